Context: an optimization exercise on an open-source flow, tuned for small area, a short achievable clock period and few clock cycles per item. The choices shown serve that exercise and are no tape-out recipe.
Where RTL was checked, it was by simulation tests only, not by an equivalence proof against the original.
Order is by start time. A run may have started before the one above it ended, and the first run may already hold edits.
Some runs may be left out. An edit can pass the tests and still lose a function that they never use.
The RTL of runs 1, 5 to 12, 34 and 35 was laid out without a check of its function.

**flow/constraint.sdc**
```tcl
create_clock -name core_clock -period 9.0 [get_ports {clk}]
set_input_delay 1.8000 -clock core_clock [delete_from_list [all_inputs] [get_ports {clk}]]
set_output_delay 1.8000 -clock core_clock [all_outputs]
set_load 0.01 [all_outputs]
```
**flow/design.v**
```verilog
package idct_pkg;
        localparam int COEF_W = 16;
        localparam int ACC_W = 25;
        localparam int SAMPLE_W = 18;
        typedef logic signed [COEF_W-1:0] coef_t;
        typedef logic signed [ACC_W-1:0] acc_t;
        typedef logic signed [SAMPLE_W-1:0] sample_t;
        typedef logic [8*COEF_W-1:0] coef_vec_t;
        typedef logic [4*ACC_W-1:0] half_vec_t;
        typedef logic [8*SAMPLE_W-1:0] sample_vec_t;
        localparam acc_t W0 = 25'sd64;
        localparam acc_t W1 = 25'sd89;
        localparam acc_t W2 = 25'sd83;
        localparam acc_t W3 = 25'sd75;
        localparam acc_t W5 = 25'sd50;
        localparam acc_t W6 = 25'sd36;
        localparam acc_t W7 = 25'sd18;
endpackage
`timescale 1ns/1ps
module idct_even (
        input  logic                  clk,
        input  logic                  reset,
        input  idct_pkg::coef_vec_t   coef_q,
        output idct_pkg::half_vec_t   even
);
        idct_pkg::acc_t x0;
        idct_pkg::acc_t x2;
        idct_pkg::acc_t x4;
        idct_pkg::acc_t x6;
        idct_pkg::acc_t dc_sum;
        idct_pkg::acc_t dc_dif;
        idct_pkg::acc_t rot_a;
        idct_pkg::acc_t rot_b;
        idct_pkg::half_vec_t even_d;
        assign x0 = $signed(coef_q[idct_pkg::COEF_W*0 +: idct_pkg::COEF_W]);
        assign x2 = $signed(coef_q[idct_pkg::COEF_W*2 +: idct_pkg::COEF_W]);
        assign x4 = $signed(coef_q[idct_pkg::COEF_W*4 +: idct_pkg::COEF_W]);
        assign x6 = $signed(coef_q[idct_pkg::COEF_W*6 +: idct_pkg::COEF_W]);
        assign dc_sum = idct_pkg::W0 * (x0 + x4);
        assign dc_dif = idct_pkg::W0 * (x0 - x4);
        assign rot_a  = idct_pkg::W2 * x2 + idct_pkg::W6 * x6;
        assign rot_b  = idct_pkg::W6 * x2 - idct_pkg::W2 * x6;
        assign even_d[idct_pkg::ACC_W*0 +: idct_pkg::ACC_W] = dc_sum + rot_a;
        assign even_d[idct_pkg::ACC_W*1 +: idct_pkg::ACC_W] = dc_dif + rot_b;
        assign even_d[idct_pkg::ACC_W*2 +: idct_pkg::ACC_W] = dc_dif - rot_b;
        assign even_d[idct_pkg::ACC_W*3 +: idct_pkg::ACC_W] = dc_sum - rot_a;
        always_ff @(posedge clk or posedge reset) begin
                if (reset) begin
                        even <= '0;
                end else begin
                        even <= even_d;
                end
        end
endmodule
`timescale 1ns/1ps
module idct_odd (
        input  logic                  clk,
        input  logic                  reset,
        input  idct_pkg::coef_vec_t   coef_q,
        output idct_pkg::half_vec_t   odd
);
        idct_pkg::acc_t x1;
        idct_pkg::acc_t x3;
        idct_pkg::acc_t x5;
        idct_pkg::acc_t x7;
        idct_pkg::half_vec_t odd_d;
        assign x1 = $signed(coef_q[idct_pkg::COEF_W*1 +: idct_pkg::COEF_W]);
        assign x3 = $signed(coef_q[idct_pkg::COEF_W*3 +: idct_pkg::COEF_W]);
        assign x5 = $signed(coef_q[idct_pkg::COEF_W*5 +: idct_pkg::COEF_W]);
        assign x7 = $signed(coef_q[idct_pkg::COEF_W*7 +: idct_pkg::COEF_W]);
        assign odd_d[idct_pkg::ACC_W*0 +: idct_pkg::ACC_W] = idct_pkg::W1 * x1
                         + idct_pkg::W3 * x3
                         + idct_pkg::W5 * x5
                         + idct_pkg::W7 * x7;
        assign odd_d[idct_pkg::ACC_W*1 +: idct_pkg::ACC_W] = idct_pkg::W3 * x1
                         - idct_pkg::W7 * x3
                         - idct_pkg::W1 * x5
                         - idct_pkg::W5 * x7;
        assign odd_d[idct_pkg::ACC_W*2 +: idct_pkg::ACC_W] = idct_pkg::W5 * x1
                         - idct_pkg::W1 * x3
                         + idct_pkg::W7 * x5
                         + idct_pkg::W3 * x7;
        assign odd_d[idct_pkg::ACC_W*3 +: idct_pkg::ACC_W] = idct_pkg::W7 * x1
                         - idct_pkg::W5 * x3
                         + idct_pkg::W3 * x5
                         - idct_pkg::W1 * x7;
        always_ff @(posedge clk or posedge reset) begin
                if (reset) begin
                        odd <= '0;
                end else begin
                        odd <= odd_d;
                end
        end
endmodule
`timescale 1ns/1ps
module idct_butterfly #(
        parameter int ROUND_SHIFT = 7
) (
        input  logic                    clk,
        input  logic                    reset,
        input  idct_pkg::half_vec_t     even,
        input  idct_pkg::half_vec_t     odd,
        output idct_pkg::sample_vec_t   samples
);
        localparam idct_pkg::acc_t ROUND_ADD = idct_pkg::acc_t'(1) <<< (ROUND_SHIFT - 1);
        idct_pkg::sample_vec_t samples_d;
        for (genvar k = 0; k < 4; k++) begin : g_bfly
                idct_pkg::acc_t sum_rnd;
                idct_pkg::acc_t dif_rnd;
                assign sum_rnd = even[idct_pkg::ACC_W*k +: idct_pkg::ACC_W] + odd[idct_pkg::ACC_W*k +: idct_pkg::ACC_W] + ROUND_ADD;
                assign dif_rnd = even[idct_pkg::ACC_W*k +: idct_pkg::ACC_W] - odd[idct_pkg::ACC_W*k +: idct_pkg::ACC_W] + ROUND_ADD;
                assign samples_d[idct_pkg::SAMPLE_W*k +: idct_pkg::SAMPLE_W]       = idct_pkg::SAMPLE_W'(sum_rnd >>> ROUND_SHIFT);
                assign samples_d[idct_pkg::SAMPLE_W*(7-k) +: idct_pkg::SAMPLE_W] = idct_pkg::SAMPLE_W'(dif_rnd >>> ROUND_SHIFT);
        end
        always_ff @(posedge clk or posedge reset) begin
                if (reset) begin
                        samples <= '0;
                end else begin
                        samples <= samples_d;
                end
        end
endmodule
`timescale 1ns/1ps
module idct_flow_ctrl (
        input  logic                  clk,
        input  logic                  reset,
        input  logic                  in_req,
        input  idct_pkg::coef_vec_t   coef,
        input  logic                  out_ack,
        output logic                  in_ack,
        output logic                  out_req,
        output idct_pkg::coef_vec_t   coef_q
);
        localparam logic [1:0] LATENCY = 2'd3;
        logic [1:0] lat_cnt;
        logic out_idle;
        logic capture;
        assign out_idle = !out_req && !out_ack && (lat_cnt == 2'd0);
        assign capture = in_req && !in_ack && out_idle;
        always_ff @(posedge clk or posedge reset) begin
                if (reset) begin
                        in_ack <= 1'b0;
                end else if (capture) begin
                        in_ack <= 1'b1;
                end else if (in_ack && !in_req) begin
                        in_ack <= 1'b0;
                end
        end
        always_ff @(posedge clk or posedge reset) begin
                if (reset) begin
                        coef_q <= '0;
                end else if (capture) begin
                        coef_q <= coef;
                end
        end
        always_ff @(posedge clk or posedge reset) begin
                if (reset) begin
                        lat_cnt <= 2'd0;
                end else if (capture) begin
                        lat_cnt <= LATENCY;
                end else if (lat_cnt != 2'd0) begin
                        lat_cnt <= lat_cnt - 2'd1;
                end
        end
        always_ff @(posedge clk or posedge reset) begin
                if (reset) begin
                        out_req <= 1'b0;
                end else if (lat_cnt == 2'd1) begin
                        out_req <= 1'b1;
                end else if (out_req && out_ack) begin
                        out_req <= 1'b0;
                end
        end
endmodule
`timescale 1ns/1ps
module idct8_top #(
        parameter int ROUND_SHIFT = 7
) (
        input  logic                    clk,
        input  logic                    reset,
        input  logic                    in_req,
        input  idct_pkg::coef_vec_t     coef,
        input  logic                    out_ack,
        output logic                    in_ack,
        output logic                    out_req,
        output idct_pkg::sample_vec_t   samples
);
        idct_pkg::coef_vec_t coef_q;
        idct_pkg::half_vec_t even;
        idct_pkg::half_vec_t odd;
        idct_flow_ctrl idct_flow_ctrl_inst (
                .clk     (clk),
                .reset   (reset),
                .in_req  (in_req),
                .coef    (coef),
                .out_ack (out_ack),
                .in_ack  (in_ack),
                .out_req (out_req),
                .coef_q  (coef_q)
        );
        idct_even idct_even_inst (
                .clk    (clk),
                .reset  (reset),
                .coef_q (coef_q),
                .even   (even)
        );
        idct_odd idct_odd_inst (
                .clk    (clk),
                .reset  (reset),
                .coef_q (coef_q),
                .odd    (odd)
        );
        idct_butterfly #(
                .ROUND_SHIFT (ROUND_SHIFT)
        ) idct_butterfly_inst (
                .clk     (clk),
                .reset   (reset),
                .even    (even),
                .odd     (odd),
                .samples (samples)
        );
endmodule
```
**flow/run.sh**
```bash
#!/bin/bash
# synth_recipe.tcl (not shown) runs the flow's synth.tcl, then flattens the netlist and writes it again
# the make line also repeats each setting of config.mk as NAME=value (left out here)
make -C /OpenROAD-flow-scripts/flow DESIGN_CONFIG=/design/flow/config.mk WORK_HOME=/design/flow/orfs CLKGATE_MAP_FILE= SYNTH_SCRIPT=/design/flow/synth_recipe.tcl finish
```
**flow/config.mk**
```make
export PLATFORM = sky130hd
export DESIGN_NAME = idct8_top
export DESIGN_NICKNAME = idct8_top
export VERILOG_FILES = /design/flow/design.v
export SDC_FILE = /design/flow/constraint.sdc
export NUM_CORES = 4
export LEC_CHECK = 0
export CAP_MARGIN = 20
export CORE_MARGIN = 2
export CORE_UTILIZATION = 40
export SLEW_MARGIN = 20
```
==> flow_metrics.tcl, run 1 <==
set metrics [dict create \
    status "finished clean" \
    cts_setup_buffers 0 \
    clockBufferDepth 3 \
    fin_area_um2 75800 \
    cp-start-kind "flip-flop" \
    die_area_um2 174000 \
    synthTopCellsByCount "inv_1 (1541), ha_1 (1375), fa_1 (554), dfrtp_1 (474), xnor2_1 (448)" \
    r2r-start "idct_flow_ctrl_inst.coef_q[119]$_DFFE_PP0P_" \
    fin_crit_ns 7.67 \
    cap_violations 0 \
    synth_ff_type "dfrtp_1" \
    fin_nets 9725 \
    drv_slew 0 \
    synthArstFlopShare_pct 100 \
    postSynthNetCount 9412 \
    post_drt_wl_per_cell_um 21.2 \
    first_iter_violations 2889 \
    routed-via-count 51800 \
    ant_nets 0 \
    insertion_delay_ns 0.77 \
    crit_path_end_kind "flip-flop" \
    grt_pass1_wl_mm 319 \
    htreeDepth 2 \
    initial_core_util_pct 40.2 \
    period_share_pct 85.2 \
    place.gp.congestion 0.964 \
    met1_usage_pct 31.2 \
    die_y_um 417 \
    drcViolationCount 0 \
    grt_busiest_layer "met2" \
    syn-instance-count 7351 \
    critical_path.max_fanout 8 \
    setup_viol 0 \
    skew_ns 0.0939 \
    synthXorXnorAreaFrac_pct 8.48 \
    critPathLaunch "idct_flow_ctrl_inst.coef_q[119]$_DFFE_PP0P_" \
    grt_max_degree 155 \
    ctsResizeCount 0 \
    clock_sinks 474 \
    hold_violations 0 \
    worstSetupPathType "flip-flop to flip-flop" \
    yosysTopAreaCell "ha_1" \
    synth-compound-area-share_pct 12.7 \
    ios 278 \
    drt-pass1-iter-count 6 \
    antenna_found_initial 8 \
    ys_ff_latch 474 \
    cp_data_arrival_time_ns 8.32 \
    coreArea_um2 169000 \
    max_slew.worst_pin.slew_ns 1.26 \
    synth_comb_area_leader "adder cells" \
    drive_gt1_share_pct 4.16 \
    tns_ns 0 \
    fmax_mhz 130 \
    die_w_um 417 \
    synthMuxAreaShare_pct 2.21 \
    yosysMostFrequentCell "inv_1" \
    grt-ovfl-total 0 \
    cts_hold_repair.buffers 0 \
    place_area_um2 73700 \
    rows 151 \
    syn_area_per_cell_um2 9.26 \
    synth_cell_types 91 \
    min_path_type "flip-flop to flip-flop" \
    synth-seq-area-share_pct 17.4 \
    slew_headroom_pct 15.3 \
    met3_usage_pct 2.07 \
    cts_tree "built" \
    synth_adder_area_share_pct 41.6 \
    hp-start "idct_flow_ctrl_inst.in_ack$_DFFE_PP0P_" \
    grt_pass1_vias 53600 \
    dp_hpwl_mm 183 \
    cp.required_ns 9.65 \
    syn_to_final_growth_pct 11.4 \
    synthSimpleGateAreaFrac_pct 8.81 \
    synth_area_leaders "ha_1 (25%), dfrtp_1 (17%), fa_1 (16%)" \
    port_buffers 277 \
    drt_wl_total_mm 210 \
    synth_edf_count 0 \
    path_clk_slew_ns 0.06 \
    syn_area_um2 68100 \
    synth_warnings 4 \
    fin_ws_ns 1.33 \
    rsz0062_at_grt "false" \
    cts-root-buf "clkbuf_16" \
    cts_made_buffers 61 \
    avgViaCountPerCell 5.21 \
    synth_top_area_share_pct 25.3 \
    grt.met2_usage_pct 42.3 \
    grtUsageTotal_pct 24.3 \
    post-place-ws_ns 1.19 \
]
-- metrics by stage --
step / hold slack [ns] / cells / utilization (%)
floorplan: 0.473 / 7351 / -
global placement: 0.493 / 9819 / 43.5
detailed placement: 0.497 / 9819 / 43.5
finish: 0.507 / 9933 / 44.8
CTS: 0.513 / 9929 / 44.8
global route: 0.556 / 9931 / 44.8
-- path summary, 6_finish.rpt --
path,endpoint,slack (ns),cells after the start
setup / recovery,idct_odd_inst.odd[74]$_DFF_PP0_,1.33,24
hold / removal,idct_flow_ctrl_inst.in_ack$_DFFE_PP0P_,0.51,2
setup reg to reg,idct_odd_inst.odd[74]$_DFF_PP0_,1.33,24
hold reg to reg,idct_flow_ctrl_inst.in_ack$_DFFE_PP0P_,0.51,2
max in group asynchronous,idct_flow_ctrl_inst.coef_q[36]$_DFFE_PP0P_,5.89,4
min in group asynchronous,idct_butterfly_inst.samples[115]$_DFF_PP0_,1.65,3
-- flip-flops by register name, indices dropped and copies added (netlist names) --
name / count
idct_butterfly_inst.samples: 144
idct_flow_ctrl_inst.coef_q: 128
idct_odd_inst.odd: 100
idct_even_inst.even: 98
idct_flow_ctrl_inst.lat_cnt: 2
idct_flow_ctrl_inst.in_ack: 1
idct_flow_ctrl_inst.out_req: 1
-- per-layer routing --
metal  vias to the layer above  share of wire [%]
met1                     25400                 44
met5                         -              0.013
met4                         4                4.1
met3                       271                3.7
met2                      1074                 48
li1                      25000                  -
-- cell usage in the layout (no fill, tap or decap), types with 62 or more instances in the layout --
cell / instances
xnor2_1: 448
a21o_1: 141
nand2b_1: 82
o21a_1: 70
o21bai_1: 75
mux2_2: 129
clkbuf_16: 62
o21ai_0: 225
nand2_1: 237
nor2b_1: 86
clkdlybuf4s50_1: 277
ha_1: 1375
nor2_1: 354
inv_1: 1540
dfrtp_1: 474
xor2_1: 204
a21oi_1: 427
nand3_1: 103
nor3_1: 138
fa_1: 554
-- final cells by class --
cell class | count | area, um^2
tap | 2218 | 2780
clock buffer | 72 | 1640
multi-input combinational | 5282 | 50200
antenna | 4 | 10.0
fill | 16300 | 93400
inverter | 1545 | 5800
timing repair buffer | 300 | 2980
sequential | 474 | 11900
clock inverter | 38 | 538
-- kinds of logic (layout without fill, tap and decap cells) --
family                   count (synthesis)  in the layout
adder cells (fa/ha/maj)               1929           1929
buffers and inverters                 1595           1955
AO/OA/AOI/OAI                         1333           1333
AND/OR/NAND/NOR                       1231           1231
XOR/XNOR                               655            655
flip-flops                             474            474
multiplexers                           134            134
other                                    0              4
-- worst max-delay path: stages, from the launching register on --
cell	delay, ns
dfrtp_1	0.66
ha_1	0.39
fa_1	0.55
inv_1	0.05
fa_1	0.49
inv_1	0.05
ha_1	0.33
a21boi_0	0.40
o21ai_0	0.14
nand2b_1	0.18
a31oi_1	0.21
o311a_1	0.45
a2111oi_1	0.79
nor3_1	0.16
xor2_1	0.20
fa_1	0.54
inv_1	0.05
fa_1	0.43
ha_1	0.36
and3_1	0.23
nand3_1	0.09
a211o_1	0.25
and3_1	0.14
a311oi_1	0.28
xnor2_1	0.16
Power of run 1 is not shown: default switching activity piles up to over one toggle a cycle in this logic, so the estimate is an artifact.
==> run 2, diff against run 1 <==
--- a/flow/design.v
+++ b/flow/design.v
@@ -19,6 +19,4 @@
 `timescale 1ns/1ps
 module idct_even (
-        input  logic                  clk,
-        input  logic                  reset,
         input  idct_pkg::coef_vec_t   coef_q,
         output idct_pkg::half_vec_t   even
@@ -45,16 +43,8 @@
         assign even_d[idct_pkg::ACC_W*2 +: idct_pkg::ACC_W] = dc_dif - rot_b;
         assign even_d[idct_pkg::ACC_W*3 +: idct_pkg::ACC_W] = dc_sum - rot_a;
-        always_ff @(posedge clk or posedge reset) begin
-                if (reset) begin
-                        even <= '0;
-                end else begin
-                        even <= even_d;
-                end
-        end
+        assign even = even_d;
 endmodule
 `timescale 1ns/1ps
 module idct_odd (
-        input  logic                  clk,
-        input  logic                  reset,
         input  idct_pkg::coef_vec_t   coef_q,
         output idct_pkg::half_vec_t   odd
@@ -85,11 +75,5 @@
                          + idct_pkg::W3 * x5
                          - idct_pkg::W1 * x7;
-        always_ff @(posedge clk or posedge reset) begin
-                if (reset) begin
-                        odd <= '0;
-                end else begin
-                        odd <= odd_d;
-                end
-        end
+        assign odd = odd_d;
 endmodule
 `timescale 1ns/1ps
@@ -97,6 +81,4 @@
         parameter int ROUND_SHIFT = 7
 ) (
-        input  logic                    clk,
-        input  logic                    reset,
         input  idct_pkg::half_vec_t     even,
         input  idct_pkg::half_vec_t     odd,
@@ -113,11 +95,5 @@
                 assign samples_d[idct_pkg::SAMPLE_W*(7-k) +: idct_pkg::SAMPLE_W] = idct_pkg::SAMPLE_W'(dif_rnd >>> ROUND_SHIFT);
         end
-        always_ff @(posedge clk or posedge reset) begin
-                if (reset) begin
-                        samples <= '0;
-                end else begin
-                        samples <= samples_d;
-                end
-        end
+        assign samples = samples_d;
 endmodule
 `timescale 1ns/1ps
@@ -132,10 +108,7 @@
         output idct_pkg::coef_vec_t   coef_q
 );
-        localparam logic [1:0] LATENCY = 2'd3;
-        logic [1:0] lat_cnt;
-        logic out_idle;
+        logic full;
         logic capture;
-        assign out_idle = !out_req && !out_ack && (lat_cnt == 2'd0);
-        assign capture = in_req && !in_ack && out_idle;
+        assign capture = in_req && !in_ack && !full;
         always_ff @(posedge clk or posedge reset) begin
                 if (reset) begin
@@ -149,16 +122,9 @@
         always_ff @(posedge clk or posedge reset) begin
                 if (reset) begin
-                        coef_q <= '0;
+                        full <= 1'b0;
                 end else if (capture) begin
-                        coef_q <= coef;
-                end
-        end
-        always_ff @(posedge clk or posedge reset) begin
-                if (reset) begin
-                        lat_cnt <= 2'd0;
-                end else if (capture) begin
-                        lat_cnt <= LATENCY;
-                end else if (lat_cnt != 2'd0) begin
-                        lat_cnt <= lat_cnt - 2'd1;
+                        full <= 1'b1;
+                end else if (out_req && out_ack) begin
+                        full <= 1'b0;
                 end
         end
@@ -166,8 +132,13 @@
                 if (reset) begin
                         out_req <= 1'b0;
-                end else if (lat_cnt == 2'd1) begin
-                        out_req <= 1'b1;
                 end else if (out_req && out_ack) begin
                         out_req <= 1'b0;
+                end else if (full && !out_req && !out_ack) begin
+                        out_req <= 1'b1;
+                end
+        end
+        always_ff @(posedge clk) begin
+                if (!full) begin
+                        coef_q <= coef;
                 end
         end
@@ -186,7 +157,8 @@
         output idct_pkg::sample_vec_t   samples
 );
-        idct_pkg::coef_vec_t coef_q;
-        idct_pkg::half_vec_t even;
-        idct_pkg::half_vec_t odd;
+        idct_pkg::coef_vec_t   coef_q;
+        idct_pkg::half_vec_t   even;
+        idct_pkg::half_vec_t   odd;
+        idct_pkg::sample_vec_t samples_d;
         idct_flow_ctrl idct_flow_ctrl_inst (
                 .clk     (clk),
@@ -200,12 +172,8 @@
         );
         idct_even idct_even_inst (
-                .clk    (clk),
-                .reset  (reset),
                 .coef_q (coef_q),
                 .even   (even)
         );
         idct_odd idct_odd_inst (
-                .clk    (clk),
-                .reset  (reset),
                 .coef_q (coef_q),
                 .odd    (odd)
@@ -214,9 +182,10 @@
                 .ROUND_SHIFT (ROUND_SHIFT)
         ) idct_butterfly_inst (
-                .clk     (clk),
-                .reset   (reset),
                 .even    (even),
                 .odd     (odd),
-                .samples (samples)
+                .samples (samples_d)
         );
+        always_ff @(posedge clk) begin
+                samples <= samples_d;
+        end
 endmodule
==> run 2 against run 1 <==
Compared with the run above:
- final cell count decreased by 5.5%
- final area decreased by 7.1%
- wire length decreased by 8.7%
- critical path type unchanged
- highest routed layer is now met4
==> flow_metrics.tcl, run 2 <==
set metrics [dict create \
    ys_ff_latch 275 \
    whs_endpoint "idct_flow_ctrl_inst.full$_DFFE_PP0P_" \
    syn-instance-count 6720 \
    r2r_cells 43 \
    ant_nets 0 \
    die_area_um2 153000 \
    synth_area_leaders "ha_1 (29%), fa_1 (19%), inv_1 (9.4%)" \
    final_cell_mix "inv_1 (1497), ha_1 (1356), fa_1 (546), xnor2_1 (413), buf_4 (410)" \
    clock_sinks 275 \
    slowest_stage "fa_1" \
    synthMuxAreaShare_pct 0.155 \
    fmax_mhz 114 \
    cts-root-buf "clkbuf_16" \
    first_iter_violations 2264 \
    cpMostUsedCell "ha_4" \
    synthXorXnorAreaFrac_pct 9.53 \
    tns_ns 0 \
    drv_slew 0 \
    coreArea_um2 149000 \
    period_share_pct 97.6 \
    avgViaCountPerCell 5.12 \
    rows 142 \
    syn_area_per_cell_um2 8.92 \
    timing.rr.end "samples[125]$_DFF_P_" \
    synthTopCellsByCount "inv_1 (1504), ha_1 (1382), fa_1 (555), xnor2_1 (441), a21oi_1 (397)" \
    synthSimpleGateAreaFrac_pct 8.41 \
    syn_area_um2 59900 \
    cts_tree "built" \
    place_area_um2 67800 \
    dp_hpwl_mm 172 \
    syn_to_final_growth_pct 17.6 \
    fin_area_um2 70500 \
    reg_top3 "samples: 144 flops, idct_flow_ctrl_inst.coef_q: 128 flops" \
    htreeDepth 2 \
    fin_crit_ns 8.79 \
    synth_adder_area_share_pct 47.4 \
    yosysTopAreaCell "ha_1" \
    max_slew.worst_pin.slew_ns 1.16 \
    slew_headroom_pct 22.1 \
    routed-via-count 48000 \
    grtUsageTotal_pct 25.0 \
    drt_wl_total_mm 192 \
    dpl.cell_count 9277 \
    hold_violations 0 \
    die_w_um 391 \
    grt-ovfl-total 0 \
    fin_nets 9484 \
    synth_ff_type "dfxtp_1" \
    place.gp.congestion 0.983 \
    hp-start "idct_flow_ctrl_inst.out_req$_DFFE_PP0P_" \
    insertion_delay_ns 0.62 \
    antenna_found_initial 5 \
    n_fill_cell 14400 \
    rrSetupSlack_ns 0.21 \
    drive_gt1_share_pct 9.59 \
    synth-compound-area-share_pct 13.5 \
    synth_comb_area_leader "adder cells" \
    final_common_cell "inv_1" \
    top_register "samples" \
    synthArstFlopShare_pct 1.09 \
    stdcell_count 9386 \
    post_drt_wl_per_cell_um 20.5 \
    die_y_um 391 \
    final-seq-area_um2 6800 \
    clockBufferDepth 3 \
    crit_path_end_kind "flip-flop" \
    grt_pass1_wl_mm 287 \
    worstSetupPathType "flip-flop to flip-flop" \
    largest_reg_flops 144 \
    drt-pass1-iter-count 8 \
    drcViolationCount 0 \
    path_clk_slew_ns 0.06 \
    synth_edf_count 128 \
    ios 278 \
    r2r-start "idct_flow_ctrl_inst.coef_q[82]$_DFFE_PN_" \
    multi_input_area_um2 48400 \
    grt_max_degree 56 \
    synth_top_area_share_pct 28.9 \
    cp.required_ns 9.48 \
    synth-seq-area-share_pct 11.3 \
    port_buffers 277 \
    critical_path.max_fanout 4 \
    grt_pass1_vias 49400 \
    setup_viol 0 \
    initial_core_util_pct 40.2 \
    cpPeakStageDelay_ns 0.55 \
    yosysMostFrequentCell "inv_1" \
    skew_ns 0.0314 \
    hold_path_depth 1 \
    cap_violations 0 \
    cts_made_buffers 37 \
    post-route-util_pct 47.2 \
    synth_warnings 2 \
    status "finished clean" \
    cp-start-kind "flip-flop" \
    synth_cell_types 90 \
    cp_data_arrival_time_ns 9.27 \
    min_path_type "flip-flop to flip-flop" \
    cts_hold_repair.buffers 0 \
    postSynthNetCount 8789 \
    antenna-diode-count 0 \
]
==> run 2: repair_timing <==
action	in CTS	in global routing
setup buffers	3	40
endpoints found under the setup margin	14	38
resized for setup	21	227
pin swaps	6	79
==> run 2: per-stage QoR <==
stage	worst slack, ns	hold WS, ns
floorplan	0.628	0.488
detailed placement	-0.388	0.483
global route	-0.0963	0.515
finish	0.213	0.493
CTS	0.00473	0.494
global placement	-0.381	0.481
==> run 2: how the worst max path moves through the flow <==
stage,end,depth (start not counted),slack (ns),startpoint
after floorplan,samples[53]$_DFF_P_,36,0.63,idct_flow_ctrl_inst.coef_q[50]$_DFFE_PN_
after global placement,samples[125]$_DFF_P_,42,-0.38,idct_flow_ctrl_inst.coef_q[81]$_DFFE_PN_
after detailed placement,samples[125]$_DFF_P_,42,-0.39,idct_flow_ctrl_inst.coef_q[81]$_DFFE_PN_
after CTS,samples[89]$_DFF_P_,41,0.005,idct_flow_ctrl_inst.coef_q[115]$_DFFE_PN_
after global routing,samples[35]$_DFF_P_,37,-0.1,idct_flow_ctrl_inst.coef_q[82]$_DFFE_PN_
final,samples[125]$_DFF_P_,43,0.21,idct_flow_ctrl_inst.coef_q[82]$_DFFE_PN_
==> run 2: layout make-up <==
type / instances / share of cell area (%)
tap: 1944 / 3.45
clock inverter: 18 / 0.327
clock buffer: 48 / 1.49
sequential: 275 / 9.65
multi-input combinational: 4901 / 68.6
timing repair buffer: 693 / 8.41
inverter: 1507 / 8.04
==> run 2: critical path: cells and delay by family, from the launching register on <==
family                     cells  cell delay [ns]
DFF                            1             0.50
adders and majority gates     10             3.46
buffers and inverters          7             0.67
and+or+nand+nor                7             0.89
AOI/OAI and AO/OA             16             2.54
xor gates and xnor gates       3             0.60
==> run 2: cell families (layout without fill, tap and decap cells) <==
logic type                 Yosys count  in the layout
adders and majority gates         1937           1937
muxes                                9              9
xor gates and xnor gates           643            643
buffers and inverters             1544           2266
AOI/OAI and AO/OA                 1264           1264
and+or+nand+nor                   1048           1048
DFF                                275            275
==> run 2: layer usage <==
| layer | wire length (um) | global-route usage [%] |
|---|---|---|
| met1 | 86400 | 32.8 |
| met2 | 91000 | 43.1 |
| met3 | 7750 | 2.06 |
| met4 | 6930 | 8.18 |
| met5 | 0 | 0 |
Testbench counts for the RTL of run 2, summed over its fixed seeds: cycles 9,592, items 2,400.
Power of run 2 is left out for the same reason.
==> run 3, diff against run 2 <==
==> flow/design.v (replaced) <==
package idct_pkg;
        localparam int COEF_W = 16;
        localparam int ACC_W = 25;
        localparam int SAMPLE_W = 18;
        typedef logic signed [COEF_W-1:0] coef_t;
        typedef logic signed [ACC_W-1:0] acc_t;
        typedef logic signed [SAMPLE_W-1:0] sample_t;
        typedef logic [8*COEF_W-1:0] coef_vec_t;
        typedef logic [4*ACC_W-1:0] half_vec_t;
        typedef logic [8*SAMPLE_W-1:0] sample_vec_t;
        localparam acc_t W0 = 25'sd64;
        localparam acc_t W1 = 25'sd89;
        localparam acc_t W2 = 25'sd83;
        localparam acc_t W3 = 25'sd75;
        localparam acc_t W5 = 25'sd50;
        localparam acc_t W6 = 25'sd36;
        localparam acc_t W7 = 25'sd18;
endpackage
`timescale 1ns/1ps
module idct_fa (
        input  logic a,
        input  logic b,
        input  logic ci,
        output logic s,
        output logic co
);
        assign s  = a ^ b ^ ci;
        assign co = (a & b) | (ci & (a ^ b));
endmodule
`timescale 1ns/1ps
module idct_core (
        input  logic [127:0] coef_q,
        input  logic [3:1]   kst,
        output logic [17:0]  yp,
        output logic [17:0]  ym
);
        wire e_s1, e_c2;
        idct_fa u_e_s1 (.a(~1'b0), .b(kst[1]), .ci(kst[2]), .s(e_s1), .co(e_c2));
        wire e_s3, e_c4;
        assign e_s3 = kst[3] ^ coef_q[1];
        assign e_c4 = kst[3] & coef_q[1];
        wire e_s5, e_c6;
        assign e_s5 = kst[1] ^ kst[2];
        assign e_c6 = kst[1] & kst[2];
        wire e_s7, e_c8;
        idct_fa u_e_s7 (.a(coef_q[0]), .b(coef_q[38]), .ci(coef_q[37]), .s(e_s7), .co(e_c8));
        wire e_s9, e_c10;
        idct_fa u_e_s9 (.a(coef_q[34]), .b(coef_q[32]), .ci(coef_q[64]), .s(e_s9), .co(e_c10));
        wire e_s11, e_c12;
        idct_fa u_e_s11 (.a(coef_q[39]), .b(coef_q[38]), .ci(coef_q[35]), .s(e_s11), .co(e_c12));
        wire e_s13, e_c14;
        idct_fa u_e_s13 (.a(coef_q[33]), .b(coef_q[65]), .ci(coef_q[101]), .s(e_s13), .co(e_c14));
        wire e_s15, e_c16;
        assign e_s15 = coef_q[98] ^ e_c2;
        assign e_c16 = coef_q[98] & e_c2;
        wire e_s17, e_c18;
        idct_fa u_e_s17 (.a(coef_q[2]), .b(coef_q[40]), .ci(coef_q[39]), .s(e_s17), .co(e_c18));
        wire e_s19, e_c20;
        idct_fa u_e_s19 (.a(coef_q[36]), .b(coef_q[34]), .ci(coef_q[66]), .s(e_s19), .co(e_c20));
        wire e_s21, e_c22;
        idct_fa u_e_s21 (.a(coef_q[102]), .b(coef_q[99]), .ci(e_c4), .s(e_s21), .co(e_c22));
        wire e_s23, e_c24;
        idct_fa u_e_s23 (.a(coef_q[3]), .b(coef_q[41]), .ci(coef_q[40]), .s(e_s23), .co(e_c24));
        wire e_s25, e_c26;
        idct_fa u_e_s25 (.a(coef_q[37]), .b(coef_q[35]), .ci(coef_q[67]), .s(e_s25), .co(e_c26));
        wire e_s27, e_c28;
        assign e_s27 = coef_q[103] ^ coef_q[100];
        assign e_c28 = coef_q[103] & coef_q[100];
        wire e_s29, e_c30;
        idct_fa u_e_s29 (.a(coef_q[4]), .b(coef_q[42]), .ci(coef_q[41]), .s(e_s29), .co(e_c30));
        wire e_s31, e_c32;
        idct_fa u_e_s31 (.a(coef_q[38]), .b(coef_q[36]), .ci(coef_q[68]), .s(e_s31), .co(e_c32));
        wire e_s33, e_c34;
        assign e_s33 = coef_q[104] ^ coef_q[101];
        assign e_c34 = coef_q[104] & coef_q[101];
        wire e_s35, e_c36;
        idct_fa u_e_s35 (.a(coef_q[5]), .b(coef_q[43]), .ci(coef_q[42]), .s(e_s35), .co(e_c36));
        wire e_s37, e_c38;
        idct_fa u_e_s37 (.a(coef_q[39]), .b(coef_q[37]), .ci(coef_q[69]), .s(e_s37), .co(e_c38));
        wire e_s39, e_c40;
        assign e_s39 = coef_q[105] ^ coef_q[102];
        assign e_c40 = coef_q[105] & coef_q[102];
        wire e_s41, e_c42;
        idct_fa u_e_s41 (.a(coef_q[6]), .b(coef_q[44]), .ci(coef_q[43]), .s(e_s41), .co(e_c42));
        wire e_s43, e_c44;
        idct_fa u_e_s43 (.a(coef_q[40]), .b(coef_q[38]), .ci(coef_q[70]), .s(e_s43), .co(e_c44));
        wire e_s45, e_c46;
        assign e_s45 = coef_q[106] ^ coef_q[103];
        assign e_c46 = coef_q[106] & coef_q[103];
        wire e_s47, e_c48;
        idct_fa u_e_s47 (.a(coef_q[7]), .b(coef_q[45]), .ci(coef_q[44]), .s(e_s47), .co(e_c48));
        wire e_s49, e_c50;
        idct_fa u_e_s49 (.a(coef_q[41]), .b(coef_q[39]), .ci(coef_q[71]), .s(e_s49), .co(e_c50));
        wire e_s51, e_c52;
        assign e_s51 = coef_q[107] ^ coef_q[104];
        assign e_c52 = coef_q[107] & coef_q[104];
        wire e_s53, e_c54;
        idct_fa u_e_s53 (.a(coef_q[8]), .b(coef_q[46]), .ci(coef_q[45]), .s(e_s53), .co(e_c54));
        wire e_s55, e_c56;
        idct_fa u_e_s55 (.a(coef_q[42]), .b(coef_q[40]), .ci(coef_q[72]), .s(e_s55), .co(e_c56));
        wire e_s57, e_c58;
        assign e_s57 = coef_q[108] ^ coef_q[105];
        assign e_c58 = coef_q[108] & coef_q[105];
        wire e_s59, e_c60;
        idct_fa u_e_s59 (.a(1'b0), .b(~coef_q[9]), .ci(coef_q[47]), .s(e_s59), .co(e_c60));
        wire e_s61, e_c62;
        idct_fa u_e_s61 (.a(coef_q[46]), .b(coef_q[43]), .ci(coef_q[41]), .s(e_s61), .co(e_c62));
        wire e_s63, e_c64;
        idct_fa u_e_s63 (.a(coef_q[73]), .b(coef_q[109]), .ci(coef_q[106]), .s(e_s63), .co(e_c64));
        wire e_s65, e_c66;
        idct_fa u_e_s65 (.a(coef_q[10]), .b(~coef_q[47]), .ci(coef_q[44]), .s(e_s65), .co(e_c66));
        wire e_s67, e_c68;
        idct_fa u_e_s67 (.a(coef_q[42]), .b(coef_q[74]), .ci(coef_q[110]), .s(e_s67), .co(e_c68));
        wire e_s69, e_c70;
        idct_fa u_e_s69 (.a(coef_q[11]), .b(coef_q[45]), .ci(coef_q[43]), .s(e_s69), .co(e_c70));
        wire e_s71, e_c72;
        assign e_s71 = ~1'b0 ^ coef_q[12];
        assign e_c72 = ~1'b0 & coef_q[12];
        wire e_s73, e_c74;
        assign e_s73 = kst[1] ^ kst[2];
        assign e_c74 = kst[1] & kst[2];
        wire e_s75, e_c76;
        idct_fa u_e_s75 (.a(kst[2]), .b(kst[3]), .ci(coef_q[36]), .s(e_s75), .co(e_c76));
        wire e_s77, e_c78;
        idct_fa u_e_s77 (.a(coef_q[37]), .b(coef_q[36]), .ci(coef_q[33]), .s(e_s77), .co(e_c78));
        wire e_s79, e_c80;
        assign e_s79 = coef_q[99] ^ coef_q[96];
        assign e_c80 = coef_q[99] & coef_q[96];
        wire e_s81, e_c82;
        idct_fa u_e_s81 (.a(coef_q[100]), .b(coef_q[97]), .ci(e_c6), .s(e_s81), .co(e_c82));
        wire e_s83, e_c84;
        idct_fa u_e_s83 (.a(e_s1), .b(e_s7), .ci(e_s9), .s(e_s83), .co(e_c84));
        wire e_s85, e_c86;
        idct_fa u_e_s85 (.a(e_s3), .b(e_c8), .ci(e_c10), .s(e_s85), .co(e_c86));
        wire e_s87, e_c88;
        idct_fa u_e_s87 (.a(e_s11), .b(e_s13), .ci(e_s15), .s(e_s87), .co(e_c88));
        wire e_s89, e_c90;
        idct_fa u_e_s89 (.a(e_c12), .b(e_c14), .ci(e_s17), .s(e_s89), .co(e_c90));
        wire e_s91, e_c92;
        idct_fa u_e_s91 (.a(e_s19), .b(e_c16), .ci(e_s21), .s(e_s91), .co(e_c92));
        wire e_s93, e_c94;
        idct_fa u_e_s93 (.a(e_s27), .b(e_c18), .ci(e_c20), .s(e_s93), .co(e_c94));
        wire e_s95, e_c96;
        idct_fa u_e_s95 (.a(e_s23), .b(e_s25), .ci(e_c22), .s(e_s95), .co(e_c96));
        wire e_s97, e_c98;
        idct_fa u_e_s97 (.a(e_c28), .b(e_s33), .ci(e_c24), .s(e_s97), .co(e_c98));
        wire e_s99, e_c100;
        idct_fa u_e_s99 (.a(e_c26), .b(e_s29), .ci(e_s31), .s(e_s99), .co(e_c100));
        wire e_s101, e_c102;
        idct_fa u_e_s101 (.a(e_c34), .b(e_s39), .ci(e_c30), .s(e_s101), .co(e_c102));
        wire e_s103, e_c104;
        idct_fa u_e_s103 (.a(e_c32), .b(e_s35), .ci(e_s37), .s(e_s103), .co(e_c104));
        wire e_s105, e_c106;
        idct_fa u_e_s105 (.a(e_c40), .b(e_s45), .ci(e_c36), .s(e_s105), .co(e_c106));
        wire e_s107, e_c108;
        idct_fa u_e_s107 (.a(e_c38), .b(e_s41), .ci(e_s43), .s(e_s107), .co(e_c108));
        wire e_s109, e_c110;
        idct_fa u_e_s109 (.a(e_c46), .b(e_s51), .ci(e_c42), .s(e_s109), .co(e_c110));
        wire e_s111, e_c112;
        idct_fa u_e_s111 (.a(e_c44), .b(e_s47), .ci(e_s49), .s(e_s111), .co(e_c112));
        wire e_s113, e_c114;
        idct_fa u_e_s113 (.a(e_c52), .b(e_s57), .ci(e_c48), .s(e_s113), .co(e_c114));
        wire e_s115, e_c116;
        idct_fa u_e_s115 (.a(e_c50), .b(e_s53), .ci(e_s55), .s(e_s115), .co(e_c116));
        wire e_s117, e_c118;
        idct_fa u_e_s117 (.a(e_c58), .b(e_c54), .ci(e_c56), .s(e_s117), .co(e_c118));
        wire e_s119, e_c120;
        idct_fa u_e_s119 (.a(~e_s59), .b(e_s61), .ci(e_s63), .s(e_s119), .co(e_c120));
        wire e_s121, e_c122;
        idct_fa u_e_s121 (.a(coef_q[107]), .b(~e_c60), .ci(e_c62), .s(e_s121), .co(e_c122));
        wire e_s123, e_c124;
        idct_fa u_e_s123 (.a(e_c64), .b(e_s65), .ci(e_s67), .s(e_s123), .co(e_c124));
        wire e_s125, e_c126;
        idct_fa u_e_s125 (.a(coef_q[75]), .b(~coef_q[111]), .ci(coef_q[108]), .s(e_s125), .co(e_c126));
        wire e_s127, e_c128;
        idct_fa u_e_s127 (.a(e_c66), .b(e_c68), .ci(e_s69), .s(e_s127), .co(e_c128));
        wire e_s129, e_c130;
        idct_fa u_e_s129 (.a(coef_q[46]), .b(coef_q[44]), .ci(coef_q[76]), .s(e_s129), .co(e_c130));
        wire e_s131, e_c132;
        idct_fa u_e_s131 (.a(coef_q[109]), .b(e_s71), .ci(e_c70), .s(e_s131), .co(e_c132));
        wire e_s133, e_c134;
        idct_fa u_e_s133 (.a(coef_q[13]), .b(~coef_q[47]), .ci(coef_q[45]), .s(e_s133), .co(e_c134));
        wire e_s135, e_c136;
        idct_fa u_e_s135 (.a(coef_q[77]), .b(coef_q[110]), .ci(e_c72), .s(e_s135), .co(e_c136));
        wire e_s137, e_c138;
        idct_fa u_e_s137 (.a(coef_q[14]), .b(coef_q[46]), .ci(coef_q[78]), .s(e_s137), .co(e_c138));
        wire e_s139, e_c140;
        assign e_s139 = kst[2] ^ kst[3];
        assign e_c140 = kst[2] & kst[3];
        wire e_s141, e_c142;
        idct_fa u_e_s141 (.a(coef_q[34]), .b(coef_q[33]), .ci(coef_q[96]), .s(e_s141), .co(e_c142));
        wire e_s143, e_c144;
        idct_fa u_e_s143 (.a(coef_q[35]), .b(coef_q[34]), .ci(coef_q[97]), .s(e_s143), .co(e_c144));
        wire e_s145, e_c146;
        idct_fa u_e_s145 (.a(coef_q[35]), .b(coef_q[32]), .ci(coef_q[98]), .s(e_s145), .co(e_c146));
        wire e_s147, e_c148;
        idct_fa u_e_s147 (.a(e_s5), .b(e_s79), .ci(e_c76), .s(e_s147), .co(e_c148));
        wire e_s149, e_c150;
        idct_fa u_e_s149 (.a(e_c80), .b(e_c78), .ci(e_s81), .s(e_s149), .co(e_c150));
        wire e_s151, e_c152;
        idct_fa u_e_s151 (.a(e_c82), .b(e_c84), .ci(e_s85), .s(e_s151), .co(e_c152));
        wire e_s153, e_c154;
        idct_fa u_e_s153 (.a(e_c86), .b(e_s89), .ci(e_c88), .s(e_s153), .co(e_c154));
        wire e_s155, e_c156;
        idct_fa u_e_s155 (.a(e_c90), .b(e_s93), .ci(e_c92), .s(e_s155), .co(e_c156));
        wire e_s157, e_c158;
        idct_fa u_e_s157 (.a(e_c94), .b(e_s97), .ci(e_s99), .s(e_s157), .co(e_c158));
        wire e_s159, e_c160;
        idct_fa u_e_s159 (.a(e_c98), .b(e_c100), .ci(e_s101), .s(e_s159), .co(e_c160));
        wire e_s161, e_c162;
        idct_fa u_e_s161 (.a(e_c102), .b(e_c104), .ci(e_s105), .s(e_s161), .co(e_c162));
        wire e_s163, e_c164;
        idct_fa u_e_s163 (.a(e_c106), .b(e_c108), .ci(e_s109), .s(e_s163), .co(e_c164));
        wire e_s165, e_c166;
        idct_fa u_e_s165 (.a(e_c110), .b(e_c112), .ci(e_s113), .s(e_s165), .co(e_c166));
        wire e_s167, e_c168;
        idct_fa u_e_s167 (.a(e_c114), .b(e_c116), .ci(e_s117), .s(e_s167), .co(e_c168));
        wire e_s169, e_c170;
        idct_fa u_e_s169 (.a(e_c118), .b(e_c120), .ci(e_s121), .s(e_s169), .co(e_c170));
        wire e_s171, e_c172;
        idct_fa u_e_s171 (.a(e_s125), .b(e_c122), .ci(e_c124), .s(e_s171), .co(e_c172));
        wire e_s173, e_c174;
        idct_fa u_e_s173 (.a(e_c126), .b(e_s129), .ci(e_c128), .s(e_s173), .co(e_c174));
        wire e_s175, e_c176;
        idct_fa u_e_s175 (.a(e_c130), .b(e_s133), .ci(e_s135), .s(e_s175), .co(e_c176));
        wire e_s177, e_c178;
        idct_fa u_e_s177 (.a(~coef_q[111]), .b(e_c134), .ci(e_s137), .s(e_s177), .co(e_c178));
        wire e_s179, e_c180;
        idct_fa u_e_s179 (.a(coef_q[15]), .b(coef_q[47]), .ci(coef_q[79]), .s(e_s179), .co(e_c180));
        wire e_s181, e_c182;
        assign e_s181 = kst[2] ^ kst[3];
        assign e_c182 = kst[2] & kst[3];
        wire e_s183, e_c184;
        idct_fa u_e_s183 (.a(coef_q[33]), .b(coef_q[32]), .ci(e_s139), .s(e_s183), .co(e_c184));
        wire e_s185, e_c186;
        idct_fa u_e_s185 (.a(e_c140), .b(e_s73), .ci(e_s141), .s(e_s185), .co(e_c186));
        wire e_s187, e_c188;
        idct_fa u_e_s187 (.a(e_c74), .b(e_c142), .ci(e_s143), .s(e_s187), .co(e_c188));
        wire e_s189, e_c190;
        idct_fa u_e_s189 (.a(e_c144), .b(e_s145), .ci(e_s75), .s(e_s189), .co(e_c190));
        wire e_s191, e_c192;
        idct_fa u_e_s191 (.a(e_c146), .b(e_s77), .ci(e_s147), .s(e_s191), .co(e_c192));
        wire e_s193, e_c194;
        idct_fa u_e_s193 (.a(e_c148), .b(e_s83), .ci(e_s149), .s(e_s193), .co(e_c194));
        wire e_s195, e_c196;
        idct_fa u_e_s195 (.a(e_c150), .b(e_s87), .ci(e_s151), .s(e_s195), .co(e_c196));
        wire e_s197, e_c198;
        idct_fa u_e_s197 (.a(e_s91), .b(e_c152), .ci(e_s153), .s(e_s197), .co(e_c198));
        wire e_s199, e_c200;
        idct_fa u_e_s199 (.a(e_s95), .b(e_c154), .ci(e_s155), .s(e_s199), .co(e_c200));
        wire e_s201, e_c202;
        idct_fa u_e_s201 (.a(e_c96), .b(e_s157), .ci(e_c156), .s(e_s201), .co(e_c202));
        wire e_s203, e_c204;
        idct_fa u_e_s203 (.a(e_s103), .b(e_c158), .ci(e_s159), .s(e_s203), .co(e_c204));
        wire e_s205, e_c206;
        idct_fa u_e_s205 (.a(e_s107), .b(e_c160), .ci(e_s161), .s(e_s205), .co(e_c206));
        wire e_s207, e_c208;
        idct_fa u_e_s207 (.a(e_s111), .b(e_c162), .ci(e_s163), .s(e_s207), .co(e_c208));
        wire e_s209, e_c210;
        idct_fa u_e_s209 (.a(e_s115), .b(e_c164), .ci(e_s165), .s(e_s209), .co(e_c210));
        wire e_s211, e_c212;
        idct_fa u_e_s211 (.a(e_s119), .b(e_c166), .ci(e_s167), .s(e_s211), .co(e_c212));
        wire e_s213, e_c214;
        idct_fa u_e_s213 (.a(e_s123), .b(e_c168), .ci(e_s169), .s(e_s213), .co(e_c214));
        wire e_s215, e_c216;
        idct_fa u_e_s215 (.a(e_s127), .b(e_c170), .ci(e_s171), .s(e_s215), .co(e_c216));
        wire e_s217, e_c218;
        idct_fa u_e_s217 (.a(e_s131), .b(e_c172), .ci(e_s173), .s(e_s217), .co(e_c218));
        wire e_s219, e_c220;
        idct_fa u_e_s219 (.a(e_c132), .b(e_s175), .ci(e_c174), .s(e_s219), .co(e_c220));
        wire e_s221, e_c222;
        idct_fa u_e_s221 (.a(e_c136), .b(e_s177), .ci(e_c176), .s(e_s221), .co(e_c222));
        wire e_s223, e_c224;
        idct_fa u_e_s223 (.a(e_c138), .b(~e_s179), .ci(e_c178), .s(e_s223), .co(e_c224));
        wire o_s225, o_c226;
        assign o_s225 = kst[1] ^ coef_q[22];
        assign o_c226 = kst[1] & coef_q[22];
        wire o_s227, o_c228;
        idct_fa u_o_s227 (.a(kst[2]), .b(kst[3]), .ci(coef_q[23]), .s(o_s227), .co(o_c228));
        wire o_s229, o_c230;
        assign o_s229 = coef_q[20] ^ coef_q[19];
        assign o_c230 = coef_q[20] & coef_q[19];
        wire o_s231, o_c232;
        idct_fa u_o_s231 (.a(coef_q[24]), .b(coef_q[21]), .ci(coef_q[20]), .s(o_s231), .co(o_c232));
        wire o_s233, o_c234;
        assign o_s233 = coef_q[25] ^ coef_q[22];
        assign o_c234 = coef_q[25] & coef_q[22];
        wire o_s235, o_c236;
        assign o_s235 = coef_q[26] ^ coef_q[23];
        assign o_c236 = coef_q[26] & coef_q[23];
        wire o_s237, o_c238;
        assign o_s237 = coef_q[27] ^ coef_q[24];
        assign o_c238 = coef_q[27] & coef_q[24];
        wire o_s239, o_c240;
        assign o_s239 = coef_q[28] ^ coef_q[25];
        assign o_c240 = coef_q[28] & coef_q[25];
        wire o_s241, o_c242;
        assign o_s241 = coef_q[29] ^ coef_q[26];
        assign o_c242 = coef_q[29] & coef_q[26];
        wire o_s243, o_c244;
        assign o_s243 = coef_q[30] ^ coef_q[27];
        assign o_c244 = coef_q[30] & coef_q[27];
        wire o_s245, o_c246;
        assign o_s245 = ~coef_q[31] ^ coef_q[28];
        assign o_c246 = ~coef_q[31] & coef_q[28];
        wire o_s247, o_c248;
        assign o_s247 = kst[1] ^ kst[2];
        assign o_c248 = kst[1] & kst[2];
        wire o_s249, o_c250;
        idct_fa u_o_s249 (.a(kst[1]), .b(kst[3]), .ci(coef_q[20]), .s(o_s249), .co(o_c250));
        wire o_s251, o_c252;
        idct_fa u_o_s251 (.a(coef_q[17]), .b(coef_q[16]), .ci(coef_q[52]), .s(o_s251), .co(o_c252));
        wire o_s253, o_c254;
        idct_fa u_o_s253 (.a(coef_q[21]), .b(coef_q[18]), .ci(coef_q[17]), .s(o_s253), .co(o_c254));
        wire o_s255, o_c256;
        idct_fa u_o_s255 (.a(coef_q[53]), .b(coef_q[52]), .ci(coef_q[50]), .s(o_s255), .co(o_c256));
        wire o_s257, o_c258;
        idct_fa u_o_s257 (.a(coef_q[19]), .b(coef_q[18]), .ci(coef_q[16]), .s(o_s257), .co(o_c258));
        wire o_s259, o_c260;
        idct_fa u_o_s259 (.a(coef_q[54]), .b(coef_q[53]), .ci(coef_q[51]), .s(o_s259), .co(o_c260));
        wire o_s261, o_c262;
        idct_fa u_o_s261 (.a(coef_q[48]), .b(coef_q[85]), .ci(coef_q[82]), .s(o_s261), .co(o_c262));
        wire o_s263, o_c264;
        idct_fa u_o_s263 (.a(coef_q[17]), .b(coef_q[55]), .ci(coef_q[54]), .s(o_s263), .co(o_c264));
        wire o_s265, o_c266;
        idct_fa u_o_s265 (.a(coef_q[52]), .b(coef_q[49]), .ci(coef_q[86]), .s(o_s265), .co(o_c266));
        wire o_s267, o_c268;
        idct_fa u_o_s267 (.a(coef_q[83]), .b(coef_q[82]), .ci(coef_q[118]), .s(o_s267), .co(o_c268));
        wire o_s269, o_c270;
        assign o_s269 = coef_q[115] ^ o_c226;
        assign o_c270 = coef_q[115] & o_c226;
        wire o_s271, o_c272;
        idct_fa u_o_s271 (.a(coef_q[18]), .b(coef_q[56]), .ci(coef_q[55]), .s(o_s271), .co(o_c272));
        wire o_s273, o_c274;
        idct_fa u_o_s273 (.a(coef_q[53]), .b(coef_q[50]), .ci(coef_q[87]), .s(o_s273), .co(o_c274));
        wire o_s275, o_c276;
        idct_fa u_o_s275 (.a(coef_q[84]), .b(coef_q[83]), .ci(coef_q[119]), .s(o_s275), .co(o_c276));
        wire o_s277, o_c278;
        idct_fa u_o_s277 (.a(coef_q[116]), .b(o_c230), .ci(o_c228), .s(o_s277), .co(o_c278));
        wire o_s279, o_c280;
        idct_fa u_o_s279 (.a(coef_q[21]), .b(coef_q[19]), .ci(coef_q[57]), .s(o_s279), .co(o_c280));
        wire o_s281, o_c282;
        idct_fa u_o_s281 (.a(coef_q[56]), .b(coef_q[54]), .ci(coef_q[51]), .s(o_s281), .co(o_c282));
        wire o_s283, o_c284;
        idct_fa u_o_s283 (.a(coef_q[88]), .b(coef_q[85]), .ci(coef_q[84]), .s(o_s283), .co(o_c284));
        wire o_s285, o_c286;
        idct_fa u_o_s285 (.a(coef_q[120]), .b(coef_q[117]), .ci(o_s233), .s(o_s285), .co(o_c286));
        wire o_s287, o_c288;
        idct_fa u_o_s287 (.a(coef_q[22]), .b(coef_q[20]), .ci(coef_q[58]), .s(o_s287), .co(o_c288));
        wire o_s289, o_c290;
        idct_fa u_o_s289 (.a(coef_q[57]), .b(coef_q[55]), .ci(coef_q[52]), .s(o_s289), .co(o_c290));
        wire o_s291, o_c292;
        idct_fa u_o_s291 (.a(coef_q[89]), .b(coef_q[86]), .ci(coef_q[85]), .s(o_s291), .co(o_c292));
        wire o_s293, o_c294;
        idct_fa u_o_s293 (.a(coef_q[121]), .b(coef_q[118]), .ci(o_c234), .s(o_s293), .co(o_c294));
        wire o_s295, o_c296;
        idct_fa u_o_s295 (.a(coef_q[23]), .b(coef_q[21]), .ci(coef_q[59]), .s(o_s295), .co(o_c296));
        wire o_s297, o_c298;
        idct_fa u_o_s297 (.a(coef_q[58]), .b(coef_q[56]), .ci(coef_q[53]), .s(o_s297), .co(o_c298));
        wire o_s299, o_c300;
        idct_fa u_o_s299 (.a(coef_q[90]), .b(coef_q[87]), .ci(coef_q[86]), .s(o_s299), .co(o_c300));
        wire o_s301, o_c302;
        idct_fa u_o_s301 (.a(coef_q[122]), .b(coef_q[119]), .ci(o_c236), .s(o_s301), .co(o_c302));
        wire o_s303, o_c304;
        idct_fa u_o_s303 (.a(coef_q[24]), .b(coef_q[22]), .ci(coef_q[60]), .s(o_s303), .co(o_c304));
        wire o_s305, o_c306;
        idct_fa u_o_s305 (.a(coef_q[59]), .b(coef_q[57]), .ci(coef_q[54]), .s(o_s305), .co(o_c306));
        wire o_s307, o_c308;
        idct_fa u_o_s307 (.a(coef_q[91]), .b(coef_q[88]), .ci(coef_q[87]), .s(o_s307), .co(o_c308));
        wire o_s309, o_c310;
        idct_fa u_o_s309 (.a(coef_q[123]), .b(coef_q[120]), .ci(o_c238), .s(o_s309), .co(o_c310));
        wire o_s311, o_c312;
        idct_fa u_o_s311 (.a(coef_q[25]), .b(coef_q[23]), .ci(coef_q[61]), .s(o_s311), .co(o_c312));
        wire o_s313, o_c314;
        idct_fa u_o_s313 (.a(coef_q[60]), .b(coef_q[58]), .ci(coef_q[55]), .s(o_s313), .co(o_c314));
        wire o_s315, o_c316;
        idct_fa u_o_s315 (.a(coef_q[92]), .b(coef_q[89]), .ci(coef_q[88]), .s(o_s315), .co(o_c316));
        wire o_s317, o_c318;
        idct_fa u_o_s317 (.a(coef_q[124]), .b(coef_q[121]), .ci(o_c240), .s(o_s317), .co(o_c318));
        wire o_s319, o_c320;
        idct_fa u_o_s319 (.a(coef_q[26]), .b(coef_q[24]), .ci(coef_q[62]), .s(o_s319), .co(o_c320));
        wire o_s321, o_c322;
        idct_fa u_o_s321 (.a(coef_q[61]), .b(coef_q[59]), .ci(coef_q[56]), .s(o_s321), .co(o_c322));
        wire o_s323, o_c324;
        idct_fa u_o_s323 (.a(coef_q[93]), .b(coef_q[90]), .ci(coef_q[89]), .s(o_s323), .co(o_c324));
        wire o_s325, o_c326;
        idct_fa u_o_s325 (.a(coef_q[125]), .b(coef_q[122]), .ci(o_c242), .s(o_s325), .co(o_c326));
        wire o_s327, o_c328;
        idct_fa u_o_s327 (.a(coef_q[27]), .b(coef_q[25]), .ci(~coef_q[63]), .s(o_s327), .co(o_c328));
        wire o_s329, o_c330;
        idct_fa u_o_s329 (.a(coef_q[62]), .b(coef_q[60]), .ci(coef_q[57]), .s(o_s329), .co(o_c330));
        wire o_s331, o_c332;
        idct_fa u_o_s331 (.a(coef_q[94]), .b(coef_q[91]), .ci(coef_q[90]), .s(o_s331), .co(o_c332));
        wire o_s333, o_c334;
        idct_fa u_o_s333 (.a(coef_q[126]), .b(coef_q[123]), .ci(o_c244), .s(o_s333), .co(o_c334));
        wire o_s335, o_c336;
        idct_fa u_o_s335 (.a(coef_q[29]), .b(coef_q[28]), .ci(coef_q[26]), .s(o_s335), .co(o_c336));
        wire o_s337, o_c338;
        idct_fa u_o_s337 (.a(~coef_q[63]), .b(coef_q[61]), .ci(coef_q[58]), .s(o_s337), .co(o_c338));
        wire o_s339, o_c340;
        idct_fa u_o_s339 (.a(~coef_q[95]), .b(coef_q[92]), .ci(coef_q[91]), .s(o_s339), .co(o_c340));
        wire o_s341, o_c342;
        assign o_s341 = ~coef_q[127] ^ coef_q[124];
        assign o_c342 = ~coef_q[127] & coef_q[124];
        wire o_s343, o_c344;
        idct_fa u_o_s343 (.a(coef_q[30]), .b(coef_q[29]), .ci(coef_q[27]), .s(o_s343), .co(o_c344));
        wire o_s345, o_c346;
        assign o_s345 = coef_q[62] ^ coef_q[59];
        assign o_c346 = coef_q[62] & coef_q[59];
        wire o_s347, o_c348;
        idct_fa u_o_s347 (.a(1'b0), .b(coef_q[31]), .ci(~coef_q[30]), .s(o_s347), .co(o_c348));
        wire o_s349, o_c350;
        idct_fa u_o_s349 (.a(kst[3]), .b(coef_q[19]), .ci(coef_q[16]), .s(o_s349), .co(o_c350));
        wire o_s351, o_c352;
        assign o_s351 = coef_q[51] ^ coef_q[50];
        assign o_c352 = coef_q[51] & coef_q[50];
        wire o_s353, o_c354;
        idct_fa u_o_s353 (.a(coef_q[51]), .b(coef_q[49]), .ci(coef_q[83]), .s(o_s353), .co(o_c354));
        wire o_s355, o_c356;
        idct_fa u_o_s355 (.a(coef_q[80]), .b(coef_q[115]), .ci(coef_q[112]), .s(o_s355), .co(o_c356));
        wire o_s357, o_c358;
        assign o_s357 = o_c248 ^ o_s249;
        assign o_c358 = o_c248 & o_s249;
        wire o_s359, o_c360;
        idct_fa u_o_s359 (.a(coef_q[84]), .b(coef_q[81]), .ci(coef_q[80]), .s(o_s359), .co(o_c360));
        wire o_s361, o_c362;
        idct_fa u_o_s361 (.a(coef_q[116]), .b(coef_q[113]), .ci(o_c250), .s(o_s361), .co(o_c362));
        wire o_s363, o_c364;
        idct_fa u_o_s363 (.a(o_c252), .b(o_s253), .ci(o_s255), .s(o_s363), .co(o_c364));
        wire o_s365, o_c366;
        idct_fa u_o_s365 (.a(coef_q[81]), .b(coef_q[117]), .ci(coef_q[114]), .s(o_s365), .co(o_c366));
        wire o_s367, o_c368;
        idct_fa u_o_s367 (.a(o_s225), .b(o_c254), .ci(o_c256), .s(o_s367), .co(o_c368));
        wire o_s369, o_c370;
        idct_fa u_o_s369 (.a(o_s257), .b(o_s259), .ci(o_s261), .s(o_s369), .co(o_c370));
        wire o_s371, o_c372;
        idct_fa u_o_s371 (.a(o_s229), .b(o_c258), .ci(o_c260), .s(o_s371), .co(o_c372));
        wire o_s373, o_c374;
        idct_fa u_o_s373 (.a(o_c262), .b(o_s263), .ci(o_s265), .s(o_s373), .co(o_c374));
        wire o_s375, o_c376;
        idct_fa u_o_s375 (.a(o_s267), .b(o_s227), .ci(o_s269), .s(o_s375), .co(o_c376));
        wire o_s377, o_c378;
        idct_fa u_o_s377 (.a(o_c264), .b(o_c266), .ci(o_c268), .s(o_s377), .co(o_c378));
        wire o_s379, o_c380;
        idct_fa u_o_s379 (.a(o_s271), .b(o_s273), .ci(o_s275), .s(o_s379), .co(o_c380));
        wire o_s381, o_c382;
        idct_fa u_o_s381 (.a(o_s231), .b(o_c270), .ci(o_s277), .s(o_s381), .co(o_c382));
        wire o_s383, o_c384;
        idct_fa u_o_s383 (.a(o_c272), .b(o_c274), .ci(o_c276), .s(o_s383), .co(o_c384));
        wire o_s385, o_c386;
        idct_fa u_o_s385 (.a(o_c232), .b(o_s279), .ci(o_s281), .s(o_s385), .co(o_c386));
        wire o_s387, o_c388;
        idct_fa u_o_s387 (.a(o_s283), .b(o_s285), .ci(o_c278), .s(o_s387), .co(o_c388));
        wire o_s389, o_c390;
        idct_fa u_o_s389 (.a(o_s235), .b(o_c280), .ci(o_c282), .s(o_s389), .co(o_c390));
        wire o_s391, o_c392;
        idct_fa u_o_s391 (.a(o_c284), .b(o_s287), .ci(o_s289), .s(o_s391), .co(o_c392));
        wire o_s393, o_c394;
        idct_fa u_o_s393 (.a(o_s291), .b(o_c286), .ci(o_s293), .s(o_s393), .co(o_c394));
        wire o_s395, o_c396;
        idct_fa u_o_s395 (.a(o_s237), .b(o_c288), .ci(o_c290), .s(o_s395), .co(o_c396));
        wire o_s397, o_c398;
        idct_fa u_o_s397 (.a(o_c292), .b(o_s295), .ci(o_s297), .s(o_s397), .co(o_c398));
        wire o_s399, o_c400;
        idct_fa u_o_s399 (.a(o_s299), .b(o_c294), .ci(o_s301), .s(o_s399), .co(o_c400));
        wire o_s401, o_c402;
        idct_fa u_o_s401 (.a(o_s239), .b(o_c296), .ci(o_c298), .s(o_s401), .co(o_c402));
        wire o_s403, o_c404;
        idct_fa u_o_s403 (.a(o_c300), .b(o_s303), .ci(o_s305), .s(o_s403), .co(o_c404));
        wire o_s405, o_c406;
        idct_fa u_o_s405 (.a(o_s307), .b(o_c302), .ci(o_s309), .s(o_s405), .co(o_c406));
        wire o_s407, o_c408;
        idct_fa u_o_s407 (.a(o_s241), .b(o_c304), .ci(o_c306), .s(o_s407), .co(o_c408));
        wire o_s409, o_c410;
        idct_fa u_o_s409 (.a(o_c308), .b(o_s311), .ci(o_s313), .s(o_s409), .co(o_c410));
        wire o_s411, o_c412;
        idct_fa u_o_s411 (.a(o_s315), .b(o_c310), .ci(o_s317), .s(o_s411), .co(o_c412));
        wire o_s413, o_c414;
        idct_fa u_o_s413 (.a(o_s243), .b(o_c312), .ci(o_c314), .s(o_s413), .co(o_c414));
        wire o_s415, o_c416;
        idct_fa u_o_s415 (.a(o_c316), .b(o_s319), .ci(o_s321), .s(o_s415), .co(o_c416));
        wire o_s417, o_c418;
        idct_fa u_o_s417 (.a(o_s323), .b(o_c318), .ci(o_s325), .s(o_s417), .co(o_c418));
        wire o_s419, o_c420;
        idct_fa u_o_s419 (.a(o_s245), .b(o_c320), .ci(o_c322), .s(o_s419), .co(o_c420));
        wire o_s421, o_c422;
        idct_fa u_o_s421 (.a(o_c324), .b(o_s327), .ci(o_s329), .s(o_s421), .co(o_c422));
        wire o_s423, o_c424;
        idct_fa u_o_s423 (.a(o_s331), .b(o_c326), .ci(o_s333), .s(o_s423), .co(o_c424));
        wire o_s425, o_c426;
        idct_fa u_o_s425 (.a(o_c246), .b(o_s341), .ci(o_c328), .s(o_s425), .co(o_c426));
        wire o_s427, o_c428;
        idct_fa u_o_s427 (.a(o_c330), .b(o_c332), .ci(o_s335), .s(o_s427), .co(o_c428));
        wire o_s429, o_c430;
        idct_fa u_o_s429 (.a(o_s337), .b(o_s339), .ci(o_c334), .s(o_s429), .co(o_c430));
        wire o_s431, o_c432;
        idct_fa u_o_s431 (.a(coef_q[93]), .b(coef_q[92]), .ci(coef_q[125]), .s(o_s431), .co(o_c432));
        wire o_s433, o_c434;
        idct_fa u_o_s433 (.a(o_c342), .b(o_s345), .ci(o_c336), .s(o_s433), .co(o_c434));
        wire o_s435, o_c436;
        idct_fa u_o_s435 (.a(o_c338), .b(o_c340), .ci(o_s343), .s(o_s435), .co(o_c436));
        wire o_s437, o_c438;
        idct_fa u_o_s437 (.a(coef_q[28]), .b(~coef_q[63]), .ci(coef_q[60]), .s(o_s437), .co(o_c438));
        wire o_s439, o_c440;
        idct_fa u_o_s439 (.a(coef_q[94]), .b(coef_q[93]), .ci(coef_q[126]), .s(o_s439), .co(o_c440));
        wire o_s441, o_c442;
        idct_fa u_o_s441 (.a(o_c346), .b(o_c344), .ci(~o_s347), .s(o_s441), .co(o_c442));
        wire o_s443, o_c444;
        idct_fa u_o_s443 (.a(1'b0), .b(coef_q[31]), .ci(~coef_q[29]), .s(o_s443), .co(o_c444));
        wire o_s445, o_c446;
        idct_fa u_o_s445 (.a(coef_q[61]), .b(~coef_q[95]), .ci(coef_q[94]), .s(o_s445), .co(o_c446));
        wire o_s447, o_c448;
        assign o_s447 = ~coef_q[127] ^ ~o_c348;
        assign o_c448 = ~coef_q[127] & ~o_c348;
        wire o_s449, o_c450;
        assign o_s449 = kst[1] ^ kst[2];
        assign o_c450 = kst[1] & kst[2];
        wire o_s451, o_c452;
        idct_fa u_o_s451 (.a(kst[2]), .b(coef_q[17]), .ci(coef_q[49]), .s(o_s451), .co(o_c452));
        wire o_s453, o_c454;
        assign o_s453 = coef_q[48] ^ coef_q[80];
        assign o_c454 = coef_q[48] & coef_q[80];
        wire o_s455, o_c456;
        idct_fa u_o_s455 (.a(kst[3]), .b(coef_q[18]), .ci(coef_q[50]), .s(o_s455), .co(o_c456));
        wire o_s457, o_c458;
        idct_fa u_o_s457 (.a(coef_q[49]), .b(coef_q[81]), .ci(coef_q[113]), .s(o_s457), .co(o_c458));
        wire o_s459, o_c460;
        idct_fa u_o_s459 (.a(coef_q[48]), .b(coef_q[82]), .ci(coef_q[114]), .s(o_s459), .co(o_c460));
        wire o_s461, o_c462;
        idct_fa u_o_s461 (.a(o_s247), .b(o_s351), .ci(o_s349), .s(o_s461), .co(o_c462));
        wire o_s463, o_c464;
        idct_fa u_o_s463 (.a(o_c352), .b(o_c350), .ci(o_s353), .s(o_s463), .co(o_c464));
        wire o_s465, o_c466;
        idct_fa u_o_s465 (.a(o_s355), .b(o_s251), .ci(o_s357), .s(o_s465), .co(o_c466));
        wire o_s467, o_c468;
        idct_fa u_o_s467 (.a(o_c354), .b(o_c356), .ci(o_s359), .s(o_s467), .co(o_c468));
        wire o_s469, o_c470;
        idct_fa u_o_s469 (.a(o_c358), .b(o_s361), .ci(o_s363), .s(o_s469), .co(o_c470));
        wire o_s471, o_c472;
        idct_fa u_o_s471 (.a(o_c360), .b(o_s365), .ci(o_c362), .s(o_s471), .co(o_c472));
        wire o_s473, o_c474;
        idct_fa u_o_s473 (.a(o_c364), .b(o_s367), .ci(o_s369), .s(o_s473), .co(o_c474));
        wire o_s475, o_c476;
        idct_fa u_o_s475 (.a(o_c366), .b(o_c368), .ci(o_c370), .s(o_s475), .co(o_c476));
        wire o_s477, o_c478;
        idct_fa u_o_s477 (.a(o_s371), .b(o_s373), .ci(o_s375), .s(o_s477), .co(o_c478));
        wire o_s479, o_c480;
        idct_fa u_o_s479 (.a(o_c372), .b(o_c374), .ci(o_s377), .s(o_s479), .co(o_c480));
        wire o_s481, o_c482;
        idct_fa u_o_s481 (.a(o_s379), .b(o_c376), .ci(o_s381), .s(o_s481), .co(o_c482));
        wire o_s483, o_c484;
        idct_fa u_o_s483 (.a(o_c378), .b(o_c380), .ci(o_s383), .s(o_s483), .co(o_c484));
        wire o_s485, o_c486;
        idct_fa u_o_s485 (.a(o_s385), .b(o_s387), .ci(o_c382), .s(o_s485), .co(o_c486));
        wire o_s487, o_c488;
        idct_fa u_o_s487 (.a(o_c384), .b(o_c386), .ci(o_s389), .s(o_s487), .co(o_c488));
        wire o_s489, o_c490;
        idct_fa u_o_s489 (.a(o_s391), .b(o_s393), .ci(o_c388), .s(o_s489), .co(o_c490));
        wire o_s491, o_c492;
        idct_fa u_o_s491 (.a(o_c390), .b(o_c392), .ci(o_s395), .s(o_s491), .co(o_c492));
        wire o_s493, o_c494;
        idct_fa u_o_s493 (.a(o_s397), .b(o_c394), .ci(o_s399), .s(o_s493), .co(o_c494));
        wire o_s495, o_c496;
        idct_fa u_o_s495 (.a(o_c396), .b(o_c398), .ci(o_s401), .s(o_s495), .co(o_c496));
        wire o_s497, o_c498;
        idct_fa u_o_s497 (.a(o_s403), .b(o_c400), .ci(o_s405), .s(o_s497), .co(o_c498));
        wire o_s499, o_c500;
        idct_fa u_o_s499 (.a(o_c402), .b(o_c404), .ci(o_s407), .s(o_s499), .co(o_c500));
        wire o_s501, o_c502;
        idct_fa u_o_s501 (.a(o_s409), .b(o_c406), .ci(o_s411), .s(o_s501), .co(o_c502));
        wire o_s503, o_c504;
        idct_fa u_o_s503 (.a(o_c408), .b(o_c410), .ci(o_s413), .s(o_s503), .co(o_c504));
        wire o_s505, o_c506;
        idct_fa u_o_s505 (.a(o_s415), .b(o_c412), .ci(o_s417), .s(o_s505), .co(o_c506));
        wire o_s507, o_c508;
        idct_fa u_o_s507 (.a(o_c414), .b(o_c416), .ci(o_s419), .s(o_s507), .co(o_c508));
        wire o_s509, o_c510;
        idct_fa u_o_s509 (.a(o_s421), .b(o_c418), .ci(o_s423), .s(o_s509), .co(o_c510));
        wire o_s511, o_c512;
        idct_fa u_o_s511 (.a(o_c420), .b(o_c422), .ci(o_s425), .s(o_s511), .co(o_c512));
        wire o_s513, o_c514;
        idct_fa u_o_s513 (.a(o_s427), .b(o_c424), .ci(o_s429), .s(o_s513), .co(o_c514));
        wire o_s515, o_c516;
        idct_fa u_o_s515 (.a(o_s431), .b(o_c426), .ci(o_c428), .s(o_s515), .co(o_c516));
        wire o_s517, o_c518;
        idct_fa u_o_s517 (.a(o_s433), .b(o_s435), .ci(o_c430), .s(o_s517), .co(o_c518));
        wire o_s519, o_c520;
        idct_fa u_o_s519 (.a(o_c432), .b(o_s437), .ci(o_s439), .s(o_s519), .co(o_c520));
        wire o_s521, o_c522;
        idct_fa u_o_s521 (.a(o_c434), .b(o_c436), .ci(o_s441), .s(o_s521), .co(o_c522));
        wire o_s523, o_c524;
        idct_fa u_o_s523 (.a(o_c438), .b(o_c440), .ci(~o_s443), .s(o_s523), .co(o_c524));
        wire o_s525, o_c526;
        idct_fa u_o_s525 (.a(o_s445), .b(o_s447), .ci(o_c442), .s(o_s525), .co(o_c526));
        wire o_s527, o_c528;
        idct_fa u_o_s527 (.a(coef_q[30]), .b(coef_q[62]), .ci(~coef_q[95]), .s(o_s527), .co(o_c528));
        wire o_s529, o_c530;
        idct_fa u_o_s529 (.a(~o_c444), .b(o_c446), .ci(o_c448), .s(o_s529), .co(o_c530));
        wire o_s531, o_c532;
        assign o_s531 = kst[3] ^ coef_q[16];
        assign o_c532 = kst[3] & coef_q[16];
        wire o_s533, o_c534;
        idct_fa u_o_s533 (.a(coef_q[112]), .b(o_c450), .ci(o_s453), .s(o_s533), .co(o_c534));
        wire o_s535, o_c536;
        idct_fa u_o_s535 (.a(o_c454), .b(o_c452), .ci(o_s455), .s(o_s535), .co(o_c536));
        wire o_s537, o_c538;
        idct_fa u_o_s537 (.a(o_c456), .b(o_c458), .ci(o_s459), .s(o_s537), .co(o_c538));
        wire o_s539, o_c540;
        idct_fa u_o_s539 (.a(o_c460), .b(o_c462), .ci(o_s463), .s(o_s539), .co(o_c540));
        wire o_s541, o_c542;
        idct_fa u_o_s541 (.a(o_c464), .b(o_s467), .ci(o_c466), .s(o_s541), .co(o_c542));
        wire o_s543, o_c544;
        idct_fa u_o_s543 (.a(o_c468), .b(o_s471), .ci(o_c470), .s(o_s543), .co(o_c544));
        wire o_s545, o_c546;
        idct_fa u_o_s545 (.a(o_c472), .b(o_c474), .ci(o_s475), .s(o_s545), .co(o_c546));
        wire o_s547, o_c548;
        idct_fa u_o_s547 (.a(o_c476), .b(o_s479), .ci(o_c478), .s(o_s547), .co(o_c548));
        wire o_s549, o_c550;
        idct_fa u_o_s549 (.a(o_c480), .b(o_s483), .ci(o_c482), .s(o_s549), .co(o_c550));
        wire o_s551, o_c552;
        idct_fa u_o_s551 (.a(o_c484), .b(o_s487), .ci(o_c486), .s(o_s551), .co(o_c552));
        wire o_s553, o_c554;
        idct_fa u_o_s553 (.a(o_c488), .b(o_s491), .ci(o_c490), .s(o_s553), .co(o_c554));
        wire o_s555, o_c556;
        idct_fa u_o_s555 (.a(o_c492), .b(o_s495), .ci(o_c494), .s(o_s555), .co(o_c556));
        wire o_s557, o_c558;
        idct_fa u_o_s557 (.a(o_c496), .b(o_s499), .ci(o_c498), .s(o_s557), .co(o_c558));
        wire o_s559, o_c560;
        idct_fa u_o_s559 (.a(o_c500), .b(o_s503), .ci(o_c502), .s(o_s559), .co(o_c560));
        wire o_s561, o_c562;
        idct_fa u_o_s561 (.a(o_c504), .b(o_s507), .ci(o_c506), .s(o_s561), .co(o_c562));
        wire o_s563, o_c564;
        idct_fa u_o_s563 (.a(o_c508), .b(o_s511), .ci(o_c510), .s(o_s563), .co(o_c564));
        wire o_s565, o_c566;
        idct_fa u_o_s565 (.a(o_c512), .b(o_s515), .ci(o_s517), .s(o_s565), .co(o_c566));
        wire o_s567, o_c568;
        idct_fa u_o_s567 (.a(o_s519), .b(o_c516), .ci(o_s521), .s(o_s567), .co(o_c568));
        wire o_s569, o_c570;
        idct_fa u_o_s569 (.a(o_c520), .b(o_s523), .ci(o_c522), .s(o_s569), .co(o_c570));
        wire o_s571, o_c572;
        idct_fa u_o_s571 (.a(o_s527), .b(o_c524), .ci(o_s529), .s(o_s571), .co(o_c572));
        wire o_s573, o_c574;
        idct_fa u_o_s573 (.a(coef_q[31]), .b(coef_q[63]), .ci(~o_c528), .s(o_s573), .co(o_c574));
        wire o_s575, o_c576;
        assign o_s575 = coef_q[48] ^ o_s449;
        assign o_c576 = coef_q[48] & o_s449;
        wire o_s577, o_c578;
        idct_fa u_o_s577 (.a(o_c532), .b(o_s451), .ci(o_s533), .s(o_s577), .co(o_c578));
        wire o_s579, o_c580;
        idct_fa u_o_s579 (.a(o_s457), .b(o_c534), .ci(o_s535), .s(o_s579), .co(o_c580));
        wire o_s581, o_c582;
        idct_fa u_o_s581 (.a(o_c536), .b(o_s537), .ci(o_s461), .s(o_s581), .co(o_c582));
        wire o_s583, o_c584;
        idct_fa u_o_s583 (.a(o_c538), .b(o_s465), .ci(o_s539), .s(o_s583), .co(o_c584));
        wire o_s585, o_c586;
        idct_fa u_o_s585 (.a(o_c540), .b(o_s469), .ci(o_s541), .s(o_s585), .co(o_c586));
        wire o_s587, o_c588;
        idct_fa u_o_s587 (.a(o_s473), .b(o_c542), .ci(o_s543), .s(o_s587), .co(o_c588));
        wire o_s589, o_c590;
        idct_fa u_o_s589 (.a(o_s477), .b(o_c544), .ci(o_s545), .s(o_s589), .co(o_c590));
        wire o_s591, o_c592;
        idct_fa u_o_s591 (.a(o_c546), .b(o_s481), .ci(o_s547), .s(o_s591), .co(o_c592));
        wire o_s593, o_c594;
        idct_fa u_o_s593 (.a(o_s485), .b(o_c548), .ci(o_s549), .s(o_s593), .co(o_c594));
        wire o_s595, o_c596;
        idct_fa u_o_s595 (.a(o_s489), .b(o_c550), .ci(o_s551), .s(o_s595), .co(o_c596));
        wire o_s597, o_c598;
        idct_fa u_o_s597 (.a(o_s493), .b(o_c552), .ci(o_s553), .s(o_s597), .co(o_c598));
        wire o_s599, o_c600;
        idct_fa u_o_s599 (.a(o_s497), .b(o_c554), .ci(o_s555), .s(o_s599), .co(o_c600));
        wire o_s601, o_c602;
        idct_fa u_o_s601 (.a(o_s501), .b(o_c556), .ci(o_s557), .s(o_s601), .co(o_c602));
        wire o_s603, o_c604;
        idct_fa u_o_s603 (.a(o_s505), .b(o_c558), .ci(o_s559), .s(o_s603), .co(o_c604));
        wire o_s605, o_c606;
        idct_fa u_o_s605 (.a(o_s509), .b(o_c560), .ci(o_s561), .s(o_s605), .co(o_c606));
        wire o_s607, o_c608;
        idct_fa u_o_s607 (.a(o_s513), .b(o_c562), .ci(o_s563), .s(o_s607), .co(o_c608));
        wire o_s609, o_c610;
        idct_fa u_o_s609 (.a(o_c514), .b(o_c564), .ci(o_s565), .s(o_s609), .co(o_c610));
        wire o_s611, o_c612;
        idct_fa u_o_s611 (.a(o_c518), .b(o_s567), .ci(o_c566), .s(o_s611), .co(o_c612));
        wire o_s613, o_c614;
        idct_fa u_o_s613 (.a(o_s525), .b(o_c568), .ci(o_s569), .s(o_s613), .co(o_c614));
        wire o_s615, o_c616;
        idct_fa u_o_s615 (.a(o_c526), .b(o_s571), .ci(o_c570), .s(o_s615), .co(o_c616));
        wire o_s617, o_c618;
        idct_fa u_o_s617 (.a(~o_s573), .b(o_c530), .ci(o_c572), .s(o_s617), .co(o_c618));
        wire yp_s619, yp_c620;
        assign yp_s619 = coef_q[32] ^ e_s181;
        assign yp_c620 = coef_q[32] & e_s181;
        wire yp_s621, yp_c622;
        idct_fa u_yp_s621 (.a(e_c182), .b(o_c576), .ci(e_s183), .s(yp_s621), .co(yp_c622));
        wire yp_s623, yp_c624;
        idct_fa u_yp_s623 (.a(e_c184), .b(e_s185), .ci(o_c578), .s(yp_s623), .co(yp_c624));
        wire yp_s625, yp_c626;
        idct_fa u_yp_s625 (.a(e_c186), .b(e_s187), .ci(o_c580), .s(yp_s625), .co(yp_c626));
        wire yp_s627, yp_c628;
        idct_fa u_yp_s627 (.a(e_c188), .b(e_s189), .ci(o_c582), .s(yp_s627), .co(yp_c628));
        wire yp_s629, yp_c630;
        idct_fa u_yp_s629 (.a(e_c190), .b(e_s191), .ci(o_c584), .s(yp_s629), .co(yp_c630));
        wire yp_s631, yp_c632;
        idct_fa u_yp_s631 (.a(e_c192), .b(e_s193), .ci(o_c586), .s(yp_s631), .co(yp_c632));
        wire yp_s633, yp_c634;
        idct_fa u_yp_s633 (.a(e_c194), .b(e_s195), .ci(o_c588), .s(yp_s633), .co(yp_c634));
        wire yp_s635, yp_c636;
        idct_fa u_yp_s635 (.a(e_c196), .b(e_s197), .ci(o_c590), .s(yp_s635), .co(yp_c636));
        wire yp_s637, yp_c638;
        idct_fa u_yp_s637 (.a(e_c198), .b(e_s199), .ci(o_c592), .s(yp_s637), .co(yp_c638));
        wire yp_s639, yp_c640;
        idct_fa u_yp_s639 (.a(e_c200), .b(e_s201), .ci(o_c594), .s(yp_s639), .co(yp_c640));
        wire yp_s641, yp_c642;
        idct_fa u_yp_s641 (.a(e_s203), .b(e_c202), .ci(o_c596), .s(yp_s641), .co(yp_c642));
        wire yp_s643, yp_c644;
        idct_fa u_yp_s643 (.a(e_c204), .b(e_s205), .ci(o_c598), .s(yp_s643), .co(yp_c644));
        wire yp_s645, yp_c646;
        idct_fa u_yp_s645 (.a(e_c206), .b(e_s207), .ci(o_c600), .s(yp_s645), .co(yp_c646));
        wire yp_s647, yp_c648;
        idct_fa u_yp_s647 (.a(e_c208), .b(e_s209), .ci(o_c602), .s(yp_s647), .co(yp_c648));
        wire yp_s649, yp_c650;
        idct_fa u_yp_s649 (.a(e_c210), .b(e_s211), .ci(o_c604), .s(yp_s649), .co(yp_c650));
        wire yp_s651, yp_c652;
        idct_fa u_yp_s651 (.a(e_c212), .b(e_s213), .ci(o_c606), .s(yp_s651), .co(yp_c652));
        wire yp_s653, yp_c654;
        idct_fa u_yp_s653 (.a(e_c214), .b(e_s215), .ci(o_c608), .s(yp_s653), .co(yp_c654));
        wire yp_s655, yp_c656;
        idct_fa u_yp_s655 (.a(e_c216), .b(e_s217), .ci(o_c610), .s(yp_s655), .co(yp_c656));
        wire yp_s657, yp_c658;
        idct_fa u_yp_s657 (.a(e_c218), .b(e_s219), .ci(o_s613), .s(yp_s657), .co(yp_c658));
        wire yp_s659, yp_c660;
        idct_fa u_yp_s659 (.a(e_s221), .b(e_c220), .ci(o_c614), .s(yp_s659), .co(yp_c660));
        wire yp_s661, yp_c662;
        idct_fa u_yp_s661 (.a(e_s223), .b(e_c222), .ci(o_s617), .s(yp_s661), .co(yp_c662));
        wire yp_s663, yp_c664;
        idct_fa u_yp_s663 (.a(e_c180), .b(o_c574), .ci(~e_c224), .s(yp_s663), .co(yp_c664));
        wire yp_s665, yp_c666;
        assign yp_s665 = o_s531 ^ yp_s619;
        assign yp_c666 = o_s531 & yp_s619;
        wire yp_s667, yp_c668;
        idct_fa u_yp_s667 (.a(yp_c620), .b(yp_s621), .ci(o_s577), .s(yp_s667), .co(yp_c668));
        wire yp_s669, yp_c670;
        idct_fa u_yp_s669 (.a(yp_c622), .b(o_s579), .ci(yp_s623), .s(yp_s669), .co(yp_c670));
        wire yp_s671, yp_c672;
        idct_fa u_yp_s671 (.a(o_s581), .b(yp_c624), .ci(yp_s625), .s(yp_s671), .co(yp_c672));
        wire yp_s673, yp_c674;
        idct_fa u_yp_s673 (.a(yp_c626), .b(yp_s627), .ci(o_s583), .s(yp_s673), .co(yp_c674));
        wire yp_s675, yp_c676;
        idct_fa u_yp_s675 (.a(yp_c628), .b(o_s585), .ci(yp_s629), .s(yp_s675), .co(yp_c676));
        wire yp_s677, yp_c678;
        idct_fa u_yp_s677 (.a(yp_c630), .b(o_s587), .ci(yp_s631), .s(yp_s677), .co(yp_c678));
        wire yp_s679, yp_c680;
        idct_fa u_yp_s679 (.a(o_s589), .b(yp_c632), .ci(yp_s633), .s(yp_s679), .co(yp_c680));
        wire yp_s681, yp_c682;
        idct_fa u_yp_s681 (.a(o_s591), .b(yp_c634), .ci(yp_s635), .s(yp_s681), .co(yp_c682));
        wire yp_s683, yp_c684;
        idct_fa u_yp_s683 (.a(yp_c636), .b(o_s593), .ci(yp_s637), .s(yp_s683), .co(yp_c684));
        wire yp_s685, yp_c686;
        idct_fa u_yp_s685 (.a(o_s595), .b(yp_c638), .ci(yp_s639), .s(yp_s685), .co(yp_c686));
        wire yp_s687, yp_c688;
        idct_fa u_yp_s687 (.a(o_s597), .b(yp_c640), .ci(yp_s641), .s(yp_s687), .co(yp_c688));
        wire yp_s689, yp_c690;
        idct_fa u_yp_s689 (.a(o_s599), .b(yp_c642), .ci(yp_s643), .s(yp_s689), .co(yp_c690));
        wire yp_s691, yp_c692;
        idct_fa u_yp_s691 (.a(o_s601), .b(yp_c644), .ci(yp_s645), .s(yp_s691), .co(yp_c692));
        wire yp_s693, yp_c694;
        idct_fa u_yp_s693 (.a(o_s603), .b(yp_c646), .ci(yp_s647), .s(yp_s693), .co(yp_c694));
        wire yp_s695, yp_c696;
        idct_fa u_yp_s695 (.a(o_s605), .b(yp_c648), .ci(yp_s649), .s(yp_s695), .co(yp_c696));
        wire yp_s697, yp_c698;
        idct_fa u_yp_s697 (.a(o_s607), .b(yp_c650), .ci(yp_s651), .s(yp_s697), .co(yp_c698));
        wire yp_s699, yp_c700;
        idct_fa u_yp_s699 (.a(o_s609), .b(yp_c652), .ci(yp_s653), .s(yp_s699), .co(yp_c700));
        wire yp_s701, yp_c702;
        idct_fa u_yp_s701 (.a(o_s611), .b(yp_c654), .ci(yp_s655), .s(yp_s701), .co(yp_c702));
        wire yp_s703, yp_c704;
        idct_fa u_yp_s703 (.a(o_c612), .b(yp_s657), .ci(yp_c656), .s(yp_s703), .co(yp_c704));
        wire yp_s705, yp_c706;
        idct_fa u_yp_s705 (.a(o_s615), .b(yp_c658), .ci(yp_s659), .s(yp_s705), .co(yp_c706));
        wire yp_s707, yp_c708;
        idct_fa u_yp_s707 (.a(o_c616), .b(yp_s661), .ci(yp_c660), .s(yp_s707), .co(yp_c708));
        wire yp_s709, yp_c710;
        idct_fa u_yp_s709 (.a(~yp_s663), .b(o_c618), .ci(yp_c662), .s(yp_s709), .co(yp_c710));
        wire [24:0] yp_a711, yp_b712, yp_r713;
        assign yp_a711 = {~1'b0, ~yp_c664, yp_s709, yp_c706, yp_s705, yp_c702, yp_c700, yp_c698, yp_c696, yp_c694, yp_c692, yp_c690, yp_c688, yp_c686, yp_c684, yp_c682, yp_c680, yp_c678, yp_c676, yp_c674, yp_c672, yp_c670, yp_c668, yp_c666, o_s575};
        assign yp_b712 = {1'b0, yp_c710, yp_c708, yp_s707, yp_c704, yp_s703, yp_s701, yp_s699, yp_s697, yp_s695, yp_s693, yp_s691, yp_s689, yp_s687, yp_s685, yp_s683, yp_s681, yp_s679, yp_s677, yp_s675, yp_s673, yp_s671, yp_s669, yp_s667, yp_s665};
        assign yp_r713 = yp_a711 + yp_b712;
        wire ym_s714, ym_c715;
        assign ym_s714 = ~1'b0 ^ e_c182;
        assign ym_c715 = ~1'b0 & e_c182;
        wire ym_s716, ym_c717;
        assign ym_s716 = e_c184 ^ e_s185;
        assign ym_c717 = e_c184 & e_s185;
        wire ym_s718, ym_c719;
        assign ym_s718 = e_c186 ^ e_s187;
        assign ym_c719 = e_c186 & e_s187;
        wire ym_s720, ym_c721;
        assign ym_s720 = e_c188 ^ e_s189;
        assign ym_c721 = e_c188 & e_s189;
        wire ym_s722, ym_c723;
        assign ym_s722 = e_c190 ^ e_s191;
        assign ym_c723 = e_c190 & e_s191;
        wire ym_s724, ym_c725;
        assign ym_s724 = e_c192 ^ e_s193;
        assign ym_c725 = e_c192 & e_s193;
        wire ym_s726, ym_c727;
        assign ym_s726 = e_c194 ^ e_s195;
        assign ym_c727 = e_c194 & e_s195;
        wire ym_s728, ym_c729;
        assign ym_s728 = e_c196 ^ e_s197;
        assign ym_c729 = e_c196 & e_s197;
        wire ym_s730, ym_c731;
        assign ym_s730 = e_c198 ^ e_s199;
        assign ym_c731 = e_c198 & e_s199;
        wire ym_s732, ym_c733;
        assign ym_s732 = e_c200 ^ e_s201;
        assign ym_c733 = e_c200 & e_s201;
        wire ym_s734, ym_c735;
        assign ym_s734 = e_s203 ^ e_c202;
        assign ym_c735 = e_s203 & e_c202;
        wire ym_s736, ym_c737;
        assign ym_s736 = e_c204 ^ e_s205;
        assign ym_c737 = e_c204 & e_s205;
        wire ym_s738, ym_c739;
        assign ym_s738 = e_c206 ^ e_s207;
        assign ym_c739 = e_c206 & e_s207;
        wire ym_s740, ym_c741;
        assign ym_s740 = e_c208 ^ e_s209;
        assign ym_c741 = e_c208 & e_s209;
        wire ym_s742, ym_c743;
        assign ym_s742 = e_c210 ^ e_s211;
        assign ym_c743 = e_c210 & e_s211;
        wire ym_s744, ym_c745;
        assign ym_s744 = e_c212 ^ e_s213;
        assign ym_c745 = e_c212 & e_s213;
        wire ym_s746, ym_c747;
        assign ym_s746 = e_c214 ^ e_s215;
        assign ym_c747 = e_c214 & e_s215;
        wire ym_s748, ym_c749;
        assign ym_s748 = e_c216 ^ e_s217;
        assign ym_c749 = e_c216 & e_s217;
        wire ym_s750, ym_c751;
        assign ym_s750 = e_c218 ^ e_s219;
        assign ym_c751 = e_c218 & e_s219;
        wire ym_s752, ym_c753;
        assign ym_s752 = e_s221 ^ e_c220;
        assign ym_c753 = e_s221 & e_c220;
        wire ym_s754, ym_c755;
        assign ym_s754 = e_s223 ^ e_c222;
        assign ym_c755 = e_s223 & e_c222;
        wire ym_s756, ym_c757;
        assign ym_s756 = ~e_c180 ^ o_c574;
        assign ym_c757 = ~e_c180 & o_c574;
        wire ym_s758, ym_c759;
        assign ym_s758 = coef_q[32] ^ e_s181;
        assign ym_c759 = coef_q[32] & e_s181;
        wire ym_s760, ym_c761;
        idct_fa u_ym_s760 (.a(~o_c576), .b(ym_s714), .ci(e_s183), .s(ym_s760), .co(ym_c761));
        wire ym_s762, ym_c763;
        idct_fa u_ym_s762 (.a(ym_c715), .b(~o_c578), .ci(ym_s716), .s(ym_s762), .co(ym_c763));
        wire ym_s764, ym_c765;
        idct_fa u_ym_s764 (.a(ym_c717), .b(ym_s718), .ci(~o_c580), .s(ym_s764), .co(ym_c765));
        wire ym_s766, ym_c767;
        idct_fa u_ym_s766 (.a(ym_c719), .b(ym_s720), .ci(~o_c582), .s(ym_s766), .co(ym_c767));
        wire ym_s768, ym_c769;
        idct_fa u_ym_s768 (.a(ym_c721), .b(ym_s722), .ci(~o_c584), .s(ym_s768), .co(ym_c769));
        wire ym_s770, ym_c771;
        idct_fa u_ym_s770 (.a(ym_c723), .b(ym_s724), .ci(~o_c586), .s(ym_s770), .co(ym_c771));
        wire ym_s772, ym_c773;
        idct_fa u_ym_s772 (.a(ym_c725), .b(ym_s726), .ci(~o_c588), .s(ym_s772), .co(ym_c773));
        wire ym_s774, ym_c775;
        idct_fa u_ym_s774 (.a(ym_c727), .b(ym_s728), .ci(~o_c590), .s(ym_s774), .co(ym_c775));
        wire ym_s776, ym_c777;
        idct_fa u_ym_s776 (.a(ym_c729), .b(~o_c592), .ci(ym_s730), .s(ym_s776), .co(ym_c777));
        wire ym_s778, ym_c779;
        idct_fa u_ym_s778 (.a(ym_c731), .b(ym_s732), .ci(~o_c594), .s(ym_s778), .co(ym_c779));
        wire ym_s780, ym_c781;
        idct_fa u_ym_s780 (.a(ym_s734), .b(ym_c733), .ci(~o_c596), .s(ym_s780), .co(ym_c781));
        wire ym_s782, ym_c783;
        idct_fa u_ym_s782 (.a(ym_s736), .b(ym_c735), .ci(~o_c598), .s(ym_s782), .co(ym_c783));
        wire ym_s784, ym_c785;
        idct_fa u_ym_s784 (.a(ym_c737), .b(ym_s738), .ci(~o_c600), .s(ym_s784), .co(ym_c785));
        wire ym_s786, ym_c787;
        idct_fa u_ym_s786 (.a(ym_c739), .b(ym_s740), .ci(~o_c602), .s(ym_s786), .co(ym_c787));
        wire ym_s788, ym_c789;
        idct_fa u_ym_s788 (.a(ym_c741), .b(ym_s742), .ci(~o_c604), .s(ym_s788), .co(ym_c789));
        wire ym_s790, ym_c791;
        idct_fa u_ym_s790 (.a(ym_c743), .b(ym_s744), .ci(~o_c606), .s(ym_s790), .co(ym_c791));
        wire ym_s792, ym_c793;
        idct_fa u_ym_s792 (.a(ym_c745), .b(ym_s746), .ci(~o_c608), .s(ym_s792), .co(ym_c793));
        wire ym_s794, ym_c795;
        idct_fa u_ym_s794 (.a(ym_c747), .b(ym_s748), .ci(~o_c610), .s(ym_s794), .co(ym_c795));
        wire ym_s796, ym_c797;
        idct_fa u_ym_s796 (.a(ym_c749), .b(ym_s750), .ci(~o_s613), .s(ym_s796), .co(ym_c797));
        wire ym_s798, ym_c799;
        idct_fa u_ym_s798 (.a(ym_s752), .b(ym_c751), .ci(~o_c614), .s(ym_s798), .co(ym_c799));
        wire ym_s800, ym_c801;
        idct_fa u_ym_s800 (.a(ym_s754), .b(ym_c753), .ci(~o_s617), .s(ym_s800), .co(ym_c801));
        wire ym_s802, ym_c803;
        idct_fa u_ym_s802 (.a(ym_s756), .b(e_c224), .ci(ym_c755), .s(ym_s802), .co(ym_c803));
        wire ym_s804, ym_c805;
        assign ym_s804 = ~o_s531 ^ ym_s758;
        assign ym_c805 = ~o_s531 & ym_s758;
        wire ym_s806, ym_c807;
        idct_fa u_ym_s806 (.a(ym_c759), .b(ym_s760), .ci(~o_s577), .s(ym_s806), .co(ym_c807));
        wire ym_s808, ym_c809;
        idct_fa u_ym_s808 (.a(ym_c761), .b(~o_s579), .ci(ym_s762), .s(ym_s808), .co(ym_c809));
        wire ym_s810, ym_c811;
        idct_fa u_ym_s810 (.a(~o_s581), .b(ym_c763), .ci(ym_s764), .s(ym_s810), .co(ym_c811));
        wire ym_s812, ym_c813;
        idct_fa u_ym_s812 (.a(ym_c765), .b(ym_s766), .ci(~o_s583), .s(ym_s812), .co(ym_c813));
        wire ym_s814, ym_c815;
        idct_fa u_ym_s814 (.a(ym_c767), .b(~o_s585), .ci(ym_s768), .s(ym_s814), .co(ym_c815));
        wire ym_s816, ym_c817;
        idct_fa u_ym_s816 (.a(ym_c769), .b(~o_s587), .ci(ym_s770), .s(ym_s816), .co(ym_c817));
        wire ym_s818, ym_c819;
        idct_fa u_ym_s818 (.a(~o_s589), .b(ym_c771), .ci(ym_s772), .s(ym_s818), .co(ym_c819));
        wire ym_s820, ym_c821;
        idct_fa u_ym_s820 (.a(~o_s591), .b(ym_c773), .ci(ym_s774), .s(ym_s820), .co(ym_c821));
        wire ym_s822, ym_c823;
        idct_fa u_ym_s822 (.a(ym_c775), .b(~o_s593), .ci(ym_s776), .s(ym_s822), .co(ym_c823));
        wire ym_s824, ym_c825;
        idct_fa u_ym_s824 (.a(~o_s595), .b(ym_c777), .ci(ym_s778), .s(ym_s824), .co(ym_c825));
        wire ym_s826, ym_c827;
        idct_fa u_ym_s826 (.a(~o_s597), .b(ym_c779), .ci(ym_s780), .s(ym_s826), .co(ym_c827));
        wire ym_s828, ym_c829;
        idct_fa u_ym_s828 (.a(~o_s599), .b(ym_c781), .ci(ym_s782), .s(ym_s828), .co(ym_c829));
        wire ym_s830, ym_c831;
        idct_fa u_ym_s830 (.a(~o_s601), .b(ym_c783), .ci(ym_s784), .s(ym_s830), .co(ym_c831));
        wire ym_s832, ym_c833;
        idct_fa u_ym_s832 (.a(~o_s603), .b(ym_c785), .ci(ym_s786), .s(ym_s832), .co(ym_c833));
        wire ym_s834, ym_c835;
        idct_fa u_ym_s834 (.a(~o_s605), .b(ym_c787), .ci(ym_s788), .s(ym_s834), .co(ym_c835));
        wire ym_s836, ym_c837;
        idct_fa u_ym_s836 (.a(~o_s607), .b(ym_c789), .ci(ym_s790), .s(ym_s836), .co(ym_c837));
        wire ym_s838, ym_c839;
        idct_fa u_ym_s838 (.a(~o_s609), .b(ym_c791), .ci(ym_s792), .s(ym_s838), .co(ym_c839));
        wire ym_s840, ym_c841;
        idct_fa u_ym_s840 (.a(~o_s611), .b(ym_c793), .ci(ym_s794), .s(ym_s840), .co(ym_c841));
        wire ym_s842, ym_c843;
        idct_fa u_ym_s842 (.a(~o_c612), .b(ym_s796), .ci(ym_c795), .s(ym_s842), .co(ym_c843));
        wire ym_s844, ym_c845;
        idct_fa u_ym_s844 (.a(~o_s615), .b(ym_c797), .ci(ym_s798), .s(ym_s844), .co(ym_c845));
        wire ym_s846, ym_c847;
        idct_fa u_ym_s846 (.a(~o_c616), .b(ym_s800), .ci(ym_c799), .s(ym_s846), .co(ym_c847));
        wire ym_s848, ym_c849;
        idct_fa u_ym_s848 (.a(~o_c618), .b(ym_s802), .ci(ym_c801), .s(ym_s848), .co(ym_c849));
        wire ym_s850, ym_c851;
        assign ym_s850 = ym_c757 ^ ym_c803;
        assign ym_c851 = ym_c757 & ym_c803;
        wire [24:0] ym_a852, ym_b853, ym_r854;
        assign ym_a852 = {~1'b0, ym_s850, ym_s848, ym_c845, ym_s844, ym_c841, ym_c839, ym_c837, ym_c835, ym_c833, ym_c831, ym_c829, ym_c827, ym_c825, ym_c823, ym_c821, ym_c819, ym_c817, ym_c815, ym_c813, ym_c811, ym_c809, ym_c807, ym_c805, ~o_s575};
        assign ym_b853 = {ym_c851, ym_c849, ym_c847, ym_s846, ym_c843, ym_s842, ym_s840, ym_s838, ym_s836, ym_s834, ym_s832, ym_s830, ym_s828, ym_s826, ym_s824, ym_s822, ym_s820, ym_s818, ym_s816, ym_s814, ym_s812, ym_s810, ym_s808, ym_s806, ym_s804};
        assign ym_r854 = ym_a852 + ym_b853;
        assign yp = yp_r713[24:7];
        assign ym = ym_r854[24:7];
endmodule
`timescale 1ns/1ps
module idct_flow_ctrl (
        input  logic                  clk,
        input  logic                  reset,
        input  logic                  in_req,
        input  idct_pkg::coef_vec_t   coef,
        input  logic                  out_ack,
        output logic                  in_ack,
        output logic                  out_req,
        output idct_pkg::coef_vec_t   coef_q,
        output logic [3:1]            kst,
        output logic                  wr_01,
        output logic                  wr_2,
        output logic                  wr_3
);
        localparam int CW = idct_pkg::COEF_W;
        logic [2:0] k;
        logic busy;
        logic have;
        logic wrote_01;
        logic wrote_2;
        logic open_out;
        logic capture;
        assign open_out = !have || (out_req && out_ack);
        assign wr_01    = busy && !wrote_01 && !wrote_2 && (k == 3'd1) && open_out;
        assign wr_2     = wrote_01;
        assign wr_3     = wrote_2;
        assign capture  = in_req && !in_ack && (!busy || wr_3);
        assign kst[1] = (k[1:0] == 2'd1);
        assign kst[2] = (k[1:0] == 2'd2);
        assign kst[3] = (k[1:0] == 2'd3);
        always_ff @(posedge clk or posedge reset) begin
                if (reset) begin
                        in_ack <= 1'b0;
                end else if (capture) begin
                        in_ack <= 1'b1;
                end else if (in_ack && !in_req) begin
                        in_ack <= 1'b0;
                end
        end
        always_ff @(posedge clk or posedge reset) begin
                if (reset) begin
                        busy <= 1'b0;
                end else if (capture) begin
                        busy <= 1'b1;
                end else if (wr_3) begin
                        busy <= 1'b0;
                end
        end
        always_ff @(posedge clk or posedge reset) begin
                if (reset) begin
                        wrote_01 <= 1'b0;
                        wrote_2  <= 1'b0;
                end else begin
                        wrote_01 <= wr_01;
                        wrote_2  <= wr_2;
                end
        end
        always_ff @(posedge clk) begin
                if (capture) begin
                        k <= 3'd0;
                end else begin
                        k <= k + 3'd1;
                end
        end
        always_ff @(posedge clk) begin
                if (capture) begin
                        coef_q <= coef;
                end else begin
                        coef_q[CW*2 +: CW] <=  coef_q[CW*6 +: CW];
                        coef_q[CW*4 +: CW] <= ~coef_q[CW*4 +: CW];
                        coef_q[CW*6 +: CW] <= ~coef_q[CW*2 +: CW];
                        coef_q[CW*1 +: CW] <= ~coef_q[CW*3 +: CW];
                        coef_q[CW*3 +: CW] <=  coef_q[CW*7 +: CW];
                        coef_q[CW*5 +: CW] <=  coef_q[CW*1 +: CW];
                        coef_q[CW*7 +: CW] <=  coef_q[CW*5 +: CW];
                end
        end
        always_ff @(posedge clk or posedge reset) begin
                if (reset) begin
                        have <= 1'b0;
                end else if (wr_3) begin
                        have <= 1'b1;
                end else if (out_req && out_ack) begin
                        have <= 1'b0;
                end
        end
        always_ff @(posedge clk or posedge reset) begin
                if (reset) begin
                        out_req <= 1'b0;
                end else if (out_req) begin
                        out_req <= !out_ack;
                end else begin
                        out_req <= (have || wr_3) && !out_ack;
                end
        end
endmodule
`timescale 1ns/1ps
module idct8_top #(
        parameter int ROUND_SHIFT = 7
) (
        input  logic                    clk,
        input  logic                    reset,
        input  logic                    in_req,
        input  idct_pkg::coef_vec_t     coef,
        input  logic                    out_ack,
        output logic                    in_ack,
        output logic                    out_req,
        output idct_pkg::sample_vec_t   samples
);
        localparam int SW = idct_pkg::SAMPLE_W;
        idct_pkg::coef_vec_t coef_q;
        logic [3:1]          kst;
        logic                wr_01;
        logic                wr_2;
        logic                wr_3;
        logic [SW-1:0]       yp;
        logic [SW-1:0]       ym;
        logic [SW-1:0]       yp_q;
        logic [SW-1:0]       ym_q;
        idct_flow_ctrl idct_flow_ctrl_inst (
                .clk     (clk),
                .reset   (reset),
                .in_req  (in_req),
                .coef    (coef),
                .out_ack (out_ack),
                .in_ack  (in_ack),
                .out_req (out_req),
                .coef_q  (coef_q),
                .kst     (kst),
                .wr_01   (wr_01),
                .wr_2    (wr_2),
                .wr_3    (wr_3)
        );
        idct_core idct_core_inst (
                .coef_q (coef_q),
                .kst    (kst),
                .yp     (yp),
                .ym     (ym)
        );
        always_ff @(posedge clk) begin
                yp_q <= yp;
                ym_q <= ym;
        end
        always_ff @(posedge clk) begin
                if (wr_01) begin
                        samples[SW*0 +: SW] <= yp_q;
                        samples[SW*7 +: SW] <= ym_q;
                        samples[SW*2 +: SW] <= yp;
                        samples[SW*5 +: SW] <= ym;
                end
                if (wr_2) begin
                        samples[SW*3 +: SW] <= yp;
                        samples[SW*4 +: SW] <= ym;
                end
                if (wr_3) begin
                        samples[SW*1 +: SW] <= yp;
                        samples[SW*6 +: SW] <= ym;
                end
        end
endmodule
==> run 3 against run 2 <==
Compared with the run above:
- highest routed layer unchanged
- still clean
- clock skew decreased by 0.0090 ns
- die area fell by 64%
- wire length decreased by 73%
- register-to-register slack better by 1.5 ns
- final area shrank 63%
==> flow_metrics.tcl, run 3 <==
set metrics [dict create \
    status "finished clean" \
    port_buffers 277 \
    first_iter_violations 655 \
    post_drt_wl_per_cell_um 18.2 \
    cp-start-kind "flip-flop" \
    cp_cell_sequence "inv_1, ha_1, xor2_1, ha_1, nand2b_1, fa_1, fa_1, inv_1, fa_1, fa_1, fa_1, inv_1, fa_1, fa_1, inv_1, ha_1, o21a_1, a21oi_1, o21ai_0, o221a_2, o311ai_1, a21boi_0, xnor2_1" \
    grt.met2_usage_pct 32.0 \
    hold_violations 0 \
    place.gp.congestion 0.884 \
    syn_area_um2 21100 \
    grtUsageTotal_pct 19.6 \
    reg_top3 "samples: 144 flops, idct_flow_ctrl_inst.coef_q: 128 flops" \
    synth_ff_type "edfxtp_1" \
    initial_core_util_pct 40.2 \
    cts_hold_repair.buffers 0 \
    synth-seq-area-share_pct 37.9 \
    rows 84 \
    final_cell_mix "inv_1 (510), fa_1 (355), clkdlybuf4s50_1 (277), edfxtp_1 (160), dfxtp_1 (151)" \
    cts_tree "built" \
    min_path_type "flip-flop to flip-flop" \
    ys_ff_latch 317 \
    insertion_delay_ns 0.56 \
    slew_headroom_pct 27.6 \
    ios 278 \
    r2r-start "idct_flow_ctrl_inst.k[0]$_SDFF_PP0_" \
    drt_wl_total_mm 51.1 \
    endpoint "samples[87]$_DFFE_PP_" \
    grt_pass1_wl_mm 79.9 \
    dp_hpwl_mm 42.5 \
    n_fill_cell 4720 \
    die_w_um 233 \
    grt_pass1_vias 14200 \
    r2r_cells 23 \
    grt_busiest_layer "met2" \
    clock_sinks 317 \
    coreArea_um2 52300 \
    cp_data_arrival_time_ns 7.65 \
    fin_nets 2684 \
    cp.required_ns 9.34 \
    max_slew.worst_pin.slew_ns 1.09 \
    fin_crit_ns 7.31 \
    cts-root-buf "clkbuf_16" \
    antenna_found_initial 0 \
    cap_violations 0 \
    drt-pass1-iter-count 5 \
    rsz0062_at_grt "false" \
    final_common_cell "inv_1" \
    postSynthNetCount 2391 \
    avgViaCountPerCell 4.62 \
    die_area_um2 54500 \
    grt_max_degree 111 \
    setup_viol 0 \
    critical_path.max_fanout 5 \
    synth_top_area_share_pct 33.7 \
    period_share_pct 81.2 \
    ctsResizeCount 0 \
    yosysTopAreaCell "fa_1" \
    skew_ns 0.0224 \
    path_clk_slew_ns 0.06 \
    synth_edf_count 160 \
    drv_slew 0 \
    drcViolationCount 0 \
    largest_reg_flops 144 \
    crit_path_end_kind "flip-flop" \
    met1_usage_pct 27.3 \
    syn-instance-count 1793 \
    rrSetupSlack_ns 1.69 \
    cpMostUsedCell "fa_1" \
    clockBufferDepth 3 \
    synth_area_leaders "fa_1 (34%), edfxtp_1 (23%), dfxtp_1 (14%)" \
    timing.rr.end "samples[87]$_DFFE_PP_" \
    cpPeakStageDelay_ns 0.63 \
    synthArstFlopShare_pct 1.89 \
    top_register "samples" \
    routed-via-count 12900 \
    met3_usage_pct 3.10 \
    synth_warnings 2 \
    fmax_mhz 137 \
    htreeDepth 2 \
    yosysMostFrequentCell "inv_1" \
    synthTopCellsByCount "inv_1 (510), fa_1 (355), edfxtp_1 (160), dfxtp_1 (151), nand2_1 (132)" \
    antenna-diode-count 0 \
    die_y_um 233 \
    synth_cell_types 62 \
    tns_ns 0 \
    syn_area_per_cell_um2 11.7 \
    critPathLaunch "idct_flow_ctrl_inst.k[0]$_SDFF_PP0_" \
    worstSetupPathType "flip-flop to flip-flop" \
    grt-ovfl-total 0 \
    slowest_stage "o311ai_1" \
    cts_setup_buffers 0 \
    cts_made_buffers 35 \
    drive_gt1_share_pct 3.93 \
    ant_nets 0 \
    syn_to_final_growth_pct 23.0 \
]
-- run 3: final cells by class --
type                            instances  area, um^2  area share, %
Clock buffer                           43         937           3.62
Clock inverter                         21         330           1.27
Inverter                              511        1920           7.41
Multi-Input combinational cell        938       11100           42.7
Sequential cell                       317        7980           30.8
Tap cell                              688         861           3.32
Timing Repair Buffer                  283        2820           10.9
-- run 3: kinds of logic (layout without fill, tap and decap cells) --
logic type / Yosys count / count (layout) / synth area share, %
AOI/OAI and AO/OA: 188 / 188 / 5.66
xor gates and xnor gates: 33 / 33 / 1.37
adders and majority gates: 466 / 466 / 40.3
buffers and inverters: 538 / 858 / 9.60
DFF: 317 / 317 / 37.9
muxes: 2 / 2 / 0.0951
and+or+nand+nor: 249 / 249 / 5.06
-- run 3: worst min-delay path by stage --
stage	start	endpoint	slack [ns]	cells past startpoint
after floorplan	yp_q[0]$_DFF_P_	samples[0]$_DFFE_PP_	0.39	0
after detailed placement	ym_q[9]$_DFF_P_	samples[135]$_DFFE_PP_	0.39	0
final	ym_q[14]$_DFF_P_	samples[140]$_DFFE_PP_	0.40	0
after CTS	ym_q[14]$_DFF_P_	samples[140]$_DFFE_PP_	0.39	0
after global placement	ym_q[4]$_DFF_P_	samples[130]$_DFFE_PP_	0.39	0
after global routing	ym_q[14]$_DFF_P_	samples[140]$_DFFE_PP_	0.40	0
-- run 3: worst max-delay path, delay by kind of cell, from the launching register on --
family / cells / cell delay (ns)
buffers and inverters: 4 / 0.27
adders and majority gates: 10 / 3.96
AOI/OAI and AO/OA: 6 / 1.60
xor gates and xnor gates: 2 / 0.70
and+or+nand+nor: 1 / 0.14
DFF: 1 / 0.41
-- run 3: routing by layer --
| layer | up-vias | part of all wire (%) |
|---|---|---|
| met5 | - | 0 |
| met4 | 0 | 2.1 |
| met3 | 61 | 4.8 |
| li1 | 6042 | - |
| met1 | 6503 | 46 |
| met2 | 332 | 47 |
-- run 3: through the flow --
stage,area [um^2],hold WS [ns],instances,setup WS (ns),util [%]
floorplan,21100,0.386,1793,2.59,-
global placement,24600,0.385,2737,1.95,47.1
detailed placement,24600,0.389,2737,1.80,47.1
CTS,25900,0.394,2801,1.74,49.5
global route,25900,0.397,2801,1.35,49.5
finish,25900,0.396,2801,1.69,49.5
Testbench counts for the RTL of run 3, summed over its fixed seeds: cycles 9,616, items 2,400.
Power of run 3 is left out for the same reason.
## Run 4: large edit since run 3, in outline
flow/design.v: 1117 -> 1161 lines; modules unchanged: 0
  idct_fa: edited, 10 -> 10 lines
  idct_ha: new, 9 lines
  idct_core: edited, 926 -> 958 lines, shown in part
  idct_flow_ctrl: edited, 96 -> 98 lines
  idct8_top: edited, 63 -> 64 lines
==> module idct_fa, changes in run 4 <==
@@ -7,4 +7,4 @@
 );
         assign s  = a ^ b ^ ci;
-        assign co = (a & b) | (ci & (a ^ b));
+        assign co = (a & b) | (a & ci) | (b & ci);
 endmodule
==> module idct_ha as of run 4 <==
module idct_ha (
        input  logic a,
        input  logic b,
        output logic s,
        output logic co
);
        assign s  = a ^ b;
        assign co = a & b;
endmodule
==> module idct_core, changes in run 4, first 38 of 1419 lines <==
@@ -1,3 +1,4 @@
 module idct_core (
+        input  logic         clk,
         input  logic [127:0] coef_q,
         input  logic [3:1]   kst,
@@ -5,12 +6,12 @@
         output logic [17:0]  ym
 );
+        logic [24:0] e_q0, e_q1;
+        logic [24:0] o_q0, o_q1;
         wire e_s1, e_c2;
-        idct_fa u_e_s1 (.a(~1'b0), .b(kst[1]), .ci(kst[2]), .s(e_s1), .co(e_c2));
+        idct_ha u_e_s1 (.a(~kst[1]), .b(~kst[2]), .s(e_s1), .co(e_c2));
         wire e_s3, e_c4;
-        assign e_s3 = kst[3] ^ coef_q[1];
-        assign e_c4 = kst[3] & coef_q[1];
+        idct_ha u_e_s3 (.a(kst[3]), .b(coef_q[1]), .s(e_s3), .co(e_c4));
         wire e_s5, e_c6;
-        assign e_s5 = kst[1] ^ kst[2];
-        assign e_c6 = kst[1] & kst[2];
+        idct_ha u_e_s5 (.a(kst[1]), .b(kst[2]), .s(e_s5), .co(e_c6));
         wire e_s7, e_c8;
         idct_fa u_e_s7 (.a(coef_q[0]), .b(coef_q[38]), .ci(coef_q[37]), .s(e_s7), .co(e_c8));
@@ -22,6 +23,5 @@
         idct_fa u_e_s13 (.a(coef_q[33]), .b(coef_q[65]), .ci(coef_q[101]), .s(e_s13), .co(e_c14));
         wire e_s15, e_c16;
-        assign e_s15 = coef_q[98] ^ e_c2;
-        assign e_c16 = coef_q[98] & e_c2;
+        idct_ha u_e_s15 (.a(coef_q[98]), .b(~e_c2), .s(e_s15), .co(e_c16));
         wire e_s17, e_c18;
         idct_fa u_e_s17 (.a(coef_q[2]), .b(coef_q[40]), .ci(coef_q[39]), .s(e_s17), .co(e_c18));
@@ -35,6 +35,5 @@
         idct_fa u_e_s25 (.a(coef_q[37]), .b(coef_q[35]), .ci(coef_q[67]), .s(e_s25), .co(e_c26));
         wire e_s27, e_c28;
-        assign e_s27 = coef_q[103] ^ coef_q[100];
-        assign e_c28 = coef_q[103] & coef_q[100];
+        idct_ha u_e_s27 (.a(coef_q[103]), .b(coef_q[100]), .s(e_s27), .co(e_c28));
         wire e_s29, e_c30;
==> module idct_flow_ctrl, changes in run 4 <==
@@ -20,10 +20,12 @@
         logic wrote_2;
         logic open_out;
+        logic free;
         logic capture;
         assign open_out = !have || (out_req && out_ack);
-        assign wr_01    = busy && !wrote_01 && !wrote_2 && (k == 3'd1) && open_out;
+        assign wr_01    = busy && !wrote_01 && !wrote_2 && (k == 3'd2) && open_out;
         assign wr_2     = wrote_01;
         assign wr_3     = wrote_2;
-        assign capture  = in_req && !in_ack && (!busy || wr_3);
+        assign free     = !in_ack && (!busy || wr_2);
+        assign capture  = in_req && free;
         assign kst[1] = (k[1:0] == 2'd1);
         assign kst[2] = (k[1:0] == 2'd2);
@@ -43,5 +45,5 @@
                 end else if (capture) begin
                         busy <= 1'b1;
-                end else if (wr_3) begin
+                end else if (wr_2) begin
                         busy <= 1'b0;
                 end
@@ -64,5 +66,5 @@
         end
         always_ff @(posedge clk) begin
-                if (capture) begin
+                if (free) begin
                         coef_q <= coef;
                 end else begin
==> module idct8_top, changes in run 4 <==
@@ -36,4 +36,5 @@
         );
         idct_core idct_core_inst (
+                .clk    (clk),
                 .coef_q (coef_q),
                 .kst    (kst),
--- a/flow/config.mk
+++ b/flow/config.mk
@@ -10,2 +10,4 @@
 export CORE_UTILIZATION = 40
 export SLEW_MARGIN = 20
+export SYNTH_HIERARCHICAL = 1
+export SYNTH_MINIMUM_KEEP_SIZE = 0
==> run 4 against run 3 <==
Compared with the run above:
- final area grew 3.1%
- wire length shrank 3.2%
- final cell count shrank 14%
- setup slack gained 3.4 ns
- critical path depth shrank 18
- clock-buffer cell count grew 14
- critical endpoint is now samples[17]$_DFFE_PP_
- largest cell class unchanged
==> flow_metrics.tcl, run 4 <==
set metrics [dict create \
    hold_violations 0 \
    postSynthNetCount 1997 \
    cts_tree "built" \
    period_share_pct 43.8 \
    syn_area_per_cell_um2 15.6 \
    synth_top_area_share_pct 33.1 \
    status "finished clean" \
    r2r_cells 13 \
    fin_crit_ns 3.94 \
    port_buffers 277 \
    syn_area_um2 21700 \
    antenna-diode-count 0 \
    met1_usage_pct 24.6 \
    cp.required_ns 9.18 \
    cts-root-buf "clkbuf_16" \
    grt_pass1_vias 13100 \
    n_fill_cell 4546 \
    drt-pass1-iter-count 5 \
    die_w_um 237 \
    ant_nets 0 \
    drv_slew 0 \
    synth-seq-area-share_pct 45.2 \
    cts_setup_buffers 0 \
    place.gp.congestion 0.884 \
    ys_ff_latch 409 \
    grt_pass1_wl_mm 76.9 \
    max_slew.worst_pin.slew_ns 0.987 \
    dpl.cell_count 2345 \
    tns_ns 0 \
    synth_warnings 9 \
    grt.met2_usage_pct 30.5 \
    critical_path.max_fanout 63 \
    ios 278 \
    htreeDepth 2 \
    yosysTopAreaCell "fa_1" \
    synthArstFlopShare_pct 1.47 \
    die_area_um2 56100 \
    stdcell_count 2421 \
    skew_ns 0.0273 \
    die_y_um 237 \
    ctsResizeCount 0 \
    fmax_mhz 254 \
    grt_max_degree 64 \
    crit_path_end_kind "flip-flop" \
    insertion_delay_ns 0.57 \
    coreArea_um2 53700 \
    min_path_type "flip-flop to flip-flop" \
    avgViaCountPerCell 4.79 \
    path_clk_slew_ns 0.06 \
    setup_viol 0 \
    met3_usage_pct 3.21 \
    synth_area_leaders "fa_1 (33%), dfxtp_1 (22%), edfxtp_1 (22%)" \
    routed-via-count 11600 \
    top_register "samples" \
    synth_edf_count 160 \
    cap_violations 0 \
    syn-instance-count 1394 \
    synth_cell_types 55 \
    clock_sinks 409 \
    clockBufferDepth 3 \
    cp_data_arrival_time_ns 4.12 \
    post_drt_wl_per_cell_um 20.4 \
    syn_to_final_growth_pct 23.1 \
    rows 85 \
    reg_top3 "samples: 144 flops, idct_flow_ctrl_inst.coef_q: 128 flops" \
    cts_made_buffers 42 \
    initial_core_util_pct 40.4 \
    synth_ff_type "dfxtp_1" \
    antenna_found_initial 0 \
    slew_headroom_pct 34.2 \
    drive_gt1_share_pct 9.57 \
    rsz0062_at_grt "false" \
    first_iter_violations 561 \
    grt_busiest_layer "met2" \
    fin_nets 2296 \
    drcViolationCount 0 \
    final_common_cell "fa_1" \
    final_cell_mix "fa_1 (359), clkdlybuf4s50_1 (277), dfxtp_1 (243), edfxtp_1 (160), inv_1 (124)" \
    hold_path_depth 0 \
    yosysMostFrequentCell "fa_1" \
    drt_wl_total_mm 49.4 \
    cts_hold_repair.buffers 0 \
    grt-ovfl-total 0 \
    cp-start-kind "primary input" \
    worstSetupPathType "primary input to flip-flop" \
    largest_reg_flops 144 \
    synthTopCellsByCount "fa_1 (359), dfxtp_1 (243), edfxtp_1 (160), inv_1 (124), ha_1 (112)" \
    grtUsageTotal_pct 18.1 \
    dp_hpwl_mm 40.4 \
]
==> run 4: stage by stage <==
stage                     hold WS (ns)  util [%]  area (um^2)  setup WS, ns
after floorplan                  0.386         -        21700          2.18
after global routing             0.405      49.8        26700          4.85
after detailed placement         0.389      47.0        25200          4.44
final                            0.402      49.8        26700          5.06
after CTS                        0.402      49.8        26700          5.04
after global placement           0.386      47.0        25200          4.50
==> run 4: kinds of logic (layout without fill, tap and decap cells) <==
group | after synthesis | in the layout | synth area share, %
fa+ha+maj | 471 | 471 | 39.6
flops | 409 | 409 | 45.2
compound gates | 153 | 153 | 4.71
buf+inv | 152 | 483 | 2.96
simple gates | 114 | 114 | 2.66
mux | 64 | 64 | 3.61
xor+xnor | 31 | 31 | 1.25
==> run 4: final cells by class <==
| class | count | area (um^2) | area share, % |
|---|---|---|---|
| clock buffer | 57 | 1220 | 4.57 |
| tap | 696 | 871 | 3.26 |
| sequential | 409 | 9820 | 36.8 |
| timing repair buffer | 283 | 2820 | 10.5 |
| multi-input combinational | 833 | 11300 | 42.1 |
| clock inverter | 19 | 262 | 0.979 |
| inverter | 124 | 465 | 1.74 |
==> run 4: per-layer routing <==
| layer | vias to the layer above | wire length [um] |
|---|---|---|
| li1 | 5303 | - |
| met1 | 5941 | 22500 |
| met2 | 297 | 23800 |
| met3 | 56 | 2270 |
| met4 | 0 | 853 |
| met5 | - | 0 |
==> run 4: critical path, stage by stage <==
cell and delay [ns]:
clkdlybuf4s50_1 0.49, nand2_1 0.06, a21o_1 0.21, nor4bb_4 0.72, buf_4 0.74
==> run 4: final timing paths <==
kind	startpoint	to	slack (ns)
setup reg to reg	idct_core_inst.e_q0[10]$_DFF_P_	samples[125]$_DFFE_PP_	5.07
min in group asynchronous	reset	idct_flow_ctrl_inst.out_req$_DFF_PP0_	1.56
hold / removal	yp_q[2]$_DFF_P_	samples[2]$_DFFE_PP_	0.40
setup / recovery	out_ack	samples[17]$_DFFE_PP_	5.06
max in group asynchronous	reset	idct_flow_ctrl_inst.wrote_2$_DFF_PP0_	7.18
hold reg to reg	yp_q[2]$_DFF_P_	samples[2]$_DFFE_PP_	0.40
==> run 4: per-module statistics from Yosys, one instance, submodules excluded <==
module	cells	flip-flops and latches	times used	cell area, um^2
idct_ha	1	0	63	12.5
idct_core	450	92	1	4140
idct_fa	1	0	359	20.0
idct8_top	180	180	1	5040
idct_flow_ctrl	342	137	1	4540
Testbench counts for the RTL of run 4, summed over its fixed seeds: cycles 9,624, items 2,400.
Power of run 4 is left out for the same reason.
==> run 5: too many edits to list; what changed since run 4 <==
flow/design.v: 1161 -> 1096 lines; modules unchanged: 2
  idct_core: edited, 958 -> 895 lines, shown in part
  idct_flow_ctrl: edited, 98 -> 96 lines
  idct8_top: edited, 64 -> 64 lines
==> module idct_core, changes in run 5, first 34 of 1493 lines <==
@@ -2,5 +2,5 @@
         input  logic         clk,
         input  logic [127:0] coef_q,
-        input  logic [3:1]   kst,
+        input  logic [1:0]   k_st,
         output logic [17:0]  yp,
         output logic [17:0]  ym
@@ -8,951 +8,888 @@
         logic [24:0] e_q0, e_q1;
         logic [24:0] o_q0, o_q1;
+        wire kc_3 = (k_st == 2'd0) | (k_st == 2'd1);
+        wire kc_a = (k_st == 2'd1) | (k_st == 2'd3);
+        wire kc_4 = (k_st == 2'd2);
+        wire kc_c = (k_st == 2'd2) | (k_st == 2'd3);
+        wire kc_6 = (k_st == 2'd1) | (k_st == 2'd2);
+        wire kc_9 = (k_st == 2'd0) | (k_st == 2'd3);
+        wire kc_e = (k_st == 2'd1) | (k_st == 2'd2) | (k_st == 2'd3);
+        wire kc_1 = (k_st == 2'd0);
+        wire kc_5 = (k_st == 2'd0) | (k_st == 2'd2);
+        wire kc_b = (k_st == 2'd0) | (k_st == 2'd1) | (k_st == 2'd3);
+        wire kc_d = (k_st == 2'd0) | (k_st == 2'd2) | (k_st == 2'd3);
         wire e_s1, e_c2;
-        idct_ha u_e_s1 (.a(~kst[1]), .b(~kst[2]), .s(e_s1), .co(e_c2));
+        idct_fa u_e_s1 (.a(coef_q[0]), .b(coef_q[38]), .ci(coef_q[37]), .s(e_s1), .co(e_c2));
         wire e_s3, e_c4;
-        idct_ha u_e_s3 (.a(kst[3]), .b(coef_q[1]), .s(e_s3), .co(e_c4));
+        idct_ha u_e_s3 (.a(coef_q[34]), .b(coef_q[32]), .s(e_s3), .co(e_c4));
         wire e_s5, e_c6;
-        idct_ha u_e_s5 (.a(kst[1]), .b(kst[2]), .s(e_s5), .co(e_c6));
+        idct_fa u_e_s5 (.a(coef_q[1]), .b(coef_q[39]), .ci(coef_q[38]), .s(e_s5), .co(e_c6));
         wire e_s7, e_c8;
-        idct_fa u_e_s7 (.a(coef_q[0]), .b(coef_q[38]), .ci(coef_q[37]), .s(e_s7), .co(e_c8));
+        idct_fa u_e_s7 (.a(coef_q[35]), .b(coef_q[33]), .ci(coef_q[65]), .s(e_s7), .co(e_c8));
         wire e_s9, e_c10;
==> module idct_flow_ctrl, changes in run 5 <==
@@ -8,5 +8,5 @@
         output logic                  out_req,
         output idct_pkg::coef_vec_t   coef_q,
-        output logic [3:1]            kst,
+        output logic [1:0]            k_st,
         output logic                  wr_01,
         output logic                  wr_2,
@@ -28,7 +28,5 @@
         assign free     = !in_ack && (!busy || wr_2);
         assign capture  = in_req && free;
-        assign kst[1] = (k[1:0] == 2'd1);
-        assign kst[2] = (k[1:0] == 2'd2);
-        assign kst[3] = (k[1:0] == 2'd3);
+        assign k_st = k[1:0];
         always_ff @(posedge clk or posedge reset) begin
                 if (reset) begin
==> module idct8_top, changes in run 5 <==
@@ -13,5 +13,5 @@
         localparam int SW = idct_pkg::SAMPLE_W;
         idct_pkg::coef_vec_t coef_q;
-        logic [3:1]          kst;
+        logic [1:0]          k_st;
         logic                wr_01;
         logic                wr_2;
@@ -30,5 +30,5 @@
                 .out_req (out_req),
                 .coef_q  (coef_q),
-                .kst     (kst),
+                .k_st    (k_st),
                 .wr_01   (wr_01),
                 .wr_2    (wr_2),
@@ -38,5 +38,5 @@
                 .clk    (clk),
                 .coef_q (coef_q),
-                .kst    (kst),
+                .k_st   (k_st),
                 .yp     (yp),
                 .ym     (ym)
==> run 5 against run 4 <==
Compared with the run above:
- wire length increased by 1.5%
- highest routed layer unchanged
- synthesized area decreased by 1.4%
- non-clock buffer count is 1 higher
- core utilization up 0.34 points
- setup slack improved by 0.091 ns
- die area down 1.4%
- fmax grew 2.4%
- synthesized cell count fell by 0.86%
- clock skew shrank 0.0017 ns
- sequential share of layout area up 0.33 points
- largest cell class unchanged
==> flow_metrics.tcl, run 5 <==
set metrics [dict create \
    syn_to_final_growth_pct 23.5 \
    cap_violations 0 \
    syn_area_per_cell_um2 15.5 \
    post_drt_wl_per_cell_um 20.9 \
    n_fill_cell 4494 \
    synthArstFlopShare_pct 1.47 \
    r2r_cells 7 \
    synth_warnings 9 \
    rrSetupSlack_ns 5.15 \
    antenna-diode-count 0 \
    skew_ns 0.0256 \
    fin_crit_ns 3.85 \
    grt_max_degree 67 \
    synth_ff_type "dfxtp_1" \
    dp_hpwl_mm 41.2 \
    port_buffers 277 \
    clockBufferDepth 3 \
    syn-instance-count 1382 \
    hold_violations 0 \
    top_register "samples" \
    fin_nets 2249 \
    rows 84 \
    synth_cell_types 61 \
    avgViaCountPerCell 4.86 \
    synth-seq-area-share_pct 45.8 \
    fmax_mhz 260 \
    whs_endpoint "samples[2]$_DFFE_PP_" \
    hp-start "yp_q[2]$_DFF_P_" \
    cts_hold_repair.buffers 0 \
    r2r-start "idct_flow_ctrl_inst.k[0]$_SDFF_PP0_" \
    drv_slew 0 \
    rsz0062_at_grt "false" \
    cts-root-buf "clkbuf_16" \
    grt-ovfl-total 0 \
    yosysTopAreaCell "fa_1" \
    htreeDepth 2 \
    synth_top_area_share_pct 33.5 \
    grt_pass1_wl_mm 78.0 \
    period_share_pct 42.8 \
    yosysMostFrequentCell "fa_1" \
    drive_gt1_share_pct 10.2 \
    die_w_um 235 \
    synth_edf_count 160 \
    synth_area_leaders "fa_1 (33%), dfxtp_1 (23%), edfxtp_1 (22%)" \
    ant_nets 0 \
    ctsResizeCount 0 \
    synthTopCellsByCount "fa_1 (358), dfxtp_1 (242), edfxtp_1 (160), a21oi_1 (85), inv_1 (85)" \
    timing.rr.end "idct_core_inst.o_q1[17]$_DFF_P_" \
    grt_pass1_vias 13200 \
    coreArea_um2 52800 \
    postSynthNetCount 1954 \
    first_iter_violations 614 \
    stdcell_count 2400 \
    status "finished clean" \
    crit_path_end_kind "flip-flop" \
    path_clk_slew_ns 0.06 \
    max_slew.worst_pin.slew_ns 0.960 \
    reg_top3 "samples: 144 flops, idct_flow_ctrl_inst.coef_q: 128 flops" \
    drt_wl_total_mm 50.2 \
    final_cell_mix "fa_1 (358), clkdlybuf4s50_1 (277), dfxtp_1 (242), edfxtp_1 (160)" \
    cts_made_buffers 43 \
    dpl.cell_count 2320 \
    drt-pass1-iter-count 5 \
    worstSetupPathType "flip-flop to flip-flop" \
    cts_tree "built" \
    setup_viol 0 \
    drcViolationCount 0 \
    critical_path.max_fanout 14 \
    die_y_um 235 \
    clock_sinks 408 \
    tns_ns 0 \
    grtUsageTotal_pct 18.5 \
    slew_headroom_pct 36.0 \
    hold_path_depth 0 \
    cp-start-kind "flip-flop" \
    final_common_cell "fa_1" \
    ios 278 \
    die_area_um2 55400 \
    insertion_delay_ns 0.57 \
    antenna_found_initial 1 \
    cts_setup_buffers 0 \
    min_path_type "flip-flop to flip-flop" \
    initial_core_util_pct 40.6 \
    ys_ff_latch 408 \
    cp_data_arrival_time_ns 4.30 \
    place.gp.congestion 0.886 \
    syn_area_um2 21400 \
    routed-via-count 11700 \
    cp.required_ns 9.45 \
    largest_reg_flops 144 \
]
run 5: cell types whose count changed after synthesis, sizes merged, moves of 4 or more:
cell and delta:
a21o -12, a21oi +24, and2 +4, buf +4, ha -30, inv -39, nand2 +21, nand3 +7
nand4 +5, o21a -6, o21ai +7
run 5: modules after synthesis (local to each module, per instance):
module,cells inside,copies in the design,flops+latches,area (um^2)
idct8_top,180,1,180,5040
idct_core,475,1,91,4320
idct_fa,1,358,0,20.0
idct_ha,1,27,0,12.5
idct_flow_ctrl,342,1,137,4540
run 5: stage by stage:
step / instance area, um^2 / hold slack [ns] / util, % / setup slack (ns)
after floorplan: 21400 / 0.386 / - / 2.18
after global placement: 24900 / 0.386 / 47.2 / 4.61
after detailed placement: 24900 / 0.389 / 47.2 / 4.56
after CTS: 26400 / 0.396 / 50.1 / 5.13
after global routing: 26400 / 0.408 / 50.1 / 4.91
final: 26400 / 0.396 / 50.1 / 5.15
run 5: area by class of cell:
class | instances | area, um^2 | share of cell area (%)
tap | 688 | 861 | 3.26
timing repair buffer | 284 | 2830 | 10.7
clock inverter | 25 | 327 | 1.24
clock buffer | 55 | 1200 | 4.55
inverter | 85 | 319 | 1.21
multi-input combinational | 855 | 11100 | 42.0
sequential | 408 | 9800 | 37.1
run 5: layer usage:
metal  part of all wire, %  GRT usage (%)
met4                   1.8           4.19
met3                   4.9           3.93
met1                    46           25.3
met2                    47           30.6
met5                     0              0
run 5: worst max path at each step:
stage / startpoint / to / slack (ns) / cells after the start
floorplan: out_ack / samples[0]$_DFFE_PP_ / 2.18 / 3
global placement: out_ack / samples[17]$_DFFE_PP_ / 4.61 / 5
detailed placement: out_ack / samples[143]$_DFFE_PP_ / 4.56 / 5
CTS: idct_flow_ctrl_inst.k[0]$_SDFF_PP0_ / idct_core_inst.o_q1[17]$_DFF_P_ / 5.13 / 7
global route: idct_core_inst.o_q0[8]$_DFF_P_ / samples[104]$_DFFE_PP_ / 4.91 / 10
finish: idct_flow_ctrl_inst.k[0]$_SDFF_PP0_ / idct_core_inst.o_q1[17]$_DFF_P_ / 5.15 / 7
run 5: critical path, cell delays in order (launching register included):
cell	delay [ns]
dfxtp_1	0.38
inv_1	0.16
ha_1	0.77
fa_1	0.57
fa_1	0.49
fa_1	0.42
fa_1	0.51
fa_1	0.41
run 5: kinds of logic (layout without fill, tap and decap cells):
| group | count (synthesis) | in the layout | synth area share [%] |
|---|---|---|---|
| mux | 65 | 65 | 3.71 |
| compound gates | 163 | 163 | 4.80 |
| flops | 408 | 408 | 45.8 |
| xor+xnor | 30 | 30 | 1.23 |
| simple gates | 157 | 157 | 3.73 |
| fa+ha+maj | 440 | 440 | 38.3 |
| buf+inv | 119 | 449 | 2.49 |
Power of run 5 is left out for the same reason.
==> run 6, diff against run 5 <==
==> flow/flow/run.sh (new file) <==
#!/bin/bash
# The standard layout (standard.sh, unchanged synthesis), with plain buf_1 cells as the
# input and output port buffers instead of the default clkdlybuf4s50_1
set -euo pipefail
bash standard.sh "BUFFER_PORTS_ARGS=-buffer_cell sky130_fd_sc_hd__buf_1" finish > standard.log 2>&1
==> flow/standard.sh (new file) <==
#!/bin/bash
# synth_recipe.tcl (not shown) runs the flow's synth.tcl, then flattens the netlist and writes it again
# the make line also repeats each setting of config.mk as NAME=value (left out here)
make -C /OpenROAD-flow-scripts/flow DESIGN_CONFIG=/design/flow/config.mk WORK_HOME=/design/flow/orfs CLKGATE_MAP_FILE= SYNTH_SCRIPT=/design/flow/synth_recipe.tcl "${@:-finish}"
removed: flow/run.sh
==> run 6 against run 5 <==
Compared with the run above:
- still clean on timing, DRC and antenna
- clock-buffer cell count grew 1
- first-iteration DRC count up 5.9%
- synthesized cell count unchanged
- sequential share of layout area rose by 2.7 points
- register-to-register slack worse by 0.03 ns
- global-route usage shrank 0.37 points
- fmax decreased by 0.82%
- flip-flop and latch count unchanged
- setup slack got worse by 0.032 ns
- die area is the same
- core utilization shrank 3.4 points
- critical path type unchanged
==> flow_metrics.tcl, run 6 <==
set metrics [dict create \
    cp_num_buf_inv 1 \
    timing.rr.end "samples[104]$_DFFE_PP_" \
    slew_headroom_pct 40.2 \
    antenna-diode-count 0 \
    min_path_type "flip-flop to flip-flop" \
    syn_area_um2 21400 \
    drt_wl_total_mm 49.3 \
    avgViaCountPerCell 4.87 \
    cts-root-buf "clkbuf_16" \
    cts_made_buffers 43 \
    crit_path_end_kind "flip-flop" \
    critical_path.max_fanout 6 \
    ant_nets 0 \
    grt_max_degree 69 \
    yosysMostFrequentCell "fa_1" \
    fin_ws_ns 5.12 \
    hold_violations 0 \
    largest_reg_flops 144 \
    clock_sinks 408 \
    fin_nets 2249 \
    drcViolationCount 0 \
    drt-pass1-iter-count 5 \
    die_w_um 235 \
    place.gp.congestion 0.868 \
    whs_endpoint "samples[131]$_DFFE_PP_" \
    setup_viol 0 \
    grt_pass1_vias 13000 \
    ys_ff_latch 408 \
    drive_gt1_share_pct 9.99 \
    status "finished clean" \
    reg_top3 "samples: 144 flops, idct_flow_ctrl_inst.coef_q: 128 flops" \
    synth_warnings 9 \
    cts_setup_buffers 0 \
    port_buffers 277 \
    die_y_um 235 \
    grt-ovfl-total 0 \
    synth_edf_count 160 \
    rows 84 \
    post_drt_wl_per_cell_um 20.5 \
    coreArea_um2 52800 \
    hold_path_depth 0 \
    fmax_mhz 258 \
    die_area_um2 55400 \
    ctsResizeCount 0 \
    cp.required_ns 9.25 \
    insertion_delay_ns 0.58 \
    path_clk_slew_ns 0.06 \
    slowest_stage "a311oi_1" \
    dp_hpwl_mm 40.3 \
    tns_ns 0 \
    clockBufferDepth 3 \
    final_common_cell "fa_1" \
    routed-via-count 11700 \
    r2r-start "idct_core_inst.o_q0[8]$_DFF_P_" \
    cts_hold_repair.buffers 0 \
    ios 278 \
    rrSetupSlack_ns 5.12 \
    skew_ns 0.0259 \
    cts_tree "built" \
    synth_ff_type "dfxtp_1" \
    initial_core_util_pct 40.6 \
    final_cell_mix "fa_1 (358), buf_1 (277), dfxtp_1 (242), edfxtp_1 (160)" \
    r2r_cells 10 \
    syn-instance-count 1382 \
    syn_to_final_growth_pct 15.2 \
    max_slew.worst_pin.slew_ns 0.896 \
    cp-start-kind "flip-flop" \
    synth-seq-area-share_pct 45.8 \
    grtUsageTotal_pct 18.2 \
    syn_area_per_cell_um2 15.5 \
    period_share_pct 43.1 \
    cp_top_family "compound AO/OA/AOI/OAI gates" \
    synth_cell_types 61 \
    yosysTopAreaCell "fa_1" \
    synthTopCellsByCount "fa_1 (358), dfxtp_1 (242), edfxtp_1 (160), a21oi_1 (85), inv_1 (85)" \
    hp-start "ym_q[5]$_DFF_P_" \
    synthArstFlopShare_pct 1.47 \
    synth_area_leaders "fa_1 (33%), dfxtp_1 (23%), edfxtp_1 (22%)" \
    post-place-ws_ns 4.91 \
    cp_data_arrival_time_ns 4.13 \
    fin_crit_ns 3.88 \
    first_iter_violations 650 \
    cap_violations 0 \
    cp_cell_sequence "inv_1, fa_1, fa_1, ha_1, nand4_1, a21oi_1, o31ai_1, a21oi_1, nor4_1, a311oi_1" \
    drv_slew 0 \
    cpPeakStageDelay_ns 0.67 \
    top_register "samples" \
    rsz0062_at_grt "false" \
    antenna_found_initial 0 \
    htreeDepth 2 \
    grt_pass1_wl_mm 76.2 \
    worstSetupPathType "flip-flop to flip-flop" \
    postSynthNetCount 1954 \
    synth_top_area_share_pct 33.5 \
]
## run 6: cell counts after synthesis
Identical to the previous run, type by type.
## run 6: area by class of cell
type,instances,area [um^2]
multi-input cells,855,11100
clock inverters,24,292
clock buffers,56,1200
well taps,688,861
flip-flops and latches,408,9800
repair buffers,284,1090
inverters,85,319
fillers,4651,28100
## run 6: logic make-up (layout without fill, tap and decap cells)
kind of cell / Yosys count / after routing / share of synthesized area [%]
adder cells (fa/ha/maj): 440 / 440 / 38.3
flip-flops: 408 / 408 / 45.8
AO/OA/AOI/OAI: 163 / 163 / 4.80
multiplexers: 65 / 65 / 3.71
AND/OR/NAND/NOR: 157 / 157 / 3.73
buffers and inverters: 119 / 449 / 2.49
XOR/XNOR: 30 / 30 / 1.23
## run 6: through the flow
step,hold slack [ns],area [um^2],std cells,utilization [%]
finish,0.397,24700,2400,46.7
global route,0.407,24700,2400,46.7
CTS,0.398,24700,2400,46.7
detailed placement,0.389,23200,2320,43.9
global placement,0.386,23200,2320,43.9
floorplan,0.386,21400,1382,-
## run 6: worst register-to-register path: cells and delay by family (launching register included)
family,cells,cell delay [ns]
compound gates,4,1.54
fa+ha+maj,3,1.31
flops,1,0.39
buf+inv,1,0.07
simple gates,2,0.25
## run 6: worst max path at each step
stage                                        start                     end  depth (start not counted)
CTS                 idct_core_inst.o_q0[9]$_DFF_P_  samples[104]$_DFFE_PP_                         10
finish              idct_core_inst.o_q0[8]$_DFF_P_  samples[104]$_DFFE_PP_                         10
global placement                           out_ack  samples[107]$_DFFE_PP_                          5
global route        idct_core_inst.o_q0[8]$_DFF_P_  samples[104]$_DFFE_PP_                         10
detailed placement                         out_ack  samples[107]$_DFFE_PP_                          5
floorplan                                  out_ack    samples[0]$_DFFE_PP_                          3
## run 6: layer usage
layer / part of all wire, % / up-vias / GRT usage [%] / wire (um)
met5: 0 / - / 0 / 0
met4: 2.1 / 0 / 5.08 / 1010
met3: 4.6 / 64 / 3.14 / 2250
met2: 47 / 305 / 29.8 / 23200
met1: 46 / 6012 / 25.1 / 22800
li1: - / 5314 / - / -
## run 6: Yosys stat by module (local to each module, per instance)
module	flip-flops and latches	times used	cells	cell area, um^2
idct_flow_ctrl	137	1	342	4540
idct_ha	0	27	1	12.5
idct8_top	180	1	180	5040
idct_core	91	1	475	4320
idct_fa	0	358	1	20.0
Power of run 6 is left out for the same reason.
==> run 7, diff against run 6 <==
--- a/flow/design.v
+++ b/flow/design.v
@@ -41,31 +41,29 @@
         input  logic         clk,
         input  logic [127:0] coef_q,
-        input  logic [1:0]   k_st,
+        input  logic [1:0]   k_nx,
         output logic [17:0]  yp,
         output logic [17:0]  ym
 );
+        logic [5:0] kc_q;
+        always_ff @(posedge clk) begin
+                kc_q[0] <= (k_nx == 2'd0) | (k_nx == 2'd1);
+                kc_q[1] <= (k_nx == 2'd1) | (k_nx == 2'd3);
+                kc_q[2] <= (k_nx == 2'd2);
+                kc_q[3] <= (k_nx == 2'd1) | (k_nx == 2'd2);
+                kc_q[4] <= (k_nx == 2'd1) | (k_nx == 2'd2) | (k_nx == 2'd3);
+                kc_q[5] <= (k_nx == 2'd0) | (k_nx == 2'd2) | (k_nx == 2'd3);
+        end
         logic [24:0] e_q0, e_q1;
         logic [24:0] o_q0, o_q1;
-        wire kc_3 = (k_st == 2'd0) | (k_st == 2'd1);
-        wire kc_a = (k_st == 2'd1) | (k_st == 2'd3);
-        wire kc_4 = (k_st == 2'd2);
-        wire kc_c = (k_st == 2'd2) | (k_st == 2'd3);
-        wire kc_6 = (k_st == 2'd1) | (k_st == 2'd2);
-        wire kc_9 = (k_st == 2'd0) | (k_st == 2'd3);
-        wire kc_e = (k_st == 2'd1) | (k_st == 2'd2) | (k_st == 2'd3);
-        wire kc_1 = (k_st == 2'd0);
-        wire kc_5 = (k_st == 2'd0) | (k_st == 2'd2);
-        wire kc_b = (k_st == 2'd0) | (k_st == 2'd1) | (k_st == 2'd3);
-        wire kc_d = (k_st == 2'd0) | (k_st == 2'd2) | (k_st == 2'd3);
         wire e_s1, e_c2;
-        idct_fa u_e_s1 (.a(coef_q[0]), .b(coef_q[38]), .ci(coef_q[37]), .s(e_s1), .co(e_c2));
+        idct_fa u_e_s1 (.a(~kc_q[3]), .b(coef_q[0]), .ci(coef_q[38]), .s(e_s1), .co(e_c2));
         wire e_s3, e_c4;
-        idct_ha u_e_s3 (.a(coef_q[34]), .b(coef_q[32]), .s(e_s3), .co(e_c4));
+        idct_ha u_e_s3 (.a(coef_q[37]), .b(coef_q[34]), .s(e_s3), .co(e_c4));
         wire e_s5, e_c6;
-        idct_fa u_e_s5 (.a(coef_q[1]), .b(coef_q[39]), .ci(coef_q[38]), .s(e_s5), .co(e_c6));
+        idct_fa u_e_s5 (.a(kc_q[4]), .b(coef_q[1]), .ci(coef_q[39]), .s(e_s5), .co(e_c6));
         wire e_s7, e_c8;
-        idct_fa u_e_s7 (.a(coef_q[35]), .b(coef_q[33]), .ci(coef_q[65]), .s(e_s7), .co(e_c8));
+        idct_fa u_e_s7 (.a(coef_q[38]), .b(coef_q[35]), .ci(coef_q[33]), .s(e_s7), .co(e_c8));
         wire e_s9, e_c10;
-        idct_ha u_e_s9 (.a(coef_q[101]), .b(coef_q[98]), .s(e_s9), .co(e_c10));
+        idct_ha u_e_s9 (.a(coef_q[65]), .b(coef_q[101]), .s(e_s9), .co(e_c10));
         wire e_s11, e_c12;
         idct_fa u_e_s11 (.a(coef_q[2]), .b(coef_q[40]), .ci(coef_q[39]), .s(e_s11), .co(e_c12));
@@ -123,15 +121,15 @@
         idct_fa u_e_s63 (.a(coef_q[11]), .b(coef_q[45]), .ci(coef_q[43]), .s(e_s63), .co(e_c64));
         wire e_s65, e_c66;
-        idct_ha u_e_s65 (.a(coef_q[36]), .b(coef_q[35]), .s(e_s65), .co(e_c66));
+        idct_ha u_e_s65 (.a(~kc_q[0]), .b(coef_q[36]), .s(e_s65), .co(e_c66));
         wire e_s67, e_c68;
-        idct_fa u_e_s67 (.a(coef_q[37]), .b(coef_q[36]), .ci(coef_q[33]), .s(e_s67), .co(e_c68));
+        idct_fa u_e_s67 (.a(kc_q[3]), .b(coef_q[37]), .ci(coef_q[36]), .s(e_s67), .co(e_c68));
         wire e_s69, e_c70;
-        idct_ha u_e_s69 (.a(coef_q[99]), .b(coef_q[96]), .s(e_s69), .co(e_c70));
+        idct_ha u_e_s69 (.a(coef_q[33]), .b(coef_q[99]), .s(e_s69), .co(e_c70));
         wire e_s71, e_c72;
-        idct_fa u_e_s71 (.a(coef_q[64]), .b(coef_q[100]), .ci(coef_q[97]), .s(e_s71), .co(e_c72));
+        idct_fa u_e_s71 (.a(coef_q[32]), .b(coef_q[64]), .ci(coef_q[100]), .s(e_s71), .co(e_c72));
         wire e_s73, e_c74;
-        idct_fa u_e_s73 (.a(kc_9), .b(e_s3), .ci(e_s1), .s(e_s73), .co(e_c74));
+        idct_fa u_e_s73 (.a(coef_q[97]), .b(e_s3), .ci(e_s1), .s(e_s73), .co(e_c74));
         wire e_s75, e_c76;
-        idct_fa u_e_s75 (.a(kc_e), .b(e_c4), .ci(e_s9), .s(e_s75), .co(e_c76));
+        idct_fa u_e_s75 (.a(coef_q[98]), .b(e_c4), .ci(e_s9), .s(e_s75), .co(e_c76));
         wire e_s77, e_c78;
         idct_fa u_e_s77 (.a(e_c2), .b(e_s5), .ci(e_s7), .s(e_s77), .co(e_c78));
@@ -187,11 +185,11 @@
         idct_fa u_e_s127 (.a(coef_q[14]), .b(coef_q[46]), .ci(coef_q[78]), .s(e_s127), .co(e_c128));
         wire e_s129, e_c130;
-        idct_ha u_e_s129 (.a(coef_q[34]), .b(coef_q[33]), .s(e_s129), .co(e_c130));
+        idct_ha u_e_s129 (.a(kc_q[1]), .b(coef_q[34]), .s(e_s129), .co(e_c130));
         wire e_s131, e_c132;
-        idct_fa u_e_s131 (.a(coef_q[35]), .b(coef_q[34]), .ci(coef_q[97]), .s(e_s131), .co(e_c132));
+        idct_fa u_e_s131 (.a(kc_q[2]), .b(coef_q[35]), .ci(coef_q[34]), .s(e_s131), .co(e_c132));
         wire e_s133, e_c134;
-        idct_fa u_e_s133 (.a(coef_q[32]), .b(coef_q[98]), .ci(kc_c), .s(e_s133), .co(e_c134));
+        idct_fa u_e_s133 (.a(coef_q[35]), .b(coef_q[32]), .ci(coef_q[98]), .s(e_s133), .co(e_c134));
         wire e_s135, e_c136;
-        idct_fa u_e_s135 (.a(kc_6), .b(e_c66), .ci(e_s69), .s(e_s135), .co(e_c136));
+        idct_fa u_e_s135 (.a(coef_q[96]), .b(e_c66), .ci(e_s69), .s(e_s135), .co(e_c136));
         wire e_s137, e_c138;
         idct_fa u_e_s137 (.a(e_c70), .b(e_c68), .ci(e_s71), .s(e_s137), .co(e_c138));
@@ -227,11 +225,11 @@
         idct_fa u_e_s167 (.a(coef_q[15]), .b(coef_q[47]), .ci(coef_q[79]), .s(e_s167), .co(e_c168));
         wire e_s169, e_c170;
-        idct_ha u_e_s169 (.a(coef_q[96]), .b(kc_a), .s(e_s169), .co(e_c170));
+        idct_ha u_e_s169 (.a(coef_q[33]), .b(coef_q[96]), .s(e_s169), .co(e_c170));
         wire e_s171, e_c172;
-        idct_fa u_e_s171 (.a(kc_4), .b(e_c130), .ci(e_s131), .s(e_s171), .co(e_c172));
+        idct_fa u_e_s171 (.a(coef_q[97]), .b(e_c130), .ci(e_s131), .s(e_s171), .co(e_c172));
         wire e_s173, e_c174;
         idct_fa u_e_s173 (.a(e_s65), .b(e_c132), .ci(e_s133), .s(e_s173), .co(e_c174));
         wire e_s175, e_c176;
-        idct_fa u_e_s175 (.a(e_s67), .b(e_c134), .ci(e_s135), .s(e_s175), .co(e_c176));
+        idct_fa u_e_s175 (.a(e_c134), .b(e_s67), .ci(e_s135), .s(e_s175), .co(e_c176));
         wire e_s177, e_c178;
         idct_fa u_e_s177 (.a(e_c136), .b(e_s137), .ci(e_s73), .s(e_s177), .co(e_c178));
@@ -267,135 +265,135 @@
         idct_fa u_e_s207 (.a(e_c128), .b(~e_s167), .ci(e_c166), .s(e_s207), .co(e_c208));
         wire o_s209, o_c210;
-        idct_ha u_o_s209 (.a(coef_q[22]), .b(coef_q[19]), .s(o_s209), .co(o_c210));
+        idct_ha u_o_s209 (.a(kc_q[0]), .b(coef_q[22]), .s(o_s209), .co(o_c210));
         wire o_s211, o_c212;
-        idct_fa u_o_s211 (.a(coef_q[23]), .b(coef_q[20]), .ci(coef_q[19]), .s(o_s211), .co(o_c212));
+        idct_fa u_o_s211 (.a(kc_q[5]), .b(coef_q[23]), .ci(coef_q[20]), .s(o_s211), .co(o_c212));
         wire o_s213, o_c214;
-        idct_fa u_o_s213 (.a(coef_q[24]), .b(coef_q[21]), .ci(coef_q[20]), .s(o_s213), .co(o_c214));
+        idct_fa u_o_s213 (.a(~kc_q[4]), .b(coef_q[24]), .ci(coef_q[21]), .s(o_s213), .co(o_c214));
         wire o_s215, o_c216;
-        idct_fa u_o_s215 (.a(coef_q[25]), .b(coef_q[22]), .ci(coef_q[21]), .s(o_s215), .co(o_c216));
+        idct_fa u_o_s215 (.a(~kc_q[4]), .b(coef_q[25]), .ci(coef_q[22]), .s(o_s215), .co(o_c216));
         wire o_s217, o_c218;
-        idct_fa u_o_s217 (.a(coef_q[26]), .b(coef_q[23]), .ci(coef_q[22]), .s(o_s217), .co(o_c218));
+        idct_fa u_o_s217 (.a(~kc_q[4]), .b(coef_q[26]), .ci(coef_q[23]), .s(o_s217), .co(o_c218));
         wire o_s219, o_c220;
-        idct_fa u_o_s219 (.a(coef_q[27]), .b(coef_q[24]), .ci(coef_q[23]), .s(o_s219), .co(o_c220));
+        idct_fa u_o_s219 (.a(~kc_q[4]), .b(coef_q[27]), .ci(coef_q[24]), .s(o_s219), .co(o_c220));
         wire o_s221, o_c222;
-        idct_fa u_o_s221 (.a(coef_q[28]), .b(coef_q[25]), .ci(coef_q[24]), .s(o_s221), .co(o_c222));
+        idct_fa u_o_s221 (.a(~kc_q[4]), .b(coef_q[28]), .ci(coef_q[25]), .s(o_s221), .co(o_c222));
         wire o_s223, o_c224;
-        idct_fa u_o_s223 (.a(coef_q[29]), .b(coef_q[26]), .ci(coef_q[25]), .s(o_s223), .co(o_c224));
+        idct_fa u_o_s223 (.a(~kc_q[4]), .b(coef_q[29]), .ci(coef_q[26]), .s(o_s223), .co(o_c224));
         wire o_s225, o_c226;
-        idct_fa u_o_s225 (.a(coef_q[30]), .b(coef_q[27]), .ci(coef_q[26]), .s(o_s225), .co(o_c226));
+        idct_fa u_o_s225 (.a(~kc_q[4]), .b(coef_q[30]), .ci(coef_q[27]), .s(o_s225), .co(o_c226));
         wire o_s227, o_c228;
-        idct_fa u_o_s227 (.a(~coef_q[31]), .b(coef_q[28]), .ci(coef_q[27]), .s(o_s227), .co(o_c228));
+        idct_fa u_o_s227 (.a(kc_q[4]), .b(coef_q[31]), .ci(~coef_q[28]), .s(o_s227), .co(o_c228));
         wire o_s229, o_c230;
-        idct_fa u_o_s229 (.a(coef_q[20]), .b(coef_q[17]), .ci(coef_q[16]), .s(o_s229), .co(o_c230));
+        idct_fa u_o_s229 (.a(~kc_q[2]), .b(coef_q[20]), .ci(coef_q[17]), .s(o_s229), .co(o_c230));
         wire o_s231, o_c232;
-        idct_fa u_o_s231 (.a(coef_q[21]), .b(coef_q[18]), .ci(coef_q[17]), .s(o_s231), .co(o_c232));
+        idct_fa u_o_s231 (.a(~kc_q[4]), .b(coef_q[21]), .ci(coef_q[18]), .s(o_s231), .co(o_c232));
         wire o_s233, o_c234;
-        idct_fa u_o_s233 (.a(coef_q[53]), .b(coef_q[52]), .ci(coef_q[50]), .s(o_s233), .co(o_c234));
+        idct_fa u_o_s233 (.a(coef_q[17]), .b(coef_q[53]), .ci(coef_q[52]), .s(o_s233), .co(o_c234));
         wire o_s235, o_c236;
-        idct_fa u_o_s235 (.a(coef_q[18]), .b(coef_q[16]), .ci(coef_q[54]), .s(o_s235), .co(o_c236));
+        idct_fa u_o_s235 (.a(coef_q[19]), .b(coef_q[18]), .ci(coef_q[16]), .s(o_s235), .co(o_c236));
         wire o_s237, o_c238;
-        idct_fa u_o_s237 (.a(coef_q[53]), .b(coef_q[51]), .ci(coef_q[48]), .s(o_s237), .co(o_c238));
+        idct_fa u_o_s237 (.a(coef_q[54]), .b(coef_q[53]), .ci(coef_q[51]), .s(o_s237), .co(o_c238));
         wire o_s239, o_c240;
-        idct_fa u_o_s239 (.a(coef_q[85]), .b(coef_q[82]), .ci(coef_q[81]), .s(o_s239), .co(o_c240));
+        idct_fa u_o_s239 (.a(coef_q[48]), .b(coef_q[85]), .ci(coef_q[82]), .s(o_s239), .co(o_c240));
         wire o_s241, o_c242;
-        idct_fa u_o_s241 (.a(coef_q[17]), .b(coef_q[55]), .ci(coef_q[54]), .s(o_s241), .co(o_c242));
+        idct_fa u_o_s241 (.a(coef_q[19]), .b(coef_q[17]), .ci(coef_q[55]), .s(o_s241), .co(o_c242));
         wire o_s243, o_c244;
-        idct_fa u_o_s243 (.a(coef_q[52]), .b(coef_q[49]), .ci(coef_q[86]), .s(o_s243), .co(o_c244));
+        idct_fa u_o_s243 (.a(coef_q[54]), .b(coef_q[52]), .ci(coef_q[49]), .s(o_s243), .co(o_c244));
         wire o_s245, o_c246;
-        idct_fa u_o_s245 (.a(coef_q[83]), .b(coef_q[82]), .ci(coef_q[118]), .s(o_s245), .co(o_c246));
+        idct_fa u_o_s245 (.a(coef_q[86]), .b(coef_q[83]), .ci(coef_q[82]), .s(o_s245), .co(o_c246));
         wire o_s247, o_c248;
-        idct_ha u_o_s247 (.a(coef_q[115]), .b(kc_d), .s(o_s247), .co(o_c248));
+        idct_ha u_o_s247 (.a(coef_q[118]), .b(coef_q[115]), .s(o_s247), .co(o_c248));
         wire o_s249, o_c250;
-        idct_fa u_o_s249 (.a(coef_q[18]), .b(coef_q[56]), .ci(coef_q[55]), .s(o_s249), .co(o_c250));
+        idct_fa u_o_s249 (.a(coef_q[20]), .b(coef_q[18]), .ci(coef_q[56]), .s(o_s249), .co(o_c250));
         wire o_s251, o_c252;
-        idct_fa u_o_s251 (.a(coef_q[53]), .b(coef_q[50]), .ci(coef_q[87]), .s(o_s251), .co(o_c252));
+        idct_fa u_o_s251 (.a(coef_q[55]), .b(coef_q[53]), .ci(coef_q[50]), .s(o_s251), .co(o_c252));
         wire o_s253, o_c254;
-        idct_fa u_o_s253 (.a(coef_q[84]), .b(coef_q[83]), .ci(coef_q[119]), .s(o_s253), .co(o_c254));
+        idct_fa u_o_s253 (.a(coef_q[87]), .b(coef_q[84]), .ci(coef_q[83]), .s(o_s253), .co(o_c254));
         wire o_s255, o_c256;
-        idct_fa u_o_s255 (.a(coef_q[116]), .b(kc_1), .ci(o_c212), .s(o_s255), .co(o_c256));
+        idct_fa u_o_s255 (.a(coef_q[119]), .b(coef_q[116]), .ci(o_c212), .s(o_s255), .co(o_c256));
         wire o_s257, o_c258;
-        idct_fa u_o_s257 (.a(coef_q[19]), .b(coef_q[57]), .ci(coef_q[56]), .s(o_s257), .co(o_c258));
+        idct_fa u_o_s257 (.a(coef_q[21]), .b(coef_q[19]), .ci(coef_q[57]), .s(o_s257), .co(o_c258));
         wire o_s259, o_c260;
-        idct_fa u_o_s259 (.a(coef_q[54]), .b(coef_q[51]), .ci(coef_q[88]), .s(o_s259), .co(o_c260));
+        idct_fa u_o_s259 (.a(coef_q[56]), .b(coef_q[54]), .ci(coef_q[51]), .s(o_s259), .co(o_c260));
         wire o_s261, o_c262;
-        idct_fa u_o_s261 (.a(coef_q[85]), .b(coef_q[84]), .ci(coef_q[120]), .s(o_s261), .co(o_c262));
+        idct_fa u_o_s261 (.a(coef_q[88]), .b(coef_q[85]), .ci(coef_q[84]), .s(o_s261), .co(o_c262));
         wire o_s263, o_c264;
-        idct_fa u_o_s263 (.a(coef_q[117]), .b(kc_1), .ci(o_c214), .s(o_s263), .co(o_c264));
+        idct_fa u_o_s263 (.a(coef_q[120]), .b(coef_q[117]), .ci(o_c214), .s(o_s263), .co(o_c264));
         wire o_s265, o_c266;
-        idct_fa u_o_s265 (.a(coef_q[20]), .b(coef_q[58]), .ci(coef_q[57]), .s(o_s265), .co(o_c266));
+        idct_fa u_o_s265 (.a(coef_q[22]), .b(coef_q[20]), .ci(coef_q[58]), .s(o_s265), .co(o_c266));
         wire o_s267, o_c268;
-        idct_fa u_o_s267 (.a(coef_q[55]), .b(coef_q[52]), .ci(coef_q[89]), .s(o_s267), .co(o_c268));
+        idct_fa u_o_s267 (.a(coef_q[57]), .b(coef_q[55]), .ci(coef_q[52]), .s(o_s267), .co(o_c268));
         wire o_s269, o_c270;
-        idct_fa u_o_s269 (.a(coef_q[86]), .b(coef_q[85]), .ci(coef_q[121]), .s(o_s269), .co(o_c270));
+        idct_fa u_o_s269 (.a(coef_q[89]), .b(coef_q[86]), .ci(coef_q[85]), .s(o_s269), .co(o_c270));
         wire o_s271, o_c272;
-        idct_fa u_o_s271 (.a(coef_q[118]), .b(kc_1), .ci(o_c216), .s(o_s271), .co(o_c272));
+        idct_fa u_o_s271 (.a(coef_q[121]), .b(coef_q[118]), .ci(o_c216), .s(o_s271), .co(o_c272));
         wire o_s273, o_c274;
-        idct_fa u_o_s273 (.a(coef_q[21]), .b(coef_q[59]), .ci(coef_q[58]), .s(o_s273), .co(o_c274));
+        idct_fa u_o_s273 (.a(coef_q[23]), .b(coef_q[21]), .ci(coef_q[59]), .s(o_s273), .co(o_c274));
         wire o_s275, o_c276;
-        idct_fa u_o_s275 (.a(coef_q[56]), .b(coef_q[53]), .ci(coef_q[90]), .s(o_s275), .co(o_c276));
+        idct_fa u_o_s275 (.a(coef_q[58]), .b(coef_q[56]), .ci(coef_q[53]), .s(o_s275), .co(o_c276));
         wire o_s277, o_c278;
-        idct_fa u_o_s277 (.a(coef_q[87]), .b(coef_q[86]), .ci(coef_q[122]), .s(o_s277), .co(o_c278));
+        idct_fa u_o_s277 (.a(coef_q[90]), .b(coef_q[87]), .ci(coef_q[86]), .s(o_s277), .co(o_c278));
         wire o_s279, o_c280;
-        idct_fa u_o_s279 (.a(coef_q[119]), .b(kc_1), .ci(o_c218), .s(o_s279), .co(o_c280));
+        idct_fa u_o_s279 (.a(coef_q[122]), .b(coef_q[119]), .ci(o_c218), .s(o_s279), .co(o_c280));
         wire o_s281, o_c282;
-        idct_fa u_o_s281 (.a(coef_q[22]), .b(coef_q[60]), .ci(coef_q[59]), .s(o_s281), .co(o_c282));
+        idct_fa u_o_s281 (.a(coef_q[24]), .b(coef_q[22]), .ci(coef_q[60]), .s(o_s281), .co(o_c282));
         wire o_s283, o_c284;
-        idct_fa u_o_s283 (.a(coef_q[57]), .b(coef_q[54]), .ci(coef_q[91]), .s(o_s283), .co(o_c284));
+        idct_fa u_o_s283 (.a(coef_q[59]), .b(coef_q[57]), .ci(coef_q[54]), .s(o_s283), .co(o_c284));
         wire o_s285, o_c286;
-        idct_fa u_o_s285 (.a(coef_q[88]), .b(coef_q[87]), .ci(coef_q[123]), .s(o_s285), .co(o_c286));
+        idct_fa u_o_s285 (.a(coef_q[91]), .b(coef_q[88]), .ci(coef_q[87]), .s(o_s285), .co(o_c286));
         wire o_s287, o_c288;
-        idct_fa u_o_s287 (.a(coef_q[120]), .b(kc_1), .ci(o_c220), .s(o_s287), .co(o_c288));
+        idct_fa u_o_s287 (.a(coef_q[123]), .b(coef_q[120]), .ci(o_c220), .s(o_s287), .co(o_c288));
         wire o_s289, o_c290;
-        idct_fa u_o_s289 (.a(coef_q[23]), .b(coef_q[61]), .ci(coef_q[60]), .s(o_s289), .co(o_c290));
+        idct_fa u_o_s289 (.a(coef_q[25]), .b(coef_q[23]), .ci(coef_q[61]), .s(o_s289), .co(o_c290));
         wire o_s291, o_c292;
-        idct_fa u_o_s291 (.a(coef_q[58]), .b(coef_q[55]), .ci(coef_q[92]), .s(o_s291), .co(o_c292));
+        idct_fa u_o_s291 (.a(coef_q[60]), .b(coef_q[58]), .ci(coef_q[55]), .s(o_s291), .co(o_c292));
         wire o_s293, o_c294;
-        idct_fa u_o_s293 (.a(coef_q[89]), .b(coef_q[88]), .ci(coef_q[124]), .s(o_s293), .co(o_c294));
+        idct_fa u_o_s293 (.a(coef_q[92]), .b(coef_q[89]), .ci(coef_q[88]), .s(o_s293), .co(o_c294));
         wire o_s295, o_c296;
-        idct_fa u_o_s295 (.a(coef_q[121]), .b(kc_1), .ci(o_c222), .s(o_s295), .co(o_c296));
+        idct_fa u_o_s295 (.a(coef_q[124]), .b(coef_q[121]), .ci(o_c222), .s(o_s295), .co(o_c296));
         wire o_s297, o_c298;
-        idct_fa u_o_s297 (.a(coef_q[24]), .b(coef_q[62]), .ci(coef_q[61]), .s(o_s297), .co(o_c298));
+        idct_fa u_o_s297 (.a(coef_q[26]), .b(coef_q[24]), .ci(coef_q[62]), .s(o_s297), .co(o_c298));
         wire o_s299, o_c300;
-        idct_fa u_o_s299 (.a(coef_q[59]), .b(coef_q[56]), .ci(coef_q[93]), .s(o_s299), .co(o_c300));
+        idct_fa u_o_s299 (.a(coef_q[61]), .b(coef_q[59]), .ci(coef_q[56]), .s(o_s299), .co(o_c300));
         wire o_s301, o_c302;
-        idct_fa u_o_s301 (.a(coef_q[90]), .b(coef_q[89]), .ci(coef_q[125]), .s(o_s301), .co(o_c302));
+        idct_fa u_o_s301 (.a(coef_q[93]), .b(coef_q[90]), .ci(coef_q[89]), .s(o_s301), .co(o_c302));
         wire o_s303, o_c304;
-        idct_fa u_o_s303 (.a(coef_q[122]), .b(kc_1), .ci(o_c224), .s(o_s303), .co(o_c304));
+        idct_fa u_o_s303 (.a(coef_q[125]), .b(coef_q[122]), .ci(o_c224), .s(o_s303), .co(o_c304));
         wire o_s305, o_c306;
-        idct_fa u_o_s305 (.a(coef_q[25]), .b(~coef_q[63]), .ci(coef_q[62]), .s(o_s305), .co(o_c306));
+        idct_fa u_o_s305 (.a(coef_q[27]), .b(coef_q[25]), .ci(~coef_q[63]), .s(o_s305), .co(o_c306));
         wire o_s307, o_c308;
-        idct_fa u_o_s307 (.a(coef_q[60]), .b(coef_q[57]), .ci(coef_q[94]), .s(o_s307), .co(o_c308));
+        idct_fa u_o_s307 (.a(coef_q[62]), .b(coef_q[60]), .ci(coef_q[57]), .s(o_s307), .co(o_c308));
         wire o_s309, o_c310;
-        idct_fa u_o_s309 (.a(coef_q[91]), .b(coef_q[90]), .ci(coef_q[126]), .s(o_s309), .co(o_c310));
+        idct_fa u_o_s309 (.a(coef_q[94]), .b(coef_q[91]), .ci(coef_q[90]), .s(o_s309), .co(o_c310));
         wire o_s311, o_c312;
-        idct_fa u_o_s311 (.a(coef_q[123]), .b(kc_1), .ci(o_c226), .s(o_s311), .co(o_c312));
+        idct_fa u_o_s311 (.a(coef_q[126]), .b(coef_q[123]), .ci(o_c226), .s(o_s311), .co(o_c312));
         wire o_s313, o_c314;
-        idct_fa u_o_s313 (.a(coef_q[29]), .b(coef_q[28]), .ci(coef_q[26]), .s(o_s313), .co(o_c314));
+        idct_fa u_o_s313 (.a(~kc_q[4]), .b(coef_q[29]), .ci(coef_q[28]), .s(o_s313), .co(o_c314));
         wire o_s315, o_c316;
-        idct_fa u_o_s315 (.a(~coef_q[63]), .b(coef_q[61]), .ci(coef_q[58]), .s(o_s315), .co(o_c316));
+        idct_fa u_o_s315 (.a(coef_q[26]), .b(~coef_q[63]), .ci(coef_q[61]), .s(o_s315), .co(o_c316));
         wire o_s317, o_c318;
-        idct_fa u_o_s317 (.a(~coef_q[95]), .b(coef_q[92]), .ci(coef_q[91]), .s(o_s317), .co(o_c318));
+        idct_fa u_o_s317 (.a(coef_q[58]), .b(~coef_q[95]), .ci(coef_q[92]), .s(o_s317), .co(o_c318));
         wire o_s319, o_c320;
-        idct_fa u_o_s319 (.a(~coef_q[127]), .b(coef_q[124]), .ci(kc_1), .s(o_s319), .co(o_c320));
+        idct_fa u_o_s319 (.a(coef_q[91]), .b(~coef_q[127]), .ci(coef_q[124]), .s(o_s319), .co(o_c320));
         wire o_s321, o_c322;
-        idct_fa u_o_s321 (.a(coef_q[30]), .b(coef_q[29]), .ci(coef_q[27]), .s(o_s321), .co(o_c322));
+        idct_fa u_o_s321 (.a(~kc_q[4]), .b(coef_q[30]), .ci(coef_q[29]), .s(o_s321), .co(o_c322));
         wire o_s323, o_c324;
-        idct_fa u_o_s323 (.a(coef_q[62]), .b(coef_q[59]), .ci(coef_q[93]), .s(o_s323), .co(o_c324));
+        idct_fa u_o_s323 (.a(coef_q[27]), .b(coef_q[62]), .ci(coef_q[59]), .s(o_s323), .co(o_c324));
         wire o_s325, o_c326;
-        idct_fa u_o_s325 (.a(~coef_q[31]), .b(coef_q[30]), .ci(coef_q[28]), .s(o_s325), .co(o_c326));
+        idct_fa u_o_s325 (.a(kc_q[4]), .b(~coef_q[31]), .ci(coef_q[30]), .s(o_s325), .co(o_c326));
         wire o_s327, o_c328;
         idct_ha u_o_s327 (.a(~coef_q[19]), .b(~coef_q[16]), .s(o_s327), .co(o_c328));
         wire o_s329, o_c330;
-        idct_fa u_o_s329 (.a(coef_q[52]), .b(coef_q[51]), .ci(coef_q[49]), .s(o_s329), .co(o_c330));
+        idct_fa u_o_s329 (.a(coef_q[16]), .b(coef_q[52]), .ci(coef_q[51]), .s(o_s329), .co(o_c330));
         wire o_s331, o_c332;
-        idct_fa u_o_s331 (.a(coef_q[83]), .b(coef_q[80]), .ci(coef_q[115]), .s(o_s331), .co(o_c332));
+        idct_fa u_o_s331 (.a(coef_q[49]), .b(coef_q[83]), .ci(coef_q[80]), .s(o_s331), .co(o_c332));
         wire o_s333, o_c334;
-        idct_fa u_o_s333 (.a(coef_q[84]), .b(coef_q[81]), .ci(coef_q[80]), .s(o_s333), .co(o_c334));
+        idct_fa u_o_s333 (.a(coef_q[50]), .b(coef_q[84]), .ci(coef_q[81]), .s(o_s333), .co(o_c334));
         wire o_s335, o_c336;
-        idct_fa u_o_s335 (.a(coef_q[116]), .b(coef_q[113]), .ci(kc_1), .s(o_s335), .co(o_c336));
+        idct_fa u_o_s335 (.a(coef_q[80]), .b(coef_q[116]), .ci(coef_q[113]), .s(o_s335), .co(o_c336));
         wire o_s337, o_c338;
         idct_ha u_o_s337 (.a(o_c230), .b(o_s231), .s(o_s337), .co(o_c338));
         wire o_s339, o_c340;
-        idct_fa u_o_s339 (.a(coef_q[117]), .b(coef_q[114]), .ci(kc_3), .s(o_s339), .co(o_c340));
+        idct_fa u_o_s339 (.a(coef_q[81]), .b(coef_q[117]), .ci(coef_q[114]), .s(o_s339), .co(o_c340));
         wire o_s341, o_c342;
         idct_fa u_o_s341 (.a(o_s209), .b(o_c232), .ci(o_c234), .s(o_s341), .co(o_c342));
@@ -403,7 +401,7 @@
         idct_fa u_o_s343 (.a(o_s235), .b(o_s237), .ci(o_s239), .s(o_s343), .co(o_c344));
         wire o_s345, o_c346;
-        idct_fa u_o_s345 (.a(o_c210), .b(o_c236), .ci(o_c238), .s(o_s345), .co(o_c346));
+        idct_fa u_o_s345 (.a(o_c210), .b(o_s247), .ci(o_c236), .s(o_s345), .co(o_c346));
         wire o_s347, o_c348;
-        idct_fa u_o_s347 (.a(o_c240), .b(o_s247), .ci(o_s241), .s(o_s347), .co(o_c348));
+        idct_fa u_o_s347 (.a(o_c238), .b(o_c240), .ci(o_s241), .s(o_s347), .co(o_c348));
         wire o_s349, o_c350;
         idct_fa u_o_s349 (.a(o_s243), .b(o_s245), .ci(o_s211), .s(o_s349), .co(o_c350));
@@ -455,21 +453,21 @@
         idct_fa u_o_s395 (.a(o_s305), .b(o_s307), .ci(o_s309), .s(o_s395), .co(o_c396));
         wire o_s397, o_c398;
-        idct_fa u_o_s397 (.a(o_s227), .b(o_c304), .ci(o_s311), .s(o_s397), .co(o_c398));
+        idct_fa u_o_s397 (.a(~o_s227), .b(o_c304), .ci(o_s311), .s(o_s397), .co(o_c398));
         wire o_s399, o_c400;
         idct_fa u_o_s399 (.a(o_c306), .b(o_c308), .ci(o_c310), .s(o_s399), .co(o_c400));
         wire o_s401, o_c402;
-        idct_fa u_o_s401 (.a(o_c228), .b(o_s313), .ci(o_s315), .s(o_s401), .co(o_c402));
+        idct_fa u_o_s401 (.a(~o_c228), .b(o_s313), .ci(o_s315), .s(o_s401), .co(o_c402));
         wire o_s403, o_c404;
         idct_fa u_o_s403 (.a(o_s317), .b(o_s319), .ci(o_c312), .s(o_s403), .co(o_c404));
         wire o_s405, o_c406;
-        idct_fa u_o_s405 (.a(coef_q[92]), .b(coef_q[125]), .ci(kc_1), .s(o_s405), .co(o_c406));
+        idct_fa u_o_s405 (.a(coef_q[93]), .b(coef_q[92]), .ci(coef_q[125]), .s(o_s405), .co(o_c406));
         wire o_s407, o_c408;
         idct_fa u_o_s407 (.a(o_c314), .b(o_c316), .ci(o_c318), .s(o_s407), .co(o_c408));
         wire o_s409, o_c410;
-        idct_fa u_o_s409 (.a(o_s321), .b(o_s323), .ci(o_c320), .s(o_s409), .co(o_c410));
+        idct_fa u_o_s409 (.a(o_c320), .b(o_s321), .ci(o_s323), .s(o_s409), .co(o_c410));
         wire o_s411, o_c412;
-        idct_fa u_o_s411 (.a(~coef_q[63]), .b(coef_q[60]), .ci(coef_q[94]), .s(o_s411), .co(o_c412));
+        idct_fa u_o_s411 (.a(coef_q[28]), .b(~coef_q[63]), .ci(coef_q[60]), .s(o_s411), .co(o_c412));
         wire o_s413, o_c414;
-        idct_fa u_o_s413 (.a(coef_q[93]), .b(coef_q[126]), .ci(kc_e), .s(o_s413), .co(o_c414));
+        idct_fa u_o_s413 (.a(coef_q[94]), .b(coef_q[93]), .ci(coef_q[126]), .s(o_s413), .co(o_c414));
         wire o_s415, o_c416;
         idct_fa u_o_s415 (.a(o_c322), .b(o_c324), .ci(o_s325), .s(o_s415), .co(o_c416));
@@ -481,9 +479,9 @@
         idct_ha u_o_s421 (.a(~coef_q[127]), .b(o_c326), .s(o_s421), .co(o_c422));
         wire o_s423, o_c424;
-        idct_fa u_o_s423 (.a(coef_q[17]), .b(coef_q[49]), .ci(coef_q[48]), .s(o_s423), .co(o_c424));
+        idct_fa u_o_s423 (.a(~kc_q[1]), .b(coef_q[17]), .ci(coef_q[49]), .s(o_s423), .co(o_c424));
         wire o_s425, o_c426;
-        idct_fa u_o_s425 (.a(coef_q[18]), .b(coef_q[50]), .ci(coef_q[49]), .s(o_s425), .co(o_c426));
+        idct_fa u_o_s425 (.a(~kc_q[3]), .b(coef_q[18]), .ci(coef_q[50]), .s(o_s425), .co(o_c426));
         wire o_s427, o_c428;
-        idct_ha u_o_s427 (.a(coef_q[81]), .b(coef_q[113]), .s(o_s427), .co(o_c428));
+        idct_ha u_o_s427 (.a(coef_q[49]), .b(coef_q[81]), .s(o_s427), .co(o_c428));
         wire o_s429, o_c430;
         idct_fa u_o_s429 (.a(coef_q[51]), .b(coef_q[50]), .ci(coef_q[48]), .s(o_s429), .co(o_c430));
@@ -491,5 +489,5 @@
         idct_fa u_o_s431 (.a(coef_q[82]), .b(coef_q[114]), .ci(~o_s327), .s(o_s431), .co(o_c432));
         wire o_s433, o_c434;
-        idct_fa u_o_s433 (.a(coef_q[112]), .b(kc_b), .ci(~o_c328), .s(o_s433), .co(o_c434));
+        idct_fa u_o_s433 (.a(coef_q[115]), .b(coef_q[112]), .ci(~o_c328), .s(o_s433), .co(o_c434));
         wire o_s435, o_c436;
         idct_fa u_o_s435 (.a(o_s329), .b(o_s331), .ci(o_s229), .s(o_s435), .co(o_c436));
@@ -497,5 +495,5 @@
         idct_fa u_o_s437 (.a(o_c330), .b(o_c332), .ci(o_s333), .s(o_s437), .co(o_c438));
         wire o_s439, o_c440;
-        idct_fa u_o_s439 (.a(o_s233), .b(o_s335), .ci(o_s337), .s(o_s439), .co(o_c440));
+        idct_fa u_o_s439 (.a(o_s335), .b(o_s233), .ci(o_s337), .s(o_s439), .co(o_c440));
         wire o_s441, o_c442;
         idct_fa u_o_s441 (.a(o_c334), .b(o_c336), .ci(o_s339), .s(o_s441), .co(o_c442));
@@ -547,11 +545,11 @@
         idct_fa u_o_s487 (.a(o_s407), .b(o_s409), .ci(o_c404), .s(o_s487), .co(o_c488));
         wire o_s489, o_c490;
-        idct_fa u_o_s489 (.a(o_s411), .b(o_c406), .ci(o_s413), .s(o_s489), .co(o_c490));
+        idct_fa u_o_s489 (.a(o_c406), .b(o_s411), .ci(o_s413), .s(o_s489), .co(o_c490));
         wire o_s491, o_c492;
-        idct_fa u_o_s491 (.a(o_c408), .b(o_s415), .ci(o_c410), .s(o_s491), .co(o_c492));
+        idct_fa u_o_s491 (.a(o_c408), .b(o_c410), .ci(o_s415), .s(o_s491), .co(o_c492));
         wire o_s493, o_c494;
-        idct_fa u_o_s493 (.a(~o_s417), .b(o_c412), .ci(o_s419), .s(o_s493), .co(o_c494));
+        idct_fa u_o_s493 (.a(~o_s417), .b(o_c412), .ci(o_c414), .s(o_s493), .co(o_c494));
         wire o_s495, o_c496;
-        idct_fa u_o_s495 (.a(o_c414), .b(o_s421), .ci(o_c416), .s(o_s495), .co(o_c496));
+        idct_fa u_o_s495 (.a(o_s419), .b(o_s421), .ci(o_c416), .s(o_s495), .co(o_c496));
         wire o_s497, o_c498;
         idct_fa u_o_s497 (.a(coef_q[30]), .b(coef_q[62]), .ci(~coef_q[95]), .s(o_s497), .co(o_c498));
@@ -559,7 +557,7 @@
         idct_fa u_o_s499 (.a(~o_c418), .b(o_c420), .ci(o_c422), .s(o_s499), .co(o_c500));
         wire o_s501, o_c502;
-        idct_ha u_o_s501 (.a(coef_q[80]), .b(coef_q[112]), .s(o_s501), .co(o_c502));
+        idct_ha u_o_s501 (.a(coef_q[48]), .b(coef_q[80]), .s(o_s501), .co(o_c502));
         wire o_s503, o_c504;
-        idct_fa u_o_s503 (.a(kc_9), .b(o_s427), .ci(o_c424), .s(o_s503), .co(o_c504));
+        idct_fa u_o_s503 (.a(coef_q[113]), .b(o_s427), .ci(o_c424), .s(o_s503), .co(o_c504));
         wire o_s505, o_c506;
         idct_fa u_o_s505 (.a(o_c428), .b(o_c426), .ci(o_s429), .s(o_s505), .co(o_c506));
@@ -595,5 +593,5 @@
         idct_fa u_o_s535 (.a(o_s489), .b(o_c486), .ci(o_s491), .s(o_s535), .co(o_c536));
         wire o_s537, o_c538;
-        idct_fa u_o_s537 (.a(o_s493), .b(o_c490), .ci(o_s495), .s(o_s537), .co(o_c538));
+        idct_fa u_o_s537 (.a(o_c490), .b(o_s493), .ci(o_c492), .s(o_s537), .co(o_c538));
         wire o_s539, o_c540;
         idct_fa u_o_s539 (.a(o_s497), .b(o_c494), .ci(o_s499), .s(o_s539), .co(o_c540));
@@ -601,7 +599,7 @@
         idct_fa u_o_s541 (.a(coef_q[31]), .b(coef_q[63]), .ci(~o_c498), .s(o_s541), .co(o_c542));
         wire o_s543, o_c544;
-        idct_ha u_o_s543 (.a(coef_q[16]), .b(coef_q[48]), .s(o_s543), .co(o_c544));
+        idct_ha u_o_s543 (.a(~kc_q[4]), .b(coef_q[16]), .s(o_s543), .co(o_c544));
         wire o_s545, o_c546;
-        idct_fa u_o_s545 (.a(kc_5), .b(o_s501), .ci(o_s423), .s(o_s545), .co(o_c546));
+        idct_fa u_o_s545 (.a(coef_q[112]), .b(o_s501), .ci(o_s423), .s(o_s545), .co(o_c546));
         wire o_s547, o_c548;
         idct_fa u_o_s547 (.a(o_c502), .b(o_s425), .ci(o_s503), .s(o_s547), .co(o_c548));
@@ -639,5 +637,5 @@
         idct_fa u_o_s579 (.a(o_c488), .b(o_s535), .ci(o_c534), .s(o_s579), .co(o_c580));
         wire o_s581, o_c582;
-        idct_fa u_o_s581 (.a(o_c492), .b(o_s537), .ci(o_c536), .s(o_s581), .co(o_c582));
+        idct_fa u_o_s581 (.a(o_s495), .b(o_c536), .ci(o_s537), .s(o_s581), .co(o_c582));
         wire o_s583, o_c584;
         idct_fa u_o_s583 (.a(o_c496), .b(o_s539), .ci(o_c538), .s(o_s583), .co(o_c584));
@@ -837,7 +835,7 @@
         assign ym_r776 = ym_a774 + ym_b775;
         always_ff @(posedge clk) begin
-                e_q0[0] <= coef_q[32];
+                e_q0[0] <= kc_q[0];
                 e_q0[1] <= coef_q[33];
-                e_q0[2] <= e_s129;
+                e_q0[2] <= e_s169;
                 e_q0[3] <= e_c170;
                 e_q0[4] <= e_c172;
@@ -860,7 +858,7 @@
                 e_q0[21] <= e_s207;
                 e_q0[22] <= e_c168;
-                e_q1[0] <= kc_3;
+                e_q1[0] <= coef_q[32];
                 e_q1[1] <= coef_q[32];
-                e_q1[2] <= e_s169;
+                e_q1[2] <= e_s129;
                 e_q1[3] <= e_s171;
                 e_q1[4] <= e_s173;
@@ -883,5 +881,5 @@
                 e_q1[21] <= e_c206;
                 e_q1[22] <= e_c208;
-                o_q0[0] <= kc_1;
+                o_q0[0] <= coef_q[48];
                 o_q0[1] <= o_c544;
                 o_q0[2] <= o_c546;
@@ -903,5 +901,5 @@
                 o_q0[18] <= o_c578;
                 o_q0[19] <= o_s581;
-                o_q0[20] <= o_s583;
+                o_q0[20] <= o_c582;
                 o_q0[21] <= o_s585;
                 o_q0[22] <= o_c542;
@@ -926,5 +924,5 @@
                 o_q1[18] <= o_s579;
                 o_q1[19] <= o_c580;
-                o_q1[20] <= o_c582;
+                o_q1[20] <= o_s583;
                 o_q1[21] <= o_c584;
                 o_q1[22] <= o_c586;
@@ -943,5 +941,5 @@
         output logic                  out_req,
         output idct_pkg::coef_vec_t   coef_q,
-        output logic [1:0]            k_st,
+        output logic [1:0]            k_nx,
         output logic                  wr_01,
         output logic                  wr_2,
@@ -963,5 +961,5 @@
         assign free     = !in_ack && (!busy || wr_2);
         assign capture  = in_req && free;
-        assign k_st = k[1:0];
+        assign k_nx = capture ? 2'd0 : k[1:0] + 2'd1;
         always_ff @(posedge clk or posedge reset) begin
                 if (reset) begin
@@ -1045,5 +1043,5 @@
         localparam int SW = idct_pkg::SAMPLE_W;
         idct_pkg::coef_vec_t coef_q;
-        logic [1:0]          k_st;
+        logic [1:0]          k_nx;
         logic                wr_01;
         logic                wr_2;
@@ -1062,5 +1060,5 @@
                 .out_req (out_req),
                 .coef_q  (coef_q),
-                .k_st    (k_st),
+                .k_nx    (k_nx),
                 .wr_01   (wr_01),
                 .wr_2    (wr_2),
@@ -1070,5 +1068,5 @@
                 .clk    (clk),
                 .coef_q (coef_q),
-                .k_st   (k_st),
+                .k_nx   (k_nx),
                 .yp     (yp),
                 .ym     (ym)
--- a/flow/config.mk
+++ b/flow/config.mk
@@ -6,4 +6,5 @@
 export NUM_CORES = 4
 export LEC_CHECK = 0
+export ABC_CLOCK_PERIOD_IN_PS = 2500
 export CAP_MARGIN = 20
 export CORE_MARGIN = 2
==> run 7 against run 6 <==
Compared with the run above:
- via count decreased by 2.7%
- largest cell class unchanged
- synthesized area down 0.85%
- core utilization is 0.056 points higher
- highest routed layer is now met5
- clock-buffer cell count increased by 7
- die area shrank 0.83%
- global-route usage rose by 0.47 points
- flip-flop and latch count up 6
- final area decreased by 0.28%
- first-iteration DRC count shrank 20%
- clock skew is 0.0060 ns lower
- synthesized cell count fell by 3.5%
==> flow_metrics.tcl, run 7 <==
set metrics [dict create \
    place.gp.congestion 0.867 \
    synthArstFlopShare_pct 1.45 \
    cts_tree "built" \
    top_layer "met5" \
    cts_hold_repair.buffers 0 \
    wl_met2_mm 23.4 \
    synth_comb_area_leader "adder cells" \
    clock_sinks 414 \
    avgViaCountPerCell 4.81 \
    grtUsageTotal_pct 18.6 \
    final_cell_mix "fa_1 (358), buf_1 (277), dfxtp_1 (248), edfxtp_1 (160), inv_1 (91)" \
    setup_viol 0 \
    hold_path_depth 0 \
    routed-via-count 11400 \
    reg_top3 "samples: 144 flops, idct_flow_ctrl_inst.coef_q: 128 flops" \
    dp_hpwl_mm 40.1 \
    post_drt_wl_per_cell_um 21.1 \
    die_w_um 234 \
    rsz0062_at_grt "false" \
    htreeDepth 2 \
    synthXorXnorAreaFrac_pct 1.16 \
    synth-compound-area-share_pct 4.59 \
    fmax_mhz 259 \
    largest_reg_flops 144 \
    ios 278 \
    hold_violations 0 \
    cts-root-buf "clkbuf_16" \
    ys_ff_latch 414 \
    rrSetupSlack_ns 5.15 \
    grt_pass1_vias 12600 \
    synth_ff_type "dfxtp_1" \
    critical_path.max_fanout 5 \
    yosysMostFrequentCell "fa_1" \
    insertion_delay_ns 0.58 \
    fin_crit_ns 3.85 \
    grt_max_degree 66 \
    top_register "samples" \
    drive_gt1_share_pct 10.3 \
    crit_path_end_kind "flip-flop" \
    synthTopCellsByCount "fa_1 (358), dfxtp_1 (248), edfxtp_1 (160), inv_1 (91), ha_1 (81)" \
    worstSetupPathType "flip-flop to flip-flop" \
    postSynthNetCount 1904 \
    cp.required_ns 9.36 \
    synthMuxAreaShare_pct 3.70 \
    cp_data_arrival_time_ns 4.21 \
    final_common_cell "fa_1" \
    cp-start-kind "flip-flop" \
    cts_made_buffers 45 \
    max_slew.worst_pin.slew_ns 0.991 \
    synth_warnings 9 \
    drt-pass1-iter-count 5 \
    yosysTopAreaCell "fa_1" \
    die_area_um2 54900 \
    initial_core_util_pct 40.4 \
    ctsResizeCount 0 \
    period_share_pct 42.8 \
    antenna_found_initial 4 \
    synth_area_leaders "fa_1 (34%), dfxtp_1 (23%), edfxtp_1 (23%)" \
    die_y_um 234 \
    synth_top_area_share_pct 33.8 \
    first_iter_violations 521 \
    grt_pass1_wl_mm 75.0 \
    dr_wl_met3_mm 2.99 \
    skew_ns 0.0199 \
    drcViolationCount 0 \
    syn_area_per_cell_um2 15.9 \
    grt-ovfl-total 0 \
    clockBufferDepth 3 \
    synth_adder_area_share_pct 38.5 \
    synthSimpleGateAreaFrac_pct 2.89 \
    cap_violations 0 \
    syn-instance-count 1333 \
    slew_headroom_pct 33.8 \
    r2r_cells 10 \
    syn_to_final_growth_pct 15.8 \
    wl_met1_mm 22.5 \
    coreArea_um2 52600 \
    ant_nets 0 \
    min_path_type "flip-flop to flip-flop" \
    drv_slew 0 \
    synth_cell_types 58 \
    synth-seq-area-share_pct 46.7 \
    cts_setup_buffers 0 \
    drt_wl_total_mm 49.9 \
    fin_nets 2209 \
    path_clk_slew_ns 0.06 \
    synth_edf_count 160 \
    tns_ns 0 \
    status "finished clean" \
    port_buffers 277 \
    rows 84 \
    syn_area_um2 21200 \
]
-- run 7: changes by cell type in the layout (fill, tap and decap cells not counted), moves of 7 or more --
cell     previous run  this run
a21oi_1            85        75
nand2_1            27        19
nand3_1            14         2
nand4_1            11         4
o21ai_0             6        19
o21ai_1            12         1
-- run 7: area by class of cell --
cell class,count,area [um^2]
Multi-Input combinational cell,803,10800
Fill cell,4674,28000
Tap cell,688,861
Inverter,91,342
Timing Repair Buffer,283,1080
Antenna cell,1,2.50
Clock buffer,63,1320
Sequential cell,414,9920
Clock inverter,21,239
-- run 7: routing by layer --
layer	GRT usage [%]	vias up
li1	-	5137
met1	26.2	5826
met2	29.8	335
met3	3.77	78
met4	4.52	4
met5	0	-
-- run 7: critical path: stages (launching register included) --
cell,delay (ns)
dfxtp_1,0.34
fa_1,0.56
fa_1,0.41
ha_1,0.24
or3_4,0.41
o221ai_2,0.21
a21oi_2,0.14
o41ai_4,0.52
o31a_1,0.36
a21oi_1,0.13
a31oi_1,0.30
-- run 7: worst paths after layout --
path | to | startpoint
max in group asynchronous | idct_flow_ctrl_inst.in_ack$_DFFE_PP0P_ | reset
worst min-delay path | samples[8]$_DFFE_PP_ | yp_q[8]$_DFF_P_
worst max register to register | samples[123]$_DFFE_PP_ | idct_core_inst.e_q0[3]$_DFF_P_
worst max-delay path | samples[123]$_DFFE_PP_ | idct_core_inst.e_q0[3]$_DFF_P_
worst min register to register | samples[8]$_DFFE_PP_ | yp_q[8]$_DFF_P_
min in group asynchronous | idct_flow_ctrl_inst.have$_DFFE_PP0P_ | reset
-- run 7: through the flow --
step                area (um^2)  cells  setup WS [ns]  utilization, %  hold slack, ns
floorplan                 21200   1333           3.43               -           0.355
global placement          23000   2279           5.13            43.8           0.385
detailed placement        23000   2279           5.05            43.8           0.389
CTS                       24600   2363           5.05            46.8           0.395
global route              24600   2363           4.83            46.8           0.406
finish                    24600   2364           5.15            46.8           0.397
-- run 7: logic make-up (layout without fill, tap and decap cells) --
logic type | count (synthesis) | after routing
other | 0 | 1
DFF | 414 | 414
muxes | 64 | 64
and+or+nand+nor | 120 | 120
adders and majority gates | 439 | 439
buffers and inverters | 116 | 458
AOI/OAI and AO/OA | 152 | 152
xor gates and xnor gates | 28 | 28
-- run 7: per-module statistics from Yosys (local to each module, per instance) --
module / times used / area (um^2)
idct_flow_ctrl: 1 / 4530
idct_fa: 358 / 20.0
idct_ha: 27 / 12.5
idct_core: 1 / 4150
idct8_top: 1 / 5040
Power of run 7 is left out for the same reason.
==> run 8, diff against run 7 <==
--- a/flow/config.mk
+++ b/flow/config.mk
@@ -6,5 +6,4 @@
 export NUM_CORES = 4
 export LEC_CHECK = 0
-export ABC_CLOCK_PERIOD_IN_PS = 2500
 export CAP_MARGIN = 20
 export CORE_MARGIN = 2
==> run 8 against run 7 <==
Compared with the run above:
- synthesized cell count did not move
- non-clock buffer count did not move
- critical path depth did not move
- via count did not move
- global-route usage did not move
- clock skew did not move
- sequential share of layout area did not move
- core utilization did not move
- wire length did not move
- register-to-register slack barely moved
- clock-buffer cell count did not move
- synthesized area did not move
- critical path type unchanged
==> flow_metrics.tcl, run 8 <==
set metrics [dict create \
    synth_adder_area_share_pct 38.5 \
    skew_ns 0.0199 \
    cts-root-buf "clkbuf_16" \
    postSynthNetCount 1904 \
    synth_area_leaders "fa_1 (34%), dfxtp_1 (23%), edfxtp_1 (23%)" \
    n_fill_cell 4674 \
    synthMuxAreaShare_pct 3.70 \
    syn_area_um2 21200 \
    slew_headroom_pct 33.8 \
    tns_ns 0 \
    yosysTopAreaCell "fa_1" \
    syn_to_final_growth_pct 15.8 \
    worstSetupPathType "flip-flop to flip-flop" \
    clock_sinks 414 \
    path_clk_slew_ns 0.06 \
    post_drt_wl_per_cell_um 21.1 \
    fmax_mhz 259 \
    drcViolationCount 0 \
    top_register "samples" \
    rows 84 \
    synth_top_area_share_pct 33.8 \
    die_y_um 234 \
    largest_reg_flops 144 \
    crit_path_end_kind "flip-flop" \
    synth_cell_types 58 \
    clockBufferDepth 3 \
    cts_tree "built" \
    synth-compound-area-share_pct 4.59 \
    hold_violations 0 \
    final_cell_mix "fa_1 (358), buf_1 (277), dfxtp_1 (248), edfxtp_1 (160), inv_1 (91)" \
    synth_comb_area_leader "adder cells" \
    grt_max_degree 66 \
    synth-seq-area-share_pct 46.7 \
    cts_setup_buffers 0 \
    drive_gt1_share_pct 10.3 \
    initial_core_util_pct 40.4 \
    drt_wl_total_mm 49.9 \
    ys_ff_latch 414 \
    min_path_type "flip-flop to flip-flop" \
    synth_ff_type "dfxtp_1" \
    cp-start-kind "flip-flop" \
    timing.rr.end "samples[123]$_DFFE_PP_" \
    rrSetupSlack_ns 5.15 \
    synthTopCellsByCount "fa_1 (358), dfxtp_1 (248), edfxtp_1 (160), inv_1 (91), ha_1 (81)" \
    cp.required_ns 9.36 \
    drv_slew 0 \
    critical_path.max_fanout 5 \
    max_slew.worst_pin.slew_ns 0.991 \
    synth_edf_count 160 \
    dp_hpwl_mm 40.1 \
    coreArea_um2 52600 \
    drt-pass1-iter-count 5 \
    synthArstFlopShare_pct 1.45 \
    reg_top3 "samples: 144 flops, idct_flow_ctrl_inst.coef_q: 128 flops" \
    synthXorXnorAreaFrac_pct 1.16 \
    synth_warnings 9 \
    status "finished clean" \
    first_iter_violations 521 \
    grtUsageTotal_pct 18.6 \
    grt_pass1_vias 12600 \
    htreeDepth 2 \
    period_share_pct 42.8 \
    grt-ovfl-total 0 \
    ctsResizeCount 0 \
    whs_endpoint "samples[8]$_DFFE_PP_" \
    cts_made_buffers 45 \
    setup_viol 0 \
    final_common_cell "fa_1" \
    synthSimpleGateAreaFrac_pct 2.89 \
    r2r_cells 10 \
    yosysMostFrequentCell "fa_1" \
    grt_pass1_wl_mm 75.0 \
    antenna_found_initial 4 \
    fin_crit_ns 3.85 \
    hp-start "yp_q[8]$_DFF_P_" \
    avgViaCountPerCell 4.81 \
    r2r-start "idct_core_inst.e_q0[3]$_DFF_P_" \
    port_buffers 277 \
    routed-via-count 11400 \
    ios 278 \
    cp_data_arrival_time_ns 4.21 \
    fin_nets 2209 \
    syn-instance-count 1333 \
    rsz0062_at_grt "false" \
    die_area_um2 54900 \
    insertion_delay_ns 0.58 \
    place.gp.congestion 0.867 \
    ant_nets 0 \
    cts_hold_repair.buffers 0 \
    hold_path_depth 0 \
    syn_area_per_cell_um2 15.9 \
    cap_violations 0 \
    die_w_um 234 \
]
==> run 8: kinds of logic (layout without fill, tap and decap cells) <==
kind of cell             after synthesis  in the layout
buffers and inverters                116            458
AO/OA/AOI/OAI                        152            152
multiplexers                          64             64
flip-flops                           414            414
other                                  0              1
adder cells (fa/ha/maj)              439            439
AND/OR/NAND/NOR                      120            120
XOR/XNOR                              28             28
==> run 8: critical path: stages, from the launching register on <==
cell	delay [ns]
dfxtp_1	0.34
fa_1	0.56
fa_1	0.41
ha_1	0.24
or3_4	0.41
o221ai_2	0.21
a21oi_2	0.14
o41ai_4	0.52
o31a_1	0.36
a21oi_1	0.13
a31oi_1	0.30
==> run 8: worst max path at each step <==
stage | start | end | slack, ns | cells past startpoint
after floorplan | out_ack | samples[0]$_DFFE_PP_ | 3.43 | 3
after global placement | idct_core_inst.e_q0[2]$_DFF_P_ | samples[34]$_DFFE_PP_ | 5.13 | 9
after detailed placement | idct_core_inst.e_q0[2]$_DFF_P_ | samples[52]$_DFFE_PP_ | 5.05 | 9
after CTS | idct_core_inst.e_q0[2]$_DFF_P_ | samples[52]$_DFFE_PP_ | 5.05 | 9
after global routing | idct_core_inst.e_q1[1]$_DFF_P_ | samples[64]$_DFFE_PP_ | 4.83 | 10
final | idct_core_inst.e_q0[3]$_DFF_P_ | samples[123]$_DFFE_PP_ | 5.15 | 10
==> run 8: metrics by stage <==
| stage | std cells | utilization [%] | instance area [um^2] | hold slack (ns) | setup WS [ns] |
|---|---|---|---|---|---|
| 6_report | 2364 | 46.8 | 24600 | 0.397 | 5.15 |
| 4_1_cts | 2363 | 46.8 | 24600 | 0.395 | 5.05 |
| 2_1_floorplan | 1333 | - | 21200 | 0.355 | 3.43 |
| 3_3_place_gp | 2279 | 43.8 | 23000 | 0.385 | 5.13 |
| 3_5_place_dp | 2279 | 43.8 | 23000 | 0.389 | 5.05 |
| 5_1_grt | 2363 | 46.8 | 24600 | 0.406 | 4.83 |
==> run 8: Yosys stat by module (local to each module, per instance) <==
module,copies in the design,cell area [um^2],cells
idct_flow_ctrl,1,4530,343
idct8_top,1,5040,180
idct_core,1,4150,425
idct_ha,27,12.5,1
idct_fa,358,20.0,1
==> run 8: metal layers <==
metal / vias to the layer above / global-route usage [%] / share of wire (%)
met5: - / 0 / 0.050
met4: 4 / 4.52 / 2.1
met3: 78 / 3.77 / 6.0
met2: 335 / 29.8 / 47
met1: 5826 / 26.2 / 45
li1: 5137 / - / -
==> run 8: layout make-up <==
class,count,area [um^2],share of cell area (%)
antenna,1,2.50,0.0102
clock buffer,63,1320,5.37
clock inverter,21,239,0.972
inverter,91,342,1.39
multi-input combinational,803,10800,44.0
sequential,414,9920,40.4
tap,688,861,3.50
timing repair buffer,283,1080,4.41
Power of run 8 is left out for the same reason.
==> run 9, diff against run 8 <==
--- a/flow/design.v
+++ b/flow/design.v
@@ -45,21 +45,29 @@
         output logic [17:0]  ym
 );
-        logic [5:0] kc_q;
+        logic [13:0] kc_q;
         always_ff @(posedge clk) begin
                 kc_q[0] <= (k_nx == 2'd0) | (k_nx == 2'd1);
                 kc_q[1] <= (k_nx == 2'd1) | (k_nx == 2'd3);
                 kc_q[2] <= (k_nx == 2'd2);
-                kc_q[3] <= (k_nx == 2'd1) | (k_nx == 2'd2);
-                kc_q[4] <= (k_nx == 2'd1) | (k_nx == 2'd2) | (k_nx == 2'd3);
-                kc_q[5] <= (k_nx == 2'd0) | (k_nx == 2'd2) | (k_nx == 2'd3);
+                kc_q[3] <= (k_nx == 2'd2) | (k_nx == 2'd3);
+                kc_q[4] <= (k_nx == 2'd1) | (k_nx == 2'd2);
+                kc_q[5] <= (k_nx == 2'd0) | (k_nx == 2'd3);
+                kc_q[6] <= (k_nx == 2'd1) | (k_nx == 2'd2) | (k_nx == 2'd3);
+                kc_q[7] <= (k_nx == 2'd0);
+                kc_q[8] <= (k_nx == 2'd0) | (k_nx == 2'd2);
+                kc_q[9] <= (k_nx == 2'd0) | (k_nx == 2'd1) | (k_nx == 2'd3);
+                kc_q[10] <= (k_nx == 2'd0) | (k_nx == 2'd2) | (k_nx == 2'd3);
+                kc_q[11] <= (k_nx == 2'd0);
+                kc_q[12] <= (k_nx == 2'd0);
+                kc_q[13] <= (k_nx == 2'd0);
         end
         logic [24:0] e_q0, e_q1;
         logic [24:0] o_q0, o_q1;
         wire e_s1, e_c2;
-        idct_fa u_e_s1 (.a(~kc_q[3]), .b(coef_q[0]), .ci(coef_q[38]), .s(e_s1), .co(e_c2));
+        idct_fa u_e_s1 (.a(kc_q[5]), .b(coef_q[0]), .ci(coef_q[38]), .s(e_s1), .co(e_c2));
         wire e_s3, e_c4;
         idct_ha u_e_s3 (.a(coef_q[37]), .b(coef_q[34]), .s(e_s3), .co(e_c4));
         wire e_s5, e_c6;
-        idct_fa u_e_s5 (.a(kc_q[4]), .b(coef_q[1]), .ci(coef_q[39]), .s(e_s5), .co(e_c6));
+        idct_fa u_e_s5 (.a(kc_q[6]), .b(coef_q[1]), .ci(coef_q[39]), .s(e_s5), .co(e_c6));
         wire e_s7, e_c8;
         idct_fa u_e_s7 (.a(coef_q[38]), .b(coef_q[35]), .ci(coef_q[33]), .s(e_s7), .co(e_c8));
@@ -121,7 +129,7 @@
         idct_fa u_e_s63 (.a(coef_q[11]), .b(coef_q[45]), .ci(coef_q[43]), .s(e_s63), .co(e_c64));
         wire e_s65, e_c66;
-        idct_ha u_e_s65 (.a(~kc_q[0]), .b(coef_q[36]), .s(e_s65), .co(e_c66));
+        idct_ha u_e_s65 (.a(kc_q[3]), .b(coef_q[36]), .s(e_s65), .co(e_c66));
         wire e_s67, e_c68;
-        idct_fa u_e_s67 (.a(kc_q[3]), .b(coef_q[37]), .ci(coef_q[36]), .s(e_s67), .co(e_c68));
+        idct_fa u_e_s67 (.a(kc_q[4]), .b(coef_q[37]), .ci(coef_q[36]), .s(e_s67), .co(e_c68));
         wire e_s69, e_c70;
         idct_ha u_e_s69 (.a(coef_q[33]), .b(coef_q[99]), .s(e_s69), .co(e_c70));
@@ -267,25 +275,25 @@
         idct_ha u_o_s209 (.a(kc_q[0]), .b(coef_q[22]), .s(o_s209), .co(o_c210));
         wire o_s211, o_c212;
-        idct_fa u_o_s211 (.a(kc_q[5]), .b(coef_q[23]), .ci(coef_q[20]), .s(o_s211), .co(o_c212));
+        idct_fa u_o_s211 (.a(kc_q[10]), .b(coef_q[23]), .ci(coef_q[20]), .s(o_s211), .co(o_c212));
         wire o_s213, o_c214;
-        idct_fa u_o_s213 (.a(~kc_q[4]), .b(coef_q[24]), .ci(coef_q[21]), .s(o_s213), .co(o_c214));
+        idct_fa u_o_s213 (.a(kc_q[7]), .b(coef_q[24]), .ci(coef_q[21]), .s(o_s213), .co(o_c214));
         wire o_s215, o_c216;
-        idct_fa u_o_s215 (.a(~kc_q[4]), .b(coef_q[25]), .ci(coef_q[22]), .s(o_s215), .co(o_c216));
+        idct_fa u_o_s215 (.a(kc_q[11]), .b(coef_q[25]), .ci(coef_q[22]), .s(o_s215), .co(o_c216));
         wire o_s217, o_c218;
-        idct_fa u_o_s217 (.a(~kc_q[4]), .b(coef_q[26]), .ci(coef_q[23]), .s(o_s217), .co(o_c218));
+        idct_fa u_o_s217 (.a(kc_q[11]), .b(coef_q[26]), .ci(coef_q[23]), .s(o_s217), .co(o_c218));
         wire o_s219, o_c220;
-        idct_fa u_o_s219 (.a(~kc_q[4]), .b(coef_q[27]), .ci(coef_q[24]), .s(o_s219), .co(o_c220));
+        idct_fa u_o_s219 (.a(kc_q[11]), .b(coef_q[27]), .ci(coef_q[24]), .s(o_s219), .co(o_c220));
         wire o_s221, o_c222;
-        idct_fa u_o_s221 (.a(~kc_q[4]), .b(coef_q[28]), .ci(coef_q[25]), .s(o_s221), .co(o_c222));
+        idct_fa u_o_s221 (.a(kc_q[12]), .b(coef_q[28]), .ci(coef_q[25]), .s(o_s221), .co(o_c222));
         wire o_s223, o_c224;
-        idct_fa u_o_s223 (.a(~kc_q[4]), .b(coef_q[29]), .ci(coef_q[26]), .s(o_s223), .co(o_c224));
+        idct_fa u_o_s223 (.a(kc_q[12]), .b(coef_q[29]), .ci(coef_q[26]), .s(o_s223), .co(o_c224));
         wire o_s225, o_c226;
-        idct_fa u_o_s225 (.a(~kc_q[4]), .b(coef_q[30]), .ci(coef_q[27]), .s(o_s225), .co(o_c226));
+        idct_fa u_o_s225 (.a(kc_q[12]), .b(coef_q[30]), .ci(coef_q[27]), .s(o_s225), .co(o_c226));
         wire o_s227, o_c228;
-        idct_fa u_o_s227 (.a(kc_q[4]), .b(coef_q[31]), .ci(~coef_q[28]), .s(o_s227), .co(o_c228));
+        idct_fa u_o_s227 (.a(kc_q[13]), .b(~coef_q[31]), .ci(coef_q[28]), .s(o_s227), .co(o_c228));
         wire o_s229, o_c230;
-        idct_fa u_o_s229 (.a(~kc_q[2]), .b(coef_q[20]), .ci(coef_q[17]), .s(o_s229), .co(o_c230));
+        idct_fa u_o_s229 (.a(kc_q[9]), .b(coef_q[20]), .ci(coef_q[17]), .s(o_s229), .co(o_c230));
         wire o_s231, o_c232;
-        idct_fa u_o_s231 (.a(~kc_q[4]), .b(coef_q[21]), .ci(coef_q[18]), .s(o_s231), .co(o_c232));
+        idct_fa u_o_s231 (.a(kc_q[7]), .b(coef_q[21]), .ci(coef_q[18]), .s(o_s231), .co(o_c232));
         wire o_s233, o_c234;
         idct_fa u_o_s233 (.a(coef_q[17]), .b(coef_q[53]), .ci(coef_q[52]), .s(o_s233), .co(o_c234));
@@ -369,5 +377,5 @@
         idct_fa u_o_s311 (.a(coef_q[126]), .b(coef_q[123]), .ci(o_c226), .s(o_s311), .co(o_c312));
         wire o_s313, o_c314;
-        idct_fa u_o_s313 (.a(~kc_q[4]), .b(coef_q[29]), .ci(coef_q[28]), .s(o_s313), .co(o_c314));
+        idct_fa u_o_s313 (.a(kc_q[13]), .b(coef_q[29]), .ci(coef_q[28]), .s(o_s313), .co(o_c314));
         wire o_s315, o_c316;
         idct_fa u_o_s315 (.a(coef_q[26]), .b(~coef_q[63]), .ci(coef_q[61]), .s(o_s315), .co(o_c316));
@@ -377,9 +385,9 @@
         idct_fa u_o_s319 (.a(coef_q[91]), .b(~coef_q[127]), .ci(coef_q[124]), .s(o_s319), .co(o_c320));
         wire o_s321, o_c322;
-        idct_fa u_o_s321 (.a(~kc_q[4]), .b(coef_q[30]), .ci(coef_q[29]), .s(o_s321), .co(o_c322));
+        idct_fa u_o_s321 (.a(kc_q[13]), .b(coef_q[30]), .ci(coef_q[29]), .s(o_s321), .co(o_c322));
         wire o_s323, o_c324;
         idct_fa u_o_s323 (.a(coef_q[27]), .b(coef_q[62]), .ci(coef_q[59]), .s(o_s323), .co(o_c324));
         wire o_s325, o_c326;
-        idct_fa u_o_s325 (.a(kc_q[4]), .b(~coef_q[31]), .ci(coef_q[30]), .s(o_s325), .co(o_c326));
+        idct_fa u_o_s325 (.a(kc_q[6]), .b(~coef_q[31]), .ci(coef_q[30]), .s(o_s325), .co(o_c326));
         wire o_s327, o_c328;
         idct_ha u_o_s327 (.a(~coef_q[19]), .b(~coef_q[16]), .s(o_s327), .co(o_c328));
@@ -453,9 +461,9 @@
         idct_fa u_o_s395 (.a(o_s305), .b(o_s307), .ci(o_s309), .s(o_s395), .co(o_c396));
         wire o_s397, o_c398;
-        idct_fa u_o_s397 (.a(~o_s227), .b(o_c304), .ci(o_s311), .s(o_s397), .co(o_c398));
+        idct_fa u_o_s397 (.a(o_s227), .b(o_c304), .ci(o_s311), .s(o_s397), .co(o_c398));
         wire o_s399, o_c400;
         idct_fa u_o_s399 (.a(o_c306), .b(o_c308), .ci(o_c310), .s(o_s399), .co(o_c400));
         wire o_s401, o_c402;
-        idct_fa u_o_s401 (.a(~o_c228), .b(o_s313), .ci(o_s315), .s(o_s401), .co(o_c402));
+        idct_fa u_o_s401 (.a(o_c228), .b(o_s313), .ci(o_s315), .s(o_s401), .co(o_c402));
         wire o_s403, o_c404;
         idct_fa u_o_s403 (.a(o_s317), .b(o_s319), .ci(o_c312), .s(o_s403), .co(o_c404));
@@ -479,7 +487,7 @@
         idct_ha u_o_s421 (.a(~coef_q[127]), .b(o_c326), .s(o_s421), .co(o_c422));
         wire o_s423, o_c424;
-        idct_fa u_o_s423 (.a(~kc_q[1]), .b(coef_q[17]), .ci(coef_q[49]), .s(o_s423), .co(o_c424));
+        idct_fa u_o_s423 (.a(kc_q[8]), .b(coef_q[17]), .ci(coef_q[49]), .s(o_s423), .co(o_c424));
         wire o_s425, o_c426;
-        idct_fa u_o_s425 (.a(~kc_q[3]), .b(coef_q[18]), .ci(coef_q[50]), .s(o_s425), .co(o_c426));
+        idct_fa u_o_s425 (.a(kc_q[5]), .b(coef_q[18]), .ci(coef_q[50]), .s(o_s425), .co(o_c426));
         wire o_s427, o_c428;
         idct_ha u_o_s427 (.a(coef_q[49]), .b(coef_q[81]), .s(o_s427), .co(o_c428));
@@ -599,5 +607,5 @@
         idct_fa u_o_s541 (.a(coef_q[31]), .b(coef_q[63]), .ci(~o_c498), .s(o_s541), .co(o_c542));
         wire o_s543, o_c544;
-        idct_ha u_o_s543 (.a(~kc_q[4]), .b(coef_q[16]), .s(o_s543), .co(o_c544));
+        idct_ha u_o_s543 (.a(kc_q[7]), .b(coef_q[16]), .s(o_s543), .co(o_c544));
         wire o_s545, o_c546;
         idct_fa u_o_s545 (.a(coef_q[112]), .b(o_s501), .ci(o_s423), .s(o_s545), .co(o_c546));
==> run 9 against run 8 <==
Compared with the run above:
- via count is 2.0% lower
- wire length is 3.8% lower
- non-clock buffer count increased by 1
- clock skew is 0.0021 ns lower
- final cell count decreased by 0.72%
- register-to-register slack worse by 0.11 ns
- critical path depth rose by 3
- fmax shrank 2.7%
- critical path type unchanged
- critical endpoint is now samples[106]$_DFFE_PP_
==> flow_metrics.tcl, run 9 <==
set metrics [dict create \
    place_area_um2 23000 \
    synth_ff_type "dfxtp_1" \
    crit_path_end_kind "flip-flop" \
    drive_gt1_share_pct 10.3 \
    place.gp.congestion 0.869 \
    met1_usage_pct 24.5 \
    ant_nets 0 \
    coreArea_um2 52400 \
    antenna_found_initial 0 \
    clock_sinks 419 \
    skew_ns 0.0179 \
    critical_path.max_fanout 4 \
    largest_reg_flops 144 \
    cts_hold_repair.buffers 0 \
    port_buffers 277 \
    ys_ff_latch 419 \
    slew_headroom_pct 30.5 \
    cp-start-kind "flip-flop" \
    cts_setup_buffers 0 \
    first_iter_violations 491 \
    synthArstFlopShare_pct 1.43 \
    rows 84 \
    hold_violations 0 \
    die_area_um2 54700 \
    syn-instance-count 1313 \
    fin_nets 2193 \
    post_drt_wl_per_cell_um 20.5 \
    die_w_um 234 \
    routed-via-count 11200 \
    synth_warnings 9 \
    stdcell_count 2347 \
    final_cell_mix "fa_1 (358), buf_1 (277), dfxtp_1 (253), edfxtp_1 (160)" \
    hp-start "yp_q[10]$_DFF_P_" \
    htreeDepth 2 \
    fmax_mhz 252 \
    period_share_pct 44.0 \
    synth_edf_count 160 \
    ios 278 \
    syn_area_um2 21100 \
    synth_top_area_share_pct 33.9 \
    critPathLaunch "idct_core_inst.o_q0[5]$_DFF_P_" \
    min_path_type "flip-flop to flip-flop" \
    cp.required_ns 9.39 \
    n_fill_cell 4618 \
    top_register "samples" \
    drt_wl_total_mm 48.1 \
    yosysTopAreaCell "fa_1" \
    drcViolationCount 0 \
    clockBufferDepth 3 \
    syn_to_final_growth_pct 15.7 \
    fin_crit_ns 3.96 \
    grt.met2_usage_pct 29.3 \
    grt_busiest_layer "met2" \
    dp_hpwl_mm 38.6 \
    cap_violations 0 \
    tns_ns 0 \
    post-route-util_pct 46.6 \
    grt_pass1_vias 12300 \
    postSynthNetCount 1885 \
    syn_area_per_cell_um2 16.1 \
    yosysMostFrequentCell "fa_1" \
    grt-ovfl-total 0 \
    status "finished clean" \
    grt_pass1_wl_mm 72.2 \
    max_slew.worst_pin.slew_ns 1.04 \
    synth_cell_types 50 \
    met3_usage_pct 3.55 \
    reg_top3 "samples: 144 flops, idct_flow_ctrl_inst.coef_q: 128 flops" \
    final_common_cell "fa_1" \
    worstSetupPathType "flip-flop to flip-flop" \
    r2r-start "idct_core_inst.o_q0[5]$_DFF_P_" \
    rsz0062_at_grt "false" \
    fin_area_um2 24500 \
    grt_max_degree 62 \
    multi_input_area_um2 10700 \
    insertion_delay_ns 0.58 \
    cts_made_buffers 46 \
    synthTopCellsByCount "fa_1 (358), dfxtp_1 (253), edfxtp_1 (160), ha_1 (82), inv_1 (82)" \
    grtUsageTotal_pct 17.9 \
    cp_data_arrival_time_ns 4.35 \
    dpl.cell_count 2261 \
    initial_core_util_pct 40.3 \
    antenna-diode-count 0 \
    synth_area_leaders "fa_1 (34%), dfxtp_1 (24%), edfxtp_1 (23%)" \
    synth-seq-area-share_pct 47.4 \
    ctsResizeCount 0 \
    avgViaCountPerCell 4.75 \
    die_y_um 234 \
    final-seq-area_um2 10000 \
    drv_slew 0 \
    cts_tree "built" \
    cts-root-buf "clkbuf_16" \
    path_clk_slew_ns 0.06 \
    drt-pass1-iter-count 4 \
    setup_viol 0 \
]
==> run 9: modules after synthesis (local to each module, per instance) <==
module / cells inside / copies in the design
idct_fa: 1 / 358
idct8_top: 180 / 1
idct_core: 405 / 1
idct_flow_ctrl: 343 / 1
idct_ha: 1 / 27
==> run 9: routing by layer <==
layer	up-vias	part of all wire, %
met5	-	0
met4	0	2.3
met3	69	4.8
met2	289	48
met1	5745	45
li1	5052	-
==> run 9: final timing paths <==
path / to / depth (start not counted) / slack [ns]
worst max-delay path: samples[106]$_DFFE_PP_ / 13 / 5.04
worst min-delay path: samples[10]$_DFFE_PP_ / 0 / 0.40
worst max register to register: samples[106]$_DFFE_PP_ / 13 / 5.04
worst min register to register: samples[10]$_DFFE_PP_ / 0 / 0.40
max in group asynchronous: idct_flow_ctrl_inst.wrote_01$_DFF_PP0_ / 2 / 7.60
min in group asynchronous: idct_flow_ctrl_inst.out_req$_DFF_PP0_ / 2 / 1.15
==> run 9: critical path, cell delays in order (launching register included) <==
cell and delay [ns]:
dfxtp_1 0.36, inv_1 0.07, fa_1 0.51, fa_1 0.42
ha_1 0.33, a21oi_1 0.16, nand2_1 0.10, o21ai_1 0.30
a2111oi_0 0.17, buf_4 0.18, o211a_1 0.23, o31a_1 0.37
o311a_1 0.34, nor3_2 0.25
==> run 9: cell type report <==
| cell class | count | area share (%) |
|---|---|---|
| clock buffers | 52 | 4.84 |
| well taps | 688 | 3.52 |
| clock inverters | 34 | 1.32 |
| flip-flops and latches | 419 | 41.0 |
| inverters | 82 | 1.26 |
| repair buffers | 284 | 4.46 |
| multi-input cells | 788 | 43.6 |
==> run 9: metrics by stage <==
stage / setup WS, ns / hold slack, ns
final: 5.04 / 0.397
after global routing: 4.81 / 0.406
after CTS: 5.04 / 0.393
after detailed placement: 4.97 / 0.389
after global placement: 5.01 / 0.386
after floorplan: 3.43 / 0.337
==> run 9: cells by family after synthesis <==
group                      synth area share [%]
AOI/OAI and AO/OA                          3.76
xor gates and xnor gates                   1.24
adders and majority gates                  38.7
buffers and inverters                      2.23
DFF                                        47.4
muxes                                      3.71
and+or+nand+nor                            2.93
Power of run 9 is left out for the same reason.
==> run 10, diff against run 9 <==
--- a/flow/config.mk
+++ b/flow/config.mk
@@ -9,4 +9,5 @@
 export CORE_MARGIN = 2
 export CORE_UTILIZATION = 40
+export CTS_BUF_LIST = sky130_fd_sc_hd__clkbuf_4 sky130_fd_sc_hd__clkbuf_8
 export SLEW_MARGIN = 20
 export SYNTH_HIERARCHICAL = 1
==> run 10 against run 9 <==
Compared with the run above:
- flip-flop and latch count is the same
- synthesized cell count unchanged
- worst hold slack worse by 0.0019 ns
- non-clock buffer count did not move
- global-route usage grew 0.38 points
- die area is the same
- via count is 1.5% higher
- register-to-register slack about the same
- clock skew up 0.015 ns
- setup slack better by 0.011 ns
- critical path type unchanged
==> flow_metrics.tcl, run 10 <==
set metrics [dict create \
    status "finished clean" \
    first_iter_violations 522 \
    clock_sinks 419 \
    hp-start "yp_q[6]$_DFF_P_" \
    cp_data_arrival_time_ns 4.40 \
    grt_busiest_layer "met2" \
    grt.met2_usage_pct 29.4 \
    path_clk_slew_ns 0.06 \
    reg_top3 "samples: 144 flops, idct_flow_ctrl_inst.coef_q: 128 flops" \
    met3_usage_pct 4.12 \
    rrSetupSlack_ns 5.05 \
    cts-root-buf "clkbuf_8" \
    die_w_um 234 \
    syn_area_um2 21100 \
    ant_nets 0 \
    drcViolationCount 0 \
    synth_top_area_share_pct 33.9 \
    skew_ns 0.0333 \
    largest_reg_flops 144 \
    cts_setup_buffers 0 \
    syn-instance-count 1313 \
    synth_ff_type "dfxtp_1" \
    grt_pass1_vias 12600 \
    yosysTopAreaCell "fa_1" \
    grt_max_degree 62 \
    dp_hpwl_mm 38.6 \
    worstSetupPathType "flip-flop to flip-flop" \
    fin_area_um2 24600 \
    timing.rr.end "samples[124]$_DFFE_PP_" \
    synth_area_leaders "fa_1 (34%), dfxtp_1 (24%), edfxtp_1 (23%)" \
    tns_ns 0 \
    n_fill_cell 4629 \
    grt_pass1_wl_mm 73.1 \
    synth_cell_types 50 \
    whs_endpoint "samples[6]$_DFFE_PP_" \
    drt-pass1-iter-count 4 \
    ios 278 \
    drive_gt1_share_pct 13.2 \
    cts_hold_repair.buffers 0 \
    die_area_um2 54700 \
    top_register "samples" \
    cp-start-kind "flip-flop" \
    place.gp.congestion 0.869 \
    port_buffers 277 \
    critical_path.max_fanout 4 \
    syn_to_final_growth_pct 16.3 \
    max_slew.worst_pin.slew_ns 1.03 \
    synthArstFlopShare_pct 1.43 \
    min_path_type "flip-flop to flip-flop" \
    routed-via-count 11300 \
    avgViaCountPerCell 4.73 \
    postSynthNetCount 1885 \
    hold_path_depth 0 \
    r2r-start "idct_core_inst.o_q0[5]$_DFF_P_" \
    insertion_delay_ns 0.64 \
    grt-ovfl-total 0 \
    cts_tree "built" \
    antenna_found_initial 1 \
    final_common_cell "fa_1" \
    period_share_pct 43.9 \
    crit_path_end_kind "flip-flop" \
    cap_violations 0 \
    met1_usage_pct 24.5 \
    rows 84 \
    initial_core_util_pct 40.3 \
    setup_viol 0 \
    fmax_mhz 253 \
    synthTopCellsByCount "fa_1 (358), dfxtp_1 (253), edfxtp_1 (160), ha_1 (82), inv_1 (82)" \
    r2r_cells 13 \
    drt_wl_total_mm 48.6 \
    cp.required_ns 9.44 \
    syn_area_per_cell_um2 16.1 \
    synth_warnings 9 \
    ctsResizeCount 0 \
    yosysMostFrequentCell "fa_1" \
    place_area_um2 23000 \
    fin_nets 2218 \
    htreeDepth 3 \
    die_y_um 234 \
    fin_crit_ns 3.95 \
    rsz0062_at_grt "false" \
    clockBufferDepth 3 \
    coreArea_um2 52400 \
    hold_violations 0 \
    slew_headroom_pct 31.5 \
    cts_made_buffers 71 \
    post_drt_wl_per_cell_um 20.3 \
    grtUsageTotal_pct 18.3 \
    ys_ff_latch 419 \
    drv_slew 0 \
    final_cell_mix "fa_1 (358), buf_1 (277), dfxtp_1 (253), edfxtp_1 (160), clkbuf_8 (88)" \
    synth_edf_count 160 \
    synth-seq-area-share_pct 47.4 \
]
## run 10: cell counts after synthesis
Identical to the previous run, type by type.
## run 10: worst max-delay path, stage by stage (launching register included)
cell and delay (ns):
dfxtp_1 0.36, inv_1 0.07, fa_1 0.51, fa_1 0.42, ha_1 0.32, a21oi_1 0.15, nand2_1 0.10, o21ai_1 0.30
a2111oi_0 0.17, buf_4 0.18, o211a_1 0.23, o31a_1 0.37, o311a_1 0.34, nor3_2 0.25
## run 10: final cells by class
class | instances | area (um^2) | area share (%)
Antenna cell | 1 | 2.50 | 0.0102
Clock buffer | 106 | 1350 | 5.47
Clock inverter | 24 | 285 | 1.16
Inverter | 82 | 308 | 1.25
Multi-Input combinational cell | 788 | 10700 | 43.4
Sequential cell | 419 | 10000 | 40.8
Tap cell | 688 | 861 | 3.50
Timing Repair Buffer | 284 | 1090 | 4.44
## run 10: how the worst max path moves through the flow
stage,depth (start not counted),slack [ns],from,end
global route,13,4.79,idct_core_inst.o_q0[5]$_DFF_P_,samples[124]$_DFFE_PP_
floorplan,3,3.43,out_ack,samples[0]$_DFFE_PP_
CTS,13,5.03,idct_core_inst.o_q0[5]$_DFF_P_,samples[124]$_DFFE_PP_
global placement,5,5.01,out_ack,samples[52]$_DFFE_PP_
finish,13,5.05,idct_core_inst.o_q0[5]$_DFF_P_,samples[124]$_DFFE_PP_
detailed placement,5,4.97,out_ack,samples[17]$_DFFE_PP_
## run 10: cells by family (layout without fill, tap and decap cells)
logic type,Yosys count,in the layout,share of synthesized area [%]
adder cells (fa/ha/maj),440,440,38.7
flip-flops,419,419,47.4
AO/OA/AOI/OAI,130,130,3.76
AND/OR/NAND/NOR,124,124,2.93
buffers and inverters,106,496,2.23
multiplexers,64,64,3.71
XOR/XNOR,30,30,1.24
other,0,1,0
## run 10: stage by stage
stage | util (%) | hold WS, ns | setup WS (ns) | instances
after global routing | 46.9 | 0.406 | 4.79 | 2392
final | 46.9 | 0.396 | 5.05 | 2392
after CTS | 46.9 | 0.393 | 5.03 | 2391
after detailed placement | 43.8 | 0.389 | 4.97 | 2261
after global placement | 43.8 | 0.386 | 5.01 | 2261
after floorplan | - | 0.337 | 3.43 | 1313
## run 10: layer usage
metal  up-vias  wire length, um
met5         -                0
met4         0             1160
met3        76             2790
met2       337            23200
met1      5797            21500
li1       5116                -
## run 10: per-module statistics from Yosys (local to each module, per instance)
module          times used  cell area [um^2]
idct8_top                1              5040
idct_flow_ctrl           1              4530
idct_core                1              4070
idct_fa                358              20.0
idct_ha                 27              12.5
Power of run 10 is left out for the same reason.
==> run 11, diff against run 10 <==
==> flow/flow/run.sh (replaced) <==
#!/bin/bash
# The standard layout (standard.sh, unchanged synthesis), with plain buf_1 cells as the
# input and output port buffers, and timing repair aiming 6 ns above the 9 ns constraint
set -euo pipefail
bash standard.sh "BUFFER_PORTS_ARGS=-buffer_cell sky130_fd_sc_hd__buf_1" SETUP_SLACK_MARGIN=6 finish > standard.log 2>&1
--- a/flow/config.mk
+++ b/flow/config.mk
@@ -9,5 +9,4 @@
 export CORE_MARGIN = 2
 export CORE_UTILIZATION = 40
-export CTS_BUF_LIST = sky130_fd_sc_hd__clkbuf_4 sky130_fd_sc_hd__clkbuf_8
 export SLEW_MARGIN = 20
 export SYNTH_HIERARCHICAL = 1
==> run 11 against run 10 <==
Compared with the run above:
- register-to-register slack improved by 0.29 ns
- via count increased by 1.6%
- highest routed layer unchanged
- synthesized area unchanged
- die area unchanged
- worst hold slack got worse by 0.0045 ns
==> flow_metrics.tcl, run 11 <==
set metrics [dict create \
    drt-pass1-iter-count 4 \
    top_register "samples" \
    grt_max_degree 59 \
    cp_cell_sequence "fa_1, fa_1, ha_4, a21oi_1, nand2_2, nor2_2, a2111oi_4, o211a_1, o31a_1, o311a_1, nor3_4" \
    synth-seq-area-share_pct 47.4 \
    first_iter_violations 556 \
    port_buffers 277 \
    slowest_stage "fa_1" \
    place_area_um2 23100 \
    synthMuxAreaShare_pct 3.71 \
    yosysTopAreaCell "fa_1" \
    cp-start-kind "flip-flop" \
    drive_gt1_share_pct 25.1 \
    die_area_um2 54700 \
    synthSimpleGateAreaFrac_pct 2.93 \
    synth_comb_area_leader "adder cells" \
    cts_tree "built" \
    fmax_mhz 273 \
    yosysMostFrequentCell "fa_1" \
    synthArstFlopShare_pct 1.43 \
    cp.required_ns 9.39 \
    cts-root-buf "clkbuf_16" \
    synth_area_leaders "fa_1 (34%), dfxtp_1 (24%), edfxtp_1 (23%)" \
    clockBufferDepth 3 \
    final_cell_mix "fa_1 (303), buf_1 (276), dfxtp_1 (198), edfxtp_1 (160), inv_1 (79)" \
    place.gp.congestion 0.841 \
    path_clk_slew_ns 0.06 \
    syn-instance-count 1313 \
    synthXorXnorAreaFrac_pct 1.24 \
    slew_headroom_pct 48.4 \
    drcViolationCount 0 \
    cts_made_buffers 44 \
    grt_pass1_vias 12800 \
    ys_ff_latch 419 \
    hold_violations 0 \
    largest_reg_flops 144 \
    worstSetupPathType "flip-flop to flip-flop" \
    antenna_found_initial 3 \
    rsz0062_at_grt "true" \
    status "finished clean" \
    routed-via-count 11500 \
    cts_hold_repair.buffers 0 \
    drv_slew 0 \
    fin_nets 2238 \
    setup_viol 0 \
    synth_top_area_share_pct 33.9 \
    ios 278 \
    syn_to_final_growth_pct 23.3 \
    syn_area_per_cell_um2 16.1 \
    synth_ff_type "dfxtp_1" \
    cpMostUsedCell "fa_1" \
    reg_top3 "samples: 144 flops, idct_flow_ctrl_inst.coef_q: 128 flops" \
    cap_violations 0 \
    syn_area_um2 21100 \
    postSynthNetCount 1885 \
    cp_data_arrival_time_ns 4.05 \
    critical_path.max_fanout 4 \
    coreArea_um2 52400 \
    synth_cell_types 50 \
    synth-compound-area-share_pct 3.76 \
    synthTopCellsByCount "fa_1 (358), dfxtp_1 (253), edfxtp_1 (160), ha_1 (82), inv_1 (82)" \
    drt_wl_total_mm 52.3 \
    fin_crit_ns 3.66 \
    post_drt_wl_per_cell_um 21.9 \
    rows 84 \
    insertion_delay_ns 0.58 \
    clock_sinks 419 \
    rrSetupSlack_ns 5.34 \
    synth_adder_area_share_pct 38.7 \
    crit_path_end_kind "flip-flop" \
    fin_area_um2 26100 \
    cpPeakStageDelay_ns 0.57 \
    initial_core_util_pct 40.3 \
    period_share_pct 40.7 \
    ant_nets 0 \
    dp_hpwl_mm 39.0 \
    grt-ovfl-total 0 \
    synth_edf_count 160 \
    grtUsageTotal_pct 19.3 \
    die_w_um 234 \
    tns_ns 0 \
    grt_pass1_wl_mm 76.9 \
    synth_warnings 9 \
    min_path_type "flip-flop to flip-flop" \
    die_y_um 234 \
    max_slew.worst_pin.slew_ns 0.774 \
    avgViaCountPerCell 4.81 \
    htreeDepth 2 \
    skew_ns 0.0233 \
    final_common_cell "fa_1" \
]
## run 11: final timing paths
check                                                start                                      to  depth (start not counted)
min in group asynchronous                            reset   idct_flow_ctrl_inst.out_req$_DFF_PP0_                          2
min                                       yp_q[16]$_DFF_P_                   samples[16]$_DFFE_PP_                          0
max in group asynchronous                            reset  idct_flow_ctrl_inst.wrote_01$_DFF_PP0_                          2
max reg2reg                idct_core_inst.e_q0[14]$_DFF_P_                  samples[124]$_DFFE_PP_                         11
max                        idct_core_inst.e_q0[14]$_DFF_P_                  samples[124]$_DFFE_PP_                         11
min reg2reg                               yp_q[16]$_DFF_P_                   samples[16]$_DFFE_PP_                          0
## run 11: repair_timing
| item | CTS | global route |
|---|---|---|
| setup endpoints to repair | 269 | 214 |
| gates resized for setup | 180 | 73 |
| pin swaps | 42 | 26 |
| setup buffers | 35 | 8 |
| cloned | 5 | 1 |
## run 11: cell families after synthesis
logic type	count (synthesis)
fa+ha+maj	440
simple gates	124
mux	64
compound gates	130
flops	419
xor+xnor	30
buf+inv	106
## run 11: layer usage
metal,vias up,track usage (%),wire length (um)
met5,-,0,0
met4,0,6.15,1600
met3,82,3.48,2670
met2,340,30.8,24800
met1,5941,26.8,23200
li1,5147,-,-
## run 11: Yosys stat by module, one instance, submodules excluded
module | cells inside | cell area [um^2]
idct8_top | 180 | 5040
idct_core | 405 | 4070
idct_flow_ctrl | 343 | 4530
idct_fa | 1 | 20.0
idct_ha | 1 | 12.5
## run 11: final cells by class
type | count | area (um^2)
antenna | 1 | 2.50
clock buffer | 62 | 1280
clock inverter | 20 | 153
fill | 4491 | 26400
inverter | 82 | 312
multi-input combinational | 791 | 11700
sequential | 419 | 10100
tap | 688 | 861
timing repair buffer | 327 | 1590
timing repair inverter | 1 | 5.00
## run 11: critical path, delay by kind of cell, from the launching register on
family                     cells  cell delay, ns
and+or+nand+nor                3            0.53
adders and majority gates      3            1.28
DFF                            1            0.34
AOI/OAI and AO/OA              5            1.33
## run 11: per-stage QoR
step                      util, %  cells  hold slack, ns  worst slack (ns)
after global placement       44.1   2259           0.386              5.10
final                        49.7   2391           0.391              5.34
after global routing         49.7   2390           0.401              5.20
after detailed placement     44.1   2259           0.389              5.03
after floorplan                 -   1313           0.337              5.50
after CTS                    49.0   2381           0.387              5.41
Power of run 11 is left out for the same reason.
==> run 12, diff against run 11 <==
==> flow/flow/run.sh (replaced) <==
#!/bin/bash
# The standard layout (standard.sh, unchanged synthesis), with plain buf_1 cells as the
# input and output port buffers instead of the default clkdlybuf4s50_1
set -euo pipefail
bash standard.sh "BUFFER_PORTS_ARGS=-buffer_cell sky130_fd_sc_hd__buf_1" finish > standard.log 2>&1
--- a/flow/config.mk
+++ b/flow/config.mk
@@ -9,4 +9,5 @@
 export CORE_MARGIN = 2
 export CORE_UTILIZATION = 40
+export SETUP_SLACK_MARGIN = 5
 export SLEW_MARGIN = 20
 export SYNTH_HIERARCHICAL = 1
==> run 12 against run 11 <==
Compared with the run above:
- sequential share of layout area rose by 2.1 points
- non-clock buffer count fell by 44
- synthesized area did not move
- die area did not move
- register-to-register slack got worse by 0.14 ns
- worst hold slack improved by 0.0070 ns
- first-iteration DRC count fell by 18%
- critical path depth rose by 2
- wire length fell by 7.0%
- via count fell by 3.7%
- clock-buffer cell count fell by 10
- final area fell by 6.2%
==> flow_metrics.tcl, run 12 <==
set metrics [dict create \
    status "finished clean" \
    slew_headroom_pct 29.3 \
    synthArstFlopShare_pct 1.43 \
    syn-instance-count 1313 \
    grt_pass1_vias 12500 \
    clock_sinks 419 \
    synth_area_leaders "fa_1 (34%), dfxtp_1 (24%), edfxtp_1 (23%)" \
    drt-pass1-iter-count 4 \
    setup_viol 0 \
    port_buffers 277 \
    synth_warnings 9 \
    rows 84 \
    die_area_um2 54700 \
    avgViaCountPerCell 4.73 \
    final_common_cell "fa_1" \
    grt_pass1_wl_mm 74.0 \
    cp_top_family "compound AO/OA/AOI/OAI gates" \
    post_drt_wl_per_cell_um 20.8 \
    cpPeakStageDelay_ns 0.49 \
    dp_hpwl_mm 38.7 \
    largest_reg_flops 144 \
    grt-ovfl-total 0 \
    antenna_found_initial 1 \
    synth-seq-area-share_pct 47.4 \
    cp_num_buf_inv 2 \
    critical_path.max_fanout 5 \
    routed-via-count 11100 \
    period_share_pct 42.3 \
    synth_edf_count 160 \
    initial_core_util_pct 40.3 \
    drive_gt1_share_pct 10.5 \
    die_w_um 234 \
    ant_nets 0 \
    synthTopCellsByCount "fa_1 (358), dfxtp_1 (253), edfxtp_1 (160), ha_1 (82), inv_1 (82)" \
    first_iter_violations 457 \
    crit_path_end_kind "flip-flop" \
    syn_area_per_cell_um2 16.1 \
    worstSetupPathType "flip-flop to flip-flop" \
    grt_max_degree 65 \
    drcViolationCount 0 \
    yosysTopAreaCell "fa_1" \
    fmax_mhz 263 \
    insertion_delay_ns 0.58 \
    clockBufferDepth 3 \
    top_register "samples" \
    ios 278 \
    final_cell_mix "fa_1 (358), buf_1 (277), dfxtp_1 (253), edfxtp_1 (160)" \
    cp_cell_sequence "inv_1, fa_1, fa_1, ha_1, a211oi_2, nand2_1, a21oi_1, a2111oi_1, buf_4, o211a_1, o31a_1, o311a_1, nor3_2" \
    syn_area_um2 21100 \
    yosysMostFrequentCell "fa_1" \
    antenna-diode-count 0 \
    synth_top_area_share_pct 33.9 \
    cts_tree "built" \
    cts-root-buf "clkbuf_16" \
    ys_ff_latch 419 \
    fin_nets 2191 \
    hold_violations 0 \
    syn_to_final_growth_pct 15.7 \
    cts_setup_buffers 0 \
    fin_crit_ns 3.81 \
    cp_data_arrival_time_ns 4.19 \
    grtUsageTotal_pct 18.4 \
    synth_ff_type "dfxtp_1" \
    postSynthNetCount 1885 \
    drt_wl_total_mm 48.6 \
    max_slew.worst_pin.slew_ns 1.06 \
    skew_ns 0.0173 \
    cts_made_buffers 45 \
    drv_slew 0 \
    coreArea_um2 52400 \
    place.gp.congestion 0.867 \
    cp-start-kind "flip-flop" \
    slowest_stage "fa_1" \
    synth_cell_types 50 \
    cp.required_ns 9.38 \
    cpMostUsedCell "fa_1" \
    die_y_um 234 \
    min_path_type "flip-flop to flip-flop" \
    rsz0062_at_grt "false" \
    fin_hold_ws_ns 0.398 \
    path_clk_slew_ns 0.06 \
    reg_top3 "samples: 144 flops, idct_flow_ctrl_inst.coef_q: 128 flops" \
    htreeDepth 2 \
    tns_ns 0 \
    cap_violations 0 \
]
## run 12: repair_timing
item	CTS	global route
hold buffers	0	0
gates resized for setup	0	6
endpoints found under the hold margin	0	0
setup endpoints to repair	0	14
## run 12: worst paths after layout
path | startpoint | endpoint | slack (ns) | cells past startpoint
hold / removal | ym_q[0]$_DFF_P_ | samples[126]$_DFFE_PP_ | 0.40 | 0
min in group asynchronous | reset | idct_flow_ctrl_inst.busy$_DFFE_PP0P_ | 1.16 | 2
max in group asynchronous | reset | idct_flow_ctrl_inst.wrote_01$_DFF_PP0_ | 7.56 | 2
hold reg to reg | ym_q[0]$_DFF_P_ | samples[126]$_DFFE_PP_ | 0.40 | 0
setup / recovery | idct_core_inst.o_q0[11]$_DFF_P_ | samples[124]$_DFFE_PP_ | 5.19 | 13
setup reg to reg | idct_core_inst.o_q0[11]$_DFF_P_ | samples[124]$_DFFE_PP_ | 5.19 | 13
## run 12: Yosys stat by module (local to each module, per instance)
module	flops+latches	cells inside	copies in the design	area [um^2]
idct_fa	0	1	358	20.0
idct8_top	180	180	1	5040
idct_core	102	405	1	4070
idct_ha	0	1	27	12.5
idct_flow_ctrl	137	343	1	4530
## run 12: per-layer routing
metal  GRT usage [%]  part of all wire, %  up-vias
met2            29.7                   47      294
met5               0                    0        -
met1            25.7                   46     5679
met3            3.02                  4.5       71
met4            5.38                  2.6        0
li1                -                    -     5044
## run 12: final cells by class
class,instances,area [um^2]
clock inverter,30,303
sequential,419,10000
multi-input combinational,788,10700
inverter,82,308
tap,688,861
fill,4610,28000
clock buffer,52,1190
timing repair buffer,283,1080
## run 12: through the flow
| stage | cell area [um^2] | worst slack (ns) | std cells | utilization (%) |
|---|---|---|---|---|
| finish | 24500 | 5.19 | 2342 | 46.7 |
| global route | 24500 | 5.01 | 2342 | 46.7 |
| CTS | 24400 | 5.02 | 2342 | 46.6 |
| detailed placement | 23000 | 4.89 | 2260 | 43.8 |
| global placement | 23000 | 4.89 | 2260 | 43.8 |
| floorplan | 21200 | 5.45 | 1313 | - |
## run 12: cell families (layout without fill, tap and decap cells)
family          count (synthesis)  in the layout  share of synthesized area (%)
xor+xnor                       30             30                           1.24
buf+inv                       106            447                           2.23
compound gates                130            130                           3.76
flops                         419            419                           47.4
mux                            64             64                           3.71
fa+ha+maj                     440            440                           38.7
simple gates                  124            124                           2.93
Power of run 12 is left out for the same reason.
==> run 13, diff against run 12 <==
--- a/flow/design.v
+++ b/flow/design.v
@@ -960,39 +960,44 @@
         logic wrote_01;
         logic wrote_2;
-        logic open_out;
-        logic free;
+        logic hold_q;
+        logic wa_q;
+        logic wb_q;
         logic capture;
-        assign open_out = !have || (out_req && out_ack);
-        assign wr_01    = busy && !wrote_01 && !wrote_2 && (k == 3'd2) && open_out;
-        assign wr_2     = wrote_01;
-        assign wr_3     = wrote_2;
-        assign free     = !in_ack && (!busy || wr_2);
-        assign capture  = in_req && free;
-        assign k_nx = capture ? 2'd0 : k[1:0] + 2'd1;
-        always_ff @(posedge clk or posedge reset) begin
-                if (reset) begin
-                        in_ack <= 1'b0;
-                end else if (capture) begin
-                        in_ack <= 1'b1;
-                end else if (in_ack && !in_req) begin
-                        in_ack <= 1'b0;
-                end
-        end
-        always_ff @(posedge clk or posedge reset) begin
-                if (reset) begin
-                        busy <= 1'b0;
-                end else if (capture) begin
-                        busy <= 1'b1;
-                end else if (wr_2) begin
-                        busy <= 1'b0;
-                end
-        end
+        logic in_ack_nx;
+        logic busy_nx;
+        logic have_nx;
+        logic out_req_nx;
+        logic first_nx;
+        assign wr_01   = wa_q || (wb_q && out_ack);
+        assign wr_2    = wrote_01;
+        assign wr_3    = wrote_2;
+        assign capture = in_req && !hold_q;
+        assign in_ack_nx  = capture || (in_ack && in_req);
+        assign busy_nx    = capture || (busy && !wr_2);
+        assign have_nx    = wr_3 || (have && !(out_req && out_ack));
+        assign out_req_nx = out_req ? !out_ack : ((have || wr_3) && !out_ack);
+        assign k_nx       = capture ? 2'd0 : k[1:0] + 2'd1;
+        assign first_nx   = busy_nx && !wr_01 && !wrote_01 && ((capture ? 3'd0 : k + 3'd1) == 3'd2);
         always_ff @(posedge clk or posedge reset) begin
                 if (reset) begin
+                        in_ack   <= 1'b0;
+                        busy     <= 1'b0;
+                        have     <= 1'b0;
+                        out_req  <= 1'b0;
                         wrote_01 <= 1'b0;
                         wrote_2  <= 1'b0;
+                        hold_q   <= 1'b0;
+                        wa_q     <= 1'b0;
+                        wb_q     <= 1'b0;
                 end else begin
+                        in_ack   <= in_ack_nx;
+                        busy     <= busy_nx;
+                        have     <= have_nx;
+                        out_req  <= out_req_nx;
                         wrote_01 <= wr_01;
                         wrote_2  <= wr_2;
+                        hold_q   <= in_ack_nx || (busy_nx && !wr_01);
+                        wa_q     <= first_nx && !have_nx;
+                        wb_q     <= first_nx && have_nx && out_req_nx;
                 end
         end
@@ -1005,5 +1010,5 @@
         end
         always_ff @(posedge clk) begin
-                if (free) begin
+                if (!hold_q) begin
                         coef_q <= coef;
                 end else begin
@@ -1017,22 +1022,4 @@
                 end
         end
-        always_ff @(posedge clk or posedge reset) begin
-                if (reset) begin
-                        have <= 1'b0;
-                end else if (wr_3) begin
-                        have <= 1'b1;
-                end else if (out_req && out_ack) begin
-                        have <= 1'b0;
-                end
-        end
-        always_ff @(posedge clk or posedge reset) begin
-                if (reset) begin
-                        out_req <= 1'b0;
-                end else if (out_req) begin
-                        out_req <= !out_ack;
-                end else begin
-                        out_req <= (have || wr_3) && !out_ack;
-                end
-        end
 endmodule
 `timescale 1ns/1ps
==> run 13 against run 12 <==
Compared with the run above:
- still clean on timing, DRC and antenna
- worst hold slack improved by 0.0020 ns
- non-clock buffer count unchanged
- fmax about the same
- setup slack got worse by 0.00085 ns
- synthesized area increased by 0.49%
- final cell count increased by 0.38%
- critical endpoint unchanged
- highest routed layer unchanged
==> flow_metrics.tcl, run 13 <==
set metrics [dict create \
    status "finished clean" \
    dp_hpwl_mm 38.5 \
    drv_slew 0 \
    post_drt_wl_per_cell_um 20.3 \
    synth_comb_area_leader "adder cells" \
    synth-compound-area-share_pct 3.50 \
    final_cell_mix "fa_1 (358), buf_1 (277), dfxtp_1 (253), edfxtp_1 (160), ha_1 (81)" \
    antenna_found_initial 0 \
    clockBufferDepth 3 \
    yosysMostFrequentCell "fa_1" \
    cp_top_family "compound AO/OA/AOI/OAI gates" \
    synth-seq-area-share_pct 47.5 \
    insertion_delay_ns 0.59 \
    fin_nets 2196 \
    final-seq-area_um2 10100 \
    ios 278 \
    final_common_cell "fa_1" \
    cp_num_buf_inv 2 \
    rows 84 \
    tns_ns 0 \
    die_area_um2 55000 \
    synth_warnings 9 \
    ys_ff_latch 422 \
    grt_max_degree 76 \
    grt-ovfl-total 0 \
    grt_pass1_wl_mm 72.3 \
    synthArstFlopShare_pct 2.13 \
    die_y_um 234 \
    synthXorXnorAreaFrac_pct 1.24 \
    synth_edf_count 160 \
    syn_area_per_cell_um2 16.2 \
    fin_hold_ws_ns 0.400 \
    rsz0062_at_grt "false" \
    reg_top3 "samples: 144 flops, idct_flow_ctrl_inst.coef_q: 128 flops" \
    syn_to_final_growth_pct 15.9 \
    cts_setup_buffers 0 \
    synth_ff_type "dfxtp_1" \
    cp_cell_sequence "inv_1, fa_1, fa_1, ha_1, a21oi_1, nand2_1, o21ai_2, a2111oi_1, buf_4, o211a_1, o31a_1, o311a_1, nor3_2" \
    critical_path.max_fanout 4 \
    period_share_pct 42.3 \
    drt_wl_total_mm 47.7 \
    ant_nets 0 \
    place.gp.congestion 0.840 \
    cpPeakStageDelay_ns 0.50 \
    port_buffers 277 \
    die_w_um 234 \
    hold_violations 0 \
    cts-root-buf "clkbuf_16" \
    drt-pass1-iter-count 4 \
    synth_adder_area_share_pct 38.5 \
    crit_path_end_kind "flip-flop" \
    multi_input_area_um2 10700 \
    synthMuxAreaShare_pct 4.27 \
    htreeDepth 2 \
    setup_viol 0 \
    synth_area_leaders "fa_1 (34%), dfxtp_1 (24%), edfxtp_1 (23%)" \
    grt_pass1_vias 12200 \
    fmax_mhz 263 \
    largest_reg_flops 144 \
    clock_sinks 422 \
    slew_headroom_pct 31.8 \
    yosysTopAreaCell "fa_1" \
    top_register "samples" \
    cpMostUsedCell "fa_1" \
    drive_gt1_share_pct 10.2 \
    cts_tree "built" \
    drcViolationCount 0 \
    fin_crit_ns 3.81 \
    cap_violations 0 \
    slowest_stage "fa_1" \
    synthTopCellsByCount "fa_1 (358), dfxtp_1 (253), edfxtp_1 (160), ha_1 (81), inv_1 (81)" \
    path_clk_slew_ns 0.06 \
    coreArea_um2 52600 \
    cp-start-kind "flip-flop" \
    synth_cell_types 50 \
    cp_data_arrival_time_ns 4.18 \
    n_fill_cell 4625 \
    avgViaCountPerCell 4.70 \
    skew_ns 0.0294 \
    routed-via-count 11100 \
    cts_made_buffers 46 \
    antenna-diode-count 0 \
    max_slew.worst_pin.slew_ns 1.02 \
    syn_area_um2 21300 \
    initial_core_util_pct 40.4 \
    worstSetupPathType "flip-flop to flip-flop" \
    syn-instance-count 1311 \
    grtUsageTotal_pct 17.9 \
    first_iter_violations 595 \
    synthSimpleGateAreaFrac_pct 2.78 \
    postSynthNetCount 1882 \
    min_path_type "flip-flop to flip-flop" \
    synth_top_area_share_pct 33.7 \
    cp.required_ns 9.38 \
]
-- run 13: cell types whose count changed after synthesis, moves of 10 or more --
cell     previous run  this run
nand2_1            16        64
nor3_1             51         4
a21oi_1            72        30
o21ai_0             5        45
mux2_2             47        14
mux2_4             17        50
a21oi_2            10         0
-- run 13: what timing repair did --
item	4_1_cts	5_1_grt
endpoints found under the setup margin	0	18
resized for setup	0	6
hold buffers	0	0
-- run 13: cell families (layout without fill, tap and decap cells) --
kind of cell,after synthesis,count (layout)
flops,422,422
fa+ha+maj,439,439
simple gates,130,130
xor+xnor,30,30
mux,64,64
buf+inv,99,451
compound gates,127,127
-- run 13: modules after synthesis, one instance, submodules excluded --
module,copies in the design,cell area [um^2]
idct_ha,27,12.5
idct_core,1,4070
idct_fa,358,20.0
idct_flow_ctrl,1,4630
idct8_top,1,5040
-- run 13: through the flow --
stage,instance area (um^2),cells,utilization (%),setup slack (ns)
finish,24600,2351,46.9,5.19
global route,24600,2351,46.9,5.01
CTS,24600,2351,46.8,5.01
detailed placement,23000,2265,43.9,5.03
global placement,23000,2265,43.9,5.12
floorplan,21300,1311,-,5.27
-- run 13: final timing paths --
| path | start | to | slack [ns] | depth (start not counted) |
|---|---|---|---|---|
| setup reg to reg | idct_core_inst.o_q0[5]$_DFF_P_ | samples[124]$_DFFE_PP_ | 5.19 | 13 |
| setup / recovery | idct_core_inst.o_q0[5]$_DFF_P_ | samples[124]$_DFFE_PP_ | 5.19 | 13 |
| hold / removal | yp_q[0]$_DFF_P_ | samples[0]$_DFFE_PP_ | 0.40 | 0 |
| hold reg to reg | yp_q[0]$_DFF_P_ | samples[0]$_DFFE_PP_ | 0.40 | 0 |
| max in group asynchronous | reset | idct_flow_ctrl_inst.hold_q$_DFF_PP0_ | 7.53 | 2 |
| min in group asynchronous | reset | idct_flow_ctrl_inst.busy$_DFF_PP0_ | 1.19 | 2 |
-- run 13: routing by layer --
layer	part of all wire, %	wire length [um]	global-route usage [%]	up-vias
li1	-	-	-	5020
met1	46	21900	25.4	5669
met2	46	22000	28.0	304
met3	5.3	2530	3.20	65
met4	2.6	1260	5.70	0
met5	0	0	0	-
-- run 13: final cells by class --
class,count,area share [%]
clock inverters,24,0.910
clock buffers,62,5.41
multi-input cells,790,43.5
repair buffers,283,4.41
inverters,82,1.26
flip-flops and latches,422,41.0
well taps,688,3.50
-- run 13: worst register-to-register path, delay by kind of cell (launching register included) --
family                   cells  cell delay, ns
AO/OA/AOI/OAI                6            1.43
adder cells (fa/ha/maj)      3            1.24
AND/OR/NAND/NOR              2            0.37
flip-flops                   1            0.35
buffers and inverters        2            0.22
Testbench counts for the RTL of run 13, summed over its fixed seeds: cycles 9,624, items 2,400.
Power of run 13 is left out for the same reason.
==> run 14: too many edits to list; what changed since run 13 <==
flow/design.v: 1089 -> 1289 lines; modules unchanged: 3
  idct_core: edited, 901 -> 1095 lines, shown in part
  idct_flow_ctrl: edited, 83 -> 89 lines
==> module idct_core, changes in run 14, first 38 of 1436 lines <==
@@ -6,29 +6,28 @@
         output logic [17:0]  ym
 );
-        logic [13:0] kc_q;
+        logic [8:0] kc_q;
         always_ff @(posedge clk) begin
-                kc_q[0] <= (k_nx == 2'd0) | (k_nx == 2'd1);
-                kc_q[1] <= (k_nx == 2'd1) | (k_nx == 2'd3);
-                kc_q[2] <= (k_nx == 2'd2);
-                kc_q[3] <= (k_nx == 2'd2) | (k_nx == 2'd3);
-                kc_q[4] <= (k_nx == 2'd1) | (k_nx == 2'd2);
-                kc_q[5] <= (k_nx == 2'd0) | (k_nx == 2'd3);
-                kc_q[6] <= (k_nx == 2'd1) | (k_nx == 2'd2) | (k_nx == 2'd3);
-                kc_q[7] <= (k_nx == 2'd0);
-                kc_q[8] <= (k_nx == 2'd0) | (k_nx == 2'd2);
-                kc_q[9] <= (k_nx == 2'd0) | (k_nx == 2'd1) | (k_nx == 2'd3);
-                kc_q[10] <= (k_nx == 2'd0) | (k_nx == 2'd2) | (k_nx == 2'd3);
-                kc_q[11] <= (k_nx == 2'd0);
-                kc_q[12] <= (k_nx == 2'd0);
-                kc_q[13] <= (k_nx == 2'd0);
+                kc_q[0] <= (k_nx == 2'd2) | (k_nx == 2'd3);
+                kc_q[1] <= (k_nx == 2'd1) | (k_nx == 2'd2);
+                kc_q[2] <= (k_nx == 2'd0) | (k_nx == 2'd3);
+                kc_q[3] <= (k_nx == 2'd1) | (k_nx == 2'd2) | (k_nx == 2'd3);
+                kc_q[4] <= (k_nx == 2'd2);
+                kc_q[5] <= (k_nx == 2'd3);
+                kc_q[6] <= (k_nx == 2'd1) | (k_nx == 2'd3);
+                kc_q[7] <= (k_nx == 2'd1);
+                kc_q[8] <= (k_nx == 2'd2) | (k_nx == 2'd3);
         end
         logic [24:0] e_q0, e_q1;
-        logic [24:0] o_q0, o_q1;
+        logic [24:0] o_q0, o_q1, o_q2;
+        logic [17:0] yp_qa, yp_qb;
+        logic yp_qc;
+        logic [17:0] ym_qa, ym_qb;
+        logic ym_qc;
         wire e_s1, e_c2;
==> module idct_flow_ctrl, changes in run 14 <==
@@ -19,5 +19,7 @@
         logic wrote_01;
         logic wrote_2;
-        logic hold_q;
+        logic ha_q;
+        logic hb_q;
+        logic hold;
         logic wa_q;
         logic wb_q;
@@ -31,11 +33,12 @@
         assign wr_2    = wrote_01;
         assign wr_3    = wrote_2;
-        assign capture = in_req && !hold_q;
+        assign hold    = ha_q || (hb_q && !out_ack);
+        assign capture = in_req && !hold;
         assign in_ack_nx  = capture || (in_ack && in_req);
-        assign busy_nx    = capture || (busy && !wr_2);
+        assign busy_nx    = capture || (busy && !wr_01);
         assign have_nx    = wr_3 || (have && !(out_req && out_ack));
         assign out_req_nx = out_req ? !out_ack : ((have || wr_3) && !out_ack);
         assign k_nx       = capture ? 2'd0 : k[1:0] + 2'd1;
-        assign first_nx   = busy_nx && !wr_01 && !wrote_01 && ((capture ? 3'd0 : k + 3'd1) == 3'd2);
+        assign first_nx   = busy_nx && ((capture ? 3'd0 : k + 3'd1) == 3'd3);
         always_ff @(posedge clk or posedge reset) begin
                 if (reset) begin
@@ -46,5 +49,6 @@
                         wrote_01 <= 1'b0;
                         wrote_2  <= 1'b0;
-                        hold_q   <= 1'b0;
+                        ha_q     <= 1'b0;
+                        hb_q     <= 1'b0;
                         wa_q     <= 1'b0;
                         wb_q     <= 1'b0;
@@ -56,5 +60,7 @@
                         wrote_01 <= wr_01;
                         wrote_2  <= wr_2;
-                        hold_q   <= in_ack_nx || (busy_nx && !wr_01);
+                        ha_q     <= in_ack_nx || (busy_nx && !(first_nx && !have_nx) &&
+                                                  !(first_nx && have_nx && out_req_nx));
+                        hb_q     <= !in_ack_nx && busy_nx && first_nx && have_nx && out_req_nx;
                         wa_q     <= first_nx && !have_nx;
                         wb_q     <= first_nx && have_nx && out_req_nx;
@@ -69,5 +75,5 @@
         end
         always_ff @(posedge clk) begin
-                if (!hold_q) begin
+                if (!hold) begin
                         coef_q <= coef;
                 end else begin
==> run 14 against run 13 <==
Compared with the run above:
- still clean on timing, DRC and antenna
- clock skew decreased by 0.011 ns
- fmax increased by 9.2%
- setup slack improved by 0.32 ns
- clock-buffer cell count increased by 12
- critical path depth decreased by 8
- global-route usage decreased by 1.2 points
==> flow_metrics.tcl, run 14 <==
set metrics [dict create \
    synth_area_leaders "fa_1 (31%), dfxtp_1 (29%), edfxtp_1 (20%)" \
    synthXorXnorAreaFrac_pct 1.13 \
    clockBufferDepth 3 \
    grt_pass1_wl_mm 79.1 \
    ios 278 \
    cp.required_ns 9.48 \
    syn-instance-count 1535 \
    ys_ff_latch 512 \
    slew_headroom_pct 39.1 \
    slowest_stage "a21oi_4" \
    rsz0062_at_grt "false" \
    crit_path_end_kind "flip-flop" \
    post_drt_wl_per_cell_um 19.1 \
    cts_setup_buffers 0 \
    hold_violations 0 \
    final_common_cell "fa_1" \
    antenna_found_initial 0 \
    synth_cell_types 57 \
    synth_adder_area_share_pct 36.8 \
    grt_pass1_vias 13800 \
    cap_violations 0 \
    synth_top_area_share_pct 30.8 \
    synth_warnings 9 \
    min_path_type "flip-flop to flip-flop" \
    die_w_um 249 \
    htreeDepth 2 \
    syn_to_final_growth_pct 15.6 \
    status "finished clean" \
    avgViaCountPerCell 4.71 \
    worstSetupPathType "primary input to flip-flop" \
    synthArstFlopShare_pct 1.95 \
    synthMuxAreaShare_pct 3.05 \
    die_area_um2 61900 \
    top_register "samples" \
    cts_tree "built" \
    place.gp.congestion 0.863 \
    cpPeakStageDelay_ns 0.73 \
    synthSimpleGateAreaFrac_pct 2.56 \
    drcViolationCount 0 \
    initial_core_util_pct 40.5 \
    critical_path.max_fanout 148 \
    cts_hold_repair.buffers 0 \
    cp_num_buf_inv 3 \
    synth_edf_count 160 \
    synth_ff_type "dfxtp_1" \
    coreArea_um2 59100 \
    antenna-diode-count 0 \
    port_buffers 277 \
    rows 89 \
    grt_max_degree 149 \
    syn_area_per_cell_um2 15.6 \
    routed-via-count 12500 \
    syn_area_um2 24000 \
    yosysMostFrequentCell "fa_1" \
    die_y_um 249 \
    clock_sinks 512 \
    insertion_delay_ns 0.60 \
    synthTopCellsByCount "fa_1 (369), dfxtp_1 (342), edfxtp_1 (160), ha_1 (115), inv_1 (115)" \
    first_iter_violations 636 \
    multi_input_area_um2 11500 \
    synth-seq-area-share_pct 49.7 \
    cp_data_arrival_time_ns 3.97 \
    fin_nets 2461 \
    ctsResizeCount 0 \
    grt-ovfl-total 0 \
    cp-start-kind "primary input" \
    synth-compound-area-share_pct 4.36 \
    dp_hpwl_mm 41.4 \
    cts-root-buf "clkbuf_16" \
    cts_made_buffers 52 \
    fmax_mhz 287 \
    drive_gt1_share_pct 8.90 \
    final-seq-area_um2 11900 \
    yosysTopAreaCell "fa_1" \
    max_slew.worst_pin.slew_ns 0.911 \
    path_clk_slew_ns 0.06 \
    tns_ns 0 \
    cp_cell_sequence "buf_1, inv_2, a21oi_4, buf_12, mux2_2" \
    fin_crit_ns 3.49 \
    ant_nets 0 \
    period_share_pct 38.7 \
    drt-pass1-iter-count 5 \
    setup_viol 0 \
    synth_comb_area_leader "adder cells" \
    largest_reg_flops 144 \
    drv_slew 0 \
    drt_wl_total_mm 50.7 \
    n_fill_cell 5136 \
    skew_ns 0.0185 \
    cp_top_family "buffers and inverters" \
    reg_top3 "samples: 144 flops, idct_flow_ctrl_inst.coef_q: 128 flops" \
    grtUsageTotal_pct 16.7 \
    postSynthNetCount 2151 \
    final_cell_mix "fa_1 (369), dfxtp_1 (342), buf_1 (277), edfxtp_1 (160), ha_1 (115)" \
]
## run 14: logic make-up (layout without fill, tap and decap cells)
family | count (synthesis) | count (layout)
simple gates | 137 | 137
buf+inv | 141 | 494
xor+xnor | 31 | 31
mux | 65 | 65
compound gates | 165 | 165
flops | 512 | 512
fa+ha+maj | 484 | 484
## run 14: per-module statistics from Yosys, one instance, submodules excluded
module          cells inside  area [um^2]  times used  flip-flops and latches
idct_flow_ctrl           346         4460           1                     141
idct_ha                    1         12.5          64                       0
idct_core                578         6320           1                     191
idct8_top                180         5040           1                     180
idct_fa                    1         20.0         367                       0
## run 14: layout make-up
type / instances / area share [%]
Inverter: 116 / 1.58
Tap cell: 773 / 3.49
Sequential cell: 512 / 43.0
Clock buffer: 74 / 5.55
Timing Repair Buffer: 281 / 4.00
Multi-Input combinational cell: 882 / 41.5
Clock inverter: 23 / 0.917
## run 14: metal layers
metal / GRT usage, % / vias to the layer above / routed length [um]
li1: - / 5772 / -
met1: 23.5 / 6337 / 23700
met2: 26.5 / 345 / 23100
met3: 2.84 / 86 / 2510
met4: 5.40 / 0 / 1440
met5: 0 / - / 0
## run 14: final timing paths
| path | from | endpoint | slack [ns] | cells past startpoint |
|---|---|---|---|---|
| max | out_ack | idct_flow_ctrl_inst.coef_q[60]$_DFF_P_ | 5.51 | 5 |
| min | ym_q[7]$_DFF_P_ | samples[133]$_DFFE_PP_ | 0.40 | 0 |
| max reg2reg | idct_core_inst.ym_qa[0]$_DFF_P_ | samples[105]$_DFFE_PP_ | 6.05 | 8 |
| max in group asynchronous | reset | idct_flow_ctrl_inst.wrote_01$_DFF_PP0_ | 7.51 | 2 |
| min in group asynchronous | reset | idct_flow_ctrl_inst.out_req$_DFF_PP0_ | 1.17 | 2 |
| min reg2reg | ym_q[7]$_DFF_P_ | samples[133]$_DFFE_PP_ | 0.40 | 0 |
## run 14: per-stage QoR
step | util [%] | area [um^2] | std cells | hold slack, ns | worst slack (ns)
finish | 46.8 | 27700 | 2661 | 0.397 | 5.51
global route | 46.8 | 27700 | 2661 | 0.397 | 5.37
CTS | 46.8 | 27700 | 2660 | 0.395 | 5.55
detailed placement | 43.8 | 25900 | 2563 | 0.389 | 4.90
global placement | 43.7 | 25900 | 2562 | 0.386 | 5.01
floorplan | - | 24000 | 1535 | 0.369 | 5.29
## run 14: worst reg2reg max path, delay by kind of cell, from the launching register on
| family | cells | cell delay [ns] |
|---|---|---|
| simple gates | 1 | 0.18 |
| compound gates | 4 | 1.35 |
| buf+inv | 1 | 0.07 |
| fa+ha+maj | 1 | 0.45 |
| flops | 1 | 0.35 |
| mux | 1 | 0.25 |
Testbench counts for the RTL of run 14, summed over its fixed seeds: cycles 9,632, items 2,400.
Power of run 14 is left out for the same reason.
==> run 15, diff against run 14 <==
==> flow/flow/run.sh (replaced) <==
#!/bin/bash
# The standard layout (standard.sh, unchanged synthesis), with plain buf_1 cells as the
# input and output port buffers, and timing repair aiming 5.5 ns of slack at the 9 ns constraint
set -euo pipefail
bash standard.sh "BUFFER_PORTS_ARGS=-buffer_cell sky130_fd_sc_hd__buf_1" SETUP_SLACK_MARGIN=5.5 finish > standard.log 2>&1
==> run 15 against run 14 <==
Compared with the run above:
- still clean on timing, DRC and antenna
- non-clock buffer count is the same
- critical path depth grew 1
- sequential share of layout area grew 0.13 points
- die area is the same
- clock skew grew 0.0031 ns
- synthesized area is the same
- synthesized cell count is the same
- critical path type unchanged
- critical endpoint is now idct_flow_ctrl_inst.coef_q[63]$_DFF_P_
==> flow_metrics.tcl, run 15 <==
set metrics [dict create \
    status "finished clean" \
    drcViolationCount 0 \
    ant_nets 0 \
    post_drt_wl_per_cell_um 19.5 \
    antenna-diode-count 0 \
    skew_ns 0.0216 \
    rrSetupSlack_ns 6.07 \
    met3_usage_pct 4.02 \
    worstSetupPathType "primary input to flip-flop" \
    final_cell_mix "fa_1 (369), dfxtp_1 (342), buf_1 (277), edfxtp_1 (160), ha_1 (115)" \
    clockBufferDepth 3 \
    cts_made_buffers 54 \
    hp-start "yp_q[3]$_DFF_P_" \
    synth_area_leaders "fa_1 (31%), dfxtp_1 (29%), edfxtp_1 (20%)" \
    cts_setup_buffers 0 \
    die_w_um 249 \
    insertion_delay_ns 0.60 \
    critical_path.max_fanout 93 \
    drt_wl_total_mm 51.9 \
    cp-start-kind "primary input" \
    fmax_mhz 303 \
    place.gp.congestion 0.845 \
    path_clk_slew_ns 0.06 \
    largest_reg_flops 144 \
    cpPeakStageDelay_ns 0.39 \
    slew_headroom_pct 40.4 \
    rows 89 \
    reg_top3 "samples: 144 flops, idct_flow_ctrl_inst.coef_q: 128 flops" \
    cts-root-buf "clkbuf_16" \
    htreeDepth 2 \
    avgViaCountPerCell 4.72 \
    drv_slew 0 \
    cts_tree "built" \
    cpMostUsedCell "buf_12" \
    dp_hpwl_mm 41.8 \
    crit_path_end_kind "flip-flop" \
    fin_crit_ns 3.30 \
    fin_nets 2463 \
    drt-pass1-iter-count 4 \
    met1_usage_pct 23.1 \
    postSynthNetCount 2151 \
    clock_sinks 512 \
    timing.rr.end "samples[123]$_DFFE_PP_" \
    r2r-start "idct_core_inst.ym_qa[0]$_DFF_P_" \
    drive_gt1_share_pct 9.10 \
    grt-ovfl-total 0 \
    initial_core_util_pct 40.5 \
    synth_edf_count 160 \
    antenna_found_initial 0 \
    cp_cell_sequence "buf_1, inv_2, a21oi_4, buf_12, buf_12, mux2_2" \
    syn_to_final_growth_pct 15.2 \
    grt_pass1_wl_mm 81.0 \
    synth_ff_type "dfxtp_1" \
    synth_cell_types 57 \
    hold_violations 0 \
    top_register "samples" \
    synthArstFlopShare_pct 1.95 \
    rsz0062_at_grt "false" \
    n_fill_cell 5174 \
    port_buffers 277 \
    ios 278 \
    slowest_stage "a21oi_4" \
    cp.required_ns 9.49 \
    die_y_um 249 \
    yosysMostFrequentCell "fa_1" \
    synth_warnings 9 \
    whs_endpoint "samples[3]$_DFFE_PP_" \
    ys_ff_latch 512 \
    synth-seq-area-share_pct 49.7 \
    grt_max_degree 94 \
    grt.met2_usage_pct 27.3 \
    tns_ns 0 \
    cp_data_arrival_time_ns 3.79 \
    cp_num_buf_inv 4 \
    r2r_cells 8 \
    grtUsageTotal_pct 17.1 \
    syn_area_per_cell_um2 15.6 \
    min_path_type "flip-flop to flip-flop" \
    yosysTopAreaCell "fa_1" \
    period_share_pct 36.7 \
    setup_viol 0 \
    routed-via-count 12600 \
    syn-instance-count 1535 \
    cap_violations 0 \
    synthTopCellsByCount "fa_1 (369), dfxtp_1 (342), edfxtp_1 (160), ha_1 (115), inv_1 (115)" \
    max_slew.worst_pin.slew_ns 0.894 \
    final_common_cell "fa_1" \
    hold_path_depth 0 \
    cp_top_family "buffers and inverters" \
    grt_pass1_vias 14100 \
    syn_area_um2 24000 \
    coreArea_um2 59100 \
    die_area_um2 61900 \
    grt_busiest_layer "met2" \
    synth_top_area_share_pct 30.8 \
    first_iter_violations 697 \
]
-- run 15: how the worst max path moves through the flow --
stage          startpoint                                endpoint  slack [ns]  depth (start not counted)
2_1_floorplan     out_ack                    samples[0]$_DFFE_PP_        5.56                          2
3_3_place_gp      out_ack  idct_flow_ctrl_inst.coef_q[63]$_DFF_P_        4.40                          6
3_5_place_dp      out_ack  idct_flow_ctrl_inst.coef_q[47]$_DFF_P_        4.30                          6
4_1_cts           out_ack  idct_flow_ctrl_inst.coef_q[63]$_DFF_P_        5.55                          6
5_1_grt           out_ack  idct_flow_ctrl_inst.coef_q[44]$_DFF_P_        5.56                          6
6_report          out_ack  idct_flow_ctrl_inst.coef_q[63]$_DFF_P_        5.70                          6
-- run 15: repair_timing --
| item | CTS | global route |
|---|---|---|
| setup endpoints to repair | 67 | 33 |
| resized for setup | 4 | 2 |
| endpoints found under the hold margin | 0 | 0 |
| gates cloned | 0 | 0 |
| hold buffers | 0 | 0 |
-- run 15: modules after synthesis (local to each module, per instance) --
| module | cell area, um^2 | copies in the design | flip-flops and latches |
|---|---|---|---|
| idct_fa | 20.0 | 367 | 0 |
| idct_flow_ctrl | 4460 | 1 | 141 |
| idct_core | 6320 | 1 | 191 |
| idct_ha | 12.5 | 64 | 0 |
| idct8_top | 5040 | 1 | 180 |
-- run 15: kinds of logic after synthesis --
group	Yosys count	synth area share, %
buffers and inverters	141	2.40
AND/OR/NAND/NOR	137	2.56
flip-flops	512	49.7
multiplexers	65	3.05
AO/OA/AOI/OAI	165	4.36
adder cells (fa/ha/maj)	484	36.8
XOR/XNOR	31	1.13
-- run 15: layout make-up --
type / instances / area [um^2] / share of cell area [%]
flip-flops and latches: 512 / 11900 / 43.1
repair buffers: 281 / 1090 / 3.96
multi-input cells: 882 / 11500 / 41.6
well taps: 773 / 967 / 3.50
inverters: 116 / 439 / 1.59
clock inverters: 28 / 204 / 0.738
clock buffers: 72 / 1520 / 5.49
-- run 15: per-layer routing --
metal | wire length (um) | share of wire (%)
met5 | 0 | 0
met3 | 2860 | 5.5
met1 | 23600 | 45
met4 | 1640 | 3.2
met2 | 23800 | 46
-- run 15: through the flow --
stage / util (%) / instance area, um^2 / hold WS, ns / instances / worst slack, ns
after floorplan: - / 24000 / 0.369 / 1535 / 5.56
after global placement: 43.8 / 25900 / 0.385 / 2564 / 4.40
after detailed placement: 43.8 / 25900 / 0.389 / 2564 / 4.30
after CTS: 46.7 / 27600 / 0.396 / 2664 / 5.55
after global routing: 46.7 / 27600 / 0.408 / 2664 / 5.56
final: 46.7 / 27600 / 0.394 / 2664 / 5.70
Power of run 15 is left out for the same reason.
==> run 16, diff against run 15 <==
==> flow/flow/run.sh (replaced) <==
#!/bin/bash
# The standard layout (standard.sh, unchanged synthesis), with plain buf_1 cells as the
# input and output port buffers, and timing repair aiming 6.0 ns of slack at the 9 ns constraint
set -euo pipefail
bash standard.sh "BUFFER_PORTS_ARGS=-buffer_cell sky130_fd_sc_hd__buf_1" SETUP_SLACK_MARGIN=6.0 finish > standard.log 2>&1
==> run 16 against run 15 <==
Compared with the run above:
- wire length down 0.31%
- critical path depth shrank 5
- still clean
- flip-flop and latch count unchanged
- non-clock buffer count grew 3
- critical path type is now flip-flop to output pin
- via count increased by 0.74%
- register-to-register slack improved by 0.11 ns
- first-iteration DRC count decreased by 21%
- global-route usage shrank 0.24 points
==> flow_metrics.tcl, run 16 <==
set metrics [dict create \
    status "finished clean" \
    ios 278 \
    drt-pass1-iter-count 7 \
    synth-seq-area-share_pct 49.7 \
    post_drt_wl_per_cell_um 19.4 \
    rows 89 \
    synth_ff_type "dfxtp_1" \
    rrSetupSlack_ns 6.18 \
    final_common_cell "fa_1" \
    ant_nets 0 \
    worstSetupPathType "flip-flop to output pin" \
    min_path_type "flip-flop to flip-flop" \
    place.gp.congestion 0.847 \
    cts_tree "built" \
    die_area_um2 61900 \
    cp.required_ns 7.20 \
    drt_wl_total_mm 51.7 \
    slowest_stage "edfxtp_1" \
    die_w_um 249 \
    cp_data_arrival_time_ns 1.13 \
    final_cell_mix "fa_1 (369), dfxtp_1 (342), buf_1 (276), edfxtp_1 (160), inv_1 (114)" \
    crit_cells 1 \
    fmax_mhz 341 \
    synth_warnings 9 \
    synthArstFlopShare_pct 1.95 \
    tns_ns 0 \
    crit_path_end_kind "output pin" \
    synth_cell_types 57 \
    yosysMostFrequentCell "fa_1" \
    drcViolationCount 0 \
    slew_headroom_pct 54.5 \
    fin_crit_ns 2.93 \
    grtUsageTotal_pct 16.9 \
    routed-via-count 12700 \
    r2r_cells 5 \
    syn_area_per_cell_um2 15.6 \
    synth_edf_count 160 \
    synth_top_area_share_pct 30.8 \
    avgViaCountPerCell 4.76 \
    grt-ovfl-total 0 \
    clock_sinks 512 \
    reg_top3 "samples: 144 flops, idct_flow_ctrl_inst.coef_q: 128 flops" \
    synthTopCellsByCount "fa_1 (369), dfxtp_1 (342), edfxtp_1 (160), ha_1 (115), inv_1 (115)" \
    cts_hold_repair.buffers 0 \
    initial_core_util_pct 40.5 \
    grt_pass1_wl_mm 80.5 \
    hold_path_depth 0 \
    critical_path.max_fanout 1 \
    first_iter_violations 551 \
    n_fill_cell 5149 \
    cp_top_family "flip-flops" \
    ys_ff_latch 512 \
    drive_gt1_share_pct 9.58 \
    cts_made_buffers 52 \
    cp-start-kind "flip-flop" \
    cap_violations 0 \
    grt_max_degree 101 \
    port_buffers 277 \
    coreArea_um2 59100 \
    setup_viol 0 \
    syn-instance-count 1535 \
    clockBufferDepth 3 \
    cts-root-buf "clkbuf_16" \
    insertion_delay_ns 0.59 \
    grt_pass1_vias 14200 \
    yosysTopAreaCell "fa_1" \
    top_register "samples" \
    max_slew.worst_pin.slew_ns 0.683 \
    rsz0062_at_grt "false" \
    path_clk_slew_ns 0.06 \
    postSynthNetCount 2151 \
    cp_num_buf_inv 1 \
    hold_violations 0 \
    drv_slew 0 \
    synth_area_leaders "fa_1 (31%), dfxtp_1 (29%), edfxtp_1 (20%)" \
    syn_area_um2 24000 \
    dp_hpwl_mm 41.3 \
    antenna_found_initial 0 \
    syn_to_final_growth_pct 16.4 \
    largest_reg_flops 144 \
    die_y_um 249 \
    htreeDepth 2 \
    period_share_pct 32.6 \
    fin_nets 2464 \
    cp_cell_sequence "buf_1" \
    cpPeakStageDelay_ns 0.40 \
    skew_ns 0.0336 \
]
## run 16: cell counts after synthesis
Identical to the previous run, type by type.
## run 16: metal layers
metal | track usage, % | vias up | share of wire (%)
met5 | 0 | - | 0
met4 | 5.13 | 0 | 2.6
met3 | 3.41 | 90 | 5.2
met2 | 27.3 | 350 | 46
met1 | 23.1 | 6472 | 46
li1 | - | 5767 | -
## run 16: final cells by class
cell class | instances | area, um^2 | share of cell area [%]
clock buffer | 81 | 1680 | 6.01
timing repair buffer | 284 | 1160 | 4.16
inverter | 116 | 452 | 1.62
clock inverter | 15 | 184 | 0.660
antenna | 1 | 2.50 | 0.00897
tap | 773 | 967 | 3.47
sequential | 512 | 11900 | 42.7
multi-input combinational | 882 | 11500 | 41.4
## run 16: modules after synthesis, one instance, submodules excluded
module	copies in the design	area (um^2)	cells inside
idct8_top	1	5040	180
idct_core	1	6320	578
idct_fa	367	20.0	1
idct_flow_ctrl	1	4460	346
idct_ha	64	12.5	1
## run 16: metrics by stage
stage                     utilization (%)  area, um^2  setup WS [ns]  std cells  hold WS, ns
after CTS                            47.0       27800           6.01       2660        0.383
after global placement               43.8       25900           4.42       2564        0.385
after global routing                 47.2       27900           6.00       2663        0.392
after detailed placement             43.8       25900           4.33       2564        0.389
final                                47.2       27900           6.07       2664        0.390
after floorplan                         -       24000           5.61       1535        0.369
## run 16: cell families after synthesis
| family | synth area share [%] |
|---|---|
| DFF | 49.7 |
| adders and majority gates | 36.8 |
| AOI/OAI and AO/OA | 4.36 |
| buffers and inverters | 2.40 |
| and+or+nand+nor | 2.56 |
| muxes | 3.05 |
| xor gates and xnor gates | 1.13 |
## run 16: worst paths after layout
check / to / from
setup reg to reg: idct_core_inst.o_q2[9]$_DFF_P_ / idct_flow_ctrl_inst.coef_q[21]$_DFF_P_
min in group asynchronous: idct_flow_ctrl_inst.wrote_01$_DFF_PP0_ / reset
max in group asynchronous: idct_flow_ctrl_inst.wrote_01$_DFF_PP0_ / reset
hold / removal: samples[141]$_DFFE_PP_ / ym_q[15]$_DFF_P_
hold reg to reg: samples[141]$_DFFE_PP_ / ym_q[15]$_DFF_P_
setup / recovery: samples[122] / samples[122]$_DFFE_PP_
## run 16: worst reg2reg max path: stages (launching register included)
cell and delay (ns):
dfxtp_1 0.57, ha_1 0.34, fa_1 0.51, fa_1 0.43, fa_1 0.39, fa_1 0.45
## run 16: what timing repair did
| action | in CTS | in global routing |
|---|---|---|
| gates cloned | 0 | 3 |
| setup buffers | 0 | 0 |
| pin swaps | 0 | 0 |
| endpoints found under the setup margin | 178 | 36 |
| gates resized for setup | 8 | 3 |
Power of run 16 is left out for the same reason.
==> run 17, diff against run 16 <==
==> flow/flow/run.sh (replaced) <==
#!/bin/bash
# The standard layout (standard.sh, unchanged synthesis), with plain buf_1 cells as the
# input and output port buffers, and timing repair aiming 6.3 ns of slack at the 9 ns constraint
set -euo pipefail
bash standard.sh "BUFFER_PORTS_ARGS=-buffer_cell sky130_fd_sc_hd__buf_1" SETUP_SLACK_MARGIN=6.3 finish > standard.log 2>&1
==> run 17 against run 16 <==
Compared with the run above:
- clock-buffer cell count down 11
- core utilization up 0.75 points
- clock skew down 0.018 ns
- critical path depth unchanged
==> flow_metrics.tcl, run 17 <==
set metrics [dict create \
    status "finished clean" \
    synthTopCellsByCount "fa_1 (369), dfxtp_1 (342), edfxtp_1 (160), ha_1 (115), inv_1 (115)" \
    max_slew.worst_pin.slew_ns 0.670 \
    syn_area_per_cell_um2 15.6 \
    rsz0062_at_grt "true" \
    critical_path.max_fanout 1 \
    insertion_delay_ns 0.61 \
    die_area_um2 61900 \
    fmax_mhz 340 \
    cp_data_arrival_time_ns 1.14 \
    worstSetupPathType "flip-flop to output pin" \
    hold_path_depth 0 \
    period_share_pct 32.7 \
    synthXorXnorAreaFrac_pct 1.13 \
    final-seq-area_um2 11900 \
    ant_nets 0 \
    tns_ns 0 \
    syn-instance-count 1535 \
    clockBufferDepth 3 \
    grt_pass1_wl_mm 80.8 \
    reg_top3 "samples: 144 flops, idct_flow_ctrl_inst.coef_q: 128 flops" \
    grt_max_degree 66 \
    grt_pass1_vias 14200 \
    initial_core_util_pct 40.5 \
    die_w_um 249 \
    setup_viol 0 \
    crit_path_end_kind "output pin" \
    syn_area_um2 24000 \
    clock_sinks 512 \
    cts_tree "built" \
    first_iter_violations 507 \
    post_drt_wl_per_cell_um 19.4 \
    slew_headroom_pct 55.3 \
    yosysMostFrequentCell "fa_1" \
    grt-ovfl-total 0 \
    cp-start-kind "flip-flop" \
    grtUsageTotal_pct 17.1 \
    ios 278 \
    drcViolationCount 0 \
    post-route-util_pct 47.9 \
    ys_ff_latch 512 \
    fin_hold_ws_ns 0.398 \
    cp_cell_sequence "clkbuf_2" \
    synth_adder_area_share_pct 36.8 \
    drive_gt1_share_pct 18.3 \
    synth_warnings 9 \
    crit_cells 1 \
    synthSimpleGateAreaFrac_pct 2.56 \
    synth_comb_area_leader "adder cells" \
    htreeDepth 2 \
    cpPeakStageDelay_ns 0.40 \
    coreArea_um2 59100 \
    final_common_cell "fa_1" \
    n_fill_cell 5070 \
    rows 89 \
    cp.required_ns 7.20 \
    fin_crit_ns 2.94 \
    synthArstFlopShare_pct 1.95 \
    port_buffers 277 \
    cp_top_family "flip-flops" \
    drt_wl_total_mm 52.0 \
    antenna-diode-count 0 \
    syn_to_final_growth_pct 18.2 \
    drv_slew 0 \
    postSynthNetCount 2151 \
    cts_made_buffers 54 \
    cp_num_buf_inv 1 \
    dp_hpwl_mm 41.1 \
    place.gp.congestion 0.862 \
    skew_ns 0.0152 \
    top_register "samples" \
    largest_reg_flops 144 \
    synthMuxAreaShare_pct 3.05 \
    cap_violations 0 \
    avgViaCountPerCell 4.75 \
    r2r_cells 4 \
    path_clk_slew_ns 0.06 \
    multi_input_area_um2 11700 \
    cts-root-buf "clkbuf_16" \
    synth-seq-area-share_pct 49.7 \
    drt-pass1-iter-count 4 \
    hold_violations 0 \
    synth_edf_count 160 \
    final_cell_mix "fa_1 (369), dfxtp_1 (323), edfxtp_1 (160), buf_1 (150), clkbuf_2 (121)" \
    yosysTopAreaCell "fa_1" \
    synth_area_leaders "fa_1 (31%), dfxtp_1 (29%), edfxtp_1 (20%)" \
    die_y_um 249 \
    synth_top_area_share_pct 30.8 \
    antenna_found_initial 0 \
    synth_ff_type "dfxtp_1" \
    synth-compound-area-share_pct 4.36 \
    fin_nets 2475 \
    slowest_stage "edfxtp_1" \
    routed-via-count 12700 \
    min_path_type "flip-flop to flip-flop" \
    synth_cell_types 57 \
]
run 17: cell counts after synthesis:
No cell type changed its count.
run 17: final timing paths:
check	to	from	slack, ns
setup / recovery	samples[49]	samples[49]$_DFFE_PP_	6.06
min in group asynchronous	idct_flow_ctrl_inst.wrote_2$_DFF_PP0_	reset	1.16
hold / removal	samples[7]$_DFFE_PP_	yp_q[7]$_DFF_P_	0.40
max in group asynchronous	idct_flow_ctrl_inst.wrote_01$_DFF_PP0_	reset	7.49
setup reg to reg	idct_core_inst.o_q2[14]$_DFF_P_	idct_flow_ctrl_inst.coef_q[55]$_DFF_P_	6.37
hold reg to reg	samples[7]$_DFFE_PP_	yp_q[7]$_DFF_P_	0.40
run 17: per-layer routing:
metal	wire, um	GRT usage, %	vias up	share of wire [%]
li1	-	-	5801	-
met1	24500	24.0	6482	47
met2	23600	27.0	345	45
met3	2340	2.94	89	4.5
met4	1510	5.59	0	2.9
met5	0	0	-	0
run 17: cell families (layout without fill, tap and decap cells):
group           Yosys count  in the layout
compound gates          165            166
xor+xnor                 31             31
fa+ha+maj               484            484
buf+inv                 141            509
flops                   512            512
mux                      65             65
simple gates            137            137
run 17: stage by stage:
stage / setup slack, ns / std cells / cell area (um^2)
after floorplan: 5.61 / 1535 / 24100
after detailed placement: 4.40 / 2564 / 26000
after global placement: 4.47 / 2564 / 26000
after global routing: 6.01 / 2677 / 28300
after CTS: 6.01 / 2671 / 28100
final: 6.06 / 2677 / 28300
run 17: cell type report:
cell class	count	share of cell area, %
repair buffers	292	5.07
multi-input cells	883	41.1
flip-flops and latches	512	42.1
inverters	116	1.59
clock buffers	70	5.49
well taps	773	3.41
clock inverters	31	1.17
run 17: timing repair:
action                                 in CTS  in global routing
cloned                                      4                  0
pin swaps                                   1                  9
setup endpoints to repair                 359                248
hold buffers                                0                  0
setup buffers                               2                  6
endpoints found under the hold margin       0                  0
resized for setup                          20                150
run 17: Yosys stat by module (local to each module, per instance):
| module | cells inside | flip-flops and latches | area, um^2 | copies in the design |
|---|---|---|---|---|
| idct_ha | 1 | 0 | 12.5 | 64 |
| idct_flow_ctrl | 346 | 141 | 4460 | 1 |
| idct_fa | 1 | 0 | 20.0 | 367 |
| idct_core | 578 | 191 | 6320 | 1 |
| idct8_top | 180 | 180 | 5040 | 1 |
Power of run 17 is left out for the same reason.
==> run 18, diff against run 17 <==
==> flow/flow/run.sh (replaced) <==
#!/bin/bash
# The standard layout (standard.sh, unchanged synthesis), with plain buf_1 cells as the
# input and output port buffers, and timing repair aiming 6.0 ns of slack at the 9 ns constraint
set -euo pipefail
bash standard.sh "BUFFER_PORTS_ARGS=-buffer_cell sky130_fd_sc_hd__buf_1" SETUP_SLACK_MARGIN=6.0 finish > standard.log 2>&1
--- a/flow/config.mk
+++ b/flow/config.mk
@@ -8,5 +8,5 @@
 export CAP_MARGIN = 20
 export CORE_MARGIN = 2
-export CORE_UTILIZATION = 40
+export CORE_UTILIZATION = 60
 export SETUP_SLACK_MARGIN = 5
 export SLEW_MARGIN = 20
==> run 18 against run 17 <==
Compared with the run above:
- final cell count decreased by 9.9%
- synthesized area unchanged
- core utilization increased by 21 points
- wire length decreased by 7.5%
- first-iteration DRC count increased by 2.6%
- clock-buffer cell count decreased by 4
- setup slack improved by 0.024 ns
- global-route usage increased by 7.2 points
- critical path depth unchanged
- critical path type unchanged
- critical endpoint is now samples[111]
==> flow_metrics.tcl, run 18 <==
set metrics [dict create \
    die_w_um 204 \
    fmax_mhz 342 \
    drive_gt1_share_pct 9.64 \
    rows 73 \
    htreeDepth 2 \
    cap_violations 0 \
    synth_area_leaders "fa_1 (31%), dfxtp_1 (29%), edfxtp_1 (20%)" \
    cp_top_family "flip-flops" \
    fin_crit_ns 2.92 \
    ys_ff_latch 512 \
    drt-pass1-iter-count 5 \
    final_common_cell "fa_1" \
    multi_input_area_um2 11500 \
    grtUsageTotal_pct 24.3 \
    drt_wl_total_mm 48.1 \
    routed-via-count 12500 \
    synth_top_area_share_pct 30.8 \
    first_iter_violations 520 \
    ant_nets 0 \
    insertion_delay_ns 0.60 \
    die_area_um2 41600 \
    postSynthNetCount 2151 \
    cts_tree "built" \
    slew_headroom_pct 30.1 \
    syn_area_per_cell_um2 15.6 \
    syn_area_um2 24000 \
    post_drt_wl_per_cell_um 19.9 \
    synth_ff_type "dfxtp_1" \
    max_slew.worst_pin.slew_ns 1.05 \
    cp_data_arrival_time_ns 1.12 \
    grt_pass1_wl_mm 75.1 \
    cpPeakStageDelay_ns 0.40 \
    skew_ns 0.0275 \
    synth_edf_count 160 \
    coreArea_um2 39500 \
    antenna_found_initial 1 \
    clockBufferDepth 3 \
    fin_nets 2461 \
    worstSetupPathType "flip-flop to output pin" \
    critical_path.max_fanout 1 \
    cts-root-buf "clkbuf_16" \
    die_y_um 204 \
    slowest_stage "edfxtp_1" \
    synth_warnings 9 \
    period_share_pct 32.4 \
    top_register "samples" \
    synthTopCellsByCount "fa_1 (369), dfxtp_1 (342), edfxtp_1 (160), ha_1 (115), inv_1 (115)" \
    fin_hold_ws_ns 0.396 \
    yosysTopAreaCell "fa_1" \
    antenna-diode-count 0 \
    clock_sinks 512 \
    final_cell_mix "fa_1 (369), dfxtp_1 (342), buf_1 (276), edfxtp_1 (160), inv_1 (113)" \
    largest_reg_flops 144 \
    port_buffers 277 \
    synth_cell_types 57 \
    drcViolationCount 0 \
    place.gp.congestion 0.860 \
    n_fill_cell 2814 \
    tns_ns 0 \
    final-seq-area_um2 11900 \
    cp_cell_sequence "buf_1" \
    dp_hpwl_mm 37.9 \
    cts_made_buffers 50 \
    syn_to_final_growth_pct 14.5 \
    syn-instance-count 1535 \
    ios 278 \
    grt_max_degree 105 \
    rsz0062_at_grt "false" \
    grt-ovfl-total 0 \
    setup_viol 0 \
    cp-start-kind "flip-flop" \
    initial_core_util_pct 60.6 \
    hold_violations 0 \
    grt_pass1_vias 13600 \
    post-route-util_pct 69.4 \
    path_clk_slew_ns 0.06 \
    synth-seq-area-share_pct 49.7 \
    yosysMostFrequentCell "fa_1" \
    cp_num_buf_inv 1 \
    reg_top3 "samples: 144 flops, idct_flow_ctrl_inst.coef_q: 128 flops" \
    avgViaCountPerCell 5.20 \
    crit_path_end_kind "output pin" \
    drv_slew 0 \
    min_path_type "flip-flop to flip-flop" \
    synthArstFlopShare_pct 1.95 \
    status "finished clean" \
    cp.required_ns 7.20 \
]
-- run 18: changes by cell type in the layout (fill, tap and decap cells not counted), sizes merged --
cell      change
clkbuf      -125
buf         +114
clkinv        -7
bufbuf        -3
clkinvlp      +3
inv           +2
bufinv        -1
-- run 18: cells by family after synthesis --
kind of cell	share of synthesized area [%]
AND/OR/NAND/NOR	2.56
XOR/XNOR	1.13
multiplexers	3.05
adder cells (fa/ha/maj)	36.8
flip-flops	49.7
AO/OA/AOI/OAI	4.36
buffers and inverters	2.40
-- run 18: path summary, 6_finish.rpt --
| check | start | to | slack, ns | cells past startpoint |
|---|---|---|---|---|
| max in group asynchronous | reset | idct_flow_ctrl_inst.wrote_01$_DFF_PP0_ | 7.54 | 2 |
| worst min register to register | yp_q[4]$_DFF_P_ | samples[4]$_DFFE_PP_ | 0.40 | 0 |
| worst max-delay path | samples[111]$_DFFE_PP_ | samples[111] | 6.08 | 1 |
| min in group asynchronous | reset | idct_flow_ctrl_inst.wrote_01$_DFF_PP0_ | 1.15 | 2 |
| worst max register to register | idct_core_inst.ym_qa[0]$_DFF_P_ | samples[105]$_DFFE_PP_ | 6.15 | 8 |
| worst min-delay path | yp_q[4]$_DFF_P_ | samples[4]$_DFFE_PP_ | 0.40 | 0 |
-- run 18: metal layers --
| layer | GRT usage [%] | part of all wire, % |
|---|---|---|
| met1 | 37.4 | 48 |
| met2 | 35.8 | 43 |
| met3 | 4.78 | 6.1 |
| met4 | 6.47 | 2.2 |
| met5 | 0 | 0 |
-- run 18: what timing repair did --
action | CTS | global route
cloned | 1 | 0
endpoints found under the setup margin | 198 | 4
setup buffers | 1 | 0
gates resized for setup | 6 | 1
pin swaps | 1 | 0
hold buffers | 0 | 0
-- run 18: cell type report --
class | count | area share, %
Inverter | 116 | 1.65
Sequential cell | 512 | 43.4
Clock inverter | 28 | 1.03
Timing Repair Buffer | 282 | 4.00
Clock buffer | 66 | 5.46
Multi-Input combinational cell | 883 | 42.1
Tap cell | 525 | 2.39
-- run 18: through the flow --
| step | cells | setup WS [ns] | instance area [um^2] |
|---|---|---|---|
| 3_5_place_dp | 2316 | 4.60 | 25600 |
| 4_1_cts | 2412 | 6.03 | 27400 |
| 6_report | 2412 | 6.08 | 27400 |
| 5_1_grt | 2412 | 5.99 | 27400 |
| 2_1_floorplan | 1535 | 5.61 | 24000 |
| 3_3_place_gp | 2316 | 4.67 | 25600 |
-- run 18: Yosys stat by module (local to each module, per instance) --
module	flops+latches	cell area, um^2
idct8_top	180	5040
idct_core	191	6320
idct_fa	0	20.0
idct_flow_ctrl	141	4460
idct_ha	0	12.5
Power of run 18 is left out for the same reason.
==> run 19, diff against run 18 <==
--- a/flow/config.mk
+++ b/flow/config.mk
@@ -8,5 +8,5 @@
 export CAP_MARGIN = 20
 export CORE_MARGIN = 2
-export CORE_UTILIZATION = 60
+export CORE_UTILIZATION = 75
 export SETUP_SLACK_MARGIN = 5
 export SLEW_MARGIN = 20
==> run 19 against run 18 <==
Compared with the run above:
- flip-flop and latch count unchanged
- final area decreased by 1.4%
- still clean on timing, DRC and antenna
- wire length increased by 8.8%
- via count increased by 6.6%
==> flow_metrics.tcl, run 19 <==
set metrics [dict create \
    cp_data_arrival_time_ns 3.40 \
    cts_setup_buffers 0 \
    fin_crit_ns 2.94 \
    top_layer "met5" \
    cp_top_family "buffers and inverters" \
    multi_input_area_um2 11500 \
    syn-instance-count 1535 \
    crit_path_end_kind "flip-flop" \
    syn_area_um2 24000 \
    first_iter_violations 887 \
    top_register "samples" \
    n_fill_cell 1420 \
    yosysMostFrequentCell "fa_1" \
    rows 65 \
    htreeDepth 2 \
    ys_ff_latch 512 \
    dr_wl_met3_mm 4.66 \
    die_w_um 183 \
    grt_max_degree 99 \
    syn_area_per_cell_um2 15.6 \
    largest_reg_flops 144 \
    worstSetupPathType "primary input to flip-flop" \
    postSynthNetCount 2151 \
    synth_warnings 9 \
    avgViaCountPerCell 5.86 \
    ant_nets 0 \
    clockBufferDepth 3 \
    rsz0062_at_grt "false" \
    syn_to_final_growth_pct 12.9 \
    hold_violations 0 \
    wl_met1_mm 21.2 \
    grt-ovfl-total 0 \
    die_y_um 183 \
    cts_hold_repair.buffers 0 \
    final_common_cell "fa_1" \
    max_slew.worst_pin.slew_ns 1.17 \
    synthTopCellsByCount "fa_1 (369), dfxtp_1 (342), edfxtp_1 (160), ha_1 (115), inv_1 (115)" \
    cp.required_ns 9.46 \
    routed-via-count 13400 \
    grtUsageTotal_pct 32.1 \
    synthArstFlopShare_pct 1.95 \
    yosysTopAreaCell "fa_1" \
    dp_hpwl_mm 38.0 \
    synth_edf_count 160 \
    fmax_mhz 340 \
    ios 278 \
    synth-seq-area-share_pct 49.7 \
    coreArea_um2 31500 \
    synth_ff_type "dfxtp_1" \
    wl_met2_mm 24.8 \
    clock_sinks 512 \
    min_path_type "flip-flop to flip-flop" \
    skew_ns 0.0290 \
    tns_ns 0 \
    path_clk_slew_ns 0.06 \
    cp_num_buf_inv 3 \
    fin_nets 2458 \
    period_share_pct 32.7 \
    place.gp.congestion 0.947 \
    synth_area_leaders "fa_1 (31%), dfxtp_1 (29%), edfxtp_1 (20%)" \
    post_drt_wl_per_cell_um 22.9 \
    drcViolationCount 0 \
    cts_made_buffers 48 \
    critical_path.max_fanout 43 \
    cp_cell_sequence "buf_2, inv_12, a21oi_4, clkbuf_16, nand2_1, and2_4, ha_2, or2_4" \
    drive_gt1_share_pct 8.56 \
    cp-start-kind "primary input" \
    cpPeakStageDelay_ns 0.34 \
    cts_tree "built" \
    slowest_stage "clkbuf_16" \
    port_buffers 277 \
    final-seq-area_um2 11900 \
    grt_pass1_vias 14800 \
    insertion_delay_ns 0.57 \
    antenna_found_initial 1 \
    synth_top_area_share_pct 30.8 \
    drv_slew 0 \
    grt_pass1_wl_mm 80.0 \
    drt-pass1-iter-count 7 \
    drt_wl_total_mm 52.3 \
    setup_viol 0 \
    slew_headroom_pct 22.0 \
    cap_violations 0 \
    antenna-diode-count 0 \
    synth_cell_types 57 \
    cts-root-buf "clkbuf_16" \
    initial_core_util_pct 76.1 \
    final_cell_mix "fa_1 (369), dfxtp_1 (341), buf_1 (276), edfxtp_1 (160), inv_1 (113)" \
    die_area_um2 33400 \
    status "finished clean" \
    post-route-util_pct 85.9 \
    reg_top3 "samples: 144 flops, idct_flow_ctrl_inst.coef_q: 128 flops" \
]
## run 19: cell counts after synthesis
No cell type changed its count.
## run 19: metrics by stage
step / hold WS (ns) / area [um^2] / setup slack (ns) / cells
6_report: 0.402 / 27000 / 6.06 / 2283
3_5_place_dp: 0.389 / 25500 / 4.38 / 2192
2_1_floorplan: 0.369 / 24000 / 5.61 / 1535
5_1_grt: 0.406 / 27000 / 6.01 / 2283
4_1_cts: 0.403 / 27000 / 6.02 / 2281
3_3_place_gp: 0.386 / 25500 / 4.47 / 2192
## run 19: worst register-to-register path, cell delays in order (launching register included)
cell     delay (ns)
dfxtp_1        0.59
ha_1           0.34
fa_1           0.52
fa_1           0.45
fa_1           0.40
fa_1           0.44
## run 19: routing by layer
metal,global-route usage [%],vias up
met1,44.0,6760
met2,52.2,742
li1,-,5754
met5,0,-
met3,7.25,109
met4,11.0,2
## run 19: cell type report
type | count | area share, %
inverters | 116 | 1.67
clock buffers | 71 | 5.07
well taps | 402 | 1.86
clock inverters | 18 | 0.486
flip-flops and latches | 512 | 44.0
multi-input cells | 882 | 42.7
repair buffers | 282 | 4.22
## run 19: Yosys stat by module, one instance, submodules excluded
module          flip-flops and latches  copies in the design  cells inside  cell area [um^2]
idct_core                          191                     1           578              6320
idct_fa                              0                   367             1              20.0
idct8_top                          180                     1           180              5040
idct_ha                              0                    64             1              12.5
idct_flow_ctrl                     141                     1           346              4460
## run 19: cell families after synthesis
kind of cell,Yosys count,synth area share [%]
and+or+nand+nor,137,2.56
xor gates and xnor gates,31,1.13
adders and majority gates,484,36.8
buffers and inverters,141,2.40
muxes,65,3.05
DFF,512,49.7
AOI/OAI and AO/OA,165,4.36
## run 19: what timing repair did
item                                    4_1_cts  5_1_grt
endpoints found under the setup margin      193      107
cloned                                        0        2
resized for setup                             8        4
## run 19: worst paths after layout
kind / start / endpoint / slack, ns / cells past startpoint
min: yp_q[5]$_DFF_P_ / samples[5]$_DFFE_PP_ / 0.40 / 0
min reg2reg: yp_q[5]$_DFF_P_ / samples[5]$_DFFE_PP_ / 0.40 / 0
min in group asynchronous: reset / idct_flow_ctrl_inst.busy$_DFF_PP0_ / 1.18 / 2
max: out_ack / idct_core_inst.kc_q[6]$_DFF_P_ / 6.06 / 8
max reg2reg: idct_flow_ctrl_inst.coef_q[21]$_DFF_P_ / idct_core_inst.o_q2[9]$_DFF_P_ / 6.14 / 5
max in group asynchronous: reset / idct_flow_ctrl_inst.wrote_2$_DFF_PP0_ / 7.51 / 2
Power of run 19 is left out for the same reason.
==> run 20, diff against run 19 <==
--- a/flow/config.mk
+++ b/flow/config.mk
@@ -8,5 +8,7 @@
 export CAP_MARGIN = 20
 export CORE_MARGIN = 2
-export CORE_UTILIZATION = 75
+export CORE_UTILIZATION = 60
+export CTS_CLUSTER_DIAMETER = 50
+export CTS_CLUSTER_SIZE = 16
 export SETUP_SLACK_MARGIN = 5
 export SLEW_MARGIN = 20
==> run 20 against run 19 <==
Compared with the run above:
- via count fell by 6.6%
- clock skew fell by 0.016 ns
- clock-buffer cell count fell by 10
- synthesized area did not move
==> flow_metrics.tcl, run 20 <==
set metrics [dict create \
    port_buffers 277 \
    grt_pass1_vias 13500 \
    yosysMostFrequentCell "fa_1" \
    postSynthNetCount 2151 \
    cp_top_family "flip-flops" \
    yosysTopAreaCell "fa_1" \
    ant_nets 0 \
    period_share_pct 32.6 \
    cp_cell_sequence "buf_1" \
    syn_area_um2 24000 \
    synth_warnings 9 \
    grtUsageTotal_pct 24.3 \
    slowest_stage "edfxtp_1" \
    cap_violations 0 \
    r2r_cells 5 \
    fin_ws_ns 6.07 \
    clockBufferDepth 3 \
    tns_ns 0 \
    initial_core_util_pct 60.6 \
    synth-seq-area-share_pct 49.7 \
    first_iter_violations 580 \
    dp_hpwl_mm 37.9 \
    coreArea_um2 39500 \
    cts_hold_repair.buffers 0 \
    drt_wl_total_mm 47.9 \
    die_y_um 204 \
    cp_num_buf_inv 1 \
    htreeDepth 2 \
    synth_cell_types 57 \
    cp-start-kind "flip-flop" \
    grt_busiest_layer "met1" \
    synth_ff_type "dfxtp_1" \
    rsz0062_at_grt "false" \
    drt-pass1-iter-count 5 \
    grt_pass1_wl_mm 75.1 \
    reg_top3 "samples: 144 flops, idct_flow_ctrl_inst.coef_q: 128 flops" \
    final_common_cell "fa_1" \
    drcViolationCount 0 \
    critical_path.max_fanout 1 \
    ios 278 \
    cp_data_arrival_time_ns 1.13 \
    grt_max_degree 105 \
    antenna-diode-count 0 \
    synthArstFlopShare_pct 1.95 \
    antenna_found_initial 1 \
    synth_area_leaders "fa_1 (31%), dfxtp_1 (29%), edfxtp_1 (20%)" \
    status "finished clean" \
    cts_tree "built" \
    final-seq-area_um2 11900 \
    drive_gt1_share_pct 8.38 \
    die_area_um2 41600 \
    cpPeakStageDelay_ns 0.40 \
    met1_usage_pct 37.2 \
    hold_violations 0 \
    clock_sinks 512 \
    synth_top_area_share_pct 30.8 \
    crit_cells 1 \
    final_cell_mix "fa_1 (369), dfxtp_1 (342), buf_1 (276), edfxtp_1 (160), inv_1 (113)" \
    skew_ns 0.0135 \
    grt-ovfl-total 0 \
    ys_ff_latch 512 \
    cts-root-buf "clkbuf_16" \
    path_clk_slew_ns 0.07 \
    syn_area_per_cell_um2 15.6 \
    cts_made_buffers 44 \
    avgViaCountPerCell 5.21 \
    syn_to_final_growth_pct 12.8 \
    multi_input_area_um2 11500 \
    synthTopCellsByCount "fa_1 (369), dfxtp_1 (342), edfxtp_1 (160), ha_1 (115), inv_1 (115)" \
    die_w_um 204 \
    fmax_mhz 341 \
    routed-via-count 12500 \
    n_fill_cell 2871 \
    fin_nets 2455 \
    largest_reg_flops 144 \
    synth_edf_count 160 \
    hold_path_depth 0 \
    post-place-ws_ns 4.60 \
    min_path_type "flip-flop to flip-flop" \
    top_register "samples" \
    drv_slew 0 \
    slew_headroom_pct 29.4 \
    syn-instance-count 1535 \
    crit_path_end_kind "output pin" \
    post_drt_wl_per_cell_um 20.0 \
    cp.required_ns 7.20 \
    place.gp.congestion 0.860 \
    fin_crit_ns 2.93 \
    insertion_delay_ns 0.58 \
    max_slew.worst_pin.slew_ns 1.06 \
    grt.met2_usage_pct 36.0 \
    rows 73 \
    met3_usage_pct 4.93 \
    worstSetupPathType "flip-flop to output pin" \
    setup_viol 0 \
]
[run 20: cell types whose count changed in the layout (fill, tap and decap cells not counted), sizes merged]
cell,delta
clkbuf,-12
inv,+6
clkinv,-5
buf,+2
a21oi,+1
[run 20: logic make-up after synthesis]
| family | count (synthesis) | share of synthesized area (%) |
|---|---|---|
| xor gates and xnor gates | 31 | 1.13 |
| DFF | 512 | 49.7 |
| buffers and inverters | 141 | 2.40 |
| muxes | 65 | 3.05 |
| and+or+nand+nor | 137 | 2.56 |
| AOI/OAI and AO/OA | 165 | 4.36 |
| adders and majority gates | 484 | 36.8 |
[run 20: what timing repair did]
action                     in CTS  in global routing
setup buffers                   1                  0
resized for setup               4                  1
gates cloned                    1                  0
pin swaps                       1                  0
setup endpoints to repair     198                  4
[run 20: worst register-to-register path, stage by stage (launching register included)]
cell and delay [ns]:
dfxtp_1 0.57, ha_1 0.34, fa_1 0.51, fa_1 0.45, fa_1 0.40, fa_1 0.44
[run 20: modules after synthesis (local to each module, per instance)]
module / copies in the design / cell area (um^2) / flip-flops and latches
idct_fa: 367 / 20.0 / 0
idct_flow_ctrl: 1 / 4460 / 141
idct_ha: 64 / 12.5 / 0
idct8_top: 1 / 5040 / 180
idct_core: 1 / 6320 / 191
[run 20: cell type report]
| type | count | area share [%] |
|---|---|---|
| flip-flops and latches | 512 | 44.1 |
| clock inverters | 19 | 0.676 |
| well taps | 525 | 2.43 |
| multi-input cells | 883 | 42.7 |
| repair buffers | 282 | 4.03 |
| clock buffers | 61 | 4.39 |
| inverters | 116 | 1.67 |
[run 20: final timing paths]
| path | slack [ns] | from | to |
|---|---|---|---|
| worst min register to register | 0.40 | yp_q[9]$_DFF_P_ | samples[9]$_DFFE_PP_ |
| min in group asynchronous | 1.17 | reset | idct_flow_ctrl_inst.have$_DFF_PP0_ |
| worst min-delay path | 0.40 | yp_q[9]$_DFF_P_ | samples[9]$_DFFE_PP_ |
| worst max-delay path | 6.07 | samples[2]$_DFFE_PP_ | samples[2] |
| max in group asynchronous | 7.52 | reset | idct_flow_ctrl_inst.wrote_01$_DFF_PP0_ |
| worst max register to register | 6.17 | idct_flow_ctrl_inst.coef_q[21]$_DFF_P_ | idct_core_inst.o_q2[9]$_DFF_P_ |
[run 20: routing by layer]
| metal | vias to the layer above | wire (um) |
|---|---|---|
| met5 | - | 0 |
| met4 | 0 | 1060 |
| met3 | 62 | 2960 |
| met2 | 404 | 20700 |
| met1 | 6266 | 23100 |
| li1 | 5750 | - |
[run 20: stage by stage]
step           hold slack, ns  instances  cell area (um^2)  util [%]
2_1_floorplan           0.369       1535             24000         -
3_3_place_gp            0.386       2316             25600      64.8
3_5_place_dp            0.389       2316             25600      64.8
4_1_cts                 0.396       2398             27000      68.3
5_1_grt                 0.401       2398             27000      68.3
6_report                0.395       2398             27000      68.3
Power of run 20 is left out for the same reason.
==> run 21, diff against run 20 <==
--- a/flow/config.mk
+++ b/flow/config.mk
@@ -9,6 +9,6 @@
 export CORE_MARGIN = 2
 export CORE_UTILIZATION = 60
-export CTS_CLUSTER_DIAMETER = 50
-export CTS_CLUSTER_SIZE = 16
+export CTS_CLUSTER_DIAMETER = 60
+export CTS_CLUSTER_SIZE = 20
 export SETUP_SLACK_MARGIN = 5
 export SLEW_MARGIN = 20
==> run 21 against run 20 <==
Compared with the run above:
- still clean
- synthesized cell count is the same
- setup slack gained 0.016 ns
- first-iteration DRC count shrank 6.7%
- sequential share of layout area grew 0.22 points
- die area is the same
- wire length shrank 0.77%
- critical path depth is the same
- final area shrank 0.49%
- final cell count shrank 0.50%
- critical endpoint is now samples[0]
- highest routed layer unchanged
==> flow_metrics.tcl, run 21 <==
set metrics [dict create \
    status "finished clean" \
    dpl.cell_count 2316 \
    drt-pass1-iter-count 7 \
    slew_headroom_pct 28.9 \
    hold_path_depth 0 \
    worstSetupPathType "flip-flop to output pin" \
    tns_ns 0 \
    grt-ovfl-total 0 \
    max_slew.worst_pin.slew_ns 1.07 \
    drcViolationCount 0 \
    postSynthNetCount 2151 \
    cts_made_buffers 37 \
    stdcell_count 2386 \
    dp_hpwl_mm 37.9 \
    fin_hold_ws_ns 0.401 \
    syn_area_um2 24000 \
    rsz0062_at_grt "false" \
    r2r-start "idct_flow_ctrl_inst.coef_q[21]$_DFF_P_" \
    synth_edf_count 160 \
    setup_viol 0 \
    skew_ns 0.0200 \
    grt_pass1_vias 13500 \
    cts_tree "built" \
    grt_max_degree 105 \
    grt_pass1_wl_mm 74.7 \
    final-seq-area_um2 11900 \
    multi_input_area_um2 11500 \
    initial_core_util_pct 60.6 \
    routed-via-count 12400 \
    place.gp.congestion 0.860 \
    timing.rr.end "idct_core_inst.o_q2[9]$_DFF_P_" \
    rows 73 \
    n_fill_cell 2870 \
    grtUsageTotal_pct 24.1 \
    critical_path.max_fanout 1 \
    die_y_um 204 \
    final_cell_mix "fa_1 (369), dfxtp_1 (342), buf_1 (276), edfxtp_1 (160), inv_1 (113)" \
    fin_crit_ns 2.92 \
    synthArstFlopShare_pct 1.95 \
    syn-instance-count 1535 \
    final_common_cell "fa_1" \
    cts-root-buf "clkbuf_16" \
    synth_area_leaders "fa_1 (31%), dfxtp_1 (29%), edfxtp_1 (20%)" \
    cp-start-kind "flip-flop" \
    ys_ff_latch 512 \
    fmax_mhz 343 \
    synth_cell_types 57 \
    period_share_pct 32.4 \
    largest_reg_flops 144 \
    first_iter_violations 541 \
    hp-start "yp_q[1]$_DFF_P_" \
    slowest_stage "edfxtp_1" \
    whs_endpoint "samples[1]$_DFFE_PP_" \
    synth-seq-area-share_pct 49.7 \
    ant_nets 0 \
    r2r_cells 5 \
    hold_violations 0 \
    cp.required_ns 7.20 \
    avgViaCountPerCell 5.19 \
    cap_violations 0 \
    antenna_found_initial 1 \
    ios 278 \
    cp_data_arrival_time_ns 1.12 \
    synth_top_area_share_pct 30.8 \
    clock_sinks 512 \
    min_path_type "flip-flop to flip-flop" \
    yosysMostFrequentCell "fa_1" \
    clockBufferDepth 3 \
    fin_nets 2448 \
    insertion_delay_ns 0.56 \
    port_buffers 277 \
    die_area_um2 41600 \
    syn_to_final_growth_pct 12.2 \
    synthTopCellsByCount "fa_1 (369), dfxtp_1 (342), edfxtp_1 (160), ha_1 (115), inv_1 (115)" \
    synth_ff_type "dfxtp_1" \
    synth_warnings 9 \
    top_register "samples" \
    post_drt_wl_per_cell_um 19.9 \
    path_clk_slew_ns 0.07 \
    cp_top_family "flip-flops" \
    drive_gt1_share_pct 8.11 \
    crit_path_end_kind "output pin" \
    yosysTopAreaCell "fa_1" \
    cp_cell_sequence "buf_1" \
    coreArea_um2 39500 \
    syn_area_per_cell_um2 15.6 \
    rrSetupSlack_ns 6.16 \
    reg_top3 "samples: 144 flops, idct_flow_ctrl_inst.coef_q: 128 flops" \
    htreeDepth 2 \
    antenna-diode-count 0 \
    drv_slew 0 \
    cpPeakStageDelay_ns 0.41 \
    drt_wl_total_mm 47.5 \
    cp_num_buf_inv 1 \
    die_w_um 204 \
]
==> run 21: cell counts after synthesis <==
Identical to the previous run, type by type.
==> run 21: modules after synthesis, one instance, submodules excluded <==
| module | times used | flops+latches |
|---|---|---|
| idct8_top | 1 | 180 |
| idct_fa | 367 | 0 |
| idct_flow_ctrl | 1 | 141 |
| idct_ha | 64 | 0 |
| idct_core | 1 | 191 |
==> run 21: final cells by class <==
type | instances | share of cell area [%]
clock inverters | 18 | 0.782
inverters | 116 | 1.68
repair buffers | 282 | 4.05
well taps | 525 | 2.44
clock buffers | 50 | 3.82
multi-input cells | 883 | 42.9
flip-flops and latches | 512 | 44.3
==> run 21: kinds of logic (layout without fill, tap and decap cells) <==
family	Yosys count	count (layout)	synth area share [%]
flip-flops	512	512	49.7
buffers and inverters	141	466	2.40
XOR/XNOR	31	31	1.13
AO/OA/AOI/OAI	165	166	4.36
multiplexers	65	65	3.05
AND/OR/NAND/NOR	137	137	2.56
adder cells (fa/ha/maj)	484	484	36.8
==> run 21: stage by stage <==
stage	setup WS, ns	util, %	cell area [um^2]
after floorplan	5.61	-	24000
after global placement	4.67	64.8	25600
after detailed placement	4.60	64.8	25600
after CTS	6.03	68.0	26900
after global routing	6.02	68.0	26900
final	6.08	68.0	26900
==> run 21: layer usage <==
| layer | vias to the layer above | share of wire [%] | global-route usage (%) |
|---|---|---|---|
| li1 | 5739 | - | - |
| met1 | 6198 | 49 | 37.3 |
| met2 | 392 | 43 | 35.7 |
| met3 | 54 | 5.8 | 4.05 |
| met4 | 0 | 2.1 | 7.04 |
| met5 | - | 0 | 0 |
==> run 21: worst max-delay path by stage <==
stage,start,to,slack (ns),depth (start not counted)
6_report,samples[0]$_DFFE_PP_,samples[0],6.08,1
5_1_grt,out_ack,samples[143]$_DFFE_PP_,6.02,4
4_1_cts,samples[0]$_DFFE_PP_,samples[0],6.03,1
3_5_place_dp,out_ack,idct_core_inst.kc_q[6]$_DFF_P_,4.60,8
3_3_place_gp,out_ack,idct_core_inst.kc_q[6]$_DFF_P_,4.67,8
2_1_floorplan,out_ack,samples[0]$_DFFE_PP_,5.61,2
==> run 21: timing repair <==
item                       CTS  global route
resized for setup            4             1
hold endpoints to repair     0             0
setup endpoints to repair  198             4
cloned                       1             0
hold buffers                 0             0
setup buffers                1             0
pin swaps                    1             0
Power of run 21 is left out for the same reason.
==> run 22: too many edits to list; what changed since run 21 <==
flow/design.v: 1289 -> 1202 lines; modules unchanged: 4
  idct_core: edited, 1095 -> 1008 lines, shown in part
==> module idct_core, changes in run 22, first 36 of 1488 lines <==
@@ -6,15 +6,20 @@
         output logic [17:0]  ym
 );
-        logic [8:0] kc_q;
+        logic [13:0] kc_q;
         always_ff @(posedge clk) begin
-                kc_q[0] <= (k_nx == 2'd2) | (k_nx == 2'd3);
-                kc_q[1] <= (k_nx == 2'd1) | (k_nx == 2'd2);
-                kc_q[2] <= (k_nx == 2'd0) | (k_nx == 2'd3);
-                kc_q[3] <= (k_nx == 2'd1) | (k_nx == 2'd2) | (k_nx == 2'd3);
-                kc_q[4] <= (k_nx == 2'd2);
-                kc_q[5] <= (k_nx == 2'd3);
-                kc_q[6] <= (k_nx == 2'd1) | (k_nx == 2'd3);
-                kc_q[7] <= (k_nx == 2'd1);
-                kc_q[8] <= (k_nx == 2'd2) | (k_nx == 2'd3);
+                kc_q[0] <= (k_nx == 2'd0) | (k_nx == 2'd1);
+                kc_q[1] <= (k_nx == 2'd1) | (k_nx == 2'd3);
+                kc_q[2] <= (k_nx == 2'd2);
+                kc_q[3] <= (k_nx == 2'd2) | (k_nx == 2'd3);
+                kc_q[4] <= (k_nx == 2'd1) | (k_nx == 2'd2);
+                kc_q[5] <= (k_nx == 2'd0) | (k_nx == 2'd3);
+                kc_q[6] <= (k_nx == 2'd1) | (k_nx == 2'd2) | (k_nx == 2'd3);
+                kc_q[7] <= (k_nx == 2'd0);
+                kc_q[8] <= (k_nx == 2'd0) | (k_nx == 2'd2);
+                kc_q[9] <= (k_nx == 2'd0) | (k_nx == 2'd1) | (k_nx == 2'd3);
+                kc_q[10] <= (k_nx == 2'd0) | (k_nx == 2'd2) | (k_nx == 2'd3);
+                kc_q[11] <= (k_nx == 2'd0);
+                kc_q[12] <= (k_nx == 2'd0);
+                kc_q[13] <= (k_nx == 2'd0);
         end
         logic [24:0] e_q0, e_q1;
@@ -25,9 +30,9 @@
         logic ym_qc;
         wire e_s1, e_c2;
-        idct_fa u_e_s1 (.a(kc_q[2]), .b(coef_q[0]), .ci(coef_q[38]), .s(e_s1), .co(e_c2));
+        idct_fa u_e_s1 (.a(kc_q[5]), .b(coef_q[0]), .ci(coef_q[38]), .s(e_s1), .co(e_c2));
--- a/flow/config.mk
+++ b/flow/config.mk
@@ -9,6 +9,4 @@
 export CORE_MARGIN = 2
 export CORE_UTILIZATION = 60
-export CTS_CLUSTER_DIAMETER = 60
-export CTS_CLUSTER_SIZE = 20
 export SETUP_SLACK_MARGIN = 5
 export SLEW_MARGIN = 20
==> run 22 against run 21 <==
Compared with the run above:
- setup slack got worse by 0.015 ns
- global-route usage decreased by 0.33 points
- non-clock buffer count unchanged
- clock skew decreased by 0.0041 ns
- clock-buffer cell count increased by 24
- worst hold slack got worse by 0.025 ns
- synthesized cell count decreased by 5.0%
- fmax decreased by 0.50%
- critical path depth increased by 5
- die area decreased by 2.9%
- core utilization increased by 1.7 points
- critical endpoint is now idct_flow_ctrl_inst.coef_q[33]$_DFF_P_
- highest routed layer unchanged
==> flow_metrics.tcl, run 22 <==
set metrics [dict create \
    grt_max_degree 80 \
    setup_viol 0 \
    drt_wl_total_mm 46.0 \
    status "finished clean" \
    rows 72 \
    first_iter_violations 526 \
    final_common_cell "fa_1" \
    yosysMostFrequentCell "fa_1" \
    synth_cell_types 57 \
    grt-ovfl-total 0 \
    ant_nets 0 \
    synth-seq-area-share_pct 51.3 \
    grt_pass1_wl_mm 72.3 \
    r2r-start "idct_core_inst.kc_q[7]$_DFF_P_" \
    grtUsageTotal_pct 23.8 \
    timing.rr.end "idct_core_inst.o_q2[13]$_DFF_P_" \
    tns_ns 0 \
    cp_data_arrival_time_ns 3.39 \
    n_fill_cell 2710 \
    drcViolationCount 0 \
    final-seq-area_um2 11900 \
    synth_ff_type "dfxtp_1" \
    avgViaCountPerCell 5.17 \
    rrSetupSlack_ns 6.10 \
    syn_area_per_cell_um2 15.9 \
    place.gp.congestion 0.863 \
    cts-root-buf "clkbuf_16" \
    port_buffers 277 \
    fin_crit_ns 2.93 \
    synthArstFlopShare_pct 1.95 \
    drt-pass1-iter-count 5 \
    cap_violations 0 \
    cts_hold_repair.buffers 0 \
    synth_top_area_share_pct 31.0 \
    final_cell_mix "fa_1 (360), dfxtp_1 (343), buf_1 (276), edfxtp_1 (160), inv_1 (86)" \
    postSynthNetCount 2032 \
    cts_setup_buffers 0 \
    initial_core_util_pct 60.5 \
    insertion_delay_ns 0.58 \
    synth_area_leaders "fa_1 (31%), dfxtp_1 (30%), edfxtp_1 (21%)" \
    min_path_type "flip-flop to flip-flop" \
    synth_edf_count 160 \
    antenna-diode-count 0 \
    cts_tree "built" \
    drv_slew 0 \
    syn-instance-count 1459 \
    hold_path_depth 0 \
    multi_input_area_um2 10900 \
    clock_sinks 514 \
    ios 278 \
    top_register "samples" \
    dp_hpwl_mm 36.4 \
    ctsResizeCount 6 \
    critical_path.max_fanout 79 \
    yosysTopAreaCell "fa_1" \
    syn_area_um2 23300 \
    reg_top3 "samples: 144 flops, idct_flow_ctrl_inst.coef_q: 128 flops" \
    largest_reg_flops 144 \
    fmax_mhz 341 \
    period_share_pct 32.6 \
    coreArea_um2 38500 \
    synth_warnings 9 \
    cp.required_ns 9.46 \
    ys_ff_latch 514 \
    die_area_um2 40400 \
    grt_pass1_vias 13000 \
    crit_path_end_kind "flip-flop" \
    slew_headroom_pct 33.7 \
    die_y_um 201 \
    drive_gt1_share_pct 10.5 \
    die_w_um 201 \
    path_clk_slew_ns 0.06 \
    cp-start-kind "primary input" \
    fin_nets 2343 \
    skew_ns 0.0159 \
    htreeDepth 2 \
    worstSetupPathType "primary input to flip-flop" \
    hp-start "idct_core_inst.kc_q[0]$_DFF_P_" \
    synthTopCellsByCount "fa_1 (360), dfxtp_1 (344), edfxtp_1 (160), inv_1 (88), ha_1 (81)" \
    r2r_cells 5 \
    clockBufferDepth 3 \
    rsz0062_at_grt "false" \
    antenna_found_initial 0 \
    hold_violations 0 \
    max_slew.worst_pin.slew_ns 0.995 \
    cts_made_buffers 51 \
    routed-via-count 12000 \
    post_drt_wl_per_cell_um 19.7 \
    whs_endpoint "idct_core_inst.e_q0[0]$_DFF_P_" \
    syn_to_final_growth_pct 15.2 \
]
==> run 22: how the worst max path moves through the flow <==
stage	from	to	slack [ns]	cells after the start
CTS	out_ack	idct_flow_ctrl_inst.coef_q[33]$_DFF_P_	6.01	6
global placement	out_ack	idct_flow_ctrl_inst.coef_q[37]$_DFF_P_	4.70	6
floorplan	out_ack	samples[0]$_DFFE_PP_	5.61	2
global route	idct_core_inst.kc_q[7]$_DFF_P_	idct_core_inst.o_q2[11]$_DFF_P_	6.00	5
detailed placement	out_ack	idct_flow_ctrl_inst.coef_q[33]$_DFF_P_	4.63	6
finish	out_ack	idct_flow_ctrl_inst.coef_q[33]$_DFF_P_	6.07	6
==> run 22: metrics by stage <==
step	instances	area (um^2)	setup slack [ns]	utilization (%)	hold WS, ns
finish	2329	26800	6.07	69.7	0.375
global route	2329	26800	6.00	69.7	0.385
CTS	2328	26800	6.01	69.6	0.381
detailed placement	2234	24900	4.63	64.8	0.370
global placement	2234	24900	4.70	64.8	0.377
floorplan	1459	23400	5.61	-	0.337
==> run 22: metal layers <==
layer  track usage, %  part of all wire, %
met5                0                    0
met4             5.66                  2.0
met3             4.27                  5.2
met2             38.2                   47
met1             34.4                   46
==> run 22: cells by family after synthesis <==
family | after synthesis | share of synthesized area (%)
DFF | 514 | 51.3
adders and majority gates | 441 | 35.3
AOI/OAI and AO/OA | 160 | 4.30
and+or+nand+nor | 137 | 2.70
buffers and inverters | 113 | 2.08
muxes | 64 | 3.10
xor gates and xnor gates | 30 | 1.13
==> run 22: area by class of cell <==
cell class | count | share of cell area [%]
Multi-Input combinational cell | 832 | 40.7
Tap cell | 518 | 2.42
Clock inverter | 20 | 0.971
Sequential cell | 514 | 44.6
Clock buffer | 74 | 5.85
Inverter | 89 | 1.31
Timing Repair Buffer | 282 | 4.21
==> run 22: worst max-delay path, stage by stage <==
cell	delay (ns)
buf_2	0.25
inv_12	0.03
a21oi_4	0.19
buf_12	0.29
buf_12	0.33
mux2_2	0.39
==> run 22: Yosys stat by module (local to each module, per instance) <==
module,flops+latches,times used
idct_core,193,1
idct8_top,180,1
idct_flow_ctrl,141,1
idct_fa,0,358
idct_ha,0,27
Testbench counts for the RTL of run 22, summed over its fixed seeds: cycles 9,632, items 2,400.
Power of run 22 is left out for the same reason.
==> run 23, diff against run 22 <==
--- a/flow/config.mk
+++ b/flow/config.mk
@@ -9,4 +9,6 @@
 export CORE_MARGIN = 2
 export CORE_UTILIZATION = 60
+export CTS_CLUSTER_DIAMETER = 60
+export CTS_CLUSTER_SIZE = 20
 export SETUP_SLACK_MARGIN = 5
 export SLEW_MARGIN = 20
==> run 23 against run 22 <==
Compared with the run above:
- register-to-register slack about the same
- worst hold slack better by 0.010 ns
- global-route usage down 0.26 points
- first-iteration DRC count up 2.9%
- sequential share of layout area up 1.0 points
- core utilization down 1.6 points
- largest cell class unchanged
- highest routed layer unchanged
==> flow_metrics.tcl, run 23 <==
set metrics [dict create \
    min_path_type "flip-flop to flip-flop" \
    synth_top_area_share_pct 31.0 \
    drt_wl_total_mm 45.5 \
    rsz0062_at_grt "false" \
    cp_data_arrival_time_ns 3.38 \
    antenna-diode-count 0 \
    top_register "samples" \
    cp.required_ns 9.43 \
    ys_ff_latch 514 \
    hp-start "idct_core_inst.kc_q[0]$_DFF_P_" \
    cp-start-kind "primary input" \
    r2r-start "idct_core_inst.kc_q[7]$_DFF_P_" \
    die_area_um2 40400 \
    dp_hpwl_mm 36.4 \
    post_drt_wl_per_cell_um 19.8 \
    fmax_mhz 339 \
    synth_area_leaders "fa_1 (31%), dfxtp_1 (30%), edfxtp_1 (21%)" \
    largest_reg_flops 144 \
    drive_gt1_share_pct 9.08 \
    hold_violations 0 \
    drv_slew 0 \
    drt-pass1-iter-count 5 \
    ant_nets 0 \
    crit_path_end_kind "flip-flop" \
    port_buffers 277 \
    clock_sinks 514 \
    rows 72 \
    synth_warnings 9 \
    yosysMostFrequentCell "fa_1" \
    clockBufferDepth 3 \
    grtUsageTotal_pct 23.5 \
    die_w_um 201 \
    post-route-util_pct 68.1 \
    cts_made_buffers 37 \
    grt-ovfl-total 0 \
    drcViolationCount 0 \
    synth_edf_count 160 \
    period_share_pct 32.8 \
    grt_max_degree 80 \
    antenna_found_initial 0 \
    tns_ns 0 \
    cts_tree "built" \
    htreeDepth 2 \
    status "finished clean" \
    setup_viol 0 \
    first_iter_violations 541 \
    synth-seq-area-share_pct 51.3 \
    grt_pass1_wl_mm 71.3 \
    max_slew.worst_pin.slew_ns 0.990 \
    syn_area_per_cell_um2 15.9 \
    cts_hold_repair.buffers 0 \
    die_y_um 201 \
    hold_path_depth 0 \
    avgViaCountPerCell 5.18 \
    fin_crit_ns 2.95 \
    rrSetupSlack_ns 6.11 \
    reg_top3 "samples: 144 flops, idct_flow_ctrl_inst.coef_q: 128 flops" \
    insertion_delay_ns 0.56 \
    synth_cell_types 57 \
    syn-instance-count 1459 \
    critical_path.max_fanout 79 \
    syn_to_final_growth_pct 12.6 \
    cap_violations 0 \
    grt_pass1_vias 12900 \
    timing.rr.end "idct_core_inst.o_q2[15]$_DFF_P_" \
    skew_ns 0.0199 \
    slew_headroom_pct 34.0 \
    place.gp.congestion 0.863 \
    synthTopCellsByCount "fa_1 (360), dfxtp_1 (344), edfxtp_1 (160), inv_1 (88), ha_1 (81)" \
    yosysTopAreaCell "fa_1" \
    cts-root-buf "clkbuf_16" \
    initial_core_util_pct 60.5 \
    coreArea_um2 38500 \
    postSynthNetCount 2032 \
    routed-via-count 11900 \
    final_common_cell "fa_1" \
    syn_area_um2 23300 \
    worstSetupPathType "primary input to flip-flop" \
    r2r_cells 5 \
    final_cell_mix "fa_1 (360), dfxtp_1 (343), buf_1 (276), edfxtp_1 (160), inv_1 (85)" \
    synthArstFlopShare_pct 1.95 \
    ios 278 \
    path_clk_slew_ns 0.08 \
    synth_ff_type "dfxtp_1" \
    fin_nets 2329 \
    whs_endpoint "idct_core_inst.e_q0[0]$_DFF_P_" \
]
==> run 23: cell counts after synthesis <==
Identical to the previous run, type by type.
==> run 23: area by class of cell <==
| cell class | instances | area [um^2] |
|---|---|---|
| fill | 2772 | 12300 |
| sequential | 514 | 11900 |
| multi-input combinational | 832 | 10900 |
| timing repair buffer | 282 | 1130 |
| clock buffer | 51 | 1050 |
| tap | 518 | 648 |
| inverter | 89 | 350 |
| clock inverter | 17 | 176 |
==> run 23: stage by stage <==
stage	hold slack, ns	std cells	instance area (um^2)	worst slack (ns)
after floorplan	0.337	1459	23400	5.61
after global placement	0.377	2234	24900	4.70
after detailed placement	0.370	2234	24900	4.63
after CTS	0.387	2302	26200	6.01
after global routing	0.394	2303	26200	6.00
final	0.385	2303	26200	6.05
==> run 23: worst max path at each step <==
stage | cells after the start | end | from
after CTS | 8 | idct_core_inst.kc_q[3]$_DFF_P_ | out_ack
after floorplan | 2 | samples[0]$_DFFE_PP_ | out_ack
after global placement | 6 | idct_flow_ctrl_inst.coef_q[37]$_DFF_P_ | out_ack
final | 6 | idct_flow_ctrl_inst.coef_q[33]$_DFF_P_ | out_ack
after detailed placement | 6 | idct_flow_ctrl_inst.coef_q[33]$_DFF_P_ | out_ack
after global routing | 5 | idct_core_inst.o_q2[11]$_DFF_P_ | idct_core_inst.kc_q[7]$_DFF_P_
==> run 23: metal layers <==
layer	routed length, um	global-route usage [%]	share of wire [%]
met1	20900	34.2	46
met2	21300	37.6	47
met4	1010	6.01	2.2
met3	2240	3.91	4.9
met5	0	0	0
==> run 23: worst max-delay path, cell delays in order <==
cell	delay (ns)
buf_2	0.25
inv_12	0.03
a21oi_4	0.19
buf_12	0.28
buf_12	0.33
mux2_2	0.39
==> run 23: per-module statistics from Yosys (local to each module, per instance) <==
module,times used,cell area (um^2),cells inside
idct_ha,27,12.5,1
idct_fa,358,20.0,1
idct_core,1,6250,548
idct8_top,1,5040,180
idct_flow_ctrl,1,4460,346
==> run 23: cell families after synthesis <==
| family | Yosys count | share of synthesized area, % |
|---|---|---|
| XOR/XNOR | 30 | 1.13 |
| buffers and inverters | 113 | 2.08 |
| AND/OR/NAND/NOR | 137 | 2.70 |
| adder cells (fa/ha/maj) | 441 | 35.3 |
| multiplexers | 64 | 3.10 |
| flip-flops | 514 | 51.3 |
| AO/OA/AOI/OAI | 160 | 4.30 |
==> run 23: repair_timing <==
| action | CTS | global route |
|---|---|---|
| setup buffers | 0 | 0 |
| gates resized for setup | 7 | 2 |
| endpoints found under the setup margin | 151 | 21 |
| pin swaps | 0 | 0 |
Power of run 23 is left out for the same reason.
==> run 24, diff against run 23 <==
--- a/flow/config.mk
+++ b/flow/config.mk
@@ -9,6 +9,7 @@
 export CORE_MARGIN = 2
 export CORE_UTILIZATION = 60
-export CTS_CLUSTER_DIAMETER = 60
-export CTS_CLUSTER_SIZE = 20
+export CTS_BUF_LIST = sky130_fd_sc_hd__clkbuf_8
+export CTS_CLUSTER_DIAMETER = 50
+export CTS_CLUSTER_SIZE = 16
 export SETUP_SLACK_MARGIN = 5
 export SLEW_MARGIN = 20
==> run 24 against run 23 <==
Compared with the run above:
- still clean
- synthesized cell count stayed put
- final cell count up 0.61%
- wire length grew 0.12%
- setup slack lost 0.022 ns
- sequential share of layout area is 0.42 points higher
- synthesized area stayed put
- clock-buffer cell count is 2 lower
- critical path type is now flip-flop to output pin
- largest cell class unchanged
==> flow_metrics.tcl, run 24 <==
set metrics [dict create \
    rows 72 \
    dp_hpwl_mm 36.4 \
    slew_headroom_pct 33.5 \
    routed-via-count 11900 \
    ant_nets 0 \
    initial_core_util_pct 60.5 \
    cpPeakStageDelay_ns 0.41 \
    whs_endpoint "idct_core_inst.o_q0[1]$_DFF_P_" \
    cp_data_arrival_time_ns 1.17 \
    postSynthNetCount 2032 \
    die_y_um 201 \
    drv_slew 0 \
    synth_ff_type "dfxtp_1" \
    cts_made_buffers 44 \
    final_common_cell "fa_1" \
    hold_path_depth 0 \
    grt_max_degree 80 \
    synth_top_area_share_pct 31.0 \
    die_area_um2 40400 \
    cts_hold_repair.buffers 0 \
    multi_input_area_um2 10900 \
    cp_top_family "flip-flops" \
    syn_area_per_cell_um2 15.9 \
    insertion_delay_ns 0.64 \
    port_buffers 277 \
    reg_top3 "samples: 144 flops, idct_flow_ctrl_inst.coef_q: 128 flops" \
    min_path_type "flip-flop to flip-flop" \
    drcViolationCount 0 \
    top_register "samples" \
    synthArstFlopShare_pct 1.95 \
    max_slew.worst_pin.slew_ns 0.998 \
    final_cell_mix "fa_1 (360), dfxtp_1 (343), buf_1 (220), edfxtp_1 (160), inv_1 (96)" \
    synthTopCellsByCount "fa_1 (360), dfxtp_1 (344), edfxtp_1 (160), inv_1 (88), ha_1 (81)" \
    largest_reg_flops 144 \
    hold_violations 0 \
    tns_ns 0 \
    critical_path.max_fanout 1 \
    grtUsageTotal_pct 23.6 \
    skew_ns 0.0375 \
    post_drt_wl_per_cell_um 19.7 \
    status "finished clean" \
    coreArea_um2 38500 \
    setup_viol 0 \
    rrSetupSlack_ns 6.09 \
    fin_nets 2339 \
    drt_wl_total_mm 45.6 \
    synth-seq-area-share_pct 51.3 \
    htreeDepth 2 \
    place.gp.congestion 0.863 \
    cts_tree "built" \
    crit_path_end_kind "output pin" \
    yosysMostFrequentCell "fa_1" \
    first_iter_violations 499 \
    r2r_cells 5 \
    drt-pass1-iter-count 5 \
    cp_num_buf_inv 1 \
    synth_cell_types 57 \
    synth_warnings 9 \
    clockBufferDepth 3 \
    fmax_mhz 336 \
    hp-start "idct_flow_ctrl_inst.coef_q[112]$_DFF_P_" \
    grt-ovfl-total 0 \
    yosysTopAreaCell "fa_1" \
    r2r-start "idct_core_inst.kc_q[7]$_DFF_P_" \
    cts-root-buf "clkbuf_8" \
    timing.rr.end "idct_core_inst.o_q2[15]$_DFF_P_" \
    avgViaCountPerCell 5.15 \
    n_fill_cell 2809 \
    slowest_stage "edfxtp_1" \
    synth_edf_count 160 \
    ios 278 \
    antenna_found_initial 0 \
    synth_area_leaders "fa_1 (31%), dfxtp_1 (30%), edfxtp_1 (21%)" \
    path_clk_slew_ns 0.09 \
    syn-instance-count 1459 \
    die_w_um 201 \
    ys_ff_latch 514 \
    syn_to_final_growth_pct 11.6 \
    fin_crit_ns 2.97 \
    cap_violations 0 \
    worstSetupPathType "flip-flop to output pin" \
    rsz0062_at_grt "true" \
    grt_pass1_wl_mm 71.4 \
    syn_area_um2 23300 \
    final-seq-area_um2 11900 \
    drive_gt1_share_pct 12.8 \
    clock_sinks 514 \
    grt_pass1_vias 12900 \
    period_share_pct 33.0 \
    cp.required_ns 7.20 \
    cp-start-kind "flip-flop" \
    cp_cell_sequence "clkbuf_2" \
    antenna-diode-count 0 \
]
## run 24: repair_timing
action / CTS / global route
pin swaps: 0 / 0
resized for setup: 9 / 55
setup endpoints to repair: 165 / 69
setup buffers: 1 / 2
## run 24: how the worst max path moves through the flow
stage                     depth (start not counted)                                     end                   from  slack [ns]
after global placement                            6  idct_flow_ctrl_inst.coef_q[37]$_DFF_P_                out_ack        4.70
final                                             1                             samples[37]  samples[37]$_DFFE_PP_        6.03
after detailed placement                          6  idct_flow_ctrl_inst.coef_q[33]$_DFF_P_                out_ack        4.63
after CTS                                         1                              samples[2]   samples[2]$_DFFE_PP_        5.96
after floorplan                                   2                    samples[0]$_DFFE_PP_                out_ack        5.61
after global routing                              1                             samples[37]  samples[37]$_DFFE_PP_        5.95
## run 24: cell type report
cell class              instances  share of cell area [%]
multi-input cells             832                    42.0
repair buffers                285                    4.67
clock buffers                  49                    2.60
inverters                      89                    1.35
clock inverters                30                   0.882
well taps                     518                    2.50
flip-flops and latches        514                    46.0
## run 24: metrics by stage
step | setup slack (ns) | instances | cell area, um^2 | hold slack (ns) | util [%]
2_1_floorplan | 5.61 | 1459 | 23400 | 0.337 | -
3_3_place_gp | 4.70 | 2234 | 24900 | 0.377 | 64.8
3_5_place_dp | 4.63 | 2234 | 24900 | 0.370 | 64.8
4_1_cts | 5.96 | 2314 | 25800 | 0.394 | 67.2
5_1_grt | 5.95 | 2317 | 26000 | 0.399 | 67.5
6_report | 6.03 | 2317 | 26000 | 0.397 | 67.5
## run 24: cells by family after synthesis
| logic type | count (synthesis) | share of synthesized area (%) |
|---|---|---|
| compound gates | 160 | 4.30 |
| xor+xnor | 30 | 1.13 |
| fa+ha+maj | 441 | 35.3 |
| buf+inv | 113 | 2.08 |
| flops | 514 | 51.3 |
| mux | 64 | 3.10 |
| simple gates | 137 | 2.70 |
## run 24: per-layer routing
metal	up-vias	GRT usage (%)	part of all wire, %
met2	362	37.3	47
li1	5485	-	-
met1	6016	34.3	46
met4	0	6.53	2.5
met3	71	4.01	5.2
met5	-	0	0
## run 24: per-module statistics from Yosys (local to each module, per instance)
module          flip-flops and latches  copies in the design
idct8_top                          180                     1
idct_core                          193                     1
idct_fa                              0                   358
idct_flow_ctrl                     141                     1
idct_ha                              0                    27
Power of run 24 is left out for the same reason.
==> run 25, diff against run 24 <==
--- a/flow/config.mk
+++ b/flow/config.mk
@@ -9,7 +9,6 @@
 export CORE_MARGIN = 2
 export CORE_UTILIZATION = 60
-export CTS_BUF_LIST = sky130_fd_sc_hd__clkbuf_8
-export CTS_CLUSTER_DIAMETER = 50
-export CTS_CLUSTER_SIZE = 16
+export CTS_CLUSTER_DIAMETER = 70
+export CTS_CLUSTER_SIZE = 26
 export SETUP_SLACK_MARGIN = 5
 export SLEW_MARGIN = 20
==> run 25 against run 24 <==
Compared with the run above:
- still clean on timing, DRC and antenna
- core utilization rose by 0.21 points
- synthesized area did not move
- fmax rose by 0.96%
- final cell count fell by 1.1%
- die area did not move
- critical path type unchanged
- largest cell class unchanged
==> flow_metrics.tcl, run 25 <==
set metrics [dict create \
    critical_path.max_fanout 1 \
    crit_path_end_kind "output pin" \
    coreArea_um2 38500 \
    min_path_type "flip-flop to flip-flop" \
    synthSimpleGateAreaFrac_pct 2.70 \
    crit_cells 1 \
    yosysMostFrequentCell "fa_1" \
    setup_viol 0 \
    die_y_um 201 \
    final-seq-area_um2 11900 \
    cpPeakStageDelay_ns 0.41 \
    dpl.cell_count 2234 \
    max_slew.worst_pin.slew_ns 1.06 \
    synthMuxAreaShare_pct 3.10 \
    clockBufferDepth 3 \
    post_drt_wl_per_cell_um 19.8 \
    cp.required_ns 7.20 \
    cp_num_buf_inv 1 \
    ant_nets 0 \
    top_register "samples" \
    synthTopCellsByCount "fa_1 (360), dfxtp_1 (344), edfxtp_1 (160), inv_1 (88), ha_1 (81)" \
    rrSetupSlack_ns 6.16 \
    htreeDepth 1 \
    cp-start-kind "flip-flop" \
    drt_wl_total_mm 45.3 \
    ys_ff_latch 514 \
    synth_cell_types 57 \
    hold_violations 0 \
    port_buffers 277 \
    antenna_found_initial 0 \
    cp_cell_sequence "buf_1" \
    antenna-diode-count 0 \
    slowest_stage "edfxtp_1" \
    cp_data_arrival_time_ns 1.14 \
    reg_top3 "samples: 144 flops, idct_flow_ctrl_inst.coef_q: 128 flops" \
    endpoint "samples[108]" \
    path_clk_slew_ns 0.10 \
    r2r-start "idct_core_inst.kc_q[7]$_DFF_P_" \
    period_share_pct 32.7 \
    drcViolationCount 0 \
    timing.rr.end "idct_core_inst.o_q2[15]$_DFF_P_" \
    syn_area_um2 23300 \
    synth_adder_area_share_pct 35.3 \
    die_area_um2 40400 \
    fin_hold_ws_ns 0.390 \
    drv_slew 0 \
    slew_headroom_pct 29.5 \
    grtUsageTotal_pct 23.2 \
    synth_comb_area_leader "adder cells" \
    syn_to_final_growth_pct 11.9 \
    final_common_cell "fa_1" \
    stdcell_count 2291 \
    dp_hpwl_mm 36.4 \
    synth_area_leaders "fa_1 (31%), dfxtp_1 (30%), edfxtp_1 (21%)" \
    insertion_delay_ns 0.60 \
    synth_top_area_share_pct 31.0 \
    cts_setup_buffers 0 \
    postSynthNetCount 2032 \
    fin_nets 2322 \
    grt_pass1_wl_mm 71.0 \
    status "finished clean" \
    first_iter_violations 503 \
    grt_max_degree 80 \
    synth_ff_type "dfxtp_1" \
    cts-root-buf "clkbuf_16" \
    final_cell_mix "fa_1 (360), dfxtp_1 (343), buf_1 (276), edfxtp_1 (160), inv_1 (85)" \
    syn-instance-count 1459 \
    worstSetupPathType "flip-flop to output pin" \
    synthXorXnorAreaFrac_pct 1.13 \
    drt-pass1-iter-count 4 \
    avgViaCountPerCell 5.21 \
    cp_top_family "flip-flops" \
    synth-seq-area-share_pct 51.3 \
    synth-compound-area-share_pct 4.30 \
    cap_violations 0 \
    cts_made_buffers 31 \
    multi_input_area_um2 10900 \
    synth_edf_count 160 \
    drive_gt1_share_pct 8.69 \
    largest_reg_flops 144 \
    critPathLaunch "samples[108]$_DFFE_PP_" \
    r2r_cells 5 \
    yosysTopAreaCell "fa_1" \
    place.gp.congestion 0.863 \
    clock_sinks 514 \
    rows 72 \
    grt_pass1_vias 12800 \
    initial_core_util_pct 60.5 \
    rsz0062_at_grt "false" \
    syn_area_per_cell_um2 15.9 \
    die_w_um 201 \
    cts_tree "built" \
    synthArstFlopShare_pct 1.95 \
    routed-via-count 11900 \
    skew_ns 0.0230 \
    n_fill_cell 2793 \
    fin_crit_ns 2.94 \
    grt-ovfl-total 0 \
    synth_warnings 9 \
    tns_ns 0 \
    fmax_mhz 340 \
    ios 278 \
]
[run 25: modules after synthesis, one instance, submodules excluded]
module          times used  area, um^2
idct_flow_ctrl           1        4460
idct_fa                358        20.0
idct_ha                 27        12.5
idct_core                1        6250
idct8_top                1        5040
[run 25: worst reg2reg max path, cell delays in order, from the launching register on]
cell and delay [ns]:
dfxtp_4 0.45, fa_1 0.48, fa_1 0.52, fa_1 0.43, fa_1 0.39, fa_1 0.45
[run 25: layout make-up]
type                            count  share of cell area [%]
Inverter                           89                    1.35
Tap cell                          518                    2.49
Timing Repair Buffer              281                    4.22
Clock inverter                     19                   0.952
Clock buffer                       38                    3.24
Sequential cell                   514                    45.9
Multi-Input combinational cell    832                    41.9
[run 25: metal layers]
metal,vias up,part of all wire [%],global-route usage (%)
met1,6070,46,34.1
met2,335,47,37.8
met5,-,0,0
met3,58,4.7,3.00
li1,5463,-,-
met4,0,2.3,5.11
[run 25: kinds of logic after synthesis]
group / count (synthesis)
simple gates: 137
buf+inv: 113
compound gates: 160
flops: 514
xor+xnor: 30
mux: 64
fa+ha+maj: 441
[run 25: stage by stage]
stage	worst slack [ns]	instance area [um^2]	util, %
floorplan	5.61	23400	-
CTS	6.01	26000	67.6
global route	6.00	26000	67.7
global placement	4.70	24900	64.8
detailed placement	4.63	24900	64.8
finish	6.06	26000	67.7
[run 25: how the worst min path moves through the flow]
stage                                       startpoint                        endpoint  depth (start not counted)
6_report                idct_core_inst.kc_q[0]$_DFF_P_  idct_core_inst.e_q0[0]$_DFF_P_                          0
4_1_cts        idct_flow_ctrl_inst.coef_q[112]$_DFF_P_  idct_core_inst.o_q0[1]$_DFF_P_                          0
3_3_place_gp            idct_core_inst.kc_q[0]$_DFF_P_  idct_core_inst.e_q0[0]$_DFF_P_                          0
2_1_floorplan           idct_core_inst.kc_q[0]$_DFF_P_  idct_core_inst.e_q0[0]$_DFF_P_                          0
5_1_grt                 idct_core_inst.kc_q[0]$_DFF_P_  idct_core_inst.e_q0[0]$_DFF_P_                          0
3_5_place_dp            idct_core_inst.kc_q[0]$_DFF_P_  idct_core_inst.e_q0[0]$_DFF_P_                          0
[run 25: what timing repair did]
| action | 4_1_cts | 5_1_grt |
|---|---|---|
| endpoints found under the setup margin | 152 | 20 |
| hold buffers | 0 | 0 |
| resized for setup | 6 | 5 |
| cloned | 0 | 0 |
Power of run 25 is left out for the same reason.
==> run 26, diff against run 25 <==
--- a/flow/config.mk
+++ b/flow/config.mk
@@ -9,6 +9,6 @@
 export CORE_MARGIN = 2
 export CORE_UTILIZATION = 60
-export CTS_CLUSTER_DIAMETER = 70
-export CTS_CLUSTER_SIZE = 26
+export CTS_CLUSTER_DIAMETER = 60
+export CTS_CLUSTER_SIZE = 24
 export SETUP_SLACK_MARGIN = 5
 export SLEW_MARGIN = 20
==> run 26 against run 25 <==
Compared with the run above:
- sequential share of layout area down 0.30 points
- flip-flop and latch count unchanged
- critical path depth up 5
- clock skew down 0.0046 ns
- final area up 0.65%
- die area unchanged
- setup slack better by 0.00059 ns
- critical path type is now primary input to flip-flop
- critical endpoint is now idct_flow_ctrl_inst.coef_q[33]$_DFF_P_
==> flow_metrics.tcl, run 26 <==
set metrics [dict create \
    status "finished clean" \
    insertion_delay_ns 0.56 \
    period_share_pct 32.7 \
    reg_top3 "samples: 144 flops, idct_flow_ctrl_inst.coef_q: 128 flops" \
    synthArstFlopShare_pct 1.95 \
    cpMostUsedCell "buf_12" \
    synth_top_area_share_pct 31.0 \
    syn-instance-count 1459 \
    final_cell_mix "fa_1 (360), dfxtp_1 (343), buf_1 (276), edfxtp_1 (160), inv_1 (85)" \
    clockBufferDepth 3 \
    drv_slew 0 \
    dp_hpwl_mm 36.4 \
    r2r_cells 5 \
    synth-seq-area-share_pct 51.3 \
    fin_nets 2328 \
    cts_made_buffers 36 \
    skew_ns 0.0184 \
    cts_hold_repair.buffers 0 \
    fin_hold_ws_ns 0.388 \
    grt_max_degree 80 \
    grt_pass1_vias 12700 \
    cts_tree "built" \
    ant_nets 0 \
    grtUsageTotal_pct 23.4 \
    ios 278 \
    cts-root-buf "clkbuf_16" \
    timing.rr.end "idct_core_inst.o_q2[15]$_DFF_P_" \
    clock_sinks 514 \
    path_clk_slew_ns 0.09 \
    synthTopCellsByCount "fa_1 (360), dfxtp_1 (344), edfxtp_1 (160), inv_1 (88), ha_1 (81)" \
    die_w_um 201 \
    r2r-start "idct_core_inst.kc_q[7]$_DFF_P_" \
    place_area_um2 24900 \
    post_drt_wl_per_cell_um 19.7 \
    routed-via-count 11900 \
    yosysMostFrequentCell "fa_1" \
    syn_area_per_cell_um2 15.9 \
    synth_ff_type "dfxtp_1" \
    drcViolationCount 0 \
    crit_path_end_kind "flip-flop" \
    slowest_stage "mux2_2" \
    critPathLaunch "out_ack" \
    slew_headroom_pct 34.5 \
    place.gp.congestion 0.863 \
    largest_reg_flops 144 \
    min_path_type "flip-flop to flip-flop" \
    rsz0062_at_grt "false" \
    syn_area_um2 23300 \
    cp_data_arrival_time_ns 3.39 \
    endpoint "idct_flow_ctrl_inst.coef_q[33]$_DFF_P_" \
    grt-ovfl-total 0 \
    critical_path.max_fanout 79 \
    ys_ff_latch 514 \
    drt-pass1-iter-count 4 \
    cp_num_buf_inv 4 \
    rows 72 \
    cp-start-kind "primary input" \
    yosysTopAreaCell "fa_1" \
    fmax_mhz 340 \
    postSynthNetCount 2032 \
    cpPeakStageDelay_ns 0.39 \
    setup_viol 0 \
    fin_crit_ns 2.94 \
    tns_ns 0 \
    initial_core_util_pct 60.5 \
    top_register "samples" \
    fin_ws_ns 6.06 \
    post-place-ws_ns 4.63 \
    max_slew.worst_pin.slew_ns 0.983 \
    first_iter_violations 458 \
    die_y_um 201 \
    fin_area_um2 26200 \
    cap_violations 0 \
    cp.required_ns 9.44 \
    antenna-diode-count 0 \
    drt_wl_total_mm 45.4 \
    synth_edf_count 160 \
    synth_warnings 9 \
    antenna_found_initial 0 \
    htreeDepth 2 \
    hold_violations 0 \
    drive_gt1_share_pct 9.21 \
    cp_top_family "buffers and inverters" \
    synth_cell_types 57 \
    final_common_cell "fa_1" \
    rrSetupSlack_ns 6.16 \
    worstSetupPathType "primary input to flip-flop" \
    syn_to_final_growth_pct 12.7 \
    crit_cells 6 \
    coreArea_um2 38500 \
    die_area_um2 40400 \
    port_buffers 277 \
    avgViaCountPerCell 5.17 \
    grt_pass1_wl_mm 71.0 \
    synth_area_leaders "fa_1 (31%), dfxtp_1 (30%), edfxtp_1 (21%)" \
    cp_cell_sequence "buf_2, inv_12, a21oi_4, buf_12, buf_12, mux2_2" \
]
==> run 26: cell count changes in the layout (fill, tap and decap cells not counted), sizes merged <==
cell / delta
clkbuf: +3
clkinvlp: +3
buf: +1
bufinv: +1
clkinv: -1
inv: +1
==> run 26: logic make-up (layout without fill, tap and decap cells) <==
| kind of cell | Yosys count | after routing | synth area share (%) |
|---|---|---|---|
| AO/OA/AOI/OAI | 160 | 160 | 4.30 |
| adder cells (fa/ha/maj) | 441 | 441 | 35.3 |
| flip-flops | 514 | 514 | 51.3 |
| multiplexers | 64 | 64 | 3.10 |
| XOR/XNOR | 30 | 30 | 1.13 |
| AND/OR/NAND/NOR | 137 | 137 | 2.70 |
| buffers and inverters | 113 | 435 | 2.08 |
==> run 26: routing by layer <==
layer / part of all wire [%] / GRT usage, % / up-vias / wire [um]
met5: 0 / 0 / - / 0
met2: 47 / 37.7 / 312 / 21400
li1: - / - / 5475 / -
met4: 2.1 / 6.53 / 0 / 948
met1: 46 / 34.2 / 6035 / 21100
met3: 4.4 / 3.15 / 58 / 1980
==> run 26: what timing repair did <==
action | CTS | global route
gates resized for setup | 6 | 5
setup buffers | 0 | 0
setup endpoints to repair | 152 | 24
==> run 26: through the flow <==
stage / util [%] / cells
after floorplan: - / 1459
after global placement: 64.8 / 2234
after detailed placement: 64.8 / 2234
after CTS: 68.0 / 2298
after global routing: 68.1 / 2299
final: 68.1 / 2299
==> run 26: final cells by class <==
class	instances	area, um^2
Tap cell	518	648
Fill cell	2767	12300
Timing Repair Buffer	282	1130
Inverter	89	350
Sequential cell	514	11900
Multi-Input combinational cell	832	10900
Clock inverter	23	284
Clock buffer	41	951
==> run 26: worst register-to-register path, cell delays in order (launching register included) <==
cell and delay (ns):
dfxtp_4 0.45, fa_1 0.48, fa_1 0.52, fa_1 0.43
fa_1 0.40, fa_1 0.45
==> run 26: per-module statistics from Yosys, one instance, submodules excluded <==
module	flip-flops and latches	cell area, um^2
idct_flow_ctrl	141	4460
idct_fa	0	20.0
idct8_top	180	5040
idct_ha	0	12.5
idct_core	193	6250
==> run 26: worst min-delay path by stage <==
stage	to	cells past startpoint	slack, ns	from
floorplan	idct_core_inst.e_q0[0]$_DFF_P_	0	0.34	idct_core_inst.kc_q[0]$_DFF_P_
global placement	idct_core_inst.e_q0[0]$_DFF_P_	0	0.38	idct_core_inst.kc_q[0]$_DFF_P_
detailed placement	idct_core_inst.e_q0[0]$_DFF_P_	0	0.37	idct_core_inst.kc_q[0]$_DFF_P_
CTS	idct_core_inst.e_q0[0]$_DFF_P_	0	0.39	idct_core_inst.kc_q[0]$_DFF_P_
global route	idct_core_inst.e_q0[0]$_DFF_P_	0	0.40	idct_core_inst.kc_q[0]$_DFF_P_
finish	idct_core_inst.e_q0[0]$_DFF_P_	0	0.39	idct_core_inst.kc_q[0]$_DFF_P_
Power of run 26 is left out for the same reason.
==> run 27, diff against run 26 <==
--- a/flow/config.mk
+++ b/flow/config.mk
@@ -8,7 +8,7 @@
 export CAP_MARGIN = 20
 export CORE_MARGIN = 2
-export CORE_UTILIZATION = 60
-export CTS_CLUSTER_DIAMETER = 60
-export CTS_CLUSTER_SIZE = 24
+export CORE_UTILIZATION = 50
+export CTS_CLUSTER_DIAMETER = 70
+export CTS_CLUSTER_SIZE = 26
 export SETUP_SLACK_MARGIN = 5
 export SLEW_MARGIN = 20
==> run 27 against run 26 <==
Compared with the run above:
- wire length up 3.5%
- setup slack lost 0.014 ns
- flip-flop and latch count unchanged
- synthesized area did not move
- first-iteration DRC count grew 50%
- synthesized cell count unchanged
- clock skew decreased by 0.0042 ns
- sequential share of layout area fell by 0.10 points
- clock-buffer cell count shrank 4
- worst hold slack better by 0.0080 ns
- global-route usage fell by 3.6 points
- non-clock buffer count rose by 2
- critical endpoint is now samples[46]
- largest cell class unchanged
==> flow_metrics.tcl, run 27 <==
set metrics [dict create \
    status "finished clean" \
    insertion_delay_ns 0.61 \
    first_iter_violations 688 \
    top_register "samples" \
    htreeDepth 1 \
    synth_adder_area_share_pct 35.3 \
    rsz0062_at_grt "true" \
    critPathLaunch "samples[46]$_DFFE_PP_" \
    drcViolationCount 0 \
    period_share_pct 32.9 \
    yosysTopAreaCell "fa_1" \
    cpPeakStageDelay_ns 0.41 \
    grt_pass1_wl_mm 71.7 \
    die_area_um2 48300 \
    synth_comb_area_leader "adder cells" \
    synthArstFlopShare_pct 1.95 \
    synthMuxAreaShare_pct 3.10 \
    synth_cell_types 57 \
    critical_path.max_fanout 1 \
    hp-start "idct_core_inst.kc_q[0]$_DFF_P_" \
    initial_core_util_pct 50.3 \
    post-place-ws_ns 4.32 \
    n_fill_cell 3778 \
    cts_tree "built" \
    ys_ff_latch 514 \
    syn_to_final_growth_pct 12.9 \
    grt-ovfl-total 0 \
    skew_ns 0.0142 \
    syn_area_um2 23300 \
    slowest_stage "edfxtp_1" \
    synthTopCellsByCount "fa_1 (360), dfxtp_1 (344), edfxtp_1 (160), inv_1 (88), ha_1 (81)" \
    tns_ns 0 \
    synth_warnings 9 \
    reg_top3 "samples: 144 flops, idct_flow_ctrl_inst.coef_q: 128 flops" \
    cap_violations 0 \
    drive_gt1_share_pct 10.6 \
    cp_top_family "flip-flops" \
    r2r-start "idct_core_inst.o_q0[3]$_DFF_P_" \
    cp_data_arrival_time_ns 1.16 \
    grt_max_degree 74 \
    yosysMostFrequentCell "fa_1" \
    max_slew.worst_pin.slew_ns 1.10 \
    rows 79 \
    cp_cell_sequence "clkbuf_2" \
    final_cell_mix "fa_1 (360), dfxtp_1 (343), buf_1 (244), edfxtp_1 (160), inv_1 (85)" \
    fin_crit_ns 2.96 \
    synth-seq-area-share_pct 51.3 \
    drt-pass1-iter-count 4 \
    cts_made_buffers 31 \
    die_y_um 220 \
    synthSimpleGateAreaFrac_pct 2.70 \
    clock_sinks 514 \
    avgViaCountPerCell 4.99 \
    path_clk_slew_ns 0.09 \
    grt_pass1_vias 12700 \
    cp_num_buf_inv 1 \
    synth_area_leaders "fa_1 (31%), dfxtp_1 (30%), edfxtp_1 (21%)" \
    post_drt_wl_per_cell_um 19.7 \
    worstSetupPathType "flip-flop to output pin" \
    drv_slew 0 \
    routed-via-count 11900 \
    fin_nets 2325 \
    postSynthNetCount 2032 \
    synth_top_area_share_pct 31.0 \
    crit_path_end_kind "output pin" \
    synth-compound-area-share_pct 4.30 \
    cts-root-buf "clkbuf_16" \
    antenna-diode-count 0 \
    largest_reg_flops 144 \
    clockBufferDepth 3 \
    antenna_found_initial 2 \
    setup_viol 0 \
    syn_area_per_cell_um2 15.9 \
    synthXorXnorAreaFrac_pct 1.13 \
    cts_hold_repair.buffers 0 \
    cp-start-kind "flip-flop" \
    ios 278 \
    ant_nets 0 \
    fmax_mhz 338 \
    hold_violations 0 \
    cp.required_ns 7.20 \
    slew_headroom_pct 26.8 \
    synth_edf_count 160 \
    fin_ws_ns 6.04 \
    port_buffers 277 \
    synth_ff_type "dfxtp_1" \
    cts_setup_buffers 0 \
    syn-instance-count 1459 \
    drt_wl_total_mm 47.0 \
    min_path_type "flip-flop to flip-flop" \
    die_w_um 220 \
    place.gp.congestion 0.844 \
    grtUsageTotal_pct 19.8 \
    final_common_cell "fa_1" \
    coreArea_um2 46300 \
    dp_hpwl_mm 37.5 \
]
## run 27: cell counts after synthesis
Identical to the previous run, type by type.
## run 27: through the flow
stage	instance area, um^2	instances	util (%)	hold slack [ns]
floorplan	23400	1459	-	0.337
global placement	25000	2323	54.1	0.384
detailed placement	25000	2323	54.1	0.378
CTS	26200	2383	56.6	0.399
global route	26300	2384	56.8	0.413
finish	26300	2384	56.8	0.396
## run 27: kinds of logic (layout without fill, tap and decap cells)
kind of cell	count (synthesis)	count (layout)
DFF	514	514
buffers and inverters	113	431
xor gates and xnor gates	30	30
muxes	64	64
adders and majority gates	441	441
AOI/OAI and AO/OA	160	160
and+or+nand+nor	137	137
## run 27: final timing paths
path | slack, ns | to | depth (start not counted)
min in group asynchronous | 1.19 | idct_flow_ctrl_inst.ha_q$_DFF_PP0_ | 2
setup reg to reg | 6.05 | idct_core_inst.yp_qc$_DFF_P_ | 8
hold reg to reg | 0.40 | idct_core_inst.e_q0[0]$_DFF_P_ | 0
max in group asynchronous | 7.43 | idct_flow_ctrl_inst.wrote_01$_DFF_PP0_ | 2
hold / removal | 0.40 | idct_core_inst.e_q0[0]$_DFF_P_ | 0
setup / recovery | 6.04 | samples[46] | 1
## run 27: layout make-up
cell class	count	area, um^2	share of cell area, %
Inverter	89	350	1.33
Clock inverter	21	275	1.05
Multi-Input combinational cell	832	10900	41.5
Tap cell	607	759	2.89
Clock buffer	37	798	3.04
Sequential cell	514	11900	45.5
Timing Repair Buffer	284	1240	4.71
## run 27: modules after synthesis, one instance, submodules excluded
| module | area, um^2 | times used | flip-flops and latches | cells |
|---|---|---|---|---|
| idct8_top | 5040 | 1 | 180 | 180 |
| idct_core | 6250 | 1 | 193 | 548 |
| idct_fa | 20.0 | 358 | 0 | 1 |
| idct_flow_ctrl | 4460 | 1 | 141 | 346 |
| idct_ha | 12.5 | 27 | 0 | 1 |
## run 27: metal layers
metal,GRT usage [%],up-vias,share of wire (%)
li1,-,5457,-
met1,28.6,6047,46
met2,31.4,325,46
met3,3.42,56,5.8
met4,5.10,0,2.3
met5,0,-,0
## run 27: what timing repair did
action,CTS,global route
cloned,2,1
gates resized for setup,9,34
setup endpoints to repair,165,42
Power of run 27 is left out for the same reason.
==> run 28, diff against run 27 <==
==> flow/flow/run.sh (replaced) <==
#!/bin/bash
set -euo pipefail
bash standard.sh "BUFFER_PORTS_ARGS=-buffer_cell sky130_fd_sc_hd__buf_1" SETUP_SLACK_MARGIN=6.0 finish > standard.log 2>&1
--- a/flow/config.mk
+++ b/flow/config.mk
@@ -8,5 +8,5 @@
 export CAP_MARGIN = 20
 export CORE_MARGIN = 2
-export CORE_UTILIZATION = 50
+export CORE_UTILIZATION = 60
 export CTS_CLUSTER_DIAMETER = 70
 export CTS_CLUSTER_SIZE = 26
==> run 28 against run 27 <==
Compared with the run above:
- still clean on timing, DRC and antenna
- flip-flop and latch count did not move
- synthesized area is the same
- final area down 0.87%
==> flow_metrics.tcl, run 28 <==
set metrics [dict create \
    yosysMostFrequentCell "fa_1" \
    fmax_mhz 340 \
    grt-ovfl-total 0 \
    final-seq-area_um2 11900 \
    antenna_found_initial 0 \
    drv_slew 0 \
    synth_edf_count 160 \
    post_drt_wl_per_cell_um 19.8 \
    ios 278 \
    grt_pass1_vias 12800 \
    ant_nets 0 \
    postSynthNetCount 2032 \
    multi_input_area_um2 10900 \
    critical_path.max_fanout 1 \
    synth-seq-area-share_pct 51.3 \
    cpPeakStageDelay_ns 0.41 \
    htreeDepth 1 \
    cts-root-buf "clkbuf_16" \
    clock_sinks 514 \
    drt_wl_total_mm 45.3 \
    synth_ff_type "dfxtp_1" \
    final_cell_mix "fa_1 (360), dfxtp_1 (343), buf_1 (276), edfxtp_1 (160), inv_1 (85)" \
    cp_data_arrival_time_ns 1.14 \
    grt_pass1_wl_mm 71.0 \
    syn_area_per_cell_um2 15.9 \
    final_common_cell "fa_1" \
    stdcell_count 2291 \
    synth_area_leaders "fa_1 (31%), dfxtp_1 (30%), edfxtp_1 (21%)" \
    cts_made_buffers 31 \
    rsz0062_at_grt "false" \
    first_iter_violations 503 \
    cts_tree "built" \
    avgViaCountPerCell 5.21 \
    r2r-start "idct_core_inst.kc_q[7]$_DFF_P_" \
    reg_top3 "samples: 144 flops, idct_flow_ctrl_inst.coef_q: 128 flops" \
    synthArstFlopShare_pct 1.95 \
    cp-start-kind "flip-flop" \
    ys_ff_latch 514 \
    cp_top_family "flip-flops" \
    cp_cell_sequence "buf_1" \
    period_share_pct 32.7 \
    status "finished clean" \
    setup_viol 0 \
    coreArea_um2 38500 \
    path_clk_slew_ns 0.10 \
    dpl.cell_count 2234 \
    grt_max_degree 80 \
    syn_area_um2 23300 \
    synthTopCellsByCount "fa_1 (360), dfxtp_1 (344), edfxtp_1 (160), inv_1 (88), ha_1 (81)" \
    fin_area_um2 26000 \
    syn_to_final_growth_pct 11.9 \
    n_fill_cell 2793 \
    drt-pass1-iter-count 4 \
    drive_gt1_share_pct 8.69 \
    tns_ns 0 \
    cap_violations 0 \
    fin_nets 2322 \
    fin_hold_ws_ns 0.390 \
    cp_num_buf_inv 1 \
    routed-via-count 11900 \
    place.gp.congestion 0.863 \
    die_area_um2 40400 \
    hp-start "idct_core_inst.kc_q[0]$_DFF_P_" \
    hold_violations 0 \
    synth_warnings 9 \
    drcViolationCount 0 \
    place_area_um2 24900 \
    synth_cell_types 57 \
    max_slew.worst_pin.slew_ns 1.06 \
    grtUsageTotal_pct 23.2 \
    cts_setup_buffers 0 \
    cp.required_ns 7.20 \
    port_buffers 277 \
    skew_ns 0.0230 \
    antenna-diode-count 0 \
    dp_hpwl_mm 36.4 \
    yosysTopAreaCell "fa_1" \
    slowest_stage "edfxtp_1" \
    slew_headroom_pct 29.5 \
    insertion_delay_ns 0.60 \
    critPathLaunch "samples[108]$_DFFE_PP_" \
    syn-instance-count 1459 \
    clockBufferDepth 3 \
    crit_path_end_kind "output pin" \
    worstSetupPathType "flip-flop to output pin" \
    synth_top_area_share_pct 31.0 \
    die_y_um 201 \
    min_path_type "flip-flop to flip-flop" \
    top_register "samples" \
    fin_crit_ns 2.94 \
    initial_core_util_pct 60.5 \
    largest_reg_flops 144 \
    die_w_um 201 \
    rows 72 \
]
-- run 28: cell counts after synthesis --
No cell type changed its count.
-- run 28: kinds of logic after synthesis --
logic type	Yosys count	synth area share [%]
muxes	64	3.10
adders and majority gates	441	35.3
buffers and inverters	113	2.08
DFF	514	51.3
xor gates and xnor gates	30	1.13
AOI/OAI and AO/OA	160	4.30
and+or+nand+nor	137	2.70
-- run 28: path summary, 6_finish.rpt --
path | cells past startpoint | slack, ns | end
worst max register to register | 5 | 6.16 | idct_core_inst.o_q2[15]$_DFF_P_
min in group asynchronous | 2 | 1.17 | idct_flow_ctrl_inst.out_req$_DFF_PP0_
worst min register to register | 0 | 0.39 | idct_core_inst.e_q0[0]$_DFF_P_
max in group asynchronous | 2 | 7.49 | idct_flow_ctrl_inst.wrote_2$_DFF_PP0_
worst min-delay path | 0 | 0.39 | idct_core_inst.e_q0[0]$_DFF_P_
worst max-delay path | 1 | 6.06 | samples[108]
-- run 28: layer usage --
layer	up-vias	routed length (um)	track usage (%)
li1	5463	-	-
met1	6070	20800	34.1
met2	335	21300	37.8
met3	58	2130	3.00
met4	0	1040	5.11
met5	-	0	0
-- run 28: final cells by class --
type	count	share of cell area, %
timing repair buffer	281	4.22
sequential	514	45.9
clock buffer	38	3.24
inverter	89	1.35
clock inverter	19	0.952
tap	518	2.49
multi-input combinational	832	41.9
-- run 28: timing repair --
action                                  4_1_cts  5_1_grt
cloned                                        0        0
pin swaps                                     0        0
endpoints found under the setup margin      152       20
hold buffers                                  0        0
resized for setup                             6        5
-- run 28: Yosys stat by module (local to each module, per instance) --
module | cells inside | flops+latches
idct8_top | 180 | 180
idct_core | 548 | 193
idct_fa | 1 | 0
idct_flow_ctrl | 346 | 141
idct_ha | 1 | 0
-- run 28: per-stage QoR --
step / setup WS [ns] / util, %
4_1_cts: 6.01 / 67.6
2_1_floorplan: 5.61 / -
5_1_grt: 6.00 / 67.7
6_report: 6.06 / 67.7
3_3_place_gp: 4.70 / 64.8
3_5_place_dp: 4.63 / 64.8
Power of run 28 is left out for the same reason.
==> run 29, diff against run 28 <==
--- a/flow/config.mk
+++ b/flow/config.mk
@@ -6,4 +6,5 @@
 export NUM_CORES = 4
 export LEC_CHECK = 0
+export ABC_AREA = 1
 export CAP_MARGIN = 20
 export CORE_MARGIN = 2
==> run 29 against run 28 <==
Compared with the run above:
- still clean
- first-iteration DRC count rose by 10%
- fmax is 0.35% lower
- synthesized cell count rose by 20%
- non-clock buffer count grew 3
- clock-buffer cell count down 1
==> flow_metrics.tcl, run 29 <==
set metrics [dict create \
    status "finished clean" \
    drcViolationCount 0 \
    routed-via-count 13100 \
    synthXorXnorAreaFrac_pct 0.591 \
    synth_ff_type "dfxtp_1" \
    grt-ovfl-total 0 \
    insertion_delay_ns 0.60 \
    drt-pass1-iter-count 5 \
    synth_warnings 9 \
    synthArstFlopShare_pct 1.95 \
    clock_sinks 514 \
    drv_slew 0 \
    antenna_found_initial 0 \
    ant_nets 0 \
    cp-start-kind "flip-flop" \
    tns_ns 0 \
    coreArea_um2 38800 \
    post_drt_wl_per_cell_um 18.3 \
    fin_crit_ns 2.96 \
    drt_wl_total_mm 47.4 \
    synth_cell_types 34 \
    hold_violations 0 \
    synth_comb_area_leader "adder cells" \
    hold_path_depth 0 \
    hp-start "idct_core_inst.kc_q[0]$_DFF_P_" \
    synth-compound-area-share_pct 2.67 \
    cts_tree "built" \
    cp_cell_sequence "buf_1" \
    syn_area_per_cell_um2 13.5 \
    synthMuxAreaShare_pct 0 \
    worstSetupPathType "flip-flop to output pin" \
    rows 72 \
    largest_reg_flops 144 \
    cts-root-buf "clkbuf_16" \
    max_slew.worst_pin.slew_ns 0.966 \
    timing.rr.end "idct_core_inst.o_q2[14]$_DFF_P_" \
    synthSimpleGateAreaFrac_pct 8.40 \
    cp_top_family "flip-flops" \
    top_register "samples" \
    initial_core_util_pct 61.1 \
    synth_top_area_share_pct 30.4 \
    ios 278 \
    grt_max_degree 93 \
    postSynthNetCount 2323 \
    crit_path_end_kind "output pin" \
    syn_to_final_growth_pct 11.5 \
    rrSetupSlack_ns 6.14 \
    ys_ff_latch 514 \
    cpPeakStageDelay_ns 0.42 \
    cp_num_buf_inv 1 \
    synth-seq-area-share_pct 50.4 \
    synth_adder_area_share_pct 34.7 \
    grt_pass1_wl_mm 75.6 \
    synth_area_leaders "fa_1 (30%), dfxtp_1 (29%), edfxtp_1 (20%)" \
    htreeDepth 1 \
    drive_gt1_share_pct 5.46 \
    reg_top3 "samples: 144 flops, idct_flow_ctrl_inst.coef_q: 128 flops" \
    fmax_mhz 338 \
    r2r_cells 5 \
    post-place-ws_ns 4.56 \
    dpl.cell_count 2525 \
    clockBufferDepth 3 \
    r2r-start "idct_core_inst.kc_q[7]$_DFF_P_" \
    antenna-diode-count 0 \
    period_share_pct 32.8 \
    n_fill_cell 2911 \
    fin_ws_ns 6.04 \
    place.gp.congestion 0.884 \
    setup_viol 0 \
    cp_data_arrival_time_ns 1.16 \
    whs_endpoint "idct_core_inst.e_q0[0]$_DFF_P_" \
    min_path_type "flip-flop to flip-flop" \
    first_iter_violations 554 \
    grt_pass1_vias 14100 \
    critical_path.max_fanout 1 \
    synthTopCellsByCount "nand2_1 (389), fa_1 (360), dfxtp_1 (344), edfxtp_1 (160), inv_1 (153)" \
    slowest_stage "edfxtp_1" \
    yosysTopAreaCell "fa_1" \
    grtUsageTotal_pct 24.0 \
    die_w_um 203 \
    cp.required_ns 7.20 \
    cap_violations 0 \
    syn-instance-count 1750 \
    path_clk_slew_ns 0.09 \
    fin_nets 2616 \
    cts_hold_repair.buffers 0 \
    synth_edf_count 160 \
    stdcell_count 2586 \
    dp_hpwl_mm 38.1 \
    cts_made_buffers 31 \
    syn_area_um2 23700 \
    final_cell_mix "nand2_1 (388), fa_1 (360), dfxtp_1 (343), buf_1 (273), edfxtp_1 (160)" \
    yosysMostFrequentCell "nand2_1" \
    final_common_cell "nand2_1" \
    avgViaCountPerCell 5.06 \
    rsz0062_at_grt "true" \
    skew_ns 0.0171 \
    port_buffers 277 \
    die_area_um2 41100 \
    die_y_um 203 \
    slew_headroom_pct 35.6 \
]
run 29: changes by cell type in the layout (fill, tap and decap cells not counted), sizes merged, moves of 6 or more:
cell	delta
inv	+63
nor2	+11
nand3	+26
a21o	-13
a211oi	-6
nand2	+333
mux2	-64
o21ai	-13
a21oi	+6
xnor2	-16
run 29: per-layer routing:
metal | global-route usage [%] | routed length [um] | share of wire [%] | up-vias
met3 | 3.45 | 2510 | 5.3 | 61
met1 | 35.3 | 21800 | 46 | 6520
met5 | 0 | 0 | 0 | -
met2 | 38.4 | 22000 | 46 | 367
li1 | - | - | - | 6143
met4 | 6.39 | 1090 | 2.3 | 0
run 29: layout make-up:
type	count	area [um^2]	share of cell area [%]
repair buffers	284	1140	4.32
inverters	155	598	2.26
clock buffers	37	820	3.10
well taps	518	648	2.45
multi-input cells	1057	11000	41.6
flip-flops and latches	514	11900	45.2
clock inverters	21	294	1.11
run 29: worst max-delay path by stage:
stage                                          startpoint                                  endpoint  slack [ns]  depth (start not counted)
global route                                      out_ack        idct_flow_ctrl_inst.hb_q$_DFF_PP0_        5.93                          9
detailed placement                                out_ack  idct_flow_ctrl_inst.coef_q[11]$_DFFE_PN_        4.56                          7
finish                              samples[48]$_DFFE_PP_                               samples[48]        6.04                          1
global placement                                  out_ack  idct_flow_ctrl_inst.coef_q[14]$_DFFE_PN_        4.65                          7
floorplan                  idct_core_inst.kc_q[7]$_DFF_P_           idct_core_inst.o_q2[10]$_DFF_P_        6.11                          5
CTS                 idct_flow_ctrl_inst.out_req$_DFF_PP0_                                   out_req        6.00                          1
run 29: through the flow:
step	util (%)	hold WS, ns	area, um^2
2_1_floorplan	-	0.337	23700
3_3_place_gp	65.0	0.383	25200
3_5_place_dp	65.0	0.386	25200
4_1_cts	67.9	0.398	26400
5_1_grt	68.1	0.393	26400
6_report	68.1	0.387	26400
run 29: Yosys stat by module (local to each module, per instance):
module,area [um^2],cells,times used
idct8_top,5040,180,1
idct_core,6510,689,1
idct_fa,20.0,1,358
idct_flow_ctrl,4650,496,1
idct_ha,12.5,1,27
run 29: logic make-up after synthesis:
group	count (synthesis)
buffers and inverters	179
adder cells (fa/ha/maj)	441
flip-flops	514
AO/OA/AOI/OAI	109
AND/OR/NAND/NOR	491
XOR/XNOR	16
run 29: what timing repair did:
action,4_1_cts,5_1_grt
setup buffers,0,2
pin swaps,0,0
resized for setup,8,8
cloned,0,1
setup endpoints to repair,91,81
Power of run 29 is left out for the same reason.
==> run 30, diff against run 29 <==
==> flow/flow/run.sh (replaced) <==
#!/bin/bash
set -euo pipefail
bash standard.sh "BUFFER_PORTS_ARGS=-buffer_cell sky130_fd_sc_hd__buf_2" SETUP_SLACK_MARGIN=6.0 finish > standard.log 2>&1
--- a/flow/config.mk
+++ b/flow/config.mk
@@ -6,5 +6,4 @@
 export NUM_CORES = 4
 export LEC_CHECK = 0
-export ABC_AREA = 1
 export CAP_MARGIN = 20
 export CORE_MARGIN = 2
==> run 30 against run 29 <==
Compared with the run above:
- still clean
- die area shrank 1.9%
- final cell count shrank 11%
- setup slack gained 0.0027 ns
- synthesized cell count shrank 17%
- core utilization grew 0.46 points
- non-clock buffer count shrank 2
- final area shrank 0.26%
- critical path type unchanged
- largest cell class unchanged
==> flow_metrics.tcl, run 30 <==
set metrics [dict create \
    status "finished clean" \
    synth-seq-area-share_pct 51.3 \
    drcViolationCount 0 \
    hp-start "yp_q[7]$_DFF_P_" \
    synth_area_leaders "fa_1 (31%), dfxtp_1 (30%), edfxtp_1 (21%)" \
    cp_top_family "flip-flops" \
    synth_ff_type "dfxtp_1" \
    cts_tree "built" \
    largest_reg_flops 144 \
    period_share_pct 32.8 \
    skew_ns 0.0307 \
    setup_viol 0 \
    cts_hold_repair.buffers 0 \
    die_y_um 201 \
    cap_violations 0 \
    drv_slew 0 \
    die_w_um 201 \
    synthArstFlopShare_pct 1.95 \
    cp_cell_sequence "buf_2" \
    ant_nets 0 \
    cp-start-kind "flip-flop" \
    grtUsageTotal_pct 23.3 \
    whs_endpoint "samples[7]$_DFFE_PP_" \
    crit_path_end_kind "output pin" \
    grt_pass1_wl_mm 71.3 \
    grt_max_degree 89 \
    cts-root-buf "clkbuf_16" \
    yosysTopAreaCell "fa_1" \
    path_clk_slew_ns 0.09 \
    yosysMostFrequentCell "fa_1" \
    cp_data_arrival_time_ns 1.15 \
    synthMuxAreaShare_pct 3.10 \
    initial_core_util_pct 60.5 \
    worstSetupPathType "flip-flop to output pin" \
    reg_top3 "samples: 144 flops, idct_flow_ctrl_inst.coef_q: 128 flops" \
    tns_ns 0 \
    avgViaCountPerCell 5.19 \
    drive_gt1_share_pct 24.3 \
    coreArea_um2 38500 \
    synthXorXnorAreaFrac_pct 1.13 \
    antenna-diode-count 0 \
    top_register "samples" \
    die_area_um2 40400 \
    fmax_mhz 339 \
    synth-compound-area-share_pct 4.30 \
    hold_path_depth 0 \
    timing.rr.end "idct_core_inst.o_q2[16]$_DFF_P_" \
    rows 72 \
    routed-via-count 11900 \
    r2r-start "idct_core_inst.kc_q[7]$_DFF_P_" \
    n_fill_cell 2726 \
    final_cell_mix "fa_1 (360), dfxtp_1 (343), buf_2 (277), edfxtp_1 (160), inv_1 (85)" \
    r2r_cells 5 \
    synth_top_area_share_pct 31.0 \
    insertion_delay_ns 0.62 \
    final_common_cell "fa_1" \
    stdcell_count 2292 \
    critical_path.max_fanout 3 \
    syn_area_um2 23300 \
    synth_cell_types 57 \
    dp_hpwl_mm 36.3 \
    post_drt_wl_per_cell_um 19.8 \
    grt-ovfl-total 0 \
    crit_cells 1 \
    port_buffers 277 \
    htreeDepth 1 \
    first_iter_violations 476 \
    max_slew.worst_pin.slew_ns 1.00 \
    synth_warnings 9 \
    fin_nets 2323 \
    synthTopCellsByCount "fa_1 (360), dfxtp_1 (344), edfxtp_1 (160), inv_1 (88), ha_1 (81)" \
    clockBufferDepth 3 \
    slowest_stage "dfrtp_1" \
    synth_adder_area_share_pct 35.3 \
    slew_headroom_pct 33.4 \
    synth_edf_count 160 \
    ios 278 \
    min_path_type "flip-flop to flip-flop" \
    clock_sinks 514 \
    fin_crit_ns 2.95 \
    cpPeakStageDelay_ns 0.41 \
    synth_comb_area_leader "adder cells" \
    syn_to_final_growth_pct 13.4 \
    syn-instance-count 1459 \
    place.gp.congestion 0.887 \
    drt-pass1-iter-count 5 \
    hold_violations 0 \
    rrSetupSlack_ns 6.15 \
    synthSimpleGateAreaFrac_pct 2.70 \
    drt_wl_total_mm 45.5 \
    rsz0062_at_grt "true" \
    syn_area_per_cell_um2 15.9 \
    cp_num_buf_inv 1 \
    cp.required_ns 7.20 \
    cts_made_buffers 30 \
    antenna_found_initial 0 \
    grt_pass1_vias 12900 \
    postSynthNetCount 2032 \
    ys_ff_latch 514 \
    dpl.cell_count 2233 \
]
## run 30: modules after synthesis, one instance, submodules excluded
module / cell area (um^2) / copies in the design
idct8_top: 5040 / 1
idct_core: 6250 / 1
idct_fa: 20.0 / 358
idct_flow_ctrl: 4460 / 1
idct_ha: 12.5 / 27
## run 30: cells by family after synthesis
group,count (synthesis)
buffers and inverters,113
flip-flops,514
AND/OR/NAND/NOR,137
AO/OA/AOI/OAI,160
multiplexers,64
XOR/XNOR,30
adder cells (fa/ha/maj),441
## run 30: what timing repair did
item                                    CTS  global route
gates cloned                              1             0
pin swaps                                 1             1
endpoints found under the setup margin  135           131
setup buffers                             0             1
resized for setup                         2             5
hold endpoints to repair                  0             0
## run 30: layout make-up
type                       count  area (um^2)  share of cell area, %
sequential                   514        11900                   45.3
clock buffer                  37          797                   3.02
multi-input combinational    833        10900                   41.4
tap                          518          648                   2.46
inverter                      89          350                   1.33
timing repair buffer         282         1460                   5.54
clock inverter                19          260                  0.987
## run 30: worst max path at each step
stage | from | end | slack (ns)
floorplan | out_ack | samples[0]$_DFFE_PP_ | 5.61
global placement | out_ack | idct_flow_ctrl_inst.coef_q[35]$_DFF_P_ | 4.81
detailed placement | out_ack | idct_flow_ctrl_inst.coef_q[34]$_DFF_P_ | 4.74
CTS | out_ack | idct_flow_ctrl_inst.coef_q[89]$_DFF_P_ | 5.83
global route | samples[134]$_DFFE_PP_ | samples[134] | 5.97
finish | idct_flow_ctrl_inst.out_req$_DFF_PP0_ | out_req | 6.05
## run 30: per-stage QoR
step                cell area (um^2)  hold WS, ns  util [%]  worst slack [ns]
finish                         26400        0.405      68.6              6.05
floorplan                      23400        0.337         -              5.61
global route                   26400        0.409      68.6              5.97
global placement               25200        0.381      65.6              4.81
CTS                            26300        0.402      68.4              5.83
detailed placement             25200        0.382      65.6              4.74
## run 30: layer usage
| layer | vias up | global-route usage [%] | wire, um |
|---|---|---|---|
| met2 | 294 | 37.7 | 21400 |
| met3 | 46 | 3.26 | 2220 |
| met5 | - | 0 | 0 |
| met1 | 6091 | 34.5 | 21200 |
| li1 | 5455 | - | - |
| met4 | 0 | 4.58 | 621 |
Power of run 30 is left out for the same reason.
==> run 31, diff against run 30 <==
==> flow/flow/run.sh (replaced) <==
#!/bin/bash
set -euo pipefail
bash standard.sh "BUFFER_PORTS_ARGS=-buffer_cell sky130_fd_sc_hd__buf_1" SETUP_SLACK_MARGIN=6.1 finish > standard.log 2>&1
==> run 31 against run 30 <==
Compared with the run above:
- first-iteration DRC count decreased by 3.4%
- core utilization decreased by 0.39 points
- non-clock buffer count increased by 6
- synthesized area unchanged
==> flow_metrics.tcl, run 31 <==
set metrics [dict create \
    max_slew.worst_pin.slew_ns 1.07 \
    antenna_found_initial 2 \
    synth-seq-area-share_pct 51.3 \
    die_area_um2 40400 \
    post_drt_wl_per_cell_um 19.6 \
    clock_sinks 514 \
    drcViolationCount 0 \
    drive_gt1_share_pct 15.6 \
    hold_violations 0 \
    grt_pass1_vias 12600 \
    cp-start-kind "flip-flop" \
    synthXorXnorAreaFrac_pct 1.13 \
    initial_core_util_pct 60.5 \
    ios 278 \
    synth_edf_count 160 \
    yosysTopAreaCell "fa_1" \
    port_buffers 277 \
    setup_viol 0 \
    period_share_pct 33.4 \
    cap_violations 0 \
    n_fill_cell 2780 \
    syn_to_final_growth_pct 12.7 \
    grt_pass1_wl_mm 70.0 \
    cp.required_ns 7.20 \
    synth_ff_type "dfxtp_1" \
    post-route-util_pct 68.2 \
    die_w_um 201 \
    synth_warnings 9 \
    ys_ff_latch 514 \
    status "finished clean" \
    cp_data_arrival_time_ns 1.21 \
    htreeDepth 1 \
    die_y_um 201 \
    cts_made_buffers 30 \
    reg_top3 "samples: 144 flops, idct_flow_ctrl_inst.coef_q: 128 flops" \
    clockBufferDepth 3 \
    synth_cell_types 57 \
    place_area_um2 24900 \
    cts_tree "built" \
    synthArstFlopShare_pct 1.95 \
    synth_comb_area_leader "adder cells" \
    grt_max_degree 77 \
    slew_headroom_pct 29.0 \
    ant_nets 0 \
    synth_top_area_share_pct 31.0 \
    avgViaCountPerCell 5.18 \
    drt_wl_total_mm 45.1 \
    cts-root-buf "clkbuf_16" \
    drv_slew 0 \
    fin_area_um2 26200 \
    grt-ovfl-total 0 \
    cp_num_buf_inv 1 \
    yosysMostFrequentCell "fa_1" \
    synth_area_leaders "fa_1 (31%), dfxtp_1 (30%), edfxtp_1 (21%)" \
    cp_top_family "flip-flops" \
    worstSetupPathType "flip-flop to output pin" \
    final_common_cell "fa_1" \
    slowest_stage "dfrtp_1" \
    rrSetupSlack_ns 6.20 \
    routed-via-count 11900 \
    cts_hold_repair.buffers 0 \
    fin_crit_ns 3.01 \
    critical_path.max_fanout 2 \
    grtUsageTotal_pct 22.9 \
    tns_ns 0 \
    synthSimpleGateAreaFrac_pct 2.70 \
    fin_nets 2330 \
    rows 72 \
    synth-compound-area-share_pct 4.30 \
    crit_path_end_kind "output pin" \
    fmax_mhz 332 \
    rsz0062_at_grt "true" \
    final_cell_mix "fa_1 (360), dfxtp_1 (343), buf_1 (163), edfxtp_1 (160), clkbuf_2 (106)" \
    postSynthNetCount 2032 \
    synth_adder_area_share_pct 35.3 \
    place.gp.congestion 0.888 \
    skew_ns 0.0132 \
    largest_reg_flops 144 \
    drt-pass1-iter-count 7 \
    first_iter_violations 460 \
    insertion_delay_ns 0.60 \
    dp_hpwl_mm 35.5 \
    path_clk_slew_ns 0.09 \
    synthTopCellsByCount "fa_1 (360), dfxtp_1 (344), edfxtp_1 (160), inv_1 (88), ha_1 (81)" \
    multi_input_area_um2 10900 \
    coreArea_um2 38500 \
    final-seq-area_um2 11900 \
    cpPeakStageDelay_ns 0.45 \
    synthMuxAreaShare_pct 3.10 \
    cp_cell_sequence "buf_2" \
    syn_area_um2 23300 \
    top_register "samples" \
    syn-instance-count 1459 \
    min_path_type "flip-flop to flip-flop" \
    syn_area_per_cell_um2 15.9 \
]
-- run 31: cell counts after synthesis --
No cell type changed its count.
-- run 31: worst paths after layout --
path,start,end,cells past startpoint
worst max-delay path,idct_flow_ctrl_inst.in_ack$_DFF_PP0_,in_ack,1
worst min-delay path,ym_q[15]$_DFF_P_,samples[141]$_DFFE_PP_,0
worst max register to register,idct_core_inst.kc_q[7]$_DFF_P_,idct_core_inst.o_q2[14]$_DFF_P_,5
worst min register to register,ym_q[15]$_DFF_P_,samples[141]$_DFFE_PP_,0
max in group asynchronous,reset,idct_flow_ctrl_inst.wrote_2$_DFF_PP0_,2
min in group asynchronous,reset,idct_flow_ctrl_inst.have$_DFF_PP0_,2
-- run 31: final cells by class --
cell class                      count  share of cell area (%)
Antenna cell                        1                 0.00954
Clock buffer                       35                    3.02
Clock inverter                     21                   0.993
Inverter                           89                    1.35
Multi-Input combinational cell    834                    41.7
Sequential cell                   514                    45.6
Tap cell                          518                    2.47
Timing Repair Buffer              288                    4.92
-- run 31: repair_timing --
item	CTS	global route
gates cloned	2	2
setup buffers	2	4
setup endpoints to repair	386	153
resized for setup	13	107
pin swaps	1	1
-- run 31: through the flow --
stage	setup slack, ns	std cells	hold WS [ns]
detailed placement	4.06	2233	0.386
finish	5.99	2300	0.400
CTS	5.97	2293	0.404
floorplan	5.61	1459	0.337
global route	5.96	2299	0.409
global placement	4.13	2233	0.386
-- run 31: per-layer routing --
metal  routed length (um)  track usage [%]
met1                20200             32.5
met2                21100             36.8
met3                 2700             4.25
met4                 1120             6.40
met5                   11                0
-- run 31: Yosys stat by module (local to each module, per instance) --
module / times used / flops+latches / cell area, um^2
idct8_top: 1 / 180 / 5040
idct_core: 1 / 193 / 6250
idct_fa: 358 / 0 / 20.0
idct_flow_ctrl: 1 / 141 / 4460
idct_ha: 27 / 0 / 12.5
-- run 31: cells by family (layout without fill, tap and decap cells) --
family / after synthesis / after routing
and+or+nand+nor: 137 / 137
other: 0 / 1
DFF: 514 / 514
buffers and inverters: 113 / 433
xor gates and xnor gates: 30 / 30
adders and majority gates: 441 / 441
muxes: 64 / 64
AOI/OAI and AO/OA: 160 / 162
Power of run 31 is left out for the same reason.
==> run 32, diff against run 31 <==
==> flow/flow/run.sh (replaced) <==
#!/bin/bash
set -euo pipefail
bash standard.sh "BUFFER_PORTS_ARGS=-buffer_cell sky130_fd_sc_hd__buf_1" SETUP_SLACK_MARGIN=6.0 "CTS_ARGS=-sink_clustering_enable -repair_clock_nets -sink_clustering_size 26 -sink_clustering_max_diameter 70 -sink_clustering_levels 1" finish > standard.log 2>&1
==> run 32 against run 31 <==
Compared with the run above:
- setup slack better by 0.064 ns
- synthesized area stayed put
- still clean on timing, DRC and antenna
- critical endpoint is now samples[108]
- fmax is 2.2% higher
- core utilization is 0.48 points lower
- die area stayed put
- final area is 0.70% lower
- via count is 0.18% higher
==> flow_metrics.tcl, run 32 <==
set metrics [dict create \
    grtUsageTotal_pct 23.2 \
    clock_sinks 514 \
    post_drt_wl_per_cell_um 19.8 \
    ant_nets 0 \
    syn_to_final_growth_pct 11.9 \
    final_cell_mix "fa_1 (360), dfxtp_1 (343), buf_1 (276), edfxtp_1 (160), inv_1 (85)" \
    cpPeakStageDelay_ns 0.41 \
    port_buffers 277 \
    setup_viol 0 \
    synthArstFlopShare_pct 1.95 \
    grt-ovfl-total 0 \
    syn_area_per_cell_um2 15.9 \
    avgViaCountPerCell 5.21 \
    antenna_found_initial 0 \
    cp_num_buf_inv 1 \
    drive_gt1_share_pct 8.69 \
    path_clk_slew_ns 0.10 \
    syn_area_um2 23300 \
    routed-via-count 11900 \
    top_register "samples" \
    drt-pass1-iter-count 4 \
    dp_hpwl_mm 36.4 \
    min_path_type "flip-flop to flip-flop" \
    fin_hold_ws_ns 0.390 \
    place.gp.congestion 0.863 \
    ys_ff_latch 514 \
    final-seq-area_um2 11900 \
    cts-root-buf "clkbuf_16" \
    slew_headroom_pct 29.5 \
    rsz0062_at_grt "false" \
    first_iter_violations 503 \
    synth_cell_types 57 \
    initial_core_util_pct 60.5 \
    post-route-util_pct 67.7 \
    yosysTopAreaCell "fa_1" \
    die_area_um2 40400 \
    synth_warnings 9 \
    cp-start-kind "flip-flop" \
    htreeDepth 1 \
    insertion_delay_ns 0.60 \
    synth-seq-area-share_pct 51.3 \
    yosysMostFrequentCell "fa_1" \
    antenna-diode-count 0 \
    synth_edf_count 160 \
    slowest_stage "edfxtp_1" \
    drt_wl_total_mm 45.3 \
    clockBufferDepth 3 \
    critical_path.max_fanout 1 \
    max_slew.worst_pin.slew_ns 1.06 \
    cap_violations 0 \
    cts_tree "built" \
    synthTopCellsByCount "fa_1 (360), dfxtp_1 (344), edfxtp_1 (160), inv_1 (88), ha_1 (81)" \
    period_share_pct 32.7 \
    reg_top3 "samples: 144 flops, idct_flow_ctrl_inst.coef_q: 128 flops" \
    crit_path_end_kind "output pin" \
    multi_input_area_um2 10900 \
    fin_nets 2322 \
    hold_violations 0 \
    status "finished clean" \
    final_common_cell "fa_1" \
    cts_made_buffers 31 \
    fin_crit_ns 2.94 \
    tns_ns 0 \
    cp_top_family "flip-flops" \
    largest_reg_flops 144 \
    synth_top_area_share_pct 31.0 \
    syn-instance-count 1459 \
    cp.required_ns 7.20 \
    die_w_um 201 \
    grt_pass1_wl_mm 71.0 \
    drv_slew 0 \
    die_y_um 201 \
    grt_pass1_vias 12800 \
    grt_max_degree 80 \
    fmax_mhz 340 \
    cts_setup_buffers 0 \
    synth_area_leaders "fa_1 (31%), dfxtp_1 (30%), edfxtp_1 (21%)" \
    cp_cell_sequence "buf_1" \
    postSynthNetCount 2032 \
    ios 278 \
    synth_ff_type "dfxtp_1" \
    skew_ns 0.0230 \
    n_fill_cell 2793 \
    rows 72 \
    cp_data_arrival_time_ns 1.14 \
    worstSetupPathType "flip-flop to output pin" \
    coreArea_um2 38500 \
    drcViolationCount 0 \
]
run 32: cell type report:
type | count | share of cell area, %
sequential | 514 | 45.9
multi-input combinational | 832 | 41.9
timing repair buffer | 281 | 4.22
clock buffer | 38 | 3.24
tap | 518 | 2.49
inverter | 89 | 1.35
clock inverter | 19 | 0.952
run 32: kinds of logic (layout without fill, tap and decap cells):
kind of cell	count (synthesis)	after routing	synth area share, %
compound gates	160	160	4.30
xor+xnor	30	30	1.13
fa+ha+maj	441	441	35.3
buf+inv	113	427	2.08
flops	514	514	51.3
mux	64	64	3.10
simple gates	137	137	2.70
run 32: what timing repair did:
action | 4_1_cts | 5_1_grt
hold buffers | 0 | 0
pin swaps | 0 | 0
resized for setup | 6 | 5
hold endpoints to repair | 0 | 0
setup endpoints to repair | 152 | 20
run 32: per-module statistics from Yosys, one instance, submodules excluded:
module | copies in the design | cells | area (um^2)
idct_flow_ctrl | 1 | 346 | 4460
idct_core | 1 | 548 | 6250
idct_fa | 358 | 1 | 20.0
idct_ha | 27 | 1 | 12.5
idct8_top | 1 | 180 | 5040
run 32: stage by stage:
step | std cells | setup WS (ns) | cell area [um^2]
6_report | 2291 | 6.06 | 26000
3_5_place_dp | 2234 | 4.63 | 24900
3_3_place_gp | 2234 | 4.70 | 24900
5_1_grt | 2291 | 6.00 | 26000
4_1_cts | 2291 | 6.01 | 26000
2_1_floorplan | 1459 | 5.61 | 23400
run 32: layer usage:
metal  GRT usage [%]  up-vias  share of wire [%]
li1                -     5463                  -
met1            34.1     6070                 46
met2            37.8      335                 47
met3            3.00       58                4.7
met4            5.11        0                2.3
met5               0        -                  0
run 32: worst paths after layout:
check	from	to	slack (ns)	depth (start not counted)
worst max-delay path	samples[108]$_DFFE_PP_	samples[108]	6.06	1
worst min-delay path	idct_core_inst.kc_q[0]$_DFF_P_	idct_core_inst.e_q0[0]$_DFF_P_	0.39	0
worst max register to register	idct_core_inst.kc_q[7]$_DFF_P_	idct_core_inst.o_q2[15]$_DFF_P_	6.16	5
worst min register to register	idct_core_inst.kc_q[0]$_DFF_P_	idct_core_inst.e_q0[0]$_DFF_P_	0.39	0
max in group asynchronous	reset	idct_flow_ctrl_inst.wrote_2$_DFF_PP0_	7.49	2
min in group asynchronous	reset	idct_flow_ctrl_inst.out_req$_DFF_PP0_	1.17	2
Power of run 32 is left out for the same reason.
==> run 33, diff against run 32 <==
==> flow/flow/run.sh (replaced) <==
#!/bin/bash
set -euo pipefail
bash standard.sh "BUFFER_PORTS_ARGS=-buffer_cell sky130_fd_sc_hd__buf_1" SETUP_SLACK_MARGIN=6.0 "CTS_ARGS=-sink_clustering_enable -repair_clock_nets -sink_clustering_size 26 -sink_clustering_max_diameter 70 -num_static_layers 1" finish > standard.log 2>&1
==> run 33 against run 32 <==
Compared with the run above:
- still clean on timing, DRC and antenna
- non-clock buffer count unchanged
- wire length about the same
- flip-flop and latch count unchanged
- critical path depth unchanged
- synthesized area unchanged
- clock skew decreased by 0.0021 ns
- final area about the same
==> flow_metrics.tcl, run 33 <==
set metrics [dict create \
    drt-pass1-iter-count 5 \
    min_path_type "flip-flop to flip-flop" \
    initial_core_util_pct 60.5 \
    whs_endpoint "idct_core_inst.e_q0[0]$_DFF_P_" \
    yosysTopAreaCell "fa_1" \
    place.gp.congestion 0.863 \
    fin_crit_ns 2.95 \
    hold_violations 0 \
    cts_made_buffers 31 \
    cp_data_arrival_time_ns 1.15 \
    antenna-diode-count 0 \
    insertion_delay_ns 0.60 \
    worstSetupPathType "flip-flop to output pin" \
    ant_nets 0 \
    rrSetupSlack_ns 6.16 \
    clockBufferDepth 3 \
    top_register "samples" \
    cap_violations 0 \
    grt_max_degree 80 \
    largest_reg_flops 144 \
    setup_viol 0 \
    grt_pass1_wl_mm 71.0 \
    synth_area_leaders "fa_1 (31%), dfxtp_1 (30%), edfxtp_1 (21%)" \
    timing.rr.end "idct_core_inst.o_q2[15]$_DFF_P_" \
    synth_cell_types 57 \
    cts_hold_repair.buffers 0 \
    grt.met2_usage_pct 37.8 \
    post-route-util_pct 67.7 \
    grtUsageTotal_pct 23.3 \
    die_y_um 201 \
    drt_wl_total_mm 45.3 \
    slew_headroom_pct 28.9 \
    rsz0062_at_grt "true" \
    drcViolationCount 0 \
    syn_to_final_growth_pct 12.0 \
    cp_top_family "flip-flops" \
    synth_top_area_share_pct 31.0 \
    synth_ff_type "dfxtp_1" \
    hp-start "idct_core_inst.kc_q[0]$_DFF_P_" \
    met3_usage_pct 3.05 \
    synth_warnings 9 \
    drive_gt1_share_pct 8.74 \
    rows 72 \
    skew_ns 0.0209 \
    hold_path_depth 0 \
    critical_path.max_fanout 1 \
    cts-root-buf "clkbuf_16" \
    first_iter_violations 519 \
    yosysMostFrequentCell "fa_1" \
    grt_busiest_layer "met2" \
    cp.required_ns 7.20 \
    post_drt_wl_per_cell_um 19.8 \
    path_clk_slew_ns 0.10 \
    fin_nets 2322 \
    cp_cell_sequence "buf_1" \
    final_cell_mix "fa_1 (360), dfxtp_1 (343), buf_1 (275), edfxtp_1 (160), inv_1 (85)" \
    synth_edf_count 160 \
    period_share_pct 32.8 \
    fmax_mhz 339 \
    final_common_cell "fa_1" \
    tns_ns 0 \
    synthTopCellsByCount "fa_1 (360), dfxtp_1 (344), edfxtp_1 (160), inv_1 (88), ha_1 (81)" \
    grt_pass1_vias 12800 \
    postSynthNetCount 2032 \
    syn_area_per_cell_um2 15.9 \
    cp_num_buf_inv 1 \
    cp-start-kind "flip-flop" \
    max_slew.worst_pin.slew_ns 1.07 \
    die_area_um2 40400 \
    cts_tree "built" \
    reg_top3 "samples: 144 flops, idct_flow_ctrl_inst.coef_q: 128 flops" \
    antenna_found_initial 0 \
    synth-seq-area-share_pct 51.3 \
    dp_hpwl_mm 36.4 \
    r2r-start "idct_core_inst.kc_q[7]$_DFF_P_" \
    grt-ovfl-total 0 \
    ys_ff_latch 514 \
    drv_slew 0 \
    coreArea_um2 38500 \
    syn_area_um2 23300 \
    cpPeakStageDelay_ns 0.40 \
    syn-instance-count 1459 \
    routed-via-count 11900 \
    met1_usage_pct 34.1 \
    avgViaCountPerCell 5.18 \
    r2r_cells 5 \
    crit_path_end_kind "output pin" \
    status "finished clean" \
    synthArstFlopShare_pct 1.95 \
    port_buffers 277 \
    htreeDepth 1 \
    clock_sinks 514 \
    ios 278 \
    slowest_stage "edfxtp_1" \
    die_w_um 201 \
]
[run 33: logic make-up (layout without fill, tap and decap cells)]
group                      count (synthesis)  after routing  share of synthesized area, %
xor gates and xnor gates                  30             30                          1.13
buffers and inverters                    113            427                          2.08
muxes                                     64             64                          3.10
AOI/OAI and AO/OA                        160            160                          4.30
DFF                                      514            514                          51.3
adders and majority gates                441            441                          35.3
and+or+nand+nor                          137            137                          2.70
[run 33: worst max-delay path by stage]
stage                                                   to  depth (start not counted)                   start
global route                                   samples[37]                          1   samples[37]$_DFFE_PP_
detailed placement  idct_flow_ctrl_inst.coef_q[33]$_DFF_P_                          6                 out_ack
floorplan                             samples[0]$_DFFE_PP_                          2                 out_ack
finish                                        samples[108]                          1  samples[108]$_DFFE_PP_
global placement    idct_flow_ctrl_inst.coef_q[37]$_DFF_P_                          6                 out_ack
CTS                                             samples[2]                          1    samples[2]$_DFFE_PP_
[run 33: through the flow]
stage | area [um^2] | hold WS, ns | std cells | worst slack (ns)
floorplan | 23400 | 0.337 | 1459 | 5.61
global placement | 24900 | 0.377 | 2234 | 4.70
detailed placement | 24900 | 0.370 | 2234 | 4.63
CTS | 26000 | 0.396 | 2291 | 6.01
global route | 26000 | 0.406 | 2291 | 6.00
finish | 26000 | 0.389 | 2291 | 6.05
[run 33: modules after synthesis (local to each module, per instance)]
module | cells inside | copies in the design | flip-flops and latches | cell area [um^2]
idct_ha | 1 | 27 | 0 | 12.5
idct_flow_ctrl | 346 | 1 | 141 | 4460
idct8_top | 180 | 1 | 180 | 5040
idct_fa | 1 | 358 | 0 | 20.0
idct_core | 548 | 1 | 193 | 6250
[run 33: layout make-up]
type / count / area (um^2)
fill: 2789 / 12400
sequential: 514 / 11900
multi-input combinational: 832 / 10900
timing repair buffer: 281 / 1100
clock buffer: 38 / 845
tap: 518 / 648
inverter: 89 / 350
clock inverter: 19 / 248
[run 33: per-layer routing]
layer / wire length [um] / vias to the layer above
met5: 0 / -
met4: 1010 / 0
met3: 2150 / 56
met2: 21300 / 322
met1: 20800 / 6018
li1: - / 5460
[run 33: repair_timing]
item | CTS | global route
pin swaps | 0 | 0
setup endpoints to repair | 152 | 21
setup buffers | 0 | 0
resized for setup | 6 | 6
Power of run 33 is left out for the same reason.
==> run 34, diff against run 33 <==
--- a/flow/design.v
+++ b/flow/design.v
@@ -1057,5 +1057,5 @@
         output idct_pkg::coef_vec_t   coef_q,
         output logic [1:0]            k_nx,
-        output logic                  wr_01,
+        output logic [3:0]            wr_01,
         output logic                  wr_2,
         output logic                  wr_3
@@ -1069,5 +1069,6 @@
         logic ha_q;
         logic hb_q;
-        logic hold;
+        logic [3:0] hold;
+        logic hold_cap;
         logic wa_q;
         logic wb_q;
@@ -1078,11 +1079,16 @@
         logic out_req_nx;
         logic first_nx;
-        assign wr_01   = wa_q || (wb_q && out_ack);
+        for (genvar i = 0; i < 4; i++) begin : g_wr
+                idct_late_or u_wr (.a(wa_q), .b(wb_q), .c(out_ack), .y(wr_01[i]));
+        end
+        for (genvar i = 0; i < 4; i++) begin : g_hold
+                idct_late_or u_hold (.a(ha_q), .b(hb_q), .c(!out_ack), .y(hold[i]));
+        end
+        idct_late_or u_hold_cap (.a(ha_q), .b(hb_q), .c(!out_ack), .y(hold_cap));
         assign wr_2    = wrote_01;
         assign wr_3    = wrote_2;
-        assign hold    = ha_q || (hb_q && !out_ack);
-        assign capture = in_req && !hold;
+        assign capture = in_req && !hold_cap;
         assign in_ack_nx  = capture || (in_ack && in_req);
-        assign busy_nx    = capture || (busy && !wr_01);
+        assign busy_nx    = capture || (busy && !wr_01[0]);
         assign have_nx    = wr_3 || (have && !(out_req && out_ack));
         assign out_req_nx = out_req ? !out_ack : ((have || wr_3) && !out_ack);
@@ -1106,5 +1112,5 @@
                         have     <= have_nx;
                         out_req  <= out_req_nx;
-                        wrote_01 <= wr_01;
+                        wrote_01 <= wr_01[0];
                         wrote_2  <= wr_2;
                         ha_q     <= in_ack_nx || (busy_nx && !(first_nx && !have_nx) &&
@@ -1123,17 +1129,37 @@
         end
         always_ff @(posedge clk) begin
-                if (!hold) begin
-                        coef_q <= coef;
+                if (!hold[0]) begin
+                        coef_q[CW*0 +: 2*CW] <= coef[CW*0 +: 2*CW];
                 end else begin
-                        coef_q[CW*2 +: CW] <=  coef_q[CW*6 +: CW];
-                        coef_q[CW*4 +: CW] <= ~coef_q[CW*4 +: CW];
-                        coef_q[CW*6 +: CW] <= ~coef_q[CW*2 +: CW];
                         coef_q[CW*1 +: CW] <= ~coef_q[CW*3 +: CW];
+                end
+                if (!hold[1]) begin
+                        coef_q[CW*2 +: 2*CW] <= coef[CW*2 +: 2*CW];
+                end else begin
+                        coef_q[CW*2 +: CW] <=  coef_q[CW*6 +: CW];
                         coef_q[CW*3 +: CW] <=  coef_q[CW*7 +: CW];
+                end
+                if (!hold[2]) begin
+                        coef_q[CW*4 +: 2*CW] <= coef[CW*4 +: 2*CW];
+                end else begin
+                        coef_q[CW*4 +: CW] <= ~coef_q[CW*4 +: CW];
                         coef_q[CW*5 +: CW] <=  coef_q[CW*1 +: CW];
+                end
+                if (!hold[3]) begin
+                        coef_q[CW*6 +: 2*CW] <= coef[CW*6 +: 2*CW];
+                end else begin
+                        coef_q[CW*6 +: CW] <= ~coef_q[CW*2 +: CW];
                         coef_q[CW*7 +: CW] <=  coef_q[CW*5 +: CW];
                 end
         end
 endmodule
+module idct_late_or (
+        input  logic a,
+        input  logic b,
+        input  logic c,
+        output logic y
+);
+        assign y = a || (b && c);
+endmodule
 `timescale 1ns/1ps
 module idct8_top #(
@@ -1152,5 +1178,5 @@
         idct_pkg::coef_vec_t coef_q;
         logic [1:0]          k_nx;
-        logic                wr_01;
+        logic [3:0]          wr_01;
         logic                wr_2;
         logic                wr_3;
@@ -1185,10 +1211,8 @@
         end
         always_ff @(posedge clk) begin
-                if (wr_01) begin
-                        samples[SW*0 +: SW] <= yp_q;
-                        samples[SW*7 +: SW] <= ym_q;
-                        samples[SW*2 +: SW] <= yp;
-                        samples[SW*5 +: SW] <= ym;
-                end
+                if (wr_01[0]) samples[SW*0 +: SW] <= yp_q;
+                if (wr_01[1]) samples[SW*7 +: SW] <= ym_q;
+                if (wr_01[2]) samples[SW*2 +: SW] <= yp;
+                if (wr_01[3]) samples[SW*5 +: SW] <= ym;
                 if (wr_2) begin
                         samples[SW*3 +: SW] <= yp;
==> flow/flow/run.sh (replaced) <==
#!/bin/bash
set -euo pipefail
bash standard.sh "BUFFER_PORTS_ARGS=-buffer_cell sky130_fd_sc_hd__buf_1" SETUP_SLACK_MARGIN=6.0 finish > standard.log 2>&1
==> run 34 against run 33 <==
Compared with the run above:
- final area grew 0.35%
- setup slack worse by 0.024 ns
- synthesized area up 0.88%
==> flow_metrics.tcl, run 34 <==
set metrics [dict create \
    status "finished clean" \
    path_clk_slew_ns 0.10 \
    yosysTopAreaCell "fa_1" \
    skew_ns 0.0277 \
    grt_pass1_vias 12900 \
    ys_ff_latch 514 \
    largest_reg_flops 144 \
    tns_ns 0 \
    rsz0062_at_grt "true" \
    synth_edf_count 160 \
    synth_ff_type "dfxtp_1" \
    post_drt_wl_per_cell_um 20.0 \
    dp_hpwl_mm 37.5 \
    drt-pass1-iter-count 5 \
    drive_gt1_share_pct 8.97 \
    top_register "samples" \
    clockBufferDepth 3 \
    antenna-diode-count 0 \
    cts_hold_repair.buffers 0 \
    cp-start-kind "flip-flop" \
    hold_path_depth 0 \
    grt_pass1_wl_mm 72.8 \
    synth_warnings 9 \
    n_fill_cell 2823 \
    drt_wl_total_mm 46.1 \
    synth_cell_types 61 \
    whs_endpoint "idct_flow_ctrl_inst.wrote_2$_DFF_PP0_" \
    synth_top_area_share_pct 30.7 \
    grt-ovfl-total 0 \
    fin_nets 2334 \
    synth-seq-area-share_pct 50.9 \
    first_iter_violations 617 \
    rows 72 \
    htreeDepth 1 \
    ant_nets 0 \
    insertion_delay_ns 0.61 \
    cp_data_arrival_time_ns 1.17 \
    crit_path_end_kind "output pin" \
    critical_path.max_fanout 1 \
    clock_sinks 514 \
    reg_top3 "samples: 144 flops, idct_flow_ctrl_inst.coef_q: 128 flops" \
    synthTopCellsByCount "fa_1 (360), dfxtp_1 (344), edfxtp_1 (160), inv_1 (122), ha_1 (81)" \
    fin_area_um2 26100 \
    syn-instance-count 1466 \
    slowest_stage "edfxtp_1" \
    cp_top_family "flip-flops" \
    stdcell_count 2302 \
    timing.rr.end "idct_core_inst.o_q2[14]$_DFF_P_" \
    port_buffers 277 \
    place.gp.congestion 0.863 \
    final_common_cell "fa_1" \
    postSynthNetCount 2039 \
    antenna_found_initial 0 \
    cap_violations 0 \
    r2r_cells 6 \
    cts-root-buf "clkbuf_16" \
    grtUsageTotal_pct 23.7 \
    fmax_mhz 337 \
    hp-start "idct_flow_ctrl_inst.wrote_01$_DFF_PP0_" \
    min_path_type "flip-flop to flip-flop" \
    drcViolationCount 0 \
    grt_max_degree 49 \
    die_w_um 202 \
    die_y_um 202 \
    place_area_um2 25100 \
    r2r-start "idct_core_inst.kc_q[7]$_DFF_P_" \
    drv_slew 0 \
    period_share_pct 33.0 \
    rrSetupSlack_ns 6.10 \
    cp.required_ns 7.20 \
    synth_area_leaders "fa_1 (31%), dfxtp_1 (29%), edfxtp_1 (20%)" \
    worstSetupPathType "flip-flop to output pin" \
    cts_made_buffers 29 \
    initial_core_util_pct 60.7 \
    cp_num_buf_inv 1 \
    syn_area_um2 23500 \
    syn_area_per_cell_um2 16.0 \
    fin_crit_ns 2.97 \
    routed-via-count 11900 \
    synthArstFlopShare_pct 1.95 \
    max_slew.worst_pin.slew_ns 0.866 \
    cts_tree "built" \
    yosysMostFrequentCell "fa_1" \
    coreArea_um2 38600 \
    avgViaCountPerCell 5.15 \
    hold_violations 0 \
    ios 278 \
    final_cell_mix "fa_1 (359), dfxtp_1 (344), buf_1 (261), edfxtp_1 (160), inv_1 (122)" \
    setup_viol 0 \
    syn_to_final_growth_pct 11.4 \
    die_area_um2 40700 \
    cpPeakStageDelay_ns 0.41 \
    slew_headroom_pct 42.2 \
    cp_cell_sequence "clkbuf_2" \
    dpl.cell_count 2245 \
]
==> run 34: cell types whose count changed after synthesis, moves of 4 or more <==
cell / delta
a21oi_1: -4
buf_4: -4
mux2i_1: +32
nand2_1: -34
o21ai_1: -10
a21o_1: +9
o21ai_0: -21
inv_1: +34
==> run 34: worst register-to-register path: cells and delay by family (launching register included) <==
family / cells / cell delay [ns]
adder cells (fa/ha/maj): 5 / 2.25
buffers and inverters: 1 / 0.18
flip-flops: 1 / 0.33
==> run 34: modules after synthesis (local to each module, per instance) <==
module | flops+latches | times used | cells inside | cell area [um^2]
idct_core | 193 | 1 | 548 | 6250
idct_fa | 0 | 358 | 1 | 20.0
idct_ha | 0 | 27 | 1 | 12.5
idct8_top | 180 | 1 | 180 | 5040
idct_flow_ctrl | 141 | 1 | 344 | 4590
idct_late_or | 0 | 9 | 1 | 7.51
==> run 34: repair_timing <==
action | in CTS | in global routing
resized for setup | 3 | 20
gates cloned | 0 | 0
setup buffers | 2 | 1
endpoints found under the setup margin | 36 | 31
==> run 34: kinds of logic after synthesis <==
kind of cell,after synthesis,share of synthesized area (%)
compound gates,131,3.67
xor+xnor,30,1.15
fa+ha+maj,441,35.0
buf+inv,143,2.45
flops,514,50.9
mux,96,4.44
simple gates,111,2.35
==> run 34: layer usage <==
layer  vias to the layer above  track usage, %  part of all wire [%]
li1                       5455               -                     -
met1                      6044            35.0                    46
met2                       315            38.4                    47
met3                        42            3.45                   4.9
met4                         0            4.39                   1.7
met5                         -               0                     0
==> run 34: final cells by class <==
| cell class | count | area (um^2) | share of cell area (%) |
|---|---|---|---|
| flip-flops and latches | 514 | 11900 | 45.7 |
| inverters | 122 | 458 | 1.75 |
| multi-input cells | 809 | 11000 | 42.0 |
| well taps | 518 | 648 | 2.48 |
| clock buffers | 36 | 752 | 2.88 |
| repair buffers | 285 | 1130 | 4.32 |
| clock inverters | 18 | 224 | 0.857 |
==> run 34: worst max path at each step <==
| stage | startpoint | to | slack [ns] | cells past startpoint |
|---|---|---|---|---|
| after floorplan | out_ack | idct_core_inst.kc_q[8]$_DFF_P_ | 6.02 | 7 |
| after global placement | out_ack | idct_flow_ctrl_inst.coef_q[95]$_DFF_P_ | 5.24 | 4 |
| after detailed placement | out_ack | idct_flow_ctrl_inst.coef_q[80]$_DFF_P_ | 5.21 | 4 |
| after CTS | samples[127]$_DFFE_PP_ | samples[127] | 5.98 | 1 |
| after global routing | samples[127]$_DFFE_PP_ | samples[127] | 5.97 | 1 |
| final | samples[127]$_DFFE_PP_ | samples[127] | 6.03 | 1 |
==> run 34: stage by stage <==
stage	hold WS [ns]	util (%)	worst slack, ns
floorplan	0.337	-	6.02
global placement	0.365	64.9	5.24
detailed placement	0.362	64.9	5.21
CTS	0.389	67.5	5.98
global route	0.400	67.6	5.97
finish	0.390	67.6	6.03
Power of run 34 is left out for the same reason.
--- run 35: outline of the changes from run 34 ---
flow/design.v: 1226 -> 986 lines; modules unchanged: 2
  idct_core: edited, 1008 -> 792 lines, shown in part
  idct_flow_ctrl: edited, 107 -> 89 lines
  idct8_top: edited, 62 -> 64 lines
  removed: idct_late_or
==> module idct_core, changes in run 35, first 39 of 1262 lines <==
@@ -6,33 +6,26 @@
         output logic [17:0]  ym
 );
-        logic [13:0] kc_q;
+        logic [8:0] kc_q;
         always_ff @(posedge clk) begin
-                kc_q[0] <= (k_nx == 2'd0) | (k_nx == 2'd1);
-                kc_q[1] <= (k_nx == 2'd1) | (k_nx == 2'd3);
-                kc_q[2] <= (k_nx == 2'd2);
-                kc_q[3] <= (k_nx == 2'd2) | (k_nx == 2'd3);
-                kc_q[4] <= (k_nx == 2'd1) | (k_nx == 2'd2);
-                kc_q[5] <= (k_nx == 2'd0) | (k_nx == 2'd3);
-                kc_q[6] <= (k_nx == 2'd1) | (k_nx == 2'd2) | (k_nx == 2'd3);
-                kc_q[7] <= (k_nx == 2'd0);
-                kc_q[8] <= (k_nx == 2'd0) | (k_nx == 2'd2);
-                kc_q[9] <= (k_nx == 2'd0) | (k_nx == 2'd1) | (k_nx == 2'd3);
-                kc_q[10] <= (k_nx == 2'd0) | (k_nx == 2'd2) | (k_nx == 2'd3);
-                kc_q[11] <= (k_nx == 2'd0);
-                kc_q[12] <= (k_nx == 2'd0);
-                kc_q[13] <= (k_nx == 2'd0);
+                kc_q[0] <= (k_nx == 2'd2) | (k_nx == 2'd3);
+                kc_q[1] <= (k_nx == 2'd1) | (k_nx == 2'd2);
+                kc_q[2] <= (k_nx == 2'd0) | (k_nx == 2'd3);
+                kc_q[3] <= (k_nx == 2'd1) | (k_nx == 2'd2) | (k_nx == 2'd3);
+                kc_q[4] <= (k_nx == 2'd2);
+                kc_q[5] <= (k_nx == 2'd3);
+                kc_q[6] <= (k_nx == 2'd1) | (k_nx == 2'd3);
+                kc_q[7] <= (k_nx == 2'd1);
+                kc_q[8] <= (k_nx == 2'd2) | (k_nx == 2'd3);
         end
         logic [24:0] e_q0, e_q1;
         logic [24:0] o_q0, o_q1, o_q2;
-        logic [17:0] yp_qa, yp_qb;
-        logic yp_qc;
-        logic [17:0] ym_qa, ym_qb;
-        logic ym_qc;
+        logic [24:0] e_bq;
+        logic [24:0] o_bq;
         wire e_s1, e_c2;
==> module idct_flow_ctrl as of run 35 <==
module idct_flow_ctrl (
        input  logic                  clk,
        input  logic                  reset,
        input  logic                  in_req,
        input  idct_pkg::coef_vec_t   coef,
        input  logic                  out_ack,
        output logic                  in_ack,
        output logic                  out_req,
        output idct_pkg::coef_vec_t   coef_q,
        output logic [1:0]            k_nx,
        output logic                  wr_01,
        output logic                  wr_2,
        output logic                  wr_3
);
        localparam int CW = idct_pkg::COEF_W;
        logic [2:0] k;
        logic busy;
        logic have;
        logic wrote_01;
        logic wrote_2;
        logic ha_q;
        logic hb_q;
        logic hold;
        logic wa_q;
        logic wb_q;
        logic capture;
        logic in_ack_nx;
        logic busy_nx;
        logic have_nx;
        logic out_req_nx;
        logic first_nx;
        assign wr_01   = wa_q || (wb_q && out_ack);
        assign wr_2    = wrote_01;
        assign wr_3    = wrote_2;
        assign hold    = ha_q || (hb_q && !out_ack);
        assign capture = in_req && !hold;
        assign in_ack_nx  = capture || (in_ack && in_req);
        assign busy_nx    = capture || (busy && !wr_01);
        assign have_nx    = wr_3 || (have && !(out_req && out_ack));
        assign out_req_nx = out_req ? !out_ack : ((have || wr_3) && !out_ack);
        assign k_nx       = capture ? 2'd0 : k[1:0] + 2'd1;
        assign first_nx   = busy_nx && ((capture ? 3'd0 : k + 3'd1) == 3'd3);
        always_ff @(posedge clk or posedge reset) begin
                if (reset) begin
                        in_ack   <= 1'b0;
                        busy     <= 1'b0;
                        have     <= 1'b0;
                        out_req  <= 1'b0;
                        wrote_01 <= 1'b0;
                        wrote_2  <= 1'b0;
                        ha_q     <= 1'b0;
                        hb_q     <= 1'b0;
                        wa_q     <= 1'b0;
                        wb_q     <= 1'b0;
                end else begin
                        in_ack   <= in_ack_nx;
                        busy     <= busy_nx;
                        have     <= have_nx;
                        out_req  <= out_req_nx;
                        wrote_01 <= wr_01;
                        wrote_2  <= wr_2;
                        ha_q     <= in_ack_nx || (busy_nx && !(first_nx && !have_nx) &&
                                                  !(first_nx && have_nx && out_req_nx));
                        hb_q     <= !in_ack_nx && busy_nx && first_nx && have_nx && out_req_nx;
                        wa_q     <= first_nx && !have_nx;
                        wb_q     <= first_nx && have_nx && out_req_nx;
                end
        end
        always_ff @(posedge clk) begin
                if (capture) begin
                        k <= 3'd0;
                end else begin
                        k <= k + 3'd1;
                end
        end
        always_ff @(posedge clk) begin
                if (!hold) begin
                        coef_q <= coef;
                end else begin
                        coef_q[CW*2 +: CW] <=  coef_q[CW*6 +: CW];
                        coef_q[CW*4 +: CW] <= ~coef_q[CW*4 +: CW];
                        coef_q[CW*6 +: CW] <= ~coef_q[CW*2 +: CW];
                        coef_q[CW*1 +: CW] <= ~coef_q[CW*3 +: CW];
                        coef_q[CW*3 +: CW] <=  coef_q[CW*7 +: CW];
                        coef_q[CW*5 +: CW] <=  coef_q[CW*1 +: CW];
                        coef_q[CW*7 +: CW] <=  coef_q[CW*5 +: CW];
                end
        end
endmodule
==> module idct8_top, changes in run 35 <==
@@ -14,5 +14,5 @@
         idct_pkg::coef_vec_t coef_q;
         logic [1:0]          k_nx;
-        logic [3:0]          wr_01;
+        logic                wr_01;
         logic                wr_2;
         logic                wr_3;
@@ -47,8 +47,10 @@
         end
         always_ff @(posedge clk) begin
-                if (wr_01[0]) samples[SW*0 +: SW] <= yp_q;
-                if (wr_01[1]) samples[SW*7 +: SW] <= ym_q;
-                if (wr_01[2]) samples[SW*2 +: SW] <= yp;
-                if (wr_01[3]) samples[SW*5 +: SW] <= ym;
+                if (wr_01) begin
+                        samples[SW*0 +: SW] <= yp_q;
+                        samples[SW*7 +: SW] <= ym_q;
+                        samples[SW*2 +: SW] <= yp;
+                        samples[SW*5 +: SW] <= ym;
+                end
                 if (wr_2) begin
                         samples[SW*3 +: SW] <= yp;
==> run 35 against run 34 <==
Compared with the run above:
- clock-buffer cell count stayed put
- register-to-register slack hardly changed
- critical path depth stayed put
- sequential share of layout area is 1.3 points lower
==> flow_metrics.tcl, run 35 <==
set metrics [dict create \
    rows 71 \
    drt_wl_total_mm 45.7 \
    path_clk_slew_ns 0.09 \
    drt-pass1-iter-count 5 \
    max_slew.worst_pin.slew_ns 1.02 \
    place_area_um2 24600 \
    met1_usage_pct 34.1 \
    ant_nets 0 \
    fmax_mhz 334 \
    synth_top_area_share_pct 28.0 \
    crit_path_end_kind "output pin" \
    cts_tree "built" \
    reg_top3 "samples: 144 flops, idct_flow_ctrl_inst.coef_q: 128 flops" \
    dp_hpwl_mm 35.7 \
    die_y_um 200 \
    timing.rr.end "idct_core_inst.o_bq[21]$_DFF_P_" \
    grt_pass1_vias 13200 \
    rsz0062_at_grt "true" \
    grt.met2_usage_pct 38.6 \
    setup_viol 0 \
    synthTopCellsByCount "dfxtp_1 (321), fa_1 (261), edfxtp_1 (160), ha_1 (132)" \
    r2r_cells 10 \
    final_cell_mix "dfxtp_1 (321), buf_1 (267), fa_1 (260), edfxtp_1 (160), ha_1 (128)" \
    htreeDepth 1 \
    hold_path_depth 0 \
    syn_area_per_cell_um2 14.3 \
    met3_usage_pct 2.85 \
    antenna_found_initial 0 \
    place.gp.congestion 0.834 \
    drive_gt1_share_pct 10.3 \
    synth_ff_type "dfxtp_1" \
    port_buffers 277 \
    avgViaCountPerCell 5.38 \
    syn_area_um2 23000 \
    syn-instance-count 1601 \
    top_register "samples" \
    syn_to_final_growth_pct 12.6 \
    r2r-start "idct_core_inst.o_q0[1]$_DFF_P_" \
    initial_core_util_pct 61.0 \
    clock_sinks 491 \
    grtUsageTotal_pct 23.4 \
    status "finished clean" \
    tns_ns 0 \
    post-place-ws_ns 4.27 \
    final_common_cell "dfxtp_1" \
    cap_violations 0 \
    rrSetupSlack_ns 6.11 \
    synth_edf_count 160 \
    cts_made_buffers 31 \
    grt_busiest_layer "met2" \
    cp.required_ns 7.20 \
    ios 278 \
    critical_path.max_fanout 3 \
    fin_nets 2414 \
    post_drt_wl_per_cell_um 18.8 \
    coreArea_um2 37700 \
    grt_pass1_wl_mm 71.3 \
    synth-seq-area-share_pct 50.0 \
    slowest_stage "dfrtp_1" \
    whs_endpoint "samples[133]$_DFFE_PP_" \
    synth_cell_types 77 \
    grt_max_degree 84 \
    largest_reg_flops 144 \
    hold_violations 0 \
    fin_hold_ws_ns 0.409 \
    yosysTopAreaCell "dfxtp_1" \
    drv_slew 0 \
    synth_area_leaders "dfxtp_1 (28%), fa_1 (23%), edfxtp_1 (21%)" \
    grt-ovfl-total 0 \
    cp_cell_sequence "buf_2" \
    die_area_um2 39900 \
    n_fill_cell 2765 \
    worstSetupPathType "flip-flop to output pin" \
    first_iter_violations 691 \
    synth_warnings 9 \
    period_share_pct 33.3 \
    yosysMostFrequentCell "dfxtp_1" \
    drcViolationCount 0 \
    cp_top_family "flip-flops" \
    min_path_type "flip-flop to flip-flop" \
    fin_crit_ns 2.99 \
    antenna-diode-count 0 \
    ys_ff_latch 491 \
    fin_ws_ns 6.01 \
    synthArstFlopShare_pct 2.04 \
    fin_area_um2 25900 \
    clockBufferDepth 3 \
    cpPeakStageDelay_ns 0.42 \
    cp_data_arrival_time_ns 1.19 \
    cts-root-buf "clkbuf_16" \
    cp-start-kind "flip-flop" \
    cp_num_buf_inv 1 \
    routed-via-count 13000 \
    hp-start "ym_q[7]$_DFF_P_" \
    skew_ns 0.0315 \
    die_w_um 200 \
    insertion_delay_ns 0.63 \
    slew_headroom_pct 32.3 \
    postSynthNetCount 2126 \
]
==> run 35: cell count changes after synthesis, sizes merged, moves of 10 or more <==
cell,previous run,this run
fa,360,261
inv,122,78
xnor2,20,55
mux2i,32,1
o21bai,2,13
ha,81,132
a21oi,31,88
a21o,24,34
nor2,27,38
o21ai,43,77
nand2,40,76
dfxtp,344,321
==> run 35: final cells by class <==
cell class                 instances  area [um^2]  share of cell area (%)
clock buffer                      36          795                    3.07
inverter                          79          314                    1.21
tap                              511          639                    2.47
clock inverter                    22          302                    1.17
multi-input combinational       1000        11100                    43.1
sequential                       491        11500                    44.4
timing repair buffer             286         1190                    4.62
==> run 35: cell families after synthesis <==
kind of cell / share of synthesized area (%)
flops: 50.0
fa+ha+maj: 29.9
compound gates: 8.19
simple gates: 3.80
buf+inv: 2.08
xor+xnor: 2.82
mux: 3.18
==> run 35: per-stage QoR <==
step | cells | util [%]
3_3_place_gp | 2361 | 65.2
2_1_floorplan | 1601 | -
6_report | 2425 | 68.7
4_1_cts | 2420 | 68.3
3_5_place_dp | 2361 | 65.2
5_1_grt | 2425 | 68.7
==> run 35: worst max path at each step <==
stage	startpoint	to	slack [ns]	depth (start not counted)
floorplan	out_ack	samples[0]$_DFFE_PP_	5.61	2
global placement	out_ack	idct_flow_ctrl_inst.coef_q[112]$_DFF_P_	4.37	6
detailed placement	out_ack	idct_flow_ctrl_inst.coef_q[49]$_DFF_P_	4.27	6
CTS	samples[0]$_DFFE_PP_	samples[0]	5.96	1
global route	samples[0]$_DFFE_PP_	samples[0]	5.96	1
finish	idct_flow_ctrl_inst.out_req$_DFF_PP0_	out_req	6.01	1
==> run 35: what timing repair did <==
action | in CTS | in global routing
hold buffers | 0 | 0
gates cloned | 1 | 1
endpoints found under the setup margin | 181 | 72
pin swaps | 0 | 7
endpoints found under the hold margin | 0 | 0
resized for setup | 11 | 22
setup buffers | 0 | 4
==> run 35: routing by layer <==
layer  part of all wire, %  vias up
met1                    45     6533
met2                    49      346
met5                     0        -
li1                      -     6114
met4                   1.4        0
met3                   4.4       48
==> run 35: modules after synthesis (local to each module, per instance) <==
module,copies in the design,cells,area (um^2),flip-flops and latches
idct_ha,35,1,12.5,0
idct_fa,259,1,20.0,0
idct_flow_ctrl,1,346,4460,141
idct_core,1,781,7840,170
idct8_top,1,180,5040,180
Power of run 35 is left out for the same reason.

[re-timing with driven ports]
In the flow no input, the clock included, has a driving cell. The finished layouts below were timed again as built, in two steps. Step 1 (the two cells are an assumption about what drives the block):
set clk [get_ports {clk}]
set_driving_cell -lib_cell sky130_fd_sc_hd__clkbuf_16 $clk
set_driving_cell -lib_cell sky130_fd_sc_hd__buf_2 [delete_from_list [all_inputs] $clk]
Step 2 moves the port delays by t, midway between the first and last clock arrival at a register: inputs arrive t later, outputs are due t later. That takes back most of the time a late clock gives input paths. Slacks: ideal / step 1 / step 2; pairs: ideal / step 1.
run | t, ns | setup slack, ns | slew at the worst register clock pin (ns)
run 1 | 0.806 | 1.333 / 1.333 / 1.333 | 0.07 / 0.07
run 2 | 0.692 | 0.213 / 0.213 / 0.213 | 0.07 / 0.07
run 3 | 0.603 | 1.693 / 1.693 / 1.693 | 0.07 / 0.07
run 4 | 0.613 | 5.059 / 5.066 / 4.473 | 0.07 / 0.07
run 5 | 0.620 | 5.150 / 5.150 / 4.555 | 0.06 / 0.06
run 6 | 0.618 | 5.118 / 5.118 / 4.892 | 0.06 / 0.06
run 7 | 0.631 | 5.146 / 5.146 / 5.092 | 0.06 / 0.06
run 8 | 0.631 | 5.146 / 5.146 / 5.092 | 0.06 / 0.06
run 9 | 0.624 | 5.038 / 5.038 / 4.987 | 0.06 / 0.06
run 10 | 0.680 | 5.048 / 5.048 / 4.993 | 0.07 / 0.07
run 11 | 0.622 | 5.337 / 5.337 / 5.337 | 0.07 / 0.07
run 12 | 0.625 | 5.194 / 5.194 / 4.911 | 0.07 / 0.07
run 13 | 0.626 | 5.193 / 5.193 / 5.193 | 0.06 / 0.06
run 14 | 0.643 | 5.515 / 5.542 / 4.899 | 0.06 / 0.06
run 15 | 0.647 | 5.695 / 5.707 / 5.060 | 0.06 / 0.06
run 16 | 0.631 | 6.067 / 6.013 / 5.474 | 0.07 / 0.07
run 17 | 0.657 | 6.056 / 5.998 / 5.713 | 0.07 / 0.07
run 18 | 0.638 | 6.080 / 6.024 / 5.538 | 0.07 / 0.07
run 19 | 0.606 | 6.056 / 6.035 / 5.482 | 0.07 / 0.07
run 20 | 0.624 | 6.065 / 6.009 / 5.529 | 0.07 / 0.07
run 21 | 0.613 | 6.081 / 6.025 / 5.522 | 0.08 / 0.08
run 22 | 0.627 | 6.066 / 6.030 / 5.475 | 0.06 / 0.06
run 23 | 0.604 | 6.049 / 6.042 / 5.478 | 0.08 / 0.08
run 24 | 0.672 | 6.027 / 5.975 / 5.414 | 0.10 / 0.10
run 25 | 0.645 | 6.055 / 5.997 / 5.483 | 0.10 / 0.10
run 26 | 0.607 | 6.056 / 6.038 / 5.487 | 0.09 / 0.09
run 27 | 0.657 | 6.042 / 5.987 / 5.421 | 0.10 / 0.10
run 28 | 0.645 | 6.055 / 5.997 / 5.483 | 0.10 / 0.10
run 29 | 0.650 | 6.045 / 5.988 / 5.446 | 0.10 / 0.10
run 30 | 0.659 | 6.048 / 5.989 / 5.562 | 0.10 / 0.10
run 31 | 0.647 | 5.991 / 5.936 / 5.494 | 0.09 / 0.09
run 32 | 0.645 | 6.055 / 5.997 / 5.483 | 0.10 / 0.10
run 33 | 0.647 | 6.052 / 5.993 / 5.497 | 0.10 / 0.10
run 34 | 0.658 | 6.028 / 5.969 / 5.504 | 0.10 / 0.10
run 35 | 0.663 | 6.007 / 5.954 / 5.510 | 0.09 / 0.09
After both steps every run listed still meets setup and hold. The setup slack of run 15, which loses most, moves by +0.012 ns with the drivers and by -0.635 ns with both steps.
